What follows belongs to an exercise in optimizing a design on an open flow for small area, a short achievable clock period and few clock cycles per item; a production flow would make more cautious choices. Where RTL was checked, it was by simulation tests only, not by an equivalence proof against the original. Order is by start time. A run may have started before the one above it ended, and the first run may already hold edits. Not every run is shown, and edits may drop behaviour that the tests do not exercise. The RTL of runs 2 to 6, 17, 26, 27, 30, 31 and 37 was laid out without a check of its function. Power figures rest on the tool's default switching activity, not on a simulated workload.

==> design.v <==
package mul256_pkg;
  localparam int OP_W   = 260;
  localparam int PROD_W = 520;
  localparam int ADDR_W = 6;
  typedef enum logic [3:0] {
    ST_IDLE,
    ST_RD_A,
    ST_RD_B,
    ST_CAP_B,
    ST_START,
    ST_WAIT,
    ST_WR_LO,
    ST_WR_HI,
    ST_FIN
  } state_e;
endpackage
module mul256_op_seq #(
  parameter int TIMEOUT = 1023
) (
  input  logic              clk,
  input  logic              rst,
  input  logic              cmd_valid,
  output logic              cmd_ready,
  input  logic [mul256_pkg::ADDR_W-1:0] cmd_a,
  input  logic [mul256_pkg::ADDR_W-1:0] cmd_b,
  input  logic [mul256_pkg::ADDR_W-1:0] cmd_dst,
  output logic              busy,
  output logic              done,
  output logic              err,
  output logic              op_read,
  output logic [mul256_pkg::ADDR_W-1:0] op_raddr,
  input  logic [mul256_pkg::OP_W-1:0]   op_rdata,
  output logic              op_write,
  output logic [mul256_pkg::ADDR_W-1:0] op_waddr,
  output logic [mul256_pkg::OP_W-1:0]   op_wdata,
  input  logic              op_wready,
  output logic              mul_start,
  output logic [mul256_pkg::OP_W-1:0]   mul_a,
  output logic [mul256_pkg::OP_W-1:0]   mul_b,
  input  logic              mul_done,
  input  logic [mul256_pkg::PROD_W-1:0] mul_p
);
  localparam int CNT_W = $clog2(TIMEOUT + 1);
  mul256_pkg::state_e state_q, state_d;
  logic [mul256_pkg::ADDR_W-1:0] a_q, a_d, b_q, b_d, dst_q, dst_d;
  logic [mul256_pkg::OP_W-1:0]   mul_a_q, mul_a_d, mul_b_q, mul_b_d;
  logic [mul256_pkg::PROD_W-1:0] prod_q, prod_d;
  logic [CNT_W-1:0]  cnt_q, cnt_d;
  always_ff @(posedge clk) begin
    if (rst) begin
      state_q <= mul256_pkg::ST_IDLE;
      a_q     <= '0;
      b_q     <= '0;
      dst_q   <= '0;
      mul_a_q <= '0;
      mul_b_q <= '0;
      prod_q  <= '0;
      cnt_q   <= '0;
    end else begin
      state_q <= state_d;
      a_q     <= a_d;
      b_q     <= b_d;
      dst_q   <= dst_d;
      mul_a_q <= mul_a_d;
      mul_b_q <= mul_b_d;
      prod_q  <= prod_d;
      cnt_q   <= cnt_d;
    end
  end
  always_comb begin
    state_d   = state_q;
    a_d       = a_q;
    b_d       = b_q;
    dst_d     = dst_q;
    mul_a_d   = mul_a_q;
    mul_b_d   = mul_b_q;
    prod_d    = prod_q;
    cnt_d     = cnt_q;
    cmd_ready = 1'b0;
    busy      = 1'b1;
    done      = 1'b0;
    err       = 1'b0;
    op_read   = 1'b0;
    op_raddr  = '0;
    op_write  = 1'b0;
    op_waddr  = '0;
    op_wdata  = '0;
    mul_start = 1'b0;
    case (state_q)
      mul256_pkg::ST_IDLE: begin
        cmd_ready = 1'b1;
        busy      = 1'b0;
        if (cmd_valid) begin
          a_d     = cmd_a;
          b_d     = cmd_b;
          dst_d   = cmd_dst;
          state_d = mul256_pkg::ST_RD_A;
        end
      end
      mul256_pkg::ST_RD_A: begin
        op_read  = 1'b1;
        op_raddr = a_q;
        state_d  = mul256_pkg::ST_RD_B;
      end
      mul256_pkg::ST_RD_B: begin
        op_read  = 1'b1;
        op_raddr = b_q;
        mul_a_d  = op_rdata;
        state_d  = mul256_pkg::ST_CAP_B;
      end
      mul256_pkg::ST_CAP_B: begin
        mul_b_d = op_rdata;
        state_d = mul256_pkg::ST_START;
      end
      mul256_pkg::ST_START: begin
        mul_start = 1'b1;
        cnt_d     = '0;
        state_d   = mul256_pkg::ST_WAIT;
      end
      mul256_pkg::ST_WAIT: begin
        cnt_d = cnt_q + CNT_W'(1);
        if (mul_done) begin
          prod_d  = mul_p;
          state_d = mul256_pkg::ST_WR_LO;
        end else if (cnt_q == CNT_W'(TIMEOUT)) begin
          err     = 1'b1;
          state_d = mul256_pkg::ST_IDLE;
        end
      end
      mul256_pkg::ST_WR_LO: begin
        op_write = 1'b1;
        op_waddr = dst_q;
        op_wdata = prod_q[mul256_pkg::OP_W-1:0];
        if (op_wready) state_d = mul256_pkg::ST_WR_HI;
      end
      mul256_pkg::ST_WR_HI: begin
        op_write = 1'b1;
        op_waddr = dst_q + mul256_pkg::ADDR_W'(1);
        op_wdata = prod_q[mul256_pkg::PROD_W-1:mul256_pkg::OP_W];
        if (op_wready) state_d = mul256_pkg::ST_FIN;
      end
      mul256_pkg::ST_FIN: begin
        done    = 1'b1;
        state_d = mul256_pkg::ST_IDLE;
      end
      default: state_d = mul256_pkg::ST_IDLE;
    endcase
  end
  assign mul_a = mul_a_q;
  assign mul_b = mul_b_q;
endmodule
==> run.sh <==
#!/bin/bash
# synth_recipe.tcl (not shown) runs the flow's synth.tcl, then flattens the netlist and writes it again
# the make line also repeats each setting of config.mk as NAME=value (left out here)
make -C /OpenROAD-flow-scripts/flow DESIGN_CONFIG=/design/flow/config.mk WORK_HOME=/design/flow/orfs CLKGATE_MAP_FILE= SYNTH_SCRIPT=/design/flow/synth_recipe.tcl finish
==> config.mk <==
export PLATFORM = sky130hd
export DESIGN_NAME = mul256_op_seq
export DESIGN_NICKNAME = mul256_op_seq
export VERILOG_FILES = /design/flow/design.v
export SDC_FILE = /design/flow/constraint.sdc
export NUM_CORES = 4
export LEC_CHECK = 0
export CAP_MARGIN = 20
export CORE_AREA = 10 10 590 590
export DIE_AREA = 0 0 600 600
export SLEW_MARGIN = 20
==> constraint.sdc <==
create_clock -name core_clock -period 4.5 [get_ports {clk}]
set_input_delay 0.9000 -clock core_clock [delete_from_list [all_inputs] [get_ports {clk}]]
set_output_delay 0.9000 -clock core_clock [all_outputs]
set_load 0.01 [all_outputs]
==> results of run 1 <==
worst register-to-register path, delay by kind of cell (launching register included):
family / cells / cell delay (ps)
AND/OR/NAND/NOR: 3 / 1420
buffers and inverters: 3 / 980
AO/OA/AOI/OAI: 1 / 90
flip-flops: 1 / 680
how the worst min path moves through the flow:
stage | endpoint | start | cells after the start
global route | mul_b_q[150] | mul_b_q[150] | 2
finish | mul_a_q[139] | mul_a_q[139] | 2
detailed placement | mul_b_q[204] | mul_b_q[204] | 2
global placement | prod_q[197] | prod_q[197] | 2
CTS | mul_b_q[187] | mul_b_q[187] | 2
floorplan | prod_q[0] | prod_q[0] | 2
cell families after synthesis:
| logic type | synth area share [%] |
|---|---|
| multiplexers | 6.40 |
| adder cells (fa/ha/maj) | 0.0611 |
| XOR/XNOR | 0.107 |
| AO/OA/AOI/OAI | 13.5 |
| buffers and inverters | 4.77 |
| flip-flops | 52.4 |
| AND/OR/NAND/NOR | 22.8 |
cell usage in the layout (no fill, tap or decap), types with 5 or more instances in the layout:
cell | synthesis | routed
clkdlybuf4s50_1 | 0 | 1547
a21oi_1 | 1062 | 1062
a311oi_1 | 5 | 5
dfxtp_1 | 1072 | 1071
buf_4 | 20 | 143
mux2i_2 | 0 | 22
clkinvlp_4 | 0 | 5
mux2i_1 | 262 | 240
inv_6 | 0 | 12
nand3_1 | 7 | 6
clkbuf_16 | 0 | 144
diode_2 | 0 | 36
buf_12 | 0 | 29
nand2_1 | 2129 | 2128
clkinv_2 | 0 | 21
inv_1 | 6 | 6
a22o_1 | 6 | 6
clkbuf_8 | 0 | 39
clkbuf_1 | 180 | 12
bufinv_16 | 0 | 6
o21ai_0 | 5 | 5
nor2_1 | 272 | 271
power groups by stage:
stage / clock [uW] / combinational (uW) / sequential, uW
CTS: 12000 / 8250 / 11200
floorplan: 0 / 3510 / 11400
global route: 12300 / 8630 / 11300
global placement: 0 / 8120 / 11400
detailed placement: 0 / 8140 / 11400
finish: 11600 / 8040 / 11200
per-stage QoR:
step,utilization (%),power [uW],setup TNS [ps],instances
floorplan,-,15000,0,5297
global placement,18.5,19500,0,11000
detailed placement,18.5,19600,0,11000
CTS,19.9,31400,-125,11200
global route,19.9,32300,0,11300
finish,19.9,30900,0,11300
what timing repair did:
action,CTS,global route
endpoints found under the setup margin,26,0
gates resized for setup,6,0
setup buffers,3,0
per-layer routing:
layer / vias to the layer above / track usage [%] / wire length (um)
met3: 533 / 4.69 / 24600
met2: 1854 / 27.8 / 152000
li1: 20100 / - / -
met4: 60 / 6.06 / 13100
met5: - / 0 / 414
met1: 20300 / 17.2 / 111000
cell type report:
class                   count  area [um^2]  area share [%]
well taps                4387         5490            8.24
clock buffers             195         4190            6.28
flip-flops and latches   1072        21500            32.2
clock inverters            50          527           0.791
repair buffers           1720        17200            25.7
multi-input cells        3802        17700            26.5
inverters                   7         26.3          0.0394
diodes                     36         90.1           0.135
==> results.toml, run 1 <==
[run_status]
status = "timing/DRC/antenna clean"

[drt]
remaining_drc_errors = 0
drt_iter0_drc = 3795
post_drt_via_cell_ratio = 3.80
wl_per_cell_um = 26.7
ant_nets = 0
wirelength_um = 301000
drt_first_pass_iters = 6
num_vias = 42800

[layout]
largest_register_ffs = 520
nFillCells = 37400
fin_nets = 7546
syn2layout_area_growth_pct = 62.6
regMostFlops = "prod_q"
drive_gt1_share_pct = 6.57
postLayoutCellArea_um2 = 66600

[cts]
cts_buffers = 138
clock-sinks = 1072
cts_htree_levels = 4
clk_pin_slew_ps = 60
tritoncts = "built"
clock_latency_ps = 830
clk_path_buf_depth = 4
cts_hold_buf = 0
cts-root-buf = "clkbuf_16"

[synthesis]
ys_ff_latch = 1072
netlist_instances = 5297
synthArstFlopShare_pct = 0
seq_area_frac_synth_pct = 52.4
synth_common_cells = "nand2_1, dfxtp_1, a21oi_1, nor2_1, mux2i_1"
syn-num-nets = 6102
netlist.area_leader.share_pct = 52.4
synth_top_area_cell = "dfxtp_1"
synth_edf_count = 0
synthTopCellsByArea = "dfxtp_1, nand2_1, a21oi_1"
synth_area_um2 = 41000
yosys_warnings = 1
synthDistinctLibCells = 48
synth_most_common_cell = "nand2_1"
ys.flop_type = "dfxtp_1"
syn_avg_cell_area_um2 = 7.74

[worst_setup_path]
max_stage_delay_ps = 760
crit_end = "op_wdata[90]"
worstPathArrival_ps = 3430
endpoint_kind = "output port"
r2r-start = "state_q[0]"
path_depth = 4
path_cells = "buf_12, mux2i_1, nor2_1, clkdlybuf4s50_1"
worst-setup-path-type = "reg2out"
r2r_slack_ps = 1180
reg2regPathDepth = 7
slowest_stage = "mux2i_1"
cp-start-kind = "register"
path_buf_inv = 2
critical-path-top-delay-family = "buffers and inverters"
worstReg2RegEnd = "prod_q[438]"
crit_path_start = "state_q[0]"
crit_fanout = 56
required_ps = 3600

[placed_design]
dp_hpwl_um = 246000
pre_cts_ws_ps = 593
placed_cell_area_um2 = 61800
port_buffers = 1601
gp_congestion = 0.976

[timing]
setup_viol = 0
finClkSkew_ps = 40.6
fmax_mhz = 231
finalMaxSlewViolations = 0
fin_ws_ps = 166
tightest_slew_ps = 1010
rsz0062_at_grt = "false"
hold_viol = 0
slew_headroom_pct = 32.7
fin_crit_sh_pct = 96.3
whs_ps = 451
min_period_ps = 4330

[grt]
grt_pass1_wl_um = 383000
antenna_found_initial = 150
grt_max_degree = 191
grt_pass1_vias = 40100
track_usage_pct = 15.5
grt.overflow.total = 0

[pwr]
p_seq_share_pct = 36.2
cellInternalPower_uw = 20600
ir_drop_v = 0.000291
clockPowerShare_pct = 37.7
cellLeakagePower_uw = 0.0213
p_comb_share_pct = 26.0
switching_share_pct = 33.2
p_sw_uw = 10200
p_per_area_nw_per_um2 = 463

[floorplan]
dieArea_um2 = 360000
core_um2 = 334000
die_h_um = 600
num_rows = 212
io_pins = 1602
die_w_um = 600
initial_core_util_pct = 12.3

[run]
max_cap_violations = 0

[hold_path]
hold_path.class = "reg2reg"
Testbench counts, summed over its fixed seeds: cycles 22,040, items 1,600.
==> inputs of run 2 (changes only) <==
==> design.v (replaced) <==
package mul256_pkg;
  localparam int OP_W   = 260;
  localparam int PROD_W = 520;
  localparam int ADDR_W = 6;
endpackage
module mul256_op_seq #(
  parameter int TIMEOUT = 1023
) (
  input  logic              clk,
  input  logic              rst,
  input  logic              cmd_valid,
  output logic              cmd_ready,
  input  logic [mul256_pkg::ADDR_W-1:0] cmd_a,
  input  logic [mul256_pkg::ADDR_W-1:0] cmd_b,
  input  logic [mul256_pkg::ADDR_W-1:0] cmd_dst,
  output logic              busy,
  output logic              done,
  output logic              err,
  output logic              op_read,
  output logic [mul256_pkg::ADDR_W-1:0] op_raddr,
  input  logic [mul256_pkg::OP_W-1:0]   op_rdata,
  output logic              op_write,
  output logic [mul256_pkg::ADDR_W-1:0] op_waddr,
  output logic [mul256_pkg::OP_W-1:0]   op_wdata,
  input  logic              op_wready,
  output logic              mul_start,
  output logic [mul256_pkg::OP_W-1:0]   mul_a,
  output logic [mul256_pkg::OP_W-1:0]   mul_b,
  input  logic              mul_done,
  input  logic [mul256_pkg::PROD_W-1:0] mul_p
);
  localparam int OW    = mul256_pkg::OP_W;
  localparam int AW    = mul256_pkg::ADDR_W;
  localparam int CNT_W = $clog2(TIMEOUT + 1);
  logic            jw_q, jw_n;    
  logic            jl_q, jl_n;    
  logic            jh_q, jh_n;    
  logic            jx_q, jx_n;    
  logic [AW-1:0]   jdst_q, jdst_n, jdst1_q, jdst1_n;
  logic [CNT_W-1:0] cnt_q, cnt_n;
  logic            nv_q, nv_n;
  logic [AW-1:0]   na_q, na_n, nb_q, nb_n, ndst_q, ndst_n;
  logic            pa_q, pa_n;    
  logic            ra_q, ra_n;    
  logic            rb_q, rb_n;    
  logic            fa_i_q, fb_i_q;   
  logic            fa_w_q;           
  logic            fa_h_q;           
  logic            fb_h_q;           
  logic            fhw_q;            
  logic            fd_q;             
  logic            fs_i_q, fs_h_q;   
  logic            tmo_q;            
  logic            busy_q;
  logic [AW-1:0]   raddr_q, waddr_q;
  logic [OW-1:0]   ra_reg, rh_reg;
  logic            accept, start, w_done, lo_stall, hi_ok;
  logic            need_a, have_a, hzw, hzh, hzbh, fa_h_n, fb_h_n;
  assign w_done    = jw_q && mul_done;
  assign lo_stall  = w_done && !op_wready;
  assign hi_ok     = fd_q && op_wready;                
  assign start     = fs_i_q || (fs_h_q && op_wready);
  assign cmd_ready = !nv_q || start;
  assign accept    = cmd_valid && cmd_ready;
  assign done      = hi_ok;
  assign err       = tmo_q && !mul_done;
  assign busy      = busy_q;
  assign mul_start = start;
  assign op_write  = w_done || jl_q || (fhw_q && !(fb_h_q && op_wready));
  assign op_read   = fa_i_q || fb_i_q || (fa_w_q && !mul_done) || fa_h_q ||
                     (fb_h_q && op_wready);
  assign op_raddr  = raddr_q;
  assign op_waddr  = waddr_q;
  assign op_wdata  = jw_q ? mul_p[OW-1:0] : (jl_q ? ra_reg : rh_reg);
  assign mul_a     = ra_reg;
  assign mul_b     = op_rdata;
  always_comb begin
    jw_n = (jw_q && !mul_done && !tmo_q) || start;
    jl_n = (jl_q || w_done) && !op_wready;
    jh_n = (jh_q && !hi_ok) || ((jl_q || w_done) && op_wready);
    jx_n = fhw_q && !op_wready;
    jdst_n  = start ? ndst_q : jdst_q;
    jdst1_n = start ? ndst_q + AW'(1) : jdst1_q;
    cnt_n   = start ? '0 : (jw_q ? cnt_q + CNT_W'(1) : cnt_q);
    nv_n   = (nv_q && !start) || accept;
    na_n   = accept ? cmd_a   : na_q;
    nb_n   = accept ? cmd_b   : nb_q;
    ndst_n = accept ? cmd_dst : ndst_q;
    pa_n   = !start && !lo_stall && (pa_q || ra_q);
    ra_n   = fa_i_q || (fa_w_q && !mul_done) || fa_h_q;
    rb_n   = fb_i_q || (fb_h_q && op_wready);
    need_a = nv_n && !pa_n && !ra_n;
    have_a = nv_n && (pa_n || ra_n);
    hzw    = (na_n == jdst_n) || (na_n == jdst1_n);
    hzh    = (na_n == jdst1_n);
    hzbh   = (nb_n == jdst1_n);
    fa_h_n = jh_n && !jx_n && need_a && !hzh;
    fb_h_n = jh_n && !jx_n && !(need_a && !hzh) && have_a && !rb_n && !hzbh;
  end
  always_ff @(posedge clk) begin
    if (rst) begin
      jw_q   <= 1'b0;
      jl_q   <= 1'b0;
      jh_q   <= 1'b0;
      jx_q   <= 1'b0;
      nv_q   <= 1'b0;
      pa_q   <= 1'b0;
      ra_q   <= 1'b0;
      rb_q   <= 1'b0;
      fa_i_q <= 1'b0;
      fb_i_q <= 1'b0;
      fa_w_q <= 1'b0;
      fa_h_q <= 1'b0;
      fb_h_q <= 1'b0;
      fhw_q  <= 1'b0;
      fd_q   <= 1'b0;
      fs_i_q <= 1'b0;
      fs_h_q <= 1'b0;
      tmo_q  <= 1'b0;
      busy_q <= 1'b0;
    end else begin
      jw_q   <= jw_n;
      jl_q   <= jl_n;
      jh_q   <= jh_n;
      jx_q   <= jx_n;
      nv_q   <= nv_n;
      pa_q   <= pa_n;
      ra_q   <= ra_n;
      rb_q   <= rb_n;
      fa_i_q <= !(jw_n || jl_n || jh_n) && need_a;
      fb_i_q <= !(jw_n || jl_n || jh_n) && have_a && !rb_n;
      fa_w_q <= jw_n && need_a && !hzw;
      fa_h_q <= fa_h_n;
      fb_h_q <= fb_h_n;
      fhw_q  <= jh_n && !fa_h_n;
      fd_q   <= jh_n && !fa_h_n && !fb_h_n;
      fs_i_q <= !(jw_n || jl_n || jh_n) && nv_n && pa_n && rb_n;
      fs_h_q <= jh_n && nv_n && pa_n && rb_n;
      tmo_q  <= jw_n && !start && (cnt_n == CNT_W'(TIMEOUT));
      busy_q <= nv_n || jw_n || jl_n || jh_n;
    end
  end
  always_ff @(posedge clk) begin
    jdst_q  <= jdst_n;
    jdst1_q <= jdst1_n;
    cnt_q   <= cnt_n;
    na_q    <= na_n;
    nb_q    <= nb_n;
    ndst_q  <= ndst_n;
    raddr_q <= (fb_h_n || (!(jw_n || jl_n || jh_n) && have_a)) ? nb_n : na_n;
    waddr_q <= jh_n ? jdst1_n : jdst_n;
  end
  always_ff @(posedge clk) begin
    if (lo_stall)  ra_reg <= mul_p[OW-1:0];
    else if (ra_q) ra_reg <= op_rdata;
  end
  always_ff @(posedge clk) begin
    if (jw_q) rh_reg <= mul_p[2*OW-1:OW];
  end
endmodule
==> flow/run.sh (new file) <==
#!/bin/bash
# Standard layout, except that the port buffers are the smallest buffer cell
# instead of the clock-delay cell buffer_ports picks by default.
set -euo pipefail
export BUFFER_PORTS_ARGS="-buffer_cell sky130_fd_sc_hd__buf_1"
bash standard.sh > standard_flow.log 2>&1
==> standard.sh (new file) <==
#!/bin/bash
# synth_recipe.tcl (not shown) runs the flow's synth.tcl, then flattens the netlist and writes it again
# the make line also repeats each setting of config.mk as NAME=value (left out here)
make -C /OpenROAD-flow-scripts/flow DESIGN_CONFIG=/design/flow/config.mk WORK_HOME=/design/flow/orfs CLKGATE_MAP_FILE= SYNTH_SCRIPT=/design/flow/synth_recipe.tcl "${@:-finish}"
removed: run.sh
==> run 2 against run 1 <==
Utilization is 7.6 points lower. Combinational power down 78%. Routed wire length increased by 12%. Clock power shrank 42%. Synthesized area down 30%. Critical endpoint is now op_wdata[108]. Highest routed layer unchanged.
==> results.toml, run 2 <==
[run_status]
status = "timing/DRC/antenna clean"

[timing]
finClkSkew_ps = 65.3
setup_viol = 0
hold_viol = 0
fin_ws_ps = 320
slew_headroom_pct = 24.6
fmax_mhz = 239
tightest_slew_ps = 1140
rsz0062_at_grt = "false"
min_period_ps = 4180
fin_crit_sh_pct = 92.9
finalMaxSlewViolations = 0

[drt]
wirelength_um = 338000
num_vias = 26300
drt_iter0_drc = 2775
post_drt_via_cell_ratio = 3.25
remaining_drc_errors = 0
ant_nets = 0
wl_per_cell_um = 41.8
drt_first_pass_iters = 6

[synthesis]
synth_edf_count = 526
synthTopCellsByArea = "edfxtp_1, mux2_2, mux2i_1"
synthDistinctLibCells = 49
synth_common_cells = "edfxtp_1, mux2i_1, nand2_1, o21ai_0, buf_4"
netlist.area_leader.share_pct = 55.1
synth_top_area_cell = "edfxtp_1"
synth_most_common_cell = "edfxtp_1"
syn_avg_cell_area_um2 = 13.0
synthArstFlopShare_pct = 0
seq_area_frac_synth_pct = 59.5
synth_area_um2 = 28700
ys.flop_type = "edfxtp_1"
syn-num-nets = 3012
ys_ff_latch = 589
netlist_instances = 2207
yosys_warnings = 1

[pwr]
p_per_area_nw_per_um2 = 361
ir_drop_v = 0.000269
cellLeakagePower_uw = 0.0117

[worst_setup_path]
worst-setup-path-type = "reg2out"
r2r_slack_ps = 1220
r2r-start = "jw_q"
path_buf_inv = 2
critical-path-top-delay-family = "buffers and inverters"
crit_fanout = 46
max_stage_delay_ps = 730
endpoint_kind = "output port"
required_ps = 3600
slowest_stage = "dfxtp_4"
worstPathArrival_ps = 3280
cp-start-kind = "register"
path_cells = "buf_12, mux2i_1, o21ai_0, buf_1"
reg2regPathDepth = 5
worstReg2RegEnd = "ra_reg[91]"

[floorplan]
die_h_um = 600
initial_core_util_pct = 8.58
dieArea_um2 = 360000
die_w_um = 600
num_rows = 212
core_um2 = 334000
io_pins = 1602

[hold_path]
min_to = "rh_reg[43]"
hold_depth = 1
hold_path.class = "in2reg"
min_from = "mul_p[303]"

[layout]
fin_util_pct = 12.4
layout_commonest_cell = "buf_1"
syn2layout_area_growth_pct = 44.4
fin_nets = 4366
layout_common_cells = "buf_1, edfxtp_1, mux2i_1"
instances_no_fill = 8084
drive_gt1_share_pct = 14.1
nFillCells = 38200

[cts]
cts_buffers = 84
clock_latency_ps = 820
tritoncts = "built"
cts-root-buf = "clkbuf_16"
clock-sinks = 589
clk_pin_slew_ps = 60
cts_hold_buf = 0
cts_htree_levels = 3
clk_path_buf_depth = 4

[placed_design]
dp.cells = 7861
pre_cts_ws_ps = 746
port_buffers = 1601
gp_congestion = 1.00
dp_hpwl_um = 307000

[grt]
grt.overflow.total = 0
antenna_found_initial = 331
grt_pass1_vias = 25000
grt_max_degree = 103
track_usage_pct = 17.8
grt_pass1_wl_um = 392000

[run]
max_cap_violations = 0
[run 2: cell families after synthesis]
family,after synthesis,synth area share [%]
buf+inv,411,8.93
mux,551,20.5
simple gates,344,4.92
xor+xnor,26,0.795
compound gates,284,5.24
fa+ha+maj,2,0.0873
flops,589,59.5
[run 2: how the worst max path moves through the flow]
stage / cells past startpoint / slack, ps / endpoint / startpoint
2_1_floorplan: 6 / -570 / ra_reg[0] / jw_q
3_3_place_gp: 4 / 680 / op_wdata[5] / jl_q
3_5_place_dp: 4 / 750 / op_wdata[100] / jl_q
4_1_cts: 4 / 80 / op_wdata[22] / jl_q
5_1_grt: 4 / 150 / op_wdata[1] / jw_q
6_report: 4 / 320 / op_wdata[108] / jl_q
[run 2: power by group]
part	switching, uW	internal [uW]	total, uW
Sequential	184	6230	6420
Clock	2940	3840	6770
Combinational	1230	540	1770
[run 2: cell type report]
cell class                 count  area (um^2)  area share [%]
sequential                   589        17100            41.2
multi-input combinational   1207         9060            21.9
timing repair buffer        1652         6830            16.5
tap                         4387         5490            13.3
clock buffer                 101         2230            5.40
clock inverter                48          423            1.02
antenna                       73          183           0.441
inverter                      27          104           0.251
[run 2: worst reg2reg max path, stage by stage, from the launching register on]
cell	delay, ps
dfxtp_4	830
buf_4	510
nand3b_1	240
buf_12	240
nand2b_4	490
buf_12	490
[run 2: repair_timing]
action	4_1_cts	5_1_grt
endpoints found under the hold margin	0	0
gates resized for setup	5	0
endpoints found under the setup margin	8	0
setup buffers	1	0
[run 2: metrics by stage]
stage | TNS [ps] | total power [uW] | hold WS [ps] | instance area, um^2
3_5_place_dp | 0 | 8330 | 491 | 38500
5_1_grt | 0 | 15500 | 159 | 41300
3_3_place_gp | 0 | 8330 | 488 | 38500
6_report | 0 | 15000 | 245 | 41400
4_1_cts | 0 | 15300 | 113 | 41200
2_1_floorplan | -148020 | 7270 | 450 | 28700
[run 2: metal layers]
metal,GRT usage (%),vias to the layer above,part of all wire [%]
met5,0,-,0.45
met4,4.15,228,3.3
met3,13.5,746,17
met2,30.3,2034,48
met1,16.9,12700,31
li1,-,10600,-
==> inputs of run 3 (changes only) <==
--- a/config.mk
+++ b/config.mk
@@ -6,6 +6,7 @@
 export NUM_CORES = 4
 export LEC_CHECK = 0
 export CAP_MARGIN = 20
-export CORE_AREA = 10 10 590 590
-export DIE_AREA = 0 0 600 600
+export CORE_AREA = 5 5 345 345
+export DIE_AREA = 0 0 350 350
+export SETUP_SLACK_MARGIN = 1.5
 export SLEW_MARGIN = 20
==> run 3 against run 2 <==
The run now fails in I/O pin placement. Synthesized cell count unchanged. Synthesized area unchanged.
==> results.toml, run 3 <==
[floorplan]
num_rows = 124
die_h_um = 350
die_w_um = 350
initial_core_util_pct = 25.0

[synthesis]
synthTopCellsByArea = "edfxtp_1, mux2_2, mux2i_1"
netlist_instances = 2207
synth_fa_ha_area_share_pct = 0.0873
syn-num-nets = 3012
syn_avg_cell_area_um2 = 13.0
ys.flop_type = "edfxtp_1"
synth_simple_gate_area_share_pct = 4.92
synthMuxAreaShare_pct = 20.5
synth_area_um2 = 28700
synthArstFlopShare_pct = 0
synth_top_area_cell = "edfxtp_1"
synth_common_cells = "edfxtp_1, mux2i_1, nand2_1, o21ai_0, buf_4"
seq_area_frac_synth_pct = 59.5
ys_ff_latch = 589
netlist.area_leader.share_pct = 55.1
synth_most_common_cell = "edfxtp_1"
synth-xor-area-share_pct = 0.795
synthDistinctLibCells = 49
synth_comb_area_leader = "multiplexers"
synth-compound-area-share_pct = 5.24
yosys_warnings = 1
synth_edf_count = 526

[run_status]
status = "did not finish"
error = "[ERROR PPL-0024] Number of IO pins (1602) exceeds maximum number of available positions (1264). Increase the die perimeter from 1400.00um to 2178.72um."
lastStage = "I/O pin placement"
-- run 3: kinds of logic after synthesis --
| logic type | Yosys count |
|---|---|
| flops | 589 |
| fa+ha+maj | 2 |
| compound gates | 284 |
| mux | 551 |
| xor+xnor | 26 |
| buf+inv | 411 |
| simple gates | 344 |
==> inputs of run 4 (changes only) <==
--- a/config.mk
+++ b/config.mk
@@ -6,7 +6,7 @@
 export NUM_CORES = 4
 export LEC_CHECK = 0
 export CAP_MARGIN = 20
-export CORE_AREA = 5 5 345 345
-export DIE_AREA = 0 0 350 350
+export CORE_AREA = 10 10 590 590
+export DIE_AREA = 0 0 600 600
 export SETUP_SLACK_MARGIN = 1.5
 export SLEW_MARGIN = 20
==> run 4 against run 3 <==
Now clean on timing, DRC and antenna. Synthesized cell count did not move. Synthesized area is the same.
==> results.toml, run 4 <==
[run_status]
status = "timing/DRC/antenna clean"

[run]
max_cap_violations = 0

[synthesis]
syn-num-nets = 3012
synth_top_area_cell = "edfxtp_1"
synth_common_cells = "edfxtp_1, mux2i_1, nand2_1, o21ai_0, buf_4"
netlist_instances = 2207
ys.flop_type = "edfxtp_1"
synth_area_um2 = 28700
netlist.area_leader.share_pct = 55.1
ys_ff_latch = 589
seq_area_frac_synth_pct = 59.5
synthArstFlopShare_pct = 0
synth_most_common_cell = "edfxtp_1"
syn_avg_cell_area_um2 = 13.0
yosys_warnings = 1
synth_edf_count = 526
synthTopCellsByArea = "edfxtp_1, mux2_2, mux2i_1"
synthDistinctLibCells = 49

[floorplan]
dieArea_um2 = 360000
initial_core_util_pct = 8.58
die_w_um = 600
die_h_um = 600
io_pins = 1602
core_um2 = 334000
num_rows = 212

[drt]
drt_first_pass_iters = 6
wl_per_cell_um = 43.5
drt_iter0_drc = 3095
ant_nets = 0
wirelength_um = 362000
num_vias = 28600
remaining_drc_errors = 0
post_drt_via_cell_ratio = 3.45

[cts]
clock_latency_ps = 840
clk_pin_slew_ps = 70
cts_htree_levels = 3
tritoncts = "built"
clock-sinks = 589
cts_buffers = 88
cts-root-buf = "clkbuf_16"
clk_path_buf_depth = 4
cts_hold_buf = 0

[timing]
finalMaxSlewViolations = 0
fin_crit_sh_pct = 74.7
min_period_ps = 3360
hold_viol = 0
tightest_slew_ps = 1020
rsz0062_at_grt = "true"
slew_headroom_pct = 32.5
setup_viol = 0
fmax_mhz = 298
finClkSkew_ps = 43.3

[placed_design]
dp.cells = 7868
gp_congestion = 0.969
port_buffers = 1601
dp_hpwl_um = 306000

[grt]
top_usage_layer = "met2"
use_met1_pct = 19.5
grt_use_met2_pct = 28.9
track_usage_pct = 18.2
grt_pass1_wl_um = 401000
grt_pass1_vias = 25800
grt_max_degree = 93
grt.overflow.total = 0
antenna_found_initial = 341
use_met3_pct = 13.0

[worst_setup_path]
reg2regPathDepth = 9
endpoint_kind = "output port"
crit_fanout = 7
worstPathArrival_ps = 2460
worst-setup-path-type = "reg2out"
cp-start-kind = "register"
required_ps = 3600

[hold_path]
hold_path.class = "in2reg"
hold_depth = 1

[layout]
fin_nets = 4597
fin_util_pct = 14.6
instances_no_fill = 8306
syn2layout_area_growth_pct = 70.2
layout_commonest_cell = "buf_1"
layout_common_cells = "buf_1, edfxtp_1, mux2_2"
drive_gt1_share_pct = 31.7

[pwr]
power_uw = 15600
p_per_area_nw_per_um2 = 321
ir_drop_v = 0.000264
cellLeakagePower_uw = 0.0152
[run 4: cell counts after synthesis]
Identical to the previous run, type by type.
[run 4: power by group]
group          internal (uW)  total [uW]  switching (uW)  leakage [uW]
Clock                   4060        7210            3150       0.00136
Combinational            623        1980            1360       0.00853
Sequential              6240        6440             208       0.00530
[run 4: routing by layer]
layer / vias up / wire, um
met5: - / 2200
met4: 292 / 11200
met3: 824 / 59000
met2: 2330 / 161000
met1: 14000 / 128000
li1: 11100 / -
[run 4: critical path, stage by stage, from the launching register on]
cell	delay (ps)
dfxtp_4	360
buf_12	150
buf_16	150
buf_12	160
buf_16	150
mux2i_4	210
o21ai_4	260
buf_6	160
[run 4: area by class of cell]
cell class | instances | area [um^2]
fill | 37700 | 285000
tap | 4387 | 5490
antenna | 62 | 155
clock buffer | 111 | 2400
multi-input combinational | 1207 | 11200
timing repair buffer | 1879 | 11900
inverter | 27 | 104
sequential | 589 | 17100
clock inverter | 44 | 415
[run 4: repair_timing]
item | in CTS | in global routing
endpoints found under the hold margin | 0 | 0
setup endpoints to repair | 447 | 268
gates cloned | 21 | 51
setup buffers | 56 | 93
pin swaps | 18 | 46
resized for setup | 667 | 634
[run 4: cell families (layout without fill, tap and decap cells)]
family	after synthesis	in the layout	synth area share, %
buf+inv	411	2061	8.93
xor+xnor	26	26	0.795
other cells	0	62	0
flops	589	589	59.5
compound gates	284	284	5.24
simple gates	344	344	4.92
fa+ha+maj	2	2	0.0873
mux	551	551	20.5
[run 4: worst paths after layout]
check,from,end,slack (ps)
min reg2reg,nb_q[0],nb_q[0],510
min,mul_p[391],rh_reg[131],230
max reg2reg,jw_q,ra_reg[40],1570
max,jl_q,op_wdata[237],1140
[run 4: stage by stage]
step,cell area [um^2],setup TNS (ps),setup slack [ps],hold slack [ps]
3_5_place_dp,38700,0,724,494
4_1_cts,44300,0,966,117
2_1_floorplan,28700,-148020,-569,450
6_report,48800,0,1140,229
5_1_grt,48700,0,1070,179
3_3_place_gp,38700,0,724,488
==> inputs of run 5 (changes only) <==
--- a/config.mk
+++ b/config.mk
@@ -7,6 +7,7 @@
 export LEC_CHECK = 0
 export CAP_MARGIN = 20
 export CORE_AREA = 10 10 590 590
+export CTS_BUF_LIST = sky130_fd_sc_hd__clkbuf_8
 export DIE_AREA = 0 0 600 600
 export SETUP_SLACK_MARGIN = 1.5
 export SLEW_MARGIN = 20
==> run 5 against run 4 <==
Clock power is 7.1% lower. Largest power group unchanged. Non-clock buffer count up 140. Register-to-register slack better by 110 ps. Die area did not move. Critical endpoint is now op_wdata[239]. Global-route usage up 0.13 points. Final cell count increased by 3.2%. Maximum frequency decreased by 2.0%. Synthesized cell count stayed put. First-iteration DRC count shrank 5.9%. Critical path type unchanged. Synthesized area unchanged. Routed wire length is 1.2% lower.
==> results.toml, run 5 <==
[worst_setup_path]
crit_fanout = 9
cp-start-kind = "register"
required_ps = 3600
path_cells = "buf_12, buf_16, buf_12, buf_16, mux2i_4, o21ai_2, buf_6"
worst-setup-path-type = "reg2out"
r2r-start = "jw_q"
crit_path_start = "jl_q"
slowest_stage = "dfxtp_4"
endpoint_kind = "output port"
critical-path-top-delay-family = "buffers and inverters"
max_stage_delay_ps = 350
path_buf_inv = 5
worstPathArrival_ps = 2530

[synthesis]
yosys_warnings = 1
synthArstFlopShare_pct = 0
synthDistinctLibCells = 49
synth_most_common_cell = "edfxtp_1"
ys_ff_latch = 589
syn-num-nets = 3012
synth_common_cells = "edfxtp_1, mux2i_1, nand2_1, o21ai_0, buf_4"
synth_area_um2 = 28700
synth_edf_count = 526
ys.flop_type = "edfxtp_1"
synthTopCellsByArea = "edfxtp_1, mux2_2, mux2i_1"
syn_avg_cell_area_um2 = 13.0
synth_top_area_cell = "edfxtp_1"
netlist.area_leader.share_pct = 55.1
netlist_instances = 2207
seq_area_frac_synth_pct = 59.5

[cts]
clock-sinks = 589
cts_htree_levels = 4
cts-root-buf = "clkbuf_8"
cts_buffers = 139
tritoncts = "built"
clock_latency_ps = 970
clk_pin_slew_ps = 50
clk_path_buf_depth = 4

[timing]
finalMaxSlewViolations = 0
setup_viol = 0
tightest_slew_ps = 1080
finClkSkew_ps = 77.6
hold_viol = 0
rsz0062_at_grt = "true"
fmax_mhz = 292
fin_crit_sh_pct = 76.2
min_period_ps = 3430
slew_headroom_pct = 28.0
fin_setup_tns_ps = 0

[placed_design]
port_buffers = 1601
placed_cell_area_um2 = 38700
gp_congestion = 0.969
dp_hpwl_um = 306000

[pwr]
clockPowerShare_pct = 43.8
p_per_area_nw_per_um2 = 311
ir_drop_v = 0.000221
switching_share_pct = 31.8
cellLeakagePower_uw = 0.0156
p_seq_share_pct = 42.1
cellInternalPower_uw = 10400
p_comb_share_pct = 14.1
p_sw_uw = 4860

[drt]
drt_iter0_drc = 2912
ant_nets = 0
wl_per_cell_um = 41.7
post_drt_via_cell_ratio = 3.40
remaining_drc_errors = 0
drt_first_pass_iters = 5
wirelength_um = 357000
num_vias = 29200

[layout]
syn2layout_area_growth_pct = 71.6
fin_nets = 4788
drive_gt1_share_pct = 29.0
fin_util_pct = 14.7
layout_common_cells = "buf_1, edfxtp_1, nand2_1"
layout_commonest_cell = "buf_1"
postLayoutCellArea_um2 = 49200

[grt]
grt_pass1_vias = 27500
grt_max_degree = 93
track_usage_pct = 18.3
grt_pass1_wl_um = 407000
antenna_found_initial = 340
grt.overflow.total = 0

[floorplan]
dieArea_um2 = 360000
initial_core_util_pct = 8.58
core_um2 = 334000
die_w_um = 600
die_h_um = 600
io_pins = 1602
num_rows = 212

[hold_path]
min_from = "mul_p[413]"
hold_path.class = "in2reg"

[run]
max_cap_violations = 0

[run_status]
status = "timing/DRC/antenna clean"
[run 5: cell counts after synthesis]
Identical to the previous run, type by type.
[run 5: layer usage]
metal	routed length, um	part of all wire, %	vias to the layer above	GRT usage (%)
met5	1790	0.50	-	0.714
met4	10600	3.0	248	4.44
met3	53100	15	747	11.8
met2	159000	44	2305	28.7
met1	133000	37	14300	20.6
li1	-	-	11600	-
[run 5: area by class of cell]
cell class,count,area [um^2]
well taps,4387,5490
flip-flops and latches,589,17100
repair buffers,2019,12900
clock inverters,102,711
clock buffers,143,1970
inverters,27,106
diodes,101,253
multi-input cells,1207,10700
fillers,37700,285000
[run 5: cells by family (layout without fill, tap and decap cells)]
family	after synthesis	in the layout	synth area share [%]
other	0	101	0
DFF	589	589	59.5
AOI/OAI and AO/OA	284	284	5.24
xor gates and xnor gates	26	26	0.795
buffers and inverters	411	2291	8.93
adders and majority gates	2	2	0.0873
muxes	551	551	20.5
and+or+nand+nor	344	344	4.92
[run 5: timing repair]
item                                    in CTS  in global routing
setup buffers                               33                 86
pin swaps                                   16                 30
hold buffers                               185                  0
endpoints found under the setup margin     455                277
hold endpoints to repair                   185                  0
resized for setup                          473                665
gates cloned                                27                 30
[run 5: worst reg2reg max path, stage by stage (launching register included)]
cell and delay [ps]:
dfxtp_4 350, buf_12 150, buf_12 160, buf_12 130, clkbuf_16 200, nand3b_1 170, buf_12 270, o211ai_2 190
nand2_1 180, nand4_1 160, and2_1 210, a41o_1 340, mux2i_1 180
[run 5: power groups by stage]
stage | registers (uW) | clock network [uW] | logic, uW
after floorplan | 6520 | 0 | 750
after global placement | 6540 | 0 | 1890
after detailed placement | 6540 | 0 | 1900
after CTS | 6440 | 7010 | 2160
after global routing | 6460 | 7180 | 2290
final | 6450 | 6700 | 2160
[run 5: metrics by stage]
step                      hold slack, ps  setup WS, ps  cells  total power (uW)
final                                167          1070   8575             15300
after global routing                51.4           885   8513             15900
after CTS                         0.0165           807   8358             15600
after detailed placement             494           724   7868              8440
after global placement               488           724   7867              8430
after floorplan                      450          -569   2207              7270
[run 5: final timing paths]
path	end	slack, ps	depth (start not counted)
max	op_wdata[239]	1070	7
min	rh_reg[153]	170	1
max reg2reg	raddr_q[2]	1680	12
min reg2reg	ra_q	480	2
==> inputs of run 6 (changes only) <==
--- a/config.mk
+++ b/config.mk
@@ -5,9 +5,9 @@
 export SDC_FILE = /design/flow/constraint.sdc
 export NUM_CORES = 4
 export LEC_CHECK = 0
+export ABC_AREA = 1
 export CAP_MARGIN = 20
 export CORE_AREA = 10 10 590 590
-export CTS_BUF_LIST = sky130_fd_sc_hd__clkbuf_8
 export DIE_AREA = 0 0 600 600
 export SETUP_SLACK_MARGIN = 1.5
 export SLEW_MARGIN = 20
==> run 6 against run 5 <==
Via count grew 12%. Clock-buffer cell count shrank 43. Power decreased by 1.9%. Largest cell class unchanged. Clock power shrank 0.9%. Maximum frequency shrank 3.1%. Still clean. Sequential share of layout area is 0.71 points higher. Flip-flop and latch count stayed put. Critical path depth shrank 2. Design area is 2.0% lower. First-iteration DRC count rose by 41%. Highest routed layer unchanged. Synthesized area increased by 0.39%. Combinational power down 7%.
==> results.toml, run 6 <==
[cts]
cts_htree_levels = 3
tritoncts = "built"
cts_buffers = 82
clk_pin_slew_ps = 60
clk_path_buf_depth = 4
clock_latency_ps = 820
cts_hold_buf = 0
clock-sinks = 589
cts-root-buf = "clkbuf_16"

[placed_design]
dp_hpwl_um = 299000
port_buffers = 1601
dp.cells = 8528
gp_congestion = 1.00

[drt]
drt_first_pass_iters = 9
wirelength_um = 360000
remaining_drc_errors = 0
post_drt_via_cell_ratio = 3.65
drt_iter0_drc = 4102
num_vias = 32800
wl_per_cell_um = 40.1
ant_nets = 0

[synthesis]
synth_most_common_cell = "nand2_1"
ys_ff_latch = 589
synth_top_area_cell = "edfxtp_1"
syn-num-nets = 3728
synth_area_um2 = 28800
netlist.area_leader.share_pct = 54.9
netlist_instances = 2923
synthDistinctLibCells = 38
synthTopCellsByArea = "edfxtp_1, nand2_1, buf_4"
synthArstFlopShare_pct = 0
seq_area_frac_synth_pct = 59.3
synth_edf_count = 526
yosys_warnings = 1
syn_avg_cell_area_um2 = 9.84
ys.flop_type = "edfxtp_1"
synth_common_cells = "nand2_1, edfxtp_1, inv_1, o21ai_0, a21oi_1"

[timing]
finalMaxSlewViolations = 0
hold_viol = 0
slew_headroom_pct = 30.1
rsz0062_at_grt = "true"
finClkSkew_ps = 73.5
min_period_ps = 3540
fin_setup_tns_ps = 0
fmax_mhz = 283
setup_viol = 0
fin_crit_sh_pct = 78.6
tightest_slew_ps = 1050

[run_status]
status = "timing/DRC/antenna clean"

[floorplan]
die_h_um = 600
initial_core_util_pct = 8.61
num_rows = 212
die_w_um = 600
core_um2 = 334000
dieArea_um2 = 360000
io_pins = 1602

[worst_setup_path]
max_stage_delay_ps = 500
slowest_stage = "a22oi_2"
worstPathArrival_ps = 2640
required_ps = 3600
crit_fanout = 44
worst-setup-path-type = "reg2out"
endpoint_kind = "output port"
cp-start-kind = "register"
path_cells = "buf_4, buf_16, a21oi_1, a22oi_2, buf_2"

[grt]
grt_max_degree = 104
track_usage_pct = 18.2
antenna_found_initial = 294
grt_pass1_wl_um = 411000
grt_pass1_vias = 29600
grt.overflow.total = 0

[pwr]
ir_drop_v = 0.000429
p_per_area_nw_per_um2 = 312
cellLeakagePower_uw = 0.0179

[layout]
syn2layout_area_growth_pct = 67.5
instances_no_fill = 8973
layout_commonest_cell = "buf_1"
layout_common_cells = "buf_1, nand2_1, edfxtp_1"
fin_nets = 5230
drive_gt1_share_pct = 21.6

[hold_path]
hold_path.class = "in2reg"

[run]
max_cap_violations = 0
==> run 6: cell types whose count changed after synthesis, moves of 15 or more <==
cell | previous run | this run
nand2_1 | 280 | 642
inv_1 | 25 | 311
mux2i_1 | 285 | 0
a22oi_1 | 0 | 260
mux2_2 | 260 | 0
a21oi_1 | 9 | 266
clkbuf_1 | 99 | 161
nand3_1 | 6 | 41
nand2_2 | 0 | 15
==> run 6: path summary, 6_finish.rpt <==
path                                  from             to  slack (ps)  depth (start not counted)
worst max-delay path                  jw_q  op_wdata[103]         960                          5
worst min-delay path            mul_p[270]     rh_reg[10]         250                          1
worst max register to register        jw_q     waddr_q[4]        1750                          8
worst min register to register    cnt_q[5]       cnt_q[5]         500                          2
==> run 6: kinds of logic (layout without fill, tap and decap cells) <==
logic type                 after synthesis  count (layout)  synth area share, %
AOI/OAI and AO/OA                      807             807                 16.4
xor gates and xnor gates                 6               6                0.183
adders and majority gates                2               2               0.0870
buffers and inverters                  756            2314                 13.4
DFF                                    589             589                 59.3
other                                    0             103                    0
and+or+nand+nor                        763             765                 10.7
==> run 6: stage by stage <==
| step | utilization, % | instance area [um^2] | hold slack (ps) | power, uW | setup slack [ps] |
|---|---|---|---|---|---|
| after floorplan | - | 29300 | 450 | 7200 | 290 |
| after global placement | 11.7 | 39100 | 478 | 8350 | 663 |
| after detailed placement | 11.7 | 39100 | 488 | 8350 | 641 |
| after CTS | 13.3 | 44600 | 166 | 15100 | 902 |
| after global routing | 14.4 | 48100 | 211 | 15400 | 955 |
| final | 14.4 | 48200 | 245 | 15000 | 961 |
==> run 6: per-layer routing <==
layer / global-route usage [%] / share of wire [%] / vias up
li1: - / - / 13000
met2: 29.9 / 46 / 2850
met3: 11.0 / 15 / 787
met1: 19.4 / 34 / 16000
met4: 6.24 / 4.9 / 156
met5: 0.330 / 0.29 / -
==> run 6: report_power, final <==
group,switching [uW],internal [uW]
Combinational,1450,549
Clock,2920,3720
Sequential,175,6200
==> run 6: repair_timing <==
item,4_1_cts,5_1_grt
pin swaps,51,123
gates cloned,42,36
setup buffers,49,73
setup endpoints to repair,470,338
resized for setup,349,661
==> run 6: worst max-delay path: cells and delay by family, from the launching register on <==
kind / cells / cell delay, ps
buffers and inverters: 3 / 790
DFF: 1 / 360
AOI/OAI and AO/OA: 2 / 590
==> run 6: final cells by class <==
type	instances	area (um^2)
Fill cell	38000	286000
Tap cell	4387	5490
Timing Repair inverter	5	126
Antenna cell	103	258
Inverter	316	1210
Multi-Input combinational cell	1580	9680
Timing Repair Buffer	1851	11800
Clock inverter	42	377
Clock buffer	100	2170
Sequential cell	589	17100
==> inputs of run 7 (changes only) <==
--- a/design.v
+++ b/design.v
@@ -54,6 +54,9 @@
   logic            busy_q;
   logic [AW-1:0]   raddr_q, waddr_q;
   logic [OW-1:0]   ra_reg, rh_reg;
+  localparam int NSL = 10;
+  localparam int SLW = OW / NSL;
+  logic [NSL-1:0]  selw_q, sell_q;
   logic            accept, start, w_done, lo_stall, hi_ok;
   logic            need_a, have_a, hzw, hzh, hzbh, fa_h_n, fb_h_n;
   assign w_done    = jw_q && mul_done;
@@ -71,7 +74,12 @@
                      (fb_h_q && op_wready);
   assign op_raddr  = raddr_q;
   assign op_waddr  = waddr_q;
-  assign op_wdata  = jw_q ? mul_p[OW-1:0] : (jl_q ? ra_reg : rh_reg);
+  for (genvar g = 0; g < NSL; g++) begin : g_wd
+    mul256_op_seq_bit u_selw (.clk(clk), .d(!rst && jw_n), .q(selw_q[g]));
+    mul256_op_seq_bit u_sell (.clk(clk), .d(!rst && jl_n), .q(sell_q[g]));
+    assign op_wdata[g*SLW +: SLW] = selw_q[g] ? mul_p[g*SLW +: SLW] :
+                                    (sell_q[g] ? ra_reg[g*SLW +: SLW] : rh_reg[g*SLW +: SLW]);
+  end
   assign mul_a     = ra_reg;
   assign mul_b     = op_rdata;
   always_comb begin
@@ -158,3 +166,10 @@
     if (jw_q) rh_reg <= mul_p[2*OW-1:OW];
   end
 endmodule
+module mul256_op_seq_bit (
+  input  logic clk,
+  input  logic d,
+  output logic q
+);
+  always_ff @(posedge clk) q <= d;
+endmodule
--- a/config.mk
+++ b/config.mk
@@ -5,9 +5,10 @@
 export SDC_FILE = /design/flow/constraint.sdc
 export NUM_CORES = 4
 export LEC_CHECK = 0
-export ABC_AREA = 1
 export CAP_MARGIN = 20
 export CORE_AREA = 10 10 590 590
 export DIE_AREA = 0 0 600 600
-export SETUP_SLACK_MARGIN = 1.5
+export SETUP_SLACK_MARGIN = 2.0
 export SLEW_MARGIN = 20
+export SYNTH_HIERARCHICAL = 1
+export SYNTH_MINIMUM_KEEP_SIZE = 0
==> run 7 against run 6 <==
Combinational power is 7% lower. Global-route usage shrank 0.63 points. Power increased by 4.9%. Critical path depth grew 1. Flip-flop and latch count grew 20. Register-to-register slack better by 380 ps. Clock power is about 10% higher. Setup slack better by 470 ps. Via count fell by 16%. Synthesized cell count is 24% lower. Clock skew decreased by 48 ps. First-iteration DRC count fell by 35%.
==> results.toml, run 7 <==
[floorplan]
io_pins = 1602
die_h_um = 600
die_w_um = 600
num_rows = 212
dieArea_um2 = 360000
core_um2 = 334000
initial_core_util_pct = 8.71

[layout]
ff_latch_area_um2 = 17500
drive_gt1_share_pct = 30.9
postLayoutCellArea_um2 = 47900
syn2layout_area_growth_pct = 64.6
nFillCells = 37800
layout_common_cells = "buf_1, edfxtp_1, nand2_1"
fin_nets = 4582
multi_input_area_um2 = 10300
layout_commonest_cell = "buf_1"

[grt]
track_usage_pct = 17.6
grt_pass1_vias = 26700
grt_max_degree = 108
grt.overflow.total = 0
grt_pass1_wl_um = 392000
antenna_found_initial = 288

[synthesis]
synthDistinctLibCells = 47
ys_ff_latch = 609
ys.flop_type = "edfxtp_1"
synth_area_um2 = 29100
netlist.area_leader.share_pct = 54.3
synth_common_cells = "edfxtp_1, mux2i_1, nand2_1, o21ai_0"
synth_top_area_cell = "edfxtp_1"
seq_area_frac_synth_pct = 60.0
synthTopCellsByArea = "edfxtp_1, mux2_2, mux2i_1"
synth_most_common_cell = "edfxtp_1"
syn_avg_cell_area_um2 = 13.0
synth_edf_count = 526
yosys_warnings = 8
syn-num-nets = 3039
synthArstFlopShare_pct = 0
netlist_instances = 2234

[cts]
cts_buffers = 88
clock-sinks = 609
tritoncts = "built"
cts_hold_buf = 0
clock_latency_ps = 810
cts-root-buf = "clkbuf_16"
clk_path_buf_depth = 4
clk_pin_slew_ps = 60
cts_htree_levels = 3

[placed_design]
placed_cell_area_um2 = 38700
port_buffers = 1601
gp_congestion = 0.958
pre_cts_ws_ps = 879
dp_hpwl_um = 293000

[hold_path]
hold_depth = 1
hold_path.class = "in2reg"

[pwr]
power_uw = 15700
ir_drop_v = 0.000286
p_per_area_nw_per_um2 = 329
cellLeakagePower_uw = 0.0150

[drt]
post_drt_via_cell_ratio = 3.33
drt_first_pass_iters = 6
ant_nets = 0
remaining_drc_errors = 0
wirelength_um = 337000
drt_iter0_drc = 2679
num_vias = 27700
wl_per_cell_um = 40.6

[timing]
fin_crit_sh_pct = 68.2
fmax_mhz = 326
finClkSkew_ps = 25.1
min_period_ps = 3070
rsz0062_at_grt = "true"
fin_setup_tns_ps = 0
fin_ws_ps = 1430
hold_viol = 0
setup_viol = 0
slew_headroom_pct = 29.1
tightest_slew_ps = 1060
finalMaxSlewViolations = 0

[worst_setup_path]
path_depth = 6
slowest_stage = "dfxtp_4"
reg2regPathDepth = 5
path_cells = "buf_12, buf_16, buf_6, mux2i_4, o21ai_4, buf_6"
worst-setup-path-type = "reg2out"
max_stage_delay_ps = 360
cp-start-kind = "register"
endpoint_kind = "output port"
worstPathArrival_ps = 2170
required_ps = 3600
path_buf_inv = 4
crit_top_cell = "buf_6"
critical-path-top-delay-family = "buffers and inverters"
crit_fanout = 5

[run]
max_cap_violations = 0

[run_status]
status = "timing/DRC/antenna clean"
run 7: timing repair:
| item | CTS | global route |
|---|---|---|
| endpoints found under the setup margin | 344 | 300 |
| pin swaps | 45 | 72 |
| setup buffers | 136 | 31 |
| cloned | 24 | 2 |
| gates resized for setup | 1334 | 221 |
run 7: worst register-to-register path, stage by stage (launching register included):
cell and delay (ps):
dfxtp_4 350, buf_4 170, nand3b_1 220, buf_12 220, buf_12 310, mux2_2 840
run 7: path summary, 6_finish.rpt:
check                           slack [ps]      endpoint              from
worst max-delay path                  1430  op_wdata[84]  g_wd[3].u_sell.q
worst min-delay path                   260    rh_reg[56]        mul_p[316]
worst max register to register        2130   ra_reg[149]              jw_q
worst min register to register         510       nb_q[1]           nb_q[1]
run 7: report_power, final:
part           total [uW]  switching (uW)  internal, uW
combinational        1850            1210           640
clock                7310            3030          4290
sequential           6580             181          6400
total               15700            4420         11300
run 7: layout make-up:
class	count	area share, %
antenna	73	0.381
clock buffer	107	4.81
clock inverter	48	1.18
inverter	33	0.285
multi-input combinational	1205	21.5
sequential	609	36.6
tap	4387	11.5
timing repair buffer	1839	23.7
timing repair inverter	1	0.0183
run 7: cells by family (layout without fill, tap and decap cells):
kind of cell,after synthesis,count (layout),share of synthesized area [%]
adders and majority gates,2,2,0.0860
DFF,609,609,60.0
and+or+nand+nor,333,333,4.56
other,0,73,0
xor gates and xnor gates,27,27,0.813
AOI/OAI and AO/OA,293,293,5.37
muxes,550,550,20.3
buffers and inverters,420,2028,8.93
run 7: modules after synthesis, one instance, submodules excluded:
module	copies in the design	cell area, um^2	flip-flops and latches	cells
mul256_op_seq_bit	20	20.0	1	1
mul256_op_seq	1	28700	589	2214
run 7: through the flow:
step | util, % | hold slack [ps] | std cells
finish | 14.3 | 263 | 8302
global route | 14.3 | 200 | 8261
CTS | 13.9 | 155 | 8196
detailed placement | 11.6 | 468 | 7881
global placement | 11.6 | 462 | 7881
floorplan | - | 439 | 2234
run 7: metal layers:
metal	vias to the layer above	GRT usage [%]	routed length, um
li1	11100	-	-
met1	13600	17.3	108000
met2	2159	30.9	166000
met3	707	10.8	48800
met4	148	5.21	13400
met5	-	0.330	989
Testbench counts for the RTL of run 7, summed over its fixed seeds: cycles 13,465, items 1,600.
==> inputs of run 8 (changes only) <==
--- a/config.mk
+++ b/config.mk
@@ -8,7 +8,7 @@
 export CAP_MARGIN = 20
 export CORE_AREA = 10 10 590 590
 export DIE_AREA = 0 0 600 600
-export SETUP_SLACK_MARGIN = 2.0
+export SETUP_SLACK_MARGIN = 2.4
 export SLEW_MARGIN = 20
 export SYNTH_HIERARCHICAL = 1
 export SYNTH_MINIMUM_KEEP_SIZE = 0
==> run 8 against run 7 <==
Via count increased by 2.0%. Synthesized area stayed put. Routed wire length is 2.7% higher. Largest cell class unchanged. Highest routed layer unchanged. Design area is 7.1% higher. Hold slack gained 1.9 ps. Still clean on timing, DRC and antenna. Power is 2.7% higher. Clock power is essentially flat. Setup slack got worse by 11 ps. Clock-buffer cell count unchanged. Combinational power grew 22%.
==> results.toml, run 8 <==
[placed_design]
dp_hpwl_um = 293000
gp_congestion = 0.958
port_buffers = 1601
pre_cts_ws_ps = 879

[layout]
nFillCells = 37400
layout_common_cells = "buf_1, edfxtp_1, buf_6"
fin_nets = 4659
fin_util_pct = 15.3
syn2layout_area_growth_pct = 76.3
layout_commonest_cell = "buf_1"
drive_gt1_share_pct = 47.4

[synthesis]
synth_simple_gate_area_share_pct = 4.56
synth_comb_area_leader = "multiplexers"
synth_most_common_cell = "edfxtp_1"
synthTopCellsByArea = "edfxtp_1, mux2_2, mux2i_1"
synth_top_area_cell = "edfxtp_1"
seq_area_frac_synth_pct = 60.0
synth_fa_ha_area_share_pct = 0.0860
synthMuxAreaShare_pct = 20.3
synth-compound-area-share_pct = 5.37
syn_avg_cell_area_um2 = 13.0
synthArstFlopShare_pct = 0
synth-xor-area-share_pct = 0.813
netlist_instances = 2234
ys_ff_latch = 609
netlist.area_leader.share_pct = 54.3
synth_area_um2 = 29100
syn-num-nets = 3039
ys.flop_type = "edfxtp_1"
synth_edf_count = 526
synth_common_cells = "edfxtp_1, mux2i_1, nand2_1, o21ai_0"
yosys_warnings = 8
synthDistinctLibCells = 47

[pwr]
ir_drop_v = 0.000301
power_uw = 16200
p_per_area_nw_per_um2 = 315
cellLeakagePower_uw = 0.0177

[timing]
slew_headroom_pct = 29.4
whs_ps = 265
fmax_mhz = 325
fin_crit_sh_pct = 68.4
setup_viol = 0
fin_setup_tns_ps = 0
tightest_slew_ps = 1060
hold_viol = 0
finalMaxSlewViolations = 0
min_period_ps = 3080
fin_ws_ps = 1420
finClkSkew_ps = 30.7
rsz0062_at_grt = "true"

[worst_setup_path]
endpoint_kind = "output port"
path_buf_inv = 3
required_ps = 3600
max_stage_delay_ps = 360
worstPathArrival_ps = 2180
crit_fanout = 5
worst-setup-path-type = "reg2out"
critical-path-top-delay-family = "buffers and inverters"
slowest_stage = "dfxtp_4"
cp-start-kind = "register"
path_cells = "buf_12, buf_8, mux2i_4, o21ai_4, buf_6"

[cts]
clock-sinks = 609
clk_pin_slew_ps = 60
cts_htree_levels = 3
cts-root-buf = "clkbuf_16"
tritoncts = "built"
clk_path_buf_depth = 4
clock_latency_ps = 790
cts_buffers = 88

[grt]
track_usage_pct = 17.8
grt.overflow.total = 0
grt_max_degree = 108
grt_pass1_wl_um = 397000
grt_pass1_vias = 27000
antenna_found_initial = 290

[drt]
num_vias = 28200
remaining_drc_errors = 0
wl_per_cell_um = 41.3
wirelength_um = 346000
post_drt_via_cell_ratio = 3.37
ant_nets = 0
drt_iter0_drc = 2745
drt_first_pass_iters = 5

[run_status]
status = "timing/DRC/antenna clean"

[floorplan]
dieArea_um2 = 360000
die_h_um = 600
core_um2 = 334000
initial_core_util_pct = 8.71
io_pins = 1602
num_rows = 212
die_w_um = 600

[run]
max_cap_violations = 0

[hold_path]
hold_path.class = "in2reg"
run 8: cell counts after synthesis:
Identical to the previous run, type by type.
run 8: stage by stage:
step	cell area, um^2	std cells
floorplan	29200	2234
global placement	38700	7881
detailed placement	38700	7881
CTS	49000	8234
global route	51200	8339
finish	51300	8380
run 8: cells by family after synthesis:
group	Yosys count
simple gates	333
compound gates	293
buf+inv	420
flops	609
fa+ha+maj	2
xor+xnor	27
mux	550
run 8: routing by layer:
layer	vias to the layer above	wire, um	GRT usage [%]
met1	13800	111000	17.3
li1	11300	-	-
met2	2224	168000	31.1
met3	785	50400	11.2
met5	-	1220	0
met4	172	15000	5.81
run 8: worst reg2reg max path, delay by kind of cell, from the launching register on:
kind / cells / cell delay [ps]
buf+inv: 7 / 870
compound gates: 4 / 500
flops: 1 / 340
mux: 1 / 290
simple gates: 1 / 190
xor+xnor: 1 / 110
run 8: layout make-up:
class,count,area (um^2),area share (%)
Multi-Input combinational cell,1205,10500,20.4
Clock inverter,48,567,1.10
Sequential cell,609,17600,34.2
Clock buffer,107,2300,4.49
Timing Repair Buffer,1916,14600,28.4
Inverter,33,136,0.266
Antenna cell,74,185,0.361
Timing Repair inverter,1,8.76,0.0171
Tap cell,4387,5490,10.7
run 8: power breakdown:
| group | internal (uW) | switching, uW |
|---|---|---|
| combinational | 963 | 1290 |
| sequential | 6410 | 193 |
| clock | 4290 | 3040 |
| total | 11700 | 4520 |
run 8: final timing paths:
| kind | start | end | slack, ps | depth (start not counted) |
|---|---|---|---|---|
| max reg2reg | fs_h_q | fd_q | 2110 | 14 |
| max | g_wd[3].u_sell.q | op_wdata[103] | 1420 | 5 |
| min | mul_p[316] | rh_reg[56] | 260 | 1 |
| min reg2reg | nb_q[1] | nb_q[1] | 510 | 2 |
run 8: repair_timing:
| action | CTS | global route |
|---|---|---|
| setup buffers | 169 | 55 |
| hold buffers | 0 | 0 |
| endpoints found under the setup margin | 1172 | 769 |
| gates cloned | 29 | 17 |
| gates resized for setup | 2206 | 399 |
| pin swaps | 53 | 82 |
run 8: Yosys stat by module, one instance, submodules excluded:
module / cell area [um^2] / copies in the design / cells inside / flip-flops and latches
mul256_op_seq_bit: 20.0 / 20 / 1 / 1
mul256_op_seq: 28700 / 1 / 2214 / 589
==> inputs of run 9 (changes only) <==
--- a/design.v
+++ b/design.v
@@ -54,7 +54,7 @@
   logic            busy_q;
   logic [AW-1:0]   raddr_q, waddr_q;
   logic [OW-1:0]   ra_reg, rh_reg;
-  localparam int NSL = 10;
+  localparam int NSL = 20;
   localparam int SLW = OW / NSL;
   logic [NSL-1:0]  selw_q, sell_q;
   logic            accept, start, w_done, lo_stall, hi_ok;
--- a/config.mk
+++ b/config.mk
@@ -8,7 +8,7 @@
 export CAP_MARGIN = 20
 export CORE_AREA = 10 10 590 590
 export DIE_AREA = 0 0 600 600
-export SETUP_SLACK_MARGIN = 2.4
+export SETUP_SLACK_MARGIN = 1.5
 export SLEW_MARGIN = 20
 export SYNTH_HIERARCHICAL = 1
 export SYNTH_MINIMUM_KEEP_SIZE = 0
==> run 9 against run 8 <==
Non-clock buffer count decreased by 259. Register-to-register slack got worse by 410 ps. First-iteration DRC count is 8.8% higher. Power decreased by 2.6%. Clock power decreased by 0.7%. Sequential power rose by 2%. Critical path type unchanged. Synthesized cell count is 0.54% higher. Final cell count fell by 2.6%. Largest cell class unchanged. Via count fell by 4.6%. Die area unchanged. Critical endpoint is now op_wdata[196]. Global-route usage shrank 0.82 points.
==> results.toml, run 9 <==
[grt]
grt_pass1_vias = 25000
antenna_found_initial = 319
grt_max_degree = 96
grt_pass1_wl_um = 378000
grt.overflow.total = 0
track_usage_pct = 17.0

[run]
max_cap_violations = 0

[floorplan]
num_rows = 212
initial_core_util_pct = 8.82
dieArea_um2 = 360000
die_w_um = 600
io_pins = 1602
core_um2 = 334000
die_h_um = 600

[layout]
layout_commonest_cell = "buf_1"
postLayoutCellArea_um2 = 42900
syn2layout_area_growth_pct = 45.7
fin_nets = 4423
layout_common_cells = "buf_1, edfxtp_1, mux2i_1"
drive_gt1_share_pct = 19.3

[placed_design]
placed_cell_area_um2 = 39000
port_buffers = 1601
gp_congestion = 0.958
dp_hpwl_um = 294000

[worst_setup_path]
endpoint_kind = "output port"
crit_path_start = "g_wd[15].u_sell.q"
r2r_slack_ps = 1700
reg2regPathDepth = 10
worst-setup-path-type = "reg2out"
worstReg2RegEnd = "fd_q"
cp-start-kind = "register"
worstPathArrival_ps = 2090
required_ps = 3600
r2r-start = "fs_h_q"
crit_fanout = 13
crit_end = "op_wdata[196]"

[synthesis]
synth_area_um2 = 29500
ys.flop_type = "edfxtp_1"
synthTopCellsByArea = "edfxtp_1, mux2_2, mux2i_1"
netlist_instances = 2246
synth_most_common_cell = "edfxtp_1"
synth_common_cells = "edfxtp_1, mux2i_1, nand2_1, o21ai_0"
syn_avg_cell_area_um2 = 13.1
synth_top_area_cell = "edfxtp_1"
synthDistinctLibCells = 49
netlist.area_leader.share_pct = 53.6
ys_ff_latch = 629
yosys_warnings = 8
synthArstFlopShare_pct = 0
synth_edf_count = 526
seq_area_frac_synth_pct = 60.6
syn-num-nets = 3051

[pwr]
p_per_area_nw_per_um2 = 367
p_seq_share_pct = 42.9
p_comb_share_pct = 10.9
p_sw_uw = 4500
clockPowerShare_pct = 46.2
power_uw = 15800
ir_drop_v = 0.000289
cellLeakagePower_uw = 0.0125
cellInternalPower_uw = 11300
switching_share_pct = 28.6

[cts]
cts_hold_buf = 0
cts_htree_levels = 3
clk_pin_slew_ps = 60
tritoncts = "built"
clock-sinks = 629
clk_path_buf_depth = 4
cts_buffers = 90
clock_latency_ps = 830
cts-root-buf = "clkbuf_16"

[drt]
drt_iter0_drc = 2987
drt_first_pass_iters = 5
post_drt_via_cell_ratio = 3.30
wirelength_um = 325000
ant_nets = 0
remaining_drc_errors = 0
num_vias = 26900
wl_per_cell_um = 39.8

[timing]
whs_ps = 231
hold_viol = 0
fin_crit_sh_pct = 66.5
tightest_slew_ps = 1040
min_period_ps = 2990
fmax_mhz = 334
finClkSkew_ps = 84.1
slew_headroom_pct = 30.9
rsz0062_at_grt = "true"
setup_viol = 0
finalMaxSlewViolations = 0

[hold_path]
hold_path.class = "in2reg"

[run_status]
status = "timing/DRC/antenna clean"
## run 9: how the worst min path moves through the flow
| stage | start | to | cells after the start |
|---|---|---|---|
| floorplan | nb_q[0] | nb_q[0] | 2 |
| global placement | cnt_q[7] | cnt_q[7] | 2 |
| detailed placement | jdst_q[4] | jdst_q[4] | 2 |
| CTS | cmd_dst[2] | ndst_q[2] | 1 |
| global route | mul_p[411] | rh_reg[151] | 1 |
| finish | cmd_dst[1] | ndst_q[1] | 1 |
## run 9: modules after synthesis, one instance, submodules excluded
module / flip-flops and latches / cells inside
mul256_op_seq_bit: 1 / 1
mul256_op_seq: 589 / 2206
## run 9: stage by stage
stage / utilization [%] / worst slack [ps] / std cells / setup TNS (ps)
after global routing: 12.8 / 1470 / 8117 / 0
after global placement: 11.7 / 800 / 7892 / 0
after floorplan: - / -713 / 2246 / -185490
final: 12.9 / 1510 / 8165 / 0
after CTS: 12.8 / 1400 / 8075 / 0
after detailed placement: 11.7 / 796 / 7892 / 0
## run 9: area by class of cell
| type | count | area [um^2] |
|---|---|---|
| Fill cell | 38200 | 291000 |
| Sequential cell | 629 | 18000 |
| Multi-Input combinational cell | 1210 | 9180 |
| Timing Repair Buffer | 1657 | 7070 |
| Tap cell | 4387 | 5490 |
| Clock buffer | 111 | 2430 |
| Clock inverter | 51 | 450 |
| Antenna cell | 90 | 225 |
| Inverter | 30 | 115 |
## run 9: routing by layer
| layer | wire, um | share of wire [%] | vias up | GRT usage (%) |
|---|---|---|---|---|
| li1 | - | - | 10800 | - |
| met4 | 8520 | 2.6 | 238 | 3.33 |
| met1 | 109000 | 33 | 13100 | 17.6 |
| met2 | 154000 | 47 | 2107 | 28.5 |
| met3 | 52100 | 16 | 717 | 11.6 |
| met5 | 1780 | 0.55 | - | 0.674 |
## run 9: power by group through the flow
| stage | Clock [uW] | Sequential [uW] | Combinational (uW) |
|---|---|---|---|
| detailed placement | 0 | 6900 | 1730 |
| global route | 7710 | 6780 | 1830 |
| CTS | 7560 | 6760 | 1750 |
| global placement | 0 | 6890 | 1720 |
| finish | 7280 | 6760 | 1720 |
| floorplan | 0 | 6890 | 746 |
## run 9: timing repair
action	in CTS	in global routing
setup buffers	21	0
pin swaps	2	1
gates resized for setup	494	28
cloned	0	0
setup endpoints to repair	264	32
## run 9: worst max-delay path, stage by stage, from the launching register on
cell	delay, ps
dfxtp_4	510
mux2i_1	500
o21ai_0	140
buf_1	170
## run 9: cells by family after synthesis
| logic type | Yosys count | synth area share, % |
|---|---|---|
| DFF | 629 | 60.6 |
| muxes | 551 | 19.9 |
| buffers and inverters | 407 | 8.69 |
| and+or+nand+nor | 343 | 4.76 |
| AOI/OAI and AO/OA | 286 | 5.14 |
| xor gates and xnor gates | 28 | 0.832 |
| adders and majority gates | 2 | 0.0849 |
Testbench counts for the RTL of run 9, summed over its fixed seeds: cycles 13,465, items 1,600.
==> inputs of run 10 (changes only) <==
--- a/design.v
+++ b/design.v
@@ -54,7 +54,7 @@
   logic            busy_q;
   logic [AW-1:0]   raddr_q, waddr_q;
   logic [OW-1:0]   ra_reg, rh_reg;
-  localparam int NSL = 20;
+  localparam int NSL = 10;
   localparam int SLW = OW / NSL;
   logic [NSL-1:0]  selw_q, sell_q;
   logic            accept, start, w_done, lo_stall, hi_ok;
==> run 10 against run 9 <==
Register-to-register slack improved by 250 ps. Combinational power hardly changed. Routed wire length rose by 1.9%. Sequential share of layout area down 2.5 points. Critical path depth is 3 higher. First-iteration DRC count shrank 12%. Clock-buffer cell count fell by 4. Setup slack lost 10 ps. Sequential power down 3%.
==> results.toml, run 10 <==
[worst_setup_path]
endpoint_kind = "output port"
path_buf_inv = 4
worstPathArrival_ps = 2100
crit_fanout = 8
max_stage_delay_ps = 350
worstReg2RegEnd = "fa_w_q"
required_ps = 3600
path_cells = "buf_12, buf_12, buf_12, mux2i_4, o21ai_2, buf_6"
slowest_stage = "dfxtp_4"
r2r_slack_ps = 1950
reg2regPathDepth = 7
worst-setup-path-type = "reg2out"
cp-start-kind = "register"
critical-path-top-delay-family = "buffers and inverters"
r2r-start = "fs_h_q"
crit_top_cell = "buf_12"
crit_path_start = "g_wd[3].u_sell.q"

[hold_path]
hold_depth = 1
min_to = "rh_reg[56]"
min_from = "mul_p[316]"
hold_path.class = "in2reg"

[drt]
top_layer = "met5"
wl_per_cell_um = 40.5
wirelength_um = 331000
wl_met3_um = 52500
ant_nets = 0
met1_length_um = 102000
num_vias = 27000
wl_met2_um = 163000
post_drt_via_cell_ratio = 3.31
drt_iter0_drc = 2640
remaining_drc_errors = 0
drt_first_pass_iters = 5

[timing]
hold_viol = 0
fin_crit_sh_pct = 66.8
finClkSkew_ps = 28.1
fmax_mhz = 333
rsz0062_at_grt = "true"
slew_headroom_pct = 28.3
finalMaxSlewViolations = 0
setup_viol = 0
whs_ps = 263
tightest_slew_ps = 1080
min_period_ps = 3000

[synthesis]
seq_area_frac_synth_pct = 60.0
synth_area_um2 = 29100
synthArstFlopShare_pct = 0
ys.flop_type = "edfxtp_1"
synthTopCellsByArea = "edfxtp_1, mux2_2, mux2i_1"
synthDistinctLibCells = 47
syn-num-nets = 3039
synth_edf_count = 526
netlist.area_leader.share_pct = 54.3
ys_ff_latch = 609
yosys_warnings = 8
synth_top_area_cell = "edfxtp_1"
synth_most_common_cell = "edfxtp_1"
netlist_instances = 2234
synth_common_cells = "edfxtp_1, mux2i_1, nand2_1, o21ai_0"
syn_avg_cell_area_um2 = 13.0

[cts]
clk_pin_slew_ps = 60
cts_buffers = 88
clock_latency_ps = 790
cts-root-buf = "clkbuf_16"
clk_path_buf_depth = 4
clock-sinks = 609
tritoncts = "built"
cts_htree_levels = 3

[pwr]
p_per_area_nw_per_um2 = 351
p_comb_share_pct = 11.2
clockPowerShare_pct = 46.7
cellLeakagePower_uw = 0.0133
ir_drop_v = 0.000279
cellInternalPower_uw = 11300
p_seq_share_pct = 42.1
p_sw_uw = 4370
switching_share_pct = 27.9

[floorplan]
initial_core_util_pct = 8.71
io_pins = 1602
die_w_um = 600
die_h_um = 600
dieArea_um2 = 360000
core_um2 = 334000
num_rows = 212

[layout]
layout_commonest_cell = "buf_1"
ff_latch_area_um2 = 17500
nFillCells = 38000
layout_common_cells = "buf_1, edfxtp_1, nand2_1"
drive_gt1_share_pct = 22.4
syn2layout_area_growth_pct = 52.8
fin_util_pct = 13.3
fin_nets = 4472
multi_input_area_um2 = 9590

[grt]
grt.overflow.total = 0
track_usage_pct = 17.3
grt_max_degree = 108
grt_pass1_wl_um = 385000
grt_pass1_vias = 25900
antenna_found_initial = 305

[placed_design]
dp_hpwl_um = 293000
port_buffers = 1601
gp_congestion = 0.958

[run_status]
status = "timing/DRC/antenna clean"

[run]
max_cap_violations = 0
run 10: power groups by stage:
stage | logic, uW | clock network (uW) | registers, uW
6_report | 1750 | 7300 | 6580
5_1_grt | 1860 | 7730 | 6600
4_1_cts | 1770 | 7600 | 6580
3_5_place_dp | 1720 | 0 | 6710
3_3_place_gp | 1720 | 0 | 6700
2_1_floorplan | 740 | 0 | 6710
run 10: cell type report:
class,instances,area share (%)
flip-flops and latches,609,39.4
clock inverters,48,1.27
inverters,33,0.284
clock buffers,107,5.18
well taps,4387,12.3
repair buffers,1730,19.6
diodes,61,0.343
multi-input cells,1205,21.6
run 10: how the worst max path moves through the flow:
stage	cells past startpoint	to	slack, ps
finish	6	op_wdata[80]	1500
global route	6	op_wdata[81]	1380
CTS	5	op_wdata[103]	1290
detailed placement	8	raddr_q[4]	880
global placement	8	raddr_q[4]	860
floorplan	6	ra_reg[0]	-680
run 10: per-layer routing:
layer,up-vias,global-route usage (%)
met5,-,0
met4,180,4.86
met3,766,11.2
met2,2099,30.5
met1,13200,16.7
li1,10800,-
run 10: through the flow:
step	worst slack, ps	setup TNS (ps)	total power, uW	instance area, um^2	instances
after floorplan	-685	-178070	7450	29200	2234
after global placement	858	0	8420	38700	7881
after detailed placement	879	0	8430	38700	7881
after CTS	1290	0	15900	43800	8111
after global routing	1380	0	16200	44400	8143
final	1500	0	15600	44500	8180
run 10: Yosys stat by module, one instance, submodules excluded:
module | times used | flops+latches
mul256_op_seq | 1 | 589
mul256_op_seq_bit | 20 | 1
run 10: cell families (layout without fill, tap and decap cells):
kind of cell               Yosys count  after routing  synth area share [%]
DFF                                609            609                  60.0
muxes                              550            550                  20.3
buffers and inverters              420           1918                  8.93
and+or+nand+nor                    333            333                  4.56
AOI/OAI and AO/OA                  293            293                  5.37
xor gates and xnor gates            27             27                 0.813
adders and majority gates            2              2                0.0860
other                                0             61                     0
run 10: repair_timing:
action | in CTS | in global routing
hold buffers | 0 | 0
gates resized for setup | 632 | 152
pin swaps | 8 | 20
setup endpoints to repair | 264 | 93
setup buffers | 66 | 8
gates cloned | 9 | 0
Testbench counts for the RTL of run 10, summed over its fixed seeds: cycles 13,465, items 1,600.
==> inputs of run 11 (changes only) <==
--- a/design.v
+++ b/design.v
@@ -54,7 +54,7 @@
   logic            busy_q;
   logic [AW-1:0]   raddr_q, waddr_q;
   logic [OW-1:0]   ra_reg, rh_reg;
-  localparam int NSL = 10;
+  localparam int NSL = 20;
   localparam int SLW = OW / NSL;
   logic [NSL-1:0]  selw_q, sell_q;
   logic            accept, start, w_done, lo_stall, hi_ok;
==> flow/run.sh (replaced) <==
#!/bin/bash
# Standard layout, except that
#  - the port buffers are the smallest buffer cell instead of the
#    clock-delay cell buffer_ports picks by default;
#  - each bit's data pins are placed next to each other (flow/pins.tcl).
set -euo pipefail
export BUFFER_PORTS_ARGS="-buffer_cell sky130_fd_sc_hd__buf_1"
export PRE_IO_PLACEMENT_TCL="$PWD/flow/pins.tcl"
bash standard.sh > standard_flow.log 2>&1
==> flow/pins.tcl (new file) <==
for {set i 0} {$i < 260} {incr i} {
  set hi [expr {$i + 260}]
  set_io_pin_constraint -group -order -pin_names [list \
    "mul_b\[$i\]" "op_rdata\[$i\]" "mul_a\[$i\]" \
    "mul_p\[$i\]" "op_wdata\[$i\]" "mul_p\[$hi\]"]
}
==> run 11 against run 10 <==
First-iteration DRC count decreased by 57%. Sequential share of layout area increased by 3.2 points. Register-to-register slack got worse by 30 ps. Maximum frequency increased by 4.6%. Power decreased by 7.6%. Still clean. Clock-buffer cell count increased by 5. Setup slack improved by 130 ps. Utilization decreased by 0.70 points. Design area decreased by 5.3%. Clock power decreased by 12%.
==> results.toml, run 11 <==
[drt]
remaining_drc_errors = 0
drt_first_pass_iters = 5
post_drt_via_cell_ratio = 2.72
num_vias = 22000
drt_iter0_drc = 1142
ant_nets = 0
wirelength_um = 111000
wl_per_cell_um = 13.7

[worst_setup_path]
reg2regPathDepth = 4
slowest_stage = "clkinv_2"
r2r_slack_ps = 1920
endpoint_kind = "output port"
crit_top_cell = "buf_1"
cp-start-kind = "primary input"
worst-setup-path-type = "in2out"
crit_end = "mul_start"
worstPathArrival_ps = 1970
crit_fanout = 23
path_cells = "buf_1, a21oi_4, clkinv_2, buf_1"
max_stage_delay_ps = 360
crit_path_start = "op_wready"
r2r-start = "jw_q"
required_ps = 3600
worstReg2RegEnd = "ra_reg[231]"

[pwr]
switching_share_pct = 25.0
ir_drop_v = 0.000267
p_per_area_nw_per_um2 = 343
clockPowerShare_pct = 44.2
cellInternalPower_uw = 10800
p_sw_uw = 3610
p_seq_share_pct = 46.5
p_comb_share_pct = 9.3
cellLeakagePower_uw = 0.0119

[grt]
grt_max_degree = 102
grt_pass1_wl_um = 148000
track_usage_pct = 5.39
antenna_found_initial = 7
grt_pass1_vias = 23000
grt.overflow.total = 0

[layout]
fin_nets = 4430
syn2layout_area_growth_pct = 42.9
nFillCells = 38000
layout_common_cells = "buf_1, edfxtp_1, mux2i_1"
drive_gt1_share_pct = 13.9
fin_util_pct = 12.6
layout_commonest_cell = "buf_1"

[timing]
fin_crit_sh_pct = 63.8
fin_setup_tns_ps = 0
tightest_slew_ps = 843
fin_ws_ps = 1630
slew_headroom_pct = 43.8
fmax_mhz = 348
finalMaxSlewViolations = 0
min_period_ps = 2870
finClkSkew_ps = 33.8
hold_viol = 0
rsz0062_at_grt = "true"
setup_viol = 0

[cts]
clock-sinks = 629
cts-root-buf = "clkbuf_16"
tritoncts = "built"
clk_path_buf_depth = 4
cts_buffers = 82
cts_hold_buf = 0
cts_htree_levels = 3
clk_pin_slew_ps = 60
clock_latency_ps = 760

[floorplan]
core_um2 = 334000
dieArea_um2 = 360000
io_pins = 1602
num_rows = 212
die_h_um = 600
die_w_um = 600
initial_core_util_pct = 8.82

[synthesis]
netlist_instances = 2246
seq_area_frac_synth_pct = 60.6
synth_area_um2 = 29500
synth_edf_count = 526
ys.flop_type = "edfxtp_1"
synth_most_common_cell = "edfxtp_1"
synth_top_area_cell = "edfxtp_1"
synthDistinctLibCells = 49
synth_common_cells = "edfxtp_1, mux2i_1, nand2_1, o21ai_0"
ys_ff_latch = 629
netlist.area_leader.share_pct = 53.6
syn_avg_cell_area_um2 = 13.1
synthArstFlopShare_pct = 0
synthTopCellsByArea = "edfxtp_1, mux2_2, mux2i_1"
yosys_warnings = 8
syn-num-nets = 3051

[run]
max_cap_violations = 0

[hold_path]
hold_path.class = "in2reg"
hold_depth = 1

[placed_design]
gp_congestion = 0.774
dp_hpwl_um = 86400
pre_cts_ws_ps = 870
port_buffers = 1601

[run_status]
status = "timing/DRC/antenna clean"
## run 11: cell types whose count changed after synthesis, moves of 5 or more
cell / change
buf_1: +6
buf_2: +5
clkbuf_1: -22
dfxtp_1: +20
## run 11: repair_timing
item                       in CTS  in global routing
gates resized for setup        58                  6
pin swaps                       1                  1
setup buffers                  10                  4
setup endpoints to repair     259                 23
## run 11: kinds of logic after synthesis
family	synth area share (%)
xor gates and xnor gates	0.832
and+or+nand+nor	4.76
muxes	19.9
adders and majority gates	0.0849
AOI/OAI and AO/OA	5.14
buffers and inverters	8.69
DFF	60.6
## run 11: stage by stage
stage / instances / hold WS [ps] / power [uW] / area [um^2]
floorplan: 2246 / 459 / 7630 / 29600
global placement: 7914 / 483 / 8190 / 39200
detailed placement: 7914 / 493 / 8210 / 39200
CTS: 8069 / 169 / 14800 / 42000
global route: 8074 / 213 / 15100 / 42100
finish: 8081 / 282 / 14400 / 42100
## run 11: worst min path at each step
stage                     from          end  slack [ps]
finish              mul_p[469]  rh_reg[209]         280
global route        mul_p[469]  rh_reg[209]         210
CTS                 mul_p[458]  rh_reg[198]         170
detailed placement    cnt_q[7]     cnt_q[7]         490
global placement      cnt_q[7]     cnt_q[7]         480
floorplan              nb_q[0]      nb_q[0]         460
## run 11: power by group through the flow
stage               Clock [uW]  Sequential, uW  Combinational (uW)
global placement             0            6840                1350
detailed placement           0            6840                1360
floorplan                    0            6890                 746
finish                    6390            6710                1340
CTS                       6730            6710                1380
global route              6870            6740                1490
## run 11: per-layer routing
metal  global-route usage (%)  wire length [um]  share of wire (%)
met5                        0                 0                  0
met4                     2.26              3840                3.5
met3                     1.32              9060                8.2
met2                     9.99             58000                 52
met1                     5.80             39600                 36
## run 11: final cells by class
class                   instances  area (um^2)  share of cell area, %
diodes                          8         20.0                 0.0475
well taps                    4387         5490                   13.0
inverters                      30          114                  0.270
repair buffers               1672         6850                   16.3
multi-input cells            1210         9120                   21.7
clock inverters                33          269                  0.639
clock buffers                 112         2300                   5.45
flip-flops and latches        629        18000                   42.6
## run 11: Yosys stat by module (local to each module, per instance)
module / cell area [um^2] / cells / flip-flops and latches
mul256_op_seq: 28700 / 2206 / 589
mul256_op_seq_bit: 20.0 / 1 / 1
## run 11: worst max-delay path, delay by kind of cell
family / cells / cell delay, ps
buf+inv: 3 / 830
compound gates: 1 / 230
Testbench counts for the RTL of run 11, summed over its fixed seeds: cycles 13,465, items 1,600.
==> inputs of run 12 (changes only) <==
--- a/config.mk
+++ b/config.mk
@@ -8,7 +8,7 @@
 export CAP_MARGIN = 20
 export CORE_AREA = 10 10 590 590
 export DIE_AREA = 0 0 600 600
-export SETUP_SLACK_MARGIN = 1.5
+export SETUP_SLACK_MARGIN = 2.4
 export SLEW_MARGIN = 20
 export SYNTH_HIERARCHICAL = 1
 export SYNTH_MINIMUM_KEEP_SIZE = 0
==> run 12 against run 11 <==
Synthesized cell count stayed put. Flip-flop and latch count stayed put. Clock power hardly changed. Largest power group unchanged. Clock skew is 6.8 ps higher. Utilization is 0.85 points higher.
==> results.toml, run 12 <==
[run_status]
status = "timing/DRC/antenna clean"

[layout]
layout_common_cells = "buf_1, edfxtp_1, buf_2"
drive_gt1_share_pct = 31.5
postLayoutCellArea_um2 = 45000
nFillCells = 37700
ff_latch_area_um2 = 18000
instances_no_fill = 8187
layout_commonest_cell = "buf_1"
fin_nets = 4537
syn2layout_area_growth_pct = 52.5
multi_input_area_um2 = 9420

[timing]
tightest_slew_ps = 816
whs_ps = 278
min_period_ps = 2720
finClkSkew_ps = 40.7
rsz0062_at_grt = "true"
fin_setup_tns_ps = 0
setup_viol = 0
slew_headroom_pct = 45.6
hold_viol = 0
fmax_mhz = 367
finalMaxSlewViolations = 0
fin_crit_sh_pct = 60.5

[cts]
cts_buffers = 82
clock-sinks = 629
clk_path_buf_depth = 4
clk_pin_slew_ps = 60
cts-root-buf = "clkbuf_16"
clock_latency_ps = 770
cts_htree_levels = 3
tritoncts = "built"

[synthesis]
synth_top_area_cell = "edfxtp_1"
synth_most_common_cell = "edfxtp_1"
synthTopCellsByArea = "edfxtp_1, mux2_2, mux2i_1"
yosys_warnings = 8
synthArstFlopShare_pct = 0
ys_ff_latch = 629
netlist.area_leader.share_pct = 53.6
ys.flop_type = "edfxtp_1"
synth_area_um2 = 29500
synthDistinctLibCells = 49
syn_avg_cell_area_um2 = 13.1
synth_edf_count = 526
syn-num-nets = 3051
synth_common_cells = "edfxtp_1, mux2i_1, nand2_1, o21ai_0"
netlist_instances = 2246
seq_area_frac_synth_pct = 60.6

[worst_setup_path]
r2r_slack_ps = 2170
required_ps = 3600
reg2regPathDepth = 12
r2r-start = "fs_h_q"
worstPathArrival_ps = 1820
worst-setup-path-type = "reg2out"
endpoint_kind = "output port"
cp-start-kind = "register"
worstReg2RegEnd = "fd_q"
crit_fanout = 13

[floorplan]
die_w_um = 600
num_rows = 212
initial_core_util_pct = 8.82
io_pins = 1602
dieArea_um2 = 360000
die_h_um = 600
core_um2 = 334000

[hold_path]
hold_depth = 1
min_to = "rh_reg[199]"
hold_path.class = "in2reg"
min_from = "mul_p[459]"

[drt]
num_vias = 22800
drt_first_pass_iters = 5
wirelength_um = 119000
wl_per_cell_um = 14.5
remaining_drc_errors = 0
ant_nets = 0
post_drt_via_cell_ratio = 2.79
drt_iter0_drc = 1225

[grt]
grt_pass1_wl_um = 156000
antenna_found_initial = 10
grt_max_degree = 102
track_usage_pct = 5.74
grt.overflow.total = 0
grt_pass1_vias = 23800

[placed_design]
placed_cell_area_um2 = 39200
dp_hpwl_um = 86400
dp.cells = 7914
port_buffers = 1601
gp_congestion = 0.774

[pwr]
cellLeakagePower_uw = 0.0144
power_uw = 14700
ir_drop_v = 0.000263
p_per_area_nw_per_um2 = 327

[run]
max_cap_violations = 0
==> run 12: cell counts after synthesis <==
Identical to the previous run, type by type.
==> run 12: power by group <==
part / leakage [uW] / internal [uW] / switching (uW) / total (uW)
Clock: 0.00126 / 3700 / 2690 / 6400
Sequential: 0.00566 / 6570 / 147 / 6720
Combinational: 0.00744 / 723 / 849 / 1570
Total: 0.0144 / 11000 / 3690 / 14700
==> run 12: worst max-delay path, cell delays in order (launching register included) <==
cell	delay [ps]
dfxtp_1	360
buf_12	180
mux2i_2	240
o21ai_0	110
buf_1	140
==> run 12: logic make-up (layout without fill, tap and decap cells) <==
group           count (synthesis)  count (layout)  share of synthesized area [%]
flops                         629             629                           60.6
mux                           551             551                           19.9
buf+inv                       407            1953                           8.69
simple gates                  343             344                           4.76
compound gates                286             286                           5.14
xor+xnor                       28              28                          0.832
fa+ha+maj                       2               2                         0.0849
other cells                     0               7                              0
==> run 12: worst max-delay path by stage <==
stage	startpoint	to	slack, ps	cells past startpoint
6_report	g_wd[3].u_sell.q	op_wdata[42]	1780	4
5_1_grt	g_wd[8].u_sell.q	op_wdata[116]	1640	4
4_1_cts	g_wd[8].u_sell.q	op_wdata[116]	1660	4
3_5_place_dp	op_wready	fd_q	870	9
3_3_place_gp	op_wready	fa_w_q	890	9
2_1_floorplan	jw_q	ra_reg[0]	-710	6
==> run 12: metal layers <==
layer,share of wire (%),GRT usage [%],vias up
li1,-,-,10900
met1,37,6.31,10800
met2,52,10.5,937
met3,7.7,1.31,153
met4,3.5,2.43,0
met5,0,0,-
==> run 12: per-module statistics from Yosys, one instance, submodules excluded <==
| module | cell area [um^2] | times used | flops+latches | cells |
|---|---|---|---|---|
| mul256_op_seq | 28700 | 1 | 589 | 2206 |
| mul256_op_seq_bit | 20.0 | 40 | 1 | 1 |
==> run 12: layout make-up <==
cell class              count  share of cell area, %
repair buffers           1777                   20.7
diodes                      7                 0.0390
clock buffers             112                   5.11
inverters                  30                  0.278
repair inverters            1                 0.0195
well taps                4387                   12.2
clock inverters            33                  0.598
multi-input cells        1211                   21.0
flip-flops and latches    629                   40.1
==> run 12: timing repair <==
item | 4_1_cts | 5_1_grt
hold buffers | 0 | 0
gates cloned | 3 | 3
setup buffers | 102 | 13
resized for setup | 728 | 278
setup endpoints to repair | 1053 | 617
pin swaps | 14 | 16
==> run 12: stage by stage <==
| stage | utilization (%) | setup slack, ps |
|---|---|---|
| floorplan | - | -713 |
| global placement | 11.7 | 886 |
| detailed placement | 11.7 | 870 |
| CTS | 13.2 | 1660 |
| global route | 13.4 | 1640 |
| finish | 13.5 | 1780 |
==> inputs of run 13 (changes only) <==
--- a/design.v
+++ b/design.v
@@ -54,8 +54,8 @@
   logic            busy_q;
   logic [AW-1:0]   raddr_q, waddr_q;
   logic [OW-1:0]   ra_reg, rh_reg;
-  localparam int NSL = 20;
-  localparam int SLW = OW / NSL;
+  localparam int NSL = 38;
+  localparam int SLW = (OW + NSL - 1) / NSL;
   logic [NSL-1:0]  selw_q, sell_q;
   logic            accept, start, w_done, lo_stall, hi_ok;
   logic            need_a, have_a, hzw, hzh, hzbh, fa_h_n, fb_h_n;
@@ -77,8 +77,9 @@
   for (genvar g = 0; g < NSL; g++) begin : g_wd
     mul256_op_seq_bit u_selw (.clk(clk), .d(!rst && jw_n), .q(selw_q[g]));
     mul256_op_seq_bit u_sell (.clk(clk), .d(!rst && jl_n), .q(sell_q[g]));
-    assign op_wdata[g*SLW +: SLW] = selw_q[g] ? mul_p[g*SLW +: SLW] :
-                                    (sell_q[g] ? ra_reg[g*SLW +: SLW] : rh_reg[g*SLW +: SLW]);
+    for (genvar i = g * SLW; i < (g + 1) * SLW && i < OW; i++) begin : g_bit
+      assign op_wdata[i] = selw_q[g] ? mul_p[i] : (sell_q[g] ? ra_reg[i] : rh_reg[i]);
+    end
   end
   assign mul_a     = ra_reg;
   assign mul_b     = op_rdata;
--- a/config.mk
+++ b/config.mk
@@ -8,7 +8,7 @@
 export CAP_MARGIN = 20
 export CORE_AREA = 10 10 590 590
 export DIE_AREA = 0 0 600 600
-export SETUP_SLACK_MARGIN = 2.4
+export SETUP_SLACK_MARGIN = 2.0
 export SLEW_MARGIN = 20
 export SYNTH_HIERARCHICAL = 1
 export SYNTH_MINIMUM_KEEP_SIZE = 0
==> run 13 against run 12 <==
Clock skew shrank 7.3 ps. Critical path depth did not move. Setup slack improved by 50 ps. Sequential power is 4.6% higher.
==> results.toml, run 13 <==
[layout]
postLayoutCellArea_um2 = 44100
syn2layout_area_growth_pct = 45.9
fin_util_pct = 13.2
nFillCells = 37800
layout_commonest_cell = "buf_1"
fin_nets = 4499
layout_common_cells = "buf_1, edfxtp_1, nand2_1"
drive_gt1_share_pct = 23.4

[synthesis]
synth_most_common_cell = "edfxtp_1"
ys_ff_latch = 665
netlist.area_leader.share_pct = 52.3
syn_avg_cell_area_um2 = 13.3
synth_edf_count = 526
synthTopCellsByArea = "edfxtp_1, mux2_2, mux2i_1"
synthDistinctLibCells = 45
synth_area_um2 = 30200
synthArstFlopShare_pct = 0
synth_top_area_cell = "edfxtp_1"
syn-num-nets = 3081
synth_common_cells = "edfxtp_1, mux2i_1, nand2_1, o21ai_0"
netlist_instances = 2276
yosys_warnings = 8
seq_area_frac_synth_pct = 61.5
ys.flop_type = "edfxtp_1"

[cts]
cts_htree_levels = 3
clock_latency_ps = 770
cts_hold_buf = 0
cts-root-buf = "clkbuf_16"
clock-sinks = 665
cts_buffers = 84
clk_pin_slew_ps = 60
tritoncts = "built"
clk_path_buf_depth = 4

[worst_setup_path]
cp-start-kind = "register"
r2r_slack_ps = 2100
crit_fanout = 3
worstReg2RegEnd = "fa_w_q"
endpoint_kind = "output port"
worstPathArrival_ps = 1770
crit_path_start = "g_wd[21].u_sell.q"
crit_end = "op_wdata[147]"
worst-setup-path-type = "reg2out"
required_ps = 3600
reg2regPathDepth = 11
r2r-start = "fs_i_q"

[timing]
finalMaxSlewViolations = 0
fin_ws_ps = 1830
slew_headroom_pct = 44.7
fin_crit_sh_pct = 59.4
setup_viol = 0
fmax_mhz = 374
tightest_slew_ps = 830
hold_viol = 0
fin_setup_tns_ps = 0
finClkSkew_ps = 33.4
min_period_ps = 2670
rsz0062_at_grt = "true"

[grt]
grt_pass1_vias = 23300
grt_max_degree = 92
antenna_found_initial = 9
track_usage_pct = 5.72
grt_pass1_wl_um = 154000
grt.overflow.total = 0

[pwr]
p_per_area_nw_per_um2 = 343
cellLeakagePower_uw = 0.0133
power_uw = 15100
ir_drop_v = 0.000241

[drt]
ant_nets = 0
drt_first_pass_iters = 5
num_vias = 22500
drt_iter0_drc = 1189
wirelength_um = 117000
wl_per_cell_um = 14.4
remaining_drc_errors = 0
post_drt_via_cell_ratio = 2.75

[run_status]
status = "timing/DRC/antenna clean"

[floorplan]
io_pins = 1602
initial_core_util_pct = 9.04
die_w_um = 600
die_h_um = 600
num_rows = 212
dieArea_um2 = 360000
core_um2 = 334000

[placed_design]
pre_cts_ws_ps = 783
gp_congestion = 0.771
placed_cell_area_um2 = 39900
dp_hpwl_um = 93100
port_buffers = 1601

[hold_path]
hold_path.class = "in2reg"

[run]
max_cap_violations = 0
==> run 13: area by class of cell <==
type | count | area [um^2] | area share, %
sequential | 665 | 18800 | 42.7
clock buffer | 122 | 2370 | 5.37
timing repair inverter | 1 | 8.76 | 0.0199
tap | 4387 | 5490 | 12.5
inverter | 30 | 125 | 0.284
antenna | 9 | 22.5 | 0.0511
timing repair buffer | 1702 | 7660 | 17.4
clock inverter | 28 | 325 | 0.738
multi-input combinational | 1210 | 9280 | 21.1
==> run 13: per-module statistics from Yosys, one instance, submodules excluded <==
module | area, um^2 | flip-flops and latches | times used
mul256_op_seq | 28700 | 589 | 1
mul256_op_seq_bit | 20.0 | 1 | 76
==> run 13: timing repair <==
item | CTS | global route
gates resized for setup | 645 | 101
setup endpoints to repair | 278 | 273
setup buffers | 33 | 9
cloned | 0 | 1
pin swaps | 4 | 10
==> run 13: how the worst min path moves through the flow <==
stage,start,endpoint,slack (ps),cells after the start
floorplan,fa_h_q,ra_q,450,2
global placement,nb_q[2],nb_q[2],490,2
detailed placement,fa_i_q,ra_q,490,2
CTS,mul_p[374],rh_reg[114],180,1
global route,mul_p[429],rh_reg[169],220,1
finish,mul_p[429],rh_reg[169],300,1
==> run 13: kinds of logic after synthesis <==
logic type,count (synthesis),synth area share (%)
flops,665,61.5
compound gates,289,5.10
fa+ha+maj,2,0.0828
simple gates,339,4.60
xor+xnor,28,0.812
buf+inv,401,8.34
mux,552,19.6
==> run 13: where the power goes <==
part	switching, uW	total, uW	internal (uW)
Combinational	784	1360	578
Clock	2720	6720	4000
Sequential	146	7030	6880
==> run 13: through the flow <==
stage,cells,hold slack [ps]
6_report,8154,299
5_1_grt,8146,221
4_1_cts,8135,184
3_5_place_dp,7952,491
3_3_place_gp,7952,491
2_1_floorplan,2276,450
==> run 13: critical path, cell delays in order (launching register included) <==
cell and delay [ps]:
dfxtp_4 450, buf_4 140, mux2i_1 180, o21ai_1 100, buf_2 160
==> run 13: metal layers <==
layer | up-vias | track usage, % | part of all wire (%)
li1 | 10900 | - | -
met1 | 10500 | 6.09 | 36
met2 | 919 | 10.6 | 53
met3 | 177 | 1.47 | 7.9
met4 | 0 | 2.39 | 3.2
met5 | - | 0 | 0
Testbench counts for the RTL of run 13, summed over its fixed seeds: cycles 13,465, items 1,600.
==> inputs of run 14 (changes only) <==
--- a/design.v
+++ b/design.v
@@ -54,8 +54,8 @@
   logic            busy_q;
   logic [AW-1:0]   raddr_q, waddr_q;
   logic [OW-1:0]   ra_reg, rh_reg;
-  localparam int NSL = 38;
-  localparam int SLW = (OW + NSL - 1) / NSL;
+  localparam int NSL = 20;
+  localparam int SLW = OW / NSL;
   logic [NSL-1:0]  selw_q, sell_q;
   logic            accept, start, w_done, lo_stall, hi_ok;
   logic            need_a, have_a, hzw, hzh, hzbh, fa_h_n, fb_h_n;
@@ -77,9 +77,8 @@
   for (genvar g = 0; g < NSL; g++) begin : g_wd
     mul256_op_seq_bit u_selw (.clk(clk), .d(!rst && jw_n), .q(selw_q[g]));
     mul256_op_seq_bit u_sell (.clk(clk), .d(!rst && jl_n), .q(sell_q[g]));
-    for (genvar i = g * SLW; i < (g + 1) * SLW && i < OW; i++) begin : g_bit
-      assign op_wdata[i] = selw_q[g] ? mul_p[i] : (sell_q[g] ? ra_reg[i] : rh_reg[i]);
-    end
+    assign op_wdata[g*SLW +: SLW] = selw_q[g] ? mul_p[g*SLW +: SLW] :
+                                    (sell_q[g] ? ra_reg[g*SLW +: SLW] : rh_reg[g*SLW +: SLW]);
   end
   assign mul_a     = ra_reg;
   assign mul_b     = op_rdata;
==> run 14 against run 13 <==
Die area stayed put. Critical path depth stayed put. Setup slack worse by 48 ps. Flip-flop and latch count is 36 lower. Largest cell class unchanged.
==> results.toml, run 14 <==
[run_status]
status = "timing/DRC/antenna clean"

[cts]
cts_buffers = 82
tritoncts = "built"
cts_htree_levels = 3
cts_hold_buf = 0
cts-root-buf = "clkbuf_16"
clock-sinks = 629
clk_path_buf_depth = 4
clk_pin_slew_ps = 60
clock_latency_ps = 770

[drt]
ant_nets = 0
remaining_drc_errors = 0
drt_first_pass_iters = 5
wirelength_um = 117000
wl_per_cell_um = 14.4
drt_iter0_drc = 1250
post_drt_via_cell_ratio = 2.78
num_vias = 22700

[synthesis]
synthTopCellsByArea = "edfxtp_1, mux2_2, mux2i_1"
synth_edf_count = 526
synthArstFlopShare_pct = 0
yosys_warnings = 8
syn-num-nets = 3051
seq_area_frac_synth_pct = 60.6
synth_area_um2 = 29500
netlist_instances = 2246
ys_ff_latch = 629
synth_most_common_cell = "edfxtp_1"
synthDistinctLibCells = 49
netlist.area_leader.share_pct = 53.6
synth_top_area_cell = "edfxtp_1"
syn_avg_cell_area_um2 = 13.1
synth_common_cells = "edfxtp_1, mux2i_1, nand2_1, o21ai_0"
ys.flop_type = "edfxtp_1"

[worst_setup_path]
path_cells = "buf_12, mux2i_2, o21ai_0, buf_1"
cp-start-kind = "register"
reg2regPathDepth = 11
r2r-start = "fs_h_q"
r2r_slack_ps = 2080
worstReg2RegEnd = "raddr_q[2]"
crit_path_start = "g_wd[3].u_sell.q"
required_ps = 3600
worst-setup-path-type = "reg2out"
max_stage_delay_ps = 360
worstPathArrival_ps = 1820
path_buf_inv = 2
crit_end = "op_wdata[42]"
crit_fanout = 13
path_depth = 4
endpoint_kind = "output port"
critical-path-top-delay-family = "flip-flops"
slowest_stage = "dfxtp_1"

[grt]
grt_pass1_wl_um = 155000
antenna_found_initial = 8
grt_pass1_vias = 23700
grt_max_degree = 102
grt.overflow.total = 0
track_usage_pct = 5.70

[placed_design]
gp_congestion = 0.774
placed_cell_area_um2 = 39200
port_buffers = 1601
dp_hpwl_um = 86400

[pwr]
ir_drop_v = 0.000266
p_comb_share_pct = 9.8
cellLeakagePower_uw = 0.0133
cellInternalPower_uw = 10900
p_per_area_nw_per_um2 = 330
clockPowerShare_pct = 44.0
switching_share_pct = 25.1
p_sw_uw = 3640
p_seq_share_pct = 46.2

[run]
max_cap_violations = 0

[timing]
fin_crit_sh_pct = 60.5
slew_headroom_pct = 43.7
hold_viol = 0
fmax_mhz = 367
tightest_slew_ps = 844
rsz0062_at_grt = "true"
setup_viol = 0
finClkSkew_ps = 39.3
finalMaxSlewViolations = 0
min_period_ps = 2720

[layout]
fin_nets = 4514
fin_util_pct = 13.2
layout_common_cells = "buf_1, edfxtp_1, nand2_1"
drive_gt1_share_pct = 23.3
layout_commonest_cell = "buf_1"
nFillCells = 37800
syn2layout_area_growth_pct = 49.4
postLayoutCellArea_um2 = 44000

[floorplan]
initial_core_util_pct = 8.82
die_w_um = 600
die_h_um = 600
num_rows = 212
dieArea_um2 = 360000
io_pins = 1602
core_um2 = 334000

[hold_path]
hold_path.class = "in2reg"
run 14: cell count changes after synthesis, sizes merged, moves of 3 or more:
cell,change
dfxtp,-36
a21oi,-3
clkbuf,-27
buf,+33
nand2,+3
run 14: power groups by stage:
stage | clock network (uW) | logic [uW] | registers, uW
3_3_place_gp | 0 | 1350 | 6840
6_report | 6390 | 1430 | 6700
2_1_floorplan | 0 | 746 | 6890
4_1_cts | 6720 | 1420 | 6690
3_5_place_dp | 0 | 1360 | 6840
5_1_grt | 6870 | 1570 | 6730
run 14: worst reg2reg max path, cell delays in order (launching register included):
cell     delay (ps)
dfxtp_2         320
a21oi_4         160
buf_6           160
inv_12           40
buf_4           130
buf_4           170
mux2i_1         460
xnor2_2         190
nand4_1         170
o21ai_4         200
buf_12          150
mux2i_1         190
run 14: worst min path at each step:
stage,startpoint,to,depth (start not counted)
finish,mul_p[464],rh_reg[204],1
CTS,mul_p[458],rh_reg[198],1
floorplan,nb_q[0],nb_q[0],2
global placement,cnt_q[7],cnt_q[7],2
detailed placement,cnt_q[7],cnt_q[7],2
global route,mul_p[469],rh_reg[209],1
run 14: repair_timing:
action | CTS | global route
gates cloned | 2 | 3
pin swaps | 6 | 12
gates resized for setup | 554 | 100
setup buffers | 84 | 9
endpoints found under the setup margin | 444 | 285
run 14: kinds of logic (layout without fill, tap and decap cells):
group           count (synthesis)  after routing  synth area share (%)
simple gates                  343            344                  4.76
compound gates                286            286                  5.14
fa+ha+maj                       2              2                0.0849
other cells                     0              7                     0
flops                         629            629                  60.6
xor+xnor                       28             28                 0.832
mux                           551            551                  19.9
buf+inv                       407           1930                  8.69
run 14: layout make-up:
cell class                      count  area [um^2]  share of cell area, %
Inverter                           30          125                  0.284
Tap cell                         4387         5490                   12.5
Timing Repair inverter              1         8.76                 0.0199
Clock inverter                     33          269                  0.611
Sequential cell                   629        18000                   40.9
Multi-Input combinational cell   1211         9350                   21.2
Antenna cell                        7         17.5                 0.0398
Clock buffer                      112         2300                   5.22
Timing Repair Buffer             1754         8490                   19.3
run 14: stage by stage:
stage	total power (uW)	worst slack, ps	hold WS [ps]	setup TNS (ps)	instances
6_report	14500	1780	282	0	8164
4_1_cts	14800	1660	169	0	8145
5_1_grt	15200	1640	213	0	8159
3_5_place_dp	8210	870	493	0	7914
2_1_floorplan	7630	-713	459	-185490	2246
3_3_place_gp	8190	886	483	0	7914
run 14: metal layers:
metal	global-route usage, %	routed length (um)	up-vias
met5	0	0	-
li1	-	-	10900
met3	1.32	9780	164
met2	10.4	60800	960
met4	2.47	4260	0
met1	6.27	42400	10700
run 14: modules after synthesis, one instance, submodules excluded:
module / cells / copies in the design / cell area [um^2]
mul256_op_seq: 2206 / 1 / 28700
mul256_op_seq_bit: 1 / 40 / 20.0
Testbench counts for the RTL of run 14, summed over its fixed seeds: cycles 13,465, items 1,600.
==> inputs of run 15 (changes only) <==
--- a/design.v
+++ b/design.v
@@ -54,8 +54,8 @@
   logic            busy_q;
   logic [AW-1:0]   raddr_q, waddr_q;
   logic [OW-1:0]   ra_reg, rh_reg;
-  localparam int NSL = 20;
-  localparam int SLW = OW / NSL;
+  localparam int NSL = 38;
+  localparam int SLW = (OW + NSL - 1) / NSL;
   logic [NSL-1:0]  selw_q, sell_q;
   logic            accept, start, w_done, lo_stall, hi_ok;
   logic            need_a, have_a, hzw, hzh, hzbh, fa_h_n, fb_h_n;
@@ -77,8 +77,9 @@
   for (genvar g = 0; g < NSL; g++) begin : g_wd
     mul256_op_seq_bit u_selw (.clk(clk), .d(!rst && jw_n), .q(selw_q[g]));
     mul256_op_seq_bit u_sell (.clk(clk), .d(!rst && jl_n), .q(sell_q[g]));
-    assign op_wdata[g*SLW +: SLW] = selw_q[g] ? mul_p[g*SLW +: SLW] :
-                                    (sell_q[g] ? ra_reg[g*SLW +: SLW] : rh_reg[g*SLW +: SLW]);
+    for (genvar i = g * SLW; i < (g + 1) * SLW && i < OW; i++) begin : g_bit
+      assign op_wdata[i] = selw_q[g] ? mul_p[i] : (sell_q[g] ? ra_reg[i] : rh_reg[i]);
+    end
   end
   assign mul_a     = ra_reg;
   assign mul_b     = op_rdata;
--- a/config.mk
+++ b/config.mk
@@ -8,7 +8,8 @@
 export CAP_MARGIN = 20
 export CORE_AREA = 10 10 590 590
 export DIE_AREA = 0 0 600 600
-export SETUP_SLACK_MARGIN = 2.0
+export SETUP_SLACK_MARGIN = 2.4
 export SLEW_MARGIN = 20
 export SYNTH_HIERARCHICAL = 1
 export SYNTH_MINIMUM_KEEP_SIZE = 0
+export TNS_END_PERCENT = 20
==> run 15 against run 14 <==
Utilization up 0.15 points. Die area unchanged. Setup slack got worse by 70 ps. Clock power rose by 7.0%. Combinational power up 3%. Routed wire length grew 7.8%.
==> results.toml, run 15 <==
[worst_setup_path]
worstPathArrival_ps = 1890
max_stage_delay_ps = 330
cp-start-kind = "primary input"
required_ps = 3600
r2r-start = "fs_h_q"
crit_path_start = "mul_done"
crit_top_cell = "buf_1"
reg2regPathDepth = 12
critical-path-top-delay-family = "buffers and inverters"
crit_end = "op_read"
slowest_stage = "a211oi_4"
worst-setup-path-type = "in2out"
crit_fanout = 4
path_cells = "buf_1, inv_1, a211oi_4, nand2_1, buf_1"
path_depth = 5
r2r_slack_ps = 2090
worstReg2RegEnd = "fa_w_q"
path_buf_inv = 3
endpoint_kind = "output port"

[floorplan]
die_w_um = 600
core_um2 = 334000
die_h_um = 600
initial_core_util_pct = 9.04
io_pins = 1602
dieArea_um2 = 360000
num_rows = 212

[placed_design]
gp_congestion = 0.773
dp_hpwl_um = 97400
port_buffers = 1601
pre_cts_ws_ps = 908
dp.cells = 7948
placed_cell_area_um2 = 39900

[timing]
finalMaxSlewViolations = 0
slew_headroom_pct = 41.0
hold_viol = 0
finClkSkew_ps = 59.2
fin_setup_tns_ps = 0
tightest_slew_ps = 885
setup_viol = 0
rsz0062_at_grt = "true"
fin_ws_ps = 1710
fmax_mhz = 358
fin_crit_sh_pct = 62.0
min_period_ps = 2790

[pwr]
p_sw_uw = 3890
ir_drop_v = 0.000247
switching_share_pct = 25.2
cellInternalPower_uw = 11500
cellLeakagePower_uw = 0.0135
p_comb_share_pct = 9.6
p_per_area_nw_per_um2 = 346
clockPowerShare_pct = 44.4
p_seq_share_pct = 46.0

[drt]
ant_nets = 0
wl_per_cell_um = 15.5
post_drt_via_cell_ratio = 2.81
num_vias = 23000
remaining_drc_errors = 0
wirelength_um = 126000
drt_iter0_drc = 1382
drt_first_pass_iters = 5

[grt]
grt.overflow.total = 0
track_usage_pct = 6.19
grt_max_degree = 99
antenna_found_initial = 9
grt_pass1_wl_um = 164000
grt_pass1_vias = 23400

[layout]
fin_util_pct = 13.3
ff_latch_area_um2 = 18800
nFillCells = 37700
multi_input_area_um2 = 9450
fin_nets = 4520
drive_gt1_share_pct = 24.1
layout_commonest_cell = "buf_1"
postLayoutCellArea_um2 = 44600
syn2layout_area_growth_pct = 47.5
instances_no_fill = 8172
layout_common_cells = "buf_1, edfxtp_1, nand2_1"

[cts]
clock-sinks = 665
clk_pin_slew_ps = 70
cts_buffers = 85
clk_path_buf_depth = 4
cts_htree_levels = 3
cts_hold_buf = 0
clock_latency_ps = 770
tritoncts = "built"
cts-root-buf = "clkbuf_16"

[synthesis]
synth_edf_count = 526
syn_avg_cell_area_um2 = 13.3
synthDistinctLibCells = 45
synthTopCellsByArea = "edfxtp_1, mux2_2, mux2i_1"
synth_area_um2 = 30200
synthArstFlopShare_pct = 0
synth-xor-area-share_pct = 0.812
synth_simple_gate_area_share_pct = 4.60
syn-num-nets = 3081
ys.flop_type = "edfxtp_1"
yosys_warnings = 8
netlist.area_leader.share_pct = 52.3
synth_common_cells = "edfxtp_1, mux2i_1, nand2_1, o21ai_0"
netlist_instances = 2276
seq_area_frac_synth_pct = 61.5
synth_most_common_cell = "edfxtp_1"
ys_ff_latch = 665
synth_fa_ha_area_share_pct = 0.0828
synth-compound-area-share_pct = 5.10
synth_top_area_cell = "edfxtp_1"
synthMuxAreaShare_pct = 19.6
synth_comb_area_leader = "multiplexers"

[run_status]
status = "timing/DRC/antenna clean"

[run]
max_cap_violations = 0

[hold_path]
hold_path.class = "in2reg"
run 15: cell types whose count changed in the layout (fill, tap and decap cells not counted), moves of 5 or more:
| cell | delta |
|---|---|
| o21ai_0 | -36 |
| buf_8 | -6 |
| inv_6 | +5 |
| dfxtp_2 | +13 |
| o21ai_1 | +34 |
| buf_12 | -20 |
| clkinv_1 | -11 |
| dfxtp_4 | +27 |
| clkinv_2 | +6 |
run 15: power by group through the flow:
stage	Sequential [uW]	Combinational, uW	Clock [uW]
3_5_place_dp	7250	1370	0
3_3_place_gp	7250	1360	0
4_1_cts	7090	1400	7160
6_report	7100	1470	6840
5_1_grt	7120	1610	7350
2_1_floorplan	7220	744	0
run 15: how the worst min path moves through the flow:
stage,to,cells past startpoint,slack (ps),from
floorplan,ra_q,2,450,fa_h_q
global placement,ra_q,2,480,fa_i_q
detailed placement,nb_q[3],2,490,nb_q[3]
CTS,rh_reg[15],1,170,mul_p[275]
global route,rh_reg[58],1,210,mul_p[318]
finish,rh_reg[196],1,290,mul_p[456]
run 15: per-module statistics from Yosys (local to each module, per instance):
module,times used,cell area (um^2),cells inside,flops+latches
mul256_op_seq,1,28700,2200,589
mul256_op_seq_bit,76,20.0,1,1
run 15: metal layers:
layer	up-vias	GRT usage, %	wire length (um)
li1	10900	-	-
met1	10900	6.94	45700
met4	0	2.29	4310
met3	163	1.39	10700
met5	-	0	0
met2	1060	11.4	65700
run 15: layout make-up:
| type | count | share of cell area [%] |
|---|---|---|
| clock inverters | 35 | 0.775 |
| diodes | 6 | 0.0337 |
| well taps | 4387 | 12.3 |
| repair inverters | 1 | 0.0197 |
| clock buffers | 116 | 5.35 |
| inverters | 30 | 0.289 |
| flip-flops and latches | 665 | 42.3 |
| repair buffers | 1722 | 17.7 |
| multi-input cells | 1210 | 21.2 |
run 15: what timing repair did:
item                                    in CTS  in global routing
cloned                                       2                  0
resized for setup                          579                227
pin swaps                                    3                 13
endpoints found under the hold margin        0                  0
setup buffers                               37                 28
endpoints found under the setup margin    1098               1098
run 15: kinds of logic (layout without fill, tap and decap cells):
family	count (synthesis)	count (layout)
adder cells (fa/ha/maj)	2	2
flip-flops	665	665
multiplexers	552	552
buffers and inverters	401	1904
AO/OA/AOI/OAI	289	289
AND/OR/NAND/NOR	339	339
XOR/XNOR	28	28
other	0	6
run 15: stage by stage:
| step | hold slack (ps) | power (uW) |
|---|---|---|
| after global placement | 479 | 8600 |
| after detailed placement | 486 | 8620 |
| after CTS | 169 | 15600 |
| after floorplan | 450 | 7970 |
| final | 292 | 15400 |
| after global routing | 215 | 16100 |
Testbench counts for the RTL of run 15, summed over its fixed seeds: cycles 13,465, items 1,600.
==> inputs of run 16 (changes only) <==
--- a/config.mk
+++ b/config.mk
@@ -12,4 +12,3 @@
 export SLEW_MARGIN = 20
 export SYNTH_HIERARCHICAL = 1
 export SYNTH_MINIMUM_KEEP_SIZE = 0
-export TNS_END_PERCENT = 20
==> run 16 against run 15 <==
Hold slack better by 6.2 ps. Global-route usage fell by 0.40 points. Synthesized area stayed put. Design area increased by 2.0%. Non-clock buffer count grew 29. Combinational power grew 6%. Clock power down 2%. Synthesized cell count did not move. Register-to-register slack hardly changed. Die area is the same. Maximum frequency grew 3.9%. Setup slack improved by 110 ps. Largest cell class unchanged. Largest power group unchanged.
==> results.toml, run 16 <==
[cts]
clk_pin_slew_ps = 60
cts-root-buf = "clkbuf_16"
clock-sinks = 665
cts_htree_levels = 3
cts_buffers = 84
clk_path_buf_depth = 4
tritoncts = "built"
clock_latency_ps = 770

[layout]
nFillCells = 37600
ff_latch_area_um2 = 18800
layout_commonest_cell = "buf_1"
instances_no_fill = 8201
layout_common_cells = "buf_1, edfxtp_1, buf_2"
drive_gt1_share_pct = 32.4
syn2layout_area_growth_pct = 50.4
multi_input_area_um2 = 9500
fin_nets = 4548

[drt]
wl_per_cell_um = 14.9
ant_nets = 0
num_vias = 22800
drt_iter0_drc = 1250
wirelength_um = 122000
remaining_drc_errors = 0
post_drt_via_cell_ratio = 2.78
drt_first_pass_iters = 5

[synthesis]
synth_most_common_cell = "edfxtp_1"
synth_area_um2 = 30200
netlist.area_leader.share_pct = 52.3
synthArstFlopShare_pct = 0
synth_edf_count = 526
seq_area_frac_synth_pct = 61.5
netlist_instances = 2276
yosys_warnings = 8
syn_avg_cell_area_um2 = 13.3
synth_top_area_cell = "edfxtp_1"
synthTopCellsByArea = "edfxtp_1, mux2_2, mux2i_1"
ys_ff_latch = 665
synth_common_cells = "edfxtp_1, mux2i_1, nand2_1, o21ai_0"
synthDistinctLibCells = 45
ys.flop_type = "edfxtp_1"
syn-num-nets = 3081

[worst_setup_path]
cp-start-kind = "register"
reg2regPathDepth = 13
worst-setup-path-type = "reg2out"
crit_end = "op_wdata[157]"
endpoint_kind = "output port"
crit_path_start = "g_wd[22].u_sell.q"
r2r_slack_ps = 2080
required_ps = 3600
crit_fanout = 7
worstReg2RegEnd = "fd_q"
r2r-start = "fs_h_q"
worstPathArrival_ps = 1790

[pwr]
p_sw_uw = 3730
cellLeakagePower_uw = 0.0146
clockPowerShare_pct = 43.9
power_uw = 15300
p_per_area_nw_per_um2 = 337
switching_share_pct = 24.3
cellInternalPower_uw = 11600
p_comb_share_pct = 10.1
ir_drop_v = 0.000241
p_seq_share_pct = 46.0

[timing]
hold_viol = 0
min_period_ps = 2690
finClkSkew_ps = 33.3
fin_crit_sh_pct = 59.7
setup_viol = 0
fmax_mhz = 372
tightest_slew_ps = 832
slew_headroom_pct = 44.6
rsz0062_at_grt = "true"
finalMaxSlewViolations = 0

[run_status]
status = "timing/DRC/antenna clean"

[placed_design]
gp_congestion = 0.771
port_buffers = 1601
dp_hpwl_um = 93100
dp.cells = 7952

[grt]
grt_pass1_wl_um = 156000
grt_max_degree = 92
grt_pass1_vias = 23600
track_usage_pct = 5.80
grt.overflow.total = 0
antenna_found_initial = 11

[floorplan]
die_w_um = 600
core_um2 = 334000
num_rows = 212
die_h_um = 600
dieArea_um2 = 360000
io_pins = 1602
initial_core_util_pct = 9.04

[run]
max_cap_violations = 0

[hold_path]
hold_path.class = "in2reg"
hold_depth = 1
## run 16: cell counts after synthesis
No cell type changed its count.
## run 16: cells by family after synthesis
kind of cell	Yosys count	share of synthesized area [%]
fa+ha+maj	2	0.0828
simple gates	339	4.60
mux	552	19.6
flops	665	61.5
xor+xnor	28	0.812
compound gates	289	5.10
buf+inv	401	8.34
## run 16: power by group through the flow
stage / Combinational (uW) / Clock, uW / Sequential, uW
detailed placement: 1340 / 0 / 7180
CTS: 1490 / 7000 / 7040
floorplan: 745 / 0 / 7220
global placement: 1320 / 0 / 7180
global route: 1690 / 7210 / 7070
finish: 1560 / 6730 / 7050
## run 16: routing by layer
layer / up-vias / GRT usage [%] / wire length, um
met3: 183 / 1.47 / 9160
met1: 10700 / 6.15 / 44100
met2: 949 / 10.8 / 64800
li1: 11000 / - / -
met5: - / 0 / 0
met4: 0 / 2.58 / 3990
## run 16: worst min-delay path by stage
stage | start | end | slack (ps)
2_1_floorplan | fa_h_q | ra_q | 450
3_3_place_gp | nb_q[2] | nb_q[2] | 490
3_5_place_dp | fa_i_q | ra_q | 490
4_1_cts | mul_p[374] | rh_reg[114] | 180
5_1_grt | mul_p[429] | rh_reg[169] | 220
6_report | mul_p[374] | rh_reg[114] | 300
## run 16: repair_timing
item | CTS | global route
cloned | 1 | 7
resized for setup | 810 | 306
pin swaps | 14 | 21
setup buffers | 56 | 28
endpoints found under the setup margin | 955 | 772
hold buffers | 0 | 0
## run 16: through the flow
step	TNS, ps	hold slack [ps]	utilization [%]	setup slack [ps]	instance area [um^2]
2_1_floorplan	-184420	450	-	-709	30400
3_3_place_gp	0	491	11.9	770	39900
3_5_place_dp	0	491	11.9	783	39900
4_1_cts	0	184	13.3	1700	44400
5_1_grt	0	221	13.6	1700	45400
6_report	0	298	13.6	1810	45400
## run 16: layout make-up
cell class,count,share of cell area (%)
clock inverter,28,0.716
timing repair buffer,1751,19.3
clock buffer,122,5.21
antenna,7,0.0386
timing repair inverter,1,0.0193
tap,4387,12.1
sequential,665,41.4
inverter,30,0.275
multi-input combinational,1210,20.9
## run 16: per-module statistics from Yosys (local to each module, per instance)
module / cell area (um^2) / flip-flops and latches / cells inside / times used
mul256_op_seq: 28700 / 589 / 2200 / 1
mul256_op_seq_bit: 20.0 / 1 / 1 / 76
## run 16: worst max-delay path, stage by stage, from the launching register on
cell     delay (ps)
dfxtp_2         340
buf_12          190
mux2i_1         240
o21ai_1          80
buf_2           150
==> inputs of run 17 (changes only) <==
--- a/design.v
+++ b/design.v
@@ -77,8 +77,11 @@
   for (genvar g = 0; g < NSL; g++) begin : g_wd
     mul256_op_seq_bit u_selw (.clk(clk), .d(!rst && jw_n), .q(selw_q[g]));
     mul256_op_seq_bit u_sell (.clk(clk), .d(!rst && jl_n), .q(sell_q[g]));
+    logic selh;
+    assign selh = !(selw_q[g] || sell_q[g]);
     for (genvar i = g * SLW; i < (g + 1) * SLW && i < OW; i++) begin : g_bit
-      assign op_wdata[i] = selw_q[g] ? mul_p[i] : (sell_q[g] ? ra_reg[i] : rh_reg[i]);
+      assign op_wdata[i] = (selw_q[g] && mul_p[i]) || (sell_q[g] && ra_reg[i]) ||
+                           (selh && rh_reg[i]);
     end
   end
   assign mul_a     = ra_reg;
--- a/config.mk
+++ b/config.mk
@@ -8,7 +8,7 @@
 export CAP_MARGIN = 20
 export CORE_AREA = 10 10 590 590
 export DIE_AREA = 0 0 600 600
-export SETUP_SLACK_MARGIN = 2.4
+export SETUP_SLACK_MARGIN = 2.0
 export SLEW_MARGIN = 20
 export SYNTH_HIERARCHICAL = 1
 export SYNTH_MINIMUM_KEEP_SIZE = 0
==> run 17 against run 16 <==
Clock-buffer cell count is 2 lower. Via count is 6.3% higher. Routed wire length is 9.9% higher. Register-to-register slack hardly changed. Still clean on timing, DRC and antenna. Maximum frequency is 1.1% lower. Final cell count is 1.2% higher. Power is 1.0% lower. Global-route usage is 0.83 points higher. Utilization is 0.80 points higher. Clock skew is 37 ps higher.
==> results.toml, run 17 <==
[pwr]
p_comb_share_pct = 9.8
power_uw = 15200
p_per_area_nw_per_um2 = 316
switching_share_pct = 25.2
cellInternalPower_uw = 11300
clockPowerShare_pct = 44.0
cellLeakagePower_uw = 0.0161
ir_drop_v = 0.000271
p_seq_share_pct = 46.2
p_sw_uw = 3830

[run]
max_cap_violations = 0

[drt]
remaining_drc_errors = 0
wirelength_um = 134000
wl_per_cell_um = 16.1
post_drt_via_cell_ratio = 2.92
num_vias = 24200
drt_iter0_drc = 1276
drt_first_pass_iters = 5
ant_nets = 0

[cts]
clk_path_buf_depth = 4
cts_hold_buf = 0
cts_htree_levels = 3
clock-sinks = 665
clk_pin_slew_ps = 60
cts-root-buf = "clkbuf_16"
tritoncts = "built"
clock_latency_ps = 790
cts_buffers = 84

[timing]
finalMaxSlewViolations = 0
fmax_mhz = 368
hold_viol = 0
rsz0062_at_grt = "true"
min_period_ps = 2720
fin_setup_tns_ps = 0
tightest_slew_ps = 821
slew_headroom_pct = 45.2
finClkSkew_ps = 69.8
fin_crit_sh_pct = 60.4
setup_viol = 0

[layout]
ff_latch_area_um2 = 18800
fin_nets = 4651
instances_no_fill = 8303
layout_commonest_cell = "buf_1"
layout_common_cells = "buf_1, edfxtp_1, mux2_2"
nFillCells = 37400
multi_input_area_um2 = 10800
syn2layout_area_growth_pct = 64.0
postLayoutCellArea_um2 = 48100
fin_util_pct = 14.4
drive_gt1_share_pct = 37.9

[placed_design]
placed_cell_area_um2 = 39200
dp_hpwl_um = 103000
gp_congestion = 0.785
port_buffers = 1601
dp.cells = 8004

[synthesis]
yosys_warnings = 8
synth_most_common_cell = "nand2_1"
synth_common_cells = "nand2_1, edfxtp_1, buf_4, mux2_2, a22oi_1"
synthTopCellsByArea = "edfxtp_1, mux2_2, dfxtp_1"
synth_edf_count = 526
netlist_instances = 2309
syn_avg_cell_area_um2 = 12.7
synth_area_um2 = 29300
netlist.area_leader.share_pct = 53.9
synth_top_area_cell = "edfxtp_1"
synthDistinctLibCells = 50
seq_area_frac_synth_pct = 63.3
ys_ff_latch = 665
ys.flop_type = "edfxtp_1"
synthArstFlopShare_pct = 0
syn-num-nets = 3114

[grt]
track_usage_pct = 6.63
grt_max_degree = 95
grt.overflow.total = 0
grt_pass1_vias = 25000
grt_pass1_wl_um = 175000
antenna_found_initial = 6

[hold_path]
hold_depth = 1
hold_path.class = "in2reg"

[floorplan]
die_w_um = 600
num_rows = 212
die_h_um = 600
io_pins = 1602
dieArea_um2 = 360000
core_um2 = 334000
initial_core_util_pct = 8.78

[worst_setup_path]
crit_fanout = 3
reg2regPathDepth = 12
worst-setup-path-type = "reg2out"
worstPathArrival_ps = 1820
critical-path-top-delay-family = "flip-flops"
path_buf_inv = 2
max_stage_delay_ps = 380
cp-start-kind = "register"
r2r_slack_ps = 2090
required_ps = 3600
slowest_stage = "dfxtp_4"
endpoint_kind = "output port"
path_depth = 5
path_cells = "nor2_4, buf_12, nand2_2, nand2_1, buf_2"

[run_status]
status = "timing/DRC/antenna clean"
==> run 17: worst paths after layout <==
check,start,to
min,mul_p[290],rh_reg[30]
min reg2reg,nb_q[1],nb_q[1]
max,g_wd[36].u_selw.q,op_wdata[258]
max reg2reg,fs_i_q,fa_h_q
==> run 17: power by group through the flow <==
stage,combinational [uW],sequential [uW],clock [uW]
floorplan,738,7220,0
finish,1480,7020,6680
global placement,1340,7160,0
detailed placement,1350,7160,0
CTS,1440,7010,6980
global route,1620,7040,7180
==> run 17: routing by layer <==
| layer | global-route usage (%) | vias up | part of all wire, % |
|---|---|---|---|
| met3 | 1.60 | 179 | 8.3 |
| met5 | 0 | - | 0 |
| li1 | - | 11200 | - |
| met2 | 11.9 | 1087 | 52 |
| met1 | 7.58 | 11800 | 36 |
| met4 | 2.54 | 0 | 3.4 |
==> run 17: kinds of logic after synthesis <==
group | count (synthesis) | synth area share, %
XOR/XNOR | 28 | 0.836
AND/OR/NAND/NOR | 628 | 8.33
buffers and inverters | 405 | 8.66
AO/OA/AOI/OAI | 291 | 7.52
adder cells (fa/ha/maj) | 2 | 0.0853
multiplexers | 290 | 11.2
flip-flops | 665 | 63.3
==> run 17: final cells by class <==
class	instances	area share, %
diodes	5	0.0260
clock buffers	120	4.98
clock inverters	31	0.565
inverters	34	0.299
multi-input cells	1239	22.4
flip-flops and latches	665	39.2
well taps	4387	11.4
repair buffers	1821	21.2
repair inverters	1	0.0182
==> run 17: Yosys stat by module (local to each module, per instance) <==
module	flip-flops and latches	area (um^2)
mul256_op_seq_bit	1	20.0
mul256_op_seq	589	27800
==> run 17: timing repair <==
action                                  in CTS  in global routing
setup buffers                              121                 21
pin swaps                                  465                167
endpoints found under the setup margin     278                318
resized for setup                          977                380
cloned                                       1                  0
==> run 17: through the flow <==
step	setup slack (ps)	hold WS, ps
2_1_floorplan	-685	439
3_3_place_gp	779	467
3_5_place_dp	710	471
4_1_cts	1630	143
5_1_grt	1640	190
6_report	1780	269
==> inputs of run 18 (changes only) <==
--- a/design.v
+++ b/design.v
@@ -77,11 +77,8 @@
   for (genvar g = 0; g < NSL; g++) begin : g_wd
     mul256_op_seq_bit u_selw (.clk(clk), .d(!rst && jw_n), .q(selw_q[g]));
     mul256_op_seq_bit u_sell (.clk(clk), .d(!rst && jl_n), .q(sell_q[g]));
-    logic selh;
-    assign selh = !(selw_q[g] || sell_q[g]);
     for (genvar i = g * SLW; i < (g + 1) * SLW && i < OW; i++) begin : g_bit
-      assign op_wdata[i] = (selw_q[g] && mul_p[i]) || (sell_q[g] && ra_reg[i]) ||
-                           (selh && rh_reg[i]);
+      assign op_wdata[i] = selw_q[g] ? mul_p[i] : (sell_q[g] ? ra_reg[i] : rh_reg[i]);
     end
   end
   assign mul_a     = ra_reg;
==> flow/run.sh (replaced) <==
#!/bin/bash
# Standard layout, except that
#  - the port buffers are the smallest buffer cell instead of the
#    clock-delay cell buffer_ports picks by default;
#  - each bit's data pins are placed next to each other (flow/pins.tcl).
#  - clock tree synthesis adds no dummy loads.
set -euo pipefail
export BUFFER_PORTS_ARGS="-buffer_cell sky130_fd_sc_hd__buf_1"
export PRE_IO_PLACEMENT_TCL="$PWD/flow/pins.tcl"
export CTS_ARGS="-sink_clustering_enable -repair_clock_nets -dont_use_dummy_load"
bash standard.sh > standard_flow.log 2>&1
==> run 18 against run 17 <==
Still clean on timing, DRC and antenna. Critical path depth is 1 lower. Flip-flop and latch count unchanged. Clock-buffer cell count is 36 lower. Sequential share of layout area increased by 4.1 points. Power down 7.0%. Clock power decreased by 14%. Utilization fell by 1.4 points. Synthesized cell count is 1.4% lower. Final cell count shrank 2.6%. Synthesized area grew 3.0%. Largest cell class unchanged.
==> results.toml, run 18 <==
[run_status]
status = "timing/DRC/antenna clean"

[layout]
nFillCells = 37900
fin_util_pct = 13.0
drive_gt1_share_pct = 22.8
ff_latch_area_um2 = 18800
multi_input_area_um2 = 9280
syn2layout_area_growth_pct = 44.0
layout_common_cells = "buf_1, edfxtp_1, nand2_1"
fin_nets = 4499
layout_commonest_cell = "buf_1"

[timing]
tightest_slew_ps = 846
fin_crit_sh_pct = 59.5
finalMaxSlewViolations = 0
fmax_mhz = 374
setup_viol = 0
hold_viol = 0
slew_headroom_pct = 43.6
min_period_ps = 2680
whs_ps = 300
finClkSkew_ps = 48.6
fin_setup_tns_ps = 0
rsz0062_at_grt = "true"

[drt]
wirelength_um = 117000
num_vias = 22300
remaining_drc_errors = 0
drt_first_pass_iters = 5
post_drt_via_cell_ratio = 2.76
wl_per_cell_um = 14.4
ant_nets = 0
drt_iter0_drc = 1142

[worst_setup_path]
path_cells = "buf_12, mux2i_1, o21ai_1, buf_2"
worstPathArrival_ps = 1780
max_stage_delay_ps = 330
worst-setup-path-type = "reg2out"
required_ps = 3600
critical-path-top-delay-family = "flip-flops"
cp-start-kind = "register"
crit_fanout = 7
path_buf_inv = 2
endpoint_kind = "output port"
slowest_stage = "dfxtp_2"

[synthesis]
syn-num-nets = 3081
synth_edf_count = 526
netlist.area_leader.share_pct = 52.3
ys_ff_latch = 665
ys.flop_type = "edfxtp_1"
syn_avg_cell_area_um2 = 13.3
synthDistinctLibCells = 45
synthTopCellsByArea = "edfxtp_1, mux2_2, mux2i_1"
synth_common_cells = "edfxtp_1, mux2i_1, nand2_1, o21ai_0"
yosys_warnings = 8
synthArstFlopShare_pct = 0
synth_area_um2 = 30200
synth_top_area_cell = "edfxtp_1"
netlist_instances = 2276
seq_area_frac_synth_pct = 61.5
synth_most_common_cell = "edfxtp_1"

[grt]
grt_max_degree = 92
grt_pass1_vias = 23200
antenna_found_initial = 8
track_usage_pct = 5.68
grt.overflow.total = 0
grt_pass1_wl_um = 153000

[floorplan]
die_h_um = 600
initial_core_util_pct = 9.04
die_w_um = 600
num_rows = 212
core_um2 = 334000
io_pins = 1602
dieArea_um2 = 360000

[hold_path]
hold_path.class = "in2reg"

[cts]
clock_latency_ps = 740
cts_buffers = 84
tritoncts = "built"
cts-root-buf = "clkbuf_16"
cts_hold_buf = 0
clock-sinks = 665
cts_htree_levels = 3
clk_pin_slew_ps = 50
clk_path_buf_depth = 4

[placed_design]
port_buffers = 1601
gp_congestion = 0.771
dp_hpwl_um = 93100

[pwr]
p_per_area_nw_per_um2 = 324
ir_drop_v = 0.000219
cellLeakagePower_uw = 0.0131

[run]
max_cap_violations = 0
==> run 18: cell count changes after synthesis, moves of 2 or more <==
| cell | change |
|---|---|
| inv_1 | -4 |
| and3_1 | -2 |
| nor2_1 | -33 |
| nor3_2 | +2 |
| clkbuf_1 | +7 |
| mux2i_2 | +3 |
| nor2b_1 | +3 |
| buf_2 | -8 |
| mux2i_1 | +260 |
| nand2_1 | -260 |
| a22oi_1 | -259 |
| nand4_1 | +2 |
| o21ai_0 | +260 |
==> run 18: through the flow <==
step	cells	area [um^2]	power, uW	setup WS (ps)
global route	8080	43500	14700	1710
finish	8088	43500	14100	1820
global placement	7952	39900	8500	770
floorplan	2276	30400	7970	-709
CTS	8066	43100	14400	1690
detailed placement	7952	39900	8520	783
==> run 18: layout make-up <==
class / count / share of cell area (%)
tap: 4387 / 12.6
sequential: 665 / 43.2
clock buffer: 84 / 4.83
timing repair inverter: 1 / 0.0201
inverter: 30 / 0.288
timing repair buffer: 1702 / 17.6
antenna: 9 / 0.0518
multi-input combinational: 1210 / 21.3
==> run 18: path summary, 6_finish.rpt <==
| check | start | endpoint | slack (ps) | cells after the start |
|---|---|---|---|---|
| max | g_wd[36].u_sell.q | op_wdata[258] | 1820 | 4 |
| min | mul_p[429] | rh_reg[169] | 300 | 1 |
| max reg2reg | ndst_q[0] | raddr_q[3] | 2140 | 8 |
| min reg2reg | jdst1_q[2] | jdst1_q[2] | 480 | 2 |
==> run 18: routing by layer <==
layer	routed length, um	part of all wire [%]	track usage, %
met1	41300	35	6.04
met2	62200	53	10.6
met3	9580	8.2	1.47
met4	3750	3.2	2.39
met5	0	0	0
==> run 18: cell families (layout without fill, tap and decap cells) <==
logic type               Yosys count  after routing  synth area share, %
flip-flops                       665            665                 61.5
multiplexers                     552            552                 19.6
buffers and inverters            401           1817                 8.34
AND/OR/NAND/NOR                  339            339                 4.60
AO/OA/AOI/OAI                    289            289                 5.10
XOR/XNOR                          28             28                0.812
adder cells (fa/ha/maj)            2              2               0.0828
other                              0              9                    0
==> run 18: power breakdown <==
| group | total [uW] | internal (uW) | switching [uW] |
|---|---|---|---|
| clock | 5720 | 3260 | 2470 |
| combinational | 1360 | 576 | 781 |
| sequential | 7030 | 6880 | 146 |
==> run 18: timing repair <==
action	CTS	global route
gates resized for setup	651	97
endpoints found under the hold margin	0	0
cloned	0	1
setup buffers	30	12
pin swaps	4	12
endpoints found under the setup margin	277	272
==> run 18: per-module statistics from Yosys (local to each module, per instance) <==
module             flip-flops and latches  cells
mul256_op_seq_bit                       1      1
mul256_op_seq                         589   2200
Testbench counts for the RTL of run 18, summed over its fixed seeds: cycles 13,465, items 1,600.
==> inputs of run 19 (changes only) <==
--- a/config.mk
+++ b/config.mk
@@ -5,6 +5,7 @@
 export SDC_FILE = /design/flow/constraint.sdc
 export NUM_CORES = 4
 export LEC_CHECK = 0
+export ABC_CLOCK_PERIOD_IN_PS = 2000
 export CAP_MARGIN = 20
 export CORE_AREA = 10 10 590 590
 export DIE_AREA = 0 0 600 600
==> run 19 against run 18 <==
Still clean on timing, DRC and antenna. Clock-buffer cell count unchanged. Via count unchanged. Clock power about the same. Final cell count unchanged. Setup slack unchanged. First-iteration DRC count unchanged. Critical path type unchanged. Critical endpoint unchanged. Largest cell class unchanged. Largest power group unchanged.
==> results.toml, run 19 <==
[pwr]
clockPowerShare_pct = 40.6
p_sw_uw = 3390
p_seq_share_pct = 49.8
ir_drop_v = 0.000219
switching_share_pct = 24.0
cellInternalPower_uw = 10700
cellLeakagePower_uw = 0.0131
p_comb_share_pct = 9.6
p_per_area_nw_per_um2 = 324

[synthesis]
synth_edf_count = 526
synthDistinctLibCells = 45
synthArstFlopShare_pct = 0
yosys_warnings = 8
synth_top_area_cell = "edfxtp_1"
netlist.area_leader.share_pct = 52.3
ys_ff_latch = 665
seq_area_frac_synth_pct = 61.5
netlist_instances = 2276
synth_common_cells = "edfxtp_1, mux2i_1, nand2_1, o21ai_0"
synth_area_um2 = 30200
syn_avg_cell_area_um2 = 13.3
ys.flop_type = "edfxtp_1"
syn-num-nets = 3081
synthTopCellsByArea = "edfxtp_1, mux2_2, mux2i_1"
synth_most_common_cell = "edfxtp_1"

[drt]
remaining_drc_errors = 0
ant_nets = 0
wirelength_um = 117000
wl_per_cell_um = 14.4
num_vias = 22300
drt_first_pass_iters = 5
drt_iter0_drc = 1142
post_drt_via_cell_ratio = 2.76

[timing]
rsz0062_at_grt = "true"
fin_crit_sh_pct = 59.5
min_period_ps = 2680
finalMaxSlewViolations = 0
fmax_mhz = 374
slew_headroom_pct = 43.6
tightest_slew_ps = 846
hold_viol = 0
setup_viol = 0
whs_ps = 300
fin_ws_ps = 1820
finClkSkew_ps = 48.6

[worst_setup_path]
cp-start-kind = "register"
crit_fanout = 7
worst-setup-path-type = "reg2out"
required_ps = 3600
worstPathArrival_ps = 1780
endpoint_kind = "output port"

[cts]
clk_path_buf_depth = 4
clock_latency_ps = 740
cts_hold_buf = 0
cts_htree_levels = 3
clk_pin_slew_ps = 50
tritoncts = "built"
cts-root-buf = "clkbuf_16"
clock-sinks = 665
cts_buffers = 84

[grt]
track_usage_pct = 5.68
grt_max_degree = 92
antenna_found_initial = 8
grt_pass1_vias = 23200
grt.overflow.total = 0
grt_pass1_wl_um = 153000

[floorplan]
core_um2 = 334000
io_pins = 1602
die_w_um = 600
dieArea_um2 = 360000
initial_core_util_pct = 9.04
die_h_um = 600
num_rows = 212

[layout]
layout_commonest_cell = "buf_1"
drive_gt1_share_pct = 22.8
syn2layout_area_growth_pct = 44.0
nFillCells = 37900
fin_util_pct = 13.0
ff_latch_area_um2 = 18800
multi_input_area_um2 = 9280
layout_common_cells = "buf_1, edfxtp_1, nand2_1"
fin_nets = 4499
instances_no_fill = 8088
postLayoutCellArea_um2 = 43500

[placed_design]
dp_hpwl_um = 93100
pre_cts_ws_ps = 783
gp_congestion = 0.771
dp.cells = 7952
port_buffers = 1601
placed_cell_area_um2 = 39900

[hold_path]
hold_path.class = "in2reg"

[run]
max_cap_violations = 0

[run_status]
status = "timing/DRC/antenna clean"
run 19: cell counts in the layout (fill, tap and decap cells not counted):
Identical to the previous run, type by type.
run 19: area by class of cell:
| cell class | instances | area share (%) |
|---|---|---|
| Timing Repair inverter | 1 | 0.0201 |
| Timing Repair Buffer | 1702 | 17.6 |
| Multi-Input combinational cell | 1210 | 21.3 |
| Tap cell | 4387 | 12.6 |
| Antenna cell | 9 | 0.0518 |
| Sequential cell | 665 | 43.2 |
| Clock buffer | 84 | 4.83 |
| Inverter | 30 | 0.288 |
run 19: per-module statistics from Yosys, one instance, submodules excluded:
module             flip-flops and latches  times used
mul256_op_seq                         589           1
mul256_op_seq_bit                       1          76
run 19: repair_timing:
| item | 4_1_cts | 5_1_grt |
|---|---|---|
| cloned | 0 | 1 |
| gates resized for setup | 651 | 97 |
| pin swaps | 4 | 12 |
| endpoints found under the setup margin | 277 | 272 |
| setup buffers | 30 | 12 |
run 19: power groups by stage:
stage	clock network [uW]	logic [uW]	registers (uW)
2_1_floorplan	0	745	7220
3_3_place_gp	0	1320	7180
3_5_place_dp	0	1340	7180
4_1_cts	6010	1370	7030
5_1_grt	6180	1490	7050
6_report	5720	1360	7030
run 19: per-stage QoR:
step           setup TNS, ps  power, uW
2_1_floorplan        -184420       7970
3_3_place_gp               0       8500
3_5_place_dp               0       8520
4_1_cts                    0      14400
5_1_grt                    0      14700
6_report                   0      14100
run 19: logic make-up (layout without fill, tap and decap cells):
group | Yosys count | in the layout | share of synthesized area (%)
multiplexers | 552 | 552 | 19.6
other | 0 | 9 | 0
XOR/XNOR | 28 | 28 | 0.812
flip-flops | 665 | 665 | 61.5
buffers and inverters | 401 | 1817 | 8.34
AND/OR/NAND/NOR | 339 | 339 | 4.60
AO/OA/AOI/OAI | 289 | 289 | 5.10
adder cells (fa/ha/maj) | 2 | 2 | 0.0828
run 19: layer usage:
layer	share of wire, %	up-vias	track usage, %	routed length [um]
met5	0	-	0	0
met4	3.2	0	2.39	3750
met3	8.2	175	1.47	9580
met2	53	908	10.6	62200
met1	35	10400	6.04	41300
li1	-	10800	-	-
run 19: path summary, 6_finish.rpt:
kind,from,endpoint,slack [ps],depth (start not counted)
worst max register to register,ndst_q[0],raddr_q[3],2140,8
worst max-delay path,g_wd[36].u_sell.q,op_wdata[258],1820,4
worst min register to register,jdst1_q[2],jdst1_q[2],480,2
worst min-delay path,mul_p[429],rh_reg[169],300,1
run 19: worst max-delay path, stage by stage, from the launching register on:
cell     delay [ps]
dfxtp_2         330
buf_12          170
mux2i_1         220
o21ai_1          80
buf_2           150
==> inputs of run 20 (changes only) <==
--- a/config.mk
+++ b/config.mk
@@ -5,10 +5,10 @@
 export SDC_FILE = /design/flow/constraint.sdc
 export NUM_CORES = 4
 export LEC_CHECK = 0
-export ABC_CLOCK_PERIOD_IN_PS = 2000
 export CAP_MARGIN = 20
 export CORE_AREA = 10 10 590 590
 export DIE_AREA = 0 0 600 600
+export PLACE_DENSITY = 0.8
 export SETUP_SLACK_MARGIN = 2.0
 export SLEW_MARGIN = 20
 export SYNTH_HIERARCHICAL = 1
==> run 20 against run 19 <==
First-iteration DRC count increased by 36%. Global-route usage decreased by 0.22 points. Clock power decreased by 3%. Clock skew increased by 26 ps. Non-clock buffer count decreased by 3. Setup slack improved by 49 ps. Clock-buffer cell count decreased by 3. Via count increased by 3.2%. Power decreased by 0.96%.
==> results.toml, run 20 <==
[drt]
drt_iter0_drc = 1548
post_drt_via_cell_ratio = 2.85
ant_nets = 0
num_vias = 23000
remaining_drc_errors = 0
drt_first_pass_iters = 5
wl_per_cell_um = 13.9
wirelength_um = 113000

[placed_design]
gp_congestion = 0.810
port_buffers = 1601
pre_cts_ws_ps = 782
placed_cell_area_um2 = 39800
dp_hpwl_um = 88200

[pwr]
ir_drop_v = 0.000291
p_per_area_nw_per_um2 = 322
cellLeakagePower_uw = 0.0130

[cts]
clock-sinks = 665
clock_latency_ps = 780
cts-root-buf = "clkbuf_16"
cts_buffers = 81
clk_path_buf_depth = 4
tritoncts = "built"
cts_htree_levels = 3
clk_pin_slew_ps = 60

[timing]
min_period_ps = 2630
slew_headroom_pct = 39.2
finClkSkew_ps = 74.3
fin_crit_sh_pct = 58.4
fin_ws_ps = 1870
hold_viol = 0
setup_viol = 0
fmax_mhz = 380
finalMaxSlewViolations = 0
tightest_slew_ps = 912
fin_setup_tns_ps = 0
rsz0062_at_grt = "true"

[layout]
postLayoutCellArea_um2 = 43400
fin_nets = 4493
drive_gt1_share_pct = 22.7
layout_common_cells = "buf_1, edfxtp_1, nand2_1"
layout_commonest_cell = "buf_1"
fin_util_pct = 13.0
syn2layout_area_growth_pct = 43.6

[synthesis]
syn_avg_cell_area_um2 = 13.3
synth_top_area_cell = "edfxtp_1"
synthArstFlopShare_pct = 0
synthDistinctLibCells = 45
syn-num-nets = 3081
synth_area_um2 = 30200
synth_most_common_cell = "edfxtp_1"
seq_area_frac_synth_pct = 61.5
yosys_warnings = 8
ys.flop_type = "edfxtp_1"
synth_edf_count = 526
netlist_instances = 2276
synthTopCellsByArea = "edfxtp_1, mux2_2, mux2i_1"
synth_common_cells = "edfxtp_1, mux2i_1, nand2_1, o21ai_0"
netlist.area_leader.share_pct = 52.3
ys_ff_latch = 665

[grt]
track_usage_pct = 5.46
grt_pass1_wl_um = 149000
grt.overflow.total = 0
grt_pass1_vias = 23600
grt_max_degree = 107
antenna_found_initial = 25

[worst_setup_path]
crit_fanout = 7
path_cells = "mux2i_2, o21ai_1, buf_2"
slowest_stage = "dfxtp_4"
worst-setup-path-type = "reg2out"
required_ps = 3600
path_buf_inv = 1
worstPathArrival_ps = 1730
cp-start-kind = "register"
max_stage_delay_ps = 490
critical-path-top-delay-family = "flip-flops"
endpoint_kind = "output port"

[run]
max_cap_violations = 0

[floorplan]
die_h_um = 600
num_rows = 212
core_um2 = 334000
dieArea_um2 = 360000
initial_core_util_pct = 9.04
io_pins = 1602
die_w_um = 600

[hold_path]
hold_path.class = "in2reg"

[run_status]
status = "timing/DRC/antenna clean"
-- run 20: repair_timing --
item	in CTS	in global routing
pin swaps	3	10
gates resized for setup	636	110
setup endpoints to repair	438	277
hold buffers	0	0
gates cloned	1	0
setup buffers	29	20
-- run 20: layout make-up --
cell class | instances | area, um^2
fill | 37500 | 291000
sequential | 665 | 18800
multi-input combinational | 1210 | 9340
timing repair buffer | 1699 | 7570
tap | 4387 | 5490
clock buffer | 81 | 2030
inverter | 30 | 125
antenna | 6 | 15.0
timing repair inverter | 1 | 8.76
-- run 20: kinds of logic after synthesis --
logic type                 Yosys count  share of synthesized area, %
and+or+nand+nor                    339                          4.60
adders and majority gates            2                        0.0828
AOI/OAI and AO/OA                  289                          5.10
muxes                              552                          19.6
xor gates and xnor gates            28                         0.812
DFF                                665                          61.5
buffers and inverters              401                          8.34
-- run 20: stage by stage --
| step | hold slack (ps) | instances | total power (uW) |
|---|---|---|---|
| final | 290 | 8079 | 14000 |
| after detailed placement | 488 | 7942 | 8510 |
| after floorplan | 450 | 2276 | 7970 |
| after global routing | 205 | 8076 | 14600 |
| after CTS | 174 | 8053 | 14200 |
| after global placement | 491 | 7941 | 8460 |
-- run 20: report_power, final --
group	total, uW	internal, uW	switching (uW)	leakage, uW
Sequential	7040	6880	158	0.00597
Clock	5550	3140	2400	0.000998
Combinational	1390	599	790	0.00602
Total	14000	10600	3350	0.0130
-- run 20: final timing paths --
check | start | to | slack (ps) | cells after the start
max | g_wd[25].u_sell.q | op_wdata[179] | 1870 | 3
max reg2reg | fs_i_q | fd_q | 2020 | 13
min | mul_p[489] | rh_reg[229] | 290 | 1
min reg2reg | jdst1_q[2] | jdst1_q[2] | 490 | 2
-- run 20: modules after synthesis (local to each module, per instance) --
module / area [um^2] / flops+latches
mul256_op_seq: 28700 / 589
mul256_op_seq_bit: 20.0 / 1
-- run 20: worst reg2reg max path: stages, from the launching register on --
cell      delay, ps
dfxtp_1         360
a21oi_4          50
buf_6           130
buf_6           140
a21boi_4        160
buf_12          170
buf_4           130
buf_4           110
mux2i_4         300
xnor2_1         120
nor3_1          220
a211oi_2        120
buf_4           180
a221oi_2        200
-- run 20: per-layer routing --
| layer | global-route usage, % | wire, um | vias up |
|---|---|---|---|
| li1 | - | - | 10800 |
| met1 | 5.89 | 38500 | 10800 |
| met2 | 10.0 | 58600 | 1178 |
| met3 | 1.38 | 10900 | 234 |
| met4 | 2.46 | 4570 | 0 |
| met5 | 0 | 0 | - |
==> inputs of run 21 (changes only) <==
--- a/config.mk
+++ b/config.mk
@@ -8,7 +8,7 @@
 export CAP_MARGIN = 20
 export CORE_AREA = 10 10 590 590
 export DIE_AREA = 0 0 600 600
-export PLACE_DENSITY = 0.8
+export PLACE_DENSITY = 0.95
 export SETUP_SLACK_MARGIN = 2.0
 export SLEW_MARGIN = 20
 export SYNTH_HIERARCHICAL = 1
==> run 21 against run 20 <==
Still clean on timing, DRC and antenna. Clock skew decreased by 31 ps. Sequential share of layout area decreased by 0.22 points. Combinational power increased by 4%. Final cell count increased by 0.21%. Utilization increased by 0.078 points. Synthesized area unchanged. Global-route usage increased by 0.29 points. Die area unchanged. Design area increased by 0.60%. Setup slack got worse by 44 ps.
==> results.toml, run 21 <==
[run_status]
status = "timing/DRC/antenna clean"

[synthesis]
synthDistinctLibCells = 45
netlist_instances = 2276
synth_comb_area_leader = "multiplexers"
seq_area_frac_synth_pct = 61.5
synth_edf_count = 526
synth_most_common_cell = "edfxtp_1"
synth_area_um2 = 30200
syn-num-nets = 3081
synthArstFlopShare_pct = 0
syn_avg_cell_area_um2 = 13.3
ys_ff_latch = 665
synthTopCellsByArea = "edfxtp_1, mux2_2, mux2i_1"
synth_simple_gate_area_share_pct = 4.60
synthMuxAreaShare_pct = 19.6
yosys_warnings = 8
synth-compound-area-share_pct = 5.10
synth_top_area_cell = "edfxtp_1"
ys.flop_type = "edfxtp_1"
synth_fa_ha_area_share_pct = 0.0828
synth-xor-area-share_pct = 0.812
synth_common_cells = "edfxtp_1, mux2i_1, nand2_1, o21ai_0"
netlist.area_leader.share_pct = 52.3

[grt]
antenna_found_initial = 17
grt_pass1_vias = 24200
grt_max_degree = 103
grt.overflow.total = 0
grt_pass1_wl_um = 155000
track_usage_pct = 5.75

[hold_path]
min_from = "mul_p[474]"
min_to = "rh_reg[214]"
hold_path.class = "in2reg"
hold_depth = 1

[worst_setup_path]
r2r-start = "fs_i_q"
cp-start-kind = "register"
crit_fanout = 2
endpoint_kind = "output port"
worstPathArrival_ps = 1770
worst-setup-path-type = "reg2out"
r2r_slack_ps = 2030
worstReg2RegEnd = "raddr_q[1]"
required_ps = 3600
reg2regPathDepth = 10

[floorplan]
io_pins = 1602
initial_core_util_pct = 9.04
core_um2 = 334000
die_h_um = 600
num_rows = 212
die_w_um = 600
dieArea_um2 = 360000

[pwr]
power_uw = 14000
ir_drop_v = 0.000323
p_per_area_nw_per_um2 = 322
cellLeakagePower_uw = 0.0131

[drt]
wirelength_um = 118000
wl_per_cell_um = 14.6
remaining_drc_errors = 0
post_drt_via_cell_ratio = 2.87
drt_iter0_drc = 1552
ant_nets = 0
num_vias = 23200
drt_first_pass_iters = 5

[timing]
finClkSkew_ps = 43.1
fin_crit_sh_pct = 59.4
hold_viol = 0
fmax_mhz = 374
slew_headroom_pct = 36.1
min_period_ps = 2670
tightest_slew_ps = 959
finalMaxSlewViolations = 0
rsz0062_at_grt = "true"
setup_viol = 0

[layout]
syn2layout_area_growth_pct = 44.5
layout_commonest_cell = "buf_1"
fin_nets = 4506
instances_no_fill = 8096
drive_gt1_share_pct = 23.2
layout_common_cells = "buf_1, edfxtp_1, nand2_1"
postLayoutCellArea_um2 = 43700

[placed_design]
dp_hpwl_um = 92700
dp.cells = 7944
gp_congestion = 0.825
port_buffers = 1601
placed_cell_area_um2 = 39800

[cts]
cts_htree_levels = 3
tritoncts = "built"
cts_hold_buf = 0
clock-sinks = 665
cts_buffers = 81
clk_pin_slew_ps = 60
cts-root-buf = "clkbuf_16"
clock_latency_ps = 770
clk_path_buf_depth = 4

[run]
max_cap_violations = 0
## run 21: final cells by class
| type | instances | area [um^2] |
|---|---|---|
| Fill cell | 37300 | 291000 |
| Sequential cell | 665 | 18800 |
| Antenna cell | 10 | 25.0 |
| Timing Repair Buffer | 1712 | 7770 |
| Timing Repair inverter | 1 | 8.76 |
| Clock buffer | 81 | 2030 |
| Tap cell | 4387 | 5490 |
| Multi-Input combinational cell | 1210 | 9370 |
| Inverter | 30 | 125 |
## run 21: critical path: stages, from the launching register on
cell and delay [ps]:
dfxtp_4 360, buf_12 140, mux2i_1 250, o21ai_1 80, buf_2 140
## run 21: layer usage
layer | up-vias | global-route usage (%) | part of all wire (%)
met4 | 2 | 2.37 | 3.7
met2 | 1184 | 10.6 | 53
met5 | - | 0 | 0.015
met1 | 11000 | 6.17 | 34
met3 | 205 | 1.49 | 9.3
li1 | 10800 | - | -
## run 21: what timing repair did
item,in CTS,in global routing
resized for setup,686,97
setup endpoints to repair,378,277
setup buffers,39,21
gates cloned,1,0
pin swaps,5,14
## run 21: modules after synthesis (local to each module, per instance)
module / copies in the design / cells / cell area (um^2)
mul256_op_seq: 1 / 2200 / 28700
mul256_op_seq_bit: 76 / 1 / 20.0
## run 21: cell families after synthesis
group / count (synthesis)
buffers and inverters: 401
xor gates and xnor gates: 28
AOI/OAI and AO/OA: 289
DFF: 665
muxes: 552
adders and majority gates: 2
and+or+nand+nor: 339
## run 21: metrics by stage
stage | setup slack, ps | hold WS (ps) | utilization, % | TNS, ps
floorplan | -709 | 450 | - | -184420
global placement | 851 | 474 | 11.9 | 0
detailed placement | 759 | 492 | 11.9 | 0
CTS | 1660 | 190 | 12.9 | 0
global route | 1680 | 219 | 13.1 | 0
finish | 1830 | 300 | 13.1 | 0
## run 21: how the worst max path moves through the flow
stage,cells past startpoint,slack (ps),end,start
final,4,1830,op_wdata[249],g_wd[35].u_sell.q
after global routing,4,1680,op_wdata[251],g_wd[35].u_sell.q
after CTS,4,1660,op_wdata[251],g_wd[35].u_sell.q
after detailed placement,9,760,fd_q,op_wready
after global placement,9,850,raddr_q[3],op_wready
after floorplan,6,-710,ra_reg[0],jw_q
## run 21: report_power, final
part | switching [uW] | internal (uW)
Combinational | 837 | 605
Sequential | 158 | 6880
Clock | 2420 | 3150
==> inputs of run 22 (changes only) <==
--- a/flow/run.sh
+++ b/flow/run.sh
@@ -7,5 +7,5 @@
 set -euo pipefail
 export BUFFER_PORTS_ARGS="-buffer_cell sky130_fd_sc_hd__buf_1"
 export PRE_IO_PLACEMENT_TCL="$PWD/flow/pins.tcl"
-export CTS_ARGS="-sink_clustering_enable -repair_clock_nets -dont_use_dummy_load"
+export CTS_ARGS="-sink_clustering_enable -repair_clock_nets -dont_use_dummy_load -sink_clustering_size 20 -sink_clustering_max_diameter 60"
 bash standard.sh > standard_flow.log 2>&1
--- a/config.mk
+++ b/config.mk
@@ -8,7 +8,7 @@
 export CAP_MARGIN = 20
 export CORE_AREA = 10 10 590 590
 export DIE_AREA = 0 0 600 600
-export PLACE_DENSITY = 0.95
+export PLACE_DENSITY = 0.8
 export SETUP_SLACK_MARGIN = 2.0
 export SLEW_MARGIN = 20
 export SYNTH_HIERARCHICAL = 1
==> run 22 against run 21 <==
Still clean. Final cell count is 0.46% lower. Synthesized area stayed put. Power is 7.5% lower. Largest power group unchanged.
==> results.toml, run 22 <==
[synthesis]
netlist.area_leader.share_pct = 52.3
synthTopCellsByArea = "edfxtp_1, mux2_2, mux2i_1"
syn-num-nets = 3081
ys.flop_type = "edfxtp_1"
ys_ff_latch = 665
synthArstFlopShare_pct = 0
synthDistinctLibCells = 45
synth_common_cells = "edfxtp_1, mux2i_1, nand2_1, o21ai_0"
synth_edf_count = 526
synth_top_area_cell = "edfxtp_1"
syn_avg_cell_area_um2 = 13.3
netlist_instances = 2276
seq_area_frac_synth_pct = 61.5
synth_most_common_cell = "edfxtp_1"
yosys_warnings = 8
synth_area_um2 = 30200

[timing]
setup_viol = 0
rsz0062_at_grt = "true"
min_period_ps = 2630
fin_setup_tns_ps = 0
fmax_mhz = 380
finClkSkew_ps = 63.8
slew_headroom_pct = 41.6
tightest_slew_ps = 876
hold_viol = 0
finalMaxSlewViolations = 0
fin_crit_sh_pct = 58.5

[grt]
antenna_found_initial = 26
grt.overflow.total = 0
grt_pass1_vias = 23500
grt_max_degree = 107
track_usage_pct = 5.44
grt_pass1_wl_um = 149000

[run]
max_cap_violations = 0

[worst_setup_path]
endpoint_kind = "output port"
crit_fanout = 4
r2r_slack_ps = 2040
slowest_stage = "dfxtp_4"
r2r-start = "fs_h_q"
max_stage_delay_ps = 380
crit_path_start = "g_wd[29].u_sell.q"
worst-setup-path-type = "reg2out"
reg2regPathDepth = 12
cp-start-kind = "register"
path_cells = "buf_12, mux2i_2, o21ai_1, buf_2"
crit_end = "op_wdata[203]"
worstPathArrival_ps = 1730
required_ps = 3600
worstReg2RegEnd = "fd_q"

[drt]
wirelength_um = 113000
drt_first_pass_iters = 5
top_layer = "met4"
met1_length_um = 39200
wl_met2_um = 59000
ant_nets = 0
num_vias = 23000
wl_met3_um = 10200
remaining_drc_errors = 0
drt_iter0_drc = 1644
post_drt_via_cell_ratio = 2.85
wl_per_cell_um = 14.0

[hold_path]
hold_path.class = "in2reg"
hold_depth = 1

[layout]
syn2layout_area_growth_pct = 42.3
nFillCells = 37600
fin_nets = 4475
fin_util_pct = 12.9
instances_no_fill = 8059
layout_common_cells = "buf_1, edfxtp_1, nand2_1"
drive_gt1_share_pct = 22.6
layout_commonest_cell = "buf_1"

[run_status]
status = "timing/DRC/antenna clean"

[cts]
clk_pin_slew_ps = 80
clock-sinks = 665
clk_path_buf_depth = 3
cts-root-buf = "clkbuf_16"
tritoncts = "built"
cts_htree_levels = 2
cts_buffers = 60
clock_latency_ps = 700

[floorplan]
die_w_um = 600
io_pins = 1602
core_um2 = 334000
die_h_um = 600
initial_core_util_pct = 9.04
dieArea_um2 = 360000
num_rows = 212

[pwr]
cellLeakagePower_uw = 0.0128
p_per_area_nw_per_um2 = 302
ir_drop_v = 0.000336

[placed_design]
gp_congestion = 0.810
dp_hpwl_um = 88200
port_buffers = 1601
dp.cells = 7942
[run 22: cell counts after synthesis]
Identical to the previous run, type by type.
[run 22: power by group]
group / switching, uW / total, uW / internal, uW
logic: 806 / 1420 / 609
clock network: 2230 / 4540 / 2310
registers: 159 / 7030 / 6870
total: 3200 / 13000 / 9790
[run 22: per-stage QoR]
stage	setup slack (ps)	power [uW]	hold slack [ps]	instance area, um^2
after floorplan	-709	7970	450	30400
after global placement	904	8460	491	39800
after detailed placement	782	8510	488	39800
after CTS	1780	13200	194	42600
after global routing	1720	13600	221	43000
final	1870	13000	320	43000
[run 22: Yosys stat by module, one instance, submodules excluded]
module / copies in the design / cell area, um^2 / cells / flip-flops and latches
mul256_op_seq: 1 / 28700 / 2200 / 589
mul256_op_seq_bit: 76 / 20.0 / 1 / 1
[run 22: critical path: cells and delay by family (launching register included)]
family                 cells  cell delay [ps]
DFF                        1              380
AOI/OAI and AO/OA          1               80
muxes                      1              220
buffers and inverters      2              300
[run 22: final cells by class]
class                   count  area, um^2  share of cell area (%)
multi-input cells        1210        9380                    21.8
repair buffers           1702        7660                    17.8
repair inverters            1        8.76                  0.0204
well taps                4387        5490                    12.8
diodes                      4        10.0                  0.0233
flip-flops and latches    665       18800                    43.8
clock buffers              60        1500                    3.49
inverters                  30         125                   0.291
[run 22: kinds of logic (layout without fill, tap and decap cells)]
logic type	count (synthesis)	count (layout)	share of synthesized area, %
other	0	4	0
xor gates and xnor gates	28	28	0.812
AOI/OAI and AO/OA	289	289	5.10
buffers and inverters	401	1793	8.34
and+or+nand+nor	339	339	4.60
adders and majority gates	2	2	0.0828
muxes	552	552	19.6
DFF	665	665	61.5
[run 22: worst min path at each step]
stage                           from           to  slack, ps
final                     mul_p[489]  rh_reg[229]        320
after global routing      mul_p[489]  rh_reg[229]        220
after CTS                 mul_p[489]  rh_reg[229]        190
after global placement        fa_i_q         ra_q        490
after floorplan               fa_h_q         ra_q        450
after detailed placement      fa_i_q         ra_q        490
[run 22: timing repair]
action | CTS | global route
endpoints found under the setup margin | 437 | 274
pin swaps | 5 | 12
setup buffers | 36 | 15
resized for setup | 645 | 108
hold buffers | 0 | 0
gates cloned | 1 | 1
[run 22: metal layers]
metal  track usage, %  vias to the layer above
met1             5.84                    10800
met2             9.92                     1202
met5                0                        -
met3             1.41                      232
met4             2.56                        0
li1                 -                    10700
==> inputs of run 23 (changes only) <==
--- a/config.mk
+++ b/config.mk
@@ -8,6 +8,7 @@
 export CAP_MARGIN = 20
 export CORE_AREA = 10 10 590 590
 export DIE_AREA = 0 0 600 600
+export GPL_ROUTABILITY_DRIVEN = 0
 export PLACE_DENSITY = 0.8
 export SETUP_SLACK_MARGIN = 2.0
 export SLEW_MARGIN = 20
==> run 23 against run 22 <==
Clock power about the same. Global-route usage unchanged. Setup slack did not move. Utilization is the same. Sequential power barely moved. Sequential share of layout area did not move. Still clean. Clock-buffer cell count is the same. Critical path type unchanged. Clock skew unchanged. Design area unchanged. First-iteration DRC count unchanged. Largest cell class unchanged. Hold slack unchanged. Flip-flop and latch count unchanged.
==> results.toml, run 23 <==
[worst_setup_path]
path_buf_inv = 2
endpoint_kind = "output port"
worst-setup-path-type = "reg2out"
critical-path-top-delay-family = "flip-flops"
path_depth = 4
worstPathArrival_ps = 1730
reg2regPathDepth = 12
crit_fanout = 4
path_cells = "buf_12, mux2i_2, o21ai_1, buf_2"
required_ps = 3600
cp-start-kind = "register"
slowest_stage = "dfxtp_4"
max_stage_delay_ps = 380

[layout]
syn2layout_area_growth_pct = 42.3
fin_nets = 4475
layout_commonest_cell = "buf_1"
instances_no_fill = 8059
layout_common_cells = "buf_1, edfxtp_1, nand2_1"
drive_gt1_share_pct = 22.6

[floorplan]
dieArea_um2 = 360000
initial_core_util_pct = 9.04
core_um2 = 334000
num_rows = 212
die_h_um = 600
die_w_um = 600
io_pins = 1602

[synthesis]
synth_top_area_cell = "edfxtp_1"
yosys_warnings = 8
ys_ff_latch = 665
synth_edf_count = 526
seq_area_frac_synth_pct = 61.5
synth_common_cells = "edfxtp_1, mux2i_1, nand2_1, o21ai_0"
syn_avg_cell_area_um2 = 13.3
synth_most_common_cell = "edfxtp_1"
netlist.area_leader.share_pct = 52.3
synth_area_um2 = 30200
syn-num-nets = 3081
netlist_instances = 2276
synthTopCellsByArea = "edfxtp_1, mux2_2, mux2i_1"
synthDistinctLibCells = 45
synthArstFlopShare_pct = 0
ys.flop_type = "edfxtp_1"

[placed_design]
port_buffers = 1601
dp_hpwl_um = 88200
dp.cells = 7942

[hold_path]
hold_path.class = "in2reg"
hold_depth = 1

[timing]
finalMaxSlewViolations = 0
fin_crit_sh_pct = 58.5
finClkSkew_ps = 63.8
min_period_ps = 2630
slew_headroom_pct = 41.6
tightest_slew_ps = 876
fmax_mhz = 380
setup_viol = 0
rsz0062_at_grt = "true"
hold_viol = 0

[pwr]
cellLeakagePower_uw = 0.0128
p_per_area_nw_per_um2 = 302
ir_drop_v = 0.000336
power_uw = 13000

[drt]
met1_length_um = 39200
ant_nets = 0
wl_met2_um = 59000
remaining_drc_errors = 0
num_vias = 23000
drt_iter0_drc = 1644
wirelength_um = 113000
drt_first_pass_iters = 5
wl_met3_um = 10200
top_layer = "met4"
post_drt_via_cell_ratio = 2.85
wl_per_cell_um = 14.0

[cts]
cts_htree_levels = 2
cts-root-buf = "clkbuf_16"
clock_latency_ps = 700
clock-sinks = 665
cts_buffers = 60
clk_pin_slew_ps = 80
clk_path_buf_depth = 3
tritoncts = "built"
cts_hold_buf = 0

[grt]
grt_pass1_vias = 23500
antenna_found_initial = 26
grt_pass1_wl_um = 149000
track_usage_pct = 5.44
grt_max_degree = 107
grt.overflow.total = 0

[run]
max_cap_violations = 0

[run_status]
status = "timing/DRC/antenna clean"
==> run 23: cell counts after synthesis <==
Identical to the previous run, type by type.
==> run 23: worst reg2reg max path: cells and delay by family, from the launching register on <==
family / cells / cell delay, ps
buffers and inverters: 5 / 700
AOI/OAI and AO/OA: 4 / 590
muxes: 1 / 370
DFF: 1 / 340
and+or+nand+nor: 1 / 240
xor gates and xnor gates: 1 / 130
==> run 23: stage by stage <==
step	util [%]	instance area (um^2)	TNS [ps]	setup slack, ps	hold slack (ps)
floorplan	-	30400	-184420	-709	450
global placement	11.9	39800	0	904	491
detailed placement	11.9	39800	0	782	488
CTS	12.7	42600	0	1780	194
global route	12.9	43000	0	1720	221
finish	12.9	43000	0	1870	320
==> run 23: worst paths after layout <==
| path | slack (ps) | startpoint | endpoint |
|---|---|---|---|
| worst min-delay path | 320 | mul_p[489] | rh_reg[229] |
| worst min register to register | 500 | jdst1_q[2] | jdst1_q[2] |
| worst max-delay path | 1870 | g_wd[29].u_sell.q | op_wdata[203] |
| worst max register to register | 2040 | fs_h_q | fd_q |
==> run 23: modules after synthesis, one instance, submodules excluded <==
| module | times used | flops+latches | cell area, um^2 |
|---|---|---|---|
| mul256_op_seq | 1 | 589 | 28700 |
| mul256_op_seq_bit | 76 | 1 | 20.0 |
==> run 23: repair_timing <==
action                     CTS  global route
setup endpoints to repair  437           274
gates resized for setup    645           108
pin swaps                    5            12
gates cloned                 1             1
setup buffers               36            15
==> run 23: cell type report <==
type                    instances  area, um^2
repair buffers               1702        7660
clock buffers                  60        1500
multi-input cells            1210        9380
inverters                      30         125
repair inverters                1        8.76
fillers                     37600      291000
well taps                    4387        5490
diodes                          4        10.0
flip-flops and latches        665       18800
==> run 23: power breakdown <==
part	switching (uW)	internal, uW	total, uW	leakage [uW]
clock network	2230	2310	4540	0.000739
registers	159	6870	7030	0.00597
logic	806	609	1420	0.00607
total	3200	9790	13000	0.0128
==> run 23: routing by layer <==
metal  GRT usage (%)  vias up
li1                -    10700
met1            5.84    10800
met2            9.92     1202
met3            1.41      232
met4            2.56        0
met5               0        -
==> run 23: logic make-up after synthesis <==
kind of cell             count (synthesis)  share of synthesized area, %
AND/OR/NAND/NOR                        339                          4.60
multiplexers                           552                          19.6
XOR/XNOR                                28                         0.812
flip-flops                             665                          61.5
adder cells (fa/ha/maj)                  2                        0.0828
buffers and inverters                  401                          8.34
AO/OA/AOI/OAI                          289                          5.10
==> inputs of run 24 (changes only) <==
--- a/config.mk
+++ b/config.mk
@@ -8,9 +8,8 @@
 export CAP_MARGIN = 20
 export CORE_AREA = 10 10 590 590
 export DIE_AREA = 0 0 600 600
-export GPL_ROUTABILITY_DRIVEN = 0
 export PLACE_DENSITY = 0.8
-export SETUP_SLACK_MARGIN = 2.0
+export SETUP_SLACK_MARGIN = 2.2
 export SLEW_MARGIN = 20
 export SYNTH_HIERARCHICAL = 1
 export SYNTH_MINIMUM_KEEP_SIZE = 0
==> run 24 against run 23 <==
Clock power about the same. Largest power group unchanged. Global-route usage grew 0.061 points. Sequential power about the same. Critical path depth unchanged. Non-clock buffer count grew 22. Routed wire length rose by 0.97%. Register-to-register slack better by 110 ps. Flip-flop and latch count unchanged. Synthesized cell count unchanged. Synthesized area unchanged. Maximum frequency down 0.54%. Clock skew shrank 1.4 ps.
==> results.toml, run 24 <==
[run_status]
status = "timing/DRC/antenna clean"

[worst_setup_path]
worst-setup-path-type = "reg2out"
worstPathArrival_ps = 1750
r2r_slack_ps = 2150
endpoint_kind = "output port"
crit_fanout = 4
reg2regPathDepth = 12
worstReg2RegEnd = "raddr_q[2]"
r2r-start = "fs_h_q"
required_ps = 3600
cp-start-kind = "register"

[drt]
wl_per_cell_um = 14.1
wirelength_um = 114000
num_vias = 23100
wl_met2_um = 59900
remaining_drc_errors = 0
top_layer = "met4"
drt_first_pass_iters = 5
met1_length_um = 39100
post_drt_via_cell_ratio = 2.86
drt_iter0_drc = 1592
ant_nets = 0
wl_met3_um = 10500

[placed_design]
pre_cts_ws_ps = 782
dp.cells = 7942
dp_hpwl_um = 88200
gp_congestion = 0.810
placed_cell_area_um2 = 39800
port_buffers = 1601

[synthesis]
yosys_warnings = 8
netlist.area_leader.share_pct = 52.3
synth_most_common_cell = "edfxtp_1"
synthMuxAreaShare_pct = 19.6
ys.flop_type = "edfxtp_1"
synthTopCellsByArea = "edfxtp_1, mux2_2, mux2i_1"
synth_common_cells = "edfxtp_1, mux2i_1, nand2_1, o21ai_0"
synth_area_um2 = 30200
synthArstFlopShare_pct = 0
syn_avg_cell_area_um2 = 13.3
seq_area_frac_synth_pct = 61.5
synth_edf_count = 526
synthDistinctLibCells = 45
syn-num-nets = 3081
synth_comb_area_leader = "multiplexers"
ys_ff_latch = 665
synth_fa_ha_area_share_pct = 0.0828
synth-compound-area-share_pct = 5.10
synth_simple_gate_area_share_pct = 4.60
synth_top_area_cell = "edfxtp_1"
synth-xor-area-share_pct = 0.812
netlist_instances = 2276

[hold_path]
min_from = "mul_p[489]"
min_to = "rh_reg[229]"
hold_path.class = "in2reg"
hold_depth = 1

[cts]
cts-root-buf = "clkbuf_16"
tritoncts = "built"
cts_htree_levels = 2
cts_hold_buf = 0
clock_latency_ps = 700
clk_pin_slew_ps = 90
clk_path_buf_depth = 3
cts_buffers = 60
clock-sinks = 665

[pwr]
clockPowerShare_pct = 34.8
p_comb_share_pct = 11.4
p_per_area_nw_per_um2 = 301
cellInternalPower_uw = 9830
p_sw_uw = 3230
cellLeakagePower_uw = 0.0130
switching_share_pct = 24.8
ir_drop_v = 0.000363
p_seq_share_pct = 53.8

[timing]
slew_headroom_pct = 38.8
whs_ps = 315
rsz0062_at_grt = "true"
hold_viol = 0
fin_ws_ps = 1850
fmax_mhz = 378
tightest_slew_ps = 918
setup_viol = 0
finClkSkew_ps = 62.4
fin_crit_sh_pct = 58.8
min_period_ps = 2650
finalMaxSlewViolations = 0

[grt]
grt.overflow.total = 0
grt_pass1_wl_um = 150000
grt_max_degree = 107
grt_pass1_vias = 23600
antenna_found_initial = 26
track_usage_pct = 5.50

[floorplan]
die_w_um = 600
die_h_um = 600
initial_core_util_pct = 9.04
io_pins = 1602
dieArea_um2 = 360000
num_rows = 212
core_um2 = 334000

[run]
max_cap_violations = 0

[layout]
fin_nets = 4497
layout_common_cells = "buf_1, edfxtp_1, nand2_1"
layout_commonest_cell = "buf_1"
syn2layout_area_growth_pct = 43.6
postLayoutCellArea_um2 = 43400
fin_util_pct = 13.0
drive_gt1_share_pct = 24.0
nFillCells = 37500
instances_no_fill = 8084
==> run 24: kinds of logic after synthesis <==
family	Yosys count
fa+ha+maj	2
compound gates	289
buf+inv	401
simple gates	339
xor+xnor	28
flops	665
mux	552
==> run 24: cell type report <==
cell class,instances,area [um^2],share of cell area (%)
Antenna cell,7,17.5,0.0404
Clock buffer,60,1500,3.46
Inverter,30,125,0.288
Multi-Input combinational cell,1210,9460,21.8
Sequential cell,665,18800,43.4
Tap cell,4387,5490,12.6
Timing Repair Buffer,1724,7950,18.3
Timing Repair inverter,1,8.76,0.0202
==> run 24: timing repair <==
action                                  in CTS  in global routing
pin swaps                                   14                 11
setup buffers                               50                 22
endpoints found under the setup margin     685                307
gates cloned                                 3                  0
gates resized for setup                    697                115
==> run 24: power groups by stage <==
stage | combinational, uW | clock, uW | sequential (uW)
2_1_floorplan | 745 | 0 | 7220
3_3_place_gp | 1280 | 0 | 7170
3_5_place_dp | 1330 | 0 | 7190
4_1_cts | 1430 | 4760 | 7030
5_1_grt | 1620 | 4970 | 7050
6_report | 1490 | 4550 | 7030
==> run 24: worst max-delay path, cell delays in order, from the launching register on <==
cell and delay [ps]:
dfxtp_4 380, buf_12 140, mux2i_2 220, o21ai_1 90
buf_2 160
==> run 24: Yosys stat by module, one instance, submodules excluded <==
module | cell area [um^2] | flops+latches | cells inside | times used
mul256_op_seq_bit | 20.0 | 1 | 1 | 76
mul256_op_seq | 28700 | 589 | 2200 | 1
==> run 24: layer usage <==
metal | GRT usage, % | vias to the layer above
li1 | - | 10800
met1 | 5.89 | 10900
met2 | 10.1 | 1177
met3 | 1.41 | 229
met4 | 2.50 | 0
met5 | 0 | -
==> run 24: worst max path at each step <==
stage | from | to | slack (ps) | cells past startpoint
after global placement | op_wready | raddr_q[3] | 900 | 8
after floorplan | jw_q | ra_reg[0] | -710 | 6
after detailed placement | op_wready | fd_q | 780 | 8
after CTS | g_wd[29].u_sell.q | op_wdata[203] | 1780 | 4
after global routing | g_wd[29].u_sell.q | op_wdata[203] | 1720 | 4
final | g_wd[29].u_sell.q | op_wdata[203] | 1850 | 4
==> run 24: metrics by stage <==
stage,TNS (ps),power (uW)
finish,0,13100
CTS,0,13200
global placement,0,8460
global route,0,13600
detailed placement,0,8510
floorplan,-184420,7970
==> inputs of run 25 (changes only) <==
--- a/config.mk
+++ b/config.mk
@@ -9,7 +9,7 @@
 export CORE_AREA = 10 10 590 590
 export DIE_AREA = 0 0 600 600
 export PLACE_DENSITY = 0.8
-export SETUP_SLACK_MARGIN = 2.2
+export SETUP_SLACK_MARGIN = 1.7
 export SLEW_MARGIN = 20
 export SYNTH_HIERARCHICAL = 1
 export SYNTH_MINIMUM_KEEP_SIZE = 0
==> run 25 against run 24 <==
Still clean on timing, DRC and antenna. Routed wire length down 3.4%. Hold slack about the same. Clock skew up 1.5 ps. First-iteration DRC count fell by 4.7%. Via count fell by 1.7%. Register-to-register slack worse by 110 ps. Utilization down 0.48 points. Maximum frequency shrank 2.5%. Sequential power about the same. Critical path depth up 1. Clock-buffer cell count stayed put. Critical path type is now in2out. Largest cell class unchanged.
==> results.toml, run 25 <==
[worst_setup_path]
reg2regPathDepth = 8
r2r_slack_ps = 2040
critical-path-top-delay-family = "buffers and inverters"
crit_end = "op_read"
r2r-start = "ndst_q[0]"
cp-start-kind = "primary input"
path_depth = 5
required_ps = 3600
worst-setup-path-type = "in2out"
path_cells = "buf_1, inv_1, a211oi_4, nand2_1, buf_1"
worstReg2RegEnd = "fd_q"
crit_path_start = "mul_done"
max_stage_delay_ps = 290
worstPathArrival_ps = 1810
slowest_stage = "a211oi_4"
path_buf_inv = 3
crit_top_cell = "buf_1"
endpoint_kind = "output port"
crit_fanout = 4

[drt]
drt_first_pass_iters = 6
wirelength_um = 110000
wl_per_cell_um = 13.8
remaining_drc_errors = 0
num_vias = 22700
ant_nets = 0
drt_iter0_drc = 1517
post_drt_via_cell_ratio = 2.83

[pwr]
switching_share_pct = 24.5
ir_drop_v = 0.000317
p_seq_share_pct = 54.5
p_comb_share_pct = 10.3
p_sw_uw = 3170
cellLeakagePower_uw = 0.0117
cellInternalPower_uw = 9750
clockPowerShare_pct = 35.2
p_per_area_nw_per_um2 = 309

[synthesis]
synth_area_um2 = 30200
synthArstFlopShare_pct = 0
ys_ff_latch = 665
synthTopCellsByArea = "edfxtp_1, mux2_2, mux2i_1"
synth_edf_count = 526
netlist_instances = 2276
synth_top_area_cell = "edfxtp_1"
synth_common_cells = "edfxtp_1, mux2i_1, nand2_1, o21ai_0"
seq_area_frac_synth_pct = 61.5
syn-num-nets = 3081
yosys_warnings = 8
syn_avg_cell_area_um2 = 13.3
synthDistinctLibCells = 45
netlist.area_leader.share_pct = 52.3
ys.flop_type = "edfxtp_1"
synth_most_common_cell = "edfxtp_1"

[timing]
fin_crit_sh_pct = 60.3
min_period_ps = 2710
fmax_mhz = 369
tightest_slew_ps = 881
hold_viol = 0
finalMaxSlewViolations = 0
whs_ps = 315
setup_viol = 0
fin_setup_tns_ps = 0
fin_ws_ps = 1790
rsz0062_at_grt = "false"
slew_headroom_pct = 41.3
finClkSkew_ps = 63.9

[run]
max_cap_violations = 0

[placed_design]
gp_congestion = 0.810
dp_hpwl_um = 88200
port_buffers = 1601
pre_cts_ws_ps = 782
dp.cells = 7942

[run_status]
status = "timing/DRC/antenna clean"

[grt]
grt_pass1_wl_um = 146000
use_met3_pct = 1.34
top_usage_layer = "met2"
grt_max_degree = 107
track_usage_pct = 5.36
grt_use_met2_pct = 9.80
antenna_found_initial = 25
use_met1_pct = 5.81
grt.overflow.total = 0
grt_pass1_vias = 23100

[cts]
clock_latency_ps = 700
cts_buffers = 60
clock-sinks = 665
clk_path_buf_depth = 3
tritoncts = "built"
clk_pin_slew_ps = 80
cts-root-buf = "clkbuf_16"
cts_htree_levels = 2
cts_hold_buf = 0

[floorplan]
num_rows = 212
core_um2 = 334000
initial_core_util_pct = 9.04
io_pins = 1602
die_h_um = 600
dieArea_um2 = 360000
die_w_um = 600

[layout]
fin_nets = 4439
layout_common_cells = "buf_1, edfxtp_1, mux2i_1"
layout_commonest_cell = "buf_1"
instances_no_fill = 8023
drive_gt1_share_pct = 13.3
fin_util_pct = 12.5
syn2layout_area_growth_pct = 38.3

[hold_path]
min_from = "mul_p[489]"
hold_path.class = "in2reg"
-- run 25: layer usage --
| layer | vias up | share of wire (%) |
|---|---|---|
| met3 | 222 | 9.1 |
| met1 | 10700 | 35 |
| met2 | 1146 | 52 |
| li1 | 10700 | - |
| met4 | 2 | 4.0 |
| met5 | - | 0.0072 |
-- run 25: Yosys stat by module (local to each module, per instance) --
module             times used  cells inside
mul256_op_seq_bit          76             1
mul256_op_seq               1          2200
-- run 25: how the worst min path moves through the flow --
stage | end | slack [ps] | depth (start not counted)
global placement | ra_q | 490 | 2
CTS | rh_reg[229] | 190 | 1
floorplan | ra_q | 450 | 2
finish | rh_reg[229] | 320 | 1
detailed placement | ra_q | 490 | 2
global route | rh_reg[229] | 220 | 1
-- run 25: logic make-up after synthesis --
family / count (synthesis) / share of synthesized area [%]
AO/OA/AOI/OAI: 289 / 5.10
AND/OR/NAND/NOR: 339 / 4.60
flip-flops: 665 / 61.5
adder cells (fa/ha/maj): 2 / 0.0828
buffers and inverters: 401 / 8.34
multiplexers: 552 / 19.6
XOR/XNOR: 28 / 0.812
-- run 25: final cells by class --
class                      count  area (um^2)
fill                       37700       292000
antenna                        4         10.0
multi-input combinational   1210         9160
tap                         4387         5490
inverter                      30          115
sequential                   665        18700
clock buffer                  60         1500
timing repair buffer        1667         6770
-- run 25: power by group through the flow --
stage          Sequential [uW]  Clock (uW)  Combinational (uW)
2_1_floorplan             7220           0                 745
4_1_cts                   7050        4760                1340
3_5_place_dp              7190           0                1330
6_report                  7040        4550                1330
5_1_grt                   7060        4960                1460
3_3_place_gp              7170           0                1280
-- run 25: repair_timing --
item / in CTS / in global routing
gates cloned: 0 / 0
pin swaps: 1 / 2
gates resized for setup: 80 / 25
setup endpoints to repair: 253 / 84
setup buffers: 10 / 7
-- run 25: per-stage QoR --
step,cell area [um^2],power (uW)
2_1_floorplan,30400,7970
3_3_place_gp,39800,8460
3_5_place_dp,39800,8510
4_1_cts,41600,13100
5_1_grt,41800,13500
6_report,41800,12900
==> inputs of run 26 (changes only) <==
--- a/design.v
+++ b/design.v
@@ -54,7 +54,7 @@
   logic            busy_q;
   logic [AW-1:0]   raddr_q, waddr_q;
   logic [OW-1:0]   ra_reg, rh_reg;
-  localparam int NSL = 38;
+  localparam int NSL = 52;
   localparam int SLW = (OW + NSL - 1) / NSL;
   logic [NSL-1:0]  selw_q, sell_q;
   logic            accept, start, w_done, lo_stall, hi_ok;
--- a/config.mk
+++ b/config.mk
@@ -9,7 +9,7 @@
 export CORE_AREA = 10 10 590 590
 export DIE_AREA = 0 0 600 600
 export PLACE_DENSITY = 0.8
-export SETUP_SLACK_MARGIN = 1.7
+export SETUP_SLACK_MARGIN = 2.0
 export SLEW_MARGIN = 20
 export SYNTH_HIERARCHICAL = 1
 export SYNTH_MINIMUM_KEEP_SIZE = 0
==> run 26 against run 25 <==
Still clean on timing, DRC and antenna. Sequential share of layout area down 0.66 points. Setup slack improved by 64 ps. Routed wire length is 16% higher. Register-to-register slack better by 30 ps. Maximum frequency increased by 2.4%. Power rose by 8.0%. Combinational power up 8%. Die area unchanged. Flip-flop and latch count up 28. Largest cell class unchanged.
==> results.toml, run 26 <==
[run_status]
status = "timing/DRC/antenna clean"

[timing]
setup_viol = 0
fin_ws_ps = 1850
finalMaxSlewViolations = 0
finClkSkew_ps = 104
min_period_ps = 2650
slew_headroom_pct = 38.5
fmax_mhz = 378
hold_viol = 0
tightest_slew_ps = 922
fin_crit_sh_pct = 58.9
rsz0062_at_grt = "true"
whs_ps = 284

[synthesis]
synth_comb_area_leader = "multiplexers"
synth_top_area_cell = "edfxtp_1"
synth_most_common_cell = "edfxtp_1"
ys.flop_type = "edfxtp_1"
synth_edf_count = 526
synthTopCellsByArea = "edfxtp_1, dfxtp_1, mux2_2"
synth_simple_gate_area_share_pct = 4.38
synth-compound-area-share_pct = 5.03
syn-num-nets = 3133
netlist.area_leader.share_pct = 51.2
synthArstFlopShare_pct = 0
synth_fa_ha_area_share_pct = 0.0811
synthDistinctLibCells = 45
seq_area_frac_synth_pct = 62.0
synth_common_cells = "edfxtp_1, mux2i_1, nand2_1, o21ai_0"
yosys_warnings = 8
syn_avg_cell_area_um2 = 13.3
synthMuxAreaShare_pct = 19.2
ys_ff_latch = 693
synth_area_um2 = 30900
synth-xor-area-share_pct = 0.823
netlist_instances = 2328

[worst_setup_path]
path_buf_inv = 2
crit_fanout = 2
path_cells = "buf_12, mux2i_1, o21ai_0, buf_2"
slowest_stage = "dfxtp_4"
worst-setup-path-type = "reg2out"
required_ps = 3600
max_stage_delay_ps = 380
worstPathArrival_ps = 1750
critical-path-top-delay-family = "flip-flops"
endpoint_kind = "output port"
cp-start-kind = "register"

[drt]
wirelength_um = 128000
ant_nets = 0
wl_per_cell_um = 15.7
remaining_drc_errors = 0
num_vias = 23100
post_drt_via_cell_ratio = 2.85
drt_first_pass_iters = 5
drt_iter0_drc = 1682

[pwr]
power_uw = 14000
clockPowerShare_pct = 37.8
p_sw_uw = 3420
ir_drop_v = 0.000255
p_seq_share_pct = 52.0
p_per_area_nw_per_um2 = 317
cellInternalPower_uw = 10500
p_comb_share_pct = 10.2
cellLeakagePower_uw = 0.0133
switching_share_pct = 24.5

[grt]
grt_pass1_wl_um = 164000
track_usage_pct = 6.25
grt_pass1_vias = 23500
grt_max_degree = 102
antenna_found_initial = 15
grt.overflow.total = 0

[cts]
cts_htree_levels = 3
clk_path_buf_depth = 4
tritoncts = "built"
cts_buffers = 73
clock_latency_ps = 770
clk_pin_slew_ps = 80
cts-root-buf = "clkbuf_16"
cts_hold_buf = 0
clock-sinks = 693

[floorplan]
die_h_um = 600
dieArea_um2 = 360000
io_pins = 1602
num_rows = 212
die_w_um = 600
core_um2 = 334000
initial_core_util_pct = 9.24

[placed_design]
pre_cts_ws_ps = 818
dp_hpwl_um = 102000
placed_cell_area_um2 = 40400
port_buffers = 1601
gp_congestion = 0.816

[layout]
fin_nets = 4519
syn2layout_area_growth_pct = 42.5
layout_common_cells = "buf_1, edfxtp_1, nand2_1, mux2i_1, mux2_2"
nFillCells = 37500
drive_gt1_share_pct = 23.4
layout_commonest_cell = "buf_1"
postLayoutCellArea_um2 = 44000
fin_util_pct = 13.2

[hold_path]
hold_path.class = "in2reg"

[run]
max_cap_violations = 0
run 26: changes by cell type in the layout (fill, tap and decap cells not counted), moves of 21 or more:
cell | before | now
buf_12 | 18 | 39
o21ai_0 | 264 | 5
buf_2 | 1 | 251
buf_1 | 1597 | 1330
dfxtp_4 | 30 | 69
o21ai_1 | 0 | 257
run 26: final cells by class:
cell class              instances  area [um^2]  share of cell area [%]
multi-input cells            1203         9310                    21.2
inverters                      31          133                   0.301
repair buffers               1711         7790                    17.7
clock buffers                  73         1830                    4.15
flip-flops and latches        693        19400                    44.2
diodes                          2         5.00                  0.0114
repair inverters                1         8.76                  0.0199
well taps                    4387         5490                    12.5
run 26: layer usage:
metal	vias to the layer above	global-route usage, %	part of all wire, %
met5	-	0	0
met3	204	1.58	9.7
met2	1104	11.9	53
li1	10800	-	-
met1	11000	6.66	34
met4	0	2.14	3.2
run 26: kinds of logic after synthesis:
group / Yosys count
buffers and inverters: 432
AND/OR/NAND/NOR: 332
multiplexers: 552
AO/OA/AOI/OAI: 288
flip-flops: 693
adder cells (fa/ha/maj): 2
XOR/XNOR: 29
run 26: worst paths after layout:
kind,slack [ps],startpoint,cells after the start,to
worst max-delay path,1850,g_wd[30].u_sell.q,4,op_wdata[150]
worst min-delay path,280,mul_p[266],1,rh_reg[6]
worst max register to register,2070,fs_h_q,11,fa_w_q
worst min register to register,510,nb_q[5],2,nb_q[5]
run 26: metrics by stage:
step                std cells  TNS [ps]
floorplan                2328   -209620
global placement         7972         0
detailed placement       7972         0
CTS                      8093         0
global route             8100         0
finish                   8101         0
run 26: per-module statistics from Yosys, one instance, submodules excluded:
module | cells inside | flip-flops and latches | cell area, um^2 | times used
mul256_op_seq | 2224 | 589 | 28800 | 1
mul256_op_seq_bit | 1 | 1 | 20.0 | 104
run 26: what timing repair did:
action | CTS | global route
setup endpoints to repair | 538 | 267
resized for setup | 698 | 102
cloned | 1 | 0
setup buffers | 47 | 6
pin swaps | 5 | 8
run 26: power groups by stage:
stage               logic [uW]  registers (uW)  clock network (uW)
floorplan                  740            7470                   0
global placement          1360            7420                   0
detailed placement        1390            7430                   0
CTS                       1440            7260                5570
global route              1550            7280                5760
finish                    1430            7260                5270
==> inputs of run 27 (changes only) <==
--- a/design.v
+++ b/design.v
@@ -54,7 +54,7 @@
   logic            busy_q;
   logic [AW-1:0]   raddr_q, waddr_q;
   logic [OW-1:0]   ra_reg, rh_reg;
-  localparam int NSL = 52;
+  localparam int NSL = 26;
   localparam int SLW = (OW + NSL - 1) / NSL;
   logic [NSL-1:0]  selw_q, sell_q;
   logic            accept, start, w_done, lo_stall, hi_ok;
==> run 27 against run 26 <==
Final cell count decreased by 0.11%. Routed wire length decreased by 9.0%. Synthesized cell count decreased by 3.3%. Synthesized area decreased by 3.8%. Still clean. Die area unchanged.
==> results.toml, run 27 <==
[run_status]
status = "timing/DRC/antenna clean"

[cts]
clock-sinks = 641
clk_pin_slew_ps = 80
cts_hold_buf = 0
cts_buffers = 72
tritoncts = "built"
clk_path_buf_depth = 4
clock_latency_ps = 770
cts-root-buf = "clkbuf_16"
cts_htree_levels = 3

[drt]
ant_nets = 0
num_vias = 23100
drt_first_pass_iters = 5
wirelength_um = 116000
post_drt_via_cell_ratio = 2.85
drt_iter0_drc = 1706
wl_per_cell_um = 14.4
remaining_drc_errors = 0

[worst_setup_path]
worstReg2RegEnd = "ra_reg[191]"
endpoint_kind = "output port"
cp-start-kind = "register"
slowest_stage = "dfxtp_4"
r2r-start = "jw_q"
r2r_slack_ps = 2100
required_ps = 3600
max_stage_delay_ps = 380
path_cells = "clkbuf_16, mux2i_1, o21ai_0, buf_2"
worstPathArrival_ps = 1810
reg2regPathDepth = 6
crit_fanout = 5
crit_end = "op_wdata[160]"
crit_path_start = "g_wd[16].u_sell.q"
worst-setup-path-type = "reg2out"

[synthesis]
netlist.area_leader.share_pct = 53.2
ys_ff_latch = 641
netlist_instances = 2252
synth_area_um2 = 29700
ys.flop_type = "edfxtp_1"
syn_avg_cell_area_um2 = 13.2
synth_most_common_cell = "edfxtp_1"
synth_edf_count = 526
synth_top_area_cell = "edfxtp_1"
synthTopCellsByArea = "edfxtp_1, mux2_2, mux2i_1"
synth_common_cells = "edfxtp_1, mux2i_1, nand2_1, o21ai_0"
seq_area_frac_synth_pct = 60.9
synthDistinctLibCells = 48
synthArstFlopShare_pct = 0
yosys_warnings = 8
syn-num-nets = 3057

[pwr]
p_seq_share_pct = 51.1
cellInternalPower_uw = 10000
p_per_area_nw_per_um2 = 306
switching_share_pct = 24.6
p_comb_share_pct = 10.3
clockPowerShare_pct = 38.7
cellLeakagePower_uw = 0.0131
ir_drop_v = 0.000289
p_sw_uw = 3280

[floorplan]
initial_core_util_pct = 8.89
die_h_um = 600
die_w_um = 600
core_um2 = 334000
num_rows = 212
io_pins = 1602
dieArea_um2 = 360000

[grt]
track_usage_pct = 5.64
grt_pass1_vias = 23900
grt.overflow.total = 0
antenna_found_initial = 8
grt_max_degree = 90
grt_pass1_wl_um = 153000

[timing]
rsz0062_at_grt = "true"
min_period_ps = 2710
hold_viol = 0
fmax_mhz = 369
finalMaxSlewViolations = 0
finClkSkew_ps = 106
whs_ps = 278
setup_viol = 0
fin_crit_sh_pct = 60.1
tightest_slew_ps = 931
slew_headroom_pct = 38.0
fin_setup_tns_ps = 0

[layout]
layout_common_cells = "buf_1, edfxtp_1, nand2_1"
nFillCells = 37600
syn2layout_area_growth_pct = 46.5
layout_commonest_cell = "buf_1"
multi_input_area_um2 = 9280
instances_no_fill = 8092
drive_gt1_share_pct = 23.0
ff_latch_area_um2 = 18300
fin_nets = 4498

[run]
max_cap_violations = 0

[placed_design]
gp_congestion = 0.793
dp.cells = 7911
port_buffers = 1601
dp_hpwl_um = 85000

[hold_path]
hold_path.class = "in2reg"
==> run 27: cell types whose count changed in the layout (fill, tap and decap cells not counted), sizes merged, moves of 3 or more <==
cell and delta:
diode +12, buf +23, dfxtp -52, clkbuf +5, and3 -3
==> run 27: routing by layer <==
layer	wire (um)	global-route usage [%]	vias up
met3	11600	1.54	171
met1	40700	6.15	11000
met5	0	0	-
met2	59500	10.1	1193
li1	-	-	10800
met4	4380	2.58	0
==> run 27: area by class of cell <==
| class | instances | share of cell area [%] |
|---|---|---|
| sequential | 641 | 42.0 |
| antenna | 14 | 0.0805 |
| timing repair buffer | 1741 | 19.5 |
| timing repair inverter | 1 | 0.0201 |
| multi-input combinational | 1206 | 21.3 |
| tap | 4387 | 12.6 |
| clock buffer | 72 | 4.14 |
| inverter | 30 | 0.296 |
==> run 27: how the worst min path moves through the flow <==
stage                from         end  slack, ps  cells after the start
2_1_floorplan      fa_h_q        ra_q        440                      2
3_3_place_gp       fa_i_q        ra_q        470                      2
3_5_place_dp      nb_q[3]     nb_q[3]        490                      2
4_1_cts        mul_p[276]  rh_reg[16]        150                      1
5_1_grt        mul_p[285]  rh_reg[25]        190                      1
6_report       mul_p[276]  rh_reg[16]        280                      1
==> run 27: metrics by stage <==
stage | setup WS [ps] | instance area [um^2] | power (uW) | utilization, %
2_1_floorplan | -742 | 29900 | 7750 | -
3_3_place_gp | 910 | 39300 | 8220 | 11.7
3_5_place_dp | 866 | 39300 | 8270 | 11.7
4_1_cts | 1670 | 43100 | 13600 | 12.9
5_1_grt | 1680 | 43500 | 13900 | 13.0
6_report | 1790 | 43500 | 13300 | 13.0
==> run 27: kinds of logic after synthesis <==
group | after synthesis | synth area share [%]
muxes | 551 | 19.8
xor gates and xnor gates | 26 | 0.767
AOI/OAI and AO/OA | 292 | 5.25
buffers and inverters | 405 | 8.54
adders and majority gates | 2 | 0.0842
DFF | 641 | 60.9
and+or+nand+nor | 335 | 4.59
==> run 27: power groups by stage <==
| stage | Sequential [uW] | Combinational, uW | Clock, uW |
|---|---|---|---|
| detailed placement | 6960 | 1320 | 0 |
| floorplan | 7000 | 749 | 0 |
| global route | 6830 | 1490 | 5620 |
| CTS | 6800 | 1370 | 5460 |
| finish | 6810 | 1370 | 5150 |
| global placement | 6950 | 1280 | 0 |
==> run 27: modules after synthesis (local to each module, per instance) <==
module	copies in the design	area [um^2]	cells
mul256_op_seq_bit	52	20.0	1
mul256_op_seq	1	28700	2200
==> run 27: timing repair <==
action	in CTS	in global routing
cloned	4	2
pin swaps	7	6
setup endpoints to repair	281	394
setup buffers	83	6
resized for setup	659	98
==> run 27: critical path: cells and delay by family (launching register included) <==
family,cells,cell delay (ps)
buffers and inverters,2,360
multiplexers,1,200
AO/OA/AOI/OAI,1,100
flip-flops,1,380
==> inputs of run 28 (changes only) <==
--- a/design.v
+++ b/design.v
@@ -54,7 +54,7 @@
   logic            busy_q;
   logic [AW-1:0]   raddr_q, waddr_q;
   logic [OW-1:0]   ra_reg, rh_reg;
-  localparam int NSL = 26;
+  localparam int NSL = 38;
   localparam int SLW = (OW + NSL - 1) / NSL;
   logic [NSL-1:0]  selw_q, sell_q;
   logic            accept, start, w_done, lo_stall, hi_ok;
--- a/flow/run.sh
+++ b/flow/run.sh
@@ -7,5 +7,5 @@
 set -euo pipefail
 export BUFFER_PORTS_ARGS="-buffer_cell sky130_fd_sc_hd__buf_1"
 export PRE_IO_PLACEMENT_TCL="$PWD/flow/pins.tcl"
-export CTS_ARGS="-sink_clustering_enable -repair_clock_nets -dont_use_dummy_load -sink_clustering_size 20 -sink_clustering_max_diameter 60"
+export CTS_ARGS="-sink_clustering_enable -repair_clock_nets -dont_use_dummy_load -sink_clustering_size 30 -sink_clustering_max_diameter 80"
 bash standard.sh > standard_flow.log 2>&1
==> run 28 against run 27 <==
Critical path depth rose by 9. Register-to-register slack got worse by 160 ps. Routed wire length fell by 3.8%. Design area fell by 2.1%. Clock power fell by 26%. Clock skew fell by 24 ps. Global-route usage fell by 0.24 points. Power fell by 8.0%. Combinational power rose by 4%. Highest routed layer unchanged.
==> results.toml, run 28 <==
[worst_setup_path]
crit_fanout = 9
cp-start-kind = "primary input"
required_ps = 5120
endpoint_kind = "register"
worstPathArrival_ps = 3270
worst-setup-path-type = "in2reg"

[synthesis]
synth_common_cells = "edfxtp_1, mux2i_1, nand2_1, o21ai_0"
synth_edf_count = 526
netlist.area_leader.share_pct = 52.3
ys_ff_latch = 665
ys.flop_type = "edfxtp_1"
synthDistinctLibCells = 45
seq_area_frac_synth_pct = 61.5
syn_avg_cell_area_um2 = 13.3
syn-num-nets = 3081
synth_area_um2 = 30200
synthArstFlopShare_pct = 0
yosys_warnings = 8
netlist_instances = 2276
synth_most_common_cell = "edfxtp_1"
synthTopCellsByArea = "edfxtp_1, mux2_2, mux2i_1"
synth_top_area_cell = "edfxtp_1"

[floorplan]
die_w_um = 600
die_h_um = 600
core_um2 = 334000
io_pins = 1602
initial_core_util_pct = 9.04
num_rows = 212
dieArea_um2 = 360000

[placed_design]
gp_congestion = 0.810
pre_cts_ws_ps = 782
dp.cells = 7942
port_buffers = 1601
dp_hpwl_um = 88200

[timing]
rsz0062_at_grt = "true"
fin_crit_sh_pct = 58.9
whs_ps = 367
fin_ws_ps = 1850
slew_headroom_pct = 40.2
finalMaxSlewViolations = 0
fmax_mhz = 377
min_period_ps = 2650
hold_viol = 0
finClkSkew_ps = 81.4
setup_viol = 0
tightest_slew_ps = 897

[layout]
multi_input_area_um2 = 9400
layout_commonest_cell = "buf_1"
nFillCells = 37600
ff_latch_area_um2 = 18800
syn2layout_area_growth_pct = 41.0
fin_util_pct = 12.7
layout_common_cells = "buf_1, edfxtp_1, nand2_1"
fin_nets = 4461
instances_no_fill = 8045
drive_gt1_share_pct = 22.3

[grt]
top_usage_layer = "met2"
track_usage_pct = 5.40
grt_pass1_vias = 23300
grt_use_met2_pct = 9.93
grt_max_degree = 107
use_met1_pct = 5.82
grt.overflow.total = 0
grt_pass1_wl_um = 147000
antenna_found_initial = 25
use_met3_pct = 1.43

[pwr]
switching_share_pct = 24.9
ir_drop_v = 0.000349
p_comb_share_pct = 11.6
p_sw_uw = 3050
p_per_area_nw_per_um2 = 287
power_uw = 12200
cellLeakagePower_uw = 0.0126
p_seq_share_pct = 57.3
clockPowerShare_pct = 31.1
cellInternalPower_uw = 9200

[cts]
clk_path_buf_depth = 3
clk_pin_slew_ps = 110
cts_htree_levels = 2
clock_latency_ps = 690
cts_hold_buf = 0
clock-sinks = 665
cts-root-buf = "clkbuf_16"
tritoncts = "built"
cts_buffers = 44

[drt]
remaining_drc_errors = 0
drt_iter0_drc = 1673
wl_per_cell_um = 13.9
ant_nets = 0
post_drt_via_cell_ratio = 2.84
drt_first_pass_iters = 5
wirelength_um = 112000
num_vias = 22800

[run_status]
status = "timing/DRC/antenna clean"

[hold_path]
hold_path.class = "in2reg"

[run]
max_cap_violations = 0
==> run 28: cell count changes after synthesis, sizes merged, moves of 2 or more <==
cell / before / now
nand2: 279 / 276
nand4: 4 / 6
nor2b: 0 / 3
dfxtp: 115 / 139
xnor2: 15 / 17
clkbuf: 103 / 100
nor4b: 3 / 1
nor2: 22 / 25
==> run 28: worst paths after layout <==
path | start | endpoint | slack [ps] | depth (start not counted)
worst max register to register | fs_i_q | fd_q | 1940 | 12
worst max-delay path | op_wready | fd_q | 1850 | 13
worst min-delay path | cmd_dst[3] | ndst_q[3] | 370 | 1
worst min register to register | jdst1_q[2] | jdst1_q[2] | 500 | 2
==> run 28: layout make-up <==
cell class,count,share of cell area [%]
clock buffers,44,2.58
diodes,4,0.0235
well taps,4387,12.9
inverters,30,0.294
repair inverters,1,0.0206
repair buffers,1704,17.9
multi-input cells,1210,22.1
flip-flops and latches,665,44.2
==> run 28: cells by family (layout without fill, tap and decap cells) <==
family | count (synthesis) | after routing | share of synthesized area, %
and+or+nand+nor | 339 | 339 | 4.60
other | 0 | 4 | 0
adders and majority gates | 2 | 2 | 0.0828
muxes | 552 | 552 | 19.6
buffers and inverters | 401 | 1779 | 8.34
AOI/OAI and AO/OA | 289 | 289 | 5.10
DFF | 665 | 665 | 61.5
xor gates and xnor gates | 28 | 28 | 0.812
==> run 28: critical path, stage by stage <==
cell      delay [ps]
clkbuf_4         210
a21oi_4           90
buf_6            140
buf_8            120
a21boi_4         220
buf_12           160
buf_4            110
mux2i_2          350
xor2_1           140
nor3_1           300
a211oi_2         130
buf_4            190
a221oi_2         200
==> run 28: repair_timing <==
item / 4_1_cts / 5_1_grt
gates resized for setup: 637 / 128
pin swaps: 3 / 12
setup buffers: 35 / 18
cloned: 1 / 1
endpoints found under the setup margin: 434 / 277
==> run 28: through the flow <==
stage / area [um^2] / TNS, ps
floorplan: 30400 / -184420
global route: 42600 / 0
finish: 42600 / 0
CTS: 42100 / 0
global placement: 39800 / 0
detailed placement: 39800 / 0
==> run 28: power groups by stage <==
stage | sequential [uW] | clock (uW) | combinational, uW
finish | 7020 | 3810 | 1420
global route | 7050 | 4210 | 1550
CTS | 7020 | 4030 | 1370
detailed placement | 7190 | 0 | 1330
global placement | 7170 | 0 | 1280
floorplan | 7220 | 0 | 745
==> run 28: per-module statistics from Yosys (local to each module, per instance) <==
module | area, um^2 | flops+latches | cells inside | times used
mul256_op_seq | 28700 | 589 | 2200 | 1
mul256_op_seq_bit | 20.0 | 1 | 1 | 76
==> run 28: per-layer routing <==
layer	share of wire [%]	vias up	wire length [um]
li1	-	10700	-
met3	9.1	203	10200
met1	35	10800	38900
met5	0	-	0
met2	52	1153	58100
met4	4.0	0	4420
Testbench counts for the RTL of run 28, summed over its fixed seeds: cycles 13,465, items 1,600.
==> inputs of run 29 (changes only) <==
--- a/flow/run.sh
+++ b/flow/run.sh
@@ -7,5 +7,5 @@
 set -euo pipefail
 export BUFFER_PORTS_ARGS="-buffer_cell sky130_fd_sc_hd__buf_1"
 export PRE_IO_PLACEMENT_TCL="$PWD/flow/pins.tcl"
-export CTS_ARGS="-sink_clustering_enable -repair_clock_nets -dont_use_dummy_load -sink_clustering_size 30 -sink_clustering_max_diameter 80"
+export CTS_ARGS="-sink_clustering_enable -repair_clock_nets -dont_use_dummy_load -sink_clustering_size 12 -sink_clustering_max_diameter 40"
 bash standard.sh > standard_flow.log 2>&1
==> run 29 against run 28 <==
Design area is 4.1% higher. Highest routed layer is now met5. First-iteration DRC count decreased by 9.2%. Largest cell class unchanged. Clock power is 89% higher. Flip-flop and latch count unchanged. Final cell count up 0.82%. Clock-buffer cell count up 76. Sequential share of layout area down 1.7 points. Combinational power decreased by 3%. Synthesized cell count did not move. Critical endpoint is now op_wdata[179]. Synthesized area unchanged. Hold slack worse by 120 ps. Via count rose by 1.9%.
==> results.toml, run 29 <==
[floorplan]
core_um2 = 334000
die_h_um = 600
initial_core_util_pct = 9.04
num_rows = 212
dieArea_um2 = 360000
die_w_um = 600
io_pins = 1602

[synthesis]
ys_ff_latch = 665
netlist_instances = 2276
ys.flop_type = "edfxtp_1"
synth_common_cells = "edfxtp_1, mux2i_1, nand2_1, o21ai_0"
synth_most_common_cell = "edfxtp_1"
yosys_warnings = 8
synthDistinctLibCells = 45
synth_edf_count = 526
syn_avg_cell_area_um2 = 13.3
synthArstFlopShare_pct = 0
netlist.area_leader.share_pct = 52.3
synthTopCellsByArea = "edfxtp_1, mux2_2, mux2i_1"
synth_top_area_cell = "edfxtp_1"
synth_area_um2 = 30200
syn-num-nets = 3081
seq_area_frac_synth_pct = 61.5

[cts]
cts_htree_levels = 3
cts-root-buf = "clkbuf_16"
clock_latency_ps = 820
clk_path_buf_depth = 4
clock-sinks = 665
cts_buffers = 120
tritoncts = "built"
clk_pin_slew_ps = 60

[timing]
fin_crit_sh_pct = 59.3
finalMaxSlewViolations = 0
fin_setup_tns_ps = 0
setup_viol = 0
finClkSkew_ps = 86.9
tightest_slew_ps = 890
rsz0062_at_grt = "true"
slew_headroom_pct = 40.7
min_period_ps = 2670
whs_ps = 247
fmax_mhz = 375
hold_viol = 0

[pwr]
cellLeakagePower_uw = 0.0135
p_per_area_nw_per_um2 = 353
ir_drop_v = 0.000362

[grt]
grt_pass1_wl_um = 150000
track_usage_pct = 5.48
grt_max_degree = 107
antenna_found_initial = 26
grt.overflow.total = 0
grt_pass1_vias = 24000

[drt]
wirelength_um = 113000
remaining_drc_errors = 0
drt_first_pass_iters = 5
post_drt_via_cell_ratio = 2.87
num_vias = 23300
drt_iter0_drc = 1519
ant_nets = 0
wl_per_cell_um = 14.0

[worst_setup_path]
worst-setup-path-type = "reg2out"
endpoint_kind = "output port"
reg2regPathDepth = 9
required_ps = 3600
crit_fanout = 7
cp-start-kind = "register"
worstPathArrival_ps = 1770

[hold_path]
hold_depth = 1
hold_path.class = "in2reg"

[placed_design]
port_buffers = 1601
gp_congestion = 0.810
placed_cell_area_um2 = 39800
dp_hpwl_um = 88200

[layout]
postLayoutCellArea_um2 = 44300
fin_nets = 4527
layout_commonest_cell = "buf_1"
syn2layout_area_growth_pct = 46.8
drive_gt1_share_pct = 23.5
layout_common_cells = "buf_1, edfxtp_1, nand2_1"

[run]
max_cap_violations = 0

[run_status]
status = "timing/DRC/antenna clean"
==> run 29: cell counts after synthesis <==
Identical to the previous run, type by type.
==> run 29: logic make-up after synthesis <==
kind of cell,synth area share [%]
compound gates,5.10
xor+xnor,0.812
fa+ha+maj,0.0828
buf+inv,8.34
flops,61.5
mux,19.6
simple gates,4.60
==> run 29: path summary, 6_finish.rpt <==
kind / from / to / slack [ps]
max: g_wd[25].u_sell.q / op_wdata[179] / 1830
min: cmd_dst[4] / ndst_q[4] / 250
max reg2reg: jw_q / raddr_q[2] / 2050
min reg2reg: nb_q[3] / nb_q[3] / 500
==> run 29: report_power, final <==
group | switching [uW] | internal (uW)
sequential | 158 | 6890
combinational | 787 | 588
clock | 2650 | 4560
==> run 29: per-module statistics from Yosys (local to each module, per instance) <==
module / cells / area (um^2) / flops+latches
mul256_op_seq: 2200 / 28700 / 589
mul256_op_seq_bit: 1 / 20.0 / 1
==> run 29: layout make-up <==
cell class	instances	area (um^2)
Antenna cell	4	10.0
Clock buffer	120	3000
Fill cell	37400	290000
Inverter	30	129
Multi-Input combinational cell	1210	9330
Sequential cell	665	18800
Tap cell	4387	5490
Timing Repair Buffer	1694	7550
Timing Repair inverter	1	8.76
==> run 29: metal layers <==
metal / share of wire, % / global-route usage (%) / wire, um
met1: 34 / 5.86 / 38800
met2: 52 / 9.98 / 59300
met3: 9.3 / 1.41 / 10500
met4: 4.2 / 2.69 / 4740
met5: 0.011 / 0 / 12
==> run 29: timing repair <==
| item | CTS | global route |
|---|---|---|
| gates resized for setup | 642 | 111 |
| cloned | 1 | 1 |
| endpoints found under the hold margin | 0 | 0 |
| pin swaps | 3 | 8 |
| setup buffers | 29 | 14 |
| setup endpoints to repair | 441 | 276 |
| hold buffers | 0 | 0 |
==> run 29: stage by stage <==
| step | util (%) | cells | total power [uW] | setup WS (ps) |
|---|---|---|---|---|
| 2_1_floorplan | - | 2276 | 7970 | -709 |
| 3_3_place_gp | 11.9 | 7941 | 8460 | 904 |
| 3_5_place_dp | 11.9 | 7942 | 8510 | 782 |
| 4_1_cts | 13.1 | 8092 | 15900 | 1700 |
| 5_1_grt | 13.3 | 8111 | 16300 | 1720 |
| 6_report | 13.3 | 8111 | 15600 | 1830 |
==> run 29: critical path, stage by stage, from the launching register on <==
cell,delay [ps]
dfxtp_4,490
mux2i_2,240
o21ai_1,70
buf_2,150
==> inputs of run 30 (changes only) <==
--- a/design.v
+++ b/design.v
@@ -52,6 +52,10 @@
   logic            fs_i_q, fs_h_q;   
   logic            tmo_q;            
   logic            busy_q;
+  logic            rdx_q;            
+  logic            wrx_q;            
+  logic            wb_q;             
+  logic            crx_q;            
   logic [AW-1:0]   raddr_q, waddr_q;
   logic [OW-1:0]   ra_reg, rh_reg;
   localparam int NSL = 38;
@@ -63,15 +67,14 @@
   assign lo_stall  = w_done && !op_wready;
   assign hi_ok     = fd_q && op_wready;                
   assign start     = fs_i_q || (fs_h_q && op_wready);
-  assign cmd_ready = !nv_q || start;
+  assign cmd_ready = crx_q || (fs_h_q && op_wready);
   assign accept    = cmd_valid && cmd_ready;
   assign done      = hi_ok;
   assign err       = tmo_q && !mul_done;
   assign busy      = busy_q;
   assign mul_start = start;
-  assign op_write  = w_done || jl_q || (fhw_q && !(fb_h_q && op_wready));
-  assign op_read   = fa_i_q || fb_i_q || (fa_w_q && !mul_done) || fa_h_q ||
-                     (fb_h_q && op_wready);
+  assign op_write  = w_done || wrx_q || (wb_q && !op_wready);
+  assign op_read   = rdx_q || (fa_w_q && !mul_done) || (fb_h_q && op_wready);
   assign op_raddr  = raddr_q;
   assign op_waddr  = waddr_q;
   for (genvar g = 0; g < NSL; g++) begin : g_wd
@@ -127,6 +130,10 @@
       fs_h_q <= 1'b0;
       tmo_q  <= 1'b0;
       busy_q <= 1'b0;
+      rdx_q  <= 1'b0;
+      wrx_q  <= 1'b0;
+      wb_q   <= 1'b0;
+      crx_q  <= 1'b1;
     end else begin
       jw_q   <= jw_n;
       jl_q   <= jl_n;
@@ -147,6 +154,10 @@
       fs_h_q <= jh_n && nv_n && pa_n && rb_n;
       tmo_q  <= jw_n && !start && (cnt_n == CNT_W'(TIMEOUT));
       busy_q <= nv_n || jw_n || jl_n || jh_n;
+      rdx_q  <= !(jw_n || jl_n || jh_n) && nv_n && (need_a || !rb_n) || fa_h_n;
+      wrx_q  <= jl_n || (jh_n && !fa_h_n && !fb_h_n);
+      wb_q   <= fb_h_n;
+      crx_q  <= !nv_n || (!(jw_n || jl_n || jh_n) && nv_n && pa_n && rb_n);
     end
   end
   always_ff @(posedge clk) begin
--- a/flow/run.sh
+++ b/flow/run.sh
@@ -7,5 +7,5 @@
 set -euo pipefail
 export BUFFER_PORTS_ARGS="-buffer_cell sky130_fd_sc_hd__buf_1"
 export PRE_IO_PLACEMENT_TCL="$PWD/flow/pins.tcl"
-export CTS_ARGS="-sink_clustering_enable -repair_clock_nets -dont_use_dummy_load -sink_clustering_size 12 -sink_clustering_max_diameter 40"
+export CTS_ARGS="-sink_clustering_enable -repair_clock_nets -dont_use_dummy_load -sink_clustering_size 20 -sink_clustering_max_diameter 60"
 bash standard.sh > standard_flow.log 2>&1
==> run 30 against run 29 <==
Highest routed layer unchanged. Sequential power is 0.9% lower. Maximum frequency grew 0.48%. Routed wire length rose by 9.8%. Design area down 2.2%. Synthesized area is essentially flat. Clock skew up 13 ps. Register-to-register slack better by 80 ps. Clock-buffer cell count decreased by 44. Critical path depth grew 1. Via count shrank 1.6%. Die area unchanged. Combinational power decreased by 4%.
==> results.toml, run 30 <==
[run_status]
status = "timing/DRC/antenna clean"

[grt]
grt_max_degree = 102
antenna_found_initial = 31
track_usage_pct = 6.13
grt.overflow.total = 0
grt_pass1_wl_um = 161000
grt_pass1_vias = 23600

[synthesis]
yosys_warnings = 8
seq_area_frac_synth_pct = 61.7
ys.flop_type = "edfxtp_1"
synthArstFlopShare_pct = 0
syn_avg_cell_area_um2 = 13.2
synthDistinctLibCells = 52
netlist_instances = 2286
synth_top_area_cell = "edfxtp_1"
netlist.area_leader.share_pct = 52.3
ys_ff_latch = 668
syn-num-nets = 3091
synth_area_um2 = 30200
synth_common_cells = "edfxtp_1, mux2i_1, nand2_1, o21ai_0"
synth_edf_count = 526
synthTopCellsByArea = "edfxtp_1, mux2_2, mux2i_1"
synth_most_common_cell = "edfxtp_1"

[worst_setup_path]
r2r_slack_ps = 2130
required_ps = 3600
max_stage_delay_ps = 370
path_cells = "buf_12, mux2i_1, o21ai_1, buf_2"
worstReg2RegEnd = "raddr_q[1]"
reg2regPathDepth = 10
worst-setup-path-type = "reg2out"
worstPathArrival_ps = 1760
slowest_stage = "dfxtp_4"
r2r-start = "fs_h_q"
cp-start-kind = "register"
crit_fanout = 7
endpoint_kind = "output port"

[layout]
layout_commonest_cell = "buf_1"
layout_common_cells = "buf_1, edfxtp_1, mux2i_1"
postLayoutCellArea_um2 = 43400
drive_gt1_share_pct = 22.2
ff_latch_area_um2 = 18900
fin_util_pct = 13.0
nFillCells = 37600
fin_nets = 4488
syn2layout_area_growth_pct = 43.5
multi_input_area_um2 = 9210

[timing]
fin_crit_sh_pct = 59.0
min_period_ps = 2660
slew_headroom_pct = 41.0
hold_viol = 0
setup_viol = 0
fin_ws_ps = 1840
fin_setup_tns_ps = 0
tightest_slew_ps = 885
finClkSkew_ps = 99.4
rsz0062_at_grt = "true"
finalMaxSlewViolations = 0
fmax_mhz = 376

[run]
max_cap_violations = 0

[drt]
wl_per_cell_um = 15.4
remaining_drc_errors = 0
drt_first_pass_iters = 5
wirelength_um = 124000
wl_met2_um = 62900
wl_met3_um = 12700
met1_length_um = 43300
drt_iter0_drc = 1523
num_vias = 22900
post_drt_via_cell_ratio = 2.83
top_layer = "met5"
ant_nets = 0

[cts]
tritoncts = "built"
clk_pin_slew_ps = 70
cts-root-buf = "clkbuf_16"
cts_hold_buf = 0
cts_buffers = 76
clk_path_buf_depth = 4
cts_htree_levels = 3
clock-sinks = 668
clock_latency_ps = 800

[hold_path]
hold_path.class = "in2reg"
min_from = "mul_p[289]"
hold_depth = 1
min_to = "rh_reg[29]"

[floorplan]
core_um2 = 334000
initial_core_util_pct = 9.04
io_pins = 1602
die_h_um = 600
dieArea_um2 = 360000
die_w_um = 600
num_rows = 212

[pwr]
p_per_area_nw_per_um2 = 316
ir_drop_v = 0.000281
cellLeakagePower_uw = 0.0130

[placed_design]
port_buffers = 1601
gp_congestion = 0.767
placed_cell_area_um2 = 39800
dp_hpwl_um = 98900
pre_cts_ws_ps = 780
-- run 30: cell count changes after synthesis, sizes merged, moves of 3 or more --
cell    change
clkbuf      +6
buf         -5
nor2b       +5
dfxtp       +3
inv         -3
nand2       -3
xor2        -3
-- run 30: Yosys stat by module, one instance, submodules excluded --
module / cells / flops+latches / times used
mul256_op_seq: 2210 / 592 / 1
mul256_op_seq_bit: 1 / 1 / 76
-- run 30: worst max-delay path by stage --
stage                      start            end  slack, ps  cells past startpoint
3_5_place_dp           op_wready     raddr_q[2]        780                     10
4_1_cts         g_wd[9].u_sell.q   op_wdata[67]       1690                      5
3_3_place_gp           op_wready     raddr_q[5]        840                     10
2_1_floorplan               jw_q      ra_reg[0]       -540                      5
5_1_grt         g_wd[9].u_sell.q   op_wdata[63]       1690                      5
6_report       g_wd[16].u_sell.q  op_wdata[112]       1840                      4
-- run 30: layout make-up --
class	instances	share of cell area [%]
sequential	668	43.6
clock buffer	76	4.39
timing repair buffer	1691	17.8
antenna	15	0.0866
inverter	27	0.251
multi-input combinational	1219	21.2
tap	4387	12.7
-- run 30: metal layers --
layer,vias up,GRT usage (%)
met1,10700,6.52
met5,-,0
met3,206,2.09
met2,1189,10.8
met4,4,2.96
li1,10800,-
-- run 30: stage by stage --
stage,total power [uW],instances,hold WS [ps]
after floorplan,7880,2286,439
after global placement,8420,7944,484
after detailed placement,8470,7944,485
after CTS,14000,8061,146
after global routing,14300,8077,185
final,13700,8083,264
-- run 30: timing repair --
item / CTS / global route
resized for setup: 698 / 92
pin swaps: 2 / 9
setup buffers: 41 / 7
endpoints found under the setup margin: 330 / 272
-- run 30: cells by family after synthesis --
family          after synthesis  share of synthesized area, %
compound gates              294                          5.04
buf+inv                     399                          8.29
fa+ha+maj                     2                        0.0828
flops                       668                          61.7
xor+xnor                     27                         0.783
simple gates                345                          4.72
mux                         551                          19.4
-- run 30: worst max-delay path: cells and delay by family, from the launching register on --
kind                   cells  cell delay, ps
muxes                      1             210
DFF                        1             370
AOI/OAI and AO/OA          1             100
buffers and inverters      2             310
-- run 30: power by group --
part	total, uW	internal [uW]	switching [uW]	leakage, uW
registers	6990	6870	125	0.00598
clock network	5380	2940	2440	0.000937
logic	1320	527	791	0.00605
==> inputs of run 31 (changes only) <==
--- a/config.mk
+++ b/config.mk
@@ -9,7 +9,7 @@
 export CORE_AREA = 10 10 590 590
 export DIE_AREA = 0 0 600 600
 export PLACE_DENSITY = 0.8
-export SETUP_SLACK_MARGIN = 2.0
+export SETUP_SLACK_MARGIN = 2.2
 export SLEW_MARGIN = 20
 export SYNTH_HIERARCHICAL = 1
 export SYNTH_MINIMUM_KEEP_SIZE = 0
==> run 31 against run 30 <==
Hold slack lost 1.3 ps. Critical path type unchanged. Power grew 0.63%. Critical endpoint is now op_wdata[69]. Highest routed layer unchanged. Routed wire length grew 0.67%. Combinational power grew 5%. Flip-flop and latch count is the same. Sequential share of layout area shrank 0.49 points. Clock power is essentially flat. Die area is the same. Utilization grew 0.15 points. Global-route usage is essentially flat. Synthesized cell count is the same. Non-clock buffer count grew 12.
==> results.toml, run 31 <==
[placed_design]
gp_congestion = 0.767
dp_hpwl_um = 98900
placed_cell_area_um2 = 39800
port_buffers = 1601

[pwr]
cellLeakagePower_uw = 0.0134
ir_drop_v = 0.000281
p_per_area_nw_per_um2 = 314

[worst_setup_path]
r2r_slack_ps = 2210
crit_fanout = 4
crit_end = "op_wdata[69]"
reg2regPathDepth = 10
worstReg2RegEnd = "raddr_q[1]"
r2r-start = "fs_h_q"
crit_top_cell = "buf_12"
cp-start-kind = "register"
worstPathArrival_ps = 1820
path_depth = 5
required_ps = 3600
slowest_stage = "dfxtp_4"
path_cells = "buf_12, buf_12, mux2i_4, o21ai_1, buf_2"
critical-path-top-delay-family = "buffers and inverters"
endpoint_kind = "output port"
worst-setup-path-type = "reg2out"
max_stage_delay_ps = 340
crit_path_start = "g_wd[9].u_sell.q"
path_buf_inv = 3

[grt]
grt_max_degree = 102
grt_pass1_wl_um = 162000
grt.overflow.total = 0
grt_pass1_vias = 23700
antenna_found_initial = 31
track_usage_pct = 6.14

[layout]
drive_gt1_share_pct = 25.5
postLayoutCellArea_um2 = 43900
fin_util_pct = 13.1
layout_commonest_cell = "buf_1"
syn2layout_area_growth_pct = 45.2
layout_common_cells = "buf_1, edfxtp_1, buf_2"
fin_nets = 4501
nFillCells = 37500

[synthesis]
ys.flop_type = "edfxtp_1"
seq_area_frac_synth_pct = 61.7
syn_avg_cell_area_um2 = 13.2
synth_most_common_cell = "edfxtp_1"
synth_top_area_cell = "edfxtp_1"
netlist.area_leader.share_pct = 52.3
netlist_instances = 2286
synth_area_um2 = 30200
yosys_warnings = 8
synthTopCellsByArea = "edfxtp_1, mux2_2, mux2i_1"
synthArstFlopShare_pct = 0
ys_ff_latch = 668
synth_edf_count = 526
syn-num-nets = 3091
synthDistinctLibCells = 52
synth_common_cells = "edfxtp_1, mux2i_1, nand2_1, o21ai_0"

[drt]
wl_per_cell_um = 15.5
remaining_drc_errors = 0
num_vias = 23000
ant_nets = 0
wirelength_um = 125000
post_drt_via_cell_ratio = 2.84
drt_first_pass_iters = 5
drt_iter0_drc = 1382

[cts]
clock-sinks = 668
cts_buffers = 76
clock_latency_ps = 800
cts_hold_buf = 0
clk_path_buf_depth = 4
clk_pin_slew_ps = 70
cts_htree_levels = 3
cts-root-buf = "clkbuf_16"
tritoncts = "built"

[timing]
rsz0062_at_grt = "true"
fin_crit_sh_pct = 60.4
fmax_mhz = 368
fin_setup_tns_ps = 0
tightest_slew_ps = 929
finClkSkew_ps = 98.6
slew_headroom_pct = 38.1
min_period_ps = 2720
finalMaxSlewViolations = 0
setup_viol = 0
hold_viol = 0

[floorplan]
core_um2 = 334000
die_w_um = 600
die_h_um = 600
dieArea_um2 = 360000
num_rows = 212
io_pins = 1602
initial_core_util_pct = 9.04

[hold_path]
min_from = "mul_p[289]"
hold_path.class = "in2reg"

[run_status]
status = "timing/DRC/antenna clean"

[run]
max_cap_violations = 0
==> run 31: worst reg2reg max path: cells and delay by family (launching register included) <==
family,cells,cell delay [ps]
AOI/OAI and AO/OA,2,390
buffers and inverters,2,260
xor gates and xnor gates,1,260
DFF,1,330
and+or+nand+nor,3,470
muxes,2,460
==> run 31: logic make-up after synthesis <==
family          after synthesis  share of synthesized area [%]
flops                       668                           61.7
xor+xnor                     27                          0.783
mux                         551                           19.4
fa+ha+maj                     2                         0.0828
buf+inv                     399                           8.29
simple gates                345                           4.72
compound gates              294                           5.04
==> run 31: power breakdown <==
group,internal (uW),switching [uW],leakage [uW]
combinational,589,798,0.00643
clock,2940,2440,0.000937
sequential,6870,135,0.00598
total,10400,3380,0.0134
==> run 31: modules after synthesis, one instance, submodules excluded <==
module             cells inside  times used
mul256_op_seq_bit             1          76
mul256_op_seq              2210           1
==> run 31: metal layers <==
metal	share of wire [%]	GRT usage [%]
met5	0.022	0
met1	35	6.52
met4	4.3	2.82
met2	51	11.0
met3	10	2.10
==> run 31: through the flow <==
step / total power [uW] / hold slack, ps / instances / worst slack (ps)
2_1_floorplan: 7880 / 439 / 2286 / -541
3_3_place_gp: 8420 / 484 / 7944 / 836
3_5_place_dp: 8470 / 485 / 7944 / 780
4_1_cts: 14100 / 146 / 8065 / 1690
5_1_grt: 14400 / 185 / 8090 / 1660
6_report: 13800 / 263 / 8096 / 1780
==> run 31: layout make-up <==
| cell class | count | area (um^2) | area share, % |
|---|---|---|---|
| Sequential cell | 668 | 18900 | 43.1 |
| Multi-Input combinational cell | 1219 | 9350 | 21.3 |
| Timing Repair Buffer | 1703 | 8070 | 18.4 |
| Tap cell | 4387 | 5490 | 12.5 |
| Clock buffer | 76 | 1900 | 4.34 |
| Inverter | 27 | 116 | 0.265 |
| Antenna cell | 15 | 37.5 | 0.0856 |
| Timing Repair inverter | 1 | 8.76 | 0.0200 |
==> run 31: worst min path at each step <==
stage	to	slack [ps]	depth (start not counted)
after floorplan	ra_q	440	2
after global placement	ra_q	480	2
after detailed placement	ra_q	480	2
after CTS	rh_reg[29]	150	1
after global routing	rh_reg[18]	190	1
final	rh_reg[29]	260	1
==> run 31: repair_timing <==
item / in CTS / in global routing
setup buffers: 45 / 15
pin swaps: 2 / 19
cloned: 0 / 1
endpoints found under the setup margin: 551 / 375
gates resized for setup: 800 / 152
==> inputs of run 32 (changes only) <==
--- a/design.v
+++ b/design.v
@@ -52,10 +52,6 @@
   logic            fs_i_q, fs_h_q;   
   logic            tmo_q;            
   logic            busy_q;
-  logic            rdx_q;            
-  logic            wrx_q;            
-  logic            wb_q;             
-  logic            crx_q;            
   logic [AW-1:0]   raddr_q, waddr_q;
   logic [OW-1:0]   ra_reg, rh_reg;
   localparam int NSL = 38;
@@ -67,14 +63,15 @@
   assign lo_stall  = w_done && !op_wready;
   assign hi_ok     = fd_q && op_wready;                
   assign start     = fs_i_q || (fs_h_q && op_wready);
-  assign cmd_ready = crx_q || (fs_h_q && op_wready);
+  assign cmd_ready = !nv_q || start;
   assign accept    = cmd_valid && cmd_ready;
   assign done      = hi_ok;
   assign err       = tmo_q && !mul_done;
   assign busy      = busy_q;
   assign mul_start = start;
-  assign op_write  = w_done || wrx_q || (wb_q && !op_wready);
-  assign op_read   = rdx_q || (fa_w_q && !mul_done) || (fb_h_q && op_wready);
+  assign op_write  = w_done || jl_q || (fhw_q && !(fb_h_q && op_wready));
+  assign op_read   = fa_i_q || fb_i_q || (fa_w_q && !mul_done) || fa_h_q ||
+                     (fb_h_q && op_wready);
   assign op_raddr  = raddr_q;
   assign op_waddr  = waddr_q;
   for (genvar g = 0; g < NSL; g++) begin : g_wd
@@ -130,10 +127,6 @@
       fs_h_q <= 1'b0;
       tmo_q  <= 1'b0;
       busy_q <= 1'b0;
-      rdx_q  <= 1'b0;
-      wrx_q  <= 1'b0;
-      wb_q   <= 1'b0;
-      crx_q  <= 1'b1;
     end else begin
       jw_q   <= jw_n;
       jl_q   <= jl_n;
@@ -154,10 +147,6 @@
       fs_h_q <= jh_n && nv_n && pa_n && rb_n;
       tmo_q  <= jw_n && !start && (cnt_n == CNT_W'(TIMEOUT));
       busy_q <= nv_n || jw_n || jl_n || jh_n;
-      rdx_q  <= !(jw_n || jl_n || jh_n) && nv_n && (need_a || !rb_n) || fa_h_n;
-      wrx_q  <= jl_n || (jh_n && !fa_h_n && !fb_h_n);
-      wb_q   <= fb_h_n;
-      crx_q  <= !nv_n || (!(jw_n || jl_n || jh_n) && nv_n && pa_n && rb_n);
     end
   end
   always_ff @(posedge clk) begin
--- a/flow/run.sh
+++ b/flow/run.sh
@@ -7,5 +7,5 @@
 set -euo pipefail
 export BUFFER_PORTS_ARGS="-buffer_cell sky130_fd_sc_hd__buf_1"
 export PRE_IO_PLACEMENT_TCL="$PWD/flow/pins.tcl"
-export CTS_ARGS="-sink_clustering_enable -repair_clock_nets -dont_use_dummy_load -sink_clustering_size 20 -sink_clustering_max_diameter 60"
+export CTS_ARGS="-sink_clustering_enable -repair_clock_nets -dont_use_dummy_load -sink_clustering_size 20 -sink_clustering_max_diameter 60 -sink_clustering_levels 2"
 bash standard.sh > standard_flow.log 2>&1
--- a/config.mk
+++ b/config.mk
@@ -9,7 +9,7 @@
 export CORE_AREA = 10 10 590 590
 export DIE_AREA = 0 0 600 600
 export PLACE_DENSITY = 0.8
-export SETUP_SLACK_MARGIN = 2.2
+export SETUP_SLACK_MARGIN = 2.0
 export SLEW_MARGIN = 20
 export SYNTH_HIERARCHICAL = 1
 export SYNTH_MINIMUM_KEEP_SIZE = 0
==> run 32 against run 31 <==
Global-route usage fell by 0.70 points. Via count barely moved. Hold slack improved by 57 ps. Flip-flop and latch count fell by 3. Design area fell by 2.0%. Non-clock buffer count fell by 1. Sequential power barely moved. Synthesized cell count fell by 0.44%. Register-to-register slack got worse by 170 ps. Largest cell class unchanged. Highest routed layer is now met4.
==> results.toml, run 32 <==
[run_status]
status = "timing/DRC/antenna clean"

[cts]
clk_pin_slew_ps = 80
clk_path_buf_depth = 3
tritoncts = "built"
clock_latency_ps = 700
cts-root-buf = "clkbuf_16"
cts_htree_levels = 2
cts_buffers = 60
clock-sinks = 665
cts_hold_buf = 0

[synthesis]
synth_top_area_cell = "edfxtp_1"
synth-xor-area-share_pct = 0.812
netlist_instances = 2276
synth_common_cells = "edfxtp_1, mux2i_1, nand2_1, o21ai_0"
synthDistinctLibCells = 45
yosys_warnings = 8
synth_fa_ha_area_share_pct = 0.0828
synth_simple_gate_area_share_pct = 4.60
synthArstFlopShare_pct = 0
synth_comb_area_leader = "multiplexers"
seq_area_frac_synth_pct = 61.5
ys.flop_type = "edfxtp_1"
ys_ff_latch = 665
synth-compound-area-share_pct = 5.10
synth_area_um2 = 30200
synth_edf_count = 526
synthTopCellsByArea = "edfxtp_1, mux2_2, mux2i_1"
synthMuxAreaShare_pct = 19.6
syn-num-nets = 3081
netlist.area_leader.share_pct = 52.3
syn_avg_cell_area_um2 = 13.3
synth_most_common_cell = "edfxtp_1"

[worst_setup_path]
r2r_slack_ps = 2040
required_ps = 3600
endpoint_kind = "output port"
crit_fanout = 4
worstReg2RegEnd = "fd_q"
max_stage_delay_ps = 380
r2r-start = "fs_h_q"
worst-setup-path-type = "reg2out"
crit_path_start = "g_wd[29].u_sell.q"
worstPathArrival_ps = 1730
path_buf_inv = 2
crit_end = "op_wdata[203]"
critical-path-top-delay-family = "flip-flops"
cp-start-kind = "register"
path_depth = 4
path_cells = "buf_12, mux2i_2, o21ai_1, buf_2"
slowest_stage = "dfxtp_4"
reg2regPathDepth = 12

[floorplan]
dieArea_um2 = 360000
die_w_um = 600
io_pins = 1602
initial_core_util_pct = 9.04
num_rows = 212
die_h_um = 600
core_um2 = 334000

[timing]
tightest_slew_ps = 876
finalMaxSlewViolations = 0
hold_viol = 0
setup_viol = 0
fin_crit_sh_pct = 58.5
min_period_ps = 2630
fin_setup_tns_ps = 0
fmax_mhz = 380
finClkSkew_ps = 63.8
whs_ps = 320
slew_headroom_pct = 41.6
rsz0062_at_grt = "true"

[layout]
ff_latch_area_um2 = 18800
fin_util_pct = 12.9
syn2layout_area_growth_pct = 42.3
drive_gt1_share_pct = 22.6
nFillCells = 37600
layout_common_cells = "buf_1, edfxtp_1, nand2_1"
multi_input_area_um2 = 9380
layout_commonest_cell = "buf_1"
fin_nets = 4475
postLayoutCellArea_um2 = 43000

[drt]
wirelength_um = 113000
num_vias = 23000
remaining_drc_errors = 0
drt_first_pass_iters = 5
ant_nets = 0
wl_per_cell_um = 14.0
post_drt_via_cell_ratio = 2.85
drt_iter0_drc = 1644

[placed_design]
placed_cell_area_um2 = 39800
dp_hpwl_um = 88200
port_buffers = 1601
gp_congestion = 0.810

[pwr]
cellLeakagePower_uw = 0.0128
p_per_area_nw_per_um2 = 302
power_uw = 13000
ir_drop_v = 0.000336

[grt]
grt.overflow.total = 0
grt_pass1_vias = 23500
grt_pass1_wl_um = 149000
grt_max_degree = 107
antenna_found_initial = 26
track_usage_pct = 5.44

[hold_path]
hold_path.class = "in2reg"

[run]
max_cap_violations = 0
## run 32: how the worst min path moves through the flow
stage	from	end	slack, ps	cells after the start
5_1_grt	mul_p[489]	rh_reg[229]	220	1
4_1_cts	mul_p[489]	rh_reg[229]	190	1
6_report	mul_p[489]	rh_reg[229]	320	1
3_3_place_gp	fa_i_q	ra_q	490	2
2_1_floorplan	fa_h_q	ra_q	450	2
3_5_place_dp	fa_i_q	ra_q	490	2
## run 32: metal layers
| metal | share of wire [%] | track usage (%) |
|---|---|---|
| met1 | 35 | 5.84 |
| met4 | 4.2 | 2.56 |
| met3 | 9.0 | 1.41 |
| met2 | 52 | 9.92 |
| met5 | 0 | 0 |
## run 32: layout make-up
| cell class | count | share of cell area [%] |
|---|---|---|
| inverters | 30 | 0.291 |
| repair inverters | 1 | 0.0204 |
| multi-input cells | 1210 | 21.8 |
| well taps | 4387 | 12.8 |
| clock buffers | 60 | 3.49 |
| flip-flops and latches | 665 | 43.8 |
| diodes | 4 | 0.0233 |
| repair buffers | 1702 | 17.8 |
## run 32: cells by family after synthesis
kind of cell | after synthesis
compound gates | 289
simple gates | 339
buf+inv | 401
fa+ha+maj | 2
xor+xnor | 28
mux | 552
flops | 665
## run 32: through the flow
step | setup WS [ps] | cells
6_report | 1870 | 8059
5_1_grt | 1720 | 8058
4_1_cts | 1780 | 8039
3_5_place_dp | 782 | 7942
3_3_place_gp | 904 | 7941
2_1_floorplan | -709 | 2276
## run 32: power by group
part           total (uW)  internal [uW]  switching [uW]  leakage, uW
Sequential           7030           6870             159      0.00597
Combinational        1420            609             806      0.00607
Clock                4540           2310            2230     0.000739
## run 32: what timing repair did
| item | 4_1_cts | 5_1_grt |
|---|---|---|
| setup buffers | 36 | 15 |
| setup endpoints to repair | 437 | 274 |
| pin swaps | 5 | 12 |
| resized for setup | 645 | 108 |
| cloned | 1 | 1 |
## run 32: worst register-to-register path, cell delays in order, from the launching register on
cell	delay (ps)
dfxtp_2	340
a21oi_4	60
buf_6	130
buf_8	120
a21boi_4	230
buf_12	160
buf_4	110
mux2i_2	370
xor2_1	130
nor3_1	240
a211oi_2	100
buf_4	180
a221oi_2	200
## run 32: Yosys stat by module, one instance, submodules excluded
module	area, um^2	flops+latches	cells inside
mul256_op_seq	28700	589	2200
mul256_op_seq_bit	20.0	1	1
Testbench counts for the RTL of run 32, summed over its fixed seeds: cycles 13,465, items 1,600.
==> inputs of run 33 (changes only) <==
--- a/design.v
+++ b/design.v
@@ -52,35 +52,29 @@
   logic            fs_i_q, fs_h_q;   
   logic            tmo_q;            
   logic            busy_q;
+  logic            rdx_q;            
+  logic            wrx_q;            
+  logic            wb_q;             
+  logic            crx_q;            
   logic [AW-1:0]   raddr_q, waddr_q;
   logic [OW-1:0]   ra_reg, rh_reg;
-  localparam int NSL = 38;
-  localparam int SLW = (OW + NSL - 1) / NSL;
-  logic [NSL-1:0]  selw_q, sell_q;
   logic            accept, start, w_done, lo_stall, hi_ok;
   logic            need_a, have_a, hzw, hzh, hzbh, fa_h_n, fb_h_n;
   assign w_done    = jw_q && mul_done;
   assign lo_stall  = w_done && !op_wready;
   assign hi_ok     = fd_q && op_wready;                
   assign start     = fs_i_q || (fs_h_q && op_wready);
-  assign cmd_ready = !nv_q || start;
+  assign cmd_ready = crx_q || (fs_h_q && op_wready);
   assign accept    = cmd_valid && cmd_ready;
   assign done      = hi_ok;
   assign err       = tmo_q && !mul_done;
   assign busy      = busy_q;
   assign mul_start = start;
-  assign op_write  = w_done || jl_q || (fhw_q && !(fb_h_q && op_wready));
-  assign op_read   = fa_i_q || fb_i_q || (fa_w_q && !mul_done) || fa_h_q ||
-                     (fb_h_q && op_wready);
+  assign op_write  = w_done || wrx_q || (wb_q && !op_wready);
+  assign op_read   = rdx_q || (fa_w_q && !mul_done) || (fb_h_q && op_wready);
   assign op_raddr  = raddr_q;
   assign op_waddr  = waddr_q;
-  for (genvar g = 0; g < NSL; g++) begin : g_wd
-    mul256_op_seq_bit u_selw (.clk(clk), .d(!rst && jw_n), .q(selw_q[g]));
-    mul256_op_seq_bit u_sell (.clk(clk), .d(!rst && jl_n), .q(sell_q[g]));
-    for (genvar i = g * SLW; i < (g + 1) * SLW && i < OW; i++) begin : g_bit
-      assign op_wdata[i] = selw_q[g] ? mul_p[i] : (sell_q[g] ? ra_reg[i] : rh_reg[i]);
-    end
-  end
+  assign op_wdata  = jw_q ? mul_p[OW-1:0] : (jl_q ? ra_reg : rh_reg);
   assign mul_a     = ra_reg;
   assign mul_b     = op_rdata;
   always_comb begin
@@ -127,6 +121,10 @@
       fs_h_q <= 1'b0;
       tmo_q  <= 1'b0;
       busy_q <= 1'b0;
+      rdx_q  <= 1'b0;
+      wrx_q  <= 1'b0;
+      wb_q   <= 1'b0;
+      crx_q  <= 1'b1;
     end else begin
       jw_q   <= jw_n;
       jl_q   <= jl_n;
@@ -147,6 +145,10 @@
       fs_h_q <= jh_n && nv_n && pa_n && rb_n;
       tmo_q  <= jw_n && !start && (cnt_n == CNT_W'(TIMEOUT));
       busy_q <= nv_n || jw_n || jl_n || jh_n;
+      rdx_q  <= !(jw_n || jl_n || jh_n) && nv_n && (need_a || !rb_n) || fa_h_n;
+      wrx_q  <= jl_n || (jh_n && !fa_h_n && !fb_h_n);
+      wb_q   <= fb_h_n;
+      crx_q  <= !nv_n || (!(jw_n || jl_n || jh_n) && nv_n && pa_n && rb_n);
     end
   end
   always_ff @(posedge clk) begin
@@ -167,10 +169,3 @@
     if (jw_q) rh_reg <= mul_p[2*OW-1:OW];
   end
 endmodule
-module mul256_op_seq_bit (
-  input  logic clk,
-  input  logic d,
-  output logic q
-);
-  always_ff @(posedge clk) q <= d;
-endmodule
--- a/flow/run.sh
+++ b/flow/run.sh
@@ -7,5 +7,5 @@
 set -euo pipefail
 export BUFFER_PORTS_ARGS="-buffer_cell sky130_fd_sc_hd__buf_1"
 export PRE_IO_PLACEMENT_TCL="$PWD/flow/pins.tcl"
-export CTS_ARGS="-sink_clustering_enable -repair_clock_nets -dont_use_dummy_load -sink_clustering_size 20 -sink_clustering_max_diameter 60 -sink_clustering_levels 2"
+export CTS_ARGS="-sink_clustering_enable -repair_clock_nets -dont_use_dummy_load -sink_clustering_size 20 -sink_clustering_max_diameter 60"
 bash standard.sh > standard_flow.log 2>&1
--- a/config.mk
+++ b/config.mk
@@ -11,5 +11,3 @@
 export PLACE_DENSITY = 0.8
 export SETUP_SLACK_MARGIN = 2.0
 export SLEW_MARGIN = 20
-export SYNTH_HIERARCHICAL = 1
-export SYNTH_MINIMUM_KEEP_SIZE = 0
==> run 33 against run 32 <==
Still clean. Global-route usage down 0.64 points. Clock skew up 36 ps. Power down 9.9%. Combinational power down 11%. Design area down 2.6%. Synthesized cell count down 2.2%. Critical path depth up 1. Synthesized area down 4.6%. Critical path type unchanged.
==> results.toml, run 33 <==
[run_status]
status = "timing/DRC/antenna clean"

[timing]
finClkSkew_ps = 99.9
tightest_slew_ps = 763
slew_headroom_pct = 48.7
hold_viol = 0
fin_crit_sh_pct = 69.2
finalMaxSlewViolations = 0
fin_setup_tns_ps = 0
setup_viol = 0
whs_ps = 335
fmax_mhz = 321
rsz0062_at_grt = "true"
min_period_ps = 3110

[cts]
tritoncts = "built"
cts_htree_levels = 2
clock-sinks = 592
clk_pin_slew_ps = 80
clock_latency_ps = 710
cts_hold_buf = 0
clk_path_buf_depth = 3
cts-root-buf = "clkbuf_16"
cts_buffers = 54

[layout]
drive_gt1_share_pct = 17.1
ff_latch_area_um2 = 17100
postLayoutCellArea_um2 = 41900
instances_no_fill = 8024
layout_common_cells = "buf_1, edfxtp_1, mux2i_1"
fin_nets = 4441
nFillCells = 37700
multi_input_area_um2 = 9220
syn2layout_area_growth_pct = 45.3
layout_commonest_cell = "buf_1"

[pwr]
ir_drop_v = 0.000240
cellLeakagePower_uw = 0.0121
p_per_area_nw_per_um2 = 279

[drt]
remaining_drc_errors = 0
num_vias = 22500
wl_per_cell_um = 13.0
post_drt_via_cell_ratio = 2.80
wirelength_um = 104000
drt_iter0_drc = 1415
ant_nets = 0
drt_first_pass_iters = 5

[synthesis]
ys.flop_type = "edfxtp_1"
synth_common_cells = "edfxtp_1, mux2i_1, nand2_1, o21ai_0, buf_4"
syn-num-nets = 3030
seq_area_frac_synth_pct = 59.4
ys_ff_latch = 592
yosys_warnings = 1
syn_avg_cell_area_um2 = 13.0
synth_top_area_cell = "edfxtp_1"
netlist.area_leader.share_pct = 54.8
synthArstFlopShare_pct = 0
synthTopCellsByArea = "edfxtp_1, mux2_2, mux2i_1"
synth_edf_count = 526
synthDistinctLibCells = 56
synth_most_common_cell = "edfxtp_1"
synth_area_um2 = 28800
netlist_instances = 2225

[hold_path]
hold_path.class = "in2reg"

[grt]
track_usage_pct = 4.80
grt_pass1_wl_um = 136000
grt_max_degree = 67
grt_pass1_vias = 23000
antenna_found_initial = 5
grt.overflow.total = 0

[worst_setup_path]
required_ps = 3600
endpoint_kind = "output port"
worstPathArrival_ps = 2210
cp-start-kind = "register"
crit_fanout = 20
worst-setup-path-type = "reg2out"

[floorplan]
initial_core_util_pct = 8.62
die_h_um = 600
core_um2 = 334000
num_rows = 212
die_w_um = 600
dieArea_um2 = 360000
io_pins = 1602

[placed_design]
dp.cells = 7885
placed_cell_area_um2 = 38500
port_buffers = 1601
dp_hpwl_um = 68600
gp_congestion = 0.761

[run]
max_cap_violations = 0
[run 33: cell types whose count changed in the layout (fill, tap and decap cells not counted), moves of 58 or more]
| cell | before | now |
|---|---|---|
| buf_1 | 1334 | 1476 |
| clkbuf_2 | 1 | 82 |
| dfxtp_4 | 60 | 2 |
| buf_2 | 258 | 39 |
| o21ai_0 | 9 | 239 |
| o21ai_1 | 253 | 27 |
[run 33: path summary, 6_finish.rpt]
kind	slack, ps	cells after the start	to	start
max	1390	5	op_wdata[60]	jw_q
min	340	1	rh_reg[248]	mul_p[508]
max reg2reg	2010	11	raddr_q[0]	jw_q
min reg2reg	490	2	jdst1_q[2]	jdst1_q[2]
[run 33: area by class of cell]
type                            instances  area share (%)
Sequential cell                       592            40.9
Multi-Input combinational cell       1218            22.0
Timing Repair Buffer                 1739            20.4
Tap cell                             4387            13.1
Clock buffer                           54            3.23
Inverter                               30           0.311
Timing Repair inverter                  1          0.0209
Antenna cell                            3          0.0179
[run 33: routing by layer]
layer	GRT usage [%]	vias up	share of wire, %
met5	0	-	0
met4	2.18	0	3.7
met3	1.06	125	8.9
met2	9.23	1022	54
met1	4.91	10700	34
li1	-	10600	-
[run 33: critical path, stage by stage, from the launching register on]
cell,delay (ps)
dfxtp_4,360
buf_16,160
buf_16,230
buf_16,210
o21ai_0,170
buf_1,210
[run 33: repair_timing]
item,4_1_cts,5_1_grt
endpoints found under the hold margin,0,0
resized for setup,109,161
setup buffers,33,10
pin swaps,3,8
setup endpoints to repair,895,274
gates cloned,22,17
[run 33: power by group]
part / switching (uW) / internal (uW) / leakage [uW]
Clock: 2000 / 2080 / 0.000665
Combinational: 724 / 536 / 0.00611
Sequential: 133 / 6230 / 0.00532
Total: 2860 / 8850 / 0.0121
[run 33: cell families after synthesis]
kind of cell               share of synthesized area, %
buffers and inverters                              8.94
and+or+nand+nor                                    4.92
adders and majority gates                        0.0868
DFF                                                59.4
AOI/OAI and AO/OA                                  5.38
xor gates and xnor gates                          0.820
muxes                                              20.5
[run 33: stage by stage]
| stage | setup slack [ps] | total power, uW | util (%) |
|---|---|---|---|
| CTS | 1280 | 11900 | 12.3 |
| floorplan | -682 | 7220 | - |
| global route | 1250 | 12300 | 12.5 |
| detailed placement | 651 | 7700 | 11.5 |
| finish | 1390 | 11700 | 12.5 |
| global placement | 616 | 7640 | 11.5 |
Testbench counts for the RTL of run 33, summed over its fixed seeds: cycles 13,465, items 1,600.
==> inputs of run 34 (changes only) <==
==> design.v: back to that of run 13 <==
--- a/config.mk
+++ b/config.mk
@@ -8,6 +8,8 @@
 export CAP_MARGIN = 20
 export CORE_AREA = 10 10 590 590
 export DIE_AREA = 0 0 600 600
-export PLACE_DENSITY = 0.8
+export PLACE_DENSITY = 0.7
 export SETUP_SLACK_MARGIN = 2.0
 export SLEW_MARGIN = 20
+export SYNTH_HIERARCHICAL = 1
+export SYNTH_MINIMUM_KEEP_SIZE = 0
==> run 34 against run 33 <==
Die area did not move. First-iteration DRC count fell by 3.5%. Power rose by 10%. Sequential share of layout area rose by 3.2 points. Synthesized cell count rose by 2.3%. Combinational power rose by 11%. Clock skew fell by 30 ps. Critical path type unchanged. Highest routed layer unchanged.
==> results.toml, run 34 <==
[drt]
ant_nets = 0
drt_iter0_drc = 1365
wl_per_cell_um = 13.6
drt_first_pass_iters = 5
remaining_drc_errors = 0
num_vias = 22500
post_drt_via_cell_ratio = 2.79
wirelength_um = 110000

[floorplan]
die_w_um = 600
dieArea_um2 = 360000
io_pins = 1602
initial_core_util_pct = 9.04
core_um2 = 334000
num_rows = 212
die_h_um = 600

[timing]
setup_viol = 0
slew_headroom_pct = 41.0
finClkSkew_ps = 70.2
tightest_slew_ps = 885
rsz0062_at_grt = "true"
fin_setup_tns_ps = 0
hold_viol = 0
fin_crit_sh_pct = 58.5
finalMaxSlewViolations = 0
min_period_ps = 2630
fmax_mhz = 380

[synthesis]
netlist_instances = 2276
synth_most_common_cell = "edfxtp_1"
synth_common_cells = "edfxtp_1, mux2i_1, nand2_1, o21ai_0"
yosys_warnings = 8
syn_avg_cell_area_um2 = 13.3
synthArstFlopShare_pct = 0
seq_area_frac_synth_pct = 61.5
syn-num-nets = 3081
ys.flop_type = "edfxtp_1"
ys_ff_latch = 665
netlist.area_leader.share_pct = 52.3
synth_top_area_cell = "edfxtp_1"
synthDistinctLibCells = 45
synthTopCellsByArea = "edfxtp_1, mux2_2, mux2i_1"
synth_edf_count = 526
synth_area_um2 = 30200

[cts]
clk_pin_slew_ps = 80
cts-root-buf = "clkbuf_16"
cts_buffers = 59
cts_hold_buf = 0
clock_latency_ps = 740
clock-sinks = 665
cts_htree_levels = 2
clk_path_buf_depth = 3
tritoncts = "built"

[layout]
fin_util_pct = 12.8
nFillCells = 37800
drive_gt1_share_pct = 21.9
layout_common_cells = "buf_1, edfxtp_1, nand2_1"
syn2layout_area_growth_pct = 41.2
layout_commonest_cell = "buf_1"
fin_nets = 4462
instances_no_fill = 8047
postLayoutCellArea_um2 = 42700

[pwr]
ir_drop_v = 0.000302
cellLeakagePower_uw = 0.0126
p_per_area_nw_per_um2 = 302
power_uw = 12900

[placed_design]
dp_hpwl_um = 85700
port_buffers = 1601
dp.cells = 7945
gp_congestion = 0.782
placed_cell_area_um2 = 39900

[grt]
grt_pass1_vias = 23500
grt.overflow.total = 0
track_usage_pct = 5.29
grt_pass1_wl_um = 146000
antenna_found_initial = 6
grt_max_degree = 96

[worst_setup_path]
worstPathArrival_ps = 1730
required_ps = 3600
max_stage_delay_ps = 440
worst-setup-path-type = "reg2out"
crit_fanout = 7
slowest_stage = "dfxtp_4"
cp-start-kind = "register"
endpoint_kind = "output port"
path_cells = "buf_4, mux2i_1, o21ai_1, buf_2"

[hold_path]
hold_path.class = "in2reg"

[run]
max_cap_violations = 0

[run_status]
status = "timing/DRC/antenna clean"
==> run 34: cell types whose count changed in the layout (fill, tap and decap cells not counted), moves of 8 or more <==
cell and delta:
dfxtp_2 +19, mux2i_1 -9, o21ai_1 +225, o21ai_0 -228, clkbuf_2 -78, buf_8 -8, buf_1 -141, buf_6 -9
clkbuf_16 -8, buf_2 +217, dfxtp_4 +56, buf_4 +8, buf_12 +10, buf_16 -29
==> run 34: kinds of logic after synthesis <==
logic type	Yosys count	share of synthesized area, %
DFF	665	61.5
muxes	552	19.6
buffers and inverters	401	8.34
and+or+nand+nor	339	4.60
AOI/OAI and AO/OA	289	5.10
xor gates and xnor gates	28	0.812
adders and majority gates	2	0.0828
==> run 34: final timing paths <==
check	start	slack (ps)	endpoint	depth (start not counted)
worst max-delay path	g_wd[15].u_sell.q	1870	op_wdata[107]	4
worst min-delay path	mul_p[262]	320	rh_reg[2]	1
worst max register to register	fs_h_q	2060	fa_w_q	11
worst min register to register	nb_q[1]	490	nb_q[1]	2
==> run 34: final cells by class <==
type | instances | area, um^2 | share of cell area [%]
repair inverters | 1 | 8.76 | 0.0205
flip-flops and latches | 665 | 18800 | 44.1
multi-input cells | 1210 | 9310 | 21.8
clock buffers | 59 | 1480 | 3.46
well taps | 4387 | 5490 | 12.9
repair buffers | 1690 | 7410 | 17.4
inverters | 30 | 125 | 0.293
diodes | 5 | 12.5 | 0.0293
==> run 34: per-module statistics from Yosys (local to each module, per instance) <==
module             flops+latches  cells inside  times used
mul256_op_seq                589          2200           1
mul256_op_seq_bit              1             1          76
==> run 34: metal layers <==
layer	vias to the layer above	GRT usage (%)	share of wire, %
met5	-	0	0
met4	0	2.28	3.6
met3	153	1.32	8.6
met2	973	10.0	54
met1	10700	5.51	34
li1	10700	-	-
==> run 34: critical path: cells and delay by family, from the launching register on <==
kind / cells / cell delay [ps]
muxes: 1 / 190
buffers and inverters: 2 / 290
AOI/OAI and AO/OA: 1 / 90
DFF: 1 / 440
==> run 34: metrics by stage <==
step / setup WS (ps) / hold slack (ps)
after global routing: 1700 / 230
final: 1870 / 319
after CTS: 1710 / 188
after floorplan: -709 / 450
after detailed placement: 818 / 485
after global placement: 862 / 485
==> run 34: power breakdown <==
group          switching (uW)  leakage, uW  internal (uW)
clock network            2180     0.000727           2270
logic                     800      0.00595            599
registers                 152      0.00597           6870
total                    3140       0.0126           9740
==> run 34: what timing repair did <==
| item | 4_1_cts | 5_1_grt |
|---|---|---|
| resized for setup | 640 | 100 |
| setup endpoints to repair | 431 | 275 |
| setup buffers | 28 | 8 |
| pin swaps | 4 | 10 |
| cloned | 1 | 1 |
Testbench counts for the RTL of run 34, summed over its fixed seeds: cycles 13,465, items 1,600.
==> inputs of run 35 (changes only) <==
--- a/config.mk
+++ b/config.mk
@@ -9,7 +9,7 @@
 export CORE_AREA = 10 10 590 590
 export DIE_AREA = 0 0 600 600
 export PLACE_DENSITY = 0.7
-export SETUP_SLACK_MARGIN = 2.0
+export SETUP_SLACK_MARGIN = 2.1
 export SLEW_MARGIN = 20
 export SYNTH_HIERARCHICAL = 1
 export SYNTH_MINIMUM_KEEP_SIZE = 0
==> run 35 against run 34 <==
Clock skew grew 2.0 ps. Sequential power is essentially flat. Hold slack lost 1.6 ps. Critical endpoint unchanged. Still clean on timing, DRC and antenna. Maximum frequency is essentially flat. Synthesized area is the same. Highest routed layer unchanged. Setup slack is essentially flat. Synthesized cell count is the same. Power grew 0.60%. Global-route usage grew 0.059 points.
==> results.toml, run 35 <==
[timing]
hold_viol = 0
fin_crit_sh_pct = 58.5
finalMaxSlewViolations = 0
rsz0062_at_grt = "true"
slew_headroom_pct = 41.9
tightest_slew_ps = 871
setup_viol = 0
finClkSkew_ps = 72.2
min_period_ps = 2630
fmax_mhz = 380

[drt]
drt_iter0_drc = 1450
wirelength_um = 112000
num_vias = 22500
drt_first_pass_iters = 5
wl_per_cell_um = 13.8
ant_nets = 0
post_drt_via_cell_ratio = 2.79
remaining_drc_errors = 0

[grt]
grt_max_degree = 96
grt_use_met2_pct = 10.0
use_met1_pct = 5.64
track_usage_pct = 5.35
grt.overflow.total = 0
antenna_found_initial = 6
grt_pass1_vias = 23500
top_usage_layer = "met2"
grt_pass1_wl_um = 147000
use_met3_pct = 1.34

[synthesis]
syn-num-nets = 3081
ys.flop_type = "edfxtp_1"
syn_avg_cell_area_um2 = 13.3
synthTopCellsByArea = "edfxtp_1, mux2_2, mux2i_1"
netlist_instances = 2276
synth_most_common_cell = "edfxtp_1"
synthDistinctLibCells = 45
netlist.area_leader.share_pct = 52.3
ys_ff_latch = 665
synth_area_um2 = 30200
synth_common_cells = "edfxtp_1, mux2i_1, nand2_1, o21ai_0"
yosys_warnings = 8
seq_area_frac_synth_pct = 61.5
synth_edf_count = 526
synth_top_area_cell = "edfxtp_1"
synthArstFlopShare_pct = 0

[placed_design]
dp.cells = 7945
gp_congestion = 0.782
placed_cell_area_um2 = 39900
port_buffers = 1601
dp_hpwl_um = 85700

[worst_setup_path]
endpoint_kind = "output port"
crit_fanout = 7
r2r_slack_ps = 2120
worstPathArrival_ps = 1730
reg2regPathDepth = 11
r2r-start = "fs_h_q"
worstReg2RegEnd = "fa_w_q"
worst-setup-path-type = "reg2out"
required_ps = 3600
cp-start-kind = "register"

[cts]
cts_hold_buf = 0
clock-sinks = 665
cts_buffers = 59
clk_pin_slew_ps = 80
tritoncts = "built"
clock_latency_ps = 740
clk_path_buf_depth = 3
cts_htree_levels = 2
cts-root-buf = "clkbuf_16"

[layout]
drive_gt1_share_pct = 22.8
postLayoutCellArea_um2 = 43000
multi_input_area_um2 = 9400
nFillCells = 37700
syn2layout_area_growth_pct = 42.5
ff_latch_area_um2 = 18800
instances_no_fill = 8071
fin_nets = 4485
layout_commonest_cell = "buf_1"
layout_common_cells = "buf_1, edfxtp_1, nand2_1"

[floorplan]
initial_core_util_pct = 9.04
die_w_um = 600
num_rows = 212
io_pins = 1602
core_um2 = 334000
dieArea_um2 = 360000
die_h_um = 600

[pwr]
cellLeakagePower_uw = 0.0128
p_sw_uw = 3170
clockPowerShare_pct = 34.5
cellInternalPower_uw = 9790
ir_drop_v = 0.000303
p_per_area_nw_per_um2 = 301
switching_share_pct = 24.4
p_seq_share_pct = 54.3
p_comb_share_pct = 11.3

[run_status]
status = "timing/DRC/antenna clean"

[run]
max_cap_violations = 0

[hold_path]
min_to = "rh_reg[116]"
min_from = "mul_p[376]"
hold_depth = 1
hold_path.class = "in2reg"
## run 35: repair_timing
item / CTS / global route
endpoints found under the setup margin: 498 / 278
setup buffers: 31 / 26
pin swaps: 10 / 15
gates cloned: 2 / 2
gates resized for setup: 656 / 119
## run 35: stage by stage
stage / util (%) / power (uW) / hold WS [ps] / worst slack, ps / setup TNS (ps)
2_1_floorplan: - / 7970 / 450 / -709 / -184420
3_3_place_gp: 11.9 / 8480 / 485 / 862 / 0
3_5_place_dp: 11.9 / 8520 / 485 / 818 / 0
4_1_cts: 12.7 / 13100 / 188 / 1710 / 0
5_1_grt: 12.9 / 13500 / 230 / 1700 / 0
6_report: 12.9 / 13000 / 317 / 1870 / 0
## run 35: final cells by class
| cell class | count | area share, % |
|---|---|---|
| sequential | 665 | 43.7 |
| multi-input combinational | 1211 | 21.8 |
| timing repair buffer | 1712 | 17.9 |
| tap | 4387 | 12.8 |
| clock buffer | 59 | 3.43 |
| inverter | 30 | 0.291 |
| antenna | 6 | 0.0349 |
| timing repair inverter | 1 | 0.0204 |
## run 35: kinds of logic (layout without fill, tap and decap cells)
logic type	after synthesis	in the layout	share of synthesized area, %
buffers and inverters	401	1802	8.34
AOI/OAI and AO/OA	289	289	5.10
adders and majority gates	2	2	0.0828
DFF	665	665	61.5
xor gates and xnor gates	28	28	0.812
and+or+nand+nor	339	340	4.60
muxes	552	552	19.6
other	0	6	0
## run 35: worst max path at each step
stage	cells past startpoint	start	slack [ps]	to
floorplan	6	jw_q	-710	ra_reg[0]
finish	4	g_wd[15].u_sell.q	1870	op_wdata[107]
CTS	4	g_wd[15].u_sell.q	1710	op_wdata[105]
global route	4	g_wd[15].u_sell.q	1700	op_wdata[105]
global placement	9	op_wready	860	fd_q
detailed placement	8	op_wready	820	raddr_q[3]
## run 35: worst max-delay path, cell delays in order, from the launching register on
cell and delay (ps):
dfxtp_4 440, buf_4 140, mux2i_1 190, o21ai_1 90, buf_2 150
## run 35: metal layers
layer | routed length [um] | part of all wire [%]
met3 | 9660 | 8.6
met5 | 0 | 0
met1 | 38500 | 34
met2 | 59700 | 53
met4 | 3910 | 3.5
## run 35: per-module statistics from Yosys, one instance, submodules excluded
| module | cell area [um^2] | cells | flip-flops and latches |
|---|---|---|---|
| mul256_op_seq | 28700 | 2200 | 589 |
| mul256_op_seq_bit | 20.0 | 1 | 1 |
## run 35: power by group through the flow
stage          combinational [uW]  sequential [uW]  clock (uW)
2_1_floorplan                 745             7220           0
3_3_place_gp                 1310             7170           0
3_5_place_dp                 1330             7180           0
4_1_cts                      1400             7030        4720
5_1_grt                      1590             7050        4870
6_report                     1460             7030        4460
==> inputs of run 36 (changes only) <==
--- a/config.mk
+++ b/config.mk
@@ -9,7 +9,7 @@
 export CORE_AREA = 10 10 590 590
 export DIE_AREA = 0 0 600 600
 export PLACE_DENSITY = 0.7
-export SETUP_SLACK_MARGIN = 2.1
+export SETUP_SLACK_MARGIN = 1.9
 export SLEW_MARGIN = 20
 export SYNTH_HIERARCHICAL = 1
 export SYNTH_MINIMUM_KEEP_SIZE = 0
==> run 36 against run 35 <==
Still clean on timing, DRC and antenna. Setup slack worse by 4.4 ps. Clock-buffer cell count unchanged. Register-to-register slack worse by 70 ps. Sequential power about the same. Largest power group unchanged.
==> results.toml, run 36 <==
[run_status]
status = "timing/DRC/antenna clean"

[pwr]
power_uw = 12800
p_per_area_nw_per_um2 = 302
ir_drop_v = 0.000302
cellLeakagePower_uw = 0.0126

[synthesis]
synthTopCellsByArea = "edfxtp_1, mux2_2, mux2i_1"
syn-num-nets = 3081
synth_top_area_cell = "edfxtp_1"
ys_ff_latch = 665
synthDistinctLibCells = 45
netlist_instances = 2276
synth_most_common_cell = "edfxtp_1"
netlist.area_leader.share_pct = 52.3
synth_edf_count = 526
synth_area_um2 = 30200
seq_area_frac_synth_pct = 61.5
synthArstFlopShare_pct = 0
ys.flop_type = "edfxtp_1"
synth_common_cells = "edfxtp_1, mux2i_1, nand2_1, o21ai_0"
yosys_warnings = 8
syn_avg_cell_area_um2 = 13.3

[grt]
grt.overflow.total = 0
antenna_found_initial = 6
grt_pass1_wl_um = 147000
grt_max_degree = 96
grt_pass1_vias = 23500
track_usage_pct = 5.33

[drt]
ant_nets = 0
drt_first_pass_iters = 7
remaining_drc_errors = 0
drt_iter0_drc = 1315
wirelength_um = 110000
wl_per_cell_um = 13.6
num_vias = 22400
post_drt_via_cell_ratio = 2.79

[cts]
clock_latency_ps = 740
cts_buffers = 59
clk_pin_slew_ps = 80
cts_htree_levels = 2
cts-root-buf = "clkbuf_16"
tritoncts = "built"
cts_hold_buf = 0
clk_path_buf_depth = 3
clock-sinks = 665

[layout]
fin_util_pct = 12.7
syn2layout_area_growth_pct = 40.8
drive_gt1_share_pct = 21.3
layout_commonest_cell = "buf_1"
nFillCells = 37800
layout_common_cells = "buf_1, edfxtp_1, mux2i_1"
fin_nets = 4460
multi_input_area_um2 = 9260
ff_latch_area_um2 = 18800

[timing]
finalMaxSlewViolations = 0
slew_headroom_pct = 39.9
min_period_ps = 2640
hold_viol = 0
setup_viol = 0
fin_crit_sh_pct = 58.6
fmax_mhz = 379
finClkSkew_ps = 68.6
tightest_slew_ps = 901
rsz0062_at_grt = "true"

[placed_design]
gp_congestion = 0.782
dp_hpwl_um = 85700
port_buffers = 1601

[worst_setup_path]
path_buf_inv = 2
worstPathArrival_ps = 1740
max_stage_delay_ps = 460
crit_fanout = 7
path_depth = 4
path_cells = "buf_4, mux2i_1, o21ai_1, buf_2"
critical-path-top-delay-family = "flip-flops"
worst-setup-path-type = "reg2out"
required_ps = 3600
reg2regPathDepth = 10
slowest_stage = "dfxtp_4"
cp-start-kind = "register"
endpoint_kind = "output port"

[floorplan]
initial_core_util_pct = 9.04
die_w_um = 600
num_rows = 212
core_um2 = 334000
die_h_um = 600
io_pins = 1602
dieArea_um2 = 360000

[run]
max_cap_violations = 0

[hold_path]
hold_path.class = "in2reg"
hold_depth = 1
[run 36: cell counts after synthesis]
No cell type changed its count.
[run 36: logic make-up (layout without fill, tap and decap cells)]
family | Yosys count | after routing | synth area share [%]
other | 0 | 4 | 0
flip-flops | 665 | 665 | 61.5
AND/OR/NAND/NOR | 339 | 339 | 4.60
AO/OA/AOI/OAI | 289 | 289 | 5.10
multiplexers | 552 | 552 | 19.6
XOR/XNOR | 28 | 28 | 0.812
buffers and inverters | 401 | 1778 | 8.34
adder cells (fa/ha/maj) | 2 | 2 | 0.0828
[run 36: Yosys stat by module, one instance, submodules excluded]
module | cell area [um^2] | cells inside | copies in the design | flops+latches
mul256_op_seq | 28700 | 2200 | 1 | 589
mul256_op_seq_bit | 20.0 | 1 | 76 | 1
[run 36: layout make-up]
class | count | share of cell area (%)
repair buffers | 1688 | 17.3
multi-input cells | 1210 | 21.8
repair inverters | 1 | 0.0206
diodes | 4 | 0.0235
inverters | 30 | 0.294
flip-flops and latches | 665 | 44.2
well taps | 4387 | 12.9
clock buffers | 59 | 3.47
[run 36: layer usage]
metal / GRT usage [%] / part of all wire (%) / vias up
met5: 0 / 0 / -
met4: 2.26 / 3.6 / 0
met3: 1.32 / 8.7 / 150
met2: 10.1 / 53 / 985
met1: 5.54 / 34 / 10600
li1: - / - / 10700
[run 36: what timing repair did]
item / 4_1_cts / 5_1_grt
endpoints found under the setup margin: 317 / 232
endpoints found under the hold margin: 0 / 0
setup buffers: 24 / 10
resized for setup: 584 / 117
gates cloned: 1 / 1
pin swaps: 8 / 6
[run 36: path summary, 6_finish.rpt]
check,start,end,slack [ps]
min reg2reg,nb_q[1],nb_q[1],500
min,mul_p[262],rh_reg[2],320
max,g_wd[15].u_sell.q,op_wdata[108],1860
max reg2reg,fs_h_q,raddr_q[3],2050
[run 36: power breakdown]
part	internal, uW	total, uW	switching, uW
Sequential	6870	7020	149
Clock	2270	4460	2190
Combinational	575	1360	780
[run 36: per-stage QoR]
stage | setup TNS, ps | hold WS (ps) | worst slack (ps) | cell area, um^2 | std cells
2_1_floorplan | -184420 | 450 | -709 | 30400 | 2276
3_5_place_dp | 0 | 485 | 818 | 39900 | 7945
4_1_cts | 0 | 188 | 1700 | 42300 | 8029
5_1_grt | 0 | 230 | 1690 | 42500 | 8041
6_report | 0 | 319 | 1860 | 42500 | 8044
3_3_place_gp | 0 | 485 | 862 | 39900 | 7945
==> inputs of run 37 (changes only) <==
--- a/design.v
+++ b/design.v
@@ -52,6 +52,10 @@
   logic            fs_i_q, fs_h_q;   
   logic            tmo_q;            
   logic            busy_q;
+  logic            rdx_q;            
+  logic            wrx_q;            
+  logic            wb_q;             
+  logic            crx_q;            
   logic [AW-1:0]   raddr_q, waddr_q;
   logic [OW-1:0]   ra_reg, rh_reg;
   localparam int NSL = 38;
@@ -63,15 +67,14 @@
   assign lo_stall  = w_done && !op_wready;
   assign hi_ok     = fd_q && op_wready;                
   assign start     = fs_i_q || (fs_h_q && op_wready);
-  assign cmd_ready = !nv_q || start;
+  assign cmd_ready = crx_q || (fs_h_q && op_wready);
   assign accept    = cmd_valid && cmd_ready;
   assign done      = hi_ok;
   assign err       = tmo_q && !mul_done;
   assign busy      = busy_q;
   assign mul_start = start;
-  assign op_write  = w_done || jl_q || (fhw_q && !(fb_h_q && op_wready));
-  assign op_read   = fa_i_q || fb_i_q || (fa_w_q && !mul_done) || fa_h_q ||
-                     (fb_h_q && op_wready);
+  assign op_write  = w_done || wrx_q || (wb_q && !op_wready);
+  assign op_read   = rdx_q || (fa_w_q && !mul_done) || (fb_h_q && op_wready);
   assign op_raddr  = raddr_q;
   assign op_waddr  = waddr_q;
   for (genvar g = 0; g < NSL; g++) begin : g_wd
@@ -127,6 +130,10 @@
       fs_h_q <= 1'b0;
       tmo_q  <= 1'b0;
       busy_q <= 1'b0;
+      rdx_q  <= 1'b0;
+      wrx_q  <= 1'b0;
+      wb_q   <= 1'b0;
+      crx_q  <= 1'b1;
     end else begin
       jw_q   <= jw_n;
       jl_q   <= jl_n;
@@ -147,6 +154,10 @@
       fs_h_q <= jh_n && nv_n && pa_n && rb_n;
       tmo_q  <= jw_n && !start && (cnt_n == CNT_W'(TIMEOUT));
       busy_q <= nv_n || jw_n || jl_n || jh_n;
+      rdx_q  <= !(jw_n || jl_n || jh_n) && nv_n && (need_a || !rb_n) || fa_h_n;
+      wrx_q  <= jl_n || (jh_n && !fa_h_n && !fb_h_n);
+      wb_q   <= fb_h_n;
+      crx_q  <= !nv_n || (!(jw_n || jl_n || jh_n) && nv_n && pa_n && rb_n);
     end
   end
   always_ff @(posedge clk) begin
==> run 37 against run 36 <==
Non-clock buffer count down 4. Clock power grew 16%. Setup slack lost 14 ps. Routed wire length grew 6.2%. Combinational power decreased by 4%. Global-route usage increased by 0.38 points. Die area is the same. Sequential power about the same. Hold slack got worse by 25 ps. First-iteration DRC count is 2.1% lower. Critical path depth fell by 1. Critical path type unchanged. Highest routed layer unchanged.
==> results.toml, run 37 <==
[run_status]
status = "timing/DRC/antenna clean"

[worst_setup_path]
crit_fanout = 7
worstPathArrival_ps = 1750
path_cells = "mux2i_1, o21ai_1, buf_2"
cp-start-kind = "register"
reg2regPathDepth = 9
r2r-start = "ndst_q[0]"
slowest_stage = "dfxtp_4"
r2r_slack_ps = 2160
worst-setup-path-type = "reg2out"
critical-path-top-delay-family = "flip-flops"
max_stage_delay_ps = 500
path_buf_inv = 1
required_ps = 3600
endpoint_kind = "output port"
worstReg2RegEnd = "raddr_q[4]"

[cts]
clk_path_buf_depth = 4
cts_hold_buf = 0
clk_pin_slew_ps = 70
clock_latency_ps = 770
cts-root-buf = "clkbuf_16"
clock-sinks = 668
cts_buffers = 72
cts_htree_levels = 3
tritoncts = "built"

[synthesis]
netlist.area_leader.share_pct = 52.3
synth_top_area_cell = "edfxtp_1"
seq_area_frac_synth_pct = 61.7
synth_area_um2 = 30200
yosys_warnings = 8
syn-num-nets = 3091
synthDistinctLibCells = 52
netlist_instances = 2286
syn_avg_cell_area_um2 = 13.2
ys.flop_type = "edfxtp_1"
synth_edf_count = 526
synthTopCellsByArea = "edfxtp_1, mux2_2, mux2i_1"
synth_most_common_cell = "edfxtp_1"
synth_common_cells = "edfxtp_1, mux2i_1, nand2_1, o21ai_0"
synthArstFlopShare_pct = 0
ys_ff_latch = 668

[floorplan]
num_rows = 212
core_um2 = 334000
die_w_um = 600
die_h_um = 600
dieArea_um2 = 360000
initial_core_util_pct = 9.04
io_pins = 1602

[placed_design]
gp_congestion = 0.783
placed_cell_area_um2 = 39900
port_buffers = 1601
dp_hpwl_um = 91300

[grt]
antenna_found_initial = 17
grt_max_degree = 88
grt_pass1_wl_um = 152000
grt.overflow.total = 0
grt_pass1_vias = 23100
track_usage_pct = 5.71

[layout]
postLayoutCellArea_um2 = 42900
drive_gt1_share_pct = 21.3
nFillCells = 37700
layout_common_cells = "buf_1, edfxtp_1, mux2i_1"
syn2layout_area_growth_pct = 42.1
layout_commonest_cell = "buf_1"
fin_nets = 4477

[timing]
finClkSkew_ps = 75.6
slew_headroom_pct = 46.0
whs_ps = 294
finalMaxSlewViolations = 0
tightest_slew_ps = 810
fin_crit_sh_pct = 58.9
rsz0062_at_grt = "true"
fmax_mhz = 377
fin_setup_tns_ps = 0
min_period_ps = 2650
setup_viol = 0
hold_viol = 0

[drt]
remaining_drc_errors = 0
ant_nets = 0
drt_iter0_drc = 1287
drt_first_pass_iters = 5
post_drt_via_cell_ratio = 2.79
wirelength_um = 116000
wl_per_cell_um = 14.4
num_vias = 22500

[pwr]
cellLeakagePower_uw = 0.0128
ir_drop_v = 0.000241
power_uw = 13500
p_per_area_nw_per_um2 = 314

[hold_path]
min_to = "rh_reg[31]"
hold_depth = 1
min_from = "mul_p[291]"
hold_path.class = "in2reg"

[run]
max_cap_violations = 0
==> run 37: cell count changes after synthesis, sizes merged, moves of 2 or more <==
cell	change
nor3b	+2
dfxtp	+3
nand4	-2
buf	-5
inv	-3
xor2	-3
a21boi	-2
xnor2	+2
o21ai	+2
nand2	-3
clkbuf	+6
nor2b	+5
a21o	+2
a211oi	-2
==> run 37: cell type report <==
class / count / area [um^2] / share of cell area (%)
Tap cell: 4387 / 5490 / 12.8
Timing Repair Buffer: 1684 / 7410 / 17.3
Clock buffer: 72 / 1800 / 4.20
Antenna cell: 12 / 30.0 / 0.0700
Sequential cell: 668 / 18900 / 44.0
Multi-Input combinational cell: 1219 / 9200 / 21.4
Inverter: 27 / 104 / 0.242
==> run 37: power by group <==
part / total, uW / leakage (uW) / internal, uW / switching (uW)
sequential: 7000 / 0.00598 / 6870 / 135
clock: 5190 / 0.000887 / 2800 / 2390
combinational: 1300 / 0.00588 / 533 / 770
total: 13500 / 0.0128 / 10200 / 3290
==> run 37: repair_timing <==
action                                 CTS  global route
endpoints found under the hold margin    0             0
gates resized for setup                583           104
setup endpoints to repair              353           245
setup buffers                           34             1
pin swaps                                2             3
==> run 37: per-layer routing <==
metal | global-route usage, % | vias to the layer above | share of wire (%)
li1 | - | 10800 | -
met1 | 6.05 | 10500 | 35
met2 | 10.5 | 1045 | 52
met3 | 1.92 | 178 | 10
met4 | 2.10 | 0 | 3.2
met5 | 0 | - | 0
==> run 37: worst max path at each step <==
stage / cells after the start / from / to
after global placement: 11 / op_wready / raddr_q[3]
after floorplan: 5 / jw_q / ra_reg[0]
after global routing: 3 / g_wd[5].u_sell.q / op_wdata[41]
after detailed placement: 10 / op_wready / raddr_q[3]
after CTS: 4 / g_wd[35].u_sell.q / op_wdata[245]
final: 3 / g_wd[5].u_sell.q / op_wdata[39]
==> run 37: logic make-up after synthesis <==
group	share of synthesized area [%]
DFF	61.7
xor gates and xnor gates	0.783
adders and majority gates	0.0828
buffers and inverters	8.29
muxes	19.4
and+or+nand+nor	4.72
AOI/OAI and AO/OA	5.04
==> run 37: through the flow <==
stage / std cells / util (%) / worst slack, ps
3_5_place_dp: 7950 / 11.9 / 920
5_1_grt: 8065 / 12.8 / 1700
3_3_place_gp: 7950 / 11.9 / 1020
2_1_floorplan: 2286 / - / -541
4_1_cts: 8056 / 12.8 / 1730
6_report: 8069 / 12.8 / 1850
==> run 37: Yosys stat by module, one instance, submodules excluded <==
module             flops+latches  copies in the design  cells  cell area [um^2]
mul256_op_seq                592                     1   2210             28700
mul256_op_seq_bit              1                    76      1              20.0
==> inputs of run 38 (changes only) <==
--- a/design.v
+++ b/design.v
@@ -52,10 +52,6 @@
   logic            fs_i_q, fs_h_q;   
   logic            tmo_q;            
   logic            busy_q;
-  logic            rdx_q;            
-  logic            wrx_q;            
-  logic            wb_q;             
-  logic            crx_q;            
   logic [AW-1:0]   raddr_q, waddr_q;
   logic [OW-1:0]   ra_reg, rh_reg;
   localparam int NSL = 38;
@@ -67,14 +63,15 @@
   assign lo_stall  = w_done && !op_wready;
   assign hi_ok     = fd_q && op_wready;                
   assign start     = fs_i_q || (fs_h_q && op_wready);
-  assign cmd_ready = crx_q || (fs_h_q && op_wready);
+  assign cmd_ready = !nv_q || start;
   assign accept    = cmd_valid && cmd_ready;
   assign done      = hi_ok;
   assign err       = tmo_q && !mul_done;
   assign busy      = busy_q;
   assign mul_start = start;
-  assign op_write  = w_done || wrx_q || (wb_q && !op_wready);
-  assign op_read   = rdx_q || (fa_w_q && !mul_done) || (fb_h_q && op_wready);
+  assign op_write  = w_done || jl_q || (fhw_q && !(fb_h_q && op_wready));
+  assign op_read   = fa_i_q || fb_i_q || (fa_w_q && !mul_done) || fa_h_q ||
+                     (fb_h_q && op_wready);
   assign op_raddr  = raddr_q;
   assign op_waddr  = waddr_q;
   for (genvar g = 0; g < NSL; g++) begin : g_wd
@@ -130,10 +127,6 @@
       fs_h_q <= 1'b0;
       tmo_q  <= 1'b0;
       busy_q <= 1'b0;
-      rdx_q  <= 1'b0;
-      wrx_q  <= 1'b0;
-      wb_q   <= 1'b0;
-      crx_q  <= 1'b1;
     end else begin
       jw_q   <= jw_n;
       jl_q   <= jl_n;
@@ -154,10 +147,6 @@
       fs_h_q <= jh_n && nv_n && pa_n && rb_n;
       tmo_q  <= jw_n && !start && (cnt_n == CNT_W'(TIMEOUT));
       busy_q <= nv_n || jw_n || jl_n || jh_n;
-      rdx_q  <= !(jw_n || jl_n || jh_n) && nv_n && (need_a || !rb_n) || fa_h_n;
-      wrx_q  <= jl_n || (jh_n && !fa_h_n && !fb_h_n);
-      wb_q   <= fb_h_n;
-      crx_q  <= !nv_n || (!(jw_n || jl_n || jh_n) && nv_n && pa_n && rb_n);
     end
   end
   always_ff @(posedge clk) begin
--- a/config.mk
+++ b/config.mk
@@ -8,7 +8,7 @@
 export CAP_MARGIN = 20
 export CORE_AREA = 10 10 590 590
 export DIE_AREA = 0 0 600 600
-export PLACE_DENSITY = 0.7
+export PLACE_DENSITY = 0.75
 export SETUP_SLACK_MARGIN = 1.9
 export SLEW_MARGIN = 20
 export SYNTH_HIERARCHICAL = 1
==> run 38 against run 37 <==
First-iteration DRC count grew 22%. Sequential share of layout area shrank 0.24 points. Non-clock buffer count grew 10. Critical path type unchanged. Highest routed layer unchanged.
==> results.toml, run 38 <==
[run_status]
status = "timing/DRC/antenna clean"

[pwr]
ir_drop_v = 0.000250
p_seq_share_pct = 52.2
p_comb_share_pct = 10.0
p_per_area_nw_per_um2 = 313
clockPowerShare_pct = 37.8
cellLeakagePower_uw = 0.0128
switching_share_pct = 24.1
cellInternalPower_uw = 10200
p_sw_uw = 3240

[grt]
track_usage_pct = 5.41
grt_max_degree = 100
grt_pass1_vias = 23300
top_usage_layer = "met2"
grt_pass1_wl_um = 148000
antenna_found_initial = 8
grt_use_met2_pct = 10.1
use_met1_pct = 5.79
grt.overflow.total = 0
use_met3_pct = 1.33

[hold_path]
hold_depth = 1
hold_path.class = "in2reg"
min_to = "rh_reg[104]"
min_from = "mul_p[364]"

[worst_setup_path]
cp-start-kind = "register"
required_ps = 3600
crit_path_start = "g_wd[29].u_sell.q"
r2r_slack_ps = 2080
worst-setup-path-type = "reg2out"
crit_fanout = 6
worstReg2RegEnd = "raddr_q[2]"
endpoint_kind = "output port"
r2r-start = "ndst_q[0]"
worstPathArrival_ps = 1790
reg2regPathDepth = 8

[placed_design]
placed_cell_area_um2 = 39900
dp.cells = 7945
gp_congestion = 0.801
dp_hpwl_um = 86900
port_buffers = 1601

[synthesis]
synthTopCellsByArea = "edfxtp_1, mux2_2, mux2i_1"
syn_avg_cell_area_um2 = 13.3
yosys_warnings = 8
synth_common_cells = "edfxtp_1, mux2i_1, nand2_1, o21ai_0"
netlist.area_leader.share_pct = 52.3
synth_area_um2 = 30200
synth_top_area_cell = "edfxtp_1"
ys.flop_type = "edfxtp_1"
synth_edf_count = 526
synth_most_common_cell = "edfxtp_1"
netlist_instances = 2276
synthDistinctLibCells = 45
syn-num-nets = 3081
seq_area_frac_synth_pct = 61.5
ys_ff_latch = 665
synthArstFlopShare_pct = 0

[cts]
clk_path_buf_depth = 4
cts_buffers = 71
cts-root-buf = "clkbuf_16"
tritoncts = "built"
cts_htree_levels = 3
clock_latency_ps = 750
clk_pin_slew_ps = 70
clock-sinks = 665
cts_hold_buf = 0

[timing]
slew_headroom_pct = 42.8
fin_setup_tns_ps = 0
min_period_ps = 2690
setup_viol = 0
rsz0062_at_grt = "true"
fmax_mhz = 372
fin_crit_sh_pct = 59.7
tightest_slew_ps = 858
finalMaxSlewViolations = 0
finClkSkew_ps = 83.7
hold_viol = 0

[layout]
fin_nets = 4478
fin_util_pct = 12.9
layout_common_cells = "buf_1, edfxtp_1, nand2_1"
layout_commonest_cell = "buf_1"
instances_no_fill = 8066
drive_gt1_share_pct = 21.9
postLayoutCellArea_um2 = 43000
syn2layout_area_growth_pct = 42.3

[drt]
wl_per_cell_um = 13.8
num_vias = 22700
wirelength_um = 112000
drt_iter0_drc = 1575
drt_first_pass_iters = 5
ant_nets = 0
post_drt_via_cell_ratio = 2.81
remaining_drc_errors = 0

[run]
max_cap_violations = 0

[floorplan]
num_rows = 212
initial_core_util_pct = 9.04
core_um2 = 334000
dieArea_um2 = 360000
io_pins = 1602
die_w_um = 600
die_h_um = 600
==> run 38: cell count changes after synthesis, sizes merged, moves of 3 or more <==
cell / before / now
nand2: 273 / 276
buf: 266 / 271
clkbuf: 106 / 100
dfxtp: 142 / 139
xor2: 8 / 11
nor2b: 8 / 3
inv: 27 / 30
==> run 38: stage by stage <==
stage / hold slack (ps) / setup slack, ps / power, uW
4_1_cts: 189 / 1730 / 13700
6_report: 303 / 1810 / 13400
3_5_place_dp: 484 / 805 / 8500
2_1_floorplan: 450 / -709 / 7970
5_1_grt: 227 / 1710 / 14100
3_3_place_gp: 476 / 917 / 8460
==> run 38: how the worst max path moves through the flow <==
stage                     to  cells after the start
6_report       op_wdata[203]                      4
5_1_grt        op_wdata[203]                      4
4_1_cts        op_wdata[188]                      4
3_5_place_dp      raddr_q[2]                      8
3_3_place_gp      raddr_q[5]                      8
2_1_floorplan      ra_reg[0]                      6
==> run 38: kinds of logic (layout without fill, tap and decap cells) <==
group                    Yosys count  in the layout  synth area share (%)
AO/OA/AOI/OAI                    289            289                  5.10
XOR/XNOR                          28             28                 0.812
adder cells (fa/ha/maj)            2              2                0.0828
buffers and inverters            401           1796                  8.34
flip-flops                       665            665                  61.5
multiplexers                     552            552                  19.6
other                              0              8                     0
AND/OR/NAND/NOR                  339            339                  4.60
==> run 38: what timing repair did <==
| item | 4_1_cts | 5_1_grt |
|---|---|---|
| gates cloned | 1 | 0 |
| gates resized for setup | 584 | 124 |
| setup buffers | 31 | 10 |
| setup endpoints to repair | 372 | 262 |
| pin swaps | 2 | 8 |
==> run 38: critical path, stage by stage, from the launching register on <==
cell and delay [ps]:
dfxtp_4 370, buf_12 170, mux2i_2 250, o21ai_1 70, buf_2 140
==> run 38: per-layer routing <==
metal	part of all wire, %	up-vias
li1	-	10800
met4	3.4	0
met1	34	10700
met5	0	-
met3	9.0	175
met2	53	1073
==> run 38: power groups by stage <==
stage / Sequential [uW] / Clock (uW) / Combinational (uW)
6_report: 7020 / 5090 / 1340
5_1_grt: 7050 / 5540 / 1470
4_1_cts: 7020 / 5370 / 1350
3_5_place_dp: 7180 / 0 / 1320
3_3_place_gp: 7170 / 0 / 1290
2_1_floorplan: 7220 / 0 / 745
==> run 38: Yosys stat by module (local to each module, per instance) <==
module | cells inside | flip-flops and latches
mul256_op_seq | 2200 | 589
mul256_op_seq_bit | 1 | 1
==> run 38: cell type report <==
type                            count  area (um^2)
Fill cell                       37600       291000
Timing Repair Buffer             1694         7500
Antenna cell                        8         20.0
Timing Repair inverter              1         8.76
Clock buffer                       71         1780
Multi-Input combinational cell   1210         9260
Sequential cell                   665        18800
Tap cell                         4387         5490
Inverter                           30          125
Testbench counts for the RTL of run 38, summed over its fixed seeds: cycles 13,465, items 1,600.
==> inputs of run 39 (changes only) <==
--- a/config.mk
+++ b/config.mk
@@ -8,7 +8,7 @@
 export CAP_MARGIN = 20
 export CORE_AREA = 10 10 590 590
 export DIE_AREA = 0 0 600 600
-export PLACE_DENSITY = 0.75
+export PLACE_DENSITY = 0.65
 export SETUP_SLACK_MARGIN = 1.9
 export SLEW_MARGIN = 20
 export SYNTH_HIERARCHICAL = 1
==> run 39 against run 38 <==
Routed wire length increased by 14%. Critical path depth down 1. Power is 4.6% higher. Combinational power is 4% higher. Still clean. Non-clock buffer count increased by 11. Utilization up 0.18 points. Critical endpoint is now op_wdata[16]. Maximum frequency shrank 0.62%. Die area unchanged. Global-route usage up 0.87 points. Setup slack got worse by 17 ps.
==> results.toml, run 39 <==
[drt]
drt_first_pass_iters = 5
drt_iter0_drc = 1348
post_drt_via_cell_ratio = 2.81
wirelength_um = 127000
ant_nets = 0
remaining_drc_errors = 0
wl_per_cell_um = 15.7
num_vias = 22700

[layout]
fin_nets = 4500
layout_common_cells = "buf_1, edfxtp_1, nand2_1"
drive_gt1_share_pct = 22.6
postLayoutCellArea_um2 = 43600
multi_input_area_um2 = 9260
instances_no_fill = 8090
layout_commonest_cell = "buf_1"
nFillCells = 37600
syn2layout_area_growth_pct = 44.3
ff_latch_area_um2 = 18800

[timing]
tightest_slew_ps = 911
setup_viol = 0
slew_headroom_pct = 39.3
finClkSkew_ps = 111
fin_crit_sh_pct = 60.0
hold_viol = 0
finalMaxSlewViolations = 0
rsz0062_at_grt = "true"
fmax_mhz = 370
fin_setup_tns_ps = 0
min_period_ps = 2700

[synthesis]
synth-xor-area-share_pct = 0.812
yosys_warnings = 8
ys.flop_type = "edfxtp_1"
synthMuxAreaShare_pct = 19.6
synthArstFlopShare_pct = 0
synth_area_um2 = 30200
syn-num-nets = 3081
seq_area_frac_synth_pct = 61.5
synth_most_common_cell = "edfxtp_1"
synth_edf_count = 526
synthDistinctLibCells = 45
synth_common_cells = "edfxtp_1, mux2i_1, nand2_1, o21ai_0"
synth_top_area_cell = "edfxtp_1"
syn_avg_cell_area_um2 = 13.3
synthTopCellsByArea = "edfxtp_1, mux2_2, mux2i_1"
synth_fa_ha_area_share_pct = 0.0828
synth_simple_gate_area_share_pct = 4.60
synth_comb_area_leader = "multiplexers"
ys_ff_latch = 665
netlist.area_leader.share_pct = 52.3
netlist_instances = 2276
synth-compound-area-share_pct = 5.10

[grt]
track_usage_pct = 6.28
antenna_found_initial = 32
grt_pass1_wl_um = 165000
grt.overflow.total = 0
grt_max_degree = 103
grt_pass1_vias = 23400

[hold_path]
hold_path.class = "in2reg"
min_from = "mul_p[317]"

[cts]
cts_htree_levels = 3
cts_buffers = 82
clock-sinks = 665
cts-root-buf = "clkbuf_16"
clk_pin_slew_ps = 70
tritoncts = "built"
clk_path_buf_depth = 4
cts_hold_buf = 0
clock_latency_ps = 790

[worst_setup_path]
path_buf_inv = 1
crit_fanout = 7
path_cells = "mux2i_2, o21ai_1, buf_2"
worstPathArrival_ps = 1800
critical-path-top-delay-family = "flip-flops"
max_stage_delay_ps = 520
r2r-start = "ndst_q[0]"
endpoint_kind = "output port"
cp-start-kind = "register"
worst-setup-path-type = "reg2out"
slowest_stage = "dfxtp_4"
crit_path_start = "g_wd[2].u_sell.q"
required_ps = 3600

[floorplan]
dieArea_um2 = 360000
core_um2 = 334000
die_w_um = 600
die_h_um = 600
io_pins = 1602
initial_core_util_pct = 9.04
num_rows = 212

[placed_design]
dp.cells = 7948
gp_congestion = 0.773
port_buffers = 1601
placed_cell_area_um2 = 39900
dp_hpwl_um = 101000

[run]
max_cap_violations = 0

[pwr]
cellLeakagePower_uw = 0.0131
p_per_area_nw_per_um2 = 323
ir_drop_v = 0.000277

[run_status]
status = "timing/DRC/antenna clean"
run 39: cell count changes in the layout (fill, tap and decap cells not counted), sizes merged:
cell    before   now
diode        8    10
buf       1681  1699
clkbuf      84    88
run 39: metal layers:
metal	global-route usage, %	wire length (um)	up-vias
met2	12.1	68700	1072
met1	6.59	43000	10600
met5	0	0	-
li1	-	-	10800
met4	2.45	4620	0
met3	1.39	10800	220
run 39: path summary, 6_finish.rpt:
path | slack (ps) | cells after the start | end
min | 260 | 1 | rh_reg[57]
max reg2reg | 2040 | 8 | raddr_q[2]
max | 1800 | 3 | op_wdata[16]
min reg2reg | 490 | 2 | nb_q[2]
run 39: where the power goes:
part | switching, uW | internal (uW)
registers | 159 | 6870
logic | 816 | 582
clock network | 2470 | 3170
run 39: layout make-up:
| type | instances | area share (%) |
|---|---|---|
| Timing Repair inverter | 1 | 0.0201 |
| Clock buffer | 82 | 4.71 |
| Inverter | 30 | 0.287 |
| Multi-Input combinational cell | 1210 | 21.3 |
| Antenna cell | 10 | 0.0574 |
| Sequential cell | 665 | 43.2 |
| Tap cell | 4387 | 12.6 |
| Timing Repair Buffer | 1705 | 17.9 |
run 39: repair_timing:
item,CTS,global route
gates resized for setup,687,74
endpoints found under the setup margin,613,253
setup buffers,48,1
pin swaps,5,8
cloned,1,0
run 39: per-module statistics from Yosys (local to each module, per instance):
module	cell area, um^2	times used
mul256_op_seq_bit	20.0	76
mul256_op_seq	28700	1
run 39: cell families (layout without fill, tap and decap cells):
kind of cell	Yosys count	in the layout
xor gates and xnor gates	28	28
DFF	665	665
adders and majority gates	2	2
muxes	552	552
and+or+nand+nor	339	339
AOI/OAI and AO/OA	289	289
other	0	10
buffers and inverters	401	1818
run 39: metrics by stage:
stage | hold WS, ps | setup WS (ps) | power (uW) | utilization [%]
floorplan | 450 | -709 | 7970 | -
global placement | 486 | 985 | 8550 | 11.9
detailed placement | 491 | 940 | 8570 | 11.9
CTS | 149 | 1620 | 14400 | 13.0
global route | 193 | 1670 | 14700 | 13.0
finish | 260 | 1800 | 14100 | 13.0
run 39: worst register-to-register path: stages, from the launching register on:
cell	delay, ps
edfxtp_1	500
ha_1	250
nand3_1	100
xnor2_1	150
mux2i_2	300
xor2_1	370
nor4b_4	100
a21boi_4	320
mux2i_1	260

-- what the ideal ports hide --
In the flow no input, the clock included, has a driving cell. The finished layouts below were timed again as built, in two steps. Step 1, drivers: a clkbuf_16 drives clk and a buf_2 each remaining input, both assumed. Step 2 also shifts input and output timing later by t, the mid clock arrival at the registers, as if the neighbouring blocks saw the same clock. Slacks: no drivers / after step 1 / after step 2; pairs: no drivers / after step 1.
run	t, ns	setup WS [ns]	worst data-port slew with drivers (ns)	cell pins on the clock port's net
run 1	0.887	0.166 / 0.081 / 0.968	0.41	1
run 2	0.876	0.320 / 0.237 / 0.936	0.51	1
run 4	0.885	1.140 / 1.060 / 0.782	0.40	1
run 5	1.012	1.072 / 0.991 / 0.779	0.37	1
run 6	0.873	0.961 / 0.875 / 1.310	0.48	1
run 7	0.865	1.432 / 1.351 / 1.287	0.46	1
run 8	0.862	1.421 / 1.341 / 1.255	0.44	1
run 9	0.870	1.506 / 1.426 / 0.840	0.43	1
run 10	0.861	1.496 / 1.416 / 1.100	0.46	1
run 11	0.851	1.628 / 1.556 / 1.129	0.31	1
run 12	0.853	1.777 / 1.683 / 1.362	0.31	1
run 13	0.841	1.826 / 1.734 / 1.243	0.07	1
run 14	0.848	1.779 / 1.687 / 1.271	0.28	1
run 15	0.831	1.709 / 1.669 / 1.308	0.27	1
run 16	0.841	1.814 / 1.721 / 1.240	0.08	1
run 17	0.853	1.783 / 1.691 / 1.198	0.19	1
run 18	0.824	1.823 / 1.730 / 1.278	0.07	1
run 19	0.824	1.823 / 1.730 / 1.278	0.07	1
run 20	0.828	1.872 / 1.672 / 1.172	0.23	1
run 21	0.831	1.827 / 1.732 / 1.214	0.47	1
run 22	0.785	1.869 / 1.673 / 1.231	0.23	1
run 23	0.785	1.869 / 1.673 / 1.231	0.23	1
run 24	0.788	1.855 / 1.732 / 1.367	0.25	1
run 25	0.791	1.787 / 1.585 / 1.299	0.22	1
run 26	0.819	1.851 / 1.755 / 1.266	0.46	1
run 27	0.820	1.793 / 1.701 / 1.265	0.14	1
run 28	0.745	1.848 / 1.729 / 1.134	0.23	1
run 29	0.868	1.830 / 1.621 / 1.241	0.26	1
run 30	0.843	1.843 / 1.753 / 1.317	0.37	1
run 31	0.843	1.783 / 1.693 / 1.379	0.34	1
run 32	0.785	1.869 / 1.673 / 1.231	0.23	1
run 33	0.747	1.387 / 1.313 / 1.377	0.07	1
run 34	0.779	1.867 / 1.776 / 1.215	0.49	1
run 35	0.779	1.868 / 1.777 / 1.251	0.49	1
run 36	0.779	1.863 / 1.772 / 1.199	0.49	1
run 37	0.830	1.849 / 1.751 / 1.149	0.36	1
run 38	0.809	1.814 / 1.722 / 1.217	0.26	1
run 39	0.833	1.798 / 1.692 / 1.031	0.30	1
After both steps every run listed still meets setup and hold. The setup slack of run 39, which loses most, moves by -0.106 ns with the drivers and by -0.767 ns with both steps.
